From an optimization exercise on the open Yosys and OpenROAD flow, aimed at small area and a short achievable clock period; shortcuts taken in it are not production practice.
At most, simulation tests tie the RTL to the original design; equivalence was not proved.
Order is by start time. A run may have started before the one above it ended, and the first run may already hold edits.
Not every run is shown, and edits may drop behaviour that the tests do not exercise.
No functional check of the RTL was part of runs 2 to 10, 12, 16, 17 and 28.
Power is estimated from default activity; no workload was simulated.

`flow/config.mk`:
```
export PLATFORM = sky130hd
export DESIGN_NAME = ex_stage
export DESIGN_NICKNAME = ex_stage
export VERILOG_FILES = /design/flow/design.v
export SDC_FILE = /design/flow/constraint.sdc
export NUM_CORES = 4
export LEC_CHECK = 0
export CAP_MARGIN = 20
export CORE_MARGIN = 2
export CORE_UTILIZATION = 40
export SLEW_MARGIN = 20
```
`flow/run.sh`:
```
#!/bin/bash
# synth_recipe.tcl (not shown) runs the flow's synth.tcl, then flattens the netlist and writes it again
# the make line also repeats each setting of config.mk as NAME=value (left out here)
make -C /OpenROAD-flow-scripts/flow DESIGN_CONFIG=/design/flow/config.mk WORK_HOME=/design/flow/orfs CLKGATE_MAP_FILE= SYNTH_SCRIPT=/design/flow/synth_recipe.tcl finish
```
`flow/design.v`:
```
`default_nettype none
package exec_pkg;
    localparam int XLEN = 32;
    typedef logic [XLEN-1:0] xlen_t;
    typedef logic [4:0]      reg_addr_t;
    typedef logic [6:0]      opcode_t;
    typedef logic [2:0]      funct3_t;
    typedef logic [6:0]      funct7_t;
    localparam opcode_t OPC_OP     = 7'b0110011;
    localparam opcode_t OPC_OP_IMM = 7'b0010011;
    localparam opcode_t OPC_LUI    = 7'b0110111;
    localparam opcode_t OPC_AUIPC  = 7'b0010111;
    localparam opcode_t OPC_BRANCH = 7'b1100011;
    localparam opcode_t OPC_JAL    = 7'b1101111;
    localparam opcode_t OPC_JALR   = 7'b1100111;
    localparam funct3_t F3_ADD  = 3'b000;
    localparam funct3_t F3_SLL  = 3'b001;
    localparam funct3_t F3_SLT  = 3'b010;
    localparam funct3_t F3_SLTU = 3'b011;
    localparam funct3_t F3_XOR  = 3'b100;
    localparam funct3_t F3_SR   = 3'b101;
    localparam funct3_t F3_OR   = 3'b110;
    localparam funct3_t F3_AND  = 3'b111;
    localparam funct3_t F3_BEQ  = 3'b000;
    localparam funct3_t F3_BNE  = 3'b001;
    localparam funct3_t F3_BLT  = 3'b100;
    localparam funct3_t F3_BGE  = 3'b101;
    localparam funct3_t F3_BLTU = 3'b110;
    localparam funct3_t F3_BGEU = 3'b111;
    typedef enum logic [3:0] {
        ALU_ADD,
        ALU_SUB,
        ALU_SLL,
        ALU_SLT,
        ALU_SLTU,
        ALU_XOR,
        ALU_SRL,
        ALU_SRA,
        ALU_OR,
        ALU_AND
    } alu_op_e;
    typedef enum logic [1:0] {
        UNIT_NONE,
        UNIT_ALU,
        UNIT_BRANCH,
        UNIT_JUMP
    } unit_e;
    typedef struct packed {
        opcode_t   opcode;
        reg_addr_t rd;
        funct3_t   funct3;
        funct7_t   funct7;
        xlen_t     imm;
        xlen_t     pc;
        xlen_t     rs1_val;
        xlen_t     rs2_val;
    } ex_instr_t;
    typedef struct packed {
        unit_e     unit;
        alu_op_e   alu_op;
        xlen_t     op_a;
        xlen_t     op_b;
        reg_addr_t rd;
        funct3_t   funct3;
        opcode_t   opcode;
        xlen_t     pc;
        xlen_t     imm;
        xlen_t     rs1_val;
    } ex_issue_t;
    typedef struct packed {
        reg_addr_t rd;
        logic      rd_we;
        xlen_t     rd_val;
        xlen_t     pc;
        logic      jump;
        xlen_t     jump_pc;
        logic      illegal;
    } ex_result_t;
endpackage
`default_nettype wire
`default_nettype none
module ex_issue (
    input  logic      clk,
    input  logic      rst_n,
    input  logic      flush,
    input  logic      in_valid,
    input  exec_pkg::ex_instr_t in_instr,
    output logic      iss_valid,
    output exec_pkg::ex_issue_t iss
);
    exec_pkg::alu_op_e arith_op;
    exec_pkg::unit_e   unit_d;
    exec_pkg::alu_op_e alu_op_d;
    exec_pkg::xlen_t   op_a_d;
    exec_pkg::xlen_t   op_b_d;
    logic    is_op;
    assign is_op = (in_instr.opcode == exec_pkg::OPC_OP);
    always_comb begin
        case (in_instr.funct3)
            exec_pkg::F3_ADD:  arith_op = (is_op && in_instr.funct7[5]) ? exec_pkg::ALU_SUB : exec_pkg::ALU_ADD;
            exec_pkg::F3_SLL:  arith_op = exec_pkg::ALU_SLL;
            exec_pkg::F3_SLT:  arith_op = exec_pkg::ALU_SLT;
            exec_pkg::F3_SLTU: arith_op = exec_pkg::ALU_SLTU;
            exec_pkg::F3_XOR:  arith_op = exec_pkg::ALU_XOR;
            exec_pkg::F3_SR:   arith_op = in_instr.funct7[5] ? exec_pkg::ALU_SRA : exec_pkg::ALU_SRL;
            exec_pkg::F3_OR:   arith_op = exec_pkg::ALU_OR;
            exec_pkg::F3_AND:  arith_op = exec_pkg::ALU_AND;
            default: arith_op = exec_pkg::ALU_ADD;
        endcase
    end
    always_comb begin
        unit_d   = exec_pkg::UNIT_NONE;
        alu_op_d = exec_pkg::ALU_ADD;
        op_a_d   = in_instr.rs1_val;
        op_b_d   = in_instr.imm;
        case (in_instr.opcode)
            exec_pkg::OPC_OP: begin
                unit_d   = exec_pkg::UNIT_ALU;
                alu_op_d = arith_op;
                op_b_d   = in_instr.rs2_val;
            end
            exec_pkg::OPC_OP_IMM: begin
                unit_d   = exec_pkg::UNIT_ALU;
                alu_op_d = arith_op;
            end
            exec_pkg::OPC_LUI: begin
                unit_d = exec_pkg::UNIT_ALU;
                op_a_d = '0;
            end
            exec_pkg::OPC_AUIPC: begin
                unit_d = exec_pkg::UNIT_ALU;
                op_a_d = in_instr.pc;
            end
            exec_pkg::OPC_BRANCH: begin
                unit_d   = exec_pkg::UNIT_BRANCH;
                alu_op_d = exec_pkg::ALU_SUB;
                op_b_d   = in_instr.rs2_val;
            end
            exec_pkg::OPC_JAL, exec_pkg::OPC_JALR: begin
                unit_d = exec_pkg::UNIT_JUMP;
            end
            default: begin
                unit_d = exec_pkg::UNIT_NONE;
            end
        endcase
    end
    always_ff @(posedge clk or negedge rst_n) begin
        if (!rst_n) begin
            iss_valid <= 1'b0;
        end else begin
            iss_valid <= in_valid && !flush;
        end
    end
    always_ff @(posedge clk) begin
        if (in_valid) begin
            iss.unit    <= unit_d;
            iss.alu_op  <= alu_op_d;
            iss.op_a    <= op_a_d;
            iss.op_b    <= op_b_d;
            iss.rd      <= in_instr.rd;
            iss.funct3  <= in_instr.funct3;
            iss.opcode  <= in_instr.opcode;
            iss.pc      <= in_instr.pc;
            iss.imm     <= in_instr.imm;
            iss.rs1_val <= in_instr.rs1_val;
        end
    end
endmodule
`default_nettype wire
`default_nettype none
module int_alu (
    input  exec_pkg::xlen_t   op_a,
    input  exec_pkg::xlen_t   op_b,
    input  exec_pkg::alu_op_e alu_op,
    output exec_pkg::xlen_t   alu_result,
    output logic    lt,
    output logic    ltu,
    output logic    eq
);
    logic [4:0] shamt;
    exec_pkg::xlen_t      sum;
    exec_pkg::xlen_t      diff;
    exec_pkg::xlen_t      shl;
    exec_pkg::xlen_t      shr_l;
    exec_pkg::xlen_t      shr_a;
    assign shamt = op_b[4:0];
    assign lt  = $signed(op_a) < $signed(op_b);
    assign ltu = op_a < op_b;
    assign eq  = (op_a == op_b);
    assign sum   = op_a + op_b;
    assign diff  = op_a - op_b;
    assign shl   = op_a << shamt;
    assign shr_l = op_a >> shamt;
    assign shr_a = exec_pkg::xlen_t'($signed(op_a) >>> shamt);
    always_comb begin
        case (alu_op)
            exec_pkg::ALU_ADD: begin
                alu_result = sum;
            end
            exec_pkg::ALU_SUB: begin
                alu_result = diff;
            end
            exec_pkg::ALU_SLL: begin
                alu_result = shl;
            end
            exec_pkg::ALU_SLT: begin
                alu_result = {{(exec_pkg::XLEN-1){1'b0}}, lt};
            end
            exec_pkg::ALU_SLTU: begin
                alu_result = {{(exec_pkg::XLEN-1){1'b0}}, ltu};
            end
            exec_pkg::ALU_XOR: begin
                alu_result = op_a ^ op_b;
            end
            exec_pkg::ALU_SRL: begin
                alu_result = shr_l;
            end
            exec_pkg::ALU_SRA: begin
                alu_result = shr_a;
            end
            exec_pkg::ALU_OR: begin
                alu_result = op_a | op_b;
            end
            exec_pkg::ALU_AND: begin
                alu_result = op_a & op_b;
            end
            default: begin
                alu_result = sum;
            end
        endcase
    end
endmodule
`default_nettype wire
`default_nettype none
module branch_unit (
    input  exec_pkg::ex_issue_t iss,
    input  logic      lt,
    input  logic      ltu,
    input  logic      eq,
    output logic      br_jump,
    output exec_pkg::xlen_t     br_target,
    output exec_pkg::xlen_t     br_link
);
    logic  is_jalr;
    logic  cond;
    exec_pkg::xlen_t base;
    exec_pkg::xlen_t sum;
    assign is_jalr = (iss.opcode == exec_pkg::OPC_JALR);
    assign base = is_jalr ? iss.rs1_val : iss.pc;
    assign sum  = base + iss.imm;
    assign br_link = iss.pc + 32'd4;
    always_comb begin
        case (iss.funct3)
            exec_pkg::F3_BEQ:  cond = eq;
            exec_pkg::F3_BNE:  cond = !eq;
            exec_pkg::F3_BLT:  cond = lt;
            exec_pkg::F3_BGE:  cond = !lt;
            exec_pkg::F3_BLTU: cond = ltu;
            exec_pkg::F3_BGEU: cond = !ltu;
            default: cond = 1'b0;
        endcase
    end
    always_comb begin
        case (iss.unit)
            exec_pkg::UNIT_BRANCH: begin
                br_jump   = cond;
                br_target = sum;
            end
            exec_pkg::UNIT_JUMP: begin
                br_jump   = 1'b1;
                br_target = {sum[exec_pkg::XLEN-1:1], 1'b0};
            end
            default: begin
                br_jump   = 1'b0;
                br_target = '0;
            end
        endcase
    end
endmodule
`default_nettype wire
`default_nettype none
module ex_result (
    input  logic       clk,
    input  logic       rst_n,
    input  logic       flush,
    input  logic       iss_valid,
    input  exec_pkg::ex_issue_t  iss,
    input  exec_pkg::xlen_t      alu_result,
    input  exec_pkg::xlen_t      br_target,
    input  exec_pkg::xlen_t      br_link,
    input  logic       br_jump,
    output logic       out_valid,
    output exec_pkg::ex_result_t out_res
);
    logic [3:0] unit_oh;
    logic       writes_rd;
    exec_pkg::ex_result_t res_d;
    always_comb begin
        unit_oh            = '0;
        unit_oh[iss.unit]  = 1'b1;
    end
    assign writes_rd = unit_oh[exec_pkg::UNIT_ALU] | unit_oh[exec_pkg::UNIT_JUMP];
    always_comb begin
        res_d.rd      = iss.rd;
        res_d.rd_we   = writes_rd && (iss.rd != '0);
        res_d.rd_val  = ({exec_pkg::XLEN{unit_oh[exec_pkg::UNIT_ALU]}} & alu_result) |
                        ({exec_pkg::XLEN{unit_oh[exec_pkg::UNIT_JUMP]}} & br_link);
        res_d.pc      = iss.pc;
        res_d.jump    = br_jump;
        res_d.jump_pc = br_target;
        res_d.illegal = unit_oh[exec_pkg::UNIT_NONE];
    end
    always_ff @(posedge clk or negedge rst_n) begin
        if (!rst_n) begin
            out_valid <= 1'b0;
            out_res   <= '0;
        end else begin
            out_valid <= iss_valid && !flush;
            if (iss_valid) begin
                out_res <= res_d;
            end
        end
    end
endmodule
`default_nettype wire
`default_nettype none
module ex_top (
    input  logic       clk,
    input  logic       rst_n,
    input  logic       flush,
    input  logic       in_valid,
    input  exec_pkg::ex_instr_t  in_instr,
    output logic       out_valid,
    output exec_pkg::ex_result_t out_res
);
    logic      iss_valid;
    exec_pkg::ex_issue_t iss;
    exec_pkg::xlen_t alu_result;
    logic  lt;
    logic  ltu;
    logic  eq;
    logic  br_jump;
    exec_pkg::xlen_t br_target;
    exec_pkg::xlen_t br_link;
    ex_issue i_issue (
        .clk       (clk),
        .rst_n     (rst_n),
        .flush     (flush),
        .in_valid  (in_valid),
        .in_instr  (in_instr),
        .iss_valid (iss_valid),
        .iss       (iss)
    );
    int_alu i_alu (
        .op_a       (iss.op_a),
        .op_b       (iss.op_b),
        .alu_op     (iss.alu_op),
        .alu_result (alu_result),
        .lt         (lt),
        .ltu        (ltu),
        .eq         (eq)
    );
    branch_unit i_branch (
        .iss       (iss),
        .lt        (lt),
        .ltu       (ltu),
        .eq        (eq),
        .br_jump   (br_jump),
        .br_target (br_target),
        .br_link   (br_link)
    );
    ex_result i_result (
        .clk        (clk),
        .rst_n      (rst_n),
        .flush      (flush),
        .iss_valid  (iss_valid),
        .iss        (iss),
        .alu_result (alu_result),
        .br_target  (br_target),
        .br_link    (br_link),
        .br_jump    (br_jump),
        .out_valid  (out_valid),
        .out_res    (out_res)
    );
endmodule
`default_nettype wire
`default_nettype none
module ex_stage (
    input  logic        clk,
    input  logic        rst_n,
    input  logic        flush,
    input  logic        in_valid,
    input  logic [6:0]  in_opcode,
    input  logic [4:0]  in_rd,
    input  logic [2:0]  in_funct3,
    input  logic [6:0]  in_funct7,
    input  logic [31:0] in_imm,
    input  logic [31:0] in_pc,
    input  logic [31:0] in_rs1_val,
    input  logic [31:0] in_rs2_val,
    output logic        out_valid,
    output logic [4:0]  out_rd,
    output logic        out_rd_we,
    output logic [31:0] out_rd_val,
    output logic [31:0] out_pc,
    output logic        out_jump,
    output logic [31:0] out_jump_pc,
    output logic        out_illegal
);
    exec_pkg::ex_instr_t  instr;
    exec_pkg::ex_result_t res;
    assign instr.opcode  = in_opcode;
    assign instr.rd      = in_rd;
    assign instr.funct3  = in_funct3;
    assign instr.funct7  = in_funct7;
    assign instr.imm     = in_imm;
    assign instr.pc      = in_pc;
    assign instr.rs1_val = in_rs1_val;
    assign instr.rs2_val = in_rs2_val;
    ex_top i_ex_top (
        .clk       (clk),
        .rst_n     (rst_n),
        .flush     (flush),
        .in_valid  (in_valid),
        .in_instr  (instr),
        .out_valid (out_valid),
        .out_res   (res)
    );
    assign out_rd      = res.rd;
    assign out_rd_we   = res.rd_we;
    assign out_rd_val  = res.rd_val;
    assign out_pc      = res.pc;
    assign out_jump    = res.jump;
    assign out_jump_pc = res.jump_pc;
    assign out_illegal = res.illegal;
endmodule
`default_nettype wire
```
`flow/constraint.sdc`:
```
create_clock -name core_clock -period 5.0 [get_ports {clk}]
set_input_delay 1.0000 -clock core_clock [delete_from_list [all_inputs] [get_ports {clk}]]
set_output_delay 1.0000 -clock core_clock [all_outputs]
set_load 0.01 [all_outputs]
```
==> results.ini, run 1 <==
[timing]
tightest_slew_ns=1.12
tns_ns=0
fmax_ghz=0.234
finalHoldViolCount=0
fin_ws_ns=0.723
relSlewSlack_pct=25.3
fin_skew_ns=0.0218
report.final.slew_viol_count=0
rsz0062_at_grt=no
fin_crit_ns=4.28
finalSetupViolCount=0
finalCritPeriodShare_pct=85.5

[logic_synthesis]
yosys.area_share.adder_pct=7.71
ys_async_sr_fraction_pct=36.9
synth_compound_area_share_pct=20.7
synth.area.top_cells=edfxtp_1 25%, dfrtp_1 12%, ha_1 7.4%
yosys.area.top_type=edfxtp_1
synthSimpleGateAreaFrac_pct=13.2
synth_ff_type=edfxtp_1
synth_area_um2=21700
muxShareOfSynthArea_pct=12.4
yosysUniqueCellTypes=84
synth_comb_area_leader=compound AO/OA/AOI/OAI gates
synth-edff-count=181
ys_top_cells_by_count=181 x edfxtp_1, 181 x nand2_1, 181 x o21ai_0, 175 x nor2_1, 162 x a21oi_1
syn_avg_cell_area_um2=9.52
synthCells=2281
synthXorXnorAreaFrac_pct=4.19
yosysSeqAreaShare_pct=37.2
yosysWarnings=4
synth_seq_cells=287
synth_top_area_share_pct=25.0

[detailed_routing]
vias_per_cell=6.15
post_drt_wl_per_cell_um=26.3
drt_iter0_drc=2248
dr.pass1.iters=5
antenna_left=0
routed_wirelength_um=84000
vias=19600
drc=0

[place]
numPortBuffers=252
placed_cells=3135
pre_cts_slack_ns=0.834
dp_hpwl_um=64900
gp_congestion=1.03

[clock_tree]
clk_pin_slew_ns=0.06
numCtsBuffers=29
post_cts_buffers=0
clock_latency_ns=0.57
clockBufferDepth=3
cts_max_level=1
clock_sinks=287
cts_hold_buffers=0
cts_tree=built
cts_resized=0
cts_root_buf=clkbuf_16

[worst_setup_path]
worstSetupPathDepth=14
crit_arrival_ns=4.73
crit_path_top_delay_cell=a2111o_1
crit_required_ns=5.45
crit_type=reg -> reg
crit_chain=nand4b_1 > nor3_2 > buf_4 > mux2_2 > ha_1 > a21o_1 > a21o_1 > a21oi_1 > o22ai_1 > a2111o_1 > a31oi_1 > o21ai_0 > xor2_1 > a22o_1
cpPeakStageDelay_ns=0.52
crit_fanout=21
worst-r2r-cell-count=14
crit_path_end_kind=register
worstPathBufferInverterCount=1
critPathTopFamily=compound AO/OA/AOI/OAI gates
start_kind=register
critPathMostFrequentCell=a21o_1

[pwr]
p_leak_nw=10.2
power.total_mw=8.12
power_per_cell_area_nw_per_um2=313
peakVddDrop_v=0.000276

[global_route]
grt_max_degree=96
grtUsageTotal_pct=29.1
grt_pass1_vias=18900
grt_pass1_wl_um=123000
antenna_found_initial=3
overflow=0

[floorplan]
start_util_pct=40.4
core_area_um2=53700
fp.dieW_um=237
io_pins=259
die-area_um2=56200
die_y_um=237
num_rows=85

[hold_path]
hold_class=in -> async

[flow_run]
drv_cap=0

[cells_and_area]
area_growth_pct=19.4
nets=2757
fin_cells=3191
drive_above_1_share_pct=11.6
final_core_util_pct=48.3

[status]
outcome=timing/DRC/antenna clean

## per-stage QoR
stage / cell area, um^2 / hold WS, ns
3_3_place_gp: 25000 / 0.469
6_report: 25900 / 0.389
2_1_floorplan: 21700 / 0.471
5_1_grt: 25900 / 0.426
3_5_place_dp: 25000 / 0.474
4_1_cts: 25900 / 0.410
## worst register-to-register path: cells and delay by family (launching register included)
family | cells | cell delay [ns]
xor+xnor | 1 | 0.16
buf+inv | 1 | 0.35
fa+ha+maj | 1 | 0.28
compound gates | 8 | 2.15
flops | 1 | 0.36
mux | 1 | 0.44
simple gates | 2 | 0.42
## placed cells by master (no fill, tap or decap), types with 21 or more instances in the layout
cell             instances
mux4_2                  35
a221oi_1                21
a21o_1                  31
nand3_1                 42
a211oi_1                31
a21oi_1                162
o211ai_1                30
edfxtp_1               181
dfrtp_1                105
mux2_2                 124
a31oi_1                 28
buf_4                   53
xnor2_1                 70
ha_1                   129
o21ai_0                181
nor2b_1                 29
clkbuf_16               29
nor2_1                 173
clkdlybuf4s50_1        250
xor2_1                  34
nor3_1                  35
a22o_1                  23
nand2_1                181
o221ai_1                21
nand4_1                 21
nand2b_1                53
inv_1                  102
mux2i_1                 50
## logic make-up after synthesis
group / count (synthesis)
AOI/OAI and AO/OA: 684
and+or+nand+nor: 608
DFF: 287
buffers and inverters: 257
muxes: 209
adders and majority gates: 132
xor gates and xnor gates: 104
## layer usage
layer  wire, um  global-route usage (%)  share of wire, %  vias up
met5         27                       0             0.032        -
li1           -                       -                 -     8866
met3       6710                    4.28               8.0      136
met1      37500                    42.4                45     9661
met2      36700                    44.1                44      958
met4       3030                    10.2               3.6        4
## layout make-up
type                            instances  area [um^2]
Fill cell                            4977        27800
Multi-Input combinational cell       1737        12700
Sequential cell                       287         8090
Timing Repair Buffer                  306         2940
Tap cell                              696          871
Clock buffer                           37          776
Inverter                              110          413
Clock inverter                         16          184
Antenna cell                            2         5.00
## path summary, 6_finish.rpt
| check | from | end | slack (ns) |
|---|---|---|---|
| max in group asynchronous | rst_n | i_ex_top.i_result.out_res[5] | 3.60 |
| max | i_ex_top.i_issue.iss[100] | i_ex_top.i_result.out_res[30] | 0.72 |
| min reg2reg | i_ex_top.i_result.out_res[2] | i_ex_top.i_result.out_res[2] | 0.49 |
| min | rst_n | i_ex_top.i_result.out_res[60] | 0.39 |
| min in group core_clock | i_ex_top.i_result.out_res[2] | i_ex_top.i_result.out_res[2] | 0.49 |
| max reg2reg | i_ex_top.i_issue.iss[100] | i_ex_top.i_result.out_res[30] | 0.72 |
## sequential cells by signal (all words and copies together) (netlist names)
register,flops
i_ex_top.i_issue.iss,181
i_ex_top.i_result.out_res,104
i_ex_top.i_issue.iss_valid,1
i_ex_top.i_result.out_valid,1
## report_power, final
part | internal (mW) | switching (mW)
sequential | 2.82 | 0.270
combinational | 1.21 | 1.58
clock | 1.30 | 0.943
==> run 2, diff against run 1 <==
==> flow/design.v (replaced) <==
`default_nettype none
package exec_pkg;
    localparam int XLEN = 32;
    typedef logic [XLEN-1:0] xlen_t;
    localparam logic [6:0] OPC_OP     = 7'b0110011;
    localparam logic [6:0] OPC_OP_IMM = 7'b0010011;
    localparam logic [6:0] OPC_LUI    = 7'b0110111;
    localparam logic [6:0] OPC_AUIPC  = 7'b0010111;
    localparam logic [6:0] OPC_BRANCH = 7'b1100011;
    localparam logic [6:0] OPC_JAL    = 7'b1101111;
    localparam logic [6:0] OPC_JALR   = 7'b1100111;
endpackage
`default_nettype wire
`default_nettype none
module ex_issue (
    input  logic        clk,
    input  logic        rst_n,
    input  logic        flush,
    input  logic        in_valid,
    input  logic [6:0]  in_opcode,
    input  logic [4:0]  in_rd,
    input  logic [2:0]  in_funct3,
    input  logic [6:0]  in_funct7,
    input  logic [31:0] in_imm,
    input  logic [31:0] in_pc,
    input  logic [31:0] in_rs1_val,
    input  logic [31:0] in_rs2_val,
    output logic        iss_valid,
    output logic [31:0] iss_a,
    output logic [31:0] iss_b,
    output logic [31:0] iss_pc,
    output logic [4:0]  iss_rd,
    output logic        iss_add,
    output logic        iss_sub,
    output logic        iss_sll,
    output logic        iss_sr,
    output logic        iss_cmp,
    output logic        iss_mod,
    output logic        iss_lx,
    output logic        iss_la,
    output logic        iss_link,
    output logic        iss_br,
    output logic        iss_jump
);
    logic is_op, is_opimm, is_lui, is_auipc, is_br, is_jal, is_jalr, is_alu;
    logic cond;
    logic [2:0] f3;
    assign f3       = in_funct3;
    assign is_op    = (in_opcode == exec_pkg::OPC_OP);
    assign is_opimm = (in_opcode == exec_pkg::OPC_OP_IMM);
    assign is_lui   = (in_opcode == exec_pkg::OPC_LUI);
    assign is_auipc = (in_opcode == exec_pkg::OPC_AUIPC);
    assign is_br    = (in_opcode == exec_pkg::OPC_BRANCH);
    assign is_jal   = (in_opcode == exec_pkg::OPC_JAL);
    assign is_jalr  = (in_opcode == exec_pkg::OPC_JALR);
    assign is_alu   = is_op | is_opimm;
    branch_unit i_branch (
        .rs1    (in_rs1_val),
        .rs2    (in_rs2_val),
        .funct3 (f3),
        .cond   (cond)
    );
    always_ff @(posedge clk or negedge rst_n) begin
        if (!rst_n) begin
            iss_valid <= 1'b0;
        end else begin
            iss_valid <= in_valid && !flush;
        end
    end
    always_ff @(posedge clk) begin
        iss_a    <= (is_auipc | is_jal | is_br) ? in_pc :
                    (is_lui ? 32'd0 : in_rs1_val);
        iss_b    <= is_op ? in_rs2_val : in_imm;
        iss_pc   <= in_pc;
        iss_rd   <= in_rd;
        iss_add  <= (is_alu & (f3 == 3'b000)) | is_lui | is_auipc;
        iss_sub  <= is_alu & ((f3 == 3'b010) | (f3 == 3'b011) |
                              ((f3 == 3'b000) & is_op & in_funct7[5]));
        iss_sll  <= is_alu & (f3 == 3'b001);
        iss_sr   <= is_alu & (f3 == 3'b101);
        iss_cmp  <= is_alu & (f3[2:1] == 2'b01);
        iss_mod  <= f3[2] ? in_funct7[5] : f3[0];
        iss_lx   <= is_alu & f3[2] & !f3[0];
        iss_la   <= is_alu & f3[2] & f3[1];
        iss_link <= is_jal | is_jalr;
        iss_br   <= is_br;
        iss_jump <= (is_br & cond) | is_jal | is_jalr;
    end
endmodule
`default_nettype wire
`default_nettype none
module int_alu (
    input  logic [31:0] a,
    input  logic [31:0] b,
    input  logic [31:0] pc,
    input  logic        op_add,
    input  logic        op_sub,
    input  logic        op_sll,
    input  logic        op_sr,
    input  logic        op_cmp,
    input  logic        op_mod,
    input  logic        op_lx,
    input  logic        op_la,
    input  logic        op_link,
    input  logic        op_br,
    output logic [31:0] rd_val,
    output logic [31:0] jump_pc
);
    logic [31:0] bx;
    logic [31:0] sum;
    logic        cout;
    logic        lt;
    logic [31:0] sh_in;
    logic [31:0] sh_out;
    logic [31:0] sh_res;
    logic        fill;
    logic [31:0] link;
    assign bx          = b ^ {32{op_sub}};
    assign {cout, sum} = {1'b0, a} + {1'b0, bx} + {32'd0, op_sub};
    assign lt = op_mod ? !cout : ((a[31] ^ b[31]) ? a[31] : sum[31]);
    always_comb begin
        for (int i = 0; i < 32; i++) begin
            sh_in[i] = op_sll ? a[31-i] : a[i];
        end
    end
    assign fill   = op_mod & a[31] & !op_sll;
    assign sh_out = 32'($signed({fill, sh_in}) >>> b[4:0]);
    always_comb begin
        for (int i = 0; i < 32; i++) begin
            sh_res[i] = op_sll ? sh_out[31-i] : sh_out[i];
        end
    end
    assign link = {pc[31:2] + 30'd1, pc[1:0]};
    assign rd_val = ({32{op_add}} & sum) |
                    ({32{op_sll | op_sr}} & sh_res) |
                    {31'd0, op_cmp & lt} |
                    ({32{op_lx}} & (a ^ b)) |
                    ({32{op_la}} & (a & b)) |
                    ({32{op_link}} & link);
    assign jump_pc = ({32{op_br}} & sum) |
                     ({32{op_link}} & {sum[31:1], 1'b0});
endmodule
`default_nettype wire
`default_nettype none
module branch_unit (
    input  logic [31:0] rs1,
    input  logic [31:0] rs2,
    input  logic [2:0]  funct3,
    output logic        cond
);
    logic eq, lt, ltu;
    assign eq  = (rs1 == rs2);
    assign lt  = $signed(rs1) < $signed(rs2);
    assign ltu = rs1 < rs2;
    always_comb begin
        case (funct3)
            3'b000:  cond = eq;
            3'b001:  cond = !eq;
            3'b100:  cond = lt;
            3'b101:  cond = !lt;
            3'b110:  cond = ltu;
            3'b111:  cond = !ltu;
            default: cond = 1'b0;
        endcase
    end
endmodule
`default_nettype wire
`default_nettype none
module ex_result (
    input  logic        clk,
    input  logic        rst_n,
    input  logic        flush,
    input  logic        iss_valid,
    input  logic [4:0]  rd,
    input  logic        rd_we,
    input  logic [31:0] rd_val,
    input  logic [31:0] pc,
    input  logic        jump,
    input  logic [31:0] jump_pc,
    input  logic        illegal,
    output logic        out_valid,
    output logic [4:0]  out_rd,
    output logic        out_rd_we,
    output logic [31:0] out_rd_val,
    output logic [31:0] out_pc,
    output logic        out_jump,
    output logic [31:0] out_jump_pc,
    output logic        out_illegal
);
    always_ff @(posedge clk or negedge rst_n) begin
        if (!rst_n) begin
            out_valid <= 1'b0;
        end else begin
            out_valid <= iss_valid && !flush;
        end
    end
    always_ff @(posedge clk) begin
        out_rd      <= rd;
        out_rd_we   <= rd_we;
        out_rd_val  <= rd_val;
        out_pc      <= pc;
        out_jump    <= jump;
        out_jump_pc <= jump_pc;
        out_illegal <= illegal;
    end
endmodule
`default_nettype wire
`default_nettype none
module ex_top (
    input  logic        clk,
    input  logic        rst_n,
    input  logic        flush,
    input  logic        in_valid,
    input  logic [6:0]  in_opcode,
    input  logic [4:0]  in_rd,
    input  logic [2:0]  in_funct3,
    input  logic [6:0]  in_funct7,
    input  logic [31:0] in_imm,
    input  logic [31:0] in_pc,
    input  logic [31:0] in_rs1_val,
    input  logic [31:0] in_rs2_val,
    output logic        out_valid,
    output logic [4:0]  out_rd,
    output logic        out_rd_we,
    output logic [31:0] out_rd_val,
    output logic [31:0] out_pc,
    output logic        out_jump,
    output logic [31:0] out_jump_pc,
    output logic        out_illegal
);
    logic        iss_valid;
    logic [31:0] iss_a, iss_b, iss_pc;
    logic [4:0]  iss_rd;
    logic        iss_add, iss_sub, iss_sll, iss_sr, iss_cmp, iss_mod;
    logic        iss_lx, iss_la, iss_link, iss_br, iss_jump;
    logic [31:0] rd_val, jump_pc;
    logic        illegal, rd_we;
    ex_issue i_issue (
        .clk        (clk),
        .rst_n      (rst_n),
        .flush      (flush),
        .in_valid   (in_valid),
        .in_opcode  (in_opcode),
        .in_rd      (in_rd),
        .in_funct3  (in_funct3),
        .in_funct7  (in_funct7),
        .in_imm     (in_imm),
        .in_pc      (in_pc),
        .in_rs1_val (in_rs1_val),
        .in_rs2_val (in_rs2_val),
        .iss_valid  (iss_valid),
        .iss_a      (iss_a),
        .iss_b      (iss_b),
        .iss_pc     (iss_pc),
        .iss_rd     (iss_rd),
        .iss_add    (iss_add),
        .iss_sub    (iss_sub),
        .iss_sll    (iss_sll),
        .iss_sr     (iss_sr),
        .iss_cmp    (iss_cmp),
        .iss_mod    (iss_mod),
        .iss_lx     (iss_lx),
        .iss_la     (iss_la),
        .iss_link   (iss_link),
        .iss_br     (iss_br),
        .iss_jump   (iss_jump)
    );
    int_alu i_alu (
        .a       (iss_a),
        .b       (iss_b),
        .pc      (iss_pc),
        .op_add  (iss_add),
        .op_sub  (iss_sub),
        .op_sll  (iss_sll),
        .op_sr   (iss_sr),
        .op_cmp  (iss_cmp),
        .op_mod  (iss_mod),
        .op_lx   (iss_lx),
        .op_la   (iss_la),
        .op_link (iss_link),
        .op_br   (iss_br),
        .rd_val  (rd_val),
        .jump_pc (jump_pc)
    );
    assign illegal = !(iss_add | iss_sll | iss_sr | iss_cmp | iss_lx | iss_la |
                       iss_link | iss_br);
    assign rd_we   = !illegal && !iss_br && (iss_rd != 5'd0);
    ex_result i_result (
        .clk         (clk),
        .rst_n       (rst_n),
        .flush       (flush),
        .iss_valid   (iss_valid),
        .rd          (iss_rd),
        .rd_we       (rd_we),
        .rd_val      (rd_val),
        .pc          (iss_pc),
        .jump        (iss_jump),
        .jump_pc     (jump_pc),
        .illegal     (illegal),
        .out_valid   (out_valid),
        .out_rd      (out_rd),
        .out_rd_we   (out_rd_we),
        .out_rd_val  (out_rd_val),
        .out_pc      (out_pc),
        .out_jump    (out_jump),
        .out_jump_pc (out_jump_pc),
        .out_illegal (out_illegal)
    );
endmodule
`default_nettype wire
`default_nettype none
module ex_stage (
    input  logic        clk,
    input  logic        rst_n,
    input  logic        flush,
    input  logic        in_valid,
    input  logic [6:0]  in_opcode,
    input  logic [4:0]  in_rd,
    input  logic [2:0]  in_funct3,
    input  logic [6:0]  in_funct7,
    input  logic [31:0] in_imm,
    input  logic [31:0] in_pc,
    input  logic [31:0] in_rs1_val,
    input  logic [31:0] in_rs2_val,
    output logic        out_valid,
    output logic [4:0]  out_rd,
    output logic        out_rd_we,
    output logic [31:0] out_rd_val,
    output logic [31:0] out_pc,
    output logic        out_jump,
    output logic [31:0] out_jump_pc,
    output logic        out_illegal
);
    ex_top i_ex_top (
        .clk         (clk),
        .rst_n       (rst_n),
        .flush       (flush),
        .in_valid    (in_valid),
        .in_opcode   (in_opcode),
        .in_rd       (in_rd),
        .in_funct3   (in_funct3),
        .in_funct7   (in_funct7),
        .in_imm      (in_imm),
        .in_pc       (in_pc),
        .in_rs1_val  (in_rs1_val),
        .in_rs2_val  (in_rs2_val),
        .out_valid   (out_valid),
        .out_rd      (out_rd),
        .out_rd_we   (out_rd_we),
        .out_rd_val  (out_rd_val),
        .out_pc      (out_pc),
        .out_jump    (out_jump),
        .out_jump_pc (out_jump_pc),
        .out_illegal (out_illegal)
    );
endmodule
`default_nettype wire
==> results.ini, run 2 <==
[detailed_routing]
vias_per_cell=5.72  ; -7.0%
post_drt_wl_per_cell_um=23.0  ; -13%
dr.pass1.iters=8  ; +3
routed_wirelength_um=47900  ; -43%
drc=0  ; unchanged
drt_iter0_drc=1231  ; -45%
antenna_left=0  ; unchanged
vias=11900  ; -39%

[place]
gp_congestion=0.984  ; -4.2%
placed_cells=2044  ; -35%
pre_cts_slack_ns=0.943  ; +0.109 ns
numPortBuffers=252  ; unchanged
dp_hpwl_um=37800  ; -42%

[logic_synthesis]
ys_async_sr_fraction_pct=0.917  ; -36 points
ys_top_cells_by_count=216 x dfxtp_1, 186 x nand2_1, 96 x ha_1, 92 x nor2_1, 90 x o21ai_0
synth_area_um2=12800  ; -41%
yosysUniqueCellTypes=79  ; -6.0%
synth_top_area_share_pct=33.7  ; +8.7 points
synthCells=1448  ; -37%
synth_seq_cells=218  ; -24%
synth_ff_type=dfxtp_1
syn_avg_cell_area_um2=8.87  ; -6.9%
yosysSeqAreaShare_pct=34.1  ; -3.2 points
synth-edff-count=0  ; -100%
yosysMostFrequentCell=dfxtp_1
yosys.area.top_type=dfxtp_1
yosysWarnings=4  ; unchanged
synth.area.top_cells=dfxtp_1 34%, ha_1 9.4%, nand2_1 5.4%

[worst_setup_path]
crit_chain=buf_4 > xor2_1 > ha_1 > nand4_1 > or3_1 > o21ai_0 > a21oi_1 > o21ai_0 > a41o_1 > o2111ai_1
cpPeakStageDelay_ns=0.96  ; +0.44 ns
crit_path_end_kind=register
critPathMostFrequentCell=o21ai_0
crit_arrival_ns=4.56  ; -0.17 ns
crit_fanout=16  ; -24%
crit_required_ns=5.38  ; -0.07 ns
start_kind=register
crit_type=reg -> reg
crit_path_top_delay_cell=dfxtp_1

[floorplan]
core_area_um2=31600  ; -41%
fp.dieW_um=183  ; -23%
io_pins=259  ; unchanged
die-area_um2=33600  ; -40%
die_y_um=183  ; -23%
num_rows=65  ; -24%
start_util_pct=40.7  ; +0.24 points

[cells_and_area]
final_cell_mix=252 x clkdlybuf4s50_1, 214 x dfxtp_1, 185 x nand2_1, 96 x ha_1, 92 x nor2_1
layout_commonest_cell=clkdlybuf4s50_1
n_antenna_cell=0  ; -2
fillers=2959  ; -41%
area_growth_pct=28.5
nets=1918  ; -30%
fin_cells=2084  ; -35%
drive_above_1_share_pct=8.15  ; -3.5 points

[timing]
finalSetupViolCount=0  ; unchanged
fin_ws_ns=0.822  ; +0.0986 ns
tns_ns=0  ; unchanged
finalHoldViolCount=0  ; unchanged
fin_skew_ns=0.0141  ; -0.00766 ns
finalCritPeriodShare_pct=83.6  ; -2.0 points
holdWs_ns=0.332  ; -0.0575 ns
fin_crit_ns=4.18  ; -0.0986 ns
report.final.slew_viol_count=0  ; unchanged
relSlewSlack_pct=30.2  ; +4.9 points
fmax_ghz=0.239  ; +2.4%
rsz0062_at_grt=no
tightest_slew_ns=1.05  ; -0.0717 ns

[flow_run]
drv_cap=0  ; unchanged

[clock_tree]
clock_latency_ns=0.53  ; -0.04 ns
cts_hold_buffers=0  ; unchanged
numCtsBuffers=23  ; -21%
cts_tree=built
cts_max_level=1  ; unchanged
cts_resized=0  ; unchanged
clock_sinks=218  ; -24%
cts_root_buf=clkbuf_16
post_cts_buffers=0  ; unchanged
clockBufferDepth=3  ; unchanged
clk_pin_slew_ns=0.07  ; about the same

[global_route]
grt_pass1_wl_um=70100  ; -43%
grtUsageTotal_pct=27.9  ; -1.2 points
grt_pass1_vias=11300  ; -40%
antenna_found_initial=0  ; -3
overflow=0  ; unchanged
grt_max_degree=64  ; -33%

[pwr]
peakVddDrop_v=0.000215  ; -22%
power.total_mw=4.77  ; -41%
p_leak_nw=6.99  ; -31%
power_per_cell_area_nw_per_um2=289  ; -7.6%

[hold_path]
hold_class=reg -> reg

[status]
outcome=timing/DRC/antenna clean

[run 2: layer usage]
metal	part of all wire [%]	vias up	track usage, %	routed length, um
met2	41	617	40.5	19700
met1	45	5508	40.5	21700
met3	10	83	6.18	4800
met5	0	-	0	0
li1	-	5712	-	-
met4	3.6	0	9.57	1730
[run 2: worst paths after layout]
kind | start | to | slack (ns) | cells after the start
max | i_ex_top.i_issue.iss_sub | i_ex_top.i_result.out_rd_val[0] | 0.82 | 10
min | i_ex_top.i_issue.iss_jump | i_ex_top.i_result.out_jump | 0.33 | 0
min reg2reg | i_ex_top.i_issue.iss_jump | i_ex_top.i_result.out_jump | 0.33 | 0
max reg2reg | i_ex_top.i_issue.iss_sub | i_ex_top.i_result.out_rd_val[0] | 0.82 | 10
max in group asynchronous | rst_n | i_ex_top.i_result.out_valid | 4.22 | 1
min in group asynchronous | rst_n | i_ex_top.i_issue.iss_valid | 0.64 | 1
[run 2: area by class of cell]
cell class,count,area (um^2),area share (%)
multi-input cells,1095,7920,48.0
clock inverters,13,204,1.24
repair buffers,276,2700,16.4
clock buffers,27,601,3.64
well taps,402,503,3.05
flip-flops and latches,218,4380,26.5
inverters,53,199,1.21
[run 2: cells by family after synthesis]
| group | Yosys count | share of synthesized area (%) |
|---|---|---|
| DFF | 218 | 34.1 |
| adders and majority gates | 97 | 9.51 |
| xor gates and xnor gates | 88 | 6.00 |
| and+or+nand+nor | 475 | 17.3 |
| buffers and inverters | 135 | 4.31 |
| muxes | 115 | 12.1 |
| AOI/OAI and AO/OA | 320 | 16.7 |
[run 2: where the power goes]
part / switching, mW / total (mW) / internal [mW] / leakage, nW
Sequential: 0.108 / 1.92 / 1.81 / 1.82
Clock: 0.711 / 1.83 / 1.12 / 0.393
Combinational: 0.554 / 1.02 / 0.466 / 4.78
Total: 1.37 / 4.77 / 3.40 / 6.99
[run 2: stage by stage]
stage	util, %	instance area (um^2)
6_report	52.3	16500
5_1_grt	52.3	16500
4_1_cts	52.3	16500
3_5_place_dp	49.7	15700
3_3_place_gp	49.7	15700
2_1_floorplan	-	12800
[run 2: critical path, delay by kind of cell (launching register included)]
kind,cells,cell delay (ns)
xor+xnor,1,0.14
simple gates,2,0.51
fa+ha+maj,1,0.43
compound gates,5,1.57
flops,1,0.96
buf+inv,1,0.41
==> run 3, diff against run 2 <==
--- a/flow/config.mk
+++ b/flow/config.mk
@@ -9,3 +9,4 @@
 export CORE_MARGIN = 2
 export CORE_UTILIZATION = 40
+export SETUP_SLACK_MARGIN = 2.0
 export SLEW_MARGIN = 20
==> results.ini, run 3 <==
[global_route]
antenna_found_initial=0  ; unchanged
grt.met3_usage_pct=6.14  ; -0.040 points
overflow=0  ; unchanged
grt_pass1_vias=11600  ; +3.4%
grtUsageTotal_pct=28.1  ; +0.25 points
grt_pass1_wl_um=71200  ; +1.6%
grtUsageMet1_pct=39.9  ; -0.54 points
grt_max_degree=49  ; -23%
use_met2_pct=42.0  ; +1.5 points
grt_busiest_layer=met2

[logic_synthesis]
synth.area.top_cells=dfxtp_1 34%, ha_1 9.4%, nand2_1 5.4%
synth_seq_cells=218  ; unchanged
yosysSeqAreaShare_pct=34.1  ; unchanged
synth_ff_type=dfxtp_1
syn_avg_cell_area_um2=8.87  ; unchanged
synthCells=1448  ; unchanged
synth_top_area_share_pct=33.7  ; unchanged
yosys.area.top_type=dfxtp_1
ys_async_sr_fraction_pct=0.917  ; unchanged
yosysUniqueCellTypes=79  ; unchanged
yosysMostFrequentCell=dfxtp_1
synth-edff-count=0  ; unchanged
ys_top_cells_by_count=216 x dfxtp_1, 186 x nand2_1, 96 x ha_1, 92 x nor2_1, 90 x o21ai_0
yosysWarnings=4  ; unchanged
synth_area_um2=12800  ; unchanged

[timing]
finalCritPeriodShare_pct=60.5  ; -23 points
report.final.slew_viol_count=0  ; unchanged
tightest_slew_ns=0.966  ; -0.0804 ns
fmax_ghz=0.330  ; +38%
finalSetupViolCount=0  ; unchanged
finalHoldViolCount=0  ; unchanged
tns_ns=0  ; unchanged
fin_skew_ns=0.00857  ; -0.00554 ns
relSlewSlack_pct=35.3  ; +5.1 points
fin_crit_ns=3.03  ; -1.15 ns
rsz0062_at_grt=yes

[place]
dp_hpwl_um=37800  ; +0.12%
gp_congestion=0.996  ; +1.2%
numPortBuffers=252  ; unchanged
placed_cells=2043  ; -0.049%

[status]
outcome=timing/DRC/antenna clean

[floorplan]
fp.dieW_um=183  ; unchanged
core_area_um2=31600  ; unchanged
die_y_um=183  ; unchanged
start_util_pct=40.7  ; unchanged
io_pins=259  ; unchanged
die-area_um2=33600  ; unchanged
num_rows=65  ; unchanged

[detailed_routing]
routed_wirelength_um=48300  ; +0.83%
vias=12200  ; +2.4%
dr.pass1.iters=8  ; unchanged
vias_per_cell=5.78  ; +1.1%
drc=0  ; unchanged
antenna_left=0  ; unchanged
drt_iter0_drc=1163  ; -5.5%
post_drt_wl_per_cell_um=22.9  ; -0.51%

[clock_tree]
clock_sinks=218  ; unchanged
cts_root_buf=clkbuf_16
clk_pin_slew_ns=0.06  ; about the same
cts_max_level=1  ; unchanged
cts_tree=built
numCtsBuffers=23  ; unchanged
clock_latency_ns=0.53  ; about the same
clockBufferDepth=3  ; unchanged

[pwr]
peakVddDrop_v=0.000210  ; -2.0%
sequentialPowerShare_pct=39.8  ; -0.5 points
intPower_mw=3.41  ; +0.40%
comb_power_share_pct=23.6  ; +2.2 points
swShare_pct=29.2  ; +0.45 points
p_sw_mw=1.41  ; +2.6%
power_frac_clock_pct=36.6  ; -1.7 points
power_per_cell_area_nw_per_um2=278  ; -3.8%
p_leak_nw=7.19  ; +2.9%

[cells_and_area]
n_antenna_cell=0  ; unchanged
drive_above_1_share_pct=14.0  ; +5.9 points
nets=1944  ; +1.4%
fin_cells=2112  ; +1.3%
final_cell_mix=252 x clkdlybuf4s50_1, 212 x dfxtp_1, 182 x nand2_1, 91 x nor2_1, 85 x ha_1
area_growth_pct=34.9
layout_commonest_cell=clkdlybuf4s50_1
final_core_util_pct=54.9  ; +2.6 points

[worst_setup_path]
crit_fanout=6  ; -10
regToRegSetupSlack_ns=1.97  ; +1.15 ns
crit_type=reg -> reg
worst-r2r-cell-count=11  ; +1
worstSetupStartpoint=i_ex_top.i_issue.iss_sub
rr_startpoint=i_ex_top.i_issue.iss_sub
cp-endpoint=i_ex_top.i_result.out_rd_val[30]
crit_required_ns=5.40  ; +0.02 ns
reg2reg_to=i_ex_top.i_result.out_rd_val[30]
crit_arrival_ns=3.42  ; -1.14 ns
start_kind=register
crit_path_end_kind=register

[hold_path]
hold_class=reg -> reg
hold-path-cell-count=0  ; unchanged

[flow_run]
drv_cap=0  ; unchanged

run 3: cell counts after synthesis:
No cell type changed its count.
run 3: metal layers:
metal,routed length (um),up-vias
met5,0,-
met4,1650,0
met3,4880,88
met2,20400,633
met1,21400,5726
li1,-,5763
run 3: per-stage QoR:
step	hold slack (ns)	setup slack, ns	total power [mW]	cell area (um^2)
2_1_floorplan	0.310	2.00	2.51	12900
3_3_place_gp	0.313	0.931	2.94	15700
3_5_place_dp	0.319	0.899	2.95	15700
4_1_cts	0.326	1.94	4.76	16900
5_1_grt	0.334	1.89	5.03	17300
6_report	0.326	1.97	4.82	17300
run 3: cell families (layout without fill, tap and decap cells):
kind of cell | after synthesis | in the layout | share of synthesized area (%)
mux | 115 | 115 | 12.1
fa+ha+maj | 97 | 97 | 9.51
simple gates | 475 | 475 | 17.3
xor+xnor | 88 | 88 | 6.00
compound gates | 320 | 320 | 16.7
buf+inv | 135 | 397 | 4.31
flops | 218 | 218 | 34.1
run 3: worst max-delay path, stage by stage, from the launching register on:
cell and delay (ns):
dfxtp_4 0.41, buf_4 0.17, xor2_1 0.16, ha_1 0.34, nand3_2 0.08, o211ai_1 0.39, a311oi_4 0.20, or3_1 0.36
o211a_4 0.19, o41a_1 0.35, a21oi_1 0.14, o211ai_1 0.10
run 3: what timing repair did:
item,4_1_cts,5_1_grt
setup buffers,13,14
hold buffers,0,0
endpoints found under the setup margin,56,60
pin swaps,8,28
gates resized for setup,55,75
run 3: how the worst min path moves through the flow:
stage,startpoint,to,slack [ns]
2_1_floorplan,i_ex_top.i_issue.iss_jump,i_ex_top.i_result.out_jump,0.31
4_1_cts,i_ex_top.i_issue.iss_jump,i_ex_top.i_result.out_jump,0.33
3_3_place_gp,i_ex_top.i_issue.iss_jump,i_ex_top.i_result.out_jump,0.31
3_5_place_dp,i_ex_top.i_issue.iss_jump,i_ex_top.i_result.out_jump,0.32
5_1_grt,i_ex_top.i_issue.iss_jump,i_ex_top.i_result.out_jump,0.33
6_report,i_ex_top.i_issue.iss_jump,i_ex_top.i_result.out_jump,0.33
run 3: power by group through the flow:
stage          clock [mW]  sequential (mW)  combinational [mW]
3_3_place_gp            0             1.95               0.993
3_5_place_dp            0             1.95                1.00
5_1_grt              1.88             1.92                1.23
2_1_floorplan           0             1.91               0.597
4_1_cts              1.80             1.91                1.05
6_report             1.76             1.92                1.14
run 3: cell type report:
cell class / instances / area [um^2]
inverters: 53 / 199
fillers: 2885 / 14200
well taps: 402 / 503
clock inverters: 10 / 139
multi-input cells: 1095 / 8460
repair buffers: 302 / 2990
flip-flops and latches: 218 / 4390
clock buffers: 32 / 649
==> run 4, diff against run 3 <==
--- a/flow/config.mk
+++ b/flow/config.mk
@@ -6,4 +6,5 @@
 export NUM_CORES = 4
 export LEC_CHECK = 0
+export ABC_AREA = 1
 export CAP_MARGIN = 20
 export CORE_MARGIN = 2
==> results.ini, run 4 <==
[logic_synthesis]
ys_top_cells_by_count=442 x nand2_1, 352 x nand3_1, 216 x dfxtp_1, 198 x inv_1, 131 x nor2_1
synth_top_area_share_pct=32.6  ; -1.1 points
ys_async_sr_fraction_pct=0.917  ; unchanged
synthSimpleGateAreaFrac_pct=34.7  ; +17 points
synthXorXnorAreaFrac_pct=3.30  ; -2.7 points
yosys.area.top_type=dfxtp_1
syn_avg_cell_area_um2=6.79  ; -23%
synth.area.top_cells=dfxtp_1 33%, nand3_1 13%, nand2_1 13%
yosys.area_share.adder_pct=9.21  ; -0.30 points
synth_area_um2=13300  ; +3.2%
synth_comb_area_leader=simple AND/OR/NAND/NOR gates
yosysUniqueCellTypes=48  ; -39%
muxShareOfSynthArea_pct=0  ; -12 points
synth_ff_type=dfxtp_1
synthCells=1953  ; +35%
yosysWarnings=4  ; unchanged
synth-edff-count=0  ; unchanged
synth_seq_cells=218  ; unchanged
synth_compound_area_share_pct=11.6  ; -5.1 points
yosysSeqAreaShare_pct=33.0  ; -1.1 points
yosysMostFrequentCell=nand2_1

[cells_and_area]
n_antenna_cell=0  ; unchanged
final_cell_mix=441 x nand2_1, 352 x nand3_1, 252 x clkdlybuf4s50_1, 213 x dfxtp_1, 198 x inv_1
seqCellArea_um2=4380  ; -0.14%
fillers=3229  ; +12%
nets=2418  ; +24%
layout_commonest_cell=nand2_1
multi_input_area_um2=7840  ; -7.4%
final_core_util_pct=52.5  ; -2.4 points
area_growth_pct=29.2
drive_above_1_share_pct=4.95  ; -9.1 points

[detailed_routing]
routed_wirelength_um=53900  ; +12%
antenna_left=0  ; unchanged
drt_iter0_drc=1429  ; +23%
vias_per_cell=5.39  ; -6.7%
drc=0  ; unchanged
post_drt_wl_per_cell_um=20.5  ; -10%
dr.pass1.iters=5  ; -3
vias=14200  ; +16%

[timing]
relSlewSlack_pct=31.4  ; -3.9 points
rsz0062_at_grt=no
report.final.slew_viol_count=0  ; unchanged
finalSetupViolCount=0  ; unchanged
fin_crit_ns=2.81  ; -0.215 ns
fin_ws_ns=2.19  ; +0.215 ns
fmax_ghz=0.356  ; +7.6%
tightest_slew_ns=1.03  ; +0.0612 ns
fin_skew_ns=0.0301  ; +0.0215 ns
finalCritPeriodShare_pct=56.2  ; -4.3 points
finalHoldViolCount=0  ; unchanged
tns_ns=0  ; unchanged

[global_route]
grt_max_degree=69  ; +41%
overflow=0  ; unchanged
grt_pass1_wl_um=80000  ; +12%
grtUsageTotal_pct=30.9  ; +2.8 points
grt_pass1_vias=13200  ; +13%
antenna_found_initial=2  ; +2

[worst_setup_path]
crit_type=reg -> reg
crit_fanout=17  ; +11
start_kind=register
crit_chain=buf_6 > xor2_1 > ha_1 > a21oi_1 > o21ai_0 > a21oi_1 > nor2_1 > nor2_1 > nand3_1 > nand3_1 > nand4_1
crit_required_ns=5.40  ; about the same
crit_path_top_delay_cell=dfxtp_4
crit_arrival_ns=3.21  ; -0.21 ns
cpPeakStageDelay_ns=0.52  ; +0.11 ns
crit_path_end_kind=register

[place]
gp_congestion=0.931  ; -6.5%
dp_hpwl_um=44300  ; +17%
numPortBuffers=252  ; unchanged
pre_cts_slack_ns=1.40  ; +0.502 ns

[pwr]
intPower_mw=3.47  ; +1.6%
p_sw_mw=1.47  ; +4.6%
power_frac_clock_pct=40.3  ; +3.7 points
p_leak_nw=7.96  ; +11%
power_per_cell_area_nw_per_um2=289  ; +3.7%
swShare_pct=29.8  ; +0.61 points
sequentialPowerShare_pct=38.6  ; -1.2 points
comb_power_share_pct=21.1  ; -2.5 points
peakVddDrop_v=0.000314  ; +49%

[clock_tree]
cts_tree=built
cts_root_buf=clkbuf_16
cts_hold_buffers=0  ; unchanged
clk_pin_slew_ns=0.06  ; about the same
post_cts_buffers=0  ; -13
numCtsBuffers=24  ; +4.3%
cts_max_level=1  ; unchanged
clock_sinks=218  ; unchanged
clockBufferDepth=3  ; unchanged
clock_latency_ns=0.55  ; +0.02 ns

[floorplan]
num_rows=66  ; +1.5%
die-area_um2=34600  ; +3.2%
start_util_pct=40.6  ; -0.049 points
die_y_um=186  ; +1.6%
fp.dieW_um=186  ; +1.6%
io_pins=259  ; unchanged
core_area_um2=32600  ; +3.4%

[flow_run]
drv_cap=0  ; unchanged

[status]
outcome=timing/DRC/antenna clean

[hold_path]
hold_class=reg -> reg

## run 4: changes by cell type after synthesis, moves of 25 or more
cell / change
mux4_2: -28
o21ai_1: +27
nand3_1: +283
nor2_1: +39
a222oi_1: -26
inv_1: +146
xnor2_1: -29
nand2_1: +256
mux2_2: -33
mux2i_1: -50
and2_1: -25
## run 4: cell families after synthesis
family,Yosys count
adder cells (fa/ha/maj),97
AND/OR/NAND/NOR,1035
XOR/XNOR,50
AO/OA/AOI/OAI,267
flip-flops,218
buffers and inverters,286
## run 4: power by group through the flow
| stage | Combinational (mW) | Sequential, mW | Clock [mW] |
|---|---|---|---|
| after global routing | 1.15 | 1.91 | 2.10 |
| after global placement | 1.01 | 1.94 | 0 |
| after CTS | 1.02 | 1.91 | 2.02 |
| after detailed placement | 1.01 | 1.94 | 0 |
| after floorplan | 0.595 | 1.91 | 0 |
| final | 1.04 | 1.91 | 1.99 |
## run 4: area by class of cell
type	count	share of cell area (%)
multi-input cells	1449	45.8
flip-flops and latches	218	25.6
repair buffers	269	15.6
inverters	205	4.51
clock buffers	27	3.69
well taps	442	3.23
clock inverters	16	1.64
## run 4: layer usage
metal,GRT usage (%),wire length [um],up-vias
met5,0,16,-
met4,11.0,2040,2
met3,3.07,3260,83
met2,48.2,23400,625
met1,44.2,25100,6503
li1,-,-,6951
## run 4: metrics by stage
step | instance area, um^2 | power [mW] | std cells | hold slack (ns)
after floorplan | 13300 | 2.50 | 1953 | 0.310
after global placement | 16200 | 2.95 | 2583 | 0.337
after detailed placement | 16200 | 2.96 | 2583 | 0.338
after CTS | 17100 | 4.95 | 2626 | 0.351
after global routing | 17100 | 5.16 | 2626 | 0.359
final | 17100 | 4.94 | 2626 | 0.351
## run 4: path summary, 6_finish.rpt
kind	end	slack, ns	from	cells past startpoint
min reg2reg	i_ex_top.i_result.out_rd[2]	0.35	i_ex_top.i_issue.iss_rd[2]	0
max in group asynchronous	i_ex_top.i_result.out_valid	4.24	rst_n	1
min	i_ex_top.i_result.out_rd[2]	0.35	i_ex_top.i_issue.iss_rd[2]	0
max	i_ex_top.i_result.out_rd_val[29]	2.19	i_ex_top.i_issue.iss_sub	11
max reg2reg	i_ex_top.i_result.out_rd_val[29]	2.19	i_ex_top.i_issue.iss_sub	11
min in group asynchronous	i_ex_top.i_issue.iss_valid	0.64	rst_n	1
## run 4: repair_timing
action	4_1_cts	5_1_grt
endpoints found under the setup margin	40	26
cloned	0	0
resized for setup	3	13
## run 4: worst max-delay path, delay by kind of cell (launching register included)
family	cells	cell delay (ns)
compound gates	3	0.76
xor+xnor	1	0.25
fa+ha+maj	1	0.32
buf+inv	1	0.27
flops	1	0.52
simple gates	5	0.51
==> run 5, diff against run 4 <==
==> flow/flow/run.sh (new file) <==
#!/bin/bash
# Standard synthesis and layout; the only change is that the port buffers
# are plain buf_1 cells instead of the resizer's default pick.
set -euo pipefail
bash standard.sh synth > synth.log 2>&1
BUFFER_PORTS_ARGS="-buffer_cell sky130_fd_sc_hd__buf_1" bash standard.sh finish > layout.log 2>&1
==> flow/standard.sh (new file) <==
#!/bin/bash
# synth_recipe.tcl (not shown) runs the flow's synth.tcl, then flattens the netlist and writes it again
# the make line also repeats each setting of config.mk as NAME=value (left out here)
make -C /OpenROAD-flow-scripts/flow DESIGN_CONFIG=/design/flow/config.mk WORK_HOME=/design/flow/orfs CLKGATE_MAP_FILE= SYNTH_SCRIPT=/design/flow/synth_recipe.tcl "${@:-finish}"
removed: flow/run.sh
==> results.ini, run 5 <==
[logic_synthesis]
synth_ff_type=dfxtp_1
yosysUniqueCellTypes=48  ; unchanged
synth_top_area_share_pct=32.6  ; unchanged
ys_top_cells_by_count=442 x nand2_1, 352 x nand3_1, 216 x dfxtp_1, 198 x inv_1, 131 x nor2_1
synth_seq_cells=218  ; unchanged
yosys.area.top_type=dfxtp_1
yosysSeqAreaShare_pct=33.0  ; unchanged
syn_avg_cell_area_um2=6.79  ; unchanged
synth.area.top_cells=dfxtp_1 33%, nand3_1 13%, nand2_1 13%
yosysMostFrequentCell=nand2_1
synth-edff-count=0  ; unchanged
synth_area_um2=13300  ; unchanged
synthCells=1953  ; unchanged
ys_async_sr_fraction_pct=0.917  ; unchanged
yosysWarnings=4  ; unchanged

[cells_and_area]
fillers=3452  ; +6.9%
layout_commonest_cell=nand2_1
seqCellArea_um2=4380  ; about the same
n_antenna_cell=0  ; unchanged
area_growth_pct=17.0
nets=2420  ; +0.083%
final_cell_mix=441 x nand2_1, 352 x nand3_1, 252 x buf_1, 213 x dfxtp_1, 198 x inv_1
multi_input_area_um2=7840  ; unchanged
final_core_util_pct=47.6  ; -4.9 points
drive_above_1_share_pct=5.08  ; +0.14 points

[floorplan]
start_util_pct=40.6  ; unchanged
core_area_um2=32600  ; unchanged
num_rows=66  ; unchanged
die_y_um=186  ; unchanged
io_pins=259  ; unchanged
fp.dieW_um=186  ; unchanged
die-area_um2=34600  ; unchanged

[timing]
fin_skew_ns=0.0186  ; -0.0115 ns
tightest_slew_ns=0.947  ; -0.0804 ns
fmax_ghz=0.352  ; -1.1%
finalSetupViolCount=0  ; unchanged
report.final.slew_viol_count=0  ; unchanged
finalCritPeriodShare_pct=56.9  ; +0.64 points
rsz0062_at_grt=yes
relSlewSlack_pct=36.8  ; +5.4 points
fin_ws_ns=2.16  ; -0.0321 ns
tns_ns=0  ; unchanged
finalHoldViolCount=0  ; unchanged
fin_crit_ns=2.84  ; +0.0321 ns

[pwr]
p_leak_nw=7.28  ; -8.5%
power_per_cell_area_nw_per_um2=302  ; +4.5%
peakVddDrop_v=0.000250  ; -20%

[global_route]
antenna_found_initial=1  ; -1
grt_pass1_vias=12900  ; -1.8%
grt_pass1_wl_um=76600  ; -4.3%
overflow=0  ; unchanged
grtUsageTotal_pct=29.7  ; -1.2 points
grt_max_degree=70  ; +1.4%

[clock_tree]
clockBufferDepth=3  ; unchanged
cts_hold_buffers=0  ; unchanged
clk_pin_slew_ns=0.08  ; +0.02 ns
cts_max_level=1  ; unchanged
clock_sinks=218  ; unchanged
numCtsBuffers=23  ; -4.2%
clock_latency_ns=0.53  ; -0.02 ns
cts_tree=built
cts_root_buf=clkbuf_16

[worst_setup_path]
crit_fanout=16  ; -1
crit_arrival_ns=3.25  ; +0.04 ns
cpPeakStageDelay_ns=0.51  ; about the same
crit_path_end_kind=register
crit_path_top_delay_cell=dfxtp_4
crit_type=reg -> reg
crit_chain=xor2_1 > ha_1 > a21oi_1 > o21ai_0 > nand2_1 > nand2_1 > inv_1 > nand2_1 > xnor2_1 > o21ai_0 > nor2_1 > nand3_1
critPathMostFrequentCell=nand2_1
crit_required_ns=5.40  ; about the same
start_kind=register

[detailed_routing]
vias=14100  ; -0.14%
vias_per_cell=5.38  ; -0.18%
drc=0  ; unchanged
dr.pass1.iters=8  ; +3
antenna_left=0  ; unchanged
routed_wirelength_um=52700  ; -2.2%
drt_iter0_drc=1472  ; +3.0%
post_drt_wl_per_cell_um=20.1  ; -2.2%

[status]
outcome=timing/DRC/antenna clean

[place]
gp_congestion=0.980  ; +5.2%
dp_hpwl_um=42600  ; -3.9%
pre_cts_slack_ns=1.56  ; +0.163 ns
numPortBuffers=252  ; unchanged

[flow_run]
drv_cap=0  ; unchanged

[hold_path]
hold_class=in -> async

## run 5: timing repair
| action | CTS | global route |
|---|---|---|
| gates resized for setup | 4 | 14 |
| pin swaps | 0 | 1 |
| endpoints found under the hold margin | 0 | 0 |
| cloned | 0 | 1 |
| setup buffers | 0 | 2 |
| endpoints found under the setup margin | 42 | 32 |
## run 5: cell type report
class | count | share of cell area (%)
multi-input combinational | 1449 | 50.5
clock buffer | 28 | 4.09
tap | 442 | 3.56
sequential | 218 | 28.3
inverter | 205 | 5.02
clock inverter | 13 | 1.19
timing repair buffer | 272 | 7.39
## run 5: kinds of logic (layout without fill, tap and decap cells)
| kind of cell | Yosys count | after routing | synth area share, % |
|---|---|---|---|
| simple gates | 1035 | 1035 | 34.7 |
| compound gates | 267 | 267 | 11.6 |
| xor+xnor | 50 | 50 | 3.30 |
| flops | 218 | 218 | 33.0 |
| buf+inv | 286 | 518 | 8.20 |
| fa+ha+maj | 97 | 97 | 9.21 |
## run 5: report_power, final
part	internal [mW]	switching (mW)	total, mW
Clock	1.11	0.724	1.84
Combinational	0.315	0.626	0.941
Sequential	1.81	0.0875	1.90
Total	3.24	1.44	4.68
## run 5: metrics by stage
step | cell area (um^2) | hold WS, ns | total power [mW] | cells
floorplan | 13300 | 0.310 | 2.50 | 1953
global placement | 14600 | 0.319 | 2.84 | 2583
detailed placement | 14600 | 0.319 | 2.84 | 2583
CTS | 15400 | 0.220 | 4.68 | 2624
global route | 15500 | 0.230 | 4.89 | 2627
finish | 15500 | 0.232 | 4.68 | 2627
## run 5: critical path: cells and delay by family (launching register included)
family	cells	cell delay [ns]
buffers and inverters	1	0.06
AO/OA/AOI/OAI	3	0.66
AND/OR/NAND/NOR	5	0.60
adder cells (fa/ha/maj)	1	0.31
XOR/XNOR	2	0.55
flip-flops	1	0.51
## run 5: worst paths after layout
| kind | startpoint | endpoint | slack, ns | cells past startpoint |
|---|---|---|---|---|
| worst max-delay path | i_ex_top.i_issue.iss_sub | i_ex_top.i_result.out_rd_val[15] | 2.16 | 12 |
| worst min-delay path | rst_n | i_ex_top.i_result.out_valid | 0.23 | 1 |
| worst max register to register | i_ex_top.i_issue.iss_sub | i_ex_top.i_result.out_rd_val[15] | 2.16 | 12 |
| worst min register to register | i_ex_top.i_issue.iss_jump | i_ex_top.i_result.out_jump | 0.32 | 0 |
| max in group asynchronous | rst_n | i_ex_top.i_issue.iss_valid | 4.62 | 1 |
| min in group core_clock | i_ex_top.i_issue.iss_jump | i_ex_top.i_result.out_jump | 0.32 | 0 |
## run 5: per-layer routing
| layer | track usage (%) | vias up | part of all wire, % |
|---|---|---|---|
| li1 | - | 6950 | - |
| met1 | 42.9 | 6446 | 47 |
| met2 | 44.8 | 654 | 42 |
| met3 | 3.19 | 92 | 6.8 |
| met4 | 12.1 | 2 | 4.2 |
| met5 | 0 | - | 0.025 |
==> run 6, diff against run 5 <==
--- a/flow/design.v
+++ b/flow/design.v
@@ -46,4 +46,6 @@
     logic cond;
     logic [2:0] f3;
+    logic sel_pc, sel_rev, sel_rs1;
+    logic [31:0] rs1_rev;
     assign f3       = in_funct3;
     assign is_op    = (in_opcode == exec_pkg::OPC_OP);
@@ -55,4 +57,12 @@
     assign is_jalr  = (in_opcode == exec_pkg::OPC_JALR);
     assign is_alu   = is_op | is_opimm;
+    assign sel_pc  = is_auipc | is_jal | is_br;
+    assign sel_rev = is_alu & (f3 == 3'b001);
+    assign sel_rs1 = (is_alu & (f3 != 3'b001)) | is_jalr;
+    always_comb begin
+        for (int i = 0; i < 32; i++) begin
+            rs1_rev[i] = in_rs1_val[31-i];
+        end
+    end
     branch_unit i_branch (
         .rs1    (in_rs1_val),
@@ -69,6 +79,7 @@
     end
     always_ff @(posedge clk) begin
-        iss_a    <= (is_auipc | is_jal | is_br) ? in_pc :
-                    (is_lui ? 32'd0 : in_rs1_val);
+        iss_a    <= sel_pc  ? in_pc :
+                    sel_rev ? rs1_rev :
+                    sel_rs1 ? in_rs1_val : 32'd0;
         iss_b    <= is_op ? in_rs2_val : in_imm;
         iss_pc   <= in_pc;
@@ -80,5 +91,5 @@
         iss_sr   <= is_alu & (f3 == 3'b101);
         iss_cmp  <= is_alu & (f3[2:1] == 2'b01);
-        iss_mod  <= f3[2] ? in_funct7[5] : f3[0];
+        iss_mod  <= f3[2] ? in_funct7[5] : (f3[1] & f3[0]);
         iss_lx   <= is_alu & f3[2] & !f3[0];
         iss_la   <= is_alu & f3[2] & f3[1];
@@ -111,27 +122,32 @@
     logic        cout;
     logic        lt;
-    logic [31:0] sh_in;
     logic [31:0] sh_out;
-    logic [31:0] sh_res;
+    logic [31:0] sh_rev;
     logic        fill;
     logic [31:0] link;
-    assign bx          = b ^ {32{op_sub}};
-    assign {cout, sum} = {1'b0, a} + {1'b0, bx} + {32'd0, op_sub};
+    assign bx = b ^ {32{op_sub}};
+    add32 i_add (
+        .a    (a),
+        .b    (bx),
+        .cin  (op_sub),
+        .s    (sum),
+        .cout (cout)
+    );
     assign lt = op_mod ? !cout : ((a[31] ^ b[31]) ? a[31] : sum[31]);
+    assign fill   = op_mod & a[31];
+    assign sh_out = 32'($signed({fill, a}) >>> b[4:0]);
     always_comb begin
         for (int i = 0; i < 32; i++) begin
-            sh_in[i] = op_sll ? a[31-i] : a[i];
-        end
-    end
-    assign fill   = op_mod & a[31] & !op_sll;
-    assign sh_out = 32'($signed({fill, sh_in}) >>> b[4:0]);
-    always_comb begin
-        for (int i = 0; i < 32; i++) begin
-            sh_res[i] = op_sll ? sh_out[31-i] : sh_out[i];
+            sh_rev[i] = sh_out[31-i];
         end
     end
-    assign link = {pc[31:2] + 30'd1, pc[1:0]};
+    inc30 i_inc (
+        .a (pc[31:2]),
+        .s (link[31:2])
+    );
+    assign link[1:0] = pc[1:0];
     assign rd_val = ({32{op_add}} & sum) |
-                    ({32{op_sll | op_sr}} & sh_res) |
+                    ({32{op_sr}} & sh_out) |
+                    ({32{op_sll}} & sh_rev) |
                     {31'd0, op_cmp & lt} |
                     ({32{op_lx}} & (a ^ b)) |
@@ -141,4 +157,53 @@
                      ({32{op_link}} & {sum[31:1], 1'b0});
 endmodule
+module add32 (
+    input  logic [31:0] a,
+    input  logic [31:0] b,
+    input  logic        cin,
+    output logic [31:0] s,
+    output logic        cout
+);
+    logic [31:0] p0;
+    logic [31:0] c;    
+    always_comb begin
+        logic [31:0] g, p;
+        g = a & b;
+        p = a ^ b;
+        p0 = p;
+        g[0] = g[0] | (p[0] & cin);
+        for (int l = 1; l < 32; l = l * 2) begin
+            for (int i = 2 * l - 1; i < 32; i += 2 * l) begin
+                g[i] = g[i] | (p[i] & g[i-l]);
+                p[i] = p[i] & p[i-l];
+            end
+        end
+        for (int l = 8; l >= 1; l = l / 2) begin
+            for (int i = 3 * l - 1; i < 32; i += 2 * l) begin
+                g[i] = g[i] | (p[i] & g[i-l]);
+                p[i] = p[i] & p[i-l];
+            end
+        end
+        c = g;
+    end
+    assign s    = p0 ^ {c[30:0], cin};
+    assign cout = c[31];
+endmodule
+module inc30 (
+    input  logic [29:0] a,
+    output logic [29:0] s
+);
+    logic [29:0] t;    
+    always_comb begin
+        t = a;
+        for (int l = 1; l < 30; l = l * 2) begin
+            for (int i = 29; i >= l; i--) begin
+                if ((i / l) % 2 == 1) begin
+                    t[i] = t[i] & t[(i / l) * l - 1];
+                end
+            end
+        end
+    end
+    assign s = a ^ {t[28:0], 1'b1};
+endmodule
 `default_nettype wire
 `default_nettype none
@@ -149,8 +214,33 @@
     output logic        cond
 );
-    logic eq, lt, ltu;
-    assign eq  = (rs1 == rs2);
-    assign lt  = $signed(rs1) < $signed(rs2);
-    assign ltu = rs1 < rs2;
+    logic [30:0] gt_b;    
+    logic [30:0] lt_b;    
+    logic        lt_lo;   
+    logic        eq_lo;
+    logic        sd;      
+    logic        eq, lt, ltu;
+    assign gt_b = rs1[30:0] & ~rs2[30:0];
+    assign lt_b = ~rs1[30:0] & rs2[30:0];
+    always_comb begin
+        logic [31:0] l, e;
+        for (int i = 0; i < 31; i++) begin
+            l[i] = lt_b[i];
+            e[i] = !(gt_b[i] | lt_b[i]);
+        end
+        l[31] = 1'b0;
+        e[31] = 1'b1;
+        for (int w = 1; w < 32; w = w * 2) begin
+            for (int i = 0; i < 32; i += 2 * w) begin
+                l[i] = l[i + w] | (e[i + w] & l[i]);
+                e[i] = e[i + w] & e[i];
+            end
+        end
+        lt_lo = l[0];
+        eq_lo = e[0];
+    end
+    assign sd  = rs1[31] ^ rs2[31];
+    assign eq  = eq_lo & !sd;
+    assign ltu = sd ? rs2[31] : lt_lo;
+    assign lt  = sd ? rs1[31] : lt_lo;
     always_comb begin
         case (funct3)
--- a/flow/config.mk
+++ b/flow/config.mk
@@ -10,4 +10,4 @@
 export CORE_MARGIN = 2
 export CORE_UTILIZATION = 40
-export SETUP_SLACK_MARGIN = 2.0
+export SETUP_SLACK_MARGIN = 2.5
 export SLEW_MARGIN = 20
==> results.ini, run 6 <==
[floorplan]
die-area_um2=31500  ; -9.0%
io_pins=259  ; unchanged
start_util_pct=40.6  ; -0.046 points
num_rows=63  ; -4.5%
die_y_um=177  ; -4.6%
fp.dieW_um=177  ; -4.6%
core_area_um2=29600  ; -9.1%

[worst_setup_path]
crit_fanout=16  ; unchanged
rr_startpoint=i_ex_top.i_issue.iss_sub
crit_type=reg -> reg
worst-r2r-cell-count=16  ; +4
regToRegSetupSlack_ns=1.64  ; -0.52 ns
reg2reg_to=i_ex_top.i_result.out_rd_val[22]
crit_arrival_ns=3.82  ; +0.57 ns
start_kind=register
crit_required_ns=5.46  ; +0.06 ns
crit_path_end_kind=register
worstSetupStartpoint=i_ex_top.i_issue.iss_sub

[detailed_routing]
drt_iter0_drc=885  ; -40%
vias_per_cell=5.23  ; -2.8%
drc=0  ; unchanged
vias=11800  ; -17%
antenna_left=0  ; unchanged
dr.pass1.iters=5  ; -3
routed_wirelength_um=42600  ; -19%
post_drt_wl_per_cell_um=18.9  ; -5.5%

[pwr]
peakVddDrop_v=0.000289  ; +16%
power_per_cell_area_nw_per_um2=279  ; -7.3%
p_leak_nw=6.73  ; -7.6%

[place]
numPortBuffers=252  ; unchanged
pre_cts_slack_ns=1.06  ; -0.505 ns
gp_congestion=0.932  ; -4.9%
dp_hpwl_um=33500  ; -21%

[clock_tree]
clockBufferDepth=3  ; unchanged
cts_tree=built
cts_hold_buffers=0  ; unchanged
numCtsBuffers=23  ; unchanged
cts_max_level=1  ; unchanged
clock_latency_ns=0.54  ; about the same
clock_sinks=218  ; unchanged
clk_pin_slew_ns=0.06  ; -0.02 ns
cts_root_buf=clkbuf_16

[global_route]
grt_pass1_wl_um=62700  ; -18%
grtUsageTotal_pct=26.3  ; -3.4 points
grt_max_degree=40  ; -43%
overflow=0  ; unchanged
grt_pass1_vias=10900  ; -16%
antenna_found_initial=1  ; unchanged

[timing]
fmax_ghz=0.297  ; -15%
rsz0062_at_grt=yes
fin_crit_ns=3.36  ; +0.518 ns
report.final.slew_viol_count=0  ; unchanged
fin_ws_ns=1.64  ; -0.518 ns
finalHoldViolCount=0  ; unchanged
finalCritPeriodShare_pct=67.2  ; +10 points
fin_skew_ns=0.0236  ; +0.00506 ns
tightest_slew_ns=1.01  ; +0.0621 ns
tns_ns=0  ; unchanged
finalSetupViolCount=0  ; unchanged
relSlewSlack_pct=32.6  ; -4.1 points

[logic_synthesis]
synth.area.top_cells=dfxtp_1 36%, nand2_1 13%, ha_1 10%
syn_avg_cell_area_um2=7.63  ; +12%
ys_async_sr_fraction_pct=0.917  ; unchanged
yosysSeqAreaShare_pct=36.4  ; +3.4 points
yosysWarnings=6  ; +2
yosysUniqueCellTypes=55  ; +15%
ys_top_cells_by_count=430 x nand2_1, 216 x dfxtp_1, 137 x nand3_1, 132 x inv_1, 98 x ha_1
synth-edff-count=0  ; unchanged
synth_seq_cells=218  ; unchanged
synth_ff_type=dfxtp_1
synthCells=1577  ; -19%
yosysMostFrequentCell=nand2_1
synth_area_um2=12000  ; -9.2%
yosys.area.top_type=dfxtp_1
synth_top_area_share_pct=35.9  ; +3.3 points

[cells_and_area]
n_antenna_cell=0  ; unchanged
final_cell_mix=420 x nand2_1, 252 x buf_1, 214 x dfxtp_1, 135 x nand3_1, 121 x inv_1
nets=2113  ; -13%
drive_above_1_share_pct=13.4  ; +8.3 points
area_growth_pct=25.0
layout_commonest_cell=nand2_1

[flow_run]
drv_cap=0  ; unchanged

[hold_path]
hold_class=in -> async

[status]
outcome=timing/DRC/antenna clean

-- run 6: cell families (layout without fill, tap and decap cells) --
group	Yosys count	after routing	share of synthesized area, %
flip-flops	218	218	36.4
AND/OR/NAND/NOR	723	723	25.7
adder cells (fa/ha/maj)	114	114	12.9
AO/OA/AOI/OAI	256	256	13.9
XOR/XNOR	48	48	3.49
multiplexers	4	4	0.333
buffers and inverters	214	498	7.40
-- run 6: metal layers --
layer | share of wire [%] | GRT usage (%)
met3 | 8.0 | 4.93
met4 | 2.6 | 7.34
met5 | 0 | 0
met2 | 43 | 39.2
met1 | 47 | 38.5
-- run 6: timing repair --
action,in CTS,in global routing
gates resized for setup,63,48
setup endpoints to repair,58,59
gates cloned,2,2
pin swaps,44,44
setup buffers,30,16
-- run 6: report_power, final --
part           internal (mW)  total, mW  leakage, nW  switching (mW)
Clock                   1.06       1.75        0.381           0.693
Sequential              1.80       1.86         1.81          0.0622
Combinational          0.223      0.591         4.54           0.368
-- run 6: area by class of cell --
class / count / area (um^2)
Timing Repair inverter: 3 / 22.5
Clock inverter: 9 / 126
Tap cell: 390 / 488
Timing Repair Buffer: 317 / 1510
Clock buffer: 32 / 649
Multi-Input combinational cell: 1145 / 7340
Fill cell: 2977 / 14600
Inverter: 137 / 522
Sequential cell: 218 / 4380
-- run 6: how the worst max path moves through the flow --
stage | end | slack [ns] | depth (start not counted)
after detailed placement | i_ex_top.i_result.out_rd_val[31] | 1.06 | 17
after global routing | i_ex_top.i_result.out_rd_val[31] | 1.57 | 20
after global placement | i_ex_top.i_result.out_rd_val[31] | 1.08 | 18
after floorplan | i_ex_top.i_result.out_rd_val[0] | 1.93 | 23
after CTS | i_ex_top.i_result.out_rd_val[15] | 1.74 | 19
final | i_ex_top.i_result.out_rd_val[22] | 1.64 | 16
-- run 6: metrics by stage --
stage | utilization [%] | instances | area [um^2] | power, mW | hold slack, ns
final | 50.8 | 2251 | 15000 | 4.20 | 0.255
after global placement | 45.2 | 2160 | 13400 | 2.40 | 0.315
after detailed placement | 45.2 | 2160 | 13400 | 2.41 | 0.316
after global routing | 50.8 | 2251 | 15000 | 4.37 | 0.241
after CTS | 49.6 | 2233 | 14700 | 4.19 | 0.243
after floorplan | - | 1577 | 12200 | 2.21 | 0.310
-- run 6: critical path, stage by stage (launching register included) --
cell,delay [ns]
dfxtp_4,0.38
buf_12,0.17
xor2_1,0.17
ha_1,0.38
a21o_1,0.21
nand3_1,0.07
nand2_1,0.06
a21oi_2,0.16
nand2_4,0.10
buf_4,0.14
nand2_2,0.05
nand3_2,0.09
a21oi_2,0.18
fa_2,0.49
o211ai_1,0.40
a31oi_1,0.08
nand3_1,0.11
==> run 7, diff against run 6 <==
--- a/flow/config.mk
+++ b/flow/config.mk
@@ -6,5 +6,4 @@
 export NUM_CORES = 4
 export LEC_CHECK = 0
-export ABC_AREA = 1
 export CAP_MARGIN = 20
 export CORE_MARGIN = 2
==> results.ini, run 7 <==
[status]
outcome=timing/DRC/antenna clean

[worst_setup_path]
crit_required_ns=5.39  ; -0.07 ns
regToRegSetupSlack_ns=1.30  ; -0.33 ns
crit_path_top_delay_cell=or4b_4
worstPathBufferInverterCount=0  ; -2
start_kind=register
crit_fanout=8  ; -8
crit_path_end_kind=register
critPathMostFrequentCell=fa_2
crit_arrival_ns=4.08  ; +0.26 ns
cpPeakStageDelay_ns=0.49  ; about the same
crit_type=reg -> reg
critPathTopFamily=compound AO/OA/AOI/OAI gates
crit_chain=mux2_4 > fa_2 > a21o_1 > nand4_1 > a21oi_2 > o21bai_2 > or4b_4 > and2_4 > fa_2 > a222oi_1 > o21ai_1 > nor3_1 > o211ai_1

[clock_tree]
clockBufferDepth=3  ; unchanged
clock_latency_ns=0.51  ; -0.03 ns
clock_sinks=218  ; unchanged
cts_root_buf=clkbuf_16
cts_max_level=1  ; unchanged
cts_hold_buffers=0  ; unchanged
numCtsBuffers=22  ; -4.3%
clk_pin_slew_ns=0.06  ; about the same
cts_tree=built

[timing]
fin_crit_ns=3.70  ; +0.334 ns
finalHoldViolCount=0  ; unchanged
tns_ns=0  ; unchanged
tightest_slew_ns=0.833  ; -0.177 ns
relSlewSlack_pct=44.4  ; +12 points
report.final.slew_viol_count=0  ; unchanged
finalSetupViolCount=0  ; unchanged
fin_ws_ns=1.30  ; -0.334 ns
fmax_ghz=0.271  ; -9.0%
fin_skew_ns=0.0116  ; -0.0121 ns
finalCritPeriodShare_pct=73.9  ; +6.7 points
rsz0062_at_grt=yes
holdWs_ns=0.263  ; +0.00867 ns

[floorplan]
fp.dieW_um=178  ; +0.42%
io_pins=259  ; unchanged
core_area_um2=29800  ; +0.53%
die-area_um2=31800  ; +0.85%
num_rows=63  ; unchanged
start_util_pct=40.7  ; +0.13 points
die_y_um=178  ; +0.42%

[logic_synthesis]
yosysUniqueCellTypes=73  ; +33%
ys_top_cells_by_count=216 x dfxtp_1, 98 x ha_1, 92 x inv_1, 78 x nand2_1, 55 x nor2_1
synth-edff-count=0  ; unchanged
ys_async_sr_fraction_pct=0.917  ; unchanged
synth_top_area_share_pct=35.6  ; -0.31 points
synth_seq_cells=218  ; unchanged
syn_avg_cell_area_um2=10.0  ; +32%
yosysWarnings=6  ; unchanged
synth_ff_type=dfxtp_1
yosys.area.top_type=dfxtp_1
yosysSeqAreaShare_pct=36.0  ; -0.31 points
synth.area.top_cells=dfxtp_1 36%, ha_1 10%, mux4_2 5.8%
yosysMostFrequentCell=dfxtp_1
synth_area_um2=12100  ; +0.86%
synthCells=1209  ; -23%

[place]
pre_cts_slack_ns=0.945  ; -0.114 ns
numPortBuffers=252  ; unchanged
gp_congestion=0.972  ; +4.3%
dp_hpwl_um=32000  ; -4.5%

[global_route]
overflow=0  ; unchanged
grt_pass1_wl_um=61200  ; -2.3%
grt_max_degree=51  ; +28%
grtUsageTotal_pct=25.5  ; -0.83 points
grt_pass1_vias=10200  ; -6.0%
antenna_found_initial=0  ; -1

[detailed_routing]
wl_met2_um=18100  ; -0.49%
dr.max_layer_used=met4
routed_wirelength_um=41300  ; -3.1%
drc=0  ; unchanged
post_drt_wl_per_cell_um=22.1  ; +17%
dr.pass1.iters=9  ; +4
vias=10900  ; -7.8%
antenna_left=0  ; unchanged
dr_wl_met3_um=3960  ; +17%
vias_per_cell=5.81  ; +11%
drt_iter0_drc=1262  ; +43%
met1_length_um=18100  ; -9.1%

[pwr]
p_leak_nw=6.52  ; -3.1%
power.total_mw=4.21  ; +0.22%
power_per_cell_area_nw_per_um2=278  ; -0.71%
peakVddDrop_v=0.000168  ; -42%

[cells_and_area]
drive_above_1_share_pct=17.6  ; +4.2 points
nets=1734  ; -18%
fillers=2827  ; -5.0%
multi_input_area_um2=7730  ; +5.4%
n_antenna_cell=0  ; unchanged
final_cell_mix=234 x buf_1, 213 x dfxtp_1, 92 x inv_1, 91 x ha_1, 74 x nand2_1
area_growth_pct=25.1  ; about the same
seqCellArea_um2=4380  ; about the same
layout_commonest_cell=buf_1

[hold_path]
hold_class=in -> async

[flow_run]
drv_cap=0  ; unchanged

==> run 7: cell count changes after synthesis, moves of 29 or more <==
cell and delta:
mux2_1 +36, nand3_1 -120, nand2_1 -352, mux4_2 +31, a222oi_1 +51, inv_1 -40
o21ai_1 -29
==> run 7: worst paths after layout <==
path | startpoint | endpoint | cells past startpoint
min | rst_n | i_ex_top.i_issue.iss_valid | 1
max in group asynchronous | rst_n | i_ex_top.i_result.out_valid | 1
min reg2reg | i_ex_top.i_issue.iss_jump | i_ex_top.i_result.out_jump | 0
max | i_ex_top.i_issue.iss_sub | i_ex_top.i_result.out_rd_val[16] | 13
max reg2reg | i_ex_top.i_issue.iss_sub | i_ex_top.i_result.out_rd_val[16] | 13
min in group core_clock | i_ex_top.i_issue.iss_jump | i_ex_top.i_result.out_jump | 0
==> run 7: cells by family after synthesis <==
family | after synthesis | share of synthesized area (%)
buffers and inverters | 162 | 5.26
DFF | 218 | 36.0
AOI/OAI and AO/OA | 280 | 17.4
muxes | 108 | 12.9
xor gates and xnor gates | 72 | 5.20
adders and majority gates | 114 | 12.7
and+or+nand+nor | 255 | 10.5
==> run 7: layout make-up <==
cell class | count | area share (%)
multi-input cells | 829 | 50.9
flip-flops and latches | 218 | 28.9
repair buffers | 302 | 9.37
clock buffers | 28 | 4.11
well taps | 390 | 3.21
inverters | 93 | 2.32
clock inverters | 10 | 1.19
==> run 7: worst register-to-register path, cell delays in order (launching register included) <==
cell and delay [ns]:
dfxtp_4 0.41, mux2_4 0.30, fa_2 0.38, a21o_1 0.19
nand4_1 0.12, a21oi_2 0.11, o21bai_2 0.20, or4b_4 0.49
and2_4 0.16, fa_2 0.42, a222oi_1 0.37, o21ai_1 0.12
nor3_1 0.21, o211ai_1 0.11
==> run 7: per-layer routing <==
layer,vias to the layer above,GRT usage (%)
met5,-,0
li1,4994,-
met3,54,4.01
met4,0,6.61
met1,5225,37.2
met2,589,39.1
==> run 7: timing repair <==
| action | in CTS | in global routing |
|---|---|---|
| gates resized for setup | 73 | 48 |
| gates cloned | 0 | 1 |
| pin swaps | 34 | 29 |
| setup buffers | 20 | 10 |
| setup endpoints to repair | 62 | 80 |
==> run 7: report_power, final <==
| part | total, mW | leakage (nW) | internal, mW | switching [mW] |
|---|---|---|---|---|
| Combinational | 0.538 | 4.32 | 0.229 | 0.310 |
| Clock | 1.82 | 0.394 | 1.14 | 0.680 |
| Sequential | 1.86 | 1.81 | 1.80 | 0.0601 |
==> run 7: through the flow <==
step / instances / utilization, % / instance area [um^2]
5_1_grt: 1870 / 51.0 / 15200
6_report: 1870 / 51.0 / 15200
4_1_cts: 1859 / 49.8 / 14800
3_3_place_gp: 1801 / 45.5 / 13600
2_1_floorplan: 1209 / - / 12300
3_5_place_dp: 1801 / 45.5 / 13600
==> run 8, diff against run 7 <==
--- a/flow/design.v
+++ b/flow/design.v
@@ -46,5 +46,5 @@
     logic cond;
     logic [2:0] f3;
-    logic sel_pc, sel_rev, sel_rs1;
+    logic sub, sel_pc, sel_rev, sel_rs1;
     logic [31:0] rs1_rev;
     assign f3       = in_funct3;
@@ -57,4 +57,6 @@
     assign is_jalr  = (in_opcode == exec_pkg::OPC_JALR);
     assign is_alu   = is_op | is_opimm;
+    assign sub     = is_alu & ((f3 == 3'b010) | (f3 == 3'b011) |
+                               ((f3 == 3'b000) & is_op & in_funct7[5]));
     assign sel_pc  = is_auipc | is_jal | is_br;
     assign sel_rev = is_alu & (f3 == 3'b001);
@@ -82,10 +84,9 @@
                     sel_rev ? rs1_rev :
                     sel_rs1 ? in_rs1_val : 32'd0;
-        iss_b    <= is_op ? in_rs2_val : in_imm;
+        iss_b    <= (is_op ? in_rs2_val : in_imm) ^ {32{sub}};
         iss_pc   <= in_pc;
         iss_rd   <= in_rd;
         iss_add  <= (is_alu & (f3 == 3'b000)) | is_lui | is_auipc;
-        iss_sub  <= is_alu & ((f3 == 3'b010) | (f3 == 3'b011) |
-                              ((f3 == 3'b000) & is_op & in_funct7[5]));
+        iss_sub  <= sub;
         iss_sll  <= is_alu & (f3 == 3'b001);
         iss_sr   <= is_alu & (f3 == 3'b101);
@@ -118,5 +119,4 @@
     output logic [31:0] jump_pc
 );
-    logic [31:0] bx;
     logic [31:0] sum;
     logic        cout;
@@ -126,13 +126,12 @@
     logic        fill;
     logic [31:0] link;
-    assign bx = b ^ {32{op_sub}};
     add32 i_add (
         .a    (a),
-        .b    (bx),
+        .b    (b),
         .cin  (op_sub),
         .s    (sum),
         .cout (cout)
     );
-    assign lt = op_mod ? !cout : ((a[31] ^ b[31]) ? a[31] : sum[31]);
+    assign lt = op_mod ? !cout : ((a[31] ^ !b[31]) ? a[31] : sum[31]);
     assign fill   = op_mod & a[31];
     assign sh_out = 32'($signed({fill, a}) >>> b[4:0]);
==> flow/flow/run.sh (replaced) <==
#!/bin/bash
# ORFS's synthesis as synth_recipe.tcl runs it, except that the full/half
# adder extraction is skipped and ABC maps with flow/abc.script; then the
# standard layout with plain buf_1 cells as port buffers.
set -euo pipefail
W=$PWD
{
  cat <<EOT
proc extract_fa {args} {}
proc abc {args} {
  set i [lsearch -exact \$args -script]
  lset args [expr {\$i + 1}] $W/flow/abc.script
  yosys abc {*}\$args
}
EOT
  cat synth_recipe.tcl
} > synth_custom.tcl
bash standard.sh SYNTH_SCRIPT=$W/synth_custom.tcl synth > synth.log 2>&1
BUFFER_PORTS_ARGS="-buffer_cell sky130_fd_sc_hd__buf_1" bash standard.sh finish > layout.log 2>&1
==> flow/flow/abc.script (new file) <==
strash; &get -n; &st; &syn2; &dch; &nf; &put; topo; stime -c
==> results.ini, run 8 <==
[logic_synthesis]
synth_ff_type=dfxtp_1
synth.area.top_cells=dfxtp_1 41%, mux2i_1 5.5%, xnor2_1 5.1%
ys_async_sr_fraction_pct=0.917  ; unchanged
ys_top_cells_by_count=216 x dfxtp_1, 122 x nor2_1, 110 x nand2_1, 79 x o21ai_0, 71 x a21oi_1
syn_avg_cell_area_um2=8.87  ; -12%
synthCells=1183  ; -2.2%
synth_top_area_share_pct=41.2  ; +5.6 points
yosysUniqueCellTypes=56  ; -23%
synth_seq_cells=218  ; unchanged
yosysWarnings=6  ; unchanged
yosys.area.top_type=dfxtp_1
yosysSeqAreaShare_pct=41.7  ; +5.6 points
synth-edff-count=0  ; unchanged
yosysMostFrequentCell=dfxtp_1
synth_area_um2=10500  ; -14%

[worst_setup_path]
start_kind=register
crit_arrival_ns=3.76  ; -0.32 ns
crit_path_end_kind=register
crit_type=reg -> reg
worstSetupStartpoint=i_ex_top.i_issue.iss_b[0]
crit_required_ns=5.39  ; about the same
rr_startpoint=i_ex_top.i_issue.iss_b[0]
crit_fanout=2  ; -6

[detailed_routing]
drc=0  ; unchanged
dr_wl_met3_um=3730  ; -5.8%
routed_wirelength_um=39400  ; -4.6%
wl_met2_um=17500  ; -3.3%
vias_per_cell=5.73  ; -1.4%
antenna_left=0  ; unchanged
post_drt_wl_per_cell_um=21.2  ; -4.3%
dr.max_layer_used=met5
met1_length_um=17100  ; -5.5%
dr.pass1.iters=6  ; -3
vias=10700  ; -1.8%
drt_iter0_drc=1063  ; -16%

[clock_tree]
clock_sinks=218  ; unchanged
cts_tree=built
numCtsBuffers=24  ; +9.1%
cts_root_buf=clkbuf_16
clk_pin_slew_ns=0.06  ; about the same
clock_latency_ns=0.53  ; +0.02 ns
clockBufferDepth=3  ; unchanged
cts_max_level=1  ; unchanged

[floorplan]
die-area_um2=27500  ; -13%
core_area_um2=25900  ; -13%
num_rows=59  ; -6.3%
start_util_pct=40.5  ; -0.23 points
die_y_um=166  ; -6.9%
fp.dieW_um=166  ; -6.9%
io_pins=259  ; unchanged

[place]
dp_hpwl_um=27900  ; -13%
gp_congestion=0.972  ; about the same
pre_cts_slack_ns=0.730  ; -0.215 ns
numPortBuffers=252  ; unchanged

[timing]
finalCritPeriodShare_pct=67.3  ; -6.6 points
tns_ns=0  ; unchanged
fin_crit_ns=3.37  ; -0.330 ns
rsz0062_at_grt=yes
tightest_slew_ns=0.908  ; +0.0750 ns
relSlewSlack_pct=39.3  ; -5.2 points
finalHoldViolCount=0  ; unchanged
fin_skew_ns=0.0160  ; +0.00440 ns
fin_ws_ns=1.63  ; +0.330 ns
fmax_ghz=0.297  ; +9.8%
report.final.slew_viol_count=0  ; unchanged
finalSetupViolCount=0  ; unchanged

[cells_and_area]
fillers=2458  ; -13%
layout_commonest_cell=buf_1
n_antenna_cell=0  ; unchanged
nets=1666  ; -3.9%
drive_above_1_share_pct=14.1  ; -3.4 points
final_cell_mix=246 x buf_1, 206 x dfxtp_1, 116 x nor2_1, 109 x nand2_1, 55 x clkinv_1
area_growth_pct=31.9

[status]
outcome=timing/DRC/antenna clean

[global_route]
grtUsageTotal_pct=26.5  ; +1.0 points
overflow=0  ; unchanged
grt_max_degree=51  ; unchanged
antenna_found_initial=1  ; +1
grt_pass1_wl_um=57700  ; -5.8%
grt_pass1_vias=10200  ; -0.59%

[pwr]
p_leak_nw=5.12  ; -21%
power_per_cell_area_nw_per_um2=299  ; +7.7%
peakVddDrop_v=0.000229  ; +36%

[hold_path]
hold_class=in -> async

[flow_run]
drv_cap=0  ; unchanged

[run 8: per-stage QoR]
step	hold slack, ns	utilization (%)	instance area [um^2]	cells	total power [mW]
CTS	0.242	51.9	13500	1851	4.11
detailed placement	0.322	46.7	12100	1785	2.35
global placement	0.315	46.7	12100	1785	2.35
finish	0.248	53.4	13800	1863	4.14
floorplan	0.310	-	10600	1183	2.15
global route	0.257	53.4	13800	1863	4.28
[run 8: worst max-delay path, cell delays in order (launching register included)]
cell and delay [ns]:
dfxtp_4 0.34, maj3_2 0.32, o211ai_1 0.27, a31oi_2 0.18, a41o_1 0.25, and4b_2 0.32
a21oi_4 0.19, o311ai_4 0.14, a31oi_4 0.28, o21bai_2 0.10, maj3_2 0.32, xor2_1 0.18
a221oi_2 0.25, o21ai_1 0.09
[run 8: cell type report]
| type | instances | area [um^2] | share of cell area [%] |
|---|---|---|---|
| clock inverters | 6 | 82.6 | 0.597 |
| repair buffers | 301 | 1390 | 10.0 |
| multi-input cells | 908 | 6640 | 48.0 |
| inverters | 59 | 231 | 1.67 |
| clock buffers | 36 | 687 | 4.96 |
| flip-flops and latches | 218 | 4400 | 31.8 |
| well taps | 335 | 419 | 3.03 |
[run 8: kinds of logic (layout without fill, tap and decap cells)]
family | Yosys count | after routing | share of synthesized area [%]
xor+xnor | 112 | 112 | 9.35
flops | 218 | 218 | 41.7
mux | 72 | 72 | 7.03
fa+ha+maj | 14 | 14 | 1.34
buf+inv | 59 | 402 | 2.11
simple gates | 364 | 365 | 15.9
compound gates | 344 | 345 | 22.6
[run 8: worst paths after layout]
kind,cells past startpoint,slack (ns),endpoint
setup / recovery,13,1.63,i_ex_top.i_result.out_rd_val[31]
setup reg to reg,13,1.63,i_ex_top.i_result.out_rd_val[31]
hold reg to reg,0,0.33,i_ex_top.i_result.out_jump
hold / removal,1,0.25,i_ex_top.i_issue.iss_valid
max in group asynchronous,1,4.63,i_ex_top.i_result.out_valid
min in group core_clock,0,0.33,i_ex_top.i_result.out_jump
[run 8: metal layers]
metal / GRT usage (%) / up-vias
li1: - / 5035
met1: 36.9 / 5043
met2: 41.4 / 527
met3: 5.91 / 64
met4: 7.33 / 2
met5: 0 / -
[run 8: timing repair]
| item | 4_1_cts | 5_1_grt |
|---|---|---|
| setup buffers | 22 | 11 |
| endpoints found under the setup margin | 122 | 117 |
| resized for setup | 93 | 68 |
| pin swaps | 33 | 29 |
| cloned | 2 | 1 |
| hold buffers | 0 | 0 |
[run 8: power by group]
group,switching [mW],internal [mW],leakage [nW]
registers,0.0577,1.80,1.81
logic,0.343,0.204,2.93
clock network,0.686,1.05,0.373
==> run 9, diff against run 8 <==
--- a/flow/design.v
+++ b/flow/design.v
@@ -126,11 +126,5 @@
     logic        fill;
     logic [31:0] link;
-    add32 i_add (
-        .a    (a),
-        .b    (b),
-        .cin  (op_sub),
-        .s    (sum),
-        .cout (cout)
-    );
+    assign {cout, sum} = {1'b0, a} + {1'b0, b} + {32'd0, op_sub};
     assign lt = op_mod ? !cout : ((a[31] ^ !b[31]) ? a[31] : sum[31]);
     assign fill   = op_mod & a[31];
@@ -156,36 +150,4 @@
                      ({32{op_link}} & {sum[31:1], 1'b0});
 endmodule
-module add32 (
-    input  logic [31:0] a,
-    input  logic [31:0] b,
-    input  logic        cin,
-    output logic [31:0] s,
-    output logic        cout
-);
-    logic [31:0] p0;
-    logic [31:0] c;    
-    always_comb begin
-        logic [31:0] g, p;
-        g = a & b;
-        p = a ^ b;
-        p0 = p;
-        g[0] = g[0] | (p[0] & cin);
-        for (int l = 1; l < 32; l = l * 2) begin
-            for (int i = 2 * l - 1; i < 32; i += 2 * l) begin
-                g[i] = g[i] | (p[i] & g[i-l]);
-                p[i] = p[i] & p[i-l];
-            end
-        end
-        for (int l = 8; l >= 1; l = l / 2) begin
-            for (int i = 3 * l - 1; i < 32; i += 2 * l) begin
-                g[i] = g[i] | (p[i] & g[i-l]);
-                p[i] = p[i] & p[i-l];
-            end
-        end
-        c = g;
-    end
-    assign s    = p0 ^ {c[30:0], cin};
-    assign cout = c[31];
-endmodule
 module inc30 (
     input  logic [29:0] a,
==> flow/flow/abc.script (replaced) <==
strash
dch
map -B 0.9
topo
stime -c
buffer -c
upsize -c
dnsize -c
--- a/flow/config.mk
+++ b/flow/config.mk
@@ -9,4 +9,4 @@
 export CORE_MARGIN = 2
 export CORE_UTILIZATION = 40
-export SETUP_SLACK_MARGIN = 2.5
+export SETUP_SLACK_MARGIN = 3.0
 export SLEW_MARGIN = 20
==> results.ini, run 9 <==
[logic_synthesis]
yosysWarnings=5  ; -1
synth-edff-count=0  ; unchanged
yosysMostFrequentCell=nand2_1
syn_avg_cell_area_um2=6.55  ; -26%
yosys.area.top_type=dfxtp_1
synthCells=1882  ; +59%
synth_area_um2=12300  ; +17%
synth_seq_cells=218  ; unchanged
ys_async_sr_fraction_pct=0.917  ; unchanged
ys_top_cells_by_count=534 x nand2_1, 216 x dfxtp_1, 211 x nor2_1, 195 x inv_1, 141 x o21ai_0
synth.area.top_cells=dfxtp_1 35%, nand2_1 16%, nor2_1 6.4%
yosysUniqueCellTypes=60  ; +7.1%
synth_top_area_share_pct=35.1  ; -6.1 points
yosysSeqAreaShare_pct=35.5  ; -6.2 points
synth_ff_type=dfxtp_1

[cells_and_area]
fin_area_um2=18200  ; +32%
area_growth_pct=47.7
fin_cells=2659  ; +43%
n_antenna_cell=0  ; unchanged
fillers=2958  ; +20%
final_cell_mix=444 x nand2_1, 153 x inv_1, 143 x buf_1, 133 x dfxtp_1, 132 x nor2_1
drive_above_1_share_pct=36.7  ; +23 points
layout_commonest_cell=nand2_1
nets=2401  ; +44%

[worst_setup_path]
critPathMostFrequentCell=nand2_1
crit_arrival_ns=2.59  ; -1.17 ns
crit_type=in -> reg
crit_required_ns=5.43  ; +0.04 ns
crit_chain=buf_6 > inv_1 > nand2_1 > nand2_2 > nor2_4 > inv_2 > nor2_4 > nand3b_1 > nor2_4 > nand3b_1 > o21ai_2 > nand2_1 > nor2_1 > nand2_1 > nand2_1 > nand2_1
crit_fanout=2  ; unchanged
crit_path_end_kind=register
cpPeakStageDelay_ns=0.23  ; -0.11 ns
start_kind=input pin
crit_path_top_delay_cell=nand3b_1

[global_route]
overflow=0  ; unchanged
grtUsageTotal_pct=33.2  ; +6.7 points
grt_max_degree=33  ; -35%
antenna_found_initial=0  ; -1
grt_pass1_vias=13300  ; +31%
grt_pass1_wl_um=82000  ; +42%

[floorplan]
start_util_pct=40.5  ; about the same
fp.dieW_um=180  ; +8.2%
io_pins=259  ; unchanged
die_y_um=180  ; +8.2%
num_rows=64  ; +8.5%
die-area_um2=32200  ; +17%
core_area_um2=30400  ; +17%

[timing]
fin_ws_ns=2.85  ; +1.21 ns
fmax_ghz=0.465  ; +56%
report.final.slew_viol_count=0  ; unchanged
tightest_slew_ns=0.733  ; -0.174 ns
relSlewSlack_pct=51.1  ; +12 points
fin_crit_ns=2.15  ; -1.21 ns
rsz0062_at_grt=yes
tns_ns=0  ; unchanged
finalHoldViolCount=0  ; unchanged
finalCritPeriodShare_pct=43.1  ; -24 points
finalSetupViolCount=0  ; unchanged
fin_skew_ns=0.0205  ; +0.00448 ns

[place]
pre_cts_slack_ns=2.04  ; +1.31 ns
dpl_cell_area_um2=13700  ; +13%
numPortBuffers=252  ; unchanged
dp_hpwl_um=42800  ; +53%
placed_cells=2476  ; +39%
gp_congestion=0.987  ; +1.5%

[flow_run]
drv_cap=0  ; unchanged

[detailed_routing]
vias_per_cell=5.42  ; -5.4%
antenna_left=0  ; unchanged
drc=0  ; unchanged
drt_iter0_drc=1110  ; +4.4%
routed_wirelength_um=57200  ; +45%
dr.pass1.iters=8  ; +2
post_drt_wl_per_cell_um=21.5  ; +1.6%
vias=14400  ; +35%

[clock_tree]
cts_max_level=1  ; unchanged
numCtsBuffers=23  ; -4.2%
cts_hold_buffers=0  ; unchanged
clock_latency_ns=0.55  ; +0.02 ns
cts_root_buf=clkbuf_16
cts_tree=built
clockBufferDepth=3  ; unchanged
clock_sinks=218  ; unchanged
clk_pin_slew_ns=0.06  ; about the same

[pwr]
peakVddDrop_v=0.000231  ; +0.88%
p_leak_nw=8.11  ; +58%
power_per_cell_area_nw_per_um2=240  ; -20%

[hold_path]
hold_class=in -> async

[status]
outcome=timing/DRC/antenna clean

run 9: changes by cell type after synthesis, sizes merged, moves of 32 or more:
cell,previous run,this run
nand2,110,546
inv,0,216
nor2,122,234
o21ai,79,163
nand3,29,107
clkinv,59,3
mux2i,58,10
clkbuf,0,47
a222oi,32,0
o221ai,3,35
run 9: worst paths after layout:
kind | from | slack [ns] | cells past startpoint | end
setup / recovery | in_rs2_val[23] | 2.85 | 16 | i_ex_top.i_issue.iss_jump
hold / removal | rst_n | 0.23 | 1 | i_ex_top.i_issue.iss_valid
setup reg to reg | i_ex_top.i_issue.iss_add | 2.88 | 7 | i_ex_top.i_result.out_rd_val[0]
hold reg to reg | i_ex_top.i_issue.iss_jump | 0.33 | 0 | i_ex_top.i_result.out_jump
max in group asynchronous | rst_n | 4.65 | 1 | i_ex_top.i_result.out_valid
min in group core_clock | i_ex_top.i_issue.iss_jump | 0.33 | 0 | i_ex_top.i_result.out_jump
run 9: routing by layer:
metal	global-route usage, %	part of all wire [%]	vias up	routed length, um
met5	0	0	-	0
met4	12.9	4.7	0	2670
met3	4.13	7.1	130	4070
met2	55.7	46	674	26500
met1	43.6	42	6762	23900
li1	-	-	6836	-
run 9: cells by family (layout without fill, tap and decap cells):
| logic type | after synthesis | in the layout | share of synthesized area, % |
|---|---|---|---|
| flops | 218 | 218 | 35.5 |
| compound gates | 340 | 340 | 16.5 |
| buf+inv | 290 | 671 | 9.42 |
| simple gates | 955 | 955 | 32.9 |
| mux | 10 | 10 | 0.812 |
| xor+xnor | 69 | 69 | 4.90 |
run 9: stage by stage:
stage / power, mW / utilization (%) / hold slack (ns)
after floorplan: 2.23 / - / 0.310
after global placement: 2.46 / 44.9 / 0.319
after detailed placement: 2.46 / 44.9 / 0.315
after CTS: 4.24 / 53.6 / 0.216
after global routing: 4.53 / 59.8 / 0.237
final: 4.38 / 59.8 / 0.230
run 9: layout make-up:
cell class | count | area [um^2] | area share (%)
Clock inverter | 7 | 60.1 | 0.330
Timing Repair inverter | 5 | 45.0 | 0.247
Tap cell | 396 | 495 | 2.72
Clock buffer | 34 | 667 | 3.66
Multi-Input combinational cell | 1374 | 8630 | 47.4
Inverter | 219 | 966 | 5.31
Timing Repair Buffer | 406 | 2840 | 15.6
Sequential cell | 218 | 4500 | 24.7
run 9: critical path: cells and delay by family:
family / cells / cell delay (ns)
AOI/OAI and AO/OA: 1 / 0.15
and+or+nand+nor: 12 / 1.26
buffers and inverters: 3 / 0.16
run 9: what timing repair did:
item | in CTS | in global routing
endpoints found under the setup margin | 195 | 172
endpoints found under the hold margin | 0 | 0
pin swaps | 84 | 109
cloned | 11 | 4
resized for setup | 434 | 421
setup buffers | 65 | 62
run 9: power by group:
part	internal [mW]	leakage (nW)	total (mW)	switching, mW
registers	1.80	1.83	1.87	0.0676
clock network	0.929	0.345	1.65	0.723
logic	0.332	5.93	0.854	0.522
==> run 10, diff against run 9 <==
--- a/flow/config.mk
+++ b/flow/config.mk
@@ -9,4 +9,4 @@
 export CORE_MARGIN = 2
 export CORE_UTILIZATION = 40
-export SETUP_SLACK_MARGIN = 3.0
+export SETUP_SLACK_MARGIN = 2.7
 export SLEW_MARGIN = 20
==> results.ini, run 10 <==
[logic_synthesis]
synth_top_area_share_pct=35.1  ; unchanged
synth_ff_type=dfxtp_1
yosysUniqueCellTypes=60  ; unchanged
synth_area_um2=12300  ; unchanged
syn_avg_cell_area_um2=6.55  ; unchanged
synth-edff-count=0  ; unchanged
yosysSeqAreaShare_pct=35.5  ; unchanged
synth.area.top_cells=dfxtp_1 35%, nand2_1 16%, nor2_1 6.4%
yosysWarnings=5  ; unchanged
ys_top_cells_by_count=534 x nand2_1, 216 x dfxtp_1, 211 x nor2_1, 195 x inv_1, 141 x o21ai_0
synth_seq_cells=218  ; unchanged
ys_async_sr_fraction_pct=0.917  ; unchanged
yosys.area.top_type=dfxtp_1
yosysMostFrequentCell=nand2_1
synthCells=1882  ; unchanged

[cells_and_area]
final_core_util_pct=51.3  ; -8.5 points
seqCellArea_um2=4410  ; -2.1%
nets=2323  ; -3.2%
multi_input_area_um2=7340  ; -15%
layout_commonest_cell=nand2_1
n_antenna_cell=0  ; unchanged
area_growth_pct=26.8
drive_above_1_share_pct=15.4  ; -21 points
fin_area_um2=15600  ; -14%
final_cell_mix=506 x nand2_1, 252 x buf_1, 201 x dfxtp_1, 184 x nor2_1, 178 x inv_1
fillers=3176  ; +7.4%

[clock_tree]
clockBufferDepth=3  ; unchanged
clk_pin_slew_ns=0.06  ; about the same
cts_tree=built
cts_root_buf=clkbuf_16
numCtsBuffers=23  ; unchanged
clock_sinks=218  ; unchanged
cts_hold_buffers=0  ; unchanged
clock_latency_ns=0.55  ; about the same
cts_max_level=1  ; unchanged

[detailed_routing]
drc=0  ; unchanged
routed_wirelength_um=52800  ; -7.6%
vias_per_cell=5.33  ; -1.6%
vias=13700  ; -4.5%
post_drt_wl_per_cell_um=20.5  ; -4.8%
antenna_left=0  ; unchanged
dr.pass1.iters=6  ; -2
drt_iter0_drc=1168  ; +5.2%

[timing]
tns_ns=0  ; unchanged
finalCritPeriodShare_pct=46.3  ; +3.2 points
tightest_slew_ns=0.746  ; +0.0129 ns
report.final.slew_viol_count=0  ; unchanged
relSlewSlack_pct=50.2  ; -0.86 points
fmax_ghz=0.432  ; -6.9%
finalHoldViolCount=0  ; unchanged
fin_skew_ns=0.0322  ; +0.0117 ns
fin_crit_ns=2.31  ; +0.160 ns
finalSetupViolCount=0  ; unchanged
rsz0062_at_grt=yes

[floorplan]
die-area_um2=32200  ; unchanged
num_rows=64  ; unchanged
core_area_um2=30400  ; unchanged
die_y_um=180  ; unchanged
io_pins=259  ; unchanged
start_util_pct=40.5  ; unchanged
fp.dieW_um=180  ; unchanged

[hold_path]
hold_class=in -> async

[global_route]
antenna_found_initial=1  ; +1
grt_max_degree=62  ; +88%
overflow=0  ; unchanged
grt_pass1_wl_um=76400  ; -6.8%
grtUsageTotal_pct=31.1  ; -2.1 points
grt_pass1_vias=12600  ; -5.3%

[status]
outcome=timing/DRC/antenna clean

[flow_run]
drv_cap=0  ; unchanged

[pwr]
power.total_mw=4.37  ; -0.18%
power_per_cell_area_nw_per_um2=280  ; +16%
p_leak_nw=6.88  ; -15%
peakVddDrop_v=0.000231  ; about the same

[worst_setup_path]
crit_path_end_kind=register
crit_fanout=21  ; +19
crit_required_ns=5.46  ; +0.03 ns
start_kind=register
rr_startpoint=i_ex_top.i_issue.iss_b[0]
regToRegSetupSlack_ns=2.69  ; -0.19 ns
crit_type=reg -> reg
crit_arrival_ns=2.78  ; +0.19 ns
worst-r2r-cell-count=15  ; +8
reg2reg_to=i_ex_top.i_result.out_rd_val[22]

[place]
dpl_cell_area_um2=13600  ; -0.48%
numPortBuffers=252  ; unchanged
gp_congestion=0.974  ; -1.3%
dp_hpwl_um=42000  ; -1.9%

## run 10: cell types whose count changed in the layout (fill, tap and decap cells not counted), moves of 52 or more
cell	delta
buf_4	-59
dfxtp_1	+68
dfxtp_2	-64
nand2_1	+62
nor2_1	+52
buf_1	+109
## run 10: worst max path at each step
stage | depth (start not counted) | start | slack (ns) | to
2_1_floorplan | 8 | in_opcode[3] | 2.71 | i_ex_top.i_issue.iss_b[12]
3_3_place_gp | 12 | i_ex_top.i_issue.iss_b[2] | 1.62 | i_ex_top.i_result.out_rd_val[31]
3_5_place_dp | 12 | i_ex_top.i_issue.iss_b[2] | 1.58 | i_ex_top.i_result.out_rd_val[31]
4_1_cts | 13 | i_ex_top.i_issue.iss_b[0] | 2.68 | i_ex_top.i_result.out_rd_val[31]
5_1_grt | 15 | i_ex_top.i_issue.iss_b[0] | 2.62 | i_ex_top.i_result.out_rd_val[22]
6_report | 15 | i_ex_top.i_issue.iss_b[0] | 2.69 | i_ex_top.i_result.out_rd_val[22]
## run 10: stage by stage
step,worst slack [ns],hold WS (ns),std cells
floorplan,2.71,0.310,1882
global placement,1.62,0.317,2479
detailed placement,1.58,0.312,2479
CTS,2.68,0.215,2550
global route,2.62,0.227,2581
finish,2.69,0.224,2581
## run 10: per-layer routing
metal / wire (um) / global-route usage, % / vias up
li1: - / - / 6668
met1: 23400 / 43.8 / 6335
met2: 22300 / 46.8 / 640
met3: 4070 / 3.38 / 104
met4: 2950 / 16.7 / 2
met5: 12 / 0 / -
## run 10: cell type report
class                           count  area share [%]
Clock inverter                     11            1.14
Inverter                          219            5.46
Multi-Input combinational cell   1374            47.0
Sequential cell                   218            28.2
Timing Repair inverter              2          0.0961
Tap cell                          396            3.17
Clock buffer                       30            4.11
Timing Repair Buffer              331            10.8
## run 10: worst max-delay path: stages (launching register included)
cell	delay (ns)
dfxtp_4	0.36
buf_12	0.15
inv_4	0.10
buf_12	0.16
nand2_1	0.06
nand2_1	0.08
nor2_1	0.06
a31oi_2	0.27
nand2_1	0.10
o21ai_1	0.13
nand2_1	0.07
nand3_1	0.12
nand2_1	0.11
o21ai_1	0.29
nor2_1	0.09
nand2_1	0.08
## run 10: cell families (layout without fill, tap and decap cells)
| kind of cell | Yosys count | after routing | share of synthesized area (%) |
|---|---|---|---|
| multiplexers | 10 | 10 | 0.812 |
| XOR/XNOR | 69 | 69 | 4.90 |
| buffers and inverters | 290 | 593 | 9.42 |
| flip-flops | 218 | 218 | 35.5 |
| AO/OA/AOI/OAI | 340 | 340 | 16.5 |
| AND/OR/NAND/NOR | 955 | 955 | 32.9 |
## run 10: repair_timing
item                                    in CTS  in global routing
cloned                                       4                  2
pin swaps                                   18                 40
endpoints found under the setup margin     120                 88
gates resized for setup                     98                153
setup buffers                               26                 29
## run 10: power by group
group          leakage [nW]  total (mW)  switching (mW)  internal [mW]
combinational          4.66       0.668           0.443          0.225
clock                 0.407        1.84           0.725           1.12
sequential             1.81        1.86          0.0554           1.80
==> run 11, diff against run 10 <==
--- a/flow/design.v
+++ b/flow/design.v
@@ -41,8 +41,12 @@
     output logic        iss_link,
     output logic        iss_br,
-    output logic        iss_jump
+    output logic        iss_eq,
+    output logic        iss_lt,
+    output logic        iss_beq,
+    output logic        iss_blt,
+    output logic        iss_binv
 );
     logic is_op, is_opimm, is_lui, is_auipc, is_br, is_jal, is_jalr, is_alu;
-    logic cond;
+    logic eq, lt;
     logic [2:0] f3;
     logic sub, sel_pc, sel_rev, sel_rs1;
@@ -70,6 +74,7 @@
         .rs1    (in_rs1_val),
         .rs2    (in_rs2_val),
-        .funct3 (f3),
-        .cond   (cond)
+        .uns    (f3[1]),
+        .eq     (eq),
+        .lt     (lt)
     );
     always_ff @(posedge clk or negedge rst_n) begin
@@ -97,5 +102,9 @@
         iss_link <= is_jal | is_jalr;
         iss_br   <= is_br;
-        iss_jump <= (is_br & cond) | is_jal | is_jalr;
+        iss_eq   <= eq;
+        iss_lt   <= lt;
+        iss_beq  <= is_br & (f3[2:1] == 2'b00);
+        iss_blt  <= is_br & f3[2];
+        iss_binv <= f3[0];
     end
 endmodule
@@ -172,6 +181,7 @@
     input  logic [31:0] rs1,
     input  logic [31:0] rs2,
-    input  logic [2:0]  funct3,
-    output logic        cond
+    input  logic        uns,
+    output logic        eq,
+    output logic        lt
 );
     logic [30:0] gt_b;    
@@ -180,5 +190,4 @@
     logic        eq_lo;
     logic        sd;      
-    logic        eq, lt, ltu;
     assign gt_b = rs1[30:0] & ~rs2[30:0];
     assign lt_b = ~rs1[30:0] & rs2[30:0];
@@ -200,19 +209,7 @@
         eq_lo = e[0];
     end
-    assign sd  = rs1[31] ^ rs2[31];
-    assign eq  = eq_lo & !sd;
-    assign ltu = sd ? rs2[31] : lt_lo;
-    assign lt  = sd ? rs1[31] : lt_lo;
-    always_comb begin
-        case (funct3)
-            3'b000:  cond = eq;
-            3'b001:  cond = !eq;
-            3'b100:  cond = lt;
-            3'b101:  cond = !lt;
-            3'b110:  cond = ltu;
-            3'b111:  cond = !ltu;
-            default: cond = 1'b0;
-        endcase
-    end
+    assign sd = rs1[31] ^ rs2[31];
+    assign eq = eq_lo & !sd;
+    assign lt = sd ? (uns ? rs2[31] : rs1[31]) : lt_lo;
 endmodule
 `default_nettype wire
@@ -284,5 +281,7 @@
     logic [4:0]  iss_rd;
     logic        iss_add, iss_sub, iss_sll, iss_sr, iss_cmp, iss_mod;
-    logic        iss_lx, iss_la, iss_link, iss_br, iss_jump;
+    logic        iss_lx, iss_la, iss_link, iss_br;
+    logic        iss_eq, iss_lt, iss_beq, iss_blt, iss_binv;
+    logic        jump;
     logic [31:0] rd_val, jump_pc;
     logic        illegal, rd_we;
@@ -315,5 +314,9 @@
         .iss_link   (iss_link),
         .iss_br     (iss_br),
-        .iss_jump   (iss_jump)
+        .iss_eq     (iss_eq),
+        .iss_lt     (iss_lt),
+        .iss_beq    (iss_beq),
+        .iss_blt    (iss_blt),
+        .iss_binv   (iss_binv)
     );
     int_alu i_alu (
@@ -336,4 +339,6 @@
     assign illegal = !(iss_add | iss_sll | iss_sr | iss_cmp | iss_lx | iss_la |
                        iss_link | iss_br);
+    assign jump    = iss_link |
+                     (((iss_beq & iss_eq) | (iss_blt & iss_lt)) ^ (iss_binv & (iss_beq | iss_blt)));
     assign rd_we   = !illegal && !iss_br && (iss_rd != 5'd0);
     ex_result i_result (
@@ -346,5 +351,5 @@
         .rd_val      (rd_val),
         .pc          (iss_pc),
-        .jump        (iss_jump),
+        .jump        (jump),
         .jump_pc     (jump_pc),
         .illegal     (illegal),
--- a/flow/config.mk
+++ b/flow/config.mk
@@ -9,4 +9,4 @@
 export CORE_MARGIN = 2
 export CORE_UTILIZATION = 40
-export SETUP_SLACK_MARGIN = 2.7
+export SETUP_SLACK_MARGIN = 2.8
 export SLEW_MARGIN = 20
==> results.ini, run 11 <==
[status]
outcome=timing/DRC/antenna clean

[detailed_routing]
vias_per_cell=5.36  ; +0.67%
antenna_left=0  ; unchanged
routed_wirelength_um=53500  ; +1.4%
drt_iter0_drc=1453  ; +24%
dr.pass1.iters=6  ; unchanged
drc=0  ; unchanged
post_drt_wl_per_cell_um=20.2  ; -1.1%
vias=14200  ; +3.2%

[clock_tree]
cts_max_level=1  ; unchanged
cts_tree=built
cts_root_buf=clkbuf_16
clock_sinks=222  ; +1.8%
clock_latency_ns=0.54  ; about the same
clk_pin_slew_ns=0.06  ; about the same
clockBufferDepth=3  ; unchanged
numCtsBuffers=23  ; unchanged

[worst_setup_path]
start_kind=register
rr_startpoint=i_ex_top.i_issue.iss_b[0]
worst-r2r-cell-count=10  ; -5
crit_arrival_ns=2.55  ; -0.23 ns
critPathMostFrequentCell=nand3_1
crit_fanout=11  ; -48%
regToRegSetupSlack_ns=2.83  ; +0.14 ns
crit_chain=bufbuf_16 > or2_2 > o21ai_2 > nand2_1 > nand3_1 > nand3_1 > o21ai_1 > nand2_1 > nand3_1 > o2111ai_1
crit_path_end_kind=register
crit_required_ns=5.38  ; -0.08 ns
cpPeakStageDelay_ns=0.38  ; +0.02 ns
crit_path_top_delay_cell=dfxtp_4
worstPathBufferInverterCount=1  ; -2
crit_type=reg -> reg
critPathTopFamily=simple AND/OR/NAND/NOR gates
reg2reg_to=i_ex_top.i_result.out_rd_val[7]

[global_route]
use_met2_pct=50.2  ; +3.5 points
overflow=0  ; unchanged
grt_pass1_vias=12800  ; +1.6%
grt_max_degree=63  ; +1.6%
grt_pass1_wl_um=77100  ; +0.91%
grt.met3_usage_pct=3.85  ; +0.47 points
grt_busiest_layer=met2
grtUsageMet1_pct=42.8  ; -0.93 points
grtUsageTotal_pct=31.0  ; -0.17 points
antenna_found_initial=0  ; -1

[logic_synthesis]
synth_top_area_share_pct=34.7  ; -0.38 points
synth-edff-count=0  ; unchanged
yosysWarnings=5  ; unchanged
syn_avg_cell_area_um2=6.43  ; -1.8%
synthCells=1973  ; +4.8%
ys_top_cells_by_count=551 x nand2_1, 221 x inv_1, 221 x nor2_1, 220 x dfxtp_1, 215 x nand3_1
synth_area_um2=12700  ; +3.0%
yosysUniqueCellTypes=52  ; -13%
yosysSeqAreaShare_pct=35.1  ; -0.39 points
yosys.area.top_type=dfxtp_1
synth_ff_type=dfxtp_1
ys_async_sr_fraction_pct=0.901  ; -0.017 points
synth_seq_cells=222  ; +1.8%
synth.area.top_cells=dfxtp_1 35%, nand2_1 16%, nand3_1 8.5%
yosysMostFrequentCell=nand2_1

[place]
numPortBuffers=252  ; unchanged
pre_cts_slack_ns=1.99  ; +0.414 ns
dpl_cell_area_um2=13900  ; +2.3%
gp_congestion=0.974  ; about the same
dp_hpwl_um=43000  ; +2.4%

[cells_and_area]
n_antenna_cell=0  ; unchanged
fillers=3331  ; +4.9%
fin_area_um2=15700  ; +0.59%
area_growth_pct=23.9
layout_commonest_cell=nand2_1
drive_above_1_share_pct=12.4  ; -2.9 points
final_cell_mix=515 x nand2_1, 252 x buf_1, 215 x inv_1, 207 x dfxtp_1
nets=2381  ; +2.5%

[timing]
fin_ws_ns=2.83  ; +0.144 ns
fin_skew_ns=0.0207  ; -0.0114 ns
tightest_slew_ns=0.914  ; +0.168 ns
finalSetupViolCount=0  ; unchanged
fin_crit_ns=2.17  ; -0.144 ns
tns_ns=0  ; unchanged
relSlewSlack_pct=38.9  ; -11 points
rsz0062_at_grt=yes
finalHoldViolCount=0  ; unchanged
fmax_ghz=0.461  ; +6.6%
report.final.slew_viol_count=0  ; unchanged
finalCritPeriodShare_pct=43.4  ; -2.9 points
holdWs_ns=0.252  ; +0.0272 ns

[pwr]
p_sw_mw=1.26  ; +3.0%
intPower_mw=3.13  ; -0.53%
p_leak_nw=7.33  ; +6.7%
sequentialPowerShare_pct=43.2  ; +0.7 points
swShare_pct=28.7  ; +0.71 points
power_per_cell_area_nw_per_um2=279  ; -0.13%
comb_power_share_pct=15.8  ; +0.5 points
power_frac_clock_pct=41.0  ; -1.2 points
peakVddDrop_v=0.000207  ; -10%

[floorplan]
die-area_um2=33200  ; +2.9%
num_rows=65  ; +1.6%
fp.dieW_um=182  ; +1.4%
io_pins=259  ; unchanged
die_y_um=182  ; +1.4%
start_util_pct=40.4  ; -0.083 points
core_area_um2=31400  ; +3.2%

[hold_path]
hold_class=in -> async

[flow_run]
drv_cap=0  ; unchanged

[run 11: cell count changes after synthesis, moves of 7 or more]
cell,previous run,this run
nand3_1,106,215
o21ai_0,141,102
inv_1,195,221
xnor2_1,33,10
nand2_1,534,551
xor2_1,36,53
nor2_1,211,221
inv_2,21,12
mux2i_1,10,3
nand3b_1,4,11
o21ai_1,19,12
o22ai_1,15,22
[run 11: power by group through the flow]
stage	clock (mW)	sequential [mW]	combinational [mW]
global placement	0	1.93	0.598
detailed placement	0	1.93	0.600
CTS	1.82	1.89	0.633
finish	1.80	1.89	0.693
global route	1.90	1.90	0.755
floorplan	0	1.91	0.380
[run 11: metrics by stage]
| stage | utilization [%] | instances | power (mW) |
|---|---|---|---|
| 6_report | 50.1 | 2646 | 4.39 |
| 3_3_place_gp | 44.3 | 2568 | 2.53 |
| 5_1_grt | 50.1 | 2646 | 4.55 |
| 2_1_floorplan | - | 1973 | 2.29 |
| 4_1_cts | 48.0 | 2623 | 4.35 |
| 3_5_place_dp | 44.3 | 2568 | 2.53 |
[run 11: logic make-up (layout without fill, tap and decap cells)]
family	count (synthesis)	count (layout)	share of synthesized area [%]
simple gates	1093	1093	36.8
buf+inv	309	580	9.73
compound gates	282	282	13.6
flops	222	222	35.1
xor+xnor	64	64	4.48
mux	3	3	0.237
[run 11: timing repair]
action,CTS,global route
gates cloned,4,3
pin swaps,4,20
hold buffers,0,0
resized for setup,56,144
setup buffers,9,20
setup endpoints to repair,100,114
hold endpoints to repair,0,0
[run 11: layout make-up]
cell class	count	area, um^2	share of cell area, %
clock inverters	14	168	1.07
clock buffers	28	634	4.04
repair inverters	3	20.0	0.127
multi-input cells	1442	7490	47.7
repair buffers	300	1520	9.66
inverters	235	907	5.77
well taps	402	503	3.20
flip-flops and latches	222	4480	28.5
[run 11: worst max-delay path by stage]
| stage | startpoint | slack (ns) | cells after the start | end |
|---|---|---|---|---|
| detailed placement | in_opcode[3] | 1.99 | 8 | i_ex_top.i_issue.iss_b[21] |
| finish | i_ex_top.i_issue.iss_b[0] | 2.83 | 10 | i_ex_top.i_result.out_rd_val[7] |
| global placement | in_opcode[3] | 2.06 | 8 | i_ex_top.i_issue.iss_b[17] |
| global route | in_opcode[1] | 2.72 | 9 | i_ex_top.i_issue.iss_b[4] |
| floorplan | in_opcode[3] | 2.79 | 7 | i_ex_top.i_issue.iss_b[10] |
| CTS | in_opcode[3] | 2.74 | 8 | i_ex_top.i_issue.iss_a[26] |
[run 11: worst reg2reg max path, cell delays in order, from the launching register on]
cell	delay (ns)
dfxtp_4	0.38
bufbuf_16	0.29
or2_2	0.30
o21ai_2	0.08
nand2_1	0.10
nand3_1	0.10
nand3_1	0.08
o21ai_1	0.19
nand2_1	0.13
nand3_1	0.21
o2111ai_1	0.16
[run 11: routing by layer]
metal	vias up	part of all wire (%)
li1	6919	-
met1	6576	45
met2	612	45
met3	82	6.8
met4	0	3.5
met5	-	0
==> run 12, diff against run 11 <==
--- a/flow/design.v
+++ b/flow/design.v
@@ -50,5 +50,6 @@
     logic eq, lt;
     logic [2:0] f3;
-    logic sub, sel_pc, sel_rev, sel_rs1;
+    logic [6:2] op;
+    logic p_alu, p_op, sub, sel_pc, sel_rev, sel_rs1;
     logic [31:0] rs1_rev;
     assign f3       = in_funct3;
@@ -61,9 +62,12 @@
     assign is_jalr  = (in_opcode == exec_pkg::OPC_JALR);
     assign is_alu   = is_op | is_opimm;
-    assign sub     = is_alu & ((f3 == 3'b010) | (f3 == 3'b011) |
-                               ((f3 == 3'b000) & is_op & in_funct7[5]));
-    assign sel_pc  = is_auipc | is_jal | is_br;
-    assign sel_rev = is_alu & (f3 == 3'b001);
-    assign sel_rs1 = (is_alu & (f3 != 3'b001)) | is_jalr;
+    assign op      = in_opcode[6:2];
+    assign p_alu   = !op[6] & !op[2];
+    assign p_op    = p_alu & op[5];
+    assign sub     = p_alu & ((!f3[2] & f3[1]) |
+                              ((f3 == 3'b000) & op[5] & in_funct7[5]));
+    assign sel_pc  = op[6] ? (op[3] | !op[2]) : (!op[5] & op[2]);
+    assign sel_rev = p_alu & (f3 == 3'b001);
+    assign sel_rs1 = (p_alu & (f3 != 3'b001)) | (op[6] & !op[3] & op[2]);
     always_comb begin
         for (int i = 0; i < 32; i++) begin
@@ -86,8 +90,7 @@
     end
     always_ff @(posedge clk) begin
-        iss_a    <= sel_pc  ? in_pc :
-                    sel_rev ? rs1_rev :
-                    sel_rs1 ? in_rs1_val : 32'd0;
-        iss_b    <= (is_op ? in_rs2_val : in_imm) ^ {32{sub}};
+        iss_a    <= ({32{sel_pc}} & in_pc) | ({32{sel_rev}} & rs1_rev) |
+                    ({32{sel_rs1}} & in_rs1_val);
+        iss_b    <= (p_op ? in_rs2_val : in_imm) ^ {32{sub}};
         iss_pc   <= in_pc;
         iss_rd   <= in_rd;
==> results.ini, run 12 <==
[timing]
finalSetupViolCount=0  ; unchanged
fin_skew_ns=0.0123  ; -0.00847 ns
fin_crit_ns=2.20  ; +0.0285 ns
relSlewSlack_pct=49.8  ; +11 points
fmax_ghz=0.455  ; -1.3%
tightest_slew_ns=0.752  ; -0.162 ns
tns_ns=0  ; unchanged
finalCritPeriodShare_pct=43.9  ; +0.57 points
rsz0062_at_grt=yes
fin_ws_ns=2.80  ; -0.0285 ns
finalHoldViolCount=0  ; unchanged
report.final.slew_viol_count=0  ; unchanged
holdWs_ns=0.236  ; -0.0153 ns

[global_route]
overflow=0  ; unchanged
antenna_found_initial=0  ; unchanged
grt_max_degree=58  ; -7.9%
grtUsageTotal_pct=34.1  ; +3.1 points
grt_pass1_wl_um=83900  ; +8.9%
grt_pass1_vias=13400  ; +4.4%

[cells_and_area]
area_growth_pct=24.2
final_cell_mix=519 x nand2_1, 252 x buf_1, 231 x nand3_1, 204 x inv_1, 201 x dfxtp_1
drive_above_1_share_pct=12.4  ; -0.071 points
fillers=3382  ; +1.5%
n_antenna_cell=0  ; unchanged
layout_commonest_cell=nand2_1
fin_cells=2675  ; +1.1%
nets=2409  ; +1.2%

[place]
placed_cells=2606  ; +1.5%
pre_cts_slack_ns=1.82  ; -0.180 ns
gp_congestion=0.981  ; +0.69%
dp_hpwl_um=47300  ; +10%
numPortBuffers=252  ; unchanged

[logic_synthesis]
yosysSeqAreaShare_pct=34.9  ; -0.20 points
synth_seq_cells=222  ; unchanged
yosys.area.top_type=dfxtp_1
synth_ff_type=dfxtp_1
yosysUniqueCellTypes=50  ; -3.8%
yosysMostFrequentCell=nand2_1
synth_area_um2=12800  ; +0.57%
syn_avg_cell_area_um2=6.35  ; -1.3%
synthCells=2010  ; +1.9%
ys_async_sr_fraction_pct=0.901  ; unchanged
synth_top_area_share_pct=34.5  ; -0.20 points
synth.area.top_cells=dfxtp_1 35%, nand2_1 17%, nand3_1 9.3%
ys_top_cells_by_count=561 x nand2_1, 240 x nor2_1, 238 x nand3_1, 220 x dfxtp_1, 211 x inv_1
synth-edff-count=0  ; unchanged
yosysWarnings=5  ; unchanged

[floorplan]
io_pins=259  ; unchanged
num_rows=65  ; unchanged
core_area_um2=31500  ; +0.26%
start_util_pct=40.5  ; +0.13 points
die-area_um2=33300  ; +0.56%
fp.dieW_um=183  ; +0.28%
die_y_um=183  ; +0.28%

[detailed_routing]
routed_wirelength_um=58500  ; +9.3%
drc=0  ; unchanged
dr.pass1.iters=6  ; unchanged
vias=14500  ; +2.3%
post_drt_wl_per_cell_um=21.9  ; +8.1%
vias_per_cell=5.43  ; +1.2%
antenna_left=0  ; unchanged
drt_iter0_drc=1174  ; -19%

[clock_tree]
cts_max_level=1  ; unchanged
clockBufferDepth=3  ; unchanged
cts_hold_buffers=0  ; unchanged
clock_latency_ns=0.54  ; about the same
clock_sinks=222  ; unchanged
clk_pin_slew_ns=0.06  ; about the same
cts_tree=built
cts_root_buf=clkbuf_16
numCtsBuffers=24  ; +4.3%

[status]
outcome=timing/DRC/antenna clean

[worst_setup_path]
start_kind=register
reg2reg_to=i_ex_top.i_result.out_rd_val[15]
worstSetupPathDepth=11  ; +1
crit_path_top_delay_cell=dfxtp_4
crit_path_end_kind=register
worstPathBufferInverterCount=1  ; unchanged
critPathMostFrequentCell=nand2_1
regToRegSetupSlack_ns=2.80  ; -0.03 ns
rr_startpoint=i_ex_top.i_issue.iss_b[0]
worst-r2r-cell-count=11  ; +1
crit_required_ns=5.42  ; +0.04 ns
crit_arrival_ns=2.61  ; +0.06 ns
critPathTopFamily=simple AND/OR/NAND/NOR gates
cpPeakStageDelay_ns=0.39  ; about the same
crit_fanout=10  ; -1
crit_chain=buf_12 > o21ai_1 > nand2_1 > nand3_1 > nand2_1 > o21ai_1 > nand2_1 > nand3_1 > o21ai_0 > nor2_2 > nand2_1
crit_type=reg -> reg

[pwr]
p_leak_nw=7.30  ; -0.51%
power_per_cell_area_nw_per_um2=347  ; +24%
peakVddDrop_v=0.000284  ; +37%

[hold_path]
hold_class=in -> async

[flow_run]
drv_cap=0  ; unchanged

==> run 12: layout make-up <==
cell class / count / area [um^2] / share of cell area [%]
clock buffers: 32 / 692 / 4.37
clock inverters: 12 / 181 / 1.14
inverters: 225 / 870 / 5.49
multi-input cells: 1489 / 7700 / 48.6
flip-flops and latches: 222 / 4490 / 28.3
well taps: 402 / 503 / 3.17
repair buffers: 290 / 1400 / 8.83
repair inverters: 3 / 20.0 / 0.126
==> run 12: how the worst max path moves through the flow <==
| stage | from | endpoint |
|---|---|---|
| 3_3_place_gp | in_opcode[2] | i_ex_top.i_issue.iss_b[24] |
| 4_1_cts | i_ex_top.i_issue.iss_b[2] | i_ex_top.i_result.out_rd_val[0] |
| 5_1_grt | i_ex_top.i_issue.iss_b[4] | i_ex_top.i_result.out_rd_val[0] |
| 3_5_place_dp | in_funct3[1] | i_ex_top.i_issue.iss_b[29] |
| 6_report | i_ex_top.i_issue.iss_b[0] | i_ex_top.i_result.out_rd_val[15] |
| 2_1_floorplan | in_opcode[6] | i_ex_top.i_issue.iss_b[30] |
==> run 12: cell families (layout without fill, tap and decap cells) <==
| logic type | Yosys count | count (layout) | share of synthesized area [%] |
|---|---|---|---|
| AO/OA/AOI/OAI | 272 | 272 | 12.7 |
| XOR/XNOR | 58 | 58 | 4.04 |
| buffers and inverters | 300 | 562 | 9.33 |
| multiplexers | 7 | 7 | 0.549 |
| flip-flops | 222 | 222 | 34.9 |
| AND/OR/NAND/NOR | 1151 | 1152 | 38.5 |
==> run 12: layer usage <==
layer | share of wire (%) | track usage (%) | vias to the layer above
li1 | - | - | 7010
met1 | 43 | 46.0 | 6639
met2 | 45 | 55.5 | 745
met3 | 7.5 | 3.91 | 124
met4 | 4.5 | 13.9 | 0
met5 | 0 | 0 | -
==> run 12: report_power, final <==
group          switching (mW)  total, mW  internal [mW]
clock                   0.751       1.94           1.19
combinational            1.09       1.57          0.484
sequential              0.115       1.99           1.88
total                    1.96       5.50           3.55
==> run 12: timing repair <==
action | in CTS | in global routing
endpoints found under the setup margin | 94 | 80
pin swaps | 4 | 17
gates cloned | 5 | 2
hold endpoints to repair | 0 | 0
setup buffers | 3 | 15
gates resized for setup | 75 | 134
==> run 12: stage by stage <==
step           total power [mW]  util (%)  cell area (um^2)
6_report                   5.50      50.4             15800
4_1_cts                    5.40      48.5             15300
3_5_place_dp               3.38      44.5             14000
2_1_floorplan              2.88         -             12800
3_3_place_gp               3.38      44.5             14000
5_1_grt                    5.74      50.4             15800
==> run 13, diff against run 12 <==
--- a/flow/design.v
+++ b/flow/design.v
@@ -50,6 +50,5 @@
     logic eq, lt;
     logic [2:0] f3;
-    logic [6:2] op;
-    logic p_alu, p_op, sub, sel_pc, sel_rev, sel_rs1;
+    logic sub, sel_pc, sel_rev, sel_rs1;
     logic [31:0] rs1_rev;
     assign f3       = in_funct3;
@@ -62,12 +61,9 @@
     assign is_jalr  = (in_opcode == exec_pkg::OPC_JALR);
     assign is_alu   = is_op | is_opimm;
-    assign op      = in_opcode[6:2];
-    assign p_alu   = !op[6] & !op[2];
-    assign p_op    = p_alu & op[5];
-    assign sub     = p_alu & ((!f3[2] & f3[1]) |
-                              ((f3 == 3'b000) & op[5] & in_funct7[5]));
-    assign sel_pc  = op[6] ? (op[3] | !op[2]) : (!op[5] & op[2]);
-    assign sel_rev = p_alu & (f3 == 3'b001);
-    assign sel_rs1 = (p_alu & (f3 != 3'b001)) | (op[6] & !op[3] & op[2]);
+    assign sub     = is_alu & ((f3 == 3'b010) | (f3 == 3'b011) |
+                               ((f3 == 3'b000) & is_op & in_funct7[5]));
+    assign sel_pc  = is_auipc | is_jal | is_br;
+    assign sel_rev = is_alu & (f3 == 3'b001);
+    assign sel_rs1 = (is_alu & (f3 != 3'b001)) | is_jalr;
     always_comb begin
         for (int i = 0; i < 32; i++) begin
@@ -90,7 +86,8 @@
     end
     always_ff @(posedge clk) begin
-        iss_a    <= ({32{sel_pc}} & in_pc) | ({32{sel_rev}} & rs1_rev) |
-                    ({32{sel_rs1}} & in_rs1_val);
-        iss_b    <= (p_op ? in_rs2_val : in_imm) ^ {32{sub}};
+        iss_a    <= sel_pc  ? in_pc :
+                    sel_rev ? rs1_rev :
+                    sel_rs1 ? in_rs1_val : 32'd0;
+        iss_b    <= (is_op ? in_rs2_val : in_imm) ^ {32{sub}};
         iss_pc   <= in_pc;
         iss_rd   <= in_rd;
--- a/flow/config.mk
+++ b/flow/config.mk
@@ -8,5 +8,5 @@
 export CAP_MARGIN = 20
 export CORE_MARGIN = 2
-export CORE_UTILIZATION = 40
-export SETUP_SLACK_MARGIN = 2.8
+export CORE_UTILIZATION = 65
+export SETUP_SLACK_MARGIN = 3.0
 export SLEW_MARGIN = 20
==> results.ini, run 13 <==
[place]
numPortBuffers=252  ; unchanged
gp_congestion=1.07  ; +9.2%
placed_cells=2425  ; -6.9%
pre_cts_slack_ns=2.02  ; +0.202 ns
dpl_cell_area_um2=13700  ; -2.2%
dp_hpwl_um=38100  ; -20%

[logic_synthesis]
synth_ff_type=dfxtp_1
yosysMostFrequentCell=nand2_1
synth.area.top_cells=dfxtp_1 35%, nand2_1 16%, nand3_1 8.5%
syn_avg_cell_area_um2=6.43  ; +1.3%
yosysWarnings=5  ; unchanged
synth_top_area_share_pct=34.7  ; +0.20 points
synthCells=1973  ; -1.8%
yosysSeqAreaShare_pct=35.1  ; +0.20 points
synth_area_um2=12700  ; -0.57%
ys_async_sr_fraction_pct=0.901  ; unchanged
synth-edff-count=0  ; unchanged
synth_seq_cells=222  ; unchanged
yosys.area.top_type=dfxtp_1
yosysUniqueCellTypes=52  ; +4.0%
ys_top_cells_by_count=551 x nand2_1, 221 x inv_1, 221 x nor2_1, 220 x dfxtp_1, 215 x nand3_1

[clock_tree]
cts_max_level=1  ; unchanged
clock_sinks=222  ; unchanged
clockBufferDepth=3  ; unchanged
numCtsBuffers=22  ; -8.3%
cts_hold_buffers=0  ; unchanged
cts_root_buf=clkbuf_16

[floorplan]
start_util_pct=65.6  ; +25 points
num_rows=51  ; -22%
fp.dieW_um=144  ; -21%
die_y_um=144  ; -21%
io_pins=259  ; unchanged

[status]
error=[ERROR GRT-0232] Routing congestion too high. Check the congestion heatmap in the GUI.
outcome=aborted with a tool error
stop_stage=5_1_grt

[global_route]
grt_max_degree=35
grtUsageTotal_pct=86.8
overflow=264

-- run 13: changes by cell type after synthesis, sizes merged, moves of 4 or more --
cell and delta:
inv +10, o22ai +5, xnor2 -19, xor2 +25
or2 -5, nand3 -22, nor2 -13, o221ai +33
nand2 -8, mux2i -4, o211ai -33
-- run 13: routing by layer --
layer / GRT usage (%) / overflow
met3: 79.3 / 27
met4: 88.3 / 88
met2: 96.9 / 127
met1: 84.6 / 21
met5: 61.4 / 1
-- run 13: what timing repair did --
action,in CTS
gates resized for setup,203
setup buffers,39
setup endpoints to repair,142
cloned,16
hold endpoints to repair,0
pin swaps,27
-- run 13: cell families after synthesis --
family | count (synthesis) | synth area share, %
simple gates | 1093 | 36.8
buf+inv | 309 | 9.73
compound gates | 282 | 13.6
flops | 222 | 35.1
xor+xnor | 64 | 4.48
mux | 3 | 0.237
-- run 13: stage by stage --
step / util (%) / total power, mW
detailed placement: 70.8 / 2.51
global placement: 70.8 / 2.49
CTS: 81.8 / 4.29
floorplan: - / 2.29
-- run 13: worst min-delay path by stage --
stage                                    start                           to  slack, ns  cells past startpoint
CTS                                      rst_n  i_ex_top.i_result.out_valid       0.24                      1
detailed placement  i_ex_top.i_issue.iss_rd[4]  i_ex_top.i_result.out_rd[4]       0.34                      0
global placement    i_ex_top.i_issue.iss_pc[1]  i_ex_top.i_result.out_pc[1]       0.33                      0
floorplan           i_ex_top.i_issue.iss_pc[9]  i_ex_top.i_result.out_pc[9]       0.33                      0
-- run 13: power by group through the flow --
stage          sequential, mW  clock, mW  combinational, mW
2_1_floorplan            1.91          0              0.380
3_3_place_gp             1.92          0              0.572
3_5_place_dp             1.92          0              0.586
4_1_cts                  1.89       1.72              0.678
==> run 14, diff against run 13 <==
--- a/flow/flow/run.sh
+++ b/flow/flow/run.sh
@@ -17,3 +17,3 @@
 } > synth_custom.tcl
 bash standard.sh SYNTH_SCRIPT=$W/synth_custom.tcl synth > synth.log 2>&1
-BUFFER_PORTS_ARGS="-buffer_cell sky130_fd_sc_hd__buf_1" bash standard.sh finish > layout.log 2>&1
+CTS_ARGS="-sink_clustering_enable -repair_clock_nets -buf_list sky130_fd_sc_hd__clkbuf_16 -sink_clustering_size 24 -sink_clustering_max_diameter 120 -dont_use_dummy_load" BUFFER_PORTS_ARGS="-buffer_cell sky130_fd_sc_hd__buf_1" bash standard.sh finish > layout.log 2>&1
--- a/flow/config.mk
+++ b/flow/config.mk
@@ -8,5 +8,5 @@
 export CAP_MARGIN = 20
 export CORE_MARGIN = 2
-export CORE_UTILIZATION = 65
-export SETUP_SLACK_MARGIN = 3.0
+export CORE_UTILIZATION = 45
+export SETUP_SLACK_MARGIN = 2.8
 export SLEW_MARGIN = 20
==> results.ini, run 14 <==
[status]
outcome=timing/DRC/antenna clean

[clock_tree]
clock_sinks=222  ; unchanged
clk_pin_slew_ns=0.09
clockBufferDepth=3  ; unchanged
cts_hold_buffers=0  ; unchanged
clock_latency_ns=0.49
cts_root_buf=clkbuf_16
cts_max_level=1  ; unchanged
numCtsBuffers=13  ; -41%
cts_tree=built

[timing]
fin_crit_ns=2.23
fin_ws_ns=2.77
rsz0062_at_grt=yes
tns_ns=0
fmax_ghz=0.448
finalCritPeriodShare_pct=44.6
tightest_slew_ns=0.894
finalSetupViolCount=0
fin_skew_ns=0.0349
finalHoldViolCount=0
relSlewSlack_pct=40.2
report.final.slew_viol_count=0
holdWs_ns=0.284

[worst_setup_path]
crit_arrival_ns=2.64
critPathMostFrequentCell=nor2_4
worstSetupPathDepth=10
crit_type=in -> reg
crit_required_ns=5.40
critPathTopFamily=buffers and inverters
crit_chain=buf_1 > nor3_4 > inv_2 > nor2_4 > inv_1 > nor2_4 > buf_12 > clkinvlp_4 > buf_4 > o221ai_1
cpPeakStageDelay_ns=0.23
crit_fanout=9
crit_path_end_kind=register
crit_path_top_delay_cell=nor2_4
start_kind=input pin
worst-r2r-cell-count=9
worstPathBufferInverterCount=6

[pwr]
power.total_mw=3.58
power_per_cell_area_nw_per_um2=236
peakVddDrop_v=0.000168
p_leak_nw=7.04

[cells_and_area]
final_core_util_pct=54.7
layout_commonest_cell=nand2_1
n_antenna_cell=0
final_cell_mix=526 x nand2_1, 251 x buf_1, 213 x inv_1, 209 x nand3_1, 206 x dfxtp_1
seqCellArea_um2=4480
multi_input_area_um2=7420
fin_cells=2597
drive_above_1_share_pct=10.5
fin_area_um2=15200
area_growth_pct=19.7
nets=2375
fillers=2899

[detailed_routing]
vias_per_cell=5.47
antenna_left=0
post_drt_wl_per_cell_um=20.3
dr.pass1.iters=6
drc=0
routed_wirelength_um=52600
drt_iter0_drc=1422
vias=14200

[global_route]
grt_max_degree=63
overflow=0
grt_pass1_vias=12600
antenna_found_initial=0
grtUsageTotal_pct=33.8
grt_pass1_wl_um=74100

[logic_synthesis]
synth-edff-count=0  ; unchanged
synth_top_area_share_pct=34.7  ; unchanged
ys_top_cells_by_count=551 x nand2_1, 221 x inv_1, 221 x nor2_1, 220 x dfxtp_1, 215 x nand3_1
yosys.area.top_type=dfxtp_1
synthCells=1973  ; unchanged
yosysWarnings=5  ; unchanged
yosysSeqAreaShare_pct=35.1  ; unchanged
synth_ff_type=dfxtp_1
synth_area_um2=12700  ; unchanged
yosysMostFrequentCell=nand2_1
synth.area.top_cells=dfxtp_1 35%, nand2_1 16%, nand3_1 8.5%
synth_seq_cells=222  ; unchanged
syn_avg_cell_area_um2=6.43  ; unchanged
ys_async_sr_fraction_pct=0.901  ; unchanged
yosysUniqueCellTypes=52  ; unchanged

[floorplan]
start_util_pct=45.7  ; -20 points
die-area_um2=29600
num_rows=61  ; +20%
fp.dieW_um=172  ; +20%
core_area_um2=27800
io_pins=259  ; unchanged
die_y_um=172  ; +20%

[place]
dp_hpwl_um=41600  ; +9.3%
placed_cells=2542  ; +4.8%
gp_congestion=0.992  ; -7.4%
dpl_cell_area_um2=13900  ; +1.2%
numPortBuffers=252  ; unchanged
pre_cts_slack_ns=2.02  ; +0.00331 ns

[hold_path]
hold_class=in -> async

[flow_run]
drv_cap=0

## run 14: timing repair
| action | in CTS | in global routing |
|---|---|---|
| resized for setup | 48 | 125 |
| pin swaps | 2 | 18 |
| setup endpoints to repair | 115 | 113 |
| setup buffers | 8 | 23 |
| gates cloned | 3 | 8 |
## run 14: layout make-up
cell class              instances  share of cell area [%]
clock buffers                  13                    2.14
inverters                     235                    6.03
multi-input cells            1444                    48.9
flip-flops and latches        222                    29.5
well taps                     378                    3.11
repair buffers                301                    10.1
repair inverters                4                   0.198
## run 14: final timing paths
| path | start | end | slack (ns) |
|---|---|---|---|
| min | rst_n | i_ex_top.i_result.out_valid | 0.28 |
| max reg2reg | i_ex_top.i_issue.iss_b[13] | i_ex_top.i_result.out_rd_val[14] | 2.84 |
| min in group core_clock | i_ex_top.i_issue.iss_rd[3] | i_ex_top.i_result.out_rd[3] | 0.35 |
| max in group asynchronous | rst_n | i_ex_top.i_issue.iss_valid | 4.59 |
| max | in_opcode[3] | i_ex_top.i_issue.iss_a[13] | 2.77 |
| min reg2reg | i_ex_top.i_issue.iss_rd[3] | i_ex_top.i_result.out_rd[3] | 0.35 |
## run 14: power breakdown
part / switching (mW) / internal (mW) / total, mW
clock: 0.552 / 0.466 / 1.02
combinational: 0.454 / 0.217 / 0.671
sequential: 0.0618 / 1.83 / 1.89
## run 14: routing by layer
metal | GRT usage [%] | part of all wire [%] | wire, um
met5 | 0 | 0 | 0
met4 | 12.4 | 4.3 | 2250
met3 | 3.89 | 8.0 | 4240
met2 | 53.9 | 45 | 23800
met1 | 47.0 | 42 | 22400
## run 14: logic make-up after synthesis
kind of cell,synth area share (%)
muxes,0.237
DFF,35.1
buffers and inverters,9.73
AOI/OAI and AO/OA,13.6
xor gates and xnor gates,4.48
and+or+nand+nor,36.8
## run 14: worst register-to-register path: stages, from the launching register on
cell	delay, ns
dfxtp_1	0.35
nor2_1	0.35
inv_1	0.08
o21ai_1	0.19
o21ai_1	0.22
a21oi_1	0.26
nand2_4	0.13
xor2_2	0.21
or2_0	0.14
nand3_1	0.09
==> run 15, diff against run 14 <==
--- a/flow/flow/run.sh
+++ b/flow/flow/run.sh
@@ -17,3 +17,3 @@
 } > synth_custom.tcl
 bash standard.sh SYNTH_SCRIPT=$W/synth_custom.tcl synth > synth.log 2>&1
-CTS_ARGS="-sink_clustering_enable -repair_clock_nets -buf_list sky130_fd_sc_hd__clkbuf_16 -sink_clustering_size 24 -sink_clustering_max_diameter 120 -dont_use_dummy_load" BUFFER_PORTS_ARGS="-buffer_cell sky130_fd_sc_hd__buf_1" bash standard.sh finish > layout.log 2>&1
+BUFFER_PORTS_ARGS="-buffer_cell sky130_fd_sc_hd__buf_1" bash standard.sh finish > layout.log 2>&1
--- a/flow/config.mk
+++ b/flow/config.mk
@@ -8,5 +8,5 @@
 export CAP_MARGIN = 20
 export CORE_MARGIN = 2
-export CORE_UTILIZATION = 45
-export SETUP_SLACK_MARGIN = 2.8
+export CORE_UTILIZATION = 40
+export SETUP_SLACK_MARGIN = 3.0
 export SLEW_MARGIN = 20
==> results.ini, run 15 <==
[place]
gp_congestion=0.973  ; -1.9%
numPortBuffers=252  ; unchanged
dp_hpwl_um=43400  ; +4.2%

[global_route]
antenna_found_initial=0  ; unchanged
grt_pass1_wl_um=81700  ; +10%
overflow=0  ; unchanged
grt_max_degree=35  ; -44%
grt_pass1_vias=13700  ; +8.7%
grtUsageTotal_pct=33.0  ; -0.77 points

[clock_tree]
clock_latency_ns=0.54  ; +0.05 ns
clockBufferDepth=3  ; unchanged
clock_sinks=222  ; unchanged
clk_pin_slew_ns=0.06  ; -0.03 ns
cts_max_level=1  ; unchanged
numCtsBuffers=23  ; +10
cts_root_buf=clkbuf_16
cts_tree=built

[floorplan]
die_y_um=182  ; +5.9%
core_area_um2=31400  ; +13%
die-area_um2=33200  ; +12%
io_pins=259  ; unchanged
fp.dieW_um=182  ; +5.9%
num_rows=65  ; +6.6%
start_util_pct=40.4  ; -5.3 points

[pwr]
power_per_cell_area_nw_per_um2=248  ; +5.2%
comb_power_share_pct=18.9  ; +0.2 points
swShare_pct=29.9  ; +0.087 points
power_frac_clock_pct=38.3  ; +9.9 points
intPower_mw=3.13  ; +24%
peakVddDrop_v=0.000203  ; +21%
sequentialPowerShare_pct=42.7  ; -10 points
p_sw_mw=1.33  ; +25%
power.total_mw=4.46  ; +24%
p_leak_nw=8.46  ; +20%

[timing]
fin_crit_ns=2.05  ; -0.178 ns
finalSetupViolCount=0  ; unchanged
finalHoldViolCount=0  ; unchanged
finalCritPeriodShare_pct=41.1  ; -3.6 points
fmax_ghz=0.487  ; +8.7%
tns_ns=0  ; unchanged
rsz0062_at_grt=yes
relSlewSlack_pct=52.3  ; +12 points
fin_skew_ns=0.00661  ; -0.0283 ns
tightest_slew_ns=0.711  ; -0.183 ns
report.final.slew_viol_count=0  ; unchanged

[logic_synthesis]
ys_top_cells_by_count=551 x nand2_1, 221 x inv_1, 221 x nor2_1, 220 x dfxtp_1, 215 x nand3_1
ys_async_sr_fraction_pct=0.901  ; unchanged
syn_avg_cell_area_um2=6.43  ; unchanged
yosysSeqAreaShare_pct=35.1  ; unchanged
yosysWarnings=5  ; unchanged
synth.area.top_cells=dfxtp_1 35%, nand2_1 16%, nand3_1 8.5%
synth_top_area_share_pct=34.7  ; unchanged
yosysMostFrequentCell=nand2_1
synth-edff-count=0  ; unchanged
synthCells=1973  ; unchanged
yosys.area.top_type=dfxtp_1
yosysUniqueCellTypes=52  ; unchanged
synth_area_um2=12700  ; unchanged
synth_seq_cells=222  ; unchanged
synth_ff_type=dfxtp_1

[hold_path]
hold_class=in -> async

[cells_and_area]
nets=2436  ; +2.6%
fillers=3060  ; +5.6%
drive_above_1_share_pct=32.5  ; +22 points
area_growth_pct=41.7
n_antenna_cell=0  ; unchanged
layout_commonest_cell=nand2_1
final_cell_mix=436 x nand2_1, 195 x inv_1, 162 x nand3_1, 156 x nor2_1, 142 x buf_1

[detailed_routing]
dr_wl_met3_um=4460  ; +5.3%
post_drt_wl_per_cell_um=21.6  ; +6.6%
dr.pass1.iters=6  ; unchanged
antenna_left=0  ; unchanged
routed_wirelength_um=58300  ; +11%
wl_met2_um=26500  ; +11%
vias=14900  ; +4.6%
drt_iter0_drc=1296  ; -8.9%
drc=0  ; unchanged
dr.max_layer_used=met4
vias_per_cell=5.50  ; +0.66%
met1_length_um=24000  ; +7.2%

[worst_setup_path]
crit_path_end_kind=register
crit_type=reg -> reg
crit_required_ns=5.42  ; +0.02 ns
crit_arrival_ns=2.47  ; -0.17 ns
start_kind=register
crit_fanout=3  ; -6

[status]
outcome=timing/DRC/antenna clean

[flow_run]
drv_cap=0  ; unchanged

-- run 15: per-layer routing --
metal	global-route usage, %	vias up
li1	-	7035
met1	42.8	6925
met2	53.5	734
met3	5.17	158
met4	16.5	0
met5	0	-
-- run 15: final timing paths --
kind,cells after the start,end,slack [ns],startpoint
setup / recovery,14,i_ex_top.i_result.out_jump_pc[23],2.95,i_ex_top.i_issue.iss_b[2]
hold / removal,1,i_ex_top.i_result.out_valid,0.23,rst_n
setup reg to reg,14,i_ex_top.i_result.out_jump_pc[23],2.95,i_ex_top.i_issue.iss_b[2]
hold reg to reg,0,i_ex_top.i_result.out_pc[0],0.34,i_ex_top.i_issue.iss_pc[0]
max in group asynchronous,1,i_ex_top.i_issue.iss_valid,4.64,rst_n
min in group core_clock,0,i_ex_top.i_result.out_pc[0],0.34,i_ex_top.i_issue.iss_pc[0]
-- run 15: critical path, cell delays in order, from the launching register on --
cell     delay (ns)
dfxtp_4        0.35
buf_12         0.13
inv_4          0.07
buf_12         0.12
nand2_8        0.06
a21oi_4        0.29
nand2_4        0.10
nand2_4        0.07
nand2_4        0.07
nand2_4        0.11
nand2_4        0.09
nand2_2        0.09
nand2_2        0.06
xor2_2         0.17
nor2b_2        0.14
-- run 15: area by class of cell --
type                            count  area (um^2)  share of cell area (%)
Clock buffer                       30          672                    3.74
Clock inverter                      9         83.8                   0.466
Inverter                          235          925                    5.14
Multi-Input combinational cell   1447         8870                    49.4
Sequential cell                   222         4580                    25.5
Tap cell                          402          503                    2.80
Timing Repair Buffer              349         2310                    12.9
Timing Repair inverter              4         27.5                   0.153
-- run 15: power groups by stage --
stage,sequential (mW),combinational [mW],clock (mW)
final,1.91,0.844,1.71
after global routing,1.91,0.908,1.80
after CTS,1.89,0.685,1.73
after detailed placement,1.93,0.600,0
after global placement,1.93,0.599,0
after floorplan,1.91,0.380,0
-- run 15: logic make-up (layout without fill, tap and decap cells) --
group | count (synthesis) | in the layout | synth area share [%]
and+or+nand+nor | 1093 | 1098 | 36.8
muxes | 3 | 3 | 0.237
DFF | 222 | 222 | 35.1
buffers and inverters | 309 | 627 | 9.73
AOI/OAI and AO/OA | 282 | 282 | 13.6
xor gates and xnor gates | 64 | 64 | 4.48
-- run 15: timing repair --
item                       4_1_cts  5_1_grt
pin swaps                       33      107
hold buffers                     0        0
resized for setup              305      485
setup endpoints to repair      209      166
setup buffers                   37       35
cloned                          12        7
-- run 15: per-stage QoR --
step	std cells	setup WS [ns]	cell area [um^2]	utilization (%)	hold WS [ns]
4_1_cts	2656	2.92	16000	51.1	0.223
2_1_floorplan	1973	2.79	12700	-	0.331
5_1_grt	2698	2.88	18000	57.3	0.231
3_3_place_gp	2568	2.06	13900	44.3	0.335
3_5_place_dp	2568	1.97	13900	44.3	0.339
6_report	2698	2.95	18000	57.3	0.233
==> run 16, diff against run 15 <==
--- a/flow/design.v
+++ b/flow/design.v
@@ -50,5 +50,6 @@
     logic eq, lt;
     logic [2:0] f3;
-    logic sub, sel_pc, sel_rev, sel_rs1;
+    logic [6:2] op;
+    logic p_alu, p_op, sub, sel_pc, sel_rev, sel_rs1;
     logic [31:0] rs1_rev;
     assign f3       = in_funct3;
@@ -61,9 +62,12 @@
     assign is_jalr  = (in_opcode == exec_pkg::OPC_JALR);
     assign is_alu   = is_op | is_opimm;
-    assign sub     = is_alu & ((f3 == 3'b010) | (f3 == 3'b011) |
-                               ((f3 == 3'b000) & is_op & in_funct7[5]));
-    assign sel_pc  = is_auipc | is_jal | is_br;
-    assign sel_rev = is_alu & (f3 == 3'b001);
-    assign sel_rs1 = (is_alu & (f3 != 3'b001)) | is_jalr;
+    assign op      = in_opcode[6:2];
+    assign p_alu   = !op[6] & !op[2];
+    assign p_op    = p_alu & op[5];
+    assign sub     = p_alu & ((!f3[2] & f3[1]) |
+                              ((f3 == 3'b000) & op[5] & in_funct7[5]));
+    assign sel_pc  = op[6] ? (op[3] | !op[2]) : (!op[5] & op[2]);
+    assign sel_rev = p_alu & (f3 == 3'b001);
+    assign sel_rs1 = (p_alu & (f3 != 3'b001)) | (op[6] & !op[3] & op[2]);
     always_comb begin
         for (int i = 0; i < 32; i++) begin
@@ -86,8 +90,7 @@
     end
     always_ff @(posedge clk) begin
-        iss_a    <= sel_pc  ? in_pc :
-                    sel_rev ? rs1_rev :
-                    sel_rs1 ? in_rs1_val : 32'd0;
-        iss_b    <= (is_op ? in_rs2_val : in_imm) ^ {32{sub}};
+        iss_a    <= ({32{sel_pc}} & in_pc) | ({32{sel_rev}} & rs1_rev) |
+                    ({32{sel_rs1}} & in_rs1_val);
+        iss_b    <= (p_op ? in_rs2_val : in_imm) ^ {32{sub}};
         iss_pc   <= in_pc;
         iss_rd   <= in_rd;
--- a/flow/flow/run.sh
+++ b/flow/flow/run.sh
@@ -17,3 +17,3 @@
 } > synth_custom.tcl
 bash standard.sh SYNTH_SCRIPT=$W/synth_custom.tcl synth > synth.log 2>&1
-BUFFER_PORTS_ARGS="-buffer_cell sky130_fd_sc_hd__buf_1" bash standard.sh finish > layout.log 2>&1
+CTS_ARGS="-sink_clustering_enable -repair_clock_nets -buf_list sky130_fd_sc_hd__clkbuf_16 -sink_clustering_size 24 -sink_clustering_max_diameter 120 -dont_use_dummy_load" BUFFER_PORTS_ARGS="-buffer_cell sky130_fd_sc_hd__buf_1" bash standard.sh finish > layout.log 2>&1
--- a/flow/config.mk
+++ b/flow/config.mk
@@ -8,5 +8,5 @@
 export CAP_MARGIN = 20
 export CORE_MARGIN = 2
-export CORE_UTILIZATION = 40
-export SETUP_SLACK_MARGIN = 3.0
+export CORE_UTILIZATION = 45
+export SETUP_SLACK_MARGIN = 2.8
 export SLEW_MARGIN = 20
==> results.ini, run 16 <==
[status]
outcome=timing/DRC/antenna clean

[floorplan]
start_util_pct=45.8  ; +5.4 points
die_y_um=172  ; -5.3%
io_pins=259  ; unchanged
num_rows=61  ; -6.2%
fp.dieW_um=172  ; -5.3%
die-area_um2=29700  ; -10%
core_area_um2=27900  ; -11%

[detailed_routing]
drt_iter0_drc=1680  ; +30%
routed_wirelength_um=55400  ; -5.0%
vias=14600  ; -1.4%
dr_wl_met3_um=4850  ; +8.8%
drc=0  ; unchanged
wl_met2_um=24400  ; -8.1%
antenna_left=0  ; unchanged
vias_per_cell=5.58  ; +1.4%
dr.pass1.iters=6  ; unchanged
post_drt_wl_per_cell_um=21.1  ; -2.3%
dr.max_layer_used=met5
met1_length_um=23000  ; -3.9%

[clock_tree]
clockBufferDepth=3  ; unchanged
cts_hold_buffers=0  ; unchanged
cts_tree=built
clk_pin_slew_ns=0.09  ; +0.03 ns
clock_sinks=222  ; unchanged
cts_root_buf=clkbuf_16
cts_max_level=1  ; unchanged
clock_latency_ns=0.51  ; -0.03 ns
numCtsBuffers=13  ; -43%

[cells_and_area]
final_cell_mix=521 x nand2_1, 252 x buf_1, 223 x nand3_1, 207 x inv_1, 195 x nor2_1
final_core_util_pct=55.3  ; -2.0 points
nets=2399  ; -1.5%
layout_commonest_cell=nand2_1
area_growth_pct=20.7
drive_above_1_share_pct=12.1  ; -20 points
fillers=2879  ; -5.9%
fin_cells=2622  ; -2.8%

[worst_setup_path]
start_kind=register
crit_fanout=5  ; +2
crit_required_ns=5.42  ; about the same
crit_type=reg -> reg
crit_arrival_ns=2.67  ; +0.20 ns
reg2reg_to=i_ex_top.i_result.out_rd_val[21]
regToRegSetupSlack_ns=2.75  ; -0.19 ns
rr_startpoint=i_ex_top.i_issue.iss_b[0]
crit_path_end_kind=register
worst-r2r-cell-count=13  ; -1

[logic_synthesis]
synth-edff-count=0  ; unchanged
synth_seq_cells=222  ; unchanged
synth.area.top_cells=dfxtp_1 35%, nand2_1 17%, nand3_1 9.3%
ys_async_sr_fraction_pct=0.901  ; unchanged
yosysWarnings=5  ; unchanged
yosysSeqAreaShare_pct=34.9  ; -0.20 points
synth_top_area_share_pct=34.5  ; -0.20 points
yosysMostFrequentCell=nand2_1
yosysUniqueCellTypes=50  ; -3.8%
yosys.area.top_type=dfxtp_1
synth_ff_type=dfxtp_1
synthCells=2010  ; +1.9%
synth_area_um2=12800  ; +0.57%
syn_avg_cell_area_um2=6.35  ; -1.3%
ys_top_cells_by_count=561 x nand2_1, 240 x nor2_1, 238 x nand3_1, 220 x dfxtp_1, 211 x inv_1

[timing]
finalSetupViolCount=0  ; unchanged
finalHoldViolCount=0  ; unchanged
tns_ns=0  ; unchanged
finalCritPeriodShare_pct=44.9  ; +3.9 points
tightest_slew_ns=0.842  ; +0.131 ns
rsz0062_at_grt=yes
fin_crit_ns=2.25  ; +0.193 ns
report.final.slew_viol_count=0  ; unchanged
fin_skew_ns=0.0373  ; +0.0307 ns
fmax_ghz=0.445  ; -8.6%
relSlewSlack_pct=43.8  ; -8.5 points

[pwr]
p_leak_nw=7.09  ; -16%
power_per_cell_area_nw_per_um2=299  ; +21%
power.total_mw=4.61  ; +3.3%
peakVddDrop_v=0.000302  ; +49%

[place]
gp_congestion=1.09  ; +12%
dp_hpwl_um=44600  ; +2.9%
numPortBuffers=252  ; unchanged
placed_cells=2580  ; +0.47%

[global_route]
grt_pass1_wl_um=78500  ; -3.9%
grt_pass1_vias=12900  ; -5.8%
grt_max_degree=58  ; +66%
overflow=0  ; unchanged
antenna_found_initial=3  ; +3
grtUsageTotal_pct=35.9  ; +2.9 points

[hold_path]
hold_class=in -> async

[flow_run]
drv_cap=0  ; unchanged

==> run 16: cell families after synthesis <==
kind of cell	count (synthesis)	synth area share (%)
simple gates	1151	38.5
buf+inv	300	9.33
compound gates	272	12.7
flops	222	34.9
xor+xnor	58	4.04
mux	7	0.549
==> run 16: area by class of cell <==
| type | count | area, um^2 | share of cell area (%) |
|---|---|---|---|
| Timing Repair inverter | 1 | 7.51 | 0.0487 |
| Tap cell | 378 | 473 | 3.07 |
| Antenna cell | 1 | 2.50 | 0.0162 |
| Clock buffer | 13 | 325 | 2.11 |
| Timing Repair Buffer | 293 | 1450 | 9.39 |
| Inverter | 225 | 891 | 5.78 |
| Sequential cell | 222 | 4510 | 29.3 |
| Multi-Input combinational cell | 1489 | 7740 | 50.3 |
==> run 16: through the flow <==
step / instance area (um^2) / hold slack, ns / setup slack (ns)
floorplan: 12800 / 0.331 / 2.81
global placement: 13900 / 0.336 / 1.91
detailed placement: 14000 / 0.338 / 1.90
CTS: 14700 / 0.286 / 2.68
global route: 15400 / 0.292 / 2.74
finish: 15400 / 0.291 / 2.75
==> run 16: worst max-delay path, cell delays in order, from the launching register on <==
cell	delay, ns
dfxtp_4	0.41
buf_4	0.16
clkbuf_16	0.15
nand2_1	0.06
o21ai_0	0.11
nand2_1	0.09
nand2_1	0.07
o21ai_1	0.27
nor2_1	0.09
o21ai_1	0.41
nand2_1	0.11
nand3b_1	0.12
nor2_2	0.06
nand2_1	0.07
==> run 16: per-layer routing <==
metal | global-route usage [%] | vias up
met5 | 0 | -
met4 | 16.6 | 2
met3 | 4.76 | 159
met2 | 57.0 | 880
met1 | 48.5 | 6623
li1 | - | 6973
==> run 16: worst max-delay path by stage <==
stage | startpoint | endpoint | cells past startpoint
5_1_grt | i_ex_top.i_issue.iss_a[20] | i_ex_top.i_result.out_rd_val[0] | 14
3_5_place_dp | in_opcode[2] | i_ex_top.i_issue.iss_b[14] | 5
2_1_floorplan | in_opcode[6] | i_ex_top.i_issue.iss_b[30] | 7
3_3_place_gp | in_opcode[2] | i_ex_top.i_issue.iss_a[11] | 4
6_report | i_ex_top.i_issue.iss_b[0] | i_ex_top.i_result.out_rd_val[21] | 13
4_1_cts | i_ex_top.i_issue.iss_b[0] | i_ex_top.i_result.out_rd_val[16] | 12
==> run 16: repair_timing <==
| action | 4_1_cts | 5_1_grt |
|---|---|---|
| endpoints found under the setup margin | 124 | 101 |
| gates resized for setup | 83 | 170 |
| setup buffers | 2 | 18 |
| pin swaps | 7 | 23 |
| cloned | 4 | 4 |
==> run 16: power breakdown <==
| part | total [mW] | switching (mW) | internal, mW |
|---|---|---|---|
| Combinational | 1.58 | 1.08 | 0.491 |
| Sequential | 2.00 | 0.124 | 1.87 |
| Clock | 1.03 | 0.566 | 0.467 |
| Total | 4.61 | 1.77 | 2.83 |
==> run 17, diff against run 16 <==
--- a/flow/design.v
+++ b/flow/design.v
@@ -51,6 +51,9 @@
     logic [2:0] f3;
     logic [6:2] op;
-    logic p_alu, p_op, sub, sel_pc, sel_rev, sel_rs1;
+    logic p_alu, p_op, sub, sel_pc, sel_sh, sel_rs1;
     logic [31:0] rs1_rev;
+    logic        sh_fill;
+    logic [1:0]  shamt;
+    logic [31:0] sh_src, sh16, sh8;
     assign f3       = in_funct3;
     assign is_op    = (in_opcode == exec_pkg::OPC_OP);
@@ -68,6 +71,6 @@
                               ((f3 == 3'b000) & op[5] & in_funct7[5]));
     assign sel_pc  = op[6] ? (op[3] | !op[2]) : (!op[5] & op[2]);
-    assign sel_rev = p_alu & (f3 == 3'b001);
-    assign sel_rs1 = (p_alu & (f3 != 3'b001)) | (op[6] & !op[3] & op[2]);
+    assign sel_sh  = p_alu & (f3[1:0] == 2'b01);
+    assign sel_rs1 = (p_alu & (f3[1:0] != 2'b01)) | (op[6] & !op[3] & op[2]);
     always_comb begin
         for (int i = 0; i < 32; i++) begin
@@ -75,4 +78,9 @@
         end
     end
+    assign shamt   = p_op ? in_rs2_val[4:3] : in_imm[4:3];
+    assign sh_fill = f3[2] & in_funct7[5] & in_rs1_val[31];
+    assign sh_src  = (f3[2] ? in_rs1_val : rs1_rev);
+    assign sh16    = shamt[1] ? {{16{sh_fill}}, sh_src[31:16]} : sh_src;
+    assign sh8     = shamt[0] ? {{8{sh_fill}}, sh16[31:8]} : sh16;
     branch_unit i_branch (
         .rs1    (in_rs1_val),
@@ -90,5 +98,5 @@
     end
     always_ff @(posedge clk) begin
-        iss_a    <= ({32{sel_pc}} & in_pc) | ({32{sel_rev}} & rs1_rev) |
+        iss_a    <= ({32{sel_pc}} & in_pc) | ({32{sel_sh}} & sh8) |
                     ({32{sel_rs1}} & in_rs1_val);
         iss_b    <= (p_op ? in_rs2_val : in_imm) ^ {32{sub}};
@@ -141,5 +149,5 @@
     assign lt = op_mod ? !cout : ((a[31] ^ !b[31]) ? a[31] : sum[31]);
     assign fill   = op_mod & a[31];
-    assign sh_out = 32'($signed({fill, a}) >>> b[4:0]);
+    assign sh_out = 32'($signed({fill, a}) >>> b[2:0]);
     always_comb begin
         for (int i = 0; i < 32; i++) begin
==> results.ini, run 17 <==
[worst_setup_path]
worstSetupStartpoint=i_ex_top.i_issue.iss_b[0]
start_kind=register
reg2reg_to=i_ex_top.i_result.out_rd_val[22]
crit_fanout=10  ; +5
rr_startpoint=i_ex_top.i_issue.iss_b[0]
crit_type=reg -> reg
crit_path_end_kind=register
regToRegSetupSlack_ns=2.85  ; +0.09 ns
worst-r2r-cell-count=9  ; -4
crit_arrival_ns=2.50  ; -0.17 ns
crit_required_ns=5.35  ; -0.07 ns

[floorplan]
die_y_um=173  ; +0.30%
fp.dieW_um=173  ; +0.30%
start_util_pct=46.0  ; +0.15 points
die-area_um2=29900  ; +0.59%
num_rows=61  ; unchanged
core_area_um2=27900  ; +0.27%
io_pins=259  ; unchanged

[timing]
relSlewSlack_pct=41.2  ; -2.7 points
report.final.slew_viol_count=0  ; unchanged
fin_ws_ns=2.85  ; +0.0929 ns
finalCritPeriodShare_pct=43.1  ; -1.9 points
fmax_ghz=0.464  ; +4.3%
tns_ns=0  ; unchanged
fin_skew_ns=0.0194  ; -0.0179 ns
finalHoldViolCount=0  ; unchanged
fin_crit_ns=2.15  ; -0.0929 ns
rsz0062_at_grt=yes
finalSetupViolCount=0  ; unchanged
tightest_slew_ns=0.873  ; +0.0315 ns

[detailed_routing]
vias=14100  ; -3.4%
routed_wirelength_um=51900  ; -6.2%
antenna_left=0  ; unchanged
vias_per_cell=5.38  ; -3.6%
dr.pass1.iters=5  ; -1
drt_iter0_drc=1465  ; -13%
post_drt_wl_per_cell_um=19.8  ; -6.4%
drc=0  ; unchanged

[flow_run]
drv_cap=0  ; unchanged

[cells_and_area]
fin_area_um2=15300  ; -0.33%
drive_above_1_share_pct=9.82  ; -2.3 points
layout_commonest_cell=nand2_1
fin_cells=2628  ; +0.23%
nets=2406  ; +0.29%
n_antenna_cell=0  ; -1
final_cell_mix=566 x nand2_1, 250 x buf_1, 231 x nor2_1, 219 x inv_1, 207 x dfxtp_1
area_growth_pct=19.6

[logic_synthesis]
synth.area.top_cells=dfxtp_1 34%, nand2_1 17%, nor2_1 7.3%
yosysMostFrequentCell=nand2_1
synth_area_um2=12800  ; +0.61%
yosys.area.top_type=dfxtp_1
synth_ff_type=dfxtp_1
synth_seq_cells=222  ; unchanged
synth_top_area_share_pct=34.3  ; -0.21 points
yosysWarnings=5  ; unchanged
ys_top_cells_by_count=584 x nand2_1, 251 x nor2_1, 223 x inv_1, 220 x dfxtp_1, 139 x o21ai_0
synth-edff-count=0  ; unchanged
synthCells=2000  ; -0.50%
yosysSeqAreaShare_pct=34.7  ; -0.21 points
syn_avg_cell_area_um2=6.42  ; +1.1%
ys_async_sr_fraction_pct=0.901  ; unchanged
yosysUniqueCellTypes=55  ; +10%

[status]
outcome=timing/DRC/antenna clean

[pwr]
power_per_cell_area_nw_per_um2=292  ; -2.2%
p_leak_nw=6.91  ; -2.5%
comb_power_share_pct=33.0  ; -1.2 points
intPower_mw=2.81  ; -0.91%
swShare_pct=37.5  ; -1.0 points
p_sw_mw=1.68  ; -5.2%
sequentialPowerShare_pct=44.1  ; +0.7 points
power_frac_clock_pct=22.9  ; +0.5 points
peakVddDrop_v=0.000183  ; -40%

[clock_tree]
cts_hold_buffers=0  ; unchanged
clock_sinks=222  ; unchanged
cts_tree=built
cts_max_level=1  ; unchanged
numCtsBuffers=13  ; unchanged
cts_root_buf=clkbuf_16
clk_pin_slew_ns=0.09  ; about the same
clock_latency_ns=0.48  ; -0.03 ns
clockBufferDepth=3  ; unchanged

[hold_path]
hold_class=in -> async

[place]
pre_cts_slack_ns=1.59  ; -0.312 ns
gp_congestion=0.993  ; -9.1%
dp_hpwl_um=41400  ; -7.3%
numPortBuffers=252  ; unchanged
placed_cells=2574  ; -0.23%
dpl_cell_area_um2=14100  ; +1.1%

[global_route]
grt_max_degree=56  ; -3.4%
grt_pass1_vias=12800  ; -0.51%
grtUsageTotal_pct=32.8  ; -3.2 points
antenna_found_initial=0  ; -3
grt_pass1_wl_um=75200  ; -4.2%
overflow=0  ; unchanged

## run 17: cell count changes after synthesis, moves of 10 or more
cell	before	now
a21oi_1	59	77
inv_1	211	223
nand2_1	561	584
nand3_1	238	116
nand3b_1	13	3
nor2_1	240	251
o21ai_0	70	139
o21ai_1	38	17
xnor2_1	29	7
xor2_1	28	59
## run 17: area by class of cell
class                   count  area, um^2
clock buffers              13         325
flip-flops and latches    222        4480
fillers                  2945       12600
inverters                 231         925
repair inverters            5        37.5
repair buffers            304        1510
multi-input cells        1475        7600
well taps                 378         473
## run 17: logic make-up after synthesis
group	after synthesis	synth area share (%)
xor+xnor	66	4.50
compound gates	360	17.2
simple gates	1032	33.0
mux	16	1.25
buf+inv	304	9.36
flops	222	34.7
## run 17: worst max-delay path, cell delays in order (launching register included)
cell	delay [ns]
dfxtp_4	0.43
clkinvlp_4	0.23
nand2_1	0.11
nand2_1	0.07
o21ai_0	0.27
o21ai_0	0.31
nand2_1	0.15
o2111ai_1	0.12
nor2_1	0.21
o21ai_0	0.11
## run 17: worst max-delay path by stage
stage	slack [ns]	depth (start not counted)	end
final	2.85	9	i_ex_top.i_result.out_rd_val[22]
after CTS	2.75	6	i_ex_top.i_issue.iss_a[8]
after global routing	2.75	9	i_ex_top.i_result.out_rd_val[22]
after global placement	1.62	11	i_ex_top.i_issue.iss_a[16]
after floorplan	2.67	12	i_ex_top.i_issue.iss_a[7]
after detailed placement	1.59	11	i_ex_top.i_issue.iss_a[16]
## run 17: layer usage
layer | share of wire (%) | global-route usage, % | vias up | wire length, um
met5 | 0 | 0 | - | 0
met4 | 4.9 | 14.3 | 0 | 2560
met3 | 6.4 | 2.95 | 97 | 3330
met2 | 45 | 53.4 | 632 | 23400
met1 | 44 | 44.4 | 6449 | 22600
li1 | - | - | 6966 | -
## run 17: power by group through the flow
stage | clock (mW) | combinational (mW) | sequential [mW]
detailed placement | 0 | 1.29 | 2.01
finish | 1.03 | 1.48 | 1.98
global route | 1.09 | 1.61 | 1.99
global placement | 0 | 1.29 | 2.01
floorplan | 0 | 0.863 | 1.98
CTS | 1.04 | 1.36 | 1.97
## run 17: repair_timing
action / in CTS / in global routing
setup buffers: 11 / 20
gates cloned: 6 / 4
pin swaps: 5 / 13
setup endpoints to repair: 81 / 80
gates resized for setup: 49 / 110
## run 17: metrics by stage
step | util (%) | hold slack (ns) | total power [mW]
after floorplan | - | 0.331 | 2.84
after global placement | 50.6 | 0.335 | 3.29
after detailed placement | 50.6 | 0.339 | 3.30
after CTS | 53.0 | 0.276 | 4.37
after global routing | 54.9 | 0.280 | 4.69
final | 54.9 | 0.286 | 4.49
==> run 18, diff against run 17 <==
--- a/flow/design.v
+++ b/flow/design.v
@@ -146,5 +146,11 @@
     logic        fill;
     logic [31:0] link;
-    assign {cout, sum} = {1'b0, a} + {1'b0, b} + {32'd0, op_sub};
+    add32 i_add (
+        .a    (a),
+        .b    (b),
+        .cin  (op_sub),
+        .s    (sum),
+        .cout (cout)
+    );
     assign lt = op_mod ? !cout : ((a[31] ^ !b[31]) ? a[31] : sum[31]);
     assign fill   = op_mod & a[31];
@@ -170,4 +176,23 @@
                      ({32{op_link}} & {sum[31:1], 1'b0});
 endmodule
+module add32(input [31:0] a, b, input cin, output [31:0] s, output cout);
+  logic [31:0] p0, G;
+  always_comb begin
+    logic [31:0] g, p;
+    g = a & b; p = a ^ b;
+    p0 = p;
+    g[0] = g[0] | (p[0] & cin);
+    for (int l = 1; l < 32; l = l*2)
+      for (int i = 0; i < 32; i++)
+        if ((i / l) % 2 == 1) begin
+          g[i] = g[i] | (p[i] & g[(i/l)*l - 1]);
+          p[i] = p[i] & p[(i/l)*l - 1];
+        end
+    G = g;
+  end
+  assign s[0] = p0[0] ^ cin;
+  for (genvar i = 1; i < 32; i++) assign s[i] = p0[i] ^ G[i-1];
+  assign cout = G[31];
+endmodule
 module inc30 (
     input  logic [29:0] a,
==> flow/flow/abc.script (replaced) <==
strash; dch; map -B 0.9; topo; stime -c; upsize -c; dnsize -c
==> results.ini, run 18 <==
[pwr]
peakVddDrop_v=0.000333  ; +82%
power_per_cell_area_nw_per_um2=295  ; +0.78%
p_leak_nw=5.75  ; -17%

[detailed_routing]
vias=13200  ; -6.9%
post_drt_wl_per_cell_um=18.8  ; -4.7%
drt_iter0_drc=1205  ; -18%
routed_wirelength_um=45100  ; -13%
vias_per_cell=5.49  ; +2.1%
antenna_left=0  ; unchanged
dr.pass1.iters=6  ; +1
drc=0  ; unchanged

[logic_synthesis]
syn_avg_cell_area_um2=6.69  ; +4.2%
synth_area_um2=11700  ; -9.2%
synth_ff_type=dfxtp_1
synth_top_area_share_pct=37.8  ; +3.5 points
yosysMostFrequentCell=nand2_1
synth_seq_cells=222  ; unchanged
synth.area.top_cells=dfxtp_1 38%, nand2_1 16%, nor2_1 7.2%
ys_async_sr_fraction_pct=0.901  ; unchanged
yosys.area.top_type=dfxtp_1
yosysUniqueCellTypes=42  ; -24%
yosysWarnings=6  ; +1
ys_top_cells_by_count=495 x nand2_1, 223 x nor2_1, 220 x dfxtp_1, 179 x clkinv_1, 151 x nand3_1
synth-edff-count=0  ; unchanged
synthCells=1743  ; -13%
yosysSeqAreaShare_pct=38.2  ; +3.5 points

[worst_setup_path]
reg2reg_to=i_ex_top.i_result.out_rd_val[6]
regToRegSetupSlack_ns=2.84  ; about the same
crit_chain=buf_2 > nor2_4 > inv_4 > nor2_8 > nand2_1 > o21ai_4 > inv_8 > a211oi_1 > a21oi_1 > nand2_1 > nand3_1 > o211ai_1
crit_fanout=21  ; +11
cpPeakStageDelay_ns=0.26  ; -0.17 ns
worstSetupStartpoint=in_opcode[2]
crit_arrival_ns=2.59  ; +0.09 ns
crit_path_end_kind=register
worst-r2r-cell-count=9  ; unchanged
crit_path_top_delay_cell=a211oi_1
rr_startpoint=i_ex_top.i_issue.iss_b[0]
crit_type=in -> reg
critPathMostFrequentCell=nand2_1
cp-endpoint=i_ex_top.i_issue.iss_a[12]
start_kind=input pin
crit_required_ns=5.40  ; +0.05 ns

[place]
pre_cts_slack_ns=1.52  ; -0.0673 ns
gp_congestion=1.02  ; +2.6%
dp_hpwl_um=33900  ; -18%
numPortBuffers=252  ; unchanged

[floorplan]
num_rows=58  ; -4.9%
start_util_pct=46.0  ; +0.053 points
fp.dieW_um=165  ; -4.6%
io_pins=259  ; unchanged
die_y_um=165  ; -4.6%
die-area_um2=27200  ; -9.0%
core_area_um2=25300  ; -9.3%

[global_route]
overflow=0  ; unchanged
grtUsageTotal_pct=32.1  ; -0.73 points
grtUsageMet1_pct=46.8  ; +2.4 points
antenna_found_initial=0  ; unchanged
grt_max_degree=54  ; -3.6%
grt_pass1_wl_um=66000  ; -12%
grt_pass1_vias=11600  ; -9.5%
use_met2_pct=50.5  ; -3.0 points
grt.met3_usage_pct=3.64  ; +0.70 points
grt_busiest_layer=met2

[clock_tree]
cts_hold_buffers=0  ; unchanged
cts_root_buf=clkbuf_16
cts_tree=built
clock_sinks=222  ; unchanged
clock_latency_ns=0.48  ; about the same
clockBufferDepth=3  ; unchanged
clk_pin_slew_ns=0.09  ; about the same
numCtsBuffers=13  ; unchanged
cts_max_level=1  ; unchanged

[timing]
fmax_ghz=0.458  ; -1.4%
fin_ws_ns=2.82  ; -0.0314 ns
fin_crit_ns=2.18  ; +0.0314 ns
fin_skew_ns=0.0311  ; +0.0117 ns
finalCritPeriodShare_pct=43.7  ; +0.63 points
tns_ns=0  ; unchanged
relSlewSlack_pct=49.7  ; +8.5 points
tightest_slew_ns=0.736  ; -0.137 ns
report.final.slew_viol_count=0  ; unchanged
finalSetupViolCount=0  ; unchanged
finalHoldViolCount=0  ; unchanged
rsz0062_at_grt=yes

[cells_and_area]
multi_input_area_um2=6960  ; -8.4%
n_antenna_cell=0  ; unchanged
drive_above_1_share_pct=10.2  ; +0.39 points
nets=2222  ; -7.6%
final_cell_mix=487 x nand2_1, 244 x buf_1, 208 x dfxtp_1, 193 x nor2_1, 157 x clkinv_1
area_growth_pct=24.4
fillers=2542  ; -14%
seqCellArea_um2=4480  ; about the same
layout_commonest_cell=nand2_1

[status]
outcome=timing/DRC/antenna clean

[hold_path]
hold_class=in -> async

[flow_run]
drv_cap=0  ; unchanged

run 18: cell types whose count changed after synthesis, moves of 9 or more:
cell      previous run  this run
inv_1              223         0
clkinv_1             2       179
nand2_1            584       495
clkbuf_1            44         0
nand3_1            116       151
nor2_1             251       223
a21oi_1             77        59
o21ai_1             17         1
buf_2               14         0
o211ai_1            42        56
nand4_1             19         7
xor2_1              59        48
buf_1               10         0
or2_2                4        13
run 18: worst min path at each step:
| stage | from | to | slack [ns] | depth (start not counted) |
|---|---|---|---|---|
| 3_3_place_gp | i_ex_top.i_issue.iss_rd[0] | i_ex_top.i_result.out_rd[0] | 0.33 | 0 |
| 6_report | rst_n | i_ex_top.i_issue.iss_valid | 0.29 | 1 |
| 2_1_floorplan | i_ex_top.i_issue.iss_pc[0] | i_ex_top.i_result.out_pc[0] | 0.33 | 0 |
| 5_1_grt | rst_n | i_ex_top.i_issue.iss_valid | 0.29 | 1 |
| 3_5_place_dp | i_ex_top.i_issue.iss_rd[1] | i_ex_top.i_result.out_rd[1] | 0.34 | 0 |
| 4_1_cts | rst_n | i_ex_top.i_issue.iss_valid | 0.29 | 1 |
run 18: cell type report:
type / instances / area share [%]
Clock buffer: 13 / 2.24
Inverter: 186 / 5.32
Tap cell: 330 / 2.85
Sequential cell: 222 / 30.9
Timing Repair Buffer: 306 / 10.5
Timing Repair inverter: 3 / 0.198
Multi-Input combinational cell: 1336 / 48.0
run 18: worst max-delay path: cells and delay by family:
family | cells | cell delay (ns)
AO/OA/AOI/OAI | 4 | 0.67
buffers and inverters | 3 | 0.32
AND/OR/NAND/NOR | 5 | 0.58
run 18: stage by stage:
stage               power [mW]  hold slack [ns]  cell area, um^2  instances  util [%]
floorplan                 2.70            0.331            11700       1743         -
global placement          3.06            0.334            13200       2336      52.0
detailed placement        3.07            0.338            13200       2336      52.0
CTS                       4.16            0.286            14000       2374      55.2
global route              4.48            0.295            14500       2396      57.2
finish                    4.27            0.292            14500       2396      57.2
run 18: logic make-up (layout without fill, tap and decap cells):
kind of cell	Yosys count	count (layout)	share of synthesized area (%)
XOR/XNOR	57	57	4.35
AO/OA/AOI/OAI	337	337	17.6
flip-flops	222	222	38.2
multiplexers	9	9	0.773
AND/OR/NAND/NOR	932	933	33.1
buffers and inverters	186	508	6.03
run 18: what timing repair did:
action | 4_1_cts | 5_1_grt
pin swaps | 7 | 15
gates cloned | 4 | 4
setup buffers | 21 | 18
endpoints found under the setup margin | 126 | 105
resized for setup | 57 | 113
run 18: where the power goes:
| group | total, mW | internal (mW) | switching (mW) |
|---|---|---|---|
| Sequential | 2.00 | 1.87 | 0.123 |
| Clock | 1.04 | 0.468 | 0.572 |
| Combinational | 1.24 | 0.409 | 0.828 |
run 18: per-layer routing:
| metal | vias up | part of all wire [%] |
|---|---|---|
| met5 | - | 0 |
| met3 | 83 | 7.9 |
| met2 | 605 | 44 |
| met4 | 0 | 2.5 |
| met1 | 5983 | 46 |
| li1 | 6494 | - |
==> run 19, diff against run 18 <==
==> flow/flow/abc.script (replaced) <==
strash
dch
map -B 0.9
topo
stime -c
buffer -c
upsize -c
dnsize -c
==> results.ini, run 19 <==
[timing]
finalHoldViolCount=0  ; unchanged
fin_skew_ns=0.0399  ; +0.00882 ns
fin_crit_ns=2.18  ; -0.00213 ns
rsz0062_at_grt=yes
finalSetupViolCount=0  ; unchanged
tns_ns=0  ; unchanged
report.final.slew_viol_count=0  ; unchanged
tightest_slew_ns=0.731  ; -0.00555 ns
finalCritPeriodShare_pct=43.7  ; about the same
fmax_ghz=0.458  ; about the same
holdWs_ns=0.279  ; -0.0133 ns
relSlewSlack_pct=50.0  ; +0.38 points

[global_route]
overflow=0  ; unchanged
grt_max_degree=53  ; -1.9%
grtUsageTotal_pct=30.8  ; -1.2 points
grt_pass1_wl_um=67000  ; +1.5%
grt_pass1_vias=11700  ; +0.41%
antenna_found_initial=0  ; unchanged

[flow_run]
drv_cap=0  ; unchanged

[detailed_routing]
antenna_left=0  ; unchanged
drc=0  ; unchanged
dr.pass1.iters=7  ; +1
routed_wirelength_um=46800  ; +3.8%
post_drt_wl_per_cell_um=19.4  ; +3.3%
drt_iter0_drc=1365  ; +13%
vias_per_cell=5.45  ; -0.88%
vias=13100  ; -0.43%

[cells_and_area]
fin_area_um2=14500  ; about the same
final_cell_mix=482 x nand2_1, 246 x buf_1, 210 x dfxtp_1, 198 x nor2_1, 161 x inv_1
area_growth_pct=19.4
layout_commonest_cell=nand2_1
drive_above_1_share_pct=10.4  ; +0.15 points
n_antenna_cell=0  ; unchanged
fin_cells=2407  ; +0.46%
fillers=2757  ; +8.5%
nets=2222  ; unchanged

[worst_setup_path]
crit_type=in -> reg
crit_arrival_ns=2.59  ; about the same
start_kind=input pin
reg2reg_to=i_ex_top.i_result.out_rd_val[19]
crit_path_top_delay_cell=o21ai_4
rr_startpoint=i_ex_top.i_issue.iss_pc[16]
crit_fanout=12  ; -43%
crit_required_ns=5.41  ; about the same
worst-r2r-cell-count=11  ; +2
crit_chain=buf_2 > nor2_4 > clkinv_4 > nor2_8 > buf_6 > inv_2 > o21ai_4 > buf_12 > buf_4 > inv_4 > nand2_1 > nand3_1 > o211ai_1
regToRegSetupSlack_ns=2.88  ; +0.04 ns
cpPeakStageDelay_ns=0.20  ; -0.06 ns
crit_path_end_kind=register

[place]
placed_cells=2353  ; +0.73%
dpl_cell_area_um2=13400  ; +1.5%
dp_hpwl_um=35200  ; +3.9%
gp_congestion=0.945  ; -7.3%
numPortBuffers=252  ; unchanged

[floorplan]
io_pins=259  ; unchanged
die_y_um=168  ; +2.1%
fp.dieW_um=168  ; +2.1%
start_util_pct=45.5  ; -0.52 points
num_rows=60  ; +3.4%
core_area_um2=26700  ; +5.5%
die-area_um2=28300  ; +4.2%

[clock_tree]
clock_latency_ns=0.49  ; about the same
clock_sinks=222  ; unchanged
cts_root_buf=clkbuf_16
numCtsBuffers=13  ; unchanged
clockBufferDepth=3  ; unchanged
cts_max_level=1  ; unchanged
clk_pin_slew_ns=0.09  ; about the same
cts_tree=built

[pwr]
p_leak_nw=6.38  ; +11%
peakVddDrop_v=0.000174  ; -48%
power_per_cell_area_nw_per_um2=294  ; -0.39%
power.total_mw=4.26  ; -0.29%

[logic_synthesis]
synth_top_area_share_pct=36.2  ; -1.6 points
synth_seq_cells=222  ; unchanged
synthCells=1819  ; +4.4%
synth-edff-count=0  ; unchanged
yosysSeqAreaShare_pct=36.6  ; -1.6 points
yosysUniqueCellTypes=56  ; +33%
syn_avg_cell_area_um2=6.68  ; about the same
synth_area_um2=12200  ; +4.3%
synth_ff_type=dfxtp_1
yosysMostFrequentCell=nand2_1
yosys.area.top_type=dfxtp_1
yosysWarnings=6  ; unchanged
ys_top_cells_by_count=490 x nand2_1, 220 x dfxtp_1, 212 x nor2_1, 168 x inv_1, 144 x nand3_1
ys_async_sr_fraction_pct=0.901  ; unchanged
synth.area.top_cells=dfxtp_1 36%, nand2_1 15%, nor2_1 6.5%

[status]
outcome=timing/DRC/antenna clean

[hold_path]
hold_class=in -> async

## run 19: final cells by class
cell class	instances	area [um^2]	area share, %
Sequential cell	222	4480	30.8
Multi-Input combinational cell	1340	7000	48.3
Tap cell	341	427	2.94
Timing Repair inverter	5	36.3	0.250
Clock buffer	13	325	2.24
Timing Repair Buffer	300	1500	10.4
Inverter	186	741	5.10
## run 19: routing by layer
layer / up-vias / part of all wire (%) / wire [um] / GRT usage, %
met5: - / 0 / 0 / 0
li1: 6442 / - / - / -
met2: 606 / 44 / 20400 / 48.2
met4: 0 / 3.1 / 1460 / 8.81
met3: 95 / 7.4 / 3480 / 4.11
met1: 5966 / 46 / 21500 / 44.5
## run 19: power by group
group / internal, mW / switching, mW
combinational: 0.409 / 0.827
sequential: 1.87 / 0.119
clock: 0.467 / 0.565
total: 2.75 / 1.51
## run 19: kinds of logic (layout without fill, tap and decap cells)
kind of cell / Yosys count / count (layout) / share of synthesized area, %
AND/OR/NAND/NOR: 932 / 937 / 32.8
buffers and inverters: 262 / 504 / 8.56
AO/OA/AOI/OAI: 337 / 337 / 17.1
XOR/XNOR: 57 / 57 / 4.23
flip-flops: 222 / 222 / 36.6
multiplexers: 9 / 9 / 0.741
## run 19: repair_timing
item                                    4_1_cts  5_1_grt
resized for setup                            41       71
hold buffers                                  0        0
gates cloned                                  6        9
endpoints found under the setup margin      113      108
setup buffers                                12       14
pin swaps                                     4       16
## run 19: worst max path at each step
stage,slack [ns],end,from
3_5_place_dp,1.40,i_ex_top.i_issue.iss_a[15],in_opcode[6]
4_1_cts,2.80,i_ex_top.i_result.out_rd_val[18],i_ex_top.i_issue.iss_b[1]
6_report,2.82,i_ex_top.i_issue.iss_a[2],in_opcode[2]
2_1_floorplan,2.73,i_ex_top.i_issue.iss_a[25],in_opcode[6]
3_3_place_gp,1.39,i_ex_top.i_issue.iss_a[15],in_opcode[6]
5_1_grt,2.77,i_ex_top.i_issue.iss_a[25],in_opcode[2]
## run 19: worst max-delay path: cells and delay by family
family | cells | cell delay, ns
compound gates | 2 | 0.31
simple gates | 4 | 0.52
buf+inv | 7 | 0.73
## run 19: stage by stage
step,utilization [%],worst slack [ns]
finish,54.3,2.82
global route,54.3,2.77
global placement,50.0,1.39
detailed placement,50.0,1.40
CTS,52.4,2.80
floorplan,-,2.73
==> run 20, diff against run 19 <==
--- a/flow/config.mk
+++ b/flow/config.mk
@@ -9,4 +9,4 @@
 export CORE_MARGIN = 2
 export CORE_UTILIZATION = 45
-export SETUP_SLACK_MARGIN = 2.8
+export SETUP_SLACK_MARGIN = 2.65
 export SLEW_MARGIN = 20
==> results.ini, run 20 <==
[logic_synthesis]
yosysWarnings=6  ; unchanged
yosysMostFrequentCell=nand2_1
synth-edff-count=0  ; unchanged
yosys.area.top_type=dfxtp_1
synth_top_area_share_pct=36.2  ; unchanged
synth_area_um2=12200  ; unchanged
synthCells=1819  ; unchanged
ys_async_sr_fraction_pct=0.901  ; unchanged
ys_top_cells_by_count=490 x nand2_1, 220 x dfxtp_1, 212 x nor2_1, 168 x inv_1, 144 x nand3_1
yosysUniqueCellTypes=56  ; unchanged
syn_avg_cell_area_um2=6.68  ; unchanged
synth_seq_cells=222  ; unchanged
synth.area.top_cells=dfxtp_1 36%, nand2_1 15%, nor2_1 6.5%
yosysSeqAreaShare_pct=36.6  ; unchanged
synth_ff_type=dfxtp_1

[timing]
finalSetupViolCount=0  ; unchanged
rsz0062_at_grt=yes
holdWs_ns=0.269  ; -0.00995 ns
fin_skew_ns=0.0626  ; +0.0227 ns
tns_ns=0  ; unchanged
finalHoldViolCount=0  ; unchanged
fmax_ghz=0.437  ; -4.6%
tightest_slew_ns=1.03  ; +0.302 ns
relSlewSlack_pct=31.1  ; -19 points
finalCritPeriodShare_pct=45.8  ; +2.1 points
fin_crit_ns=2.29  ; +0.106 ns
report.final.slew_viol_count=0  ; unchanged

[cells_and_area]
fillers=2803  ; +1.7%
fin_area_um2=14100  ; -3.1%
final_cell_mix=489 x nand2_1, 250 x buf_1, 216 x dfxtp_1, 209 x nor2_1, 166 x inv_1
fin_cells=2385  ; -0.91%
drive_above_1_share_pct=7.05  ; -3.3 points
nets=2200  ; -0.99%
n_antenna_cell=0  ; unchanged
area_growth_pct=15.6
layout_commonest_cell=nand2_1

[detailed_routing]
antenna_left=0  ; unchanged
drc=0  ; unchanged
drt_iter0_drc=1350  ; -1.1%
dr.pass1.iters=5  ; -2
routed_wirelength_um=44400  ; -5.1%
post_drt_wl_per_cell_um=18.6  ; -4.3%
vias_per_cell=5.40  ; -0.83%
vias=12900  ; -1.7%

[place]
gp_congestion=0.968  ; +2.4%
numPortBuffers=252  ; unchanged
dpl_cell_area_um2=13300  ; -0.34%
dp_hpwl_um=34900  ; -0.81%
placed_cells=2353  ; unchanged

[worst_setup_path]
crit_arrival_ns=2.70  ; +0.11 ns
critPathTopFamily=compound AO/OA/AOI/OAI gates
crit_path_end_kind=register
worstSetupPathDepth=5  ; -8
worstPathBufferInverterCount=2  ; -5
worst-r2r-cell-count=12  ; +1
crit_chain=buf_1 > nor2_1 > o21ai_2 > inv_1 > o211ai_1
regToRegSetupSlack_ns=2.80  ; -0.08 ns
cpPeakStageDelay_ns=0.51  ; +0.31 ns
crit_path_top_delay_cell=inv_1
crit_required_ns=5.41  ; about the same
crit_type=in -> reg
start_kind=input pin
crit_fanout=24  ; +12

[global_route]
grt_max_degree=54  ; +1.9%
grt_pass1_vias=11600  ; -0.75%
use_met2_pct=48.6  ; +0.45 points
grtUsageTotal_pct=30.5  ; -0.30 points
grt.met3_usage_pct=3.31  ; -0.80 points
overflow=0  ; unchanged
grt_busiest_layer=met2
grtUsageMet1_pct=44.8  ; +0.27 points
antenna_found_initial=1  ; +1
grt_pass1_wl_um=66600  ; -0.65%

[clock_tree]
clock_latency_ns=0.51  ; +0.02 ns
clk_pin_slew_ns=0.11  ; +0.02 ns
cts_hold_buffers=0  ; unchanged
cts_root_buf=clkbuf_16
cts_max_level=1  ; unchanged
clockBufferDepth=3  ; unchanged
numCtsBuffers=13  ; unchanged
clock_sinks=222  ; unchanged
cts_tree=built

[pwr]
power_per_cell_area_nw_per_um2=297  ; +1.2%
p_leak_nw=6.23  ; -2.4%
peakVddDrop_v=0.000169  ; -2.7%

[floorplan]
start_util_pct=45.5  ; unchanged
num_rows=60  ; unchanged
die_y_um=168  ; unchanged
core_area_um2=26700  ; unchanged
io_pins=259  ; unchanged
die-area_um2=28300  ; unchanged
fp.dieW_um=168  ; unchanged

[hold_path]
hold_class=in -> async

[flow_run]
drv_cap=0  ; unchanged

[status]
outcome=timing/DRC/antenna clean

-- run 20: cell counts after synthesis --
Identical to the previous run, type by type.
-- run 20: what timing repair did --
action                                  CTS  global route
endpoints found under the setup margin  120            93
gates resized for setup                  21            31
pin swaps                                 2             5
setup buffers                             8             4
cloned                                    5             2
-- run 20: final cells by class --
class / count / area [um^2] / area share [%]
Clock buffer: 13 / 325 / 2.31
Inverter: 186 / 719 / 5.12
Multi-Input combinational cell: 1337 / 6780 / 48.2
Sequential cell: 222 / 4460 / 31.7
Tap cell: 341 / 427 / 3.04
Timing Repair Buffer: 284 / 1330 / 9.48
Timing Repair inverter: 2 / 11.3 / 0.0801
-- run 20: path summary, 6_finish.rpt --
kind / endpoint / start
max in group asynchronous: i_ex_top.i_result.out_valid / rst_n
min: i_ex_top.i_issue.iss_valid / rst_n
max reg2reg: i_ex_top.i_result.out_rd_val[28] / i_ex_top.i_issue.iss_pc[2]
min in group core_clock: i_ex_top.i_result.out_rd[2] / i_ex_top.i_issue.iss_rd[2]
max: i_ex_top.i_issue.iss_a[23] / in_funct3[1]
min reg2reg: i_ex_top.i_result.out_rd[2] / i_ex_top.i_issue.iss_rd[2]
-- run 20: metrics by stage --
stage	utilization [%]	setup slack, ns	power (mW)
finish	52.6	2.71	4.18
global route	52.6	2.58	4.40
CTS	52.0	2.65	4.15
detailed placement	49.9	1.47	3.10
global placement	49.9	1.48	3.10
floorplan	-	2.67	2.75
-- run 20: where the power goes --
| part | leakage (nW) | internal [mW] | switching [mW] |
|---|---|---|---|
| clock | 0.160 | 0.467 | 0.571 |
| combinational | 4.21 | 0.372 | 0.775 |
| sequential | 1.85 | 1.87 | 0.119 |
-- run 20: cell families after synthesis --
| kind of cell | share of synthesized area [%] |
|---|---|
| mux | 0.741 |
| buf+inv | 8.56 |
| compound gates | 17.1 |
| simple gates | 32.8 |
| flops | 36.6 |
| xor+xnor | 4.23 |
-- run 20: per-layer routing --
metal	vias up	part of all wire, %
met2	550	44
met4	2	1.7
met5	-	0.023
li1	6409	-
met3	53	7.7
met1	5868	46
==> run 21, diff against run 20 <==
==> flow/flow/run.sh (replaced) <==
#!/bin/bash
# ORFS's synthesis as synth_recipe.tcl runs it (same registers), except that
# the full/half adder extraction is skipped and ABC maps with
# flow/abc.script; then the standard layout, with plain buf_1 cells as port
# buffers and clock tree clusters of up to 32 sinks under clkbuf_16 cells.
set -euo pipefail
W=$PWD
{
  cat <<EOT
proc extract_fa {args} {}
proc abc {args} {
  set i [lsearch -exact \$args -script]
  lset args [expr {\$i + 1}] $W/flow/abc.script
  yosys abc {*}\$args
}
EOT
  cat synth_recipe.tcl
} > synth_custom.tcl
bash standard.sh SYNTH_SCRIPT=$W/synth_custom.tcl synth > synth.log 2>&1
CTS_ARGS="-sink_clustering_enable -repair_clock_nets -buf_list sky130_fd_sc_hd__clkbuf_16 -sink_clustering_size 32 -sink_clustering_max_diameter 150 -dont_use_dummy_load" BUFFER_PORTS_ARGS="-buffer_cell sky130_fd_sc_hd__buf_1" bash standard.sh finish > layout.log 2>&1
--- a/flow/config.mk
+++ b/flow/config.mk
@@ -9,4 +9,4 @@
 export CORE_MARGIN = 2
 export CORE_UTILIZATION = 45
-export SETUP_SLACK_MARGIN = 2.65
+export SETUP_SLACK_MARGIN = 2.8
 export SLEW_MARGIN = 20
==> results.ini, run 21 <==
[detailed_routing]
dr.pass1.iters=5  ; unchanged
routed_wirelength_um=46400  ; +4.5%
drt_iter0_drc=1288  ; -4.6%
antenna_left=0  ; unchanged
drc=0  ; unchanged
vias=13000  ; +0.93%
post_drt_wl_per_cell_um=19.3  ; +3.9%
vias_per_cell=5.42  ; +0.30%

[global_route]
grt_max_degree=53  ; -1.9%
overflow=0  ; unchanged
grt_pass1_vias=11600  ; +0.47%
grtUsageTotal_pct=30.8  ; +0.27 points
grt_pass1_wl_um=67000  ; +0.60%
antenna_found_initial=0  ; -1

[floorplan]
io_pins=259  ; unchanged
core_area_um2=26700  ; unchanged
die_y_um=168  ; unchanged
die-area_um2=28300  ; unchanged
start_util_pct=45.5  ; unchanged
fp.dieW_um=168  ; unchanged
num_rows=60  ; unchanged

[place]
numPortBuffers=252  ; unchanged
gp_congestion=0.945  ; -2.4%
placed_cells=2353  ; unchanged
dp_hpwl_um=35200  ; +0.82%

[cells_and_area]
final_cell_mix=486 x nand2_1, 246 x buf_1, 212 x dfxtp_1, 198 x nor2_1, 162 x inv_1
final_core_util_pct=54.1  ; +1.5 points
nets=2215  ; +0.68%
layout_commonest_cell=nand2_1
multi_input_area_um2=7020  ; +3.6%
fin_cells=2400  ; +0.63%
n_antenna_cell=0  ; unchanged
area_growth_pct=18.8
drive_above_1_share_pct=10.1  ; +3.0 points
fillers=2761  ; -1.5%
seqCellArea_um2=4470  ; +0.28%

[pwr]
peakVddDrop_v=0.000181  ; +7.4%
power_per_cell_area_nw_per_um2=285  ; -4.1%
p_leak_nw=6.32  ; +1.5%

[clock_tree]
clk_pin_slew_ns=0.12  ; about the same
clock_latency_ns=0.48  ; -0.03 ns
cts_root_buf=clkbuf_16
cts_hold_buffers=0  ; unchanged
cts_tree=built
clockBufferDepth=3  ; unchanged
clock_sinks=222  ; unchanged
numCtsBuffers=10  ; -3
cts_max_level=1  ; unchanged

[hold_path]
hold_class=in -> async

[logic_synthesis]
synth_area_um2=12200  ; unchanged
synth-edff-count=0  ; unchanged
syn_avg_cell_area_um2=6.68  ; unchanged
yosysWarnings=6  ; unchanged
yosysMostFrequentCell=nand2_1
ys_async_sr_fraction_pct=0.901  ; unchanged
synth_ff_type=dfxtp_1
synthCells=1819  ; unchanged
synth.area.top_cells=dfxtp_1 36%, nand2_1 15%, nor2_1 6.5%
synth_seq_cells=222  ; unchanged
yosys.area.top_type=dfxtp_1
synth_top_area_share_pct=36.2  ; unchanged
ys_top_cells_by_count=490 x nand2_1, 220 x dfxtp_1, 212 x nor2_1, 168 x inv_1, 144 x nand3_1
yosysUniqueCellTypes=56  ; unchanged
yosysSeqAreaShare_pct=36.6  ; unchanged

[worst_setup_path]
worst-r2r-cell-count=11  ; -1
crit_type=in -> reg
start_kind=input pin
crit_fanout=22  ; -8.3%
crit_path_end_kind=register
crit_arrival_ns=2.60  ; -0.10 ns
crit_required_ns=5.40  ; about the same

[timing]
finalCritPeriodShare_pct=44.0  ; -1.8 points
holdWs_ns=0.276  ; +0.00762 ns
fin_skew_ns=0.0167  ; -0.0459 ns
fin_crit_ns=2.20  ; -0.0885 ns
finalHoldViolCount=0  ; unchanged
report.final.slew_viol_count=0  ; unchanged
tightest_slew_ns=0.794  ; -0.239 ns
tns_ns=0  ; unchanged
relSlewSlack_pct=46.5  ; +15 points
fmax_ghz=0.455  ; +4.0%
rsz0062_at_grt=yes
finalSetupViolCount=0  ; unchanged

[flow_run]
drv_cap=0  ; unchanged

[status]
outcome=timing/DRC/antenna clean

[run 21: final cells by class]
cell class	count	area share, %
multi-input cells	1339	48.6
flip-flops and latches	222	31.0
repair buffers	298	10.4
inverters	186	5.11
well taps	341	2.95
clock buffers	10	1.73
repair inverters	4	0.191
[run 21: timing repair]
item	CTS	global route
setup endpoints to repair	113	114
gates cloned	6	7
setup buffers	13	11
pin swaps	4	15
gates resized for setup	30	85
[run 21: critical path, stage by stage]
cell and delay, ns:
buf_4 0.14, nor2_4 0.17, clkinv_4 0.11, nor2_8 0.13
nand2_2 0.08, o21ai_4 0.07, buf_12 0.15, inv_12 0.07
a211oi_1 0.20, a21oi_1 0.09, nand2_1 0.15, nand3_1 0.11
o211ai_1 0.10
[run 21: kinds of logic (layout without fill, tap and decap cells)]
kind of cell    count (synthesis)  in the layout  share of synthesized area [%]
compound gates                337            337                           17.1
xor+xnor                       57             57                           4.23
buf+inv                       262            498                           8.56
flops                         222            222                           36.6
mux                             9              9                          0.741
simple gates                  932            936                           32.8
[run 21: path summary, 6_finish.rpt]
check / start / end / slack [ns]
setup / recovery: in_opcode[6] / i_ex_top.i_issue.iss_a[4] / 2.80
hold / removal: rst_n / i_ex_top.i_issue.iss_valid / 0.28
setup reg to reg: i_ex_top.i_issue.iss_b[0] / i_ex_top.i_result.out_rd_val[18] / 2.93
hold reg to reg: i_ex_top.i_issue.iss_rd[0] / i_ex_top.i_result.out_rd[0] / 0.36
max in group asynchronous: rst_n / i_ex_top.i_result.out_valid / 4.60
min in group core_clock: i_ex_top.i_issue.iss_rd[0] / i_ex_top.i_result.out_rd[0] / 0.36
[run 21: metrics by stage]
stage	setup WS, ns	total power, mW	area, um^2
final	2.80	4.11	14400
after floorplan	2.73	2.76	12200
after detailed placement	1.40	3.11	13400
after global routing	2.75	4.33	14400
after CTS	2.74	4.02	13900
after global placement	1.39	3.10	13400
[run 21: power breakdown]
part / internal [mW] / switching [mW]
Sequential: 1.87 / 0.118
Clock: 0.365 / 0.532
Combinational: 0.405 / 0.822
Total: 2.64 / 1.47
[run 21: per-layer routing]
metal	wire length, um	vias to the layer above	global-route usage [%]
li1	-	6424	-
met1	21200	5880	44.4
met2	20200	616	48.1
met3	3750	82	4.42
met4	1340	0	8.55
met5	0	-	0
==> run 22, diff against run 21 <==
==> flow/flow/run.sh (replaced) <==
#!/bin/bash
# ORFS's synthesis as synth_recipe.tcl runs it (same registers), except that
# the full/half adder extraction is skipped and ABC maps with
# flow/abc.script; then the standard layout, with plain buf_1 cells as port
# buffers, clock tree clusters of up to 24 sinks under clkbuf_16 cells, and
# the buffers ABC inserted removed before placement.
set -euo pipefail
W=$PWD
{
  cat <<EOT
proc extract_fa {args} {}
proc abc {args} {
  set i [lsearch -exact \$args -script]
  lset args [expr {\$i + 1}] $W/flow/abc.script
  yosys abc {*}\$args
}
EOT
  cat synth_recipe.tcl
} > synth_custom.tcl
bash standard.sh SYNTH_SCRIPT=$W/synth_custom.tcl synth > synth.log 2>&1
REMOVE_ABC_BUFFERS=1 CTS_ARGS="-sink_clustering_enable -repair_clock_nets -buf_list sky130_fd_sc_hd__clkbuf_16 -sink_clustering_size 24 -sink_clustering_max_diameter 120 -dont_use_dummy_load" BUFFER_PORTS_ARGS="-buffer_cell sky130_fd_sc_hd__buf_1" bash standard.sh finish > layout.log 2>&1
==> results.ini, run 22 <==
[worst_setup_path]
worstSetupStartpoint=in_opcode[6]
crit_type=in -> reg
worst-r2r-cell-count=13  ; +2
cp-endpoint=i_ex_top.i_issue.iss_a[9]
reg2reg_to=i_ex_top.i_result.out_rd_val[9]
crit_arrival_ns=2.57  ; -0.03 ns
start_kind=input pin
crit_path_end_kind=register
crit_required_ns=5.35  ; -0.05 ns
crit_fanout=11  ; -50%
rr_startpoint=i_ex_top.i_issue.iss_b[0]
regToRegSetupSlack_ns=2.87  ; -0.06 ns

[clock_tree]
clock_latency_ns=0.50  ; +0.02 ns
numCtsBuffers=13  ; +3
cts_tree=built
clock_sinks=222  ; unchanged
cts_hold_buffers=0  ; unchanged
cts_max_level=1  ; unchanged
clk_pin_slew_ns=0.09  ; -0.03 ns
clockBufferDepth=3  ; unchanged
cts_root_buf=clkbuf_16

[logic_synthesis]
yosysSeqAreaShare_pct=36.6  ; unchanged
syn_avg_cell_area_um2=6.68  ; unchanged
synth_top_area_share_pct=36.2  ; unchanged
yosysMostFrequentCell=nand2_1
synthCells=1819  ; unchanged
synth.area.top_cells=dfxtp_1 36%, nand2_1 15%, nor2_1 6.5%
yosysUniqueCellTypes=56  ; unchanged
ys_async_sr_fraction_pct=0.901  ; unchanged
synth_seq_cells=222  ; unchanged
yosys.area.top_type=dfxtp_1
synth_ff_type=dfxtp_1
synth_area_um2=12200  ; unchanged
yosysWarnings=6  ; unchanged
ys_top_cells_by_count=490 x nand2_1, 220 x dfxtp_1, 212 x nor2_1, 168 x inv_1, 144 x nand3_1
synth-edff-count=0  ; unchanged

[floorplan]
die-area_um2=28300  ; unchanged
fp.dieW_um=168  ; unchanged
start_util_pct=45.5  ; unchanged
num_rows=60  ; unchanged
core_area_um2=26700  ; unchanged
die_y_um=168  ; unchanged
io_pins=259  ; unchanged

[detailed_routing]
drc=0  ; unchanged
dr.pass1.iters=5  ; unchanged
vias_per_cell=5.39  ; -0.44%
routed_wirelength_um=45100  ; -2.8%
drt_iter0_drc=1241  ; -3.6%
antenna_left=0  ; unchanged
vias=13000  ; +0.015%
post_drt_wl_per_cell_um=18.7  ; -3.3%

[cells_and_area]
fillers=2715  ; -1.7%
final_cell_mix=485 x nand2_1, 246 x buf_1, 211 x dfxtp_1, 199 x nor2_1, 165 x inv_1
drive_above_1_share_pct=10.6  ; +0.57 points
area_growth_pct=20.9
final_core_util_pct=55.0  ; +0.95 points
n_antenna_cell=0  ; unchanged
layout_commonest_cell=nand2_1
nets=2226  ; +0.50%

[global_route]
grt_pass1_wl_um=65700  ; -1.9%
overflow=0  ; unchanged
grtUsageTotal_pct=30.1  ; -0.74 points
grt_max_degree=53  ; unchanged
antenna_found_initial=0  ; unchanged
grt_pass1_vias=11500  ; -1.2%

[timing]
finalSetupViolCount=0  ; unchanged
report.final.slew_viol_count=0  ; unchanged
finalHoldViolCount=0  ; unchanged
tightest_slew_ns=0.994  ; +0.201 ns
fmax_ghz=0.451  ; -0.83%
tns_ns=0  ; unchanged
rsz0062_at_grt=yes
holdWs_ns=0.271  ; -0.00500 ns
relSlewSlack_pct=33.0  ; -14 points
finalCritPeriodShare_pct=44.4  ; +0.37 points
fin_skew_ns=0.0483  ; +0.0316 ns
fin_crit_ns=2.22  ; +0.0183 ns

[pwr]
peakVddDrop_v=0.000178  ; -2.0%
p_leak_nw=6.46  ; +2.3%
power_per_cell_area_nw_per_um2=289  ; +1.6%

[flow_run]
drv_cap=0  ; unchanged

[place]
dp_hpwl_um=34400  ; -2.2%
numPortBuffers=252  ; unchanged
gp_congestion=0.992  ; +5.0%

[status]
outcome=timing/DRC/antenna clean

[hold_path]
hold_class=in -> async

run 22: cell counts after synthesis:
No cell type changed its count.
run 22: logic make-up after synthesis:
kind of cell,share of synthesized area (%)
multiplexers,0.741
buffers and inverters,8.56
flip-flops,36.6
AO/OA/AOI/OAI,17.1
AND/OR/NAND/NOR,32.8
XOR/XNOR,4.23
run 22: stage by stage:
step	setup WS [ns]	cells	instance area (um^2)	total power, mW
after floorplan	1.88	1743	11800	2.72
after global placement	1.50	2355	13300	3.09
after detailed placement	1.47	2355	13300	3.10
after CTS	2.65	2385	14100	4.16
after global routing	2.71	2411	14700	4.47
final	2.78	2411	14700	4.25
run 22: final cells by class:
class / instances / area, um^2 / area share (%)
repair buffers: 307 / 1620 / 11.0
flip-flops and latches: 222 / 4470 / 30.4
clock buffers: 13 / 325 / 2.21
multi-input cells: 1336 / 7060 / 48.0
well taps: 341 / 427 / 2.90
inverters: 186 / 744 / 5.06
repair inverters: 6 / 52.6 / 0.357
run 22: how the worst min path moves through the flow:
| stage | start | endpoint | cells after the start | slack (ns) |
|---|---|---|---|---|
| floorplan | i_ex_top.i_issue.iss_pc[28] | i_ex_top.i_result.out_pc[28] | 0 | 0.33 |
| global placement | i_ex_top.i_issue.iss_rd[0] | i_ex_top.i_result.out_rd[0] | 0 | 0.34 |
| detailed placement | i_ex_top.i_issue.iss_rd[1] | i_ex_top.i_result.out_rd[1] | 0 | 0.34 |
| CTS | rst_n | i_ex_top.i_issue.iss_valid | 1 | 0.26 |
| global route | rst_n | i_ex_top.i_issue.iss_valid | 1 | 0.26 |
| finish | rst_n | i_ex_top.i_issue.iss_valid | 1 | 0.27 |
run 22: critical path, stage by stage:
cell and delay (ns):
buf_8 0.10, nor2_4 0.15, inv_4 0.07, nor2_8 0.13, buf_12 0.13, o21ai_4 0.06, buf_12 0.16, buf_6 0.13
inv_8 0.14, a211oi_4 0.05, a21oi_2 0.21, nand2_1 0.08, nand3_1 0.07, o211ai_1 0.08
run 22: what timing repair did:
item                                    4_1_cts  5_1_grt
endpoints found under the setup margin      101      110
cloned                                        5        7
pin swaps                                     7       23
setup buffers                                12       19
hold endpoints to repair                      0        0
gates resized for setup                      44      106
run 22: report_power, final:
part           internal, mW  switching [mW]
Combinational         0.414           0.830
Sequential             1.87           0.113
Clock                 0.467           0.559
run 22: layer usage:
metal  up-vias  GRT usage [%]  routed length, um
li1       6446              -                  -
met1      5957           44.4              21100
met2       526           47.1              19800
met3        75           2.70               3020
met4         0           7.91               1170
met5         -              0                  0
==> run 23, diff against run 22 <==
==> flow/flow/run.sh (replaced) <==
#!/bin/bash
# ORFS's synthesis as synth_recipe.tcl runs it (same registers), except that
# the full/half adder extraction is skipped and ABC maps with
# flow/abc.script; then the standard layout, with plain buf_1 cells as port
# buffers and clock tree clusters of up to 24 sinks under clkbuf_16 cells.
set -euo pipefail
W=$PWD
{
  cat <<EOT
proc extract_fa {args} {}
proc abc {args} {
  set i [lsearch -exact \$args -script]
  lset args [expr {\$i + 1}] $W/flow/abc.script
  yosys abc {*}\$args
}
EOT
  cat synth_recipe.tcl
} > synth_custom.tcl
bash standard.sh SYNTH_SCRIPT=$W/synth_custom.tcl synth > synth.log 2>&1
CTS_ARGS="-sink_clustering_enable -repair_clock_nets -buf_list sky130_fd_sc_hd__clkbuf_16 -sink_clustering_size 24 -sink_clustering_max_diameter 120 -dont_use_dummy_load" BUFFER_PORTS_ARGS="-buffer_cell sky130_fd_sc_hd__buf_1" bash standard.sh finish > layout.log 2>&1
--- a/flow/config.mk
+++ b/flow/config.mk
@@ -9,4 +9,5 @@
 export CORE_MARGIN = 2
 export CORE_UTILIZATION = 45
+export PLACE_DENSITY = 0.72
 export SETUP_SLACK_MARGIN = 2.8
 export SLEW_MARGIN = 20
==> results.ini, run 23 <==
[status]
outcome=timing/DRC/antenna clean

[timing]
fmax_ghz=0.453  ; +0.57%
holdWs_ns=0.272  ; +0.000433 ns
fin_skew_ns=0.0490  ; +0.000697 ns
tightest_slew_ns=0.817  ; -0.177 ns
relSlewSlack_pct=45.0  ; +12 points
rsz0062_at_grt=yes
finalHoldViolCount=0  ; unchanged
finalCritPeriodShare_pct=44.1  ; -0.25 points
tns_ns=0  ; unchanged
finalSetupViolCount=0  ; unchanged
fin_crit_ns=2.21  ; -0.0125 ns
report.final.slew_viol_count=0  ; unchanged

[worst_setup_path]
crit_path_end_kind=register
crit_arrival_ns=2.58  ; about the same
crit_type=in -> reg
crit_fanout=21  ; +10
crit_required_ns=5.37  ; +0.02 ns
start_kind=input pin

[logic_synthesis]
yosysWarnings=6  ; unchanged
synthXorXnorAreaFrac_pct=4.23  ; unchanged
ys_async_sr_fraction_pct=0.901  ; unchanged
synth_seq_cells=222  ; unchanged
synth_top_area_share_pct=36.2  ; unchanged
synth_comb_area_leader=simple AND/OR/NAND/NOR gates
yosysSeqAreaShare_pct=36.6  ; unchanged
ys_top_cells_by_count=490 x nand2_1, 220 x dfxtp_1, 212 x nor2_1, 168 x inv_1, 144 x nand3_1
synth_area_um2=12200  ; unchanged
yosysMostFrequentCell=nand2_1
muxShareOfSynthArea_pct=0.741  ; unchanged
yosys.area.top_type=dfxtp_1
synthCells=1819  ; unchanged
syn_avg_cell_area_um2=6.68  ; unchanged
synth_ff_type=dfxtp_1
synth-edff-count=0  ; unchanged
yosys.area_share.adder_pct=0  ; unchanged
synthSimpleGateAreaFrac_pct=32.8  ; unchanged
synth_compound_area_share_pct=17.1  ; unchanged
yosysUniqueCellTypes=56  ; unchanged
synth.area.top_cells=dfxtp_1 36%, nand2_1 15%, nor2_1 6.5%

[detailed_routing]
dr.pass1.iters=8  ; +3
drc=0  ; unchanged
post_drt_wl_per_cell_um=19.4  ; +3.5%
routed_wirelength_um=46600  ; +3.4%
vias=13400  ; +3.3%
vias_per_cell=5.58  ; +3.4%
drt_iter0_drc=1475  ; +19%
antenna_left=0  ; unchanged

[clock_tree]
clock_sinks=222  ; unchanged
cts_root_buf=clkbuf_16
clk_pin_slew_ns=0.08  ; about the same
cts_max_level=1  ; unchanged
numCtsBuffers=13  ; unchanged
clockBufferDepth=3  ; unchanged
clock_latency_ns=0.50  ; about the same
cts_tree=built

[place]
dpl_cell_area_um2=13400  ; +0.21%
numPortBuffers=252  ; unchanged
dp_hpwl_um=34700  ; +0.88%
gp_congestion=0.958  ; -3.5%

[cells_and_area]
layout_commonest_cell=nand2_1
fillers=2721  ; +0.22%
nets=2223  ; -0.13%
n_antenna_cell=0  ; unchanged
fin_area_um2=14600  ; -0.77%
area_growth_pct=20.0
drive_above_1_share_pct=10.8  ; +0.16 points
final_cell_mix=485 x nand2_1, 248 x buf_1, 213 x dfxtp_1, 197 x nor2_1, 160 x inv_1
final_core_util_pct=54.6  ; -0.43 points

[pwr]
power_per_cell_area_nw_per_um2=294  ; +1.5%
p_leak_nw=6.35  ; -1.7%
peakVddDrop_v=0.000197  ; +11%
sequentialPowerShare_pct=46.5  ; -0.2 points
intPower_mw=2.76  ; +0.20%
comb_power_share_pct=29.5  ; +0.3 points
p_sw_mw=1.52  ; +1.6%
power_frac_clock_pct=23.9  ; -0.2 points
swShare_pct=35.6  ; +0.31 points

[global_route]
overflow=0  ; unchanged
grt_pass1_wl_um=68200  ; +3.8%
grt_max_degree=55  ; +3.8%
grt_pass1_vias=12000  ; +4.8%
antenna_found_initial=0  ; unchanged
grtUsageTotal_pct=31.1  ; +0.98 points

[floorplan]
io_pins=259  ; unchanged
fp.dieW_um=168  ; unchanged
start_util_pct=45.5  ; unchanged
core_area_um2=26700  ; unchanged
die-area_um2=28300  ; unchanged
num_rows=60  ; unchanged
die_y_um=168  ; unchanged

[flow_run]
drv_cap=0  ; unchanged

[hold_path]
hold_class=in -> async

-- run 23: metrics by stage --
stage	setup WS, ns	std cells	power (mW)
6_report	2.79	2408	4.28
5_1_grt	2.75	2408	4.49
4_1_cts	2.78	2387	4.16
3_5_place_dp	1.42	2353	3.11
3_3_place_gp	1.46	2353	3.10
2_1_floorplan	2.73	1819	2.76
-- run 23: critical path, cell delays in order --
cell and delay (ns):
buf_2 0.14, nor2_4 0.15, clkinv_4 0.10, nor2_8 0.14, nand2_2 0.09, o21ai_4 0.07, buf_12 0.14, inv_8 0.08
a211oi_1 0.24, a21oi_2 0.09, nand2_1 0.10, nand3_1 0.10, o211ai_1 0.11
-- run 23: power groups by stage --
stage	Sequential, mW	Clock (mW)	Combinational [mW]
floorplan	1.98	0	0.784
global placement	2.02	0	1.08
detailed placement	2.02	0	1.09
CTS	1.98	1.05	1.13
global route	2.00	1.11	1.39
finish	1.99	1.02	1.27
-- run 23: layout make-up --
cell class                 instances  area, um^2  share of cell area (%)
clock buffer                      13         325                    2.23
inverter                         186         747                    5.12
multi-input combinational       1340        7080                    48.5
sequential                       222        4470                    30.6
tap                              341         427                    2.92
timing repair buffer             301        1510                    10.3
timing repair inverter             5        35.0                   0.240
-- run 23: logic make-up after synthesis --
group           count (synthesis)
simple gates                  932
compound gates                337
buf+inv                       262
flops                         222
xor+xnor                       57
mux                             9
-- run 23: what timing repair did --
item / 4_1_cts / 5_1_grt
hold buffers: 0 / 0
setup buffers: 14 / 14
gates resized for setup: 35 / 104
endpoints found under the setup margin: 118 / 112
gates cloned: 7 / 7
pin swaps: 4 / 15
-- run 23: layer usage --
metal / vias to the layer above / wire, um / GRT usage [%]
met5: - / 0 / 0
met4: 0 / 2040 / 11.5
met3: 118 / 4320 / 4.21
met2: 726 / 20600 / 48.7
met1: 6141 / 19700 / 43.6
li1: 6444 / - / -
-- run 23: path summary, 6_finish.rpt --
path	start	slack [ns]	cells past startpoint	endpoint
min in group core_clock	i_ex_top.i_issue.iss_pc[1]	0.32	0	i_ex_top.i_result.out_pc[1]
max in group asynchronous	rst_n	4.61	1	i_ex_top.i_result.out_valid
max reg2reg	i_ex_top.i_issue.iss_a[14]	2.86	13	i_ex_top.i_result.out_rd_val[17]
min	rst_n	0.27	1	i_ex_top.i_issue.iss_valid
min reg2reg	i_ex_top.i_issue.iss_pc[1]	0.32	0	i_ex_top.i_result.out_pc[1]
max	in_opcode[6]	2.79	13	i_ex_top.i_issue.iss_a[5]
==> run 24, diff against run 23 <==
--- a/flow/config.mk
+++ b/flow/config.mk
@@ -8,6 +8,5 @@
 export CAP_MARGIN = 20
 export CORE_MARGIN = 2
-export CORE_UTILIZATION = 45
-export PLACE_DENSITY = 0.72
+export CORE_UTILIZATION = 55
 export SETUP_SLACK_MARGIN = 2.8
 export SLEW_MARGIN = 20
==> results.ini, run 24 <==
[logic_synthesis]
yosysSeqAreaShare_pct=36.6  ; unchanged
ys_async_sr_fraction_pct=0.901  ; unchanged
synthCells=1819  ; unchanged
yosysMostFrequentCell=nand2_1
synth_seq_cells=222  ; unchanged
synth_area_um2=12200  ; unchanged
synth.area.top_cells=dfxtp_1 36%, nand2_1 15%, nor2_1 6.5%
ys_top_cells_by_count=490 x nand2_1, 220 x dfxtp_1, 212 x nor2_1, 168 x inv_1, 144 x nand3_1
synth-edff-count=0  ; unchanged
synth_top_area_share_pct=36.2  ; unchanged
yosysUniqueCellTypes=56  ; unchanged
synth_ff_type=dfxtp_1
syn_avg_cell_area_um2=6.68  ; unchanged
yosysWarnings=6  ; unchanged
yosys.area.top_type=dfxtp_1

[detailed_routing]
antenna_left=0  ; unchanged
vias=13700  ; +1.9%
vias_per_cell=5.82  ; +4.3%
drc=0  ; unchanged
dr.pass1.iters=6  ; -2
post_drt_wl_per_cell_um=19.1  ; -1.5%
drt_iter0_drc=1543  ; +4.6%
routed_wirelength_um=44900  ; -3.7%

[clock_tree]
clk_pin_slew_ns=0.09  ; about the same
numCtsBuffers=13  ; unchanged
clock_latency_ns=0.48  ; -0.02 ns
cts_tree=built
cts_root_buf=clkbuf_16
cts_hold_buffers=0  ; unchanged
clock_sinks=222  ; unchanged
clockBufferDepth=3  ; unchanged
cts_max_level=1  ; unchanged

[timing]
fin_crit_ns=2.17  ; -0.0330 ns
finalHoldViolCount=0  ; unchanged
tightest_slew_ns=0.816  ; -0.00136 ns
finalSetupViolCount=0  ; unchanged
report.final.slew_viol_count=0  ; unchanged
holdWs_ns=0.293  ; +0.0211 ns
fin_ws_ns=2.83  ; +0.0330 ns
fin_skew_ns=0.0172  ; -0.0318 ns
relSlewSlack_pct=45.0  ; +0.092 points
tns_ns=0  ; unchanged
finalCritPeriodShare_pct=43.5  ; -0.66 points
fmax_ghz=0.460  ; +1.5%
rsz0062_at_grt=yes

[cells_and_area]
area_growth_pct=19.5
fillers=1991  ; -27%
n_antenna_cell=0  ; unchanged
nets=2230  ; +0.31%
layout_commonest_cell=nand2_1
drive_above_1_share_pct=10.8  ; +0.012 points
fin_area_um2=14500  ; -0.46%
final_cell_mix=486 x nand2_1, 246 x buf_1, 212 x dfxtp_1, 198 x nor2_1, 161 x inv_1

[global_route]
overflow=0  ; unchanged
grt.met3_usage_pct=4.52  ; +0.31 points
use_met2_pct=58.1  ; +9.5 points
grt_max_degree=55  ; unchanged
grt_busiest_layer=met2
grtUsageMet1_pct=50.2  ; +6.5 points
grtUsageTotal_pct=35.9  ; +4.9 points
grt_pass1_wl_um=66000  ; -3.2%
grt_pass1_vias=12000  ; -0.71%
antenna_found_initial=0  ; unchanged

[status]
outcome=timing/DRC/antenna clean

[floorplan]
fp.dieW_um=153  ; -9.3%
core_area_um2=21800  ; -19%
io_pins=259  ; unchanged
start_util_pct=55.9  ; +10 points
die-area_um2=23300  ; -18%
die_y_um=153  ; -9.3%
num_rows=54  ; -10%

[worst_setup_path]
crit_chain=buf_8 > nor2_4 > clkinv_4 > nor2_8 > buf_12 > inv_4 > o21ai_4 > buf_4 > clkbuf_16 > nand3_1 > nand3_1 > o211ai_1
crit_path_end_kind=register
crit_type=in -> reg
critPathMostFrequentCell=nand3_1
regToRegSetupSlack_ns=2.87  ; about the same
cp-endpoint=i_ex_top.i_issue.iss_a[0]
crit_fanout=16  ; -24%
start_kind=input pin
cpPeakStageDelay_ns=0.23  ; about the same
crit_path_top_delay_cell=o21ai_4
reg2reg_to=i_ex_top.i_result.out_rd_val[9]
rr_startpoint=i_ex_top.i_issue.iss_a[7]
crit_arrival_ns=2.53  ; -0.05 ns
worstSetupStartpoint=in_opcode[2]
crit_required_ns=5.36  ; about the same
worst-r2r-cell-count=9  ; -4

[place]
dpl_cell_area_um2=13300  ; -0.74%
numPortBuffers=252  ; unchanged
gp_congestion=0.983  ; +2.6%
dp_hpwl_um=33400  ; -3.9%
pre_cts_slack_ns=1.50  ; +0.0842 ns

[pwr]
power_frac_clock_pct=24.0  ; about the same
p_sw_mw=1.51  ; -0.74%
intPower_mw=2.75  ; -0.35%
peakVddDrop_v=0.000203  ; +3.3%
p_leak_nw=6.41  ; +0.81%
power.total_mw=4.26  ; -0.49%
sequentialPowerShare_pct=46.7  ; +0.2 points
comb_power_share_pct=29.4  ; about the same
power_per_cell_area_nw_per_um2=294  ; about the same
swShare_pct=35.5  ; -0.091 points

[hold_path]
hold_class=in -> async

[flow_run]
drv_cap=0  ; unchanged

## run 24: what timing repair did
action | in CTS | in global routing
endpoints found under the hold margin | 0 | 0
setup buffers | 17 | 22
cloned | 7 | 6
setup endpoints to repair | 127 | 94
resized for setup | 47 | 94
pin swaps | 5 | 13
## run 24: area by class of cell
type / instances / area, um^2 / area share, %
multi-input cells: 1339 / 7030 / 48.4
flip-flops and latches: 222 / 4470 / 30.8
repair buffers: 309 / 1560 / 10.7
inverters: 186 / 751 / 5.17
well taps: 280 / 350 / 2.41
clock buffers: 13 / 325 / 2.24
repair inverters: 5 / 37.5 / 0.258
## run 24: power by group through the flow
stage	Combinational, mW	Clock [mW]	Sequential, mW
2_1_floorplan	0.784	0	1.98
3_3_place_gp	1.07	0	2.02
3_5_place_dp	1.09	0	2.02
4_1_cts	1.13	1.02	1.98
5_1_grt	1.36	1.09	2.00
6_report	1.25	1.02	1.99
## run 24: how the worst min path moves through the flow
| stage | to | slack, ns | cells past startpoint |
|---|---|---|---|
| 4_1_cts | i_ex_top.i_issue.iss_valid | 0.29 | 1 |
| 2_1_floorplan | i_ex_top.i_result.out_pc[28] | 0.33 | 0 |
| 3_5_place_dp | i_ex_top.i_result.out_rd[0] | 0.34 | 0 |
| 6_report | i_ex_top.i_issue.iss_valid | 0.29 | 1 |
| 5_1_grt | i_ex_top.i_issue.iss_valid | 0.29 | 1 |
| 3_3_place_gp | i_ex_top.i_result.out_rd[0] | 0.33 | 0 |
## run 24: cell families (layout without fill, tap and decap cells)
family	after synthesis	after routing	synth area share, %
and+or+nand+nor	932	936	32.8
muxes	9	9	0.741
xor gates and xnor gates	57	57	4.23
DFF	222	222	36.6
AOI/OAI and AO/OA	337	337	17.1
buffers and inverters	262	513	8.56
## run 24: per-stage QoR
| stage | utilization (%) | cells |
|---|---|---|
| global placement | 61.0 | 2289 |
| CTS | 64.0 | 2326 |
| global route | 66.7 | 2354 |
| finish | 66.7 | 2354 |
| floorplan | - | 1819 |
| detailed placement | 61.0 | 2289 |
## run 24: worst max-delay path: cells and delay by family
kind / cells / cell delay [ns]
AOI/OAI and AO/OA: 2 / 0.32
buffers and inverters: 6 / 0.71
and+or+nand+nor: 4 / 0.48
## run 24: per-layer routing
metal / part of all wire (%) / wire (um)
met1: 41 / 18500
met2: 44 / 19900
met3: 11 / 4750
met5: 0 / 0
met4: 4.0 / 1790
==> run 25, diff against run 24 <==
--- a/flow/config.mk
+++ b/flow/config.mk
@@ -8,5 +8,6 @@
 export CAP_MARGIN = 20
 export CORE_MARGIN = 2
-export CORE_UTILIZATION = 55
+export CORE_UTILIZATION = 45
 export SETUP_SLACK_MARGIN = 2.8
 export SLEW_MARGIN = 20
+export TNS_END_PERCENT = 20
==> results.ini, run 25 <==
[status]
outcome=timing/DRC/antenna clean

[logic_synthesis]
syn_avg_cell_area_um2=6.68  ; unchanged
synth_ff_type=dfxtp_1
synthCells=1819  ; unchanged
yosysUniqueCellTypes=56  ; unchanged
ys_top_cells_by_count=490 x nand2_1, 220 x dfxtp_1, 212 x nor2_1, 168 x inv_1, 144 x nand3_1
synth_seq_cells=222  ; unchanged
yosysMostFrequentCell=nand2_1
yosys.area.top_type=dfxtp_1
synth_area_um2=12200  ; unchanged
synth-edff-count=0  ; unchanged
synth.area.top_cells=dfxtp_1 36%, nand2_1 15%, nor2_1 6.5%
ys_async_sr_fraction_pct=0.901  ; unchanged
synth_top_area_share_pct=36.2  ; unchanged
yosysSeqAreaShare_pct=36.6  ; unchanged
yosysWarnings=6  ; unchanged

[timing]
tightest_slew_ns=0.827  ; +0.0109 ns
fin_crit_ns=2.30  ; +0.128 ns
finalHoldViolCount=0  ; unchanged
rsz0062_at_grt=yes
tns_ns=0  ; unchanged
fin_skew_ns=0.0541  ; +0.0368 ns
finalCritPeriodShare_pct=46.0  ; +2.6 points
finalSetupViolCount=0  ; unchanged
holdWs_ns=0.265  ; -0.0280 ns
fmax_ghz=0.435  ; -5.6%
relSlewSlack_pct=44.3  ; -0.73 points
fin_ws_ns=2.70  ; -0.128 ns
report.final.slew_viol_count=0  ; unchanged

[worst_setup_path]
start_kind=input pin
crit_arrival_ns=2.72  ; +0.19 ns
worst-r2r-cell-count=17  ; +8
reg2reg_to=i_ex_top.i_result.out_rd_val[31]
crit_path_end_kind=register
rr_startpoint=i_ex_top.i_issue.iss_b[2]
crit_required_ns=5.42  ; +0.06 ns
crit_fanout=52  ; +36
regToRegSetupSlack_ns=2.86  ; about the same
crit_type=in -> reg

[detailed_routing]
vias_per_cell=5.44  ; -6.5%
routed_wirelength_um=46600  ; +3.7%
wl_met2_um=20400  ; +2.5%
drc=0  ; unchanged
met1_length_um=21200  ; +15%
dr.max_layer_used=met4
dr_wl_met3_um=3360  ; -29%
post_drt_wl_per_cell_um=19.3  ; +1.0%
vias=13100  ; -4.1%
dr.pass1.iters=6  ; unchanged
drt_iter0_drc=1216  ; -21%
antenna_left=0  ; unchanged

[global_route]
antenna_found_initial=0  ; unchanged
grt_pass1_vias=11700  ; -2.5%
grtUsageTotal_pct=31.0  ; -4.9 points
grt_max_degree=53  ; -3.6%
overflow=0  ; unchanged
grt_pass1_wl_um=67300  ; +2.0%

[cells_and_area]
final_cell_mix=483 x nand2_1, 249 x buf_1, 211 x dfxtp_1, 201 x nor2_1, 163 x inv_1
nets=2230  ; unchanged
area_growth_pct=20.7
fillers=2774  ; +39%
seqCellArea_um2=4480  ; about the same
layout_commonest_cell=nand2_1
drive_above_1_share_pct=10.7  ; -0.096 points
final_core_util_pct=54.9  ; -12 points
multi_input_area_um2=7010  ; -0.20%

[hold_path]
hold_class=in -> async

[floorplan]
start_util_pct=45.5  ; -10 points
die_y_um=168  ; +10%
io_pins=259  ; unchanged
core_area_um2=26700  ; +23%
fp.dieW_um=168  ; +10%
num_rows=60  ; +11%
die-area_um2=28300  ; +22%

[flow_run]
drv_cap=0  ; unchanged

[clock_tree]
cts_tree=built
cts_hold_buffers=0  ; unchanged
cts_max_level=1  ; unchanged
numCtsBuffers=13  ; unchanged
cts_root_buf=clkbuf_16
clock_sinks=222  ; unchanged
clock_latency_ns=0.50  ; +0.02 ns
clockBufferDepth=3  ; unchanged
clk_pin_slew_ns=0.09  ; about the same

[pwr]
peakVddDrop_v=0.000192  ; -5.4%
p_sw_mw=1.53  ; +1.1%
power_per_cell_area_nw_per_um2=293  ; -0.16%
power_frac_clock_pct=24.0  ; about the same
comb_power_share_pct=29.6  ; +0.2 points
swShare_pct=35.6  ; +0.074 points
intPower_mw=2.77  ; +0.78%
p_leak_nw=6.43  ; +0.38%
sequentialPowerShare_pct=46.4  ; -0.3 points

[place]
gp_congestion=0.931  ; -5.3%
numPortBuffers=252  ; unchanged
pre_cts_slack_ns=1.52  ; +0.0178 ns
dp_hpwl_um=35200  ; +5.4%

-- run 25: cell types whose count changed in the layout (fill, tap and decap cells not counted), sizes merged --
cell	delta
nand2	+1
nor2	-3
buf	+1
bufbuf	+3
diode	+1
inv	+3
clkinvlp	-2
clkbuf	-3
-- run 25: cells by family (layout without fill, tap and decap cells) --
logic type	Yosys count	count (layout)	synth area share [%]
AND/OR/NAND/NOR	932	934	32.8
AO/OA/AOI/OAI	337	337	17.1
buffers and inverters	262	515	8.56
flip-flops	222	222	36.6
XOR/XNOR	57	57	4.23
multiplexers	9	9	0.741
other	0	1	0
-- run 25: worst max-delay path by stage --
stage                                         start                         endpoint
after floorplan                        in_opcode[6]       i_ex_top.i_issue.iss_a[25]
after global placement                 in_opcode[6]       i_ex_top.i_issue.iss_a[15]
after detailed placement               in_opcode[6]       i_ex_top.i_issue.iss_a[22]
after CTS                 i_ex_top.i_issue.iss_b[0]  i_ex_top.i_result.out_rd_val[4]
after global routing                 in_rs1_val[15]          i_ex_top.i_issue.iss_lt
final                                  in_funct3[2]        i_ex_top.i_issue.iss_a[7]
-- run 25: metrics by stage --
stage          power [mW]  std cells  instance area [um^2]
3_3_place_gp         3.11       2355                 13400
2_1_floorplan        2.76       1819                 12200
5_1_grt              4.51       2415                 14700
6_report             4.30       2416                 14700
3_5_place_dp         3.11       2355                 13400
4_1_cts              4.19       2389                 14100
-- run 25: cell type report --
class,instances,share of cell area [%]
Antenna cell,1,0.0171
Clock buffer,13,2.22
Inverter,186,5.09
Multi-Input combinational cell,1337,47.8
Sequential cell,222,30.5
Tap cell,341,2.91
Timing Repair Buffer,310,11.1
Timing Repair inverter,6,0.350
-- run 25: routing by layer --
layer,GRT usage [%],vias to the layer above
met5,0,-
met4,9.03,0
met3,2.70,94
met2,49.7,598
met1,44.6,5981
li1,-,6461
-- run 25: worst max-delay path: stages --
cell	delay [ns]
clkbuf_2	0.18
buf_6	0.25
o21ai_0	0.71
a21oi_1	0.20
nand2_1	0.14
nand3_2	0.11
o211ai_1	0.11
-- run 25: power groups by stage --
stage,registers (mW),logic [mW],clock network (mW)
final,2.00,1.27,1.03
after global routing,2.00,1.40,1.12
after CTS,1.99,1.15,1.05
after detailed placement,2.03,1.09,0
after global placement,2.03,1.08,0
after floorplan,1.98,0.781,0
-- run 25: what timing repair did --
action / in CTS / in global routing
setup endpoints to repair: 120 / 110
pin swaps: 3 / 15
gates cloned: 8 / 6
setup buffers: 13 / 20
resized for setup: 41 / 75
hold endpoints to repair: 0 / 0
==> run 26, diff against run 25 <==
--- a/flow/config.mk
+++ b/flow/config.mk
@@ -9,5 +9,4 @@
 export CORE_MARGIN = 2
 export CORE_UTILIZATION = 45
-export SETUP_SLACK_MARGIN = 2.8
+export SETUP_SLACK_MARGIN = 2.9
 export SLEW_MARGIN = 20
-export TNS_END_PERCENT = 20
==> results.ini, run 26 <==
[cells_and_area]
layout_commonest_cell=nand2_1
fin_cells=2432  ; +0.66%
drive_above_1_share_pct=13.9  ; +3.2 points
multi_input_area_um2=7280  ; +3.8%
n_antenna_cell=0  ; -1
area_growth_pct=23.5
nets=2247  ; +0.76%
fin_area_um2=15000  ; +2.3%
seqCellArea_um2=4480  ; +0.20%
final_core_util_pct=56.2  ; +1.3 points
final_cell_mix=480 x nand2_1, 246 x buf_1, 204 x dfxtp_1, 186 x nor2_1, 156 x inv_1
fillers=2664  ; -4.0%

[floorplan]
die_y_um=168  ; unchanged
start_util_pct=45.5  ; unchanged
core_area_um2=26700  ; unchanged
io_pins=259  ; unchanged
num_rows=60  ; unchanged
die-area_um2=28300  ; unchanged
fp.dieW_um=168  ; unchanged

[worst_setup_path]
crit_required_ns=5.39  ; -0.03 ns
crit_arrival_ns=2.53  ; -0.19 ns
crit_type=in -> reg
start_kind=input pin
crit_fanout=22  ; -58%
worstSetupStartpoint=in_opcode[5]
rr_startpoint=i_ex_top.i_issue.iss_pc[2]
crit_path_end_kind=register

[pwr]
p_leak_nw=6.57  ; +2.1%
peakVddDrop_v=0.000176  ; -8.4%
power.total_mw=4.33  ; +0.77%
power_per_cell_area_nw_per_um2=289  ; -1.5%

[logic_synthesis]
ys_top_cells_by_count=490 x nand2_1, 220 x dfxtp_1, 212 x nor2_1, 168 x inv_1, 144 x nand3_1
yosysUniqueCellTypes=56  ; unchanged
syn_avg_cell_area_um2=6.68  ; unchanged
yosysWarnings=6  ; unchanged
synthCells=1819  ; unchanged
synth_top_area_share_pct=36.2  ; unchanged
synth-edff-count=0  ; unchanged
yosys.area.top_type=dfxtp_1
synth_ff_type=dfxtp_1
yosysSeqAreaShare_pct=36.6  ; unchanged
synthSimpleGateAreaFrac_pct=32.8  ; unchanged
muxShareOfSynthArea_pct=0.741  ; unchanged
synthXorXnorAreaFrac_pct=4.23  ; unchanged
ys_async_sr_fraction_pct=0.901  ; unchanged
yosysMostFrequentCell=nand2_1
yosys.area_share.adder_pct=0  ; unchanged
synth_seq_cells=222  ; unchanged
synth_comb_area_leader=simple AND/OR/NAND/NOR gates
synth.area.top_cells=dfxtp_1 36%, nand2_1 15%, nor2_1 6.5%
synth_compound_area_share_pct=17.1  ; unchanged
synth_area_um2=12200  ; unchanged

[place]
dpl_cell_area_um2=13400  ; -0.15%
placed_cells=2351  ; -0.17%
gp_congestion=0.976  ; +4.8%
numPortBuffers=252  ; unchanged
dp_hpwl_um=34600  ; -1.7%
pre_cts_slack_ns=1.44  ; -0.0841 ns

[timing]
finalCritPeriodShare_pct=42.8  ; -3.2 points
relSlewSlack_pct=55.0  ; +11 points
tightest_slew_ns=0.668  ; -0.158 ns
fmax_ghz=0.467  ; +7.5%
rsz0062_at_grt=yes
holdWs_ns=0.267  ; +0.00233 ns
finalHoldViolCount=0  ; unchanged
finalSetupViolCount=0  ; unchanged
tns_ns=0  ; unchanged
report.final.slew_viol_count=0  ; unchanged
fin_skew_ns=0.0490  ; -0.00507 ns
fin_ws_ns=2.86  ; +0.160 ns
fin_crit_ns=2.14  ; -0.160 ns

[detailed_routing]
routed_wirelength_um=46600  ; +0.15%
drc=0  ; unchanged
dr.pass1.iters=6  ; unchanged
vias_per_cell=5.49  ; +0.92%
drt_iter0_drc=1375  ; +13%
post_drt_wl_per_cell_um=19.2  ; -0.50%
antenna_left=0  ; unchanged
vias=13300  ; +1.6%

[clock_tree]
cts_hold_buffers=0  ; unchanged
clock_sinks=222  ; unchanged
cts_tree=built
cts_root_buf=clkbuf_16
cts_max_level=1  ; unchanged
clock_latency_ns=0.50  ; about the same
clockBufferDepth=3  ; unchanged
numCtsBuffers=13  ; unchanged
clk_pin_slew_ns=0.09  ; about the same

[global_route]
grt_pass1_vias=11600  ; -0.12%
grt_max_degree=53  ; unchanged
overflow=0  ; unchanged
grt_pass1_wl_um=66800  ; -0.78%
antenna_found_initial=0  ; unchanged
grtUsageTotal_pct=30.7  ; -0.32 points

[status]
outcome=timing/DRC/antenna clean

[hold_path]
hold_class=in -> async

[flow_run]
drv_cap=0  ; unchanged

==> run 26: cell counts after synthesis <==
No cell type changed its count.
==> run 26: final timing paths <==
kind / cells past startpoint / to / slack [ns]
setup / recovery: 12 / i_ex_top.i_issue.iss_a[15] / 2.86
hold / removal: 1 / i_ex_top.i_result.out_valid / 0.27
setup reg to reg: 13 / i_ex_top.i_result.out_rd_val[26] / 2.93
hold reg to reg: 0 / i_ex_top.i_result.out_pc[0] / 0.35
max in group asynchronous: 1 / i_ex_top.i_issue.iss_valid / 4.61
min in group core_clock: 0 / i_ex_top.i_result.out_pc[0] / 0.35
==> run 26: timing repair <==
action	CTS	global route
cloned	9	7
gates resized for setup	64	136
endpoints found under the setup margin	122	98
pin swaps	12	37
setup buffers	20	32
==> run 26: power by group <==
group | internal [mW] | switching, mW | leakage [nW] | total, mW
clock network | 0.467 | 0.564 | 0.160 | 1.03
registers | 1.87 | 0.125 | 1.86 | 2.00
logic | 0.447 | 0.858 | 4.55 | 1.30
total | 2.79 | 1.55 | 6.57 | 4.33
==> run 26: cell families after synthesis <==
logic type	count (synthesis)
AOI/OAI and AO/OA	337
muxes	9
xor gates and xnor gates	57
buffers and inverters	262
DFF	222
and+or+nand+nor	932
==> run 26: area by class of cell <==
| type | count | share of cell area [%] |
|---|---|---|
| multi-input combinational | 1341 | 48.5 |
| sequential | 222 | 29.9 |
| timing repair buffer | 324 | 11.4 |
| inverter | 186 | 5.01 |
| tap | 341 | 2.84 |
| clock buffer | 13 | 2.17 |
| timing repair inverter | 5 | 0.233 |
==> run 26: layer usage <==
metal	vias up	track usage [%]	share of wire [%]	wire length (um)
li1	6497	-	-	-
met1	6087	43.4	43	20200
met2	655	48.4	44	20600
met3	103	4.75	8.8	4100
met4	0	9.22	3.6	1670
met5	-	0	0	0
==> run 26: critical path, stage by stage <==
cell and delay, ns:
buf_2 0.14, clkinvlp_4 0.16, nor2_8 0.19, nand2_2 0.09, o21ai_4 0.07, buf_12 0.15, inv_12 0.07, a211oi_2 0.24
a21oi_1 0.11, nand2_1 0.09, nand3_1 0.11, o211ai_1 0.10
==> run 27, diff against run 26 <==
--- a/flow/config.mk
+++ b/flow/config.mk
@@ -6,7 +6,7 @@
 export NUM_CORES = 4
 export LEC_CHECK = 0
-export CAP_MARGIN = 20
+export CAP_MARGIN = 5
 export CORE_MARGIN = 2
 export CORE_UTILIZATION = 45
-export SETUP_SLACK_MARGIN = 2.9
-export SLEW_MARGIN = 20
+export SETUP_SLACK_MARGIN = 2.8
+export SLEW_MARGIN = 5
==> results.ini, run 27 <==
[logic_synthesis]
yosysSeqAreaShare_pct=36.6  ; unchanged
yosysWarnings=6  ; unchanged
syn_avg_cell_area_um2=6.68  ; unchanged
synth_ff_type=dfxtp_1
muxShareOfSynthArea_pct=0.741  ; unchanged
synth_seq_cells=222  ; unchanged
synth_area_um2=12200  ; unchanged
yosysMostFrequentCell=nand2_1
ys_top_cells_by_count=490 x nand2_1, 220 x dfxtp_1, 212 x nor2_1, 168 x inv_1, 144 x nand3_1
synthCells=1819  ; unchanged
synth_top_area_share_pct=36.2  ; unchanged
synthSimpleGateAreaFrac_pct=32.8  ; unchanged
synth_compound_area_share_pct=17.1  ; unchanged
synth-edff-count=0  ; unchanged
yosysUniqueCellTypes=56  ; unchanged
yosys.area_share.adder_pct=0  ; unchanged
synthXorXnorAreaFrac_pct=4.23  ; unchanged
synth_comb_area_leader=simple AND/OR/NAND/NOR gates
synth.area.top_cells=dfxtp_1 36%, nand2_1 15%, nor2_1 6.5%
ys_async_sr_fraction_pct=0.901  ; unchanged
yosys.area.top_type=dfxtp_1

[timing]
relSlewSlack_pct=50.0  ; -4.9 points
finalHoldViolCount=0  ; unchanged
tightest_slew_ns=0.731  ; +0.0623 ns
finalSetupViolCount=0  ; unchanged
fmax_ghz=0.458  ; -1.9%
fin_skew_ns=0.0399  ; -0.00909 ns
rsz0062_at_grt=yes
finalCritPeriodShare_pct=43.7  ; +0.84 points
fin_crit_ns=2.18  ; +0.0422 ns
report.final.slew_viol_count=0  ; unchanged
tns_ns=0  ; unchanged

[pwr]
power_frac_clock_pct=24.2  ; +0.4 points
intPower_mw=2.75  ; -1.4%
power_per_cell_area_nw_per_um2=294  ; +1.7%
comb_power_share_pct=29.0  ; -1.1 points
swShare_pct=35.5  ; -0.22 points
p_leak_nw=6.38  ; -2.9%
p_sw_mw=1.51  ; -2.3%
sequentialPowerShare_pct=46.8  ; +0.7 points
peakVddDrop_v=0.000174  ; -1.4%

[clock_tree]
cts_hold_buffers=0  ; unchanged
numCtsBuffers=13  ; unchanged
cts_tree=built
clock_latency_ns=0.49  ; about the same
clockBufferDepth=3  ; unchanged
clock_sinks=222  ; unchanged
cts_root_buf=clkbuf_16
cts_max_level=1  ; unchanged
clk_pin_slew_ns=0.09  ; about the same

[hold_path]
hold_class=in -> async

[worst_setup_path]
crit_path_top_delay_cell=o21ai_4
crit_path_end_kind=register
worstSetupStartpoint=in_opcode[2]
cpPeakStageDelay_ns=0.20  ; -0.04 ns
crit_arrival_ns=2.59  ; +0.06 ns
crit_chain=buf_2 > nor2_4 > clkinv_4 > nor2_8 > buf_6 > inv_2 > o21ai_4 > buf_12 > buf_4 > inv_4 > nand2_1 > nand3_1 > o211ai_1
crit_required_ns=5.41  ; +0.02 ns
rr_startpoint=i_ex_top.i_issue.iss_pc[16]
start_kind=input pin
crit_type=in -> reg
crit_fanout=12  ; -45%

[cells_and_area]
fillers=2757  ; +3.5%
final_core_util_pct=54.3  ; -1.9 points
drive_above_1_share_pct=10.4  ; -3.5 points
final_cell_mix=482 x nand2_1, 246 x buf_1, 210 x dfxtp_1, 198 x nor2_1, 161 x inv_1
layout_commonest_cell=nand2_1
nets=2222  ; -1.1%
area_growth_pct=19.4
n_antenna_cell=0  ; unchanged

[detailed_routing]
drc=0  ; unchanged
wl_met2_um=20400  ; -1.2%
antenna_left=0  ; unchanged
dr.pass1.iters=7  ; +1
drt_iter0_drc=1365  ; -0.73%
met1_length_um=21500  ; +6.3%
post_drt_wl_per_cell_um=19.4  ; +1.4%
dr.max_layer_used=met4
dr_wl_met3_um=3480  ; -15%
routed_wirelength_um=46800  ; +0.40%
vias=13100  ; -1.7%
vias_per_cell=5.45  ; -0.73%

[global_route]
grtUsageTotal_pct=30.8  ; +0.12 points
overflow=0  ; unchanged
grt_pass1_wl_um=67000  ; +0.35%
grt_pass1_vias=11700  ; +0.25%
antenna_found_initial=0  ; unchanged
grt_max_degree=53  ; unchanged

[floorplan]
die_y_um=168  ; unchanged
fp.dieW_um=168  ; unchanged
io_pins=259  ; unchanged
num_rows=60  ; unchanged
die-area_um2=28300  ; unchanged
start_util_pct=45.5  ; unchanged
core_area_um2=26700  ; unchanged

[status]
outcome=timing/DRC/antenna clean

[place]
dp_hpwl_um=35200  ; +1.8%
gp_congestion=0.945  ; -3.2%
numPortBuffers=252  ; unchanged

[flow_run]
drv_cap=0  ; unchanged

==> run 27: worst paths after layout <==
kind,to,slack (ns),depth (start not counted)
min,i_ex_top.i_issue.iss_valid,0.28,1
min in group core_clock,i_ex_top.i_result.out_pc[0],0.35,0
max,i_ex_top.i_issue.iss_a[2],2.82,13
max in group asynchronous,i_ex_top.i_result.out_valid,4.59,1
max reg2reg,i_ex_top.i_result.out_rd_val[19],2.88,11
min reg2reg,i_ex_top.i_result.out_pc[0],0.35,0
==> run 27: what timing repair did <==
action | in CTS | in global routing
endpoints found under the setup margin | 113 | 108
gates resized for setup | 41 | 71
gates cloned | 6 | 9
setup buffers | 12 | 14
pin swaps | 4 | 16
hold endpoints to repair | 0 | 0
==> run 27: cells by family (layout without fill, tap and decap cells) <==
| group | count (synthesis) | count (layout) |
|---|---|---|
| xor+xnor | 57 | 57 |
| mux | 9 | 9 |
| compound gates | 337 | 337 |
| flops | 222 | 222 |
| simple gates | 932 | 937 |
| buf+inv | 262 | 504 |
==> run 27: per-stage QoR <==
step	instances	power (mW)	area (um^2)	setup slack (ns)	hold WS [ns]
6_report	2407	4.26	14500	2.82	0.279
5_1_grt	2407	4.47	14500	2.77	0.261
4_1_cts	2384	4.16	14000	2.80	0.266
3_5_place_dp	2353	3.11	13400	1.40	0.339
3_3_place_gp	2353	3.10	13400	1.39	0.335
2_1_floorplan	1819	2.76	12200	2.73	0.331
==> run 27: power by group through the flow <==
| stage | clock network, mW | logic, mW | registers, mW |
|---|---|---|---|
| after floorplan | 0 | 0.784 | 1.98 |
| after global placement | 0 | 1.08 | 2.02 |
| after detailed placement | 0 | 1.09 | 2.02 |
| after CTS | 1.05 | 1.13 | 1.98 |
| after global routing | 1.11 | 1.36 | 2.00 |
| final | 1.03 | 1.24 | 1.99 |
==> run 27: critical path, delay by kind of cell <==
kind	cells	cell delay, ns
AOI/OAI and AO/OA	2	0.31
buffers and inverters	7	0.73
and+or+nand+nor	4	0.52
==> run 27: metal layers <==
metal | track usage [%] | vias to the layer above
met3 | 4.11 | 95
met5 | 0 | -
met1 | 44.5 | 5966
met2 | 48.2 | 606
met4 | 8.81 | 0
li1 | - | 6442
==> run 27: cell type report <==
cell class	count	area, um^2	area share, %
multi-input cells	1340	7000	48.3
well taps	341	427	2.94
repair inverters	5	36.3	0.250
flip-flops and latches	222	4480	30.8
clock buffers	13	325	2.24
inverters	186	741	5.10
repair buffers	300	1500	10.4
==> run 28, diff against run 27 <==
--- a/flow/design.v
+++ b/flow/design.v
@@ -54,6 +54,6 @@
     logic [31:0] rs1_rev;
     logic        sh_fill;
-    logic [1:0]  shamt;
-    logic [31:0] sh_src, sh16, sh8;
+    logic        shamt;
+    logic [31:0] sh_src, sh16;
     assign f3       = in_funct3;
     assign is_op    = (in_opcode == exec_pkg::OPC_OP);
@@ -78,9 +78,8 @@
         end
     end
-    assign shamt   = p_op ? in_rs2_val[4:3] : in_imm[4:3];
+    assign shamt   = p_op ? in_rs2_val[4] : in_imm[4];
     assign sh_fill = f3[2] & in_funct7[5] & in_rs1_val[31];
     assign sh_src  = (f3[2] ? in_rs1_val : rs1_rev);
-    assign sh16    = shamt[1] ? {{16{sh_fill}}, sh_src[31:16]} : sh_src;
-    assign sh8     = shamt[0] ? {{8{sh_fill}}, sh16[31:8]} : sh16;
+    assign sh16    = shamt ? {{16{sh_fill}}, sh_src[31:16]} : sh_src;
     branch_unit i_branch (
         .rs1    (in_rs1_val),
@@ -98,5 +97,5 @@
     end
     always_ff @(posedge clk) begin
-        iss_a    <= ({32{sel_pc}} & in_pc) | ({32{sel_sh}} & sh8) |
+        iss_a    <= ({32{sel_pc}} & in_pc) | ({32{sel_sh}} & sh16) |
                     ({32{sel_rs1}} & in_rs1_val);
         iss_b    <= (p_op ? in_rs2_val : in_imm) ^ {32{sub}};
@@ -155,5 +154,5 @@
     assign lt = op_mod ? !cout : ((a[31] ^ !b[31]) ? a[31] : sum[31]);
     assign fill   = op_mod & a[31];
-    assign sh_out = 32'($signed({fill, a}) >>> b[2:0]);
+    assign sh_out = 32'($signed({fill, a}) >>> b[3:0]);
     always_comb begin
         for (int i = 0; i < 32; i++) begin
--- a/flow/config.mk
+++ b/flow/config.mk
@@ -6,7 +6,7 @@
 export NUM_CORES = 4
 export LEC_CHECK = 0
-export CAP_MARGIN = 5
+export CAP_MARGIN = 20
 export CORE_MARGIN = 2
 export CORE_UTILIZATION = 45
 export SETUP_SLACK_MARGIN = 2.8
-export SLEW_MARGIN = 5
+export SLEW_MARGIN = 20
==> results.ini, run 28 <==
[global_route]
grt_pass1_vias=11700  ; +0.18%
overflow=0  ; unchanged
grt_max_degree=68  ; +28%
grt_pass1_wl_um=66100  ; -1.4%
antenna_found_initial=0  ; unchanged
grtUsageTotal_pct=30.5  ; -0.39 points

[worst_setup_path]
crit_path_end_kind=register
crit_fanout=67  ; +55
regToRegSetupSlack_ns=2.79  ; -0.09 ns
worst-r2r-cell-count=15  ; +4
start_kind=input pin
crit_arrival_ns=2.59  ; about the same
cp-endpoint=i_ex_top.i_issue.iss_a[31]
rr_startpoint=i_ex_top.i_issue.iss_pc[3]
crit_required_ns=5.36  ; -0.05 ns
crit_type=in -> reg
cpPeakStageDelay_ns=0.76  ; +0.56 ns
crit_chain=clkbuf_2 > buf_4 > o21ai_0 > a21oi_1 > a221o_1
crit_path_top_delay_cell=o21ai_0
worstSetupStartpoint=in_funct3[2]
reg2reg_to=i_ex_top.i_result.out_rd_val[19]

[clock_tree]
clock_sinks=222  ; unchanged
numCtsBuffers=13  ; unchanged
cts_hold_buffers=0  ; unchanged
cts_tree=built
clk_pin_slew_ns=0.09  ; about the same
cts_root_buf=clkbuf_16
clock_latency_ns=0.50  ; about the same
cts_max_level=1  ; unchanged
clockBufferDepth=3  ; unchanged

[logic_synthesis]
yosysUniqueCellTypes=58  ; +3.6%
synth_area_um2=12200  ; +0.16%
synthXorXnorAreaFrac_pct=3.66  ; -0.57 points
muxShareOfSynthArea_pct=0.740  ; -0.0012 points
yosysMostFrequentCell=nand2_1
synth_ff_type=dfxtp_1
yosys.area.top_type=dfxtp_1
synth_comb_area_leader=simple AND/OR/NAND/NOR gates
synth.area.top_cells=dfxtp_1 36%, nand2_1 16%, nor2_1 6.9%
synth_seq_cells=222  ; unchanged
synthCells=1843  ; +1.3%
synth_compound_area_share_pct=16.9  ; -0.19 points
yosysWarnings=6  ; unchanged
synthSimpleGateAreaFrac_pct=33.4  ; +0.58 points
synth-edff-count=0  ; unchanged
yosysSeqAreaShare_pct=36.6  ; -0.060 points
ys_async_sr_fraction_pct=0.901  ; unchanged
syn_avg_cell_area_um2=6.61  ; -1.1%
ys_top_cells_by_count=513 x nand2_1, 224 x nor2_1, 220 x dfxtp_1, 176 x inv_1, 133 x nand3_1
synth_top_area_share_pct=36.2  ; -0.060 points
yosys.area_share.adder_pct=0  ; unchanged

[detailed_routing]
routed_wirelength_um=46700  ; -0.22%
post_drt_wl_per_cell_um=19.2  ; -1.4%
drt_iter0_drc=1205  ; -12%
vias_per_cell=5.44  ; about the same
vias=13300  ; +1.1%
antenna_left=0  ; unchanged
drc=0  ; unchanged
dr.pass1.iters=6  ; -1

[place]
dp_hpwl_um=35400  ; +0.44%
gp_congestion=0.965  ; +2.2%
numPortBuffers=252  ; unchanged

[floorplan]
die_y_um=168  ; about the same
fp.dieW_um=168  ; about the same
start_util_pct=45.6  ; +0.075 points
die-area_um2=28400  ; +0.16%
io_pins=259  ; unchanged
num_rows=60  ; unchanged
core_area_um2=26700  ; unchanged

[pwr]
power_frac_clock_pct=24.0  ; -0.2 points
p_sw_mw=1.52  ; +0.50%
swShare_pct=35.5  ; about the same
peakVddDrop_v=0.000187  ; +7.5%
p_leak_nw=6.61  ; +3.6%
intPower_mw=2.76  ; +0.38%
sequentialPowerShare_pct=46.5  ; -0.3 points
comb_power_share_pct=29.4  ; +0.4 points
power_per_cell_area_nw_per_um2=290  ; -1.3%

[cells_and_area]
final_cell_mix=502 x nand2_1, 248 x buf_1, 207 x dfxtp_1, 196 x nor2_1, 172 x inv_1
n_antenna_cell=0  ; unchanged
area_growth_pct=21.2
drive_above_1_share_pct=11.0  ; +0.63 points
nets=2250  ; +1.3%
layout_commonest_cell=nand2_1
final_core_util_pct=55.2  ; +0.93 points

[timing]
finalSetupViolCount=0  ; unchanged
finalHoldViolCount=0  ; unchanged
rsz0062_at_grt=yes
fin_skew_ns=0.0423  ; +0.00243 ns
report.final.slew_viol_count=0  ; unchanged
tightest_slew_ns=0.932  ; +0.201 ns
relSlewSlack_pct=37.8  ; -12 points
fmax_ghz=0.448  ; -2.2%
tns_ns=0  ; unchanged
fin_crit_ns=2.23  ; +0.0480 ns
finalCritPeriodShare_pct=44.6  ; +0.96 points

[flow_run]
drv_cap=0  ; unchanged

[hold_path]
hold_class=in -> async

[status]
outcome=timing/DRC/antenna clean

==> run 28: cell count changes after synthesis, sizes merged, moves of 7 or more <==
cell / before / now
a221o: 8 / 16
nand2: 501 / 526
a22oi: 12 / 0
buf: 36 / 26
clkbuf: 40 / 49
nor2: 225 / 235
nand3: 151 / 139
a211oi: 13 / 6
nand4: 7 / 16
==> run 28: what timing repair did <==
item	CTS	global route
endpoints found under the setup margin	121	92
setup buffers	11	20
gates cloned	3	7
gates resized for setup	39	127
pin swaps	4	41
==> run 28: critical path: cells and delay by family <==
kind | cells | cell delay [ns]
AOI/OAI and AO/OA | 3 | 1.21
buffers and inverters | 2 | 0.37
==> run 28: worst min path at each step <==
| stage | to | startpoint |
|---|---|---|
| 2_1_floorplan | i_ex_top.i_result.out_pc[5] | i_ex_top.i_issue.iss_pc[5] |
| 3_3_place_gp | i_ex_top.i_result.out_rd[0] | i_ex_top.i_issue.iss_rd[0] |
| 3_5_place_dp | i_ex_top.i_result.out_rd[4] | i_ex_top.i_issue.iss_rd[4] |
| 4_1_cts | i_ex_top.i_issue.iss_valid | rst_n |
| 5_1_grt | i_ex_top.i_result.out_valid | rst_n |
| 6_report | i_ex_top.i_result.out_valid | rst_n |
==> run 28: per-layer routing <==
metal | vias up | global-route usage (%) | share of wire (%)
li1 | 6517 | - | -
met1 | 5998 | 44.9 | 45
met2 | 656 | 47.2 | 43
met3 | 84 | 2.88 | 8.3
met4 | 0 | 9.15 | 3.6
met5 | - | 0 | 0
==> run 28: cell families (layout without fill, tap and decap cells) <==
group | after synthesis | in the layout
buf+inv | 269 | 518
mux | 9 | 9
compound gates | 333 | 333
flops | 222 | 222
simple gates | 960 | 962
xor+xnor | 50 | 50
==> run 28: power groups by stage <==
stage          registers, mW  clock network, mW  logic [mW]
2_1_floorplan           1.97                  0       0.785
3_3_place_gp            2.02                  0        1.09
3_5_place_dp            2.02                  0        1.10
4_1_cts                 1.98               1.05        1.15
5_1_grt                 2.00               1.11        1.38
6_report                1.99               1.03        1.26
==> run 28: stage by stage <==
step | setup WS (ns) | std cells | power (mW) | cell area, um^2 | hold slack [ns]
CTS | 2.76 | 2407 | 4.17 | 14000 | 0.253
finish | 2.77 | 2435 | 4.28 | 14800 | 0.267
floorplan | 2.80 | 1843 | 2.76 | 12200 | 0.331
detailed placement | 1.57 | 2380 | 3.12 | 13400 | 0.337
global placement | 1.62 | 2380 | 3.11 | 13400 | 0.336
global route | 2.71 | 2435 | 4.49 | 14800 | 0.261
==> run 28: layout make-up <==
class	count	area [um^2]
inverter	194	754
fill	2754	12000
clock buffer	13	325
timing repair buffer	311	1690
tap	341	427
sequential	222	4480
multi-input combinational	1354	7090
==> run 29, diff against run 28 <==
--- a/flow/design.v
+++ b/flow/design.v
@@ -54,6 +54,6 @@
     logic [31:0] rs1_rev;
     logic        sh_fill;
-    logic        shamt;
-    logic [31:0] sh_src, sh16;
+    logic [1:0]  shamt;
+    logic [31:0] sh_src, sh16, sh8;
     assign f3       = in_funct3;
     assign is_op    = (in_opcode == exec_pkg::OPC_OP);
@@ -78,8 +78,9 @@
         end
     end
-    assign shamt   = p_op ? in_rs2_val[4] : in_imm[4];
+    assign shamt   = p_op ? in_rs2_val[4:3] : in_imm[4:3];
     assign sh_fill = f3[2] & in_funct7[5] & in_rs1_val[31];
     assign sh_src  = (f3[2] ? in_rs1_val : rs1_rev);
-    assign sh16    = shamt ? {{16{sh_fill}}, sh_src[31:16]} : sh_src;
+    assign sh16    = shamt[1] ? {{16{sh_fill}}, sh_src[31:16]} : sh_src;
+    assign sh8     = shamt[0] ? {{8{sh_fill}}, sh16[31:8]} : sh16;
     branch_unit i_branch (
         .rs1    (in_rs1_val),
@@ -97,5 +98,5 @@
     end
     always_ff @(posedge clk) begin
-        iss_a    <= ({32{sel_pc}} & in_pc) | ({32{sel_sh}} & sh16) |
+        iss_a    <= ({32{sel_pc}} & in_pc) | ({32{sel_sh}} & sh8) |
                     ({32{sel_rs1}} & in_rs1_val);
         iss_b    <= (p_op ? in_rs2_val : in_imm) ^ {32{sub}};
@@ -154,5 +155,5 @@
     assign lt = op_mod ? !cout : ((a[31] ^ !b[31]) ? a[31] : sum[31]);
     assign fill   = op_mod & a[31];
-    assign sh_out = 32'($signed({fill, a}) >>> b[3:0]);
+    assign sh_out = 32'($signed({fill, a}) >>> b[2:0]);
     always_comb begin
         for (int i = 0; i < 32; i++) begin
==> flow/flow/run.sh (replaced) <==
#!/bin/bash
# ORFS's synthesis as synth_recipe.tcl runs it (same registers), except that
# the full/half adder extraction is skipped and ABC maps with
# flow/abc.script; then the standard layout, with plain buf_1 cells as port
# buffers and clock tree clusters of up to 16 sinks under clkbuf_8 cells.
set -euo pipefail
W=$PWD
{
  cat <<EOT
proc extract_fa {args} {}
proc abc {args} {
  set i [lsearch -exact \$args -script]
  lset args [expr {\$i + 1}] $W/flow/abc.script
  yosys abc {*}\$args
}
EOT
  cat synth_recipe.tcl
} > synth_custom.tcl
bash standard.sh SYNTH_SCRIPT=$W/synth_custom.tcl synth > synth.log 2>&1
CTS_ARGS="-sink_clustering_enable -repair_clock_nets -buf_list sky130_fd_sc_hd__clkbuf_8 -sink_clustering_size 16 -sink_clustering_max_diameter 80 -dont_use_dummy_load" BUFFER_PORTS_ARGS="-buffer_cell sky130_fd_sc_hd__buf_1" bash standard.sh finish > layout.log 2>&1
==> results.ini, run 29 <==
[floorplan]
fp.dieW_um=168  ; about the same
start_util_pct=45.5  ; -0.075 points
num_rows=60  ; unchanged
die_y_um=168  ; about the same
die-area_um2=28300  ; -0.16%
core_area_um2=26700  ; unchanged
io_pins=259  ; unchanged

[logic_synthesis]
synth_area_um2=12200  ; -0.16%
yosysMostFrequentCell=nand2_1
ys_async_sr_fraction_pct=0.901  ; unchanged
synth-edff-count=0  ; unchanged
yosysSeqAreaShare_pct=36.6  ; +0.060 points
synth.area.top_cells=dfxtp_1 36%, nand2_1 15%, nor2_1 6.5%
ys_top_cells_by_count=490 x nand2_1, 220 x dfxtp_1, 212 x nor2_1, 168 x inv_1, 144 x nand3_1
yosys.area.top_type=dfxtp_1
synthCells=1819  ; -1.3%
yosysWarnings=6  ; unchanged
syn_avg_cell_area_um2=6.68  ; +1.2%
synth_seq_cells=222  ; unchanged
yosysUniqueCellTypes=56  ; -3.4%
synth_ff_type=dfxtp_1
synth_top_area_share_pct=36.2  ; +0.060 points

[timing]
rsz0062_at_grt=yes
relSlewSlack_pct=45.2  ; +7.4 points
finalHoldViolCount=0  ; unchanged
fin_skew_ns=0.0756  ; +0.0333 ns
tightest_slew_ns=0.813  ; -0.119 ns
finalSetupViolCount=0  ; unchanged
fin_crit_ns=2.19  ; -0.0395 ns
finalCritPeriodShare_pct=43.8  ; -0.79 points
tns_ns=0  ; unchanged
fmax_ghz=0.456  ; +1.8%
report.final.slew_viol_count=0  ; unchanged

[cells_and_area]
nets=2222  ; -1.2%
area_growth_pct=17.9
final_cell_mix=484 x nand2_1, 248 x buf_1, 211 x dfxtp_1, 203 x nor2_1, 163 x inv_1
n_antenna_cell=0  ; unchanged
drive_above_1_share_pct=9.63  ; -1.4 points
fin_cells=2407  ; -1.1%
layout_commonest_cell=nand2_1

[detailed_routing]
dr.pass1.iters=7  ; +1
post_drt_wl_per_cell_um=19.3  ; +0.87%
vias_per_cell=5.39  ; -0.91%
vias=13000  ; -2.0%
drc=0  ; unchanged
wl_met2_um=20200  ; about the same
drt_iter0_drc=1121  ; -7.0%
antenna_left=0  ; unchanged
dr.max_layer_used=met4
dr_wl_met3_um=4000  ; +3.6%
met1_length_um=20900  ; about the same
routed_wirelength_um=46600  ; -0.29%

[worst_setup_path]
crit_required_ns=5.38  ; +0.02 ns
crit_arrival_ns=2.58  ; about the same
worst-r2r-cell-count=13  ; -2
crit_path_end_kind=register
crit_type=in -> reg
rr_startpoint=i_ex_top.i_issue.iss_pc[2]
regToRegSetupSlack_ns=2.91  ; +0.12 ns
reg2reg_to=i_ex_top.i_result.out_rd_val[28]
start_kind=input pin
crit_fanout=33  ; -51%

[place]
dp_hpwl_um=35200  ; -0.44%
numPortBuffers=252  ; unchanged
gp_congestion=0.945  ; -2.1%
placed_cells=2353  ; -1.1%

[global_route]
grt_pass1_wl_um=66900  ; +1.2%
grtUsageTotal_pct=30.8  ; +0.30 points
antenna_found_initial=0  ; unchanged
overflow=0  ; unchanged
grt_pass1_vias=11600  ; -0.37%
grt_max_degree=53  ; -22%

[clock_tree]
clockBufferDepth=3  ; unchanged
cts_root_buf=clkbuf_8
clock_latency_ns=0.56  ; +0.06 ns
clk_pin_slew_ns=0.10  ; about the same
numCtsBuffers=19  ; +6
cts_max_level=1  ; unchanged
clock_sinks=222  ; unchanged
cts_tree=built
cts_hold_buffers=0  ; unchanged

[flow_run]
drv_cap=0  ; unchanged

[status]
outcome=timing/DRC/antenna clean

[pwr]
peakVddDrop_v=0.000148  ; -21%
p_leak_nw=6.29  ; -4.8%
power_per_cell_area_nw_per_um2=289  ; -0.34%

[hold_path]
hold_class=in -> async

==> run 29: changes by cell type after synthesis, moves of 9 or more <==
cell	before	now
a22oi_1	0	12
nand2_1	513	490
nand3_1	133	144
nand4_1	16	7
clkbuf_1	49	40
buf_2	13	23
nor2_1	224	212
==> run 29: cells by family (layout without fill, tap and decap cells) <==
group / after synthesis / in the layout / synth area share, %
AO/OA/AOI/OAI: 337 / 337 / 17.1
XOR/XNOR: 57 / 57 / 4.23
buffers and inverters: 262 / 505 / 8.56
flip-flops: 222 / 222 / 36.6
multiplexers: 9 / 9 / 0.741
AND/OR/NAND/NOR: 932 / 936 / 32.8
==> run 29: how the worst max path moves through the flow <==
stage	startpoint	to	slack (ns)	cells after the start
2_1_floorplan	in_opcode[6]	i_ex_top.i_issue.iss_a[25]	2.73	10
3_3_place_gp	in_opcode[6]	i_ex_top.i_issue.iss_a[15]	1.39	11
3_5_place_dp	in_opcode[6]	i_ex_top.i_issue.iss_a[15]	1.40	11
4_1_cts	in_opcode[6]	i_ex_top.i_issue.iss_a[15]	2.71	11
5_1_grt	i_ex_top.i_issue.iss_pc[2]	i_ex_top.i_result.out_rd_val[28]	2.76	13
6_report	in_funct3[1]	i_ex_top.i_issue.iss_b[19]	2.81	6
==> run 29: critical path: stages <==
cell and delay [ns]:
buf_1 0.14, inv_1 0.12, nand3_1 0.13, o31ai_1 0.40, nand2_4 0.44, xor2_1 0.29
==> run 29: where the power goes <==
group | leakage, nW | internal, mW | total (mW) | switching, mW
logic | 4.30 | 0.409 | 1.23 | 0.823
registers | 1.86 | 1.87 | 1.99 | 0.118
clock network | 0.137 | 0.341 | 0.916 | 0.575
total | 6.29 | 2.62 | 4.14 | 1.52
==> run 29: routing by layer <==
layer,up-vias,GRT usage [%]
met1,5856,44.5
met4,0,8.40
met5,-,0
met3,97,4.42
met2,591,47.9
li1,6440,-
==> run 29: repair_timing <==
item                                    4_1_cts  5_1_grt
endpoints found under the setup margin      114       96
setup buffers                                 8       15
gates cloned                                  4        8
gates resized for setup                      28       62
pin swaps                                     4       10
==> run 29: per-stage QoR <==
step           cell area (um^2)  hold slack [ns]  setup WS, ns  total power [mW]  utilization [%]
2_1_floorplan             12200            0.331          2.73              2.76                -
3_3_place_gp              13400            0.335          1.39              3.10             50.0
3_5_place_dp              13400            0.339          1.40              3.11             50.0
4_1_cts                   13800            0.179          2.71              4.03             51.8
5_1_grt                   14300            0.188          2.76              4.35             53.6
6_report                  14300            0.201          2.81              4.14             53.6
==> run 29: layout make-up <==
| class | count | area, um^2 |
|---|---|---|
| inverters | 186 | 731 |
| repair inverters | 4 | 27.5 |
| fillers | 2795 | 12400 |
| multi-input cells | 1339 | 6950 |
| flip-flops and latches | 222 | 4480 |
| repair buffers | 296 | 1460 |
| clock buffers | 19 | 262 |
| well taps | 341 | 427 |
==> run 30, diff against run 29 <==
==> flow/flow/run.sh (replaced) <==
#!/bin/bash
# ORFS's synthesis as synth_recipe.tcl runs it (same registers), except that
# the full/half adder extraction is skipped and ABC maps with
# flow/abc.script; then the standard layout, with plain buf_1 cells as port
# buffers, clock tree clusters of up to 24 sinks under clkbuf_16 cells, and
# no gate cloning in timing repair.
set -euo pipefail
W=$PWD
{
  cat <<EOT
proc extract_fa {args} {}
proc abc {args} {
  set i [lsearch -exact \$args -script]
  lset args [expr {\$i + 1}] $W/flow/abc.script
  yosys abc {*}\$args
}
EOT
  cat synth_recipe.tcl
} > synth_custom.tcl
bash standard.sh SYNTH_SCRIPT=$W/synth_custom.tcl synth > synth.log 2>&1
SKIP_GATE_CLONING=1 CTS_ARGS="-sink_clustering_enable -repair_clock_nets -buf_list sky130_fd_sc_hd__clkbuf_16 -sink_clustering_size 24 -sink_clustering_max_diameter 120 -dont_use_dummy_load" BUFFER_PORTS_ARGS="-buffer_cell sky130_fd_sc_hd__buf_1" bash standard.sh finish > layout.log 2>&1
==> results.ini, run 30 <==
[floorplan]
fp.dieW_um=168  ; unchanged
core_area_um2=26700  ; unchanged
num_rows=60  ; unchanged
die-area_um2=28300  ; unchanged
die_y_um=168  ; unchanged
io_pins=259  ; unchanged
start_util_pct=45.5  ; unchanged

[cells_and_area]
nets=2212  ; -0.45%
fin_area_um2=14300  ; about the same
area_growth_pct=17.9  ; about the same
layout_commonest_cell=nand2_1
drive_above_1_share_pct=9.34  ; -0.29 points
final_cell_mix=484 x nand2_1, 247 x buf_1, 212 x dfxtp_1, 199 x nor2_1, 163 x inv_1
n_antenna_cell=0  ; unchanged

[timing]
fin_skew_ns=0.0442  ; -0.0314 ns
finalHoldViolCount=0  ; unchanged
tns_ns=0  ; unchanged
finalSetupViolCount=0  ; unchanged
relSlewSlack_pct=50.1  ; +4.9 points
finalCritPeriodShare_pct=43.1  ; -0.71 points
tightest_slew_ns=0.730  ; -0.0831 ns
fmax_ghz=0.464  ; +1.6%
rsz0062_at_grt=yes
report.final.slew_viol_count=0  ; unchanged
fin_crit_ns=2.16  ; -0.0355 ns

[worst_setup_path]
worstSetupStartpoint=in_opcode[2]
regToRegSetupSlack_ns=2.92  ; about the same
crit_required_ns=5.38  ; about the same
crit_fanout=25  ; -24%
start_kind=input pin
crit_type=in -> reg
crit_path_end_kind=register
crit_arrival_ns=2.53  ; -0.05 ns
rr_startpoint=i_ex_top.i_issue.iss_b[13]

[logic_synthesis]
ys_top_cells_by_count=490 x nand2_1, 220 x dfxtp_1, 212 x nor2_1, 168 x inv_1, 144 x nand3_1
yosys.area.top_type=dfxtp_1
ys_async_sr_fraction_pct=0.901  ; unchanged
synth_seq_cells=222  ; unchanged
synth_ff_type=dfxtp_1
yosysUniqueCellTypes=56  ; unchanged
synthCells=1819  ; unchanged
yosysMostFrequentCell=nand2_1
synth_top_area_share_pct=36.2  ; unchanged
synth_area_um2=12200  ; unchanged
yosysWarnings=6  ; unchanged
synth.area.top_cells=dfxtp_1 36%, nand2_1 15%, nor2_1 6.5%
synth-edff-count=0  ; unchanged
syn_avg_cell_area_um2=6.68  ; unchanged
yosysSeqAreaShare_pct=36.6  ; unchanged

[detailed_routing]
drc=0  ; unchanged
routed_wirelength_um=45600  ; -2.1%
drt_iter0_drc=1122  ; +0.089%
vias_per_cell=5.38  ; -0.28%
post_drt_wl_per_cell_um=19.0  ; -1.7%
dr.pass1.iters=7  ; unchanged
antenna_left=0  ; unchanged
vias=12900  ; -0.69%

[clock_tree]
cts_root_buf=clkbuf_16
clk_pin_slew_ns=0.09  ; about the same
cts_max_level=1  ; unchanged
numCtsBuffers=13  ; -6
cts_tree=built
clockBufferDepth=3  ; unchanged
clock_sinks=222  ; unchanged
clock_latency_ns=0.49  ; -0.07 ns

[place]
dp_hpwl_um=35200  ; unchanged
dpl_cell_area_um2=13400  ; unchanged
gp_congestion=0.945  ; unchanged
numPortBuffers=252  ; unchanged

[global_route]
grt_pass1_wl_um=66700  ; -0.24%
antenna_found_initial=0  ; unchanged
grtUsageTotal_pct=30.7  ; -0.092 points
grt_max_degree=53  ; unchanged
overflow=0  ; unchanged
grt_pass1_vias=11600  ; -0.33%

[pwr]
power_per_cell_area_nw_per_um2=294  ; +1.8%
peakVddDrop_v=0.000171  ; +16%
p_leak_nw=6.33  ; +0.65%

[hold_path]
hold_class=in -> async

[flow_run]
drv_cap=0  ; unchanged

[status]
outcome=timing/DRC/antenna clean

==> run 30: timing repair <==
item | CTS | global route
gates resized for setup | 35 | 51
hold buffers | 0 | 0
setup buffers | 18 | 13
endpoints found under the hold margin | 0 | 0
setup endpoints to repair | 113 | 99
pin swaps | 5 | 9
==> run 30: final cells by class <==
type	count	area [um^2]
tap	341	427
clock buffer	13	325
timing repair buffer	300	1490
fill	2773	12400
sequential	222	4470
multi-input combinational	1335	6890
inverter	186	732
==> run 30: per-stage QoR <==
step	setup slack, ns	power, mW	hold slack, ns	std cells	utilization [%]
global route	2.77	4.43	0.261	2397	53.6
detailed placement	1.40	3.11	0.339	2353	50.0
CTS	2.79	4.16	0.266	2384	52.5
floorplan	2.73	2.76	0.331	1819	-
global placement	1.39	3.10	0.335	2353	50.0
finish	2.84	4.21	0.276	2397	53.6
==> run 30: cell families (layout without fill, tap and decap cells) <==
group | count (synthesis) | after routing | synth area share, %
compound gates | 337 | 337 | 17.1
xor+xnor | 57 | 57 | 4.23
buf+inv | 262 | 499 | 8.56
flops | 222 | 222 | 36.6
mux | 9 | 9 | 0.741
simple gates | 932 | 932 | 32.8
==> run 30: path summary, 6_finish.rpt <==
check,to,depth (start not counted)
min in group core_clock,i_ex_top.i_result.out_pc[0],0
worst max register to register,i_ex_top.i_result.out_rd_val[31],11
max in group asynchronous,i_ex_top.i_result.out_valid,1
worst min-delay path,i_ex_top.i_issue.iss_valid,1
worst max-delay path,i_ex_top.i_issue.iss_a[25],12
worst min register to register,i_ex_top.i_result.out_pc[0],0
==> run 30: worst max-delay path: stages <==
cell and delay (ns):
clkbuf_2 0.13, nor2_4 0.13, inv_2 0.09, nor2_8 0.15
or2_2 0.16, o21ai_4 0.08, buf_12 0.14, clkinv_8 0.10
nand2_1 0.10, nand2_4 0.13, a21oi_2 0.04, a221o_1 0.29
==> run 30: metal layers <==
layer  part of all wire (%)  up-vias  global-route usage [%]
met2                     44      591                    47.3
met5                      0        -                       0
met1                     46     5809                    44.8
met4                    2.7        0                    9.00
li1                       -     6416                       -
met3                    7.6       78                    3.76
==> run 30: power by group <==
group | internal, mW | switching [mW] | leakage (nW)
clock | 0.467 | 0.563 | 0.160
combinational | 0.393 | 0.805 | 4.32
sequential | 1.87 | 0.115 | 1.85
total | 2.73 | 1.48 | 6.33
==> run 31, diff against run 30 <==
==> flow/flow/run.sh (replaced) <==
#!/bin/bash
# ORFS's synthesis as synth_recipe.tcl runs it (same registers), except that
# the full/half adder extraction is skipped and ABC maps with
# flow/abc.script; then the standard layout, with plain buf_1 cells as port
# buffers, clock tree clusters of up to 16 sinks under clkbuf_8 cells, and
# no gate cloning in timing repair.
set -euo pipefail
W=$PWD
{
  cat <<EOT
proc extract_fa {args} {}
proc abc {args} {
  set i [lsearch -exact \$args -script]
  lset args [expr {\$i + 1}] $W/flow/abc.script
  yosys abc {*}\$args
}
EOT
  cat synth_recipe.tcl
} > synth_custom.tcl
bash standard.sh SYNTH_SCRIPT=$W/synth_custom.tcl synth > synth.log 2>&1
SKIP_GATE_CLONING=1 CTS_ARGS="-sink_clustering_enable -repair_clock_nets -buf_list sky130_fd_sc_hd__clkbuf_8 -sink_clustering_size 16 -sink_clustering_max_diameter 80 -dont_use_dummy_load" BUFFER_PORTS_ARGS="-buffer_cell sky130_fd_sc_hd__buf_1" bash standard.sh finish > layout.log 2>&1
==> results.ini, run 31 <==
[timing]
finalHoldViolCount=0  ; unchanged
finalSetupViolCount=0  ; unchanged
tns_ns=0  ; unchanged
fin_ws_ns=2.82  ; -0.0294 ns
fin_crit_ns=2.18  ; +0.0294 ns
finalCritPeriodShare_pct=43.7  ; +0.59 points
relSlewSlack_pct=49.5  ; -0.60 points
fin_skew_ns=0.0762  ; +0.0320 ns
report.final.slew_viol_count=0  ; unchanged
tightest_slew_ns=0.750  ; +0.0200 ns
fmax_ghz=0.458  ; -1.3%
rsz0062_at_grt=yes

[cells_and_area]
final_core_util_pct=52.8  ; -0.82 points
drive_above_1_share_pct=8.72  ; -0.62 points
layout_commonest_cell=nand2_1
area_growth_pct=16.1
nets=2208  ; -0.18%
n_antenna_cell=0  ; unchanged
final_cell_mix=484 x nand2_1, 250 x buf_1, 212 x dfxtp_1, 201 x nor2_1, 164 x inv_1
fillers=2803  ; +1.1%

[logic_synthesis]
synthCells=1819  ; unchanged
yosysSeqAreaShare_pct=36.6  ; unchanged
synth-edff-count=0  ; unchanged
yosysUniqueCellTypes=56  ; unchanged
ys_top_cells_by_count=490 x nand2_1, 220 x dfxtp_1, 212 x nor2_1, 168 x inv_1, 144 x nand3_1
syn_avg_cell_area_um2=6.68  ; unchanged
synth.area.top_cells=dfxtp_1 36%, nand2_1 15%, nor2_1 6.5%
yosysWarnings=6  ; unchanged
ys_async_sr_fraction_pct=0.901  ; unchanged
yosys.area.top_type=dfxtp_1
yosysMostFrequentCell=nand2_1
synth_area_um2=12200  ; unchanged
synth_ff_type=dfxtp_1
synth_top_area_share_pct=36.2  ; unchanged
synth_seq_cells=222  ; unchanged

[worst_setup_path]
cpPeakStageDelay_ns=0.21  ; -0.08 ns
crit_fanout=22  ; -12%
crit_type=in -> reg
worstPathBufferInverterCount=4  ; unchanged
start_kind=input pin
crit_path_top_delay_cell=buf_16
crit_required_ns=5.45  ; +0.07 ns
crit_chain=clkbuf_2 > nor2_4 > inv_2 > nor2_8 > nand2_2 > o21ai_4 > clkinv_8 > buf_16 > a21oi_1 > nand2_1 > nand3_1 > o211ai_1
crit_arrival_ns=2.63  ; +0.10 ns
critPathTopFamily=simple AND/OR/NAND/NOR gates
crit_path_end_kind=register

[pwr]
power.total_mw=4.08  ; -3.1%
p_sw_mw=1.49  ; +0.22%
p_leak_nw=6.22  ; -1.8%
intPower_mw=2.60  ; -4.9%
peakVddDrop_v=0.000145  ; -16%
comb_power_share_pct=29.1  ; +0.7 points
power_per_cell_area_nw_per_um2=289  ; -1.6%
sequentialPowerShare_pct=48.7  ; +1.6 points
swShare_pct=36.4  ; +1.2 points
power_frac_clock_pct=22.3  ; -2.1 points

[global_route]
grt_pass1_vias=11600  ; -0.23%
antenna_found_initial=0  ; unchanged
grt_pass1_wl_um=66200  ; -0.69%
grtUsageTotal_pct=30.5  ; -0.20 points
grt_max_degree=53  ; unchanged
overflow=0  ; unchanged

[place]
gp_congestion=0.945  ; unchanged
pre_cts_slack_ns=1.40  ; unchanged
numPortBuffers=252  ; unchanged
dp_hpwl_um=35200  ; unchanged

[clock_tree]
clk_pin_slew_ns=0.09  ; about the same
clock_sinks=222  ; unchanged
clock_latency_ns=0.56  ; +0.07 ns
cts_tree=built
cts_hold_buffers=0  ; unchanged
cts_root_buf=clkbuf_8
numCtsBuffers=19  ; +6
cts_max_level=1  ; unchanged
clockBufferDepth=3  ; unchanged

[detailed_routing]
dr.pass1.iters=5  ; -2
routed_wirelength_um=45500  ; -0.24%
drc=0  ; unchanged
vias_per_cell=5.38  ; about the same
antenna_left=0  ; unchanged
post_drt_wl_per_cell_um=19.0  ; about the same
drt_iter0_drc=1233  ; +9.9%
vias=12900  ; -0.17%

[floorplan]
io_pins=259  ; unchanged
die-area_um2=28300  ; unchanged
start_util_pct=45.5  ; unchanged
fp.dieW_um=168  ; unchanged
num_rows=60  ; unchanged
core_area_um2=26700  ; unchanged
die_y_um=168  ; unchanged

[status]
outcome=timing/DRC/antenna clean

[hold_path]
hold_class=in -> async

[flow_run]
drv_cap=0  ; unchanged

run 31: timing repair:
action	CTS	global route
setup endpoints to repair	114	69
pin swaps	3	6
gates resized for setup	22	49
setup buffers	12	9
run 31: path summary, 6_finish.rpt:
kind	from	to	slack (ns)	cells past startpoint
min in group core_clock	i_ex_top.i_issue.iss_rd[3]	i_ex_top.i_result.out_rd[3]	0.36	0
max in group asynchronous	rst_n	i_ex_top.i_result.out_valid	4.67	1
worst min-delay path	rst_n	i_ex_top.i_issue.iss_valid	0.21	1
worst max register to register	i_ex_top.i_issue.iss_pc[2]	i_ex_top.i_result.out_rd_val[28]	2.91	13
worst min register to register	i_ex_top.i_issue.iss_rd[3]	i_ex_top.i_result.out_rd[3]	0.36	0
worst max-delay path	in_opcode[6]	i_ex_top.i_issue.iss_a[4]	2.82	12
run 31: routing by layer:
layer  GRT usage [%]  vias to the layer above  part of all wire [%]
met1            44.3                     5835                    46
li1                -                     6411                     -
met5               0                        -                     0
met4            8.28                        0                   2.5
met3            4.40                       79                   8.0
met2            47.1                      547                    43
run 31: stage by stage:
stage,std cells,area (um^2),hold slack (ns)
floorplan,1819,12200,0.331
detailed placement,2353,13400,0.339
CTS,2384,13800,0.179
global placement,2353,13400,0.335
global route,2393,14100,0.188
finish,2393,14100,0.208
run 31: cell families (layout without fill, tap and decap cells):
group | Yosys count | after routing | synth area share, %
XOR/XNOR | 57 | 57 | 4.23
flip-flops | 222 | 222 | 36.6
AO/OA/AOI/OAI | 337 | 337 | 17.1
AND/OR/NAND/NOR | 932 | 932 | 32.8
buffers and inverters | 262 | 495 | 8.56
multiplexers | 9 | 9 | 0.741
run 31: power by group through the flow:
stage / clock [mW] / combinational, mW / sequential (mW)
2_1_floorplan: 0 / 0.784 / 1.98
3_3_place_gp: 0 / 1.08 / 2.02
3_5_place_dp: 0 / 1.09 / 2.02
4_1_cts: 0.928 / 1.12 / 1.98
5_1_grt: 0.985 / 1.32 / 1.99
6_report: 0.910 / 1.19 / 1.99
run 31: final cells by class:
class | count | area, um^2 | share of cell area, %
timing repair buffer | 290 | 1370 | 9.73
tap | 341 | 427 | 3.02
clock buffer | 19 | 262 | 1.85
inverter | 186 | 729 | 5.17
sequential | 222 | 4470 | 31.7
multi-input combinational | 1335 | 6860 | 48.6
==> run 32, diff against run 31 <==
==> flow/flow/run.sh (replaced) <==
#!/bin/bash
# ORFS's synthesis as synth_recipe.tcl runs it (same registers), except that
# the full/half adder extraction is skipped and ABC maps with
# flow/abc.script; then the standard layout, with plain buf_1 cells as port
# buffers, clock tree clusters of up to 24 sinks under clkbuf_16 cells, and
# no gate cloning in timing repair.
set -euo pipefail
W=$PWD
{
  cat <<EOT
proc extract_fa {args} {}
proc abc {args} {
  set i [lsearch -exact \$args -script]
  lset args [expr {\$i + 1}] $W/flow/abc.script
  yosys abc {*}\$args
}
EOT
  cat synth_recipe.tcl
} > synth_custom.tcl
bash standard.sh SYNTH_SCRIPT=$W/synth_custom.tcl synth > synth.log 2>&1
SKIP_GATE_CLONING=1 CTS_ARGS="-sink_clustering_enable -repair_clock_nets -buf_list sky130_fd_sc_hd__clkbuf_16 -sink_clustering_size 24 -sink_clustering_max_diameter 120 -dont_use_dummy_load" BUFFER_PORTS_ARGS="-buffer_cell sky130_fd_sc_hd__buf_1" bash standard.sh finish > layout.log 2>&1
--- a/flow/config.mk
+++ b/flow/config.mk
@@ -9,4 +9,4 @@
 export CORE_MARGIN = 2
 export CORE_UTILIZATION = 45
-export SETUP_SLACK_MARGIN = 2.8
+export SETUP_SLACK_MARGIN = 2.85
 export SLEW_MARGIN = 20
==> results.ini, run 32 <==
[timing]
fin_ws_ns=2.84  ; +0.0216 ns
tightest_slew_ns=0.857  ; +0.107 ns
fin_skew_ns=0.0257  ; -0.0505 ns
holdWs_ns=0.294  ; +0.0865 ns
relSlewSlack_pct=42.3  ; -7.2 points
finalHoldViolCount=0  ; unchanged
finalSetupViolCount=0  ; unchanged
fin_crit_ns=2.16  ; -0.0216 ns
report.final.slew_viol_count=0  ; unchanged
rsz0062_at_grt=yes
finalCritPeriodShare_pct=43.3  ; -0.43 points
tns_ns=0  ; unchanged
fmax_ghz=0.462  ; +1.0%

[cells_and_area]
final_cell_mix=483 x nand2_1, 246 x buf_1, 212 x dfxtp_1, 196 x nor2_1, 162 x inv_1
drive_above_1_share_pct=12.1  ; +3.3 points
fin_area_um2=14800  ; +5.1%
fillers=2716  ; -3.1%
n_antenna_cell=0  ; unchanged
area_growth_pct=22.1
layout_commonest_cell=nand2_1
nets=2229  ; +0.95%

[global_route]
antenna_found_initial=0  ; unchanged
grtUsageTotal_pct=31.2  ; +0.69 points
grt_pass1_vias=11800  ; +2.1%
overflow=0  ; unchanged
grt_max_degree=53  ; unchanged
grt_pass1_wl_um=67800  ; +2.3%

[detailed_routing]
drt_iter0_drc=1405  ; +14%
vias_per_cell=5.47  ; +1.7%
post_drt_wl_per_cell_um=19.5  ; +2.5%
vias=13200  ; +2.6%
antenna_left=0  ; unchanged
drc=0  ; unchanged
dr.pass1.iters=6  ; +1
routed_wirelength_um=47000  ; +3.4%

[logic_synthesis]
synth_comb_area_leader=simple AND/OR/NAND/NOR gates
synth_ff_type=dfxtp_1
yosysMostFrequentCell=nand2_1
ys_top_cells_by_count=490 x nand2_1, 220 x dfxtp_1, 212 x nor2_1, 168 x inv_1, 144 x nand3_1
synth_seq_cells=222  ; unchanged
yosys.area_share.adder_pct=0  ; unchanged
syn_avg_cell_area_um2=6.68  ; unchanged
synth-edff-count=0  ; unchanged
synth.area.top_cells=dfxtp_1 36%, nand2_1 15%, nor2_1 6.5%
synth_top_area_share_pct=36.2  ; unchanged
yosys.area.top_type=dfxtp_1
synthSimpleGateAreaFrac_pct=32.8  ; unchanged
synth_compound_area_share_pct=17.1  ; unchanged
synthCells=1819  ; unchanged
yosysSeqAreaShare_pct=36.6  ; unchanged
yosysWarnings=6  ; unchanged
muxShareOfSynthArea_pct=0.741  ; unchanged
ys_async_sr_fraction_pct=0.901  ; unchanged
synth_area_um2=12200  ; unchanged
synthXorXnorAreaFrac_pct=4.23  ; unchanged
yosysUniqueCellTypes=56  ; unchanged

[clock_tree]
cts_hold_buffers=0  ; unchanged
clockBufferDepth=3  ; unchanged
numCtsBuffers=13  ; -6
clk_pin_slew_ns=0.08  ; about the same
clock_sinks=222  ; unchanged
cts_tree=built
cts_max_level=1  ; unchanged
clock_latency_ns=0.48  ; -0.08 ns
cts_root_buf=clkbuf_16

[place]
numPortBuffers=252  ; unchanged
dpl_cell_area_um2=13400  ; about the same
pre_cts_slack_ns=1.42  ; +0.0166 ns
gp_congestion=0.930  ; -1.6%
dp_hpwl_um=35400  ; +0.61%

[worst_setup_path]
crit_type=in -> reg
regToRegSetupSlack_ns=2.89  ; -0.02 ns
crit_arrival_ns=2.51  ; -0.12 ns
reg2reg_to=i_ex_top.i_result.out_rd_val[17]
worstSetupStartpoint=in_opcode[2]
rr_startpoint=i_ex_top.i_issue.iss_a[7]
start_kind=input pin
worst-r2r-cell-count=13  ; unchanged
crit_path_end_kind=register
crit_required_ns=5.35  ; -0.10 ns
crit_fanout=8  ; -64%

[floorplan]
start_util_pct=45.5  ; unchanged
die_y_um=168  ; unchanged
die-area_um2=28300  ; unchanged
io_pins=259  ; unchanged
fp.dieW_um=168  ; unchanged
core_area_um2=26700  ; unchanged
num_rows=60  ; unchanged

[status]
outcome=timing/DRC/antenna clean

[pwr]
power_per_cell_area_nw_per_um2=289  ; -0.13%
p_leak_nw=6.49  ; +4.3%
peakVddDrop_v=0.000171  ; +18%
power.total_mw=4.29  ; +5.0%

[flow_run]
drv_cap=0  ; unchanged

[hold_path]
hold_class=in -> async

==> run 32: cell counts after synthesis <==
Identical to the previous run, type by type.
==> run 32: cell families (layout without fill, tap and decap cells) <==
kind of cell,Yosys count,after routing
buffers and inverters,262,516
AO/OA/AOI/OAI,337,337
multiplexers,9,9
AND/OR/NAND/NOR,932,932
XOR/XNOR,57,57
flip-flops,222,222
==> run 32: how the worst max path moves through the flow <==
| stage | endpoint | slack [ns] | depth (start not counted) |
|---|---|---|---|
| global placement | i_ex_top.i_issue.iss_a[15] | 1.44 | 12 |
| detailed placement | i_ex_top.i_issue.iss_a[15] | 1.42 | 12 |
| finish | i_ex_top.i_issue.iss_a[26] | 2.84 | 13 |
| floorplan | i_ex_top.i_issue.iss_a[25] | 2.73 | 10 |
| CTS | i_ex_top.i_issue.iss_a[0] | 2.70 | 13 |
| global route | i_ex_top.i_result.out_rd_val[31] | 2.76 | 14 |
==> run 32: power breakdown <==
part	leakage [nW]	total [mW]	switching (mW)	internal, mW
Clock	0.160	1.02	0.557	0.467
Sequential	1.85	1.99	0.117	1.87
Combinational	4.47	1.27	0.845	0.429
Total	6.49	4.29	1.52	2.77
==> run 32: through the flow <==
step	util [%]	std cells
floorplan	-	1819
global placement	50.0	2353
detailed placement	50.0	2353
CTS	52.7	2385
global route	55.5	2414
finish	55.5	2414
==> run 32: critical path, stage by stage <==
cell and delay, ns:
buf_8 0.10, nor2_4 0.13, inv_4 0.06, nor2_8 0.11, buf_12 0.13, o21ai_4 0.08
inv_8 0.12, buf_12 0.12, nand2_8 0.08, buf_12 0.17, o21ai_4 0.08, a21oi_2 0.07
a221o_1 0.25
==> run 32: routing by layer <==
metal	global-route usage, %	wire length, um	vias to the layer above
met1	45.8	21500	6002
met3	3.13	3530	96
li1	-	-	6466
met2	48.2	20500	647
met4	9.22	1510	0
met5	0	0	-
==> run 32: cell type report <==
type | instances | area, um^2 | area share, %
Clock buffer | 13 | 325 | 2.19
Inverter | 186 | 749 | 5.05
Multi-Input combinational cell | 1335 | 7160 | 48.2
Sequential cell | 222 | 4470 | 30.1
Tap cell | 341 | 427 | 2.87
Timing Repair Buffer | 317 | 1710 | 11.5
==> run 32: timing repair <==
item,CTS,global route
setup buffers,19,29
pin swaps,3,28
endpoints found under the setup margin,120,114
gates resized for setup,43,133
==> run 33, diff against run 32 <==
--- a/flow/config.mk
+++ b/flow/config.mk
@@ -8,5 +8,5 @@
 export CAP_MARGIN = 20
 export CORE_MARGIN = 2
-export CORE_UTILIZATION = 45
-export SETUP_SLACK_MARGIN = 2.85
+export CORE_UTILIZATION = 40
+export SETUP_SLACK_MARGIN = 2.8
 export SLEW_MARGIN = 20
==> results.ini, run 33 <==
[status]
outcome=timing/DRC/antenna clean

[clock_tree]
clock_sinks=222  ; unchanged
numCtsBuffers=13  ; unchanged
cts_max_level=1  ; unchanged
cts_root_buf=clkbuf_16
clockBufferDepth=3  ; unchanged
clk_pin_slew_ns=0.09  ; about the same
clock_latency_ns=0.49  ; about the same
cts_tree=built

[floorplan]
io_pins=259  ; unchanged
die_y_um=178  ; +5.9%
num_rows=63  ; +5.0%
die-area_um2=31800  ; +12%
start_util_pct=40.8  ; -4.7 points
core_area_um2=29800  ; +11%
fp.dieW_um=178  ; +5.9%

[logic_synthesis]
yosysUniqueCellTypes=56  ; unchanged
synth_area_um2=12200  ; unchanged
synth_ff_type=dfxtp_1
ys_async_sr_fraction_pct=0.901  ; unchanged
syn_avg_cell_area_um2=6.68  ; unchanged
ys_top_cells_by_count=490 x nand2_1, 220 x dfxtp_1, 212 x nor2_1, 168 x inv_1, 144 x nand3_1
synth.area.top_cells=dfxtp_1 36%, nand2_1 15%, nor2_1 6.5%
yosysSeqAreaShare_pct=36.6  ; unchanged
synth-edff-count=0  ; unchanged
synth_seq_cells=222  ; unchanged
yosysWarnings=6  ; unchanged
synthCells=1819  ; unchanged
yosysMostFrequentCell=nand2_1
synth_top_area_share_pct=36.2  ; unchanged
yosys.area.top_type=dfxtp_1

[timing]
tightest_slew_ns=0.830  ; -0.0269 ns
relSlewSlack_pct=44.1  ; +1.8 points
fmax_ghz=0.451  ; -2.4%
report.final.slew_viol_count=0  ; unchanged
finalCritPeriodShare_pct=44.3  ; +1.1 points
finalSetupViolCount=0  ; unchanged
finalHoldViolCount=0  ; unchanged
fin_crit_ns=2.22  ; +0.0534 ns
rsz0062_at_grt=yes
holdWs_ns=0.274  ; -0.0206 ns
tns_ns=0  ; unchanged
fin_skew_ns=0.0445  ; +0.0188 ns

[worst_setup_path]
reg2reg_to=i_ex_top.i_result.out_rd_val[28]
rr_startpoint=i_ex_top.i_issue.iss_pc[19]
crit_type=in -> reg
crit_arrival_ns=2.58  ; +0.07 ns
crit_fanout=52  ; +44
crit_path_end_kind=register
worst-r2r-cell-count=11  ; -2
start_kind=input pin
crit_required_ns=5.37  ; +0.02 ns
regToRegSetupSlack_ns=2.85  ; -0.04 ns

[cells_and_area]
final_cell_mix=486 x nand2_1, 249 x buf_1, 213 x dfxtp_1, 197 x nor2_1, 163 x inv_1
drive_above_1_share_pct=10.3  ; -1.8 points
layout_commonest_cell=nand2_1
area_growth_pct=19.8
final_core_util_pct=48.9  ; -6.6 points
n_antenna_cell=0  ; unchanged
nets=2217  ; -0.54%
fin_area_um2=14600  ; -1.8%

[pwr]
power.total_mw=4.25  ; -0.83%
power_per_cell_area_nw_per_um2=292  ; +1.0%
p_leak_nw=6.34  ; -2.3%
peakVddDrop_v=0.000157  ; -8.1%

[detailed_routing]
wl_met2_um=21000  ; +2.4%
dr.max_layer_used=met4
antenna_left=0  ; unchanged
post_drt_wl_per_cell_um=19.3  ; -0.98%
vias=13100  ; -1.0%
dr.pass1.iters=6  ; unchanged
vias_per_cell=5.33  ; -2.5%
routed_wirelength_um=47300  ; +0.54%
drt_iter0_drc=1191  ; -15%
met1_length_um=21800  ; +1.4%
drc=0  ; unchanged
dr_wl_met3_um=3610  ; +2.3%

[place]
dp_hpwl_um=36500  ; +3.1%
gp_congestion=0.934  ; +0.49%
dpl_cell_area_um2=13400  ; +0.42%
numPortBuffers=252  ; unchanged

[global_route]
grt_pass1_vias=11800  ; -0.30%
grt_pass1_wl_um=68700  ; +1.4%
grt_max_degree=53  ; unchanged
grtUsageTotal_pct=28.7  ; -2.4 points
antenna_found_initial=0  ; unchanged
overflow=0  ; unchanged

[flow_run]
drv_cap=0  ; unchanged

[hold_path]
hold_class=in -> async

-- run 33: cell counts after synthesis --
Identical to the previous run, type by type.
-- run 33: routing by layer --
layer  vias up  track usage, %
li1       6433               -
met1      6026            41.9
met2       565            45.9
met3        49            2.43
met4         0            6.54
met5         -               0
-- run 33: worst max-delay path by stage --
stage | depth (start not counted) | slack (ns) | to | from
6_report | 7 | 2.78 | i_ex_top.i_issue.iss_a[3] | in_funct3[2]
5_1_grt | 13 | 2.71 | i_ex_top.i_result.out_rd_val[29] | i_ex_top.i_issue.iss_pc[2]
4_1_cts | 15 | 2.80 | i_ex_top.i_issue.iss_a[18] | in_opcode[6]
3_5_place_dp | 13 | 1.41 | i_ex_top.i_issue.iss_a[7] | in_opcode[6]
3_3_place_gp | 13 | 1.48 | i_ex_top.i_issue.iss_a[15] | in_opcode[6]
2_1_floorplan | 10 | 2.73 | i_ex_top.i_issue.iss_a[25] | in_opcode[6]
-- run 33: metrics by stage --
step,setup WS [ns],instances
3_3_place_gp,1.48,2402
2_1_floorplan,2.73,1819
4_1_cts,2.80,2438
6_report,2.78,2451
5_1_grt,2.71,2451
3_5_place_dp,1.41,2402
-- run 33: what timing repair did --
action / CTS / global route
hold buffers: 0 / 0
setup endpoints to repair: 123 / 93
pin swaps: 3 / 21
resized for setup: 38 / 95
setup buffers: 23 / 13
-- run 33: logic make-up after synthesis --
kind of cell / count (synthesis) / synth area share [%]
buffers and inverters: 262 / 8.56
and+or+nand+nor: 932 / 32.8
xor gates and xnor gates: 57 / 4.23
AOI/OAI and AO/OA: 337 / 17.1
muxes: 9 / 0.741
DFF: 222 / 36.6
-- run 33: critical path, stage by stage --
cell      delay, ns
clkbuf_2       0.11
buf_6          0.21
o21ai_0        0.71
a21oi_2        0.20
nand2_1        0.10
nand3_1        0.11
o211ai_1       0.12
-- run 33: area by class of cell --
class                   instances  area (um^2)
fillers                      3109        15200
multi-input cells            1335         7040
flip-flops and latches        222         4470
repair buffers                305         1520
inverters                     186          731
well taps                     390          488
clock buffers                  13          325
-- run 33: power by group --
| group | internal (mW) | switching, mW |
|---|---|---|
| combinational | 0.402 | 0.831 |
| clock | 0.467 | 0.558 |
| sequential | 1.87 | 0.124 |
| total | 2.74 | 1.51 |
==> run 34, diff against run 33 <==
==> flow/flow/run.sh (replaced) <==
#!/bin/bash
# ORFS's synthesis as synth_recipe.tcl runs it (same registers), except that
# the full/half adder extraction is skipped and ABC maps with
# flow/abc.script; then the standard layout, with plain buf_1 cells as port
# buffers, clock tree clusters of up to 24 sinks under clkbuf_16 cells, and
# no gate cloning or last-gasp pass in timing repair.
set -euo pipefail
W=$PWD
{
  cat <<EOT
proc extract_fa {args} {}
proc abc {args} {
  set i [lsearch -exact \$args -script]
  lset args [expr {\$i + 1}] $W/flow/abc.script
  yosys abc {*}\$args
}
EOT
  cat synth_recipe.tcl
} > synth_custom.tcl
bash standard.sh SYNTH_SCRIPT=$W/synth_custom.tcl synth > synth.log 2>&1
SKIP_GATE_CLONING=1 SKIP_LAST_GASP=1 CTS_ARGS="-sink_clustering_enable -repair_clock_nets -buf_list sky130_fd_sc_hd__clkbuf_16 -sink_clustering_size 24 -sink_clustering_max_diameter 120 -dont_use_dummy_load" BUFFER_PORTS_ARGS="-buffer_cell sky130_fd_sc_hd__buf_1" bash standard.sh finish > layout.log 2>&1
--- a/flow/config.mk
+++ b/flow/config.mk
@@ -8,5 +8,5 @@
 export CAP_MARGIN = 20
 export CORE_MARGIN = 2
-export CORE_UTILIZATION = 40
+export CORE_UTILIZATION = 45
 export SETUP_SLACK_MARGIN = 2.8
 export SLEW_MARGIN = 20
==> results.ini, run 34 <==
[clock_tree]
numCtsBuffers=13  ; unchanged
cts_root_buf=clkbuf_16
clock_sinks=222  ; unchanged
clk_pin_slew_ns=0.09  ; about the same
cts_hold_buffers=0  ; unchanged
cts_max_level=1  ; unchanged
cts_tree=built
clock_latency_ns=0.49  ; about the same
clockBufferDepth=3  ; unchanged

[cells_and_area]
layout_commonest_cell=nand2_1
seqCellArea_um2=4470  ; about the same
n_antenna_cell=0  ; unchanged
final_cell_mix=484 x nand2_1, 247 x buf_1, 212 x dfxtp_1, 199 x nor2_1, 163 x inv_1
drive_above_1_share_pct=9.34  ; -0.95 points
area_growth_pct=17.9
fillers=2773  ; -11%
multi_input_area_um2=6890  ; -2.1%
nets=2212  ; -0.23%

[timing]
relSlewSlack_pct=50.1  ; +6.0 points
report.final.slew_viol_count=0  ; unchanged
rsz0062_at_grt=yes
tightest_slew_ns=0.730  ; -0.0998 ns
finalHoldViolCount=0  ; unchanged
tns_ns=0  ; unchanged
finalSetupViolCount=0  ; unchanged
holdWs_ns=0.276  ; +0.00254 ns
finalCritPeriodShare_pct=43.1  ; -1.2 points
fmax_ghz=0.464  ; +2.8%
fin_crit_ns=2.16  ; -0.0612 ns
fin_skew_ns=0.0442  ; -0.000335 ns

[worst_setup_path]
start_kind=input pin
crit_path_end_kind=register
crit_path_top_delay_cell=a221o_1
crit_type=in -> reg
crit_chain=clkbuf_2 > nor2_4 > inv_2 > nor2_8 > or2_2 > o21ai_4 > buf_12 > clkinv_8 > nand2_1 > nand2_4 > a21oi_2 > a221o_1
crit_fanout=25  ; -52%
reg2reg_to=i_ex_top.i_result.out_rd_val[31]
worst-r2r-cell-count=11  ; unchanged
crit_arrival_ns=2.53  ; -0.05 ns
rr_startpoint=i_ex_top.i_issue.iss_b[13]
crit_required_ns=5.38  ; about the same
regToRegSetupSlack_ns=2.92  ; +0.07 ns
cpPeakStageDelay_ns=0.29  ; -0.42 ns

[detailed_routing]
routed_wirelength_um=45600  ; -3.6%
drc=0  ; unchanged
post_drt_wl_per_cell_um=19.0  ; -1.4%
vias_per_cell=5.38  ; +0.85%
vias=12900  ; -1.4%
drt_iter0_drc=1122  ; -5.8%
antenna_left=0  ; unchanged
dr.pass1.iters=7  ; +1

[flow_run]
drv_cap=0  ; unchanged

[logic_synthesis]
yosys.area.top_type=dfxtp_1
yosysUniqueCellTypes=56  ; unchanged
syn_avg_cell_area_um2=6.68  ; unchanged
yosysMostFrequentCell=nand2_1
ys_top_cells_by_count=490 x nand2_1, 220 x dfxtp_1, 212 x nor2_1, 168 x inv_1, 144 x nand3_1
yosysWarnings=6  ; unchanged
synthCells=1819  ; unchanged
synth-edff-count=0  ; unchanged
synth_area_um2=12200  ; unchanged
synth_top_area_share_pct=36.2  ; unchanged
synth_ff_type=dfxtp_1
synth_seq_cells=222  ; unchanged
ys_async_sr_fraction_pct=0.901  ; unchanged
yosysSeqAreaShare_pct=36.6  ; unchanged
synth.area.top_cells=dfxtp_1 36%, nand2_1 15%, nor2_1 6.5%

[place]
dp_hpwl_um=35200  ; -3.6%
gp_congestion=0.945  ; +1.1%
numPortBuffers=252  ; unchanged

[pwr]
p_leak_nw=6.33  ; about the same
power_per_cell_area_nw_per_um2=294  ; +0.69%
peakVddDrop_v=0.000171  ; +9.2%

[global_route]
grt_max_degree=53  ; unchanged
overflow=0  ; unchanged
antenna_found_initial=0  ; unchanged
grt_pass1_vias=11600  ; -1.5%
grtUsageTotal_pct=30.7  ; +1.9 points
grt_pass1_wl_um=66700  ; -2.9%

[floorplan]
die_y_um=168  ; -5.6%
core_area_um2=26700  ; -10%
start_util_pct=45.5  ; +4.7 points
io_pins=259  ; unchanged
num_rows=60  ; -4.8%
die-area_um2=28300  ; -11%
fp.dieW_um=168  ; -5.6%

[status]
outcome=timing/DRC/antenna clean

[hold_path]
hold_class=in -> async

-- run 34: worst max path at each step --
| stage | start | to | slack [ns] | depth (start not counted) |
|---|---|---|---|---|
| after floorplan | in_opcode[6] | i_ex_top.i_issue.iss_a[25] | 2.73 | 10 |
| after CTS | in_opcode[2] | i_ex_top.i_issue.iss_a[21] | 2.79 | 12 |
| after global placement | in_opcode[6] | i_ex_top.i_issue.iss_a[15] | 1.39 | 11 |
| after detailed placement | in_opcode[6] | i_ex_top.i_issue.iss_a[15] | 1.40 | 11 |
| final | in_opcode[2] | i_ex_top.i_issue.iss_a[25] | 2.84 | 12 |
| after global routing | i_ex_top.i_issue.iss_b[0] | i_ex_top.i_result.out_rd_val[25] | 2.77 | 12 |
-- run 34: critical path, delay by kind of cell --
kind            cells  cell delay [ns]
simple gates        5             0.67
compound gates      3             0.41
buf+inv             4             0.46
-- run 34: through the flow --
step / utilization (%) / power (mW) / worst slack, ns / std cells / area (um^2)
6_report: 53.6 / 4.21 / 2.84 / 2397 / 14300
5_1_grt: 53.6 / 4.43 / 2.77 / 2397 / 14300
4_1_cts: 52.5 / 4.16 / 2.79 / 2384 / 14000
3_5_place_dp: 50.0 / 3.11 / 1.40 / 2353 / 13400
3_3_place_gp: 50.0 / 3.10 / 1.39 / 2353 / 13400
2_1_floorplan: - / 2.76 / 2.73 / 1819 / 12200
-- run 34: final cells by class --
cell class | instances | area share [%]
flip-flops and latches | 222 | 31.2
clock buffers | 13 | 2.27
repair buffers | 300 | 10.4
inverters | 186 | 5.11
well taps | 341 | 2.98
multi-input cells | 1335 | 48.1
-- run 34: logic make-up (layout without fill, tap and decap cells) --
group / count (synthesis) / in the layout / share of synthesized area (%)
buffers and inverters: 262 / 499 / 8.56
XOR/XNOR: 57 / 57 / 4.23
multiplexers: 9 / 9 / 0.741
flip-flops: 222 / 222 / 36.6
AO/OA/AOI/OAI: 337 / 337 / 17.1
AND/OR/NAND/NOR: 932 / 932 / 32.8
-- run 34: power by group --
group / internal [mW] / switching [mW] / total (mW)
clock: 0.467 / 0.563 / 1.03
sequential: 1.87 / 0.115 / 1.99
combinational: 0.393 / 0.805 / 1.20
total: 2.73 / 1.48 / 4.21
-- run 34: what timing repair did --
action	in CTS	in global routing
setup buffers	18	13
endpoints found under the hold margin	0	0
gates resized for setup	35	51
setup endpoints to repair	113	99
pin swaps	5	9
-- run 34: metal layers --
layer	vias to the layer above	track usage (%)	share of wire (%)
met5	-	0	0
met4	0	9.00	2.7
met3	78	3.76	7.6
met2	591	47.3	44
met1	5809	44.8	46
li1	6416	-	-
==> run 35, diff against run 34 <==
==> flow/flow/run.sh (replaced) <==
#!/bin/bash
# ORFS's synthesis as synth_recipe.tcl runs it (same registers), except that
# the full/half adder extraction is skipped and ABC maps with
# flow/abc.script; then the standard layout, with plain buf_1 cells as port
# buffers, clock tree clusters of up to 24 sinks under clkbuf_16 cells, and
# no gate cloning in timing repair.
set -euo pipefail
W=$PWD
{
  cat <<EOT
proc extract_fa {args} {}
proc abc {args} {
  set i [lsearch -exact \$args -script]
  lset args [expr {\$i + 1}] $W/flow/abc.script
  yosys abc {*}\$args
}
EOT
  cat synth_recipe.tcl
} > synth_custom.tcl
bash standard.sh SYNTH_SCRIPT=$W/synth_custom.tcl synth > synth.log 2>&1
SKIP_GATE_CLONING=1 CTS_ARGS="-sink_clustering_enable -repair_clock_nets -buf_list sky130_fd_sc_hd__clkbuf_16 -sink_clustering_size 24 -sink_clustering_max_diameter 120 -dont_use_dummy_load" BUFFER_PORTS_ARGS="-buffer_cell sky130_fd_sc_hd__buf_1" bash standard.sh finish > layout.log 2>&1
--- a/flow/config.mk
+++ b/flow/config.mk
@@ -9,4 +9,4 @@
 export CORE_MARGIN = 2
 export CORE_UTILIZATION = 45
-export SETUP_SLACK_MARGIN = 2.8
+export SETUP_SLACK_MARGIN = 2.75
 export SLEW_MARGIN = 20
==> results.ini, run 35 <==
[logic_synthesis]
yosysWarnings=6  ; unchanged
yosysUniqueCellTypes=56  ; unchanged
synth_ff_type=dfxtp_1
ys_top_cells_by_count=490 x nand2_1, 220 x dfxtp_1, 212 x nor2_1, 168 x inv_1, 144 x nand3_1
ys_async_sr_fraction_pct=0.901  ; unchanged
synthCells=1819  ; unchanged
synth_top_area_share_pct=36.2  ; unchanged
synth.area.top_cells=dfxtp_1 36%, nand2_1 15%, nor2_1 6.5%
synth-edff-count=0  ; unchanged
yosysSeqAreaShare_pct=36.6  ; unchanged
synth_area_um2=12200  ; unchanged
yosysMostFrequentCell=nand2_1
syn_avg_cell_area_um2=6.68  ; unchanged
yosys.area.top_type=dfxtp_1
synth_seq_cells=222  ; unchanged

[worst_setup_path]
crit_path_end_kind=register
reg2reg_to=i_ex_top.i_result.out_rd_val[9]
cp-endpoint=i_ex_top.i_issue.iss_a[8]
crit_required_ns=5.35  ; -0.03 ns
crit_arrival_ns=2.56  ; +0.03 ns
crit_type=in -> reg
crit_fanout=12  ; -52%
rr_startpoint=i_ex_top.i_issue.iss_a[7]
worstSetupStartpoint=in_funct3[1]
worst-r2r-cell-count=9  ; -2
regToRegSetupSlack_ns=2.79  ; -0.13 ns
start_kind=input pin

[floorplan]
fp.dieW_um=168  ; unchanged
die_y_um=168  ; unchanged
start_util_pct=45.5  ; unchanged
core_area_um2=26700  ; unchanged
num_rows=60  ; unchanged
die-area_um2=28300  ; unchanged
io_pins=259  ; unchanged

[clock_tree]
cts_hold_buffers=0  ; unchanged
numCtsBuffers=13  ; unchanged
cts_root_buf=clkbuf_16
clk_pin_slew_ns=0.09  ; about the same
cts_max_level=1  ; unchanged
cts_tree=built
clock_sinks=222  ; unchanged
clockBufferDepth=3  ; unchanged
clock_latency_ns=0.49  ; about the same

[detailed_routing]
dr.pass1.iters=6  ; -1
vias_per_cell=5.42  ; +0.70%
wl_met2_um=19900  ; about the same
drc=0  ; unchanged
post_drt_wl_per_cell_um=18.8  ; -1.3%
drt_iter0_drc=1342  ; +20%
routed_wirelength_um=45000  ; -1.4%
met1_length_um=20600  ; -2.2%
vias=13000  ; +0.61%
antenna_left=0  ; unchanged
dr.max_layer_used=met4
dr_wl_met3_um=3510  ; +0.98%

[hold_path]
hold_class=in -> async

[cells_and_area]
fillers=2786  ; +0.47%
drive_above_1_share_pct=8.37  ; -0.96 points
multi_input_area_um2=6820  ; -1.1%
nets=2210  ; -0.090%
final_cell_mix=486 x nand2_1, 250 x buf_1, 216 x dfxtp_1, 201 x nor2_1, 163 x inv_1
layout_commonest_cell=nand2_1
n_antenna_cell=0  ; unchanged
seqCellArea_um2=4460  ; -0.22%
final_core_util_pct=53.2  ; -0.44 points
fin_cells=2395  ; -0.083%
area_growth_pct=17.0

[place]
numPortBuffers=252  ; unchanged
gp_congestion=0.962  ; +1.8%
placed_cells=2351  ; -0.085%
dp_hpwl_um=34600  ; -1.8%

[global_route]
grtUsageTotal_pct=30.3  ; -0.32 points
grt_pass1_vias=11600  ; +0.060%
grt_max_degree=54  ; +1.9%
antenna_found_initial=0  ; unchanged
overflow=0  ; unchanged
grt_pass1_wl_um=66400  ; -0.51%

[timing]
rsz0062_at_grt=no
relSlewSlack_pct=55.2  ; +5.1 points
tns_ns=0  ; unchanged
finalCritPeriodShare_pct=44.2  ; +1.1 points
fin_crit_ns=2.21  ; +0.0562 ns
holdWs_ns=0.274  ; -0.00271 ns
finalSetupViolCount=0  ; unchanged
fin_skew_ns=0.0409  ; -0.00335 ns
report.final.slew_viol_count=0  ; unchanged
finalHoldViolCount=0  ; unchanged
tightest_slew_ns=0.665  ; -0.0650 ns
fmax_ghz=0.452  ; -2.5%

[pwr]
peakVddDrop_v=0.000167  ; -2.3%
power_per_cell_area_nw_per_um2=296  ; +0.55%
p_leak_nw=6.29  ; -0.74%

[flow_run]
drv_cap=0  ; unchanged

[status]
outcome=timing/DRC/antenna clean

==> run 35: report_power, final <==
group	switching (mW)	internal (mW)	total, mW
combinational	0.795	0.388	1.18
sequential	0.116	1.87	1.99
clock	0.565	0.467	1.03
==> run 35: worst max-delay path, cell delays in order <==
cell	delay (ns)
buf_1	0.25
nor2_1	0.13
o21ai_2	0.47
clkinvlp_4	0.20
buf_4	0.22
o211ai_1	0.29
==> run 35: kinds of logic (layout without fill, tap and decap cells) <==
family | count (synthesis) | count (layout) | share of synthesized area, %
xor gates and xnor gates | 57 | 57 | 4.23
DFF | 222 | 222 | 36.6
AOI/OAI and AO/OA | 337 | 337 | 17.1
and+or+nand+nor | 932 | 932 | 32.8
buffers and inverters | 262 | 497 | 8.56
muxes | 9 | 9 | 0.741
==> run 35: area by class of cell <==
type | instances | share of cell area [%]
well taps | 341 | 3.00
multi-input cells | 1335 | 47.9
inverters | 186 | 5.15
repair buffers | 298 | 10.3
clock buffers | 13 | 2.29
flip-flops and latches | 222 | 31.4
==> run 35: worst min path at each step <==
stage / startpoint / to / slack [ns] / cells past startpoint
2_1_floorplan: i_ex_top.i_issue.iss_pc[28] / i_ex_top.i_result.out_pc[28] / 0.33 / 0
3_3_place_gp: i_ex_top.i_issue.iss_rd[1] / i_ex_top.i_result.out_rd[1] / 0.33 / 0
3_5_place_dp: i_ex_top.i_issue.iss_rd[2] / i_ex_top.i_result.out_rd[2] / 0.34 / 0
4_1_cts: rst_n / i_ex_top.i_issue.iss_valid / 0.26 / 1
5_1_grt: rst_n / i_ex_top.i_issue.iss_valid / 0.27 / 1
6_report: rst_n / i_ex_top.i_issue.iss_valid / 0.27 / 1
==> run 35: timing repair <==
item | in CTS | in global routing
setup buffers | 15 | 16
setup endpoints to repair | 101 | 77
pin swaps | 4 | 13
gates resized for setup | 20 | 47
endpoints found under the hold margin | 0 | 0
==> run 35: routing by layer <==
layer	up-vias	global-route usage, %
li1	6430	-
met1	5846	44.3
met2	630	48.3
met4	0	6.86
met5	-	0
met3	67	3.08
==> run 35: through the flow <==
step	setup slack [ns]	power (mW)	instance area (um^2)
final	2.79	4.20	14200
after global routing	2.73	4.42	14200
after CTS	2.75	4.15	13900
after detailed placement	1.37	3.11	13400
after global placement	1.42	3.10	13400
after floorplan	2.73	2.76	12200

-- re-timing with driven ports --
The results above use ideal ports. As a check the final layouts listed here were re-extracted and re-timed, cells and wires unchanged.
Step 1 sets driving cells, clkbuf_16 on the clock port and buf_2 on the other inputs (assumed; they add their load-dependent delay and slew).
Step 2 times the ports against the registers' clock, not the clock port: input delays grow and output delays shrink by t, the midpoint of the rising clock arrivals with the driver on.
Three values: ideal, step 1, step 2; two values: the first two.
run	t, ns	slack for setup (ns)	slew at the worst register clock pin (ns)	worst slew at a driven data input, ns
run 1	0.614	0.723 / 0.723 / 0.723	0.08 / 0.08	0.07
run 2	0.574	0.822 / 0.822 / 0.822	0.07 / 0.07	0.05
run 3	0.574	1.973 / 1.973 / 1.568	0.06 / 0.06	0.05
run 4	0.585	2.188 / 2.188 / 1.668	0.07 / 0.07	0.06
run 5	0.575	2.156 / 2.156 / 1.802	0.08 / 0.08	0.06
run 6	0.575	1.638 / 1.638 / 1.638	0.06 / 0.06	0.05
run 7	0.561	1.304 / 1.304 / 1.304	0.07 / 0.07	0.04
run 8	0.565	1.634 / 1.634 / 1.631	0.06 / 0.06	0.05
run 9	0.593	2.847 / 2.863 / 2.270	0.06 / 0.06	0.05
run 10	0.583	2.687 / 2.687 / 2.274	0.06 / 0.06	0.04
run 11	0.583	2.831 / 2.831 / 2.284	0.07 / 0.07	0.04
run 12	0.590	2.803 / 2.803 / 2.321	0.07 / 0.07	0.06
run 14	0.528	2.769 / 2.800 / 2.273	0.09 / 0.09	0.04
run 15	0.588	2.947 / 2.928 / 2.455	0.06 / 0.06	0.05
run 16	0.539	2.754 / 2.754 / 2.356	0.10 / 0.10	0.09
run 17	0.526	2.847 / 2.847 / 2.383	0.09 / 0.09	0.05
run 18	0.521	2.815 / 2.840 / 2.324	0.10 / 0.10	0.05
run 19	0.522	2.817 / 2.849 / 2.327	0.09 / 0.09	0.05
run 20	0.528	2.712 / 2.739 / 2.211	0.11 / 0.11	0.04
run 21	0.520	2.800 / 2.829 / 2.309	0.12 / 0.12	0.05
run 22	0.528	2.782 / 2.794 / 2.266	0.10 / 0.10	0.05
run 23	0.528	2.794 / 2.823 / 2.294	0.10 / 0.10	0.04
run 24	0.523	2.827 / 2.843 / 2.320	0.09 / 0.09	0.07
run 25	0.527	2.700 / 2.730 / 2.203	0.10 / 0.10	0.05
run 26	0.528	2.860 / 2.861 / 2.334	0.10 / 0.10	0.06
run 27	0.522	2.817 / 2.849 / 2.327	0.09 / 0.09	0.05
run 28	0.528	2.770 / 2.793 / 2.265	0.10 / 0.10	0.05
run 29	0.577	2.809 / 2.838 / 2.261	0.10 / 0.10	0.05
run 30	0.520	2.844 / 2.872 / 2.352	0.10 / 0.10	0.05
run 31	0.570	2.815 / 2.840 / 2.270	0.10 / 0.10	0.05
run 32	0.518	2.837 / 2.839 / 2.321	0.10 / 0.10	0.06
run 33	0.524	2.783 / 2.795 / 2.271	0.10 / 0.10	0.06
run 34	0.520	2.844 / 2.872 / 2.352	0.10 / 0.10	0.05
run 35	0.522	2.788 / 2.792 / 2.293	0.09 / 0.09	0.05
After both steps every run listed still meets setup and hold. The setup slack of run 9, which loses most, moves by +0.016 ns with the drivers and by -0.577 ns with both steps.
